This design comes from an exercise in tuning for small area and a short achievable clock period on the open sky130 flow, not from production work.
RTL that was checked went through simulation tests only; none was proved equivalent to the original.
Runs are listed by start time; runs that overlapped did not see each other's results, and the first one shown may already differ from the original design.
Not every run is shown, and edits may drop behaviour that the tests do not exercise.
The RTL of runs 3 to 5, 7 to 10, 12, 20 and 21 was laid out without a check of its function.
Power and IR drop assume default switching activity.

==> design/flow/design.v <==
package cr16IsaPkg;
	typedef enum logic [3:0] {
		OP_REG   = 4'b0000,  
		OP_ANDI  = 4'b0001,
		OP_ORI   = 4'b0010,
		OP_XORI  = 4'b0011,
		OP_ADDI  = 4'b0101,
		OP_SHIFT = 4'b1000,  
		OP_SUBI  = 4'b1001,
		OP_CMPI  = 4'b1011,
		OP_MOVI  = 4'b1101,
		OP_LUI   = 4'b1111
	} opcodeT;
	typedef enum logic [3:0] {
		EXT_LSHI = 4'b0000,  
		EXT_AND  = 4'b0001,
		EXT_OR   = 4'b0010,
		EXT_XOR  = 4'b0011,
		EXT_LSH  = 4'b0100,
		EXT_ADD  = 4'b0101,
		EXT_SUB  = 4'b1001,
		EXT_CMP  = 4'b1011,
		EXT_MOV  = 4'b1101
	} extT;
	localparam int unsigned OP_MSB       = 15;
	localparam int unsigned OP_LSB       = 12;
	localparam int unsigned DST_MSB      = 11;  
	localparam int unsigned DST_LSB      = 8;
	localparam int unsigned EXT_MSB      = 7;
	localparam int unsigned EXT_LSB      = 4;
	localparam int unsigned SRC_MSB      = 3;   
	localparam int unsigned SRC_LSB      = 0;
	localparam int unsigned IMM_MSB      = 7;
	localparam int unsigned IMM_LSB      = 0;
	localparam int unsigned CNT_SIGN_BIT = 4;   
	localparam int unsigned IMM_WIDTH    = IMM_MSB - IMM_LSB + 1;
endpackage
package cr16DpPkg;
	typedef enum logic [2:0] {
		ALU_ADD = 3'b000,
		ALU_AND = 3'b001,
		ALU_OR  = 3'b010,
		ALU_XOR = 3'b011,
		ALU_SUB = 3'b100
	} aluOpT;
	typedef enum logic [1:0] {
		RES_ALU   = 2'b00,
		RES_SHIFT = 2'b01,
		RES_OPB   = 2'b10,  
		RES_LUI   = 2'b11
	} resultSrcT;
	typedef enum logic [1:0] {
		FLAG_NONE  = 2'b00,
		FLAG_ARITH = 2'b01,  
		FLAG_CMP   = 2'b10   
	} flagUpdT;
endpackage
`timescale 1ns/10ps
module regFile (
	input  logic                       clk,
	input  logic                       rstN,
	input  logic [4-1:0] srcAddr,
	input  logic [4-1:0] dstAddr,
	input  logic                       wrEn,
	input  logic [4-1:0] wrAddr,
	input  logic [16-1:0]     wrData,
	output logic [16-1:0]     srcData,
	output logic [16-1:0]     dstData
);
	logic [16-1:0] regs [16];  
	always_ff @(posedge clk or negedge rstN) begin
		if (!rstN) begin
			for (int i = 0; i < 16; i++) begin
				regs[i] <= '0;
			end
		end else if (wrEn) begin
			regs[wrAddr] <= wrData;
		end
	end
	assign srcData = regs[srcAddr];
	assign dstData = regs[dstAddr];
endmodule
`timescale 1ns/10ps
module alu
(
	input  logic [16-1:0] regSrc,       
	input  logic [16-1:0] regDst,       
	input  cr16DpPkg::aluOpT                  aluOp,
	output logic [16-1:0] aluResult,
	output logic                   aluCarry,
	output logic                   aluLow,
	output logic                   aluOverflow,
	output logic                   aluZero,
	output logic                   aluNegative
);
	logic [16-1:0] regSrc2;   
	logic [16:0]   sumFull;   
	logic [16-1:0] sum;
	logic                   carryOut;
	assign regSrc2  = aluOp[2] ? ~regSrc : regSrc;
	assign sumFull  = {1'b0, regDst} + {1'b0, regSrc2} + {{16{1'b0}}, aluOp[2]};
	assign sum      = sumFull[16-1:0];
	assign carryOut = sumFull[16];
	assign aluCarry = aluOp[2] ? ~carryOut : carryOut;
	assign aluOverflow = (regDst[16-1] == regSrc2[16-1]) &&
		(sum[16-1] != regDst[16-1]);
	assign aluLow      = regDst < regSrc;                    
	assign aluZero     = regDst == regSrc;
	assign aluNegative = $signed(regDst) < $signed(regSrc);  
	always_comb begin
		case (aluOp[1:0])
			2'b00:   aluResult = sum;               
			2'b01:   aluResult = regDst & regSrc;
			2'b10:   aluResult = regDst | regSrc;
			default: aluResult = regDst ^ regSrc;
		endcase
	end
endmodule
`timescale 1ns/10ps
module shifter (
	input  logic [16-1:0] value,        
	input  logic [4:0]             shiftCount,   
	output logic [16-1:0] shiftResult
);
	logic [4:0] magnitude;  
	assign magnitude = ~shiftCount + 5'd1;
	always_comb begin
		if (shiftCount[4]) begin
			shiftResult = value >> magnitude;  
		end else begin
			shiftResult = value << shiftCount[3:0];
		end
	end
endmodule
`timescale 1ns/10ps
module execControl
(
	input  logic                       clk,
	input  logic                       rstN,
	input  logic                       instrValid,   
	input  logic [15:0]                instr,
	input  logic [16-1:0]     srcData,      
	input  logic [16-1:0]     dstData,      
	input  logic [16-1:0]     aluResult,
	input  logic                       aluCarry,
	input  logic                       aluLow,
	input  logic                       aluOverflow,
	input  logic                       aluZero,
	input  logic                       aluNegative,
	input  logic [16-1:0]     shiftResult,
	output logic [4-1:0] srcAddr,
	output logic [4-1:0] dstAddr,
	output logic [16-1:0]     opB,          
	output cr16DpPkg::aluOpT                      aluOp,
	output logic [4:0]                 shiftCount,   
	output logic                       wrEn,
	output logic [4-1:0] wrAddr,
	output logic [16-1:0]     wrData,
	output logic                       wbValid,
	output logic [4-1:0] wbReg,
	output logic [16-1:0]     wbData,
	output logic                       carry,
	output logic                       low,
	output logic                       overflow,
	output logic                       zero,
	output logic                       negative
);
	cr16IsaPkg::opcodeT                  opcode;
	cr16IsaPkg::extT                     ext;
	logic [cr16IsaPkg::IMM_WIDTH-1:0]    imm;
	logic [16-1:0]  immSext, immZext, luiValue;
	logic                    known;       
	logic                    useImm;      
	logic                    immSigned;
	logic                    countImm;    
	cr16DpPkg::resultSrcT               resultSrc;
	cr16DpPkg::flagUpdT                 flagUpd;
	logic [16-1:0]  result;
	assign opcode  = cr16IsaPkg::opcodeT'(instr[cr16IsaPkg::OP_MSB:cr16IsaPkg::OP_LSB]);
	assign ext     = cr16IsaPkg::extT'(instr[cr16IsaPkg::EXT_MSB:cr16IsaPkg::EXT_LSB]);
	assign dstAddr = instr[cr16IsaPkg::DST_MSB:cr16IsaPkg::DST_LSB];
	assign srcAddr = instr[cr16IsaPkg::SRC_MSB:cr16IsaPkg::SRC_LSB];
	assign imm     = instr[cr16IsaPkg::IMM_MSB:cr16IsaPkg::IMM_LSB];
	assign immSext  = {{(16-cr16IsaPkg::IMM_WIDTH){imm[cr16IsaPkg::IMM_WIDTH-1]}}, imm};
	assign immZext  = {{(16-cr16IsaPkg::IMM_WIDTH){1'b0}}, imm};
	assign luiValue = {imm, {(16-cr16IsaPkg::IMM_WIDTH){1'b0}}};  
	always_comb begin
		known     = 1'b1;
		aluOp     = cr16DpPkg::ALU_ADD;
		resultSrc = cr16DpPkg::RES_ALU;
		flagUpd   = cr16DpPkg::FLAG_NONE;
		useImm    = 1'b0;
		immSigned = 1'b0;
		countImm  = 1'b0;
		case (opcode)
			cr16IsaPkg::OP_REG: begin
				case (ext)
					cr16IsaPkg::EXT_AND: aluOp = cr16DpPkg::ALU_AND;
					cr16IsaPkg::EXT_OR:  aluOp = cr16DpPkg::ALU_OR;
					cr16IsaPkg::EXT_XOR: aluOp = cr16DpPkg::ALU_XOR;
					cr16IsaPkg::EXT_ADD: begin
						aluOp   = cr16DpPkg::ALU_ADD;
						flagUpd = cr16DpPkg::FLAG_ARITH;
					end
					cr16IsaPkg::EXT_SUB: begin
						aluOp   = cr16DpPkg::ALU_SUB;
						flagUpd = cr16DpPkg::FLAG_ARITH;
					end
					cr16IsaPkg::EXT_CMP: begin
						aluOp   = cr16DpPkg::ALU_SUB;  
						flagUpd = cr16DpPkg::FLAG_CMP;
					end
					cr16IsaPkg::EXT_MOV: resultSrc = cr16DpPkg::RES_OPB;
					default: known = 1'b0;
				endcase
			end
			cr16IsaPkg::OP_ANDI: begin
				aluOp  = cr16DpPkg::ALU_AND;
				useImm = 1'b1;
			end
			cr16IsaPkg::OP_ORI: begin
				aluOp  = cr16DpPkg::ALU_OR;
				useImm = 1'b1;
			end
			cr16IsaPkg::OP_XORI: begin
				aluOp  = cr16DpPkg::ALU_XOR;
				useImm = 1'b1;
			end
			cr16IsaPkg::OP_ADDI: begin
				aluOp     = cr16DpPkg::ALU_ADD;
				flagUpd   = cr16DpPkg::FLAG_ARITH;
				useImm    = 1'b1;
				immSigned = 1'b1;
			end
			cr16IsaPkg::OP_SUBI: begin
				aluOp     = cr16DpPkg::ALU_SUB;
				flagUpd   = cr16DpPkg::FLAG_ARITH;
				useImm    = 1'b1;
				immSigned = 1'b1;
			end
			cr16IsaPkg::OP_CMPI: begin
				aluOp     = cr16DpPkg::ALU_SUB;
				flagUpd   = cr16DpPkg::FLAG_CMP;
				useImm    = 1'b1;
				immSigned = 1'b1;
			end
			cr16IsaPkg::OP_MOVI: begin
				resultSrc = cr16DpPkg::RES_OPB;
				useImm    = 1'b1;
			end
			cr16IsaPkg::OP_LUI: resultSrc = cr16DpPkg::RES_LUI;
			cr16IsaPkg::OP_SHIFT: begin
				resultSrc = cr16DpPkg::RES_SHIFT;
				if (ext == cr16IsaPkg::EXT_LSH)
					countImm = 1'b0;   
				else if ({ext[3:1], 1'b0} == cr16IsaPkg::EXT_LSHI)
					countImm = 1'b1;   
				else
					known = 1'b0;
			end
			default: known = 1'b0;
		endcase
	end
	assign opB        = useImm ? (immSigned ? immSext : immZext) : srcData;
	assign shiftCount = countImm ? {instr[cr16IsaPkg::CNT_SIGN_BIT], instr[cr16IsaPkg::SRC_MSB:cr16IsaPkg::SRC_LSB]} : srcData[4:0];
	always_comb begin
		case (resultSrc)
			cr16DpPkg::RES_ALU:   result = aluResult;
			cr16DpPkg::RES_SHIFT: result = shiftResult;
			cr16DpPkg::RES_OPB:   result = opB;
			default:   result = luiValue;
		endcase
	end
	assign wrEn   = instrValid && known && (flagUpd != cr16DpPkg::FLAG_CMP);  
	assign wrAddr = dstAddr;
	assign wrData = result;
	always_ff @(posedge clk or negedge rstN) begin
		if (!rstN) begin
			wbValid  <= 1'b0;
			wbReg    <= '0;
			wbData   <= '0;
			carry    <= 1'b0;
			low      <= 1'b0;
			overflow <= 1'b0;
			zero     <= 1'b0;
			negative <= 1'b0;
		end else begin
			wbValid <= wrEn;  
			if (wrEn) begin
				wbReg  <= wrAddr;
				wbData <= wrData;
			end
			if (instrValid && known) begin
				case (flagUpd)
					cr16DpPkg::FLAG_ARITH: begin
						carry    <= aluCarry;     
						overflow <= aluOverflow;
					end
					cr16DpPkg::FLAG_CMP: begin
						low      <= aluLow;
						zero     <= aluZero;
						negative <= aluNegative;
					end
					default: ;  
				endcase
			end
		end
	end
endmodule
`timescale 1ns/10ps
module execCore
(
	input  logic                       clk,
	input  logic                       rstN,
	input  logic                       instrValid,
	input  logic [15:0]                instr,
	output logic                       wbValid,
	output logic [4-1:0] wbReg,
	output logic [16-1:0]     wbData,
	output logic                       carry,
	output logic                       low,
	output logic                       overflow,
	output logic                       zero,
	output logic                       negative
);
	logic [4-1:0] srcAddr, dstAddr, wrAddr;
	logic [16-1:0]     srcData, dstData, wrData;
	logic                       wrEn;
	logic [16-1:0] opB, aluResult, shiftResult;
	cr16DpPkg::aluOpT                  aluOp;
	logic [4:0]             shiftCount;
	logic                   aluCarry, aluLow, aluOverflow, aluZero, aluNegative;
	execControl i_control (
		.clk         (clk),
		.rstN        (rstN),
		.instrValid  (instrValid),
		.instr       (instr),
		.srcData     (srcData),
		.dstData     (dstData),
		.aluResult   (aluResult),
		.aluCarry    (aluCarry),
		.aluLow      (aluLow),
		.aluOverflow (aluOverflow),
		.aluZero     (aluZero),
		.aluNegative (aluNegative),
		.shiftResult (shiftResult),
		.srcAddr     (srcAddr),
		.dstAddr     (dstAddr),
		.opB         (opB),
		.aluOp       (aluOp),
		.shiftCount  (shiftCount),
		.wrEn        (wrEn),
		.wrAddr      (wrAddr),
		.wrData      (wrData),
		.wbValid     (wbValid),
		.wbReg       (wbReg),
		.wbData      (wbData),
		.carry       (carry),
		.low         (low),
		.overflow    (overflow),
		.zero        (zero),
		.negative    (negative)
	);
	regFile i_regFile (
		.clk     (clk),
		.rstN    (rstN),
		.srcAddr (srcAddr),
		.dstAddr (dstAddr),
		.wrEn    (wrEn),
		.wrAddr  (wrAddr),
		.wrData  (wrData),
		.srcData (srcData),
		.dstData (dstData)
	);
	alu i_alu (
		.regSrc      (opB),
		.regDst      (dstData),
		.aluOp       (aluOp),
		.aluResult   (aluResult),
		.aluCarry    (aluCarry),
		.aluLow      (aluLow),
		.aluOverflow (aluOverflow),
		.aluZero     (aluZero),
		.aluNegative (aluNegative)
	);
	shifter i_shifter (
		.value       (dstData),
		.shiftCount  (shiftCount),
		.shiftResult (shiftResult)
	);
endmodule
==> design/flow/run.sh <==
#!/bin/bash
# synth_recipe.tcl (not shown) runs the flow's synth.tcl, then flattens the netlist and writes it again
# the make line also repeats each setting of config.mk as NAME=value (left out here)
make -C /OpenROAD-flow-scripts/flow DESIGN_CONFIG=/design/flow/config.mk WORK_HOME=/design/flow/orfs CLKGATE_MAP_FILE= SYNTH_SCRIPT=/design/flow/synth_recipe.tcl finish
==> design/flow/config.mk <==
export PLATFORM = sky130hd
export DESIGN_NAME = execCore
export DESIGN_NICKNAME = execCore
export VERILOG_FILES = /design/flow/design.v
export SDC_FILE = /design/flow/constraint.sdc
export NUM_CORES = 4
export LEC_CHECK = 0
export CAP_MARGIN = 20
export CORE_MARGIN = 2
export CORE_UTILIZATION = 40
export SLEW_MARGIN = 20
==> design/flow/constraint.sdc <==
create_clock -name core_clock -period 5.5 [get_ports {clk}]
set_input_delay 1.1000 -clock core_clock [delete_from_list [all_inputs] [get_ports {clk}]]
set_output_delay 1.1000 -clock core_clock [all_outputs]
set_load 0.01 [all_outputs]
==> flow_summary.html, run 1 <==
<table>
<tr><th>Metric</th><th>Value</th></tr>
<tr><th colspan="2">CTS</th></tr>
<tr><td>CTS H-tree lvls</td><td>2</td></tr>
<tr><td>Worst-path clk slew</td><td>60 ps</td></tr>
<tr><td>TritonCTS Buffers</td><td>36</td></tr>
<tr><td>Max Buffers Root-to-Sink</td><td>3</td></tr>
<tr><td>CTS Hold Buffers Added</td><td>0</td></tr>
<tr><td>Number of sinks handled by clock tree synthesis</td><td>282</td></tr>
<tr><td>CTS tree</td><td>done</td></tr>
<tr><td>CTS Root Cell</td><td>sky130_fd_sc_hd__clkbuf_16</td></tr>
<tr><td>Worst-Skew Late Latency</td><td>580 ps</td></tr>
<tr><th colspan="2">Yosys</th></tr>
<tr><td>Mean post-synth cell area</td><td>8.74 um^2</td></tr>
<tr><td>Number of enable flip-flop cells after synthesis</td><td>0</td></tr>
<tr><td>Cell Area, Synth</td><td>21,500 um^2</td></tr>
<tr><td>Async set-or-reset flop fraction in the synthesized netlist</td><td>1.00</td></tr>
<tr><td>Gate count of the mapped netlist</td><td>2,459</td></tr>
<tr><td>Post-synthesis sequential element count</td><td>282</td></tr>
<tr><td>Yosys warnings</td><td>5</td></tr>
<tr><td>Primary FF master, synth</td><td>sky130_fd_sc_hd__dfrtp_1</td></tr>
<tr><td>Cell type with the highest aggregate area in the netlist</td><td>sky130_fd_sc_hd__dfrtp_1</td></tr>
<tr><td>Most frequent cell after synthesis</td><td>sky130_fd_sc_hd__dfrtp_1</td></tr>
<tr><td>Distinct cell type count after synthesis</td><td>106</td></tr>
<tr><td>Synth area leaders</td><td>sky130_fd_sc_hd__dfrtp_1 (33%), sky130_fd_sc_hd__mux2_2 (5.2%), sky130_fd_sc_hd__mux2i_1 (4.9%), sky130_fd_sc_hd__nor2_1 (4.0%), sky130_fd_sc_hd__ha_1 (3.7%)</td></tr>
<tr><td>Leading post-synthesis cells by instance count</td><td>sky130_fd_sc_hd__dfrtp_1 (282), sky130_fd_sc_hd__nor2_1 (227), sky130_fd_sc_hd__nand2_1 (212)</td></tr>
<tr><td>Synth top area share</td><td>0.328</td></tr>
<tr><td>Register area share after synthesis</td><td>0.328</td></tr>
<tr><th colspan="2">Drt</th></tr>
<tr><td>First DRT Iteration DRCs</td><td>3,474</td></tr>
<tr><td>Average wire per standard cell</td><td>33.6 um</td></tr>
<tr><td>Vias/cell</td><td>6.73</td></tr>
<tr><td>Wire length after detailed routing</td><td>119,000 um</td></tr>
<tr><td>Remaining antenna violation count after routing</td><td>0</td></tr>
<tr><td>Post-route DRC</td><td>0</td></tr>
<tr><td>Via total after detailed routing</td><td>23.9k</td></tr>
<tr><td>Number of detailed-routing iterations run before antenna repair</td><td>6</td></tr>
<tr><th colspan="2">Timing</th></tr>
<tr><td>Min Tclk post-route</td><td>5310 ps</td></tr>
<tr><td>Layout Skew</td><td>39.8 ps</td></tr>
<tr><td>Final worst path period share</td><td>0.966</td></tr>
<tr><td>Max Transition Viols Final</td><td>0</td></tr>
<tr><td>Total of endpoints with negative setup slack in the final report</td><td>0</td></tr>
<tr><td>Relative slew margins</td><td>0.238</td></tr>
<tr><td>Worst-margin pin slew</td><td>1140 ps</td></tr>
<tr><td>Final Worst Setup Slack</td><td>186 ps</td></tr>
<tr><td>Unrepaired setup endpoints after global routing</td><td>no</td></tr>
<tr><td>Achievable clock frequency</td><td>188 MHz</td></tr>
<tr><td>Setup TNS</td><td>0 ps</td></tr>
<tr><td>Final hold vios</td><td>0</td></tr>
<tr><th colspan="2">Worst setup path</th></tr>
<tr><td>Nature of the critical path startpoint</td><td>input port</td></tr>
<tr><td>Launch point of the critical path</td><td>instr[1]</td></tr>
<tr><td>R2R Setup Slk</td><td>640 ps</td></tr>
<tr><td>Slowest cell on the critical path</td><td>sky130_fd_sc_hd__nor3_1</td></tr>
<tr><td>Crit Path Class</td><td>input port to flip-flop</td></tr>
<tr><td>Origin of the critical flop-to-flop path</td><td>i_regFile.regs[6][2]$_DFFE_PN0P_</td></tr>
<tr><td>CP arrival</td><td>5730 ps</td></tr>
<tr><td>Max FO, Critical Path</td><td>11</td></tr>
<tr><td>Delay of the slowest critical-path stage</td><td>400 ps</td></tr>
<tr><td>WP data required</td><td>5910 ps</td></tr>
<tr><td>Endpoint kind of the worst setup timing path</td><td>flip-flop</td></tr>
<tr><th colspan="2">Floorplanning</th></tr>
<tr><td>Die width</td><td>236 um</td></tr>
<tr><td>Core Region</td><td>52,900 um^2</td></tr>
<tr><td>Initial standard-cell utilization of the core</td><td>0.407</td></tr>
<tr><td>Cell Rows</td><td>84</td></tr>
<tr><td>Top Ports</td><td>45</td></tr>
<tr><td>Die area</td><td>55,600 um^2</td></tr>
<tr><td>Height of the die</td><td>236 um</td></tr>
<tr><th colspan="2">Global route</th></tr>
<tr><td>Overall overflow remaining after global route</td><td>0</td></tr>
<tr><td>First-pass GRT wire length</td><td>169,000 um</td></tr>
<tr><td>Maximum number of pins on one net before global-route repair</td><td>95</td></tr>
<tr><td>Via count of the first global-routing pass</td><td>22.9k</td></tr>
<tr><td>All-Layer GR Usage</td><td>0.421</td></tr>
<tr><td>Antenna violations before repair</td><td>4</td></tr>
<tr><th colspan="2">Power</th></tr>
<tr><td>PwrDens</td><td>419 nW/um^2</td></tr>
<tr><td>Post-route total power</td><td>0.0115 W</td></tr>
<tr><td>Leak Pwr</td><td>11.8 nW</td></tr>
<tr><td>Largest vdd supply drop</td><td>0.000325 V</td></tr>
<tr><th colspan="2">Placed design</th></tr>
<tr><td>Placed wire-length estimate</td><td>91,400 um</td></tr>
<tr><td>IO buf count</td><td>44</td></tr>
<tr><td>Placement-stage worst setup slack</td><td>-486 ps</td></tr>
<tr><td>GPL Wtd Cong</td><td>1.07</td></tr>
<tr><th colspan="2">Job</th></tr>
<tr><td>Max-Cap Viols</td><td>0</td></tr>
<tr><th colspan="2">Cells and area</th></tr>
<tr><td>Register Area</td><td>7060 um^2</td></tr>
<tr><td>Fraction of final layout cells sized beyond drive strength 1</td><td>0.268</td></tr>
<tr><td>Area Growth Syn to Fin</td><td>27.8%</td></tr>
<tr><td>Area of combinational cells with multiple inputs</td><td>13,300 um^2</td></tr>
<tr><td>Final-stage net count</td><td>2,914</td></tr>
<tr><td>Fill count</td><td>5,043</td></tr>
<tr><th colspan="2">Min path</th></tr>
<tr><td>Critical hold path startpoint</td><td>i_control.wbReg[1]$_DFFE_PN0P_</td></tr>
<tr><td>Class of the most critical hold timing path</td><td>flip-flop to flip-flop</td></tr>
<tr><th colspan="2">Run status</th></tr>
<tr><td>Outcome</td><td>complete, no violations</td></tr>
</table>
==> state kept, by name, summed over array words and instances (netlist names) <==
| register | flops |
|---|---|
| i_control.carry | 1 |
| i_control.low | 1 |
| i_control.negative | 1 |
| i_control.overflow | 1 |
| i_control.wbData | 16 |
| i_control.wbReg | 4 |
| i_control.wbValid | 1 |
| i_control.zero | 1 |
| i_regFile.regs | 256 |
==> where the power goes <==
group | internal [W] | leakage [nW] | switching (W) | total [W]
sequential | 0.00277 | 3.58 | 0.000845 | 0.00361
combinational | 0.00238 | 7.64 | 0.00305 | 0.00543
clock | 0.00145 | 0.589 | 0.00103 | 0.00248
==> through the flow <==
stage                     hold slack, ps  std cells   util  cell area (um^2)
after floorplan                      456       2459      -             21500
after global placement               461       3478  0.495             26100
after detailed placement             475       3478  0.495             26100
after CTS                            489       3541  0.517             27400
after global routing                 512       3543  0.519             27500
final                                483       3548  0.520             27500
==> kinds of logic (layout without fill, tap and decap cells) <==
family                     count (synthesis)  count (layout)  synth area share
AOI/OAI and AO/OA                        813             813             0.269
xor gates and xnor gates                  28              28            0.0121
other                                      0               5                 0
adders and majority gates                 65              65            0.0382
DFF                                      282             282             0.328
and+or+nand+nor                          773             773             0.171
buffers and inverters                    269             665            0.0569
muxes                                    229             229             0.125
==> per-layer routing <==
metal / track usage / vias to the layer above / share of wire
met5: 0 / - / 0.00036
met4: 0.212 / 6 / 0.058
met3: 0.116 / 405 / 0.12
met2: 0.609 / 1705 / 0.41
met1: 0.574 / 11700 / 0.41
li1: - / 10000 / -
==> placed cells by master (no fill, tap or decap), types with 69 or more instances in the layout <==
cell	Yosys	routed
sky130_fd_sc_hd__nand3_1	90	90
sky130_fd_sc_hd__nand2_1	212	211
sky130_fd_sc_hd__mux2i_1	106	105
sky130_fd_sc_hd__a21oi_1	117	112
sky130_fd_sc_hd__buf_4	10	456
sky130_fd_sc_hd__o21ai_0	130	129
sky130_fd_sc_hd__mux2_2	100	100
sky130_fd_sc_hd__a31oi_1	71	69
sky130_fd_sc_hd__dfrtp_1	282	282
sky130_fd_sc_hd__o31ai_1	96	95
sky130_fd_sc_hd__nor2_1	227	215
==> cell type report <==
type	count	area share
Antenna cell	5	0.000455
Clock buffer	50	0.0388
Clock inverter	13	0.00528
Inverter	58	0.00811
Multi-Input combinational cell	1908	0.486
Sequential cell	282	0.257
Tap cell	688	0.0313
Timing Repair Buffer	544	0.173
==> worst max-delay path: cells and delay by family <==
family / cells / cell delay [ps]
xor+xnor: 2 / 360
compound gates: 11 / 2030
fa+ha+maj: 1 / 250
simple gates: 4 / 860
buf+inv: 7 / 1120
==> timing repair <==
item	4_1_cts	5_1_grt
resized for setup	0	15
setup buffers	0	1
setup endpoints to repair	0	103
==> final timing paths <==
| check | to | depth (start not counted) |
|---|---|---|
| max in group asynchronous | i_regFile.regs[4][10]$_DFFE_PN0P_ | 2 |
| min reg2reg | i_control.wbReg[1]$_DFFE_PN0P_ | 2 |
| max | i_regFile.regs[11][12]$_DFFE_PN0P_ | 25 |
| max reg2reg | i_regFile.regs[11][12]$_DFFE_PN0P_ | 20 |
| min in group asynchronous | i_regFile.regs[9][13]$_DFFE_PN0P_ | 1 |
| min | i_control.wbReg[1]$_DFFE_PN0P_ | 2 |
==> run 2, diff against run 1 <==
==> design/flow/design.v (replaced) <==
package cr16IsaPkg;
	typedef enum logic [3:0] {
		OP_REG   = 4'b0000,  
		OP_ANDI  = 4'b0001,
		OP_ORI   = 4'b0010,
		OP_XORI  = 4'b0011,
		OP_ADDI  = 4'b0101,
		OP_SHIFT = 4'b1000,  
		OP_SUBI  = 4'b1001,
		OP_CMPI  = 4'b1011,
		OP_MOVI  = 4'b1101,
		OP_LUI   = 4'b1111
	} opcodeT;
	typedef enum logic [3:0] {
		EXT_LSHI = 4'b0000,  
		EXT_AND  = 4'b0001,
		EXT_OR   = 4'b0010,
		EXT_XOR  = 4'b0011,
		EXT_LSH  = 4'b0100,
		EXT_ADD  = 4'b0101,
		EXT_SUB  = 4'b1001,
		EXT_CMP  = 4'b1011,
		EXT_MOV  = 4'b1101
	} extT;
	localparam int unsigned OP_MSB       = 15;
	localparam int unsigned OP_LSB       = 12;
	localparam int unsigned DST_MSB      = 11;  
	localparam int unsigned DST_LSB      = 8;
	localparam int unsigned EXT_MSB      = 7;
	localparam int unsigned EXT_LSB      = 4;
	localparam int unsigned SRC_MSB      = 3;   
	localparam int unsigned SRC_LSB      = 0;
	localparam int unsigned IMM_MSB      = 7;
	localparam int unsigned IMM_LSB      = 0;
	localparam int unsigned CNT_SIGN_BIT = 4;   
	localparam int unsigned IMM_WIDTH    = IMM_MSB - IMM_LSB + 1;
endpackage
package cr16DpPkg;
	typedef enum logic [2:0] {
		ALU_ADD = 3'b000,
		ALU_AND = 3'b001,
		ALU_OR  = 3'b010,
		ALU_XOR = 3'b011,
		ALU_SUB = 3'b100
	} aluOpT;
	typedef enum logic [1:0] {
		RES_ALU   = 2'b00,
		RES_SHIFT = 2'b01,
		RES_OPB   = 2'b10,  
		RES_LUI   = 2'b11
	} resultSrcT;
	typedef enum logic [1:0] {
		FLAG_NONE  = 2'b00,
		FLAG_ARITH = 2'b01,  
		FLAG_CMP   = 2'b10   
	} flagUpdT;
endpackage
`timescale 1ns/10ps
module regFile (
	input  logic                       clk,
	input  logic                       rstN,
	input  logic [4-1:0] srcAddr,
	input  logic [4-1:0] dstAddr,
	input  logic                       wrEn,
	input  logic [16-1:0]     wrData,
	output logic [16-1:0]     srcData,
	output logic [16-1:0]     dstData,
	output logic [4-1:0] wbReg,
	output logic [16-1:0]     wbData
);
	logic [16-1:0] regs [16];  
	logic [16-1:0]  valid;              
	logic [16-1:0]  wbHit;              
	logic [16-1:0]  arrayUse;           
	logic [16-1:0]  srcSel, dstSel;
	always_ff @(posedge clk or negedge rstN) begin
		if (!rstN) begin
			wbReg  <= '0;
			wbData <= '0;
		end else if (wrEn) begin
			wbReg  <= dstAddr;
			wbData <= wrData;
		end
	end
	always_comb begin
		for (int i = 0; i < 16; i++) begin
			wbHit[i] = (wbReg == i);
		end
	end
	always_ff @(posedge clk) begin
		for (int i = 0; i < 16; i++) begin
			if (wbHit[i])
				regs[i] <= wbData;
		end
	end
	always_ff @(posedge clk or negedge rstN) begin
		if (!rstN)
			valid <= '0;
		else
			valid <= valid | wbHit;
	end
	assign arrayUse = valid & ~wbHit;
	always_comb begin
		for (int i = 0; i < 16; i++) begin
			srcSel[i] = (srcAddr == i) & arrayUse[i];
			dstSel[i] = (dstAddr == i) & arrayUse[i];
		end
		srcData = (srcAddr == wbReg) ? wbData : '0;
		dstData = (dstAddr == wbReg) ? wbData : '0;
		for (int i = 0; i < 16; i++) begin
			srcData = srcData | ({16{srcSel[i]}} & regs[i]);
			dstData = dstData | ({16{dstSel[i]}} & regs[i]);
		end
	end
endmodule
`timescale 1ns/10ps
module alu
(
	input  logic [16-1:0] regSrc,       
	input  logic [16-1:0] regDst,       
	input  logic                   sub,          
	input  logic                   arith,        
	input  logic [3:1]             lut,          
	output logic [16-1:0] aluResult,
	output logic                   aluCarry,
	output logic                   aluLow,
	output logic                   aluOverflow,
	output logic                   aluZero,
	output logic                   aluNegative
);
	localparam int W = 16;
	logic [W-1:0] a, b, p, g, h;
	logic [W:0]   c;  
	assign a = regDst;
	assign b = regSrc ^ {W{sub}};
	assign p = a ^ b;
	assign g = a & b & {W{arith}};
	always_comb begin
		for (int i = 0; i < W; i++) begin
			h[i] = b[i] ? (a[i] ? lut[3] : lut[1]) : (a[i] & lut[2]);
		end
	end
	logic [W-1:0] gg [0:4];
	logic [W-1:0] pp [0:4];
	always_comb begin
		gg[0] = g;
		pp[0] = p;
		gg[0][0] = g[0] | (p[0] & sub);
		for (int l = 0; l < 4; l++) begin
			gg[l+1] = gg[l];
			pp[l+1] = pp[l];
			for (int i = 0; i < W; i++) begin
				if ((i >> l) & 1) begin
					gg[l+1][i] = gg[l][i] | (pp[l][i] & gg[l][((i >> l) << l) - 1]);
					pp[l+1][i] = pp[l][i] & pp[l][((i >> l) << l) - 1];
				end
			end
		end
	end
	assign c[0] = sub;
	assign c[W:1] = gg[4];
	assign aluResult = h ^ (c[W-1:0] & {W{arith}});
	assign aluCarry    = c[W] ^ sub;
	assign aluOverflow = c[W] ^ c[W-1];
	assign aluLow      = ~c[W];
	assign aluZero     = &p;
	assign aluNegative = p[W-1] ^ c[W-1] ^ aluOverflow;
endmodule
`timescale 1ns/10ps
module shifter (
	input  logic [16-1:0] value,        
	input  logic [4:0]             shiftCount,   
	output logic [16-1:0] shiftResult
);
	logic [2*16-1:0] wide;
	assign wide        = {{16{1'b0}}, value} << shiftCount[3:0];
	assign shiftResult = shiftCount[4] ? wide[2*16-1:16] : wide[16-1:0];
endmodule
`timescale 1ns/10ps
module execControl
(
	input  logic                       clk,
	input  logic                       rstN,
	input  logic                       instrValid,   
	input  logic [15:0]                instr,
	input  logic [16-1:0]     srcData,      
	input  logic                       aluCarry,
	input  logic                       aluLow,
	input  logic                       aluOverflow,
	input  logic                       aluZero,
	input  logic                       aluNegative,
	output logic [4-1:0] srcAddr,
	output logic [4-1:0] dstAddr,
	output logic [16-1:0]     opB,          
	output logic                       sub,
	output logic                       arith,
	output logic [3:1]                 lut,
	output logic                       useShift,
	output logic [4:0]                 shiftCount,   
	output logic                       wrEn,
	output logic                       wbValid,
	output logic                       carry,
	output logic                       low,
	output logic                       overflow,
	output logic                       zero,
	output logic                       negative
);
	logic [3:0] op, ext;
	logic [7:0] imm;
	logic       isReg, isAnd, isOr, isXor, isAdd, isSub, isCmp, isMov, isLui, isShift, countImm;
	logic       known, updArith, updCmp;
	assign op      = instr[15:12];
	assign dstAddr = instr[11:8];
	assign ext     = instr[7:4];
	assign srcAddr = instr[3:0];
	assign imm     = instr[7:0];
	assign isReg    = (op == 4'h0);
	assign isAnd    = isReg ? (ext == 4'h1) : (op == 4'h1);
	assign isOr     = isReg ? (ext == 4'h2) : (op == 4'h2);
	assign isXor    = isReg ? (ext == 4'h3) : (op == 4'h3);
	assign isAdd    = isReg ? (ext == 4'h5) : (op == 4'h5);
	assign isSub    = isReg ? (ext == 4'h9) : (op == 4'h9);
	assign isCmp    = isReg ? (ext == 4'hB) : (op == 4'hB);
	assign isMov    = isReg ? (ext == 4'hD) : (op == 4'hD);
	assign isLui    = (op == 4'hF);
	assign countImm = (ext[3:1] == 3'b000);
	assign isShift  = (op == 4'h8) && ((ext == 4'h4) || countImm);
	assign known = isAnd | isOr | isXor | isAdd | isSub | isCmp | isMov | isLui | isShift;
	always_comb begin
		if (isReg)
			opB = srcData;
		else if (op == 4'hF)
			opB = {imm, 8'h00};
		else if (op[3] ^ op[2])  
			opB = {{8{imm[7]}}, imm};
		else
			opB = {8'h00, imm};
	end
	assign sub   = isSub | isCmp;
	assign arith = isAdd | isSub | isCmp;
	assign lut[1] = ~isAnd;
	assign lut[2] = ~(isAnd | isMov | isLui);
	assign lut[3] = isAnd | isOr | isMov | isLui;
	assign useShift   = (op == 4'h8);
	assign shiftCount = countImm ? instr[4:0] : srcData[4:0];
	assign wrEn     = instrValid && known && !isCmp;
	assign updArith = instrValid && (isAdd | isSub);
	assign updCmp   = instrValid && isCmp;
	always_ff @(posedge clk or negedge rstN) begin
		if (!rstN) begin
			wbValid  <= 1'b0;
			carry    <= 1'b0;
			low      <= 1'b0;
			overflow <= 1'b0;
			zero     <= 1'b0;
			negative <= 1'b0;
		end else begin
			wbValid <= wrEn;
			if (updArith) begin
				carry    <= aluCarry;
				overflow <= aluOverflow;
			end
			if (updCmp) begin
				low      <= aluLow;
				zero     <= aluZero;
				negative <= aluNegative;
			end
		end
	end
endmodule
`timescale 1ns/10ps
module execCore
(
	input  logic                       clk,
	input  logic                       rstN,
	input  logic                       instrValid,
	input  logic [15:0]                instr,
	output logic                       wbValid,
	output logic [4-1:0] wbReg,
	output logic [16-1:0]     wbData,
	output logic                       carry,
	output logic                       low,
	output logic                       overflow,
	output logic                       zero,
	output logic                       negative
);
	logic [4-1:0] srcAddr, dstAddr;
	logic [16-1:0]     srcData, dstData, wrData;
	logic                       wrEn;
	logic [16-1:0] opB, aluResult, shiftResult;
	logic                   sub, arith, useShift;
	logic [3:1]             lut;
	logic [4:0]             shiftCount;
	logic                   aluCarry, aluLow, aluOverflow, aluZero, aluNegative;
	execControl i_control (
		.clk         (clk),
		.rstN        (rstN),
		.instrValid  (instrValid),
		.instr       (instr),
		.srcData     (srcData),
		.aluCarry    (aluCarry),
		.aluLow      (aluLow),
		.aluOverflow (aluOverflow),
		.aluZero     (aluZero),
		.aluNegative (aluNegative),
		.srcAddr     (srcAddr),
		.dstAddr     (dstAddr),
		.opB         (opB),
		.sub         (sub),
		.arith       (arith),
		.lut         (lut),
		.useShift    (useShift),
		.shiftCount  (shiftCount),
		.wrEn        (wrEn),
		.wbValid     (wbValid),
		.carry       (carry),
		.low         (low),
		.overflow    (overflow),
		.zero        (zero),
		.negative    (negative)
	);
	regFile i_regFile (
		.clk     (clk),
		.rstN    (rstN),
		.srcAddr (srcAddr),
		.dstAddr (dstAddr),
		.wrEn    (wrEn),
		.wrData  (wrData),
		.srcData (srcData),
		.dstData (dstData),
		.wbReg   (wbReg),
		.wbData  (wbData)
	);
	alu i_alu (
		.regSrc      (opB),
		.regDst      (dstData),
		.sub         (sub),
		.arith       (arith),
		.lut         (lut),
		.aluResult   (aluResult),
		.aluCarry    (aluCarry),
		.aluLow      (aluLow),
		.aluOverflow (aluOverflow),
		.aluZero     (aluZero),
		.aluNegative (aluNegative)
	);
	shifter i_shifter (
		.value       (dstData),
		.shiftCount  (shiftCount),
		.shiftResult (shiftResult)
	);
	assign wrData = useShift ? shiftResult : aluResult;
endmodule
==> flow_summary.html, run 2 <==
<table>
<tr><th>Metric</th><th>Value</th></tr>
<tr><th colspan="2">Cells and area</th></tr>
<tr><td>Fill count</td><td>3,680 (was 5,043)</td></tr>
<tr><td>Most frequent cells in the layout</td><td>sky130_fd_sc_hd__buf_4 (272), sky130_fd_sc_hd__edfxtp_1 (256), sky130_fd_sc_hd__a22oi_1 (134) (was sky130_fd_sc_hd__buf_4 (456), sky130_fd_sc_hd__dfrtp_1 (282), sky130_fd_sc_hd__nor2_1 (215))</td></tr>
<tr><td>Largest registers</td><td>i_regFile.regs: 256 flops, i_regFile.valid: 16 flops, i_regFile.wbData: 16 flops (was i_regFile.regs: 256 flops, i_control.wbData: 16 flops, i_control.wbReg: 4 flops)</td></tr>
<tr><td>Area of combinational cells with multiple inputs</td><td>7200 um^2 (was 13,300 um^2)</td></tr>
<tr><td>Area Growth Syn to Fin</td><td>25.2% (was 27.8%)</td></tr>
<tr><td>Final Non-Filler Cells</td><td>2,261 (was 3,548)</td></tr>
<tr><td>Final-stage net count</td><td>1,740 (was 2,914)</td></tr>
<tr><td>Flip-flop count of the largest register, all copies and words added</td><td>256 (unchanged)</td></tr>
<tr><td>Fin area</td><td>20,800 um^2 (was 27,500 um^2)</td></tr>
<tr><td>Antenna Diode Count</td><td>0 (was 5)</td></tr>
<tr><td>Fraction of final layout cells sized beyond drive strength 1</td><td>0.239 (was 0.268)</td></tr>
<tr><td>Register bank with the most flops</td><td>i_regFile.regs (unchanged)</td></tr>
<tr><td>Register Area</td><td>8740 um^2 (was 7060 um^2)</td></tr>
<tr><td>Most frequent standard cell in the layout excluding fill and tap cells</td><td>sky130_fd_sc_hd__buf_4 (unchanged)</td></tr>
<tr><th colspan="2">Power</th></tr>
<tr><td>Share of power burned in combinational logic</td><td>0.352 (was 0.471)</td></tr>
<tr><td>Switching Share</td><td>0.389 (was 0.427)</td></tr>
<tr><td>Part of the power in the clock network</td><td>0.258 (was 0.215)</td></tr>
<tr><td>PwrDens</td><td>439 nW/um^2 (was 419 nW/um^2)</td></tr>
<tr><td>Net load switching power</td><td>0.00356 W (was 0.00492 W)</td></tr>
<tr><td>Leak Pwr</td><td>7.89 nW (was 11.8 nW)</td></tr>
<tr><td>Total internal power</td><td>0.00559 W (was 0.00661 W)</td></tr>
<tr><td>Largest vdd supply drop</td><td>0.000311 V (was 0.000325 V)</td></tr>
<tr><td>Flop pwr share</td><td>0.390 (was 0.314)</td></tr>
<tr><th colspan="2">Timing</th></tr>
<tr><td>Achievable clock frequency</td><td>190 MHz (was 188 MHz)</td></tr>
<tr><td>Final worst path period share</td><td>0.958 (was 0.966)</td></tr>
<tr><td>Setup TNS</td><td>0 ps (unchanged)</td></tr>
<tr><td>Final hold vios</td><td>0 (unchanged)</td></tr>
<tr><td>Unrepaired setup endpoints after global routing</td><td>no (unchanged)</td></tr>
<tr><td>Layout Skew</td><td>25.7 ps (was 39.8 ps)</td></tr>
<tr><td>Min Tclk post-route</td><td>5270 ps (was 5310 ps)</td></tr>
<tr><td>Total of endpoints with negative setup slack in the final report</td><td>0 (unchanged)</td></tr>
<tr><td>Max Transition Viols Final</td><td>0 (unchanged)</td></tr>
<tr><td>Relative slew margins</td><td>0.199 (was 0.238)</td></tr>
<tr><td>Worst-margin pin slew</td><td>1200 ps (was 1140 ps)</td></tr>
<tr><th colspan="2">Worst setup path</th></tr>
<tr><td>Max FO, Critical Path</td><td>6 (was 11)</td></tr>
<tr><td>Crit Path Class</td><td>input port to flip-flop (unchanged)</td></tr>
<tr><td>Slowest cell on the critical path</td><td>sky130_fd_sc_hd__clkdlybuf4s50_1 (was sky130_fd_sc_hd__nor3_1)</td></tr>
<tr><td>Nature of the critical path startpoint</td><td>input port (unchanged)</td></tr>
<tr><td>WP data required</td><td>5950 ps (was 5910 ps)</td></tr>
<tr><td>Delay of the slowest critical-path stage</td><td>580 ps (was 400 ps)</td></tr>
<tr><td>Endpoint kind of the worst setup timing path</td><td>flip-flop (unchanged)</td></tr>
<tr><td>Crit path buffers/inverters</td><td>5 (was 7)</td></tr>
<tr><td>CP arrival</td><td>5710 ps (was 5730 ps)</td></tr>
<tr><td>Top delay family on crit path</td><td>compound AO/OA/AOI/OAI gates (unchanged)</td></tr>
<tr><td>Most repeated library cell on the critical path</td><td>sky130_fd_sc_hd__a21o_1</td></tr>
<tr><td>Crit-path cells</td><td>clkdlybuf4s50_1 -&gt; nor4bb_4 -&gt; buf_4 -&gt; and3_1 -&gt; buf_12 -&gt; a22oi_1 -&gt; and4_1 -&gt; a41oi_1 -&gt; buf_4 -&gt; xnor2_1 -&gt; inv_1 -&gt; ha_1 -&gt; a21o_1 -&gt; a21o_1 -&gt; a21o_1 -&gt; a22o_1 -&gt; a41o_1 -&gt; a22o_1 -&gt; xor2_1 -&gt; mux2_2</td></tr>
<tr><th colspan="2">Yosys</th></tr>
<tr><td>Register area share after synthesis</td><td>0.525 (was 0.328)</td></tr>
<tr><td>Cell Area, Synth</td><td>16,600 um^2 (was 21,500 um^2)</td></tr>
<tr><td>Synth top area share</td><td>0.462 (was 0.328)</td></tr>
<tr><td>Gate count of the mapped netlist</td><td>1,457 (was 2,459)</td></tr>
<tr><td>Most frequent cell after synthesis</td><td>sky130_fd_sc_hd__edfxtp_1 (was sky130_fd_sc_hd__dfrtp_1)</td></tr>
<tr><td>Cell type with the highest aggregate area in the netlist</td><td>sky130_fd_sc_hd__edfxtp_1 (was sky130_fd_sc_hd__dfrtp_1)</td></tr>
<tr><td>Post-synthesis sequential element count</td><td>298 (was 282)</td></tr>
<tr><td>Distinct cell type count after synthesis</td><td>91 (was 106)</td></tr>
<tr><td>Yosys warnings</td><td>6 (was 5)</td></tr>
<tr><td>Async set-or-reset flop fraction in the synthesized netlist</td><td>0.141 (was 1.00)</td></tr>
<tr><td>Synth area leaders</td><td>sky130_fd_sc_hd__edfxtp_1 (46%), sky130_fd_sc_hd__dfrtp_1 (6.3%), sky130_fd_sc_hd__a22oi_1 (6.0%), sky130_fd_sc_hd__nand4_1 (4.8%), sky130_fd_sc_hd__mux2i_1 (3.5%) (was sky130_fd_sc_hd__dfrtp_1 (33%), sky130_fd_sc_hd__mux2_2 (5.2%), sky130_fd_sc_hd__mux2i_1 (4.9%), sky130_fd_sc_hd__nor2_1 (4.0%), sky130_fd_sc_hd__ha_1 (3.7%))</td></tr>
<tr><td>Leading post-synthesis cells by instance count</td><td>sky130_fd_sc_hd__edfxtp_1 (256), sky130_fd_sc_hd__a22oi_1 (134), sky130_fd_sc_hd__nand4_1 (128) (was sky130_fd_sc_hd__dfrtp_1 (282), sky130_fd_sc_hd__nor2_1 (227), sky130_fd_sc_hd__nand2_1 (212))</td></tr>
<tr><td>Number of enable flip-flop cells after synthesis</td><td>256 (was 0)</td></tr>
<tr><td>Mean post-synth cell area</td><td>11.4 um^2 (was 8.74 um^2)</td></tr>
<tr><td>Primary FF master, synth</td><td>sky130_fd_sc_hd__edfxtp_1 (was sky130_fd_sc_hd__dfrtp_1)</td></tr>
<tr><th colspan="2">CTS</th></tr>
<tr><td>Worst-Skew Late Latency</td><td>560 ps (was 580 ps)</td></tr>
<tr><td>CTS Hold Buffers Added</td><td>0 (unchanged)</td></tr>
<tr><td>CTS H-tree lvls</td><td>2 (unchanged)</td></tr>
<tr><td>Number of sinks handled by clock tree synthesis</td><td>298 (was 282)</td></tr>
<tr><td>Worst-path clk slew</td><td>70 ps (was 60 ps)</td></tr>
<tr><td>CTS Root Cell</td><td>sky130_fd_sc_hd__clkbuf_16 (unchanged)</td></tr>
<tr><td>CTS tree</td><td>done (unchanged)</td></tr>
<tr><td>TritonCTS Buffers</td><td>35 (was 36)</td></tr>
<tr><td>Max Buffers Root-to-Sink</td><td>3 (unchanged)</td></tr>
<tr><td>Buffers inserted by post-CTS timing repair</td><td>0 (unchanged)</td></tr>
<tr><th colspan="2">Floorplanning</th></tr>
<tr><td>Core Region</td><td>40,900 um^2 (was 52,900 um^2)</td></tr>
<tr><td>Initial standard-cell utilization of the core</td><td>0.407 (about the same)</td></tr>
<tr><td>Height of the die</td><td>208 um (was 236 um)</td></tr>
<tr><td>Die width</td><td>208 um (was 236 um)</td></tr>
<tr><td>Cell Rows</td><td>74 (was 84)</td></tr>
<tr><td>Die area</td><td>43,200 um^2 (was 55,600 um^2)</td></tr>
<tr><td>Top Ports</td><td>45 (unchanged)</td></tr>
<tr><th colspan="2">Drt</th></tr>
<tr><td>Remaining antenna violation count after routing</td><td>0 (unchanged)</td></tr>
<tr><td>Via total after detailed routing</td><td>15.9k (was 23.9k)</td></tr>
<tr><td>Vias/cell</td><td>7.01 (was 6.73)</td></tr>
<tr><td>Post-route DRC</td><td>0 (unchanged)</td></tr>
<tr><td>Wire length after detailed routing</td><td>85,200 um (was 119,000 um)</td></tr>
<tr><td>Average wire per standard cell</td><td>37.7 um (was 33.6 um)</td></tr>
<tr><td>Number of detailed-routing iterations run before antenna repair</td><td>8 (was 6)</td></tr>
<tr><td>First DRT Iteration DRCs</td><td>2,835 (was 3,474)</td></tr>
<tr><th colspan="2">Placed design</th></tr>
<tr><td>IO buf count</td><td>44 (unchanged)</td></tr>
<tr><td>GPL Wtd Cong</td><td>1.03 (was 1.07)</td></tr>
<tr><td>Placed wire-length estimate</td><td>63,400 um (was 91,400 um)</td></tr>
<tr><td>DP Area</td><td>19,600 um^2 (was 26,100 um^2)</td></tr>
<tr><td>Number of instances in the placed design</td><td>2,197 (was 3,478)</td></tr>
<tr><th colspan="2">Global route</th></tr>
<tr><td>Via count of the first global-routing pass</td><td>15.1k (was 22.9k)</td></tr>
<tr><td>All-Layer GR Usage</td><td>0.385 (was 0.421)</td></tr>
<tr><td>Antenna violations before repair</td><td>4 (unchanged)</td></tr>
<tr><td>First-pass GRT wire length</td><td>118,000 um (was 169,000 um)</td></tr>
<tr><td>Overall overflow remaining after global route</td><td>0 (unchanged)</td></tr>
<tr><td>Maximum number of pins on one net before global-route repair</td><td>43 (was 95)</td></tr>
<tr><th colspan="2">Min path</th></tr>
<tr><td>Class of the most critical hold timing path</td><td>flip-flop to flip-flop (unchanged)</td></tr>
<tr><th colspan="2">Run status</th></tr>
<tr><td>Outcome</td><td>complete, no violations (unchanged)</td></tr>
<tr><th colspan="2">Job</th></tr>
<tr><td>Max-Cap Viols</td><td>0 (unchanged)</td></tr>
</table>
## run 2: cell types whose count changed after synthesis, sizes merged, moves of 85 or more
cell and change:
a22oi +85, dfrtp -240, edfxtp +256, mux2 -98, nand2 -131, nand4 +120, nor2 -181, o21ai -122
o31ai -96
## run 2: path summary, 6_finish.rpt
kind | startpoint | end | slack [ps] | depth (start not counted)
worst min-delay path | i_regFile.valid[0]$_DFF_PN0_ | i_regFile.valid[0]$_DFF_PN0_ | 490 | 1
worst min register to register | i_regFile.valid[0]$_DFF_PN0_ | i_regFile.valid[0]$_DFF_PN0_ | 490 | 1
max in group asynchronous | rstN | i_regFile.wbData[0]$_DFFE_PN0P_ | 4320 | 2
worst max register to register | i_regFile.wbReg[0]$_DFFE_PN0P_ | i_control.negative$_DFFE_PN0P_ | 270 | 16
min in group asynchronous | rstN | i_regFile.valid[2]$_DFF_PN0_ | 700 | 2
worst max-delay path | instr[2] | i_control.negative$_DFFE_PN0P_ | 230 | 20
## run 2: timing repair
action                                  in CTS  in global routing
endpoints found under the hold margin        0                  0
endpoints found under the setup margin       0                  6
gates resized for setup                      0                  9
## run 2: stage by stage
stage / worst slack (ps) / util / total power, W / hold slack (ps)
6_report: 233 / 0.509 / 0.00914 / 488
5_1_grt: 47.6 / 0.509 / 0.00938 / 506
4_1_cts: 160 / 0.508 / 0.00902 / 486
3_5_place_dp: -422 / 0.480 / 0.00669 / 464
3_3_place_gp: -356 / 0.480 / 0.00672 / 458
2_1_floorplan: 252 / - / 0.00486 / 440
## run 2: cells by family after synthesis
kind of cell	share of synthesized area
xor+xnor	0.0235
mux	0.0376
buf+inv	0.0464
fa+ha+maj	0.0143
flops	0.525
compound gates	0.175
simple gates	0.178
## run 2: area by class of cell
| class | instances | share of cell area |
|---|---|---|
| Sequential cell | 298 | 0.419 |
| Multi-Input combinational cell | 991 | 0.345 |
| Timing Repair Buffer | 340 | 0.142 |
| Clock buffer | 40 | 0.0449 |
| Tap cell | 532 | 0.0319 |
| Clock inverter | 24 | 0.00997 |
| Inverter | 36 | 0.00648 |
## run 2: power by group through the flow
stage / Combinational (W) / Sequential (W) / Clock, W
floorplan: 0.00144 / 0.00342 / 0
global placement: 0.00313 / 0.00359 / 0
detailed placement: 0.00312 / 0.00358 / 0
CTS: 0.00312 / 0.00353 / 0.00237
global route: 0.00335 / 0.00358 / 0.00246
finish: 0.00322 / 0.00357 / 0.00236
## run 2: routing by layer
layer	GRT usage	up-vias	wire (um)
met5	0	-	12
met4	0.186	2	5240
met3	0.114	334	11000
met2	0.568	1259	36000
met1	0.520	7862	32900
li1	-	6398	-
## run 2: worst register-to-register path, stage by stage (launching register included)
cell                        delay [ps]
sky130_fd_sc_hd__dfrtp_1           780
sky130_fd_sc_hd__nand4bb_1         720
sky130_fd_sc_hd__and3_1            570
sky130_fd_sc_hd__buf_12            210
sky130_fd_sc_hd__a22oi_1           240
sky130_fd_sc_hd__nand2_1            90
sky130_fd_sc_hd__or3_1             550
sky130_fd_sc_hd__ha_1              270
sky130_fd_sc_hd__a21o_1            170
sky130_fd_sc_hd__a21o_1            160
sky130_fd_sc_hd__a21oi_1           140
sky130_fd_sc_hd__a21oi_1           110
sky130_fd_sc_hd__a22o_1            250
sky130_fd_sc_hd__a41o_1            260
sky130_fd_sc_hd__a22o_1            210
sky130_fd_sc_hd__xor2_1            150
sky130_fd_sc_hd__mux2_2            260
==> run 3, diff against run 2 <==
--- a/design/flow/design.v
+++ b/design/flow/design.v
@@ -170,11 +170,20 @@
 module shifter (
 	input  logic [16-1:0] value,        
 	input  logic [4:0]             shiftCount,   
-	output logic [16-1:0] shiftResult
+	output logic [16-1:0] rotated,      
+	output logic [16-1:0] keep          
 );
-	logic [2*16-1:0] wide;
-	assign wide        = {{16{1'b0}}, value} << shiftCount[3:0];
-	assign shiftResult = shiftCount[4] ? wide[2*16-1:16] : wide[16-1:0];
+	localparam int W = 16;
+	logic [W-1:0] r1, r2, r4;
+	assign r1      = shiftCount[0] ? {value[W-2:0], value[W-1]}  : value;
+	assign r2      = shiftCount[1] ? {r1[W-3:0], r1[W-1:W-2]}    : r1;
+	assign r4      = shiftCount[2] ? {r2[W-5:0], r2[W-1:W-4]}    : r2;
+	assign rotated = shiftCount[3] ? {r4[W-9:0], r4[W-1:W-8]}    : r4;
+	always_comb begin
+		for (int j = 0; j < W; j++) begin
+			keep[j] = (j >= shiftCount[3:0]) ^ shiftCount[4];
+		end
+	end
 endmodule
 `timescale 1ns/10ps
 module execControl
@@ -287,7 +296,7 @@
 	logic [4-1:0] srcAddr, dstAddr;
 	logic [16-1:0]     srcData, dstData, wrData;
 	logic                       wrEn;
-	logic [16-1:0] opB, aluResult, shiftResult;
+	logic [16-1:0] opB, aluResult, rotated, keep;
 	logic                   sub, arith, useShift;
 	logic [3:1]             lut;
 	logic [4:0]             shiftCount;
@@ -347,7 +356,8 @@
 	shifter i_shifter (
 		.value       (dstData),
 		.shiftCount  (shiftCount),
-		.shiftResult (shiftResult)
+		.rotated     (rotated),
+		.keep        (keep)
 	);
-	assign wrData = useShift ? shiftResult : aluResult;
+	assign wrData = useShift ? (rotated & keep) : aluResult;
 endmodule
==> flow_summary.html, run 3 <==
<table>
<tr><th>Metric</th><th>Value</th></tr>
<tr><th colspan="2">Global route</th></tr>
<tr><td>Overall overflow remaining after global route</td><td>0 (unchanged)</td></tr>
<tr><td>Maximum number of pins on one net before global-route repair</td><td>43 (unchanged)</td></tr>
<tr><td>Via count of the first global-routing pass</td><td>13.8k (was 15.1k)</td></tr>
<tr><td>First-pass GRT wire length</td><td>100,000 um (was 118,000 um)</td></tr>
<tr><td>All-Layer GR Usage</td><td>0.337 (was 0.385)</td></tr>
<tr><td>Antenna violations before repair</td><td>2 (was 4)</td></tr>
<tr><th colspan="2">Placed design</th></tr>
<tr><td>Placed wire-length estimate</td><td>51,600 um (was 63,400 um)</td></tr>
<tr><td>IO buf count</td><td>44 (unchanged)</td></tr>
<tr><td>GPL Wtd Cong</td><td>0.990 (was 1.03)</td></tr>
<tr><td>Placement-stage worst setup slack</td><td>-278 ps (was -422 ps)</td></tr>
<tr><td>Number of instances in the placed design</td><td>2,082 (was 2,197)</td></tr>
<tr><th colspan="2">CTS</th></tr>
<tr><td>CTS Hold Buffers Added</td><td>0 (unchanged)</td></tr>
<tr><td>CTS Root Cell</td><td>sky130_fd_sc_hd__clkbuf_16 (unchanged)</td></tr>
<tr><td>Buffers inserted by post-CTS timing repair</td><td>0 (unchanged)</td></tr>
<tr><td>Worst-path clk slew</td><td>60 ps (was 70 ps)</td></tr>
<tr><td>Number of sinks handled by clock tree synthesis</td><td>298 (unchanged)</td></tr>
<tr><td>Number of instances resized during post-cts repair</td><td>0 (unchanged)</td></tr>
<tr><td>CTS H-tree lvls</td><td>2 (unchanged)</td></tr>
<tr><td>CTS tree</td><td>done (unchanged)</td></tr>
<tr><td>Worst-Skew Late Latency</td><td>550 ps (was 560 ps)</td></tr>
<tr><td>Max Buffers Root-to-Sink</td><td>3 (unchanged)</td></tr>
<tr><td>TritonCTS Buffers</td><td>35 (unchanged)</td></tr>
<tr><th colspan="2">Power</th></tr>
<tr><td>Post-route total power</td><td>0.00854 W (was 0.00914 W)</td></tr>
<tr><td>Leak Pwr</td><td>7.42 nW (was 7.89 nW)</td></tr>
<tr><td>PwrDens</td><td>424 nW/um^2 (was 439 nW/um^2)</td></tr>
<tr><td>Largest vdd supply drop</td><td>0.000278 V (was 0.000311 V)</td></tr>
<tr><th colspan="2">Drt</th></tr>
<tr><td>Via total after detailed routing</td><td>14.6k (was 15.9k)</td></tr>
<tr><td>Average wire per standard cell</td><td>33.2 um (was 37.7 um)</td></tr>
<tr><td>First DRT Iteration DRCs</td><td>2,332 (was 2,835)</td></tr>
<tr><td>Vias/cell</td><td>6.78 (was 7.01)</td></tr>
<tr><td>Wire length after detailed routing</td><td>71,300 um (was 85,200 um)</td></tr>
<tr><td>Remaining antenna violation count after routing</td><td>0 (unchanged)</td></tr>
<tr><td>Post-route DRC</td><td>0 (unchanged)</td></tr>
<tr><td>Number of detailed-routing iterations run before antenna repair</td><td>6 (was 8)</td></tr>
<tr><th colspan="2">Cells and area</th></tr>
<tr><td>Fill count</td><td>3,548 (was 3,680)</td></tr>
<tr><td>Fraction of final layout cells sized beyond drive strength 1</td><td>0.234 (was 0.239)</td></tr>
<tr><td>Flip-flop count of the largest register, all copies and words added</td><td>256 (unchanged)</td></tr>
<tr><td>Area Growth Syn to Fin</td><td>25.2% (about the same)</td></tr>
<tr><td>Register bank with the most flops</td><td>i_regFile.regs (unchanged)</td></tr>
<tr><td>Final Non-Filler Cells</td><td>2,147 (was 2,261)</td></tr>
<tr><td>Largest registers</td><td>i_regFile.regs: 256 flops, i_regFile.valid: 16 flops, i_regFile.wbData: 16 flops (unchanged)</td></tr>
<tr><td>Most frequent cells in the layout</td><td>sky130_fd_sc_hd__edfxtp_1 (256), sky130_fd_sc_hd__buf_4 (250), sky130_fd_sc_hd__a22oi_1 (155) (was sky130_fd_sc_hd__buf_4 (272), sky130_fd_sc_hd__edfxtp_1 (256), sky130_fd_sc_hd__a22oi_1 (134))</td></tr>
<tr><td>Final-stage net count</td><td>1,633 (was 1,740)</td></tr>
<tr><td>Most frequent standard cell in the layout excluding fill and tap cells</td><td>sky130_fd_sc_hd__edfxtp_1 (was sky130_fd_sc_hd__buf_4)</td></tr>
<tr><th colspan="2">Yosys</th></tr>
<tr><td>Yosys warnings</td><td>7 (was 6)</td></tr>
<tr><td>Primary FF master, synth</td><td>sky130_fd_sc_hd__edfxtp_1 (unchanged)</td></tr>
<tr><td>Synth area leaders</td><td>sky130_fd_sc_hd__edfxtp_1 (48%), sky130_fd_sc_hd__a22oi_1 (7.2%), sky130_fd_sc_hd__dfrtp_1 (6.5%), sky130_fd_sc_hd__mux2i_1 (3.3%), sky130_fd_sc_hd__nand4_1 (2.9%) (was sky130_fd_sc_hd__edfxtp_1 (46%), sky130_fd_sc_hd__dfrtp_1 (6.3%), sky130_fd_sc_hd__a22oi_1 (6.0%), sky130_fd_sc_hd__nand4_1 (4.8%), sky130_fd_sc_hd__mux2i_1 (3.5%))</td></tr>
<tr><td>Async set-or-reset flop fraction in the synthesized netlist</td><td>0.141 (unchanged)</td></tr>
<tr><td>Register area share after synthesis</td><td>0.543 (was 0.525)</td></tr>
<tr><td>Number of enable flip-flop cells after synthesis</td><td>256 (unchanged)</td></tr>
<tr><td>Cell Area, Synth</td><td>16,100 um^2 (was 16,600 um^2)</td></tr>
<tr><td>Cell type with the highest aggregate area in the netlist</td><td>sky130_fd_sc_hd__edfxtp_1 (unchanged)</td></tr>
<tr><td>Gate count of the mapped netlist</td><td>1,359 (was 1,457)</td></tr>
<tr><td>Post-synthesis sequential element count</td><td>298 (unchanged)</td></tr>
<tr><td>Mean post-synth cell area</td><td>11.8 um^2 (was 11.4 um^2)</td></tr>
<tr><td>Distinct cell type count after synthesis</td><td>82 (was 91)</td></tr>
<tr><td>Leading post-synthesis cells by instance count</td><td>sky130_fd_sc_hd__edfxtp_1 (256), sky130_fd_sc_hd__a22oi_1 (155), sky130_fd_sc_hd__clkbuf_1 (80) (was sky130_fd_sc_hd__edfxtp_1 (256), sky130_fd_sc_hd__a22oi_1 (134), sky130_fd_sc_hd__nand4_1 (128))</td></tr>
<tr><td>Most frequent cell after synthesis</td><td>sky130_fd_sc_hd__edfxtp_1 (unchanged)</td></tr>
<tr><td>Synth top area share</td><td>0.478 (was 0.462)</td></tr>
<tr><th colspan="2">Timing</th></tr>
<tr><td>Final Worst Setup Slack</td><td>277 ps (was 233 ps)</td></tr>
<tr><td>Worst-margin pin slew</td><td>1210 ps (was 1200 ps)</td></tr>
<tr><td>Min Tclk post-route</td><td>5220 ps (was 5270 ps)</td></tr>
<tr><td>Total of endpoints with negative setup slack in the final report</td><td>0 (unchanged)</td></tr>
<tr><td>Final worst path period share</td><td>0.950 (was 0.958)</td></tr>
<tr><td>Layout Skew</td><td>25.6 ps (was 25.7 ps)</td></tr>
<tr><td>Relative slew margins</td><td>0.195 (was 0.199)</td></tr>
<tr><td>Achievable clock frequency</td><td>191 MHz (was 190 MHz)</td></tr>
<tr><td>Max Transition Viols Final</td><td>0 (unchanged)</td></tr>
<tr><td>Final hold vios</td><td>0 (unchanged)</td></tr>
<tr><td>Unrepaired setup endpoints after global routing</td><td>no (unchanged)</td></tr>
<tr><td>Final hold slack</td><td>479 ps (was 488 ps)</td></tr>
<tr><td>Setup TNS</td><td>0 ps (unchanged)</td></tr>
<tr><th colspan="2">Floorplanning</th></tr>
<tr><td>Die area</td><td>41,800 um^2 (was 43,200 um^2)</td></tr>
<tr><td>Cell Rows</td><td>73 (was 74)</td></tr>
<tr><td>Top Ports</td><td>45 (unchanged)</td></tr>
<tr><td>Die width</td><td>205 um (was 208 um)</td></tr>
<tr><td>Height of the die</td><td>205 um (was 208 um)</td></tr>
<tr><td>Initial standard-cell utilization of the core</td><td>0.405 (was 0.407)</td></tr>
<tr><td>Core Region</td><td>39,700 um^2 (was 40,900 um^2)</td></tr>
<tr><th colspan="2">Run status</th></tr>
<tr><td>Outcome</td><td>complete, no violations (unchanged)</td></tr>
<tr><th colspan="2">Worst setup path</th></tr>
<tr><td>CP arrival</td><td>5630 ps (was 5710 ps)</td></tr>
<tr><td>Max FO, Critical Path</td><td>14 (was 6)</td></tr>
<tr><td>WP data required</td><td>5910 ps (was 5950 ps)</td></tr>
<tr><td>Nature of the critical path startpoint</td><td>input port (unchanged)</td></tr>
<tr><td>Endpoint kind of the worst setup timing path</td><td>flip-flop (unchanged)</td></tr>
<tr><td>Crit Path Class</td><td>input port to flip-flop (unchanged)</td></tr>
<tr><th colspan="2">Min path</th></tr>
<tr><td>Class of the most critical hold timing path</td><td>flip-flop to flip-flop (unchanged)</td></tr>
<tr><th colspan="2">Job</th></tr>
<tr><td>Max-Cap Viols</td><td>0 (unchanged)</td></tr>
</table>
[run 3: changes by cell type in the layout (fill, tap and decap cells not counted), moves of 14 or more]
cell,delta
sky130_fd_sc_hd__a221oi_1,-14
sky130_fd_sc_hd__nand4_1,-53
sky130_fd_sc_hd__nand2_1,-28
sky130_fd_sc_hd__a22o_1,-28
sky130_fd_sc_hd__a22oi_1,+21
sky130_fd_sc_hd__a222oi_1,+23
sky130_fd_sc_hd__buf_4,-22
[run 3: power breakdown]
part	internal [W]	switching [W]	leakage, nW
registers	0.00305	0.000374	2.81
clock network	0.00132	0.000988	0.531
logic	0.00112	0.00169	4.08
total	0.00549	0.00305	7.42
[run 3: cell families after synthesis]
family | synth area share
compound gates | 0.180
xor+xnor | 0.0234
fa+ha+maj | 0.0148
buf+inv | 0.0408
flops | 0.543
mux | 0.0442
simple gates | 0.153
[run 3: layout make-up]
cell class,instances,area (um^2),share of cell area
Clock inverter,23,198,0.00981
Sequential cell,298,8740,0.434
Antenna cell,1,2.50,0.000124
Timing Repair Buffer,317,2770,0.138
Inverter,32,120,0.00596
Multi-Input combinational cell,911,6740,0.334
Tap cell,525,657,0.0326
Clock buffer,40,926,0.0459
[run 3: path summary, 6_finish.rpt]
| path | from | end | slack [ps] | cells past startpoint |
|---|---|---|---|---|
| max | instr[0] | i_regFile.wbData[14]$_DFFE_PN0P_ | 280 | 24 |
| min reg2reg | i_control.carry$_DFFE_PN0P_ | i_control.carry$_DFFE_PN0P_ | 480 | 2 |
| max in group asynchronous | rstN | i_regFile.wbReg[1]$_DFFE_PN0P_ | 4350 | 2 |
| min | i_control.carry$_DFFE_PN0P_ | i_control.carry$_DFFE_PN0P_ | 480 | 2 |
| max reg2reg | i_regFile.wbReg[1]$_DFFE_PN0P_ | i_regFile.wbData[14]$_DFFE_PN0P_ | 410 | 21 |
| min in group asynchronous | rstN | i_regFile.valid[7]$_DFF_PN0_ | 670 | 2 |
[run 3: critical path, stage by stage]
cell                              delay (ps)
sky130_fd_sc_hd__clkdlybuf4s50_1         400
sky130_fd_sc_hd__buf_4                   180
sky130_fd_sc_hd__buf_4                   170
sky130_fd_sc_hd__nor4bb_1                430
sky130_fd_sc_hd__and3_1                  320
sky130_fd_sc_hd__buf_12                  180
sky130_fd_sc_hd__a21oi_1                  70
sky130_fd_sc_hd__and3_1                  180
sky130_fd_sc_hd__a41oi_1                 240
sky130_fd_sc_hd__buf_4                   170
sky130_fd_sc_hd__xnor2_1                 150
sky130_fd_sc_hd__inv_1                    70
sky130_fd_sc_hd__ha_1                    220
sky130_fd_sc_hd__a21o_1                  190
sky130_fd_sc_hd__a21o_1                  180
sky130_fd_sc_hd__a21oi_1                 200
sky130_fd_sc_hd__o21ai_0                 120
sky130_fd_sc_hd__a32oi_1                 160
sky130_fd_sc_hd__buf_4                   170
sky130_fd_sc_hd__o21ai_0                 100
sky130_fd_sc_hd__a22oi_1                 200
sky130_fd_sc_hd__xor2_1                  110
sky130_fd_sc_hd__a22oi_1                 180
sky130_fd_sc_hd__o21ai_0                 140
[run 3: metal layers]
metal | vias to the layer above | share of wire | global-route usage
met3 | 224 | 0.13 | 0.0846
met5 | - | 0.00024 | 0
met2 | 1139 | 0.43 | 0.510
met4 | 2 | 0.052 | 0.151
met1 | 7164 | 0.38 | 0.457
li1 | 6036 | - | -
[run 3: per-stage QoR]
stage / utilization / area, um^2
CTS: 0.506 / 20100
finish: 0.507 / 20200
floorplan: - / 16100
global placement: 0.477 / 18900
global route: 0.507 / 20200
detailed placement: 0.478 / 19000
==> run 4, diff against run 3 <==
--- a/design/flow/config.mk
+++ b/design/flow/config.mk
@@ -8,4 +8,5 @@
 export CAP_MARGIN = 20
 export CORE_MARGIN = 2
 export CORE_UTILIZATION = 40
+export SETUP_SLACK_MARGIN = 1.5
 export SLEW_MARGIN = 20
==> flow_summary.html, run 4 <==
<table>
<tr><th>Metric</th><th>Value</th></tr>
<tr><th colspan="2">Worst setup path</th></tr>
<tr><td>CP arrival</td><td>5000 ps (was 5630 ps)</td></tr>
<tr><td>Critical Path Sink</td><td>i_regFile.wbData[15]$_DFFE_PN0P_ (was i_regFile.wbData[14]$_DFFE_PN0P_)</td></tr>
<tr><td>Top delay family on crit path</td><td>compound AO/OA/AOI/OAI gates (unchanged)</td></tr>
<tr><td>Delay of the slowest critical-path stage</td><td>530 ps (was 430 ps)</td></tr>
<tr><td>Endpoint of the worst register-to-register path</td><td>i_regFile.wbData[15]$_DFFE_PN0P_ (was i_regFile.wbData[14]$_DFFE_PN0P_)</td></tr>
<tr><td>Slowest cell on the critical path</td><td>sky130_fd_sc_hd__a222oi_1 (was sky130_fd_sc_hd__nor4bb_1)</td></tr>
<tr><td>Endpoint kind of the worst setup timing path</td><td>flip-flop (unchanged)</td></tr>
<tr><td>Nature of the critical path startpoint</td><td>input port (unchanged)</td></tr>
<tr><td>Crit-path cells</td><td>dlygate4sd2_1 -&gt; buf_6 -&gt; buf_6 -&gt; nand4bb_4 -&gt; nor3b_4 -&gt; buf_4 -&gt; a222oi_1 -&gt; nand4_1 -&gt; or2_4 -&gt; ha_1 -&gt; a21o_1 -&gt; a21o_1 -&gt; a21oi_2 -&gt; o21ai_2 -&gt; a32oi_4 -&gt; o22a_2 -&gt; xor2_2 -&gt; a211o_1 (was clkdlybuf4s50_1 -&gt; buf_4 -&gt; buf_4 -&gt; nor4bb_1 -&gt; and3_1 -&gt; buf_12 -&gt; a21oi_1 -&gt; and3_1 -&gt; a41oi_1 -&gt; buf_4 -&gt; xnor2_1 -&gt; inv_1 -&gt; ha_1 -&gt; a21o_1 -&gt; a21o_1 -&gt; a21oi_1 -&gt; o21ai_0 -&gt; a32oi_1 -&gt; buf_4 -&gt; o21ai_0 -&gt; a22oi_1 -&gt; xor2_1 -&gt; a22oi_1 -&gt; o21ai_0)</td></tr>
<tr><td>WP data required</td><td>5950 ps (was 5910 ps)</td></tr>
<tr><td>Max FO, Critical Path</td><td>7 (was 14)</td></tr>
<tr><td>Crit Path Class</td><td>input port to flip-flop (unchanged)</td></tr>
<tr><td>Logic depth of the worst register-to-register path</td><td>18 (was 21)</td></tr>
<tr><td>Launch point of the critical path</td><td>instr[11] (was instr[0])</td></tr>
<tr><td>Path length in cells of the critical path</td><td>18 (was 24)</td></tr>
<tr><td>Crit path buffers/inverters</td><td>4 (was 7)</td></tr>
<tr><td>Origin of the critical flop-to-flop path</td><td>i_regFile.wbReg[0]$_DFFE_PN0P_ (was i_regFile.wbReg[1]$_DFFE_PN0P_)</td></tr>
<tr><td>R2R Setup Slk</td><td>980 ps (was 410 ps)</td></tr>
<tr><th colspan="2">Drt</th></tr>
<tr><td>Post-route DRC</td><td>0 (unchanged)</td></tr>
<tr><td>Vias/cell</td><td>6.79 (was 6.78)</td></tr>
<tr><td>First DRT Iteration DRCs</td><td>2,462 (was 2,332)</td></tr>
<tr><td>Average wire per standard cell</td><td>33.2 um (about the same)</td></tr>
<tr><td>Via total after detailed routing</td><td>15.2k (was 14.6k)</td></tr>
<tr><td>Wire length after detailed routing</td><td>74,300 um (was 71,300 um)</td></tr>
<tr><td>Remaining antenna violation count after routing</td><td>0 (unchanged)</td></tr>
<tr><td>Number of detailed-routing iterations run before antenna repair</td><td>8 (was 6)</td></tr>
<tr><th colspan="2">Yosys</th></tr>
<tr><td>Number of enable flip-flop cells after synthesis</td><td>256 (unchanged)</td></tr>
<tr><td>Gate count of the mapped netlist</td><td>1,359 (unchanged)</td></tr>
<tr><td>Mean post-synth cell area</td><td>11.8 um^2 (unchanged)</td></tr>
<tr><td>Cell Area, Synth</td><td>16,100 um^2 (unchanged)</td></tr>
<tr><td>Yosys warnings</td><td>7 (unchanged)</td></tr>
<tr><td>Synth top area share</td><td>0.478 (unchanged)</td></tr>
<tr><td>Register area share after synthesis</td><td>0.543 (unchanged)</td></tr>
<tr><td>Post-synthesis sequential element count</td><td>298 (unchanged)</td></tr>
<tr><td>Distinct cell type count after synthesis</td><td>82 (unchanged)</td></tr>
<tr><td>Leading post-synthesis cells by instance count</td><td>sky130_fd_sc_hd__edfxtp_1 (256), sky130_fd_sc_hd__a22oi_1 (155), sky130_fd_sc_hd__clkbuf_1 (80) (unchanged)</td></tr>
<tr><td>Most frequent cell after synthesis</td><td>sky130_fd_sc_hd__edfxtp_1 (unchanged)</td></tr>
<tr><td>Synth area leaders</td><td>sky130_fd_sc_hd__edfxtp_1 (48%), sky130_fd_sc_hd__a22oi_1 (7.2%), sky130_fd_sc_hd__dfrtp_1 (6.5%), sky130_fd_sc_hd__mux2i_1 (3.3%), sky130_fd_sc_hd__nand4_1 (2.9%) (unchanged)</td></tr>
<tr><td>Async set-or-reset flop fraction in the synthesized netlist</td><td>0.141 (unchanged)</td></tr>
<tr><td>Primary FF master, synth</td><td>sky130_fd_sc_hd__edfxtp_1 (unchanged)</td></tr>
<tr><td>Cell type with the highest aggregate area in the netlist</td><td>sky130_fd_sc_hd__edfxtp_1 (unchanged)</td></tr>
<tr><th colspan="2">CTS</th></tr>
<tr><td>Max Buffers Root-to-Sink</td><td>3 (unchanged)</td></tr>
<tr><td>CTS tree</td><td>done (unchanged)</td></tr>
<tr><td>TritonCTS Buffers</td><td>37 (was 35)</td></tr>
<tr><td>CTS Root Cell</td><td>sky130_fd_sc_hd__clkbuf_16 (unchanged)</td></tr>
<tr><td>Number of sinks handled by clock tree synthesis</td><td>298 (unchanged)</td></tr>
<tr><td>Worst-Skew Late Latency</td><td>570 ps (was 550 ps)</td></tr>
<tr><td>Worst-path clk slew</td><td>60 ps (about the same)</td></tr>
<tr><td>CTS H-tree lvls</td><td>2 (unchanged)</td></tr>
<tr><th colspan="2">Min path</th></tr>
<tr><td>Instance count along the most critical hold path</td><td>2 (unchanged)</td></tr>
<tr><td>Class of the most critical hold timing path</td><td>flip-flop to flip-flop (unchanged)</td></tr>
<tr><th colspan="2">Timing</th></tr>
<tr><td>Achievable clock frequency</td><td>220 MHz (was 191 MHz)</td></tr>
<tr><td>Min Tclk post-route</td><td>4550 ps (was 5220 ps)</td></tr>
<tr><td>Max Transition Viols Final</td><td>0 (unchanged)</td></tr>
<tr><td>Relative slew margins</td><td>0.193 (was 0.195)</td></tr>
<tr><td>Worst-margin pin slew</td><td>1210 ps (about the same)</td></tr>
<tr><td>Final hold vios</td><td>0 (unchanged)</td></tr>
<tr><td>Total of endpoints with negative setup slack in the final report</td><td>0 (unchanged)</td></tr>
<tr><td>Final hold slack</td><td>491 ps (was 479 ps)</td></tr>
<tr><td>Layout Skew</td><td>12.4 ps (was 25.6 ps)</td></tr>
<tr><td>Final worst path period share</td><td>0.827 (was 0.950)</td></tr>
<tr><td>Unrepaired setup endpoints after global routing</td><td>yes (was no)</td></tr>
<tr><th colspan="2">Job</th></tr>
<tr><td>Max-Cap Viols</td><td>0 (unchanged)</td></tr>
<tr><th colspan="2">Global route</th></tr>
<tr><td>Overall overflow remaining after global route</td><td>0 (unchanged)</td></tr>
<tr><td>Via count of the first global-routing pass</td><td>14.5k (was 13.8k)</td></tr>
<tr><td>GR Util met1</td><td>0.496 (was 0.457)</td></tr>
<tr><td>Gr busiest metal</td><td>met2 (unchanged)</td></tr>
<tr><td>M2 GR Usage</td><td>0.511 (was 0.510)</td></tr>
<tr><td>Maximum number of pins on one net before global-route repair</td><td>43 (unchanged)</td></tr>
<tr><td>Antenna violations before repair</td><td>3 (was 2)</td></tr>
<tr><td>First-pass GRT wire length</td><td>105,000 um (was 100,000 um)</td></tr>
<tr><td>All-Layer GR Usage</td><td>0.354 (was 0.337)</td></tr>
<tr><td>Met3 Use GR</td><td>0.104 (was 0.0846)</td></tr>
<tr><th colspan="2">Floorplanning</th></tr>
<tr><td>Die width</td><td>205 um (unchanged)</td></tr>
<tr><td>Top Ports</td><td>45 (unchanged)</td></tr>
<tr><td>Height of the die</td><td>205 um (unchanged)</td></tr>
<tr><td>Die area</td><td>41,800 um^2 (unchanged)</td></tr>
<tr><td>Core Region</td><td>39,700 um^2 (unchanged)</td></tr>
<tr><td>Cell Rows</td><td>73 (unchanged)</td></tr>
<tr><td>Initial standard-cell utilization of the core</td><td>0.405 (unchanged)</td></tr>
<tr><th colspan="2">Run status</th></tr>
<tr><td>Outcome</td><td>complete, no violations (unchanged)</td></tr>
<tr><th colspan="2">Cells and area</th></tr>
<tr><td>Area Growth Syn to Fin</td><td>37.3% (was 25.2%)</td></tr>
<tr><td>Flip-flop count of the largest register, all copies and words added</td><td>256 (unchanged)</td></tr>
<tr><td>Most frequent cells in the layout</td><td>sky130_fd_sc_hd__buf_4 (296), sky130_fd_sc_hd__edfxtp_1 (256), sky130_fd_sc_hd__a22oi_1 (152) (was sky130_fd_sc_hd__edfxtp_1 (256), sky130_fd_sc_hd__buf_4 (250), sky130_fd_sc_hd__a22oi_1 (155))</td></tr>
<tr><td>Largest registers</td><td>i_regFile.regs: 256 flops, i_regFile.valid: 16 flops, i_regFile.wbData: 16 flops (unchanged)</td></tr>
<tr><td>Most frequent standard cell in the layout excluding fill and tap cells</td><td>sky130_fd_sc_hd__buf_4 (was sky130_fd_sc_hd__edfxtp_1)</td></tr>
<tr><td>Fraction of final layout cells sized beyond drive strength 1</td><td>0.368 (was 0.234)</td></tr>
<tr><td>Fin area</td><td>22,100 um^2 (was 20,200 um^2)</td></tr>
<tr><td>Final-stage net count</td><td>1,719 (was 1,633)</td></tr>
<tr><td>Register bank with the most flops</td><td>i_regFile.regs (unchanged)</td></tr>
<tr><th colspan="2">Power</th></tr>
<tr><td>PwrDens</td><td>414 nW/um^2 (was 424 nW/um^2)</td></tr>
<tr><td>Leak Pwr</td><td>8.18 nW (was 7.42 nW)</td></tr>
<tr><td>Largest vdd supply drop</td><td>0.000299 V (was 0.000278 V)</td></tr>
<tr><th colspan="2">Placed design</th></tr>
<tr><td>IO buf count</td><td>44 (unchanged)</td></tr>
<tr><td>DP Area</td><td>19,000 um^2 (about the same)</td></tr>
<tr><td>GPL Wtd Cong</td><td>0.994 (was 0.990)</td></tr>
<tr><td>Placed wire-length estimate</td><td>51,500 um (was 51,600 um)</td></tr>
</table>
==> run 4: cell count changes in the layout (fill, tap and decap cells not counted), sizes merged, moves of 4 or more <==
cell,before,now
clkinvlp,7,2
buf,273,358
clkinv,14,18
clkdlybuf4s50,43,32
clkdlybuf4s15,0,4
clkbuf,41,48
==> run 4: worst min-delay path by stage <==
| stage | from | end | slack, ps |
|---|---|---|---|
| 2_1_floorplan | i_regFile.valid[0]$_DFF_PN0_ | i_regFile.valid[0]$_DFF_PN0_ | 440 |
| 3_3_place_gp | i_regFile.valid[0]$_DFF_PN0_ | i_regFile.valid[0]$_DFF_PN0_ | 460 |
| 3_5_place_dp | i_regFile.valid[0]$_DFF_PN0_ | i_regFile.valid[0]$_DFF_PN0_ | 460 |
| 4_1_cts | i_regFile.valid[0]$_DFF_PN0_ | i_regFile.valid[0]$_DFF_PN0_ | 490 |
| 5_1_grt | i_control.carry$_DFFE_PN0P_ | i_control.carry$_DFFE_PN0P_ | 520 |
| 6_report | i_control.carry$_DFFE_PN0P_ | i_control.carry$_DFFE_PN0P_ | 490 |
==> run 4: area by class of cell <==
| type | count | area [um^2] |
|---|---|---|
| tap | 525 | 657 |
| antenna | 1 | 2.50 |
| clock inverter | 21 | 169 |
| fill | 3327 | 17600 |
| clock buffer | 47 | 1000 |
| multi-input combinational | 911 | 7800 |
| sequential | 298 | 8740 |
| inverter | 32 | 121 |
| timing repair buffer | 401 | 3590 |
==> run 4: repair_timing <==
item	4_1_cts	5_1_grt
gates cloned	5	0
setup buffers	83	21
gates resized for setup	189	73
hold buffers	0	0
endpoints found under the setup margin	21	21
pin swaps	70	48
==> run 4: cells by family after synthesis <==
logic type	share of synthesized area
DFF	0.543
adders and majority gates	0.0148
AOI/OAI and AO/OA	0.180
and+or+nand+nor	0.153
muxes	0.0442
buffers and inverters	0.0408
xor gates and xnor gates	0.0234
==> run 4: worst min-delay path, stage by stage (launching register included) <==
cell                      delay, ps
sky130_fd_sc_hd__dfrtp_1        340
sky130_fd_sc_hd__nand2_1         50
sky130_fd_sc_hd__o21ai_0         60
==> run 4: metrics by stage <==
stage          worst slack [ps]  cells  TNS, ps  total power [W]   util
2_1_floorplan               806   1359        0          0.00475      -
3_3_place_gp               -294   2056    -2230          0.00618  0.476
3_5_place_dp               -330   2058    -2810          0.00619  0.477
4_1_cts                    1050   2214        0          0.00887  0.544
5_1_grt                     860   2235        0          0.00942  0.556
6_report                    954   2236        0          0.00914  0.556
==> run 4: where the power goes <==
group	leakage (nW)	internal [W]	switching [W]
sequential	2.81	0.00305	0.000376
combinational	4.80	0.00142	0.00190
clock	0.572	0.00136	0.00103
total	8.18	0.00583	0.00331
==> run 4: per-layer routing <==
layer / share of wire / vias to the layer above
li1: - / 6222
met1: 0.40 / 7551
met2: 0.43 / 1192
met5: 0.00017 / -
met4: 0.045 / 2
met3: 0.13 / 213
==> run 5, diff against run 4 <==
--- a/design/flow/design.v
+++ b/design/flow/design.v
@@ -77,9 +77,10 @@
 		if (!rstN) begin
 			wbReg  <= '0;
 			wbData <= '0;
-		end else if (wrEn) begin
-			wbReg  <= dstAddr;
-			wbData <= wrData;
+		end else begin
+			if (wrEn)
+				wbReg <= dstAddr;
+			wbData <= wrData;  
 		end
 	end
 	always_comb begin
@@ -121,7 +122,9 @@
 	input  logic                   sub,          
 	input  logic                   arith,        
 	input  logic [3:1]             lut,          
-	output logic [16-1:0] aluResult,
+	input  logic                   selAlu,       
+	input  logic [16-1:0] other,        
+	output logic [16-1:0] nextValue,
 	output logic                   aluCarry,
 	output logic                   aluLow,
 	output logic                   aluOverflow,
@@ -159,7 +162,10 @@
 	end
 	assign c[0] = sub;
 	assign c[W:1] = gg[4];
-	assign aluResult = h ^ (c[W-1:0] & {W{arith}});
+	logic [W-1:0] next0, next1;
+	assign next0     = selAlu ? h  : other;
+	assign next1     = selAlu ? ~h : other;
+	assign nextValue = (next1 & c[W-1:0]) | (next0 & ~c[W-1:0]);
 	assign aluCarry    = c[W] ^ sub;
 	assign aluOverflow = c[W] ^ c[W-1];
 	assign aluLow      = ~c[W];
@@ -296,7 +302,8 @@
 	logic [4-1:0] srcAddr, dstAddr;
 	logic [16-1:0]     srcData, dstData, wrData;
 	logic                       wrEn;
-	logic [16-1:0] opB, aluResult, rotated, keep;
+	logic [16-1:0] opB, other, rotated, keep;
+	logic                   selAlu;
 	logic                   sub, arith, useShift;
 	logic [3:1]             lut;
 	logic [4:0]             shiftCount;
@@ -346,7 +353,9 @@
 		.sub         (sub),
 		.arith       (arith),
 		.lut         (lut),
-		.aluResult   (aluResult),
+		.selAlu      (selAlu),
+		.other       (other),
+		.nextValue   (wrData),
 		.aluCarry    (aluCarry),
 		.aluLow      (aluLow),
 		.aluOverflow (aluOverflow),
@@ -359,5 +368,6 @@
 		.rotated     (rotated),
 		.keep        (keep)
 	);
-	assign wrData = useShift ? (rotated & keep) : aluResult;
+	assign selAlu = wrEn & ~useShift;
+	assign other  = wrEn ? (rotated & keep) : wbData;
 endmodule
==> flow_summary.html, run 5 <==
<table>
<tr><th>Metric</th><th>Value</th></tr>
<tr><th colspan="2">Run status</th></tr>
<tr><td>Outcome</td><td>complete, no violations (unchanged)</td></tr>
<tr><th colspan="2">Min path</th></tr>
<tr><td>Instance count along the most critical hold path</td><td>2 (unchanged)</td></tr>
<tr><td>Class of the most critical hold timing path</td><td>flip-flop to flip-flop (unchanged)</td></tr>
<tr><td>Critical hold path startpoint</td><td>i_control.zero$_DFFE_PN0P_ (was i_control.carry$_DFFE_PN0P_)</td></tr>
<tr><td>Worst Hold End</td><td>i_control.zero$_DFFE_PN0P_ (was i_control.carry$_DFFE_PN0P_)</td></tr>
<tr><th colspan="2">Yosys</th></tr>
<tr><td>Cell type with the highest aggregate area in the netlist</td><td>sky130_fd_sc_hd__edfxtp_1 (unchanged)</td></tr>
<tr><td>Compound-gate portion of the synthesized area</td><td>0.183 (was 0.180)</td></tr>
<tr><td>Yosys warnings</td><td>7 (unchanged)</td></tr>
<tr><td>Share of synthesized area spent on multiplexers</td><td>0.0381 (was 0.0442)</td></tr>
<tr><td>Most frequent cell after synthesis</td><td>sky130_fd_sc_hd__edfxtp_1 (unchanged)</td></tr>
<tr><td>Gate count of the mapped netlist</td><td>1,405 (was 1,359)</td></tr>
<tr><td>Leading post-synthesis cells by instance count</td><td>sky130_fd_sc_hd__edfxtp_1 (256), sky130_fd_sc_hd__a22oi_1 (127), sky130_fd_sc_hd__nand4_1 (96) (was sky130_fd_sc_hd__edfxtp_1 (256), sky130_fd_sc_hd__a22oi_1 (155), sky130_fd_sc_hd__clkbuf_1 (80))</td></tr>
<tr><td>Post-synthesis simple-gate area fraction</td><td>0.163 (was 0.153)</td></tr>
<tr><td>Primary FF master, synth</td><td>sky130_fd_sc_hd__edfxtp_1 (unchanged)</td></tr>
<tr><td>Register area share after synthesis</td><td>0.531 (was 0.543)</td></tr>
<tr><td>Number of enable flip-flop cells after synthesis</td><td>256 (unchanged)</td></tr>
<tr><td>Cell Area, Synth</td><td>16,500 um^2 (was 16,100 um^2)</td></tr>
<tr><td>Adder-cell share of the synthesized area</td><td>0.0144 (was 0.0148)</td></tr>
<tr><td>Mean post-synth cell area</td><td>11.7 um^2 (was 11.8 um^2)</td></tr>
<tr><td>Async set-or-reset flop fraction in the synthesized netlist</td><td>0.141 (unchanged)</td></tr>
<tr><td>Distinct cell type count after synthesis</td><td>88 (was 82)</td></tr>
<tr><td>Synth top area share</td><td>0.467 (was 0.478)</td></tr>
<tr><td>Post-synthesis sequential element count</td><td>298 (unchanged)</td></tr>
<tr><td>Synth area leaders</td><td>sky130_fd_sc_hd__edfxtp_1 (47%), sky130_fd_sc_hd__dfrtp_1 (6.4%), sky130_fd_sc_hd__a22oi_1 (5.8%), sky130_fd_sc_hd__a22o_1 (4.0%), sky130_fd_sc_hd__nand4_1 (3.6%) (was sky130_fd_sc_hd__edfxtp_1 (48%), sky130_fd_sc_hd__a22oi_1 (7.2%), sky130_fd_sc_hd__dfrtp_1 (6.5%), sky130_fd_sc_hd__mux2i_1 (3.3%), sky130_fd_sc_hd__nand4_1 (2.9%))</td></tr>
<tr><td>Largest family of logic cells by synthesized area</td><td>compound AO/OA/AOI/OAI gates (unchanged)</td></tr>
<tr><td>Xor/xnor cell area share of the yosys netlist</td><td>0.0266 (was 0.0234)</td></tr>
<tr><th colspan="2">Power</th></tr>
<tr><td>Largest vdd supply drop</td><td>0.000288 V (was 0.000299 V)</td></tr>
<tr><td>Leak Pwr</td><td>8.47 nW (was 8.18 nW)</td></tr>
<tr><td>PwrDens</td><td>416 nW/um^2 (was 414 nW/um^2)</td></tr>
<tr><td>Post-route total power</td><td>0.00949 W (was 0.00914 W)</td></tr>
<tr><th colspan="2">Drt</th></tr>
<tr><td>Remaining antenna violation count after routing</td><td>0 (unchanged)</td></tr>
<tr><td>Number of detailed-routing iterations run before antenna repair</td><td>7 (was 8)</td></tr>
<tr><td>Via total after detailed routing</td><td>15.8k (was 15.2k)</td></tr>
<tr><td>Post-route DRC</td><td>0 (unchanged)</td></tr>
<tr><td>First DRT Iteration DRCs</td><td>2,317 (was 2,462)</td></tr>
<tr><td>Wire length after detailed routing</td><td>83,500 um (was 74,300 um)</td></tr>
<tr><td>Average wire per standard cell</td><td>36.4 um (was 33.2 um)</td></tr>
<tr><td>Vias/cell</td><td>6.88 (was 6.79)</td></tr>
<tr><th colspan="2">Worst setup path</th></tr>
<tr><td>Logic depth of the worst register-to-register path</td><td>18 (unchanged)</td></tr>
<tr><td>Crit Path Class</td><td>input port to flip-flop (unchanged)</td></tr>
<tr><td>Nature of the critical path startpoint</td><td>input port (unchanged)</td></tr>
<tr><td>R2R Setup Slk</td><td>1040 ps (was 980 ps)</td></tr>
<tr><td>Delay of the slowest critical-path stage</td><td>390 ps (was 530 ps)</td></tr>
<tr><td>Endpoint kind of the worst setup timing path</td><td>flip-flop (unchanged)</td></tr>
<tr><td>Slowest cell on the critical path</td><td>sky130_fd_sc_hd__nor4bb_1 (was sky130_fd_sc_hd__a222oi_1)</td></tr>
<tr><td>Crit-path cells</td><td>clkdlybuf4s15_1 -&gt; buf_6 -&gt; nor4bb_1 -&gt; and3_2 -&gt; buf_4 -&gt; a22oi_1 -&gt; and4_1 -&gt; nand3_2 -&gt; ha_1 -&gt; a21o_1 -&gt; a21o_1 -&gt; a21oi_2 -&gt; o21ai_2 -&gt; a22o_1 -&gt; a22oi_2 -&gt; buf_4 -&gt; xnor2_1 -&gt; mux2_2 (was dlygate4sd2_1 -&gt; buf_6 -&gt; buf_6 -&gt; nand4bb_4 -&gt; nor3b_4 -&gt; buf_4 -&gt; a222oi_1 -&gt; nand4_1 -&gt; or2_4 -&gt; ha_1 -&gt; a21o_1 -&gt; a21o_1 -&gt; a21oi_2 -&gt; o21ai_2 -&gt; a32oi_4 -&gt; o22a_2 -&gt; xor2_2 -&gt; a211o_1)</td></tr>
<tr><td>Endpoint of the worst register-to-register path</td><td>i_control.carry$_DFFE_PN0P_ (was i_regFile.wbData[15]$_DFFE_PN0P_)</td></tr>
<tr><td>CP arrival</td><td>4960 ps (was 5000 ps)</td></tr>
<tr><td>Max FO, Critical Path</td><td>17 (was 7)</td></tr>
<tr><td>WP data required</td><td>5950 ps (about the same)</td></tr>
<tr><td>Origin of the critical flop-to-flop path</td><td>i_regFile.wbReg[3]$_DFFE_PN0P_ (was i_regFile.wbReg[0]$_DFFE_PN0P_)</td></tr>
<tr><th colspan="2">Cells and area</th></tr>
<tr><td>Most frequent cells in the layout</td><td>sky130_fd_sc_hd__buf_4 (290), sky130_fd_sc_hd__edfxtp_1 (256), sky130_fd_sc_hd__a22oi_1 (109) (was sky130_fd_sc_hd__buf_4 (296), sky130_fd_sc_hd__edfxtp_1 (256), sky130_fd_sc_hd__a22oi_1 (152))</td></tr>
<tr><td>Largest registers</td><td>i_regFile.regs: 256 flops, i_regFile.valid: 16 flops, i_regFile.wbData: 16 flops (unchanged)</td></tr>
<tr><td>Fill count</td><td>3,409 (was 3,327)</td></tr>
<tr><td>Final Core Density</td><td>0.560 (was 0.556)</td></tr>
<tr><td>Final Non-Filler Cells</td><td>2,292 (was 2,236)</td></tr>
<tr><td>Final-stage net count</td><td>1,771 (was 1,719)</td></tr>
<tr><td>Fraction of final layout cells sized beyond drive strength 1</td><td>0.367 (was 0.368)</td></tr>
<tr><td>Register bank with the most flops</td><td>i_regFile.regs (unchanged)</td></tr>
<tr><td>Area Growth Syn to Fin</td><td>38.6% (was 37.3%)</td></tr>
<tr><td>Flip-flop count of the largest register, all copies and words added</td><td>256 (unchanged)</td></tr>
<tr><td>Antenna Diode Count</td><td>0 (was 1)</td></tr>
<tr><td>Most frequent standard cell in the layout excluding fill and tap cells</td><td>sky130_fd_sc_hd__buf_4 (unchanged)</td></tr>
<tr><th colspan="2">Timing</th></tr>
<tr><td>Achievable clock frequency</td><td>222 MHz (was 220 MHz)</td></tr>
<tr><td>Total of endpoints with negative setup slack in the final report</td><td>0 (unchanged)</td></tr>
<tr><td>Layout Skew</td><td>15.2 ps (was 12.4 ps)</td></tr>
<tr><td>Worst-margin pin slew</td><td>1210 ps (about the same)</td></tr>
<tr><td>Final hold vios</td><td>0 (unchanged)</td></tr>
<tr><td>Relative slew margins</td><td>0.189 (was 0.193)</td></tr>
<tr><td>Final Worst Setup Slack</td><td>999 ps (was 954 ps)</td></tr>
<tr><td>Max Transition Viols Final</td><td>0 (unchanged)</td></tr>
<tr><td>Final hold slack</td><td>487 ps (was 491 ps)</td></tr>
<tr><td>Final worst path period share</td><td>0.818 (was 0.827)</td></tr>
<tr><td>Unrepaired setup endpoints after global routing</td><td>yes (unchanged)</td></tr>
<tr><td>Min Tclk post-route</td><td>4500 ps (was 4550 ps)</td></tr>
<tr><th colspan="2">Placed design</th></tr>
<tr><td>GPL Wtd Cong</td><td>1.03 (was 0.994)</td></tr>
<tr><td>Number of instances in the placed design</td><td>2,104 (was 2,058)</td></tr>
<tr><td>Placed wire-length estimate</td><td>57,500 um (was 51,500 um)</td></tr>
<tr><td>IO buf count</td><td>44 (unchanged)</td></tr>
<tr><td>Placement-stage worst setup slack</td><td>-322 ps (was -330 ps)</td></tr>
<tr><th colspan="2">Floorplanning</th></tr>
<tr><td>Height of the die</td><td>207 um (was 205 um)</td></tr>
<tr><td>Core Region</td><td>40,700 um^2 (was 39,700 um^2)</td></tr>
<tr><td>Die area</td><td>42,800 um^2 (was 41,800 um^2)</td></tr>
<tr><td>Die width</td><td>207 um (was 205 um)</td></tr>
<tr><td>Top Ports</td><td>45 (unchanged)</td></tr>
<tr><td>Cell Rows</td><td>74 (was 73)</td></tr>
<tr><td>Initial standard-cell utilization of the core</td><td>0.404 (was 0.405)</td></tr>
<tr><th colspan="2">Global route</th></tr>
<tr><td>All-Layer GR Usage</td><td>0.392 (was 0.354)</td></tr>
<tr><td>First-pass GRT wire length</td><td>116,000 um (was 105,000 um)</td></tr>
<tr><td>Antenna violations before repair</td><td>0 (was 3)</td></tr>
<tr><td>Maximum number of pins on one net before global-route repair</td><td>43 (unchanged)</td></tr>
<tr><td>Via count of the first global-routing pass</td><td>15.5k (was 14.5k)</td></tr>
<tr><td>Overall overflow remaining after global route</td><td>0 (unchanged)</td></tr>
<tr><th colspan="2">CTS</th></tr>
<tr><td>CTS H-tree lvls</td><td>2 (unchanged)</td></tr>
<tr><td>CTS Hold Buffers Added</td><td>0 (unchanged)</td></tr>
<tr><td>TritonCTS Buffers</td><td>35 (was 37)</td></tr>
<tr><td>CTS Root Cell</td><td>sky130_fd_sc_hd__clkbuf_16 (unchanged)</td></tr>
<tr><td>Max Buffers Root-to-Sink</td><td>3 (unchanged)</td></tr>
<tr><td>CTS tree</td><td>done (unchanged)</td></tr>
<tr><td>Number of sinks handled by clock tree synthesis</td><td>298 (unchanged)</td></tr>
<tr><td>Worst-Skew Late Latency</td><td>570 ps (about the same)</td></tr>
<tr><td>Worst-path clk slew</td><td>60 ps (about the same)</td></tr>
<tr><th colspan="2">Job</th></tr>
<tr><td>Max-Cap Viols</td><td>0 (unchanged)</td></tr>
</table>
run 5: through the flow:
stage               setup TNS [ps]  area, um^2
floorplan                        0       16900
global placement             -1370       19300
detailed placement           -2240       19300
CTS                              0       22200
global route                     0       22800
finish                           0       22800
run 5: repair_timing:
| action | CTS | global route |
|---|---|---|
| resized for setup | 218 | 73 |
| cloned | 4 | 0 |
| pin swaps | 101 | 76 |
| setup endpoints to repair | 21 | 21 |
| setup buffers | 100 | 20 |
run 5: worst max path at each step:
stage          startpoint  cells after the start  slack, ps                             end
6_report        instr[10]                     18       1000     i_control.carry$_DFFE_PN0P_
5_1_grt          instr[0]                     20        950   i_regFile.wbData[9]$_DFF_PN0_
4_1_cts          instr[2]                     21       1060  i_control.negative$_DFFE_PN0P_
3_5_place_dp     instr[0]                     21       -320  i_control.negative$_DFFE_PN0P_
3_3_place_gp     instr[0]                     21       -230  i_control.negative$_DFFE_PN0P_
2_1_floorplan    instr[3]                     18        840     i_control.carry$_DFFE_PN0P_
run 5: layout make-up:
class                   count  area, um^2  area share
flip-flops and latches    298        8750       0.383
multi-input cells         953        8230       0.361
clock inverters            19         245      0.0107
clock buffers              45         943      0.0413
inverters                  35         131     0.00576
well taps                 532         666      0.0292
repair buffers            410        3850       0.169
run 5: critical path: cells and delay by family:
kind / cells / cell delay (ps)
AO/OA/AOI/OAI: 7 / 1180
XOR/XNOR: 1 / 50
adder cells (fa/ha/maj): 1 / 270
buffers and inverters: 4 / 1040
multiplexers: 1 / 260
AND/OR/NAND/NOR: 4 / 1040
run 5: cell families (layout without fill, tap and decap cells):
group	count (synthesis)	count (layout)
compound gates	397	397
xor+xnor	50	50
fa+ha+maj	19	19
buf+inv	154	509
flops	298	298
mux	54	54
simple gates	433	433
run 5: where the power goes:
group	leakage [nW]	switching [W]	internal, W
clock	0.578	0.00102	0.00146
combinational	5.07	0.00202	0.00143
sequential	2.83	0.000476	0.00308
total	8.47	0.00351	0.00597
run 5: layer usage:
layer  part of all wire  GRT usage  up-vias
met4              0.074      0.232        0
met5                  0          0        -
li1                   -          -     6381
met1               0.37      0.498     7823
met3               0.12      0.110      351
met2               0.43      0.598     1223
==> run 6, diff against run 5 <==
==> design/flow/design.v (replaced) <==
package cr16IsaPkg;
	typedef enum logic [3:0] {
		OP_REG   = 4'b0000,  
		OP_ANDI  = 4'b0001,
		OP_ORI   = 4'b0010,
		OP_XORI  = 4'b0011,
		OP_ADDI  = 4'b0101,
		OP_SHIFT = 4'b1000,  
		OP_SUBI  = 4'b1001,
		OP_CMPI  = 4'b1011,
		OP_MOVI  = 4'b1101,
		OP_LUI   = 4'b1111
	} opcodeT;
	typedef enum logic [3:0] {
		EXT_LSHI = 4'b0000,  
		EXT_AND  = 4'b0001,
		EXT_OR   = 4'b0010,
		EXT_XOR  = 4'b0011,
		EXT_LSH  = 4'b0100,
		EXT_ADD  = 4'b0101,
		EXT_SUB  = 4'b1001,
		EXT_CMP  = 4'b1011,
		EXT_MOV  = 4'b1101
	} extT;
	localparam int unsigned OP_MSB       = 15;
	localparam int unsigned OP_LSB       = 12;
	localparam int unsigned DST_MSB      = 11;  
	localparam int unsigned DST_LSB      = 8;
	localparam int unsigned EXT_MSB      = 7;
	localparam int unsigned EXT_LSB      = 4;
	localparam int unsigned SRC_MSB      = 3;   
	localparam int unsigned SRC_LSB      = 0;
	localparam int unsigned IMM_MSB      = 7;
	localparam int unsigned IMM_LSB      = 0;
	localparam int unsigned CNT_SIGN_BIT = 4;   
	localparam int unsigned IMM_WIDTH    = IMM_MSB - IMM_LSB + 1;
endpackage
package cr16DpPkg;
	typedef enum logic [2:0] {
		ALU_ADD = 3'b000,
		ALU_AND = 3'b001,
		ALU_OR  = 3'b010,
		ALU_XOR = 3'b011,
		ALU_SUB = 3'b100
	} aluOpT;
	typedef enum logic [1:0] {
		RES_ALU   = 2'b00,
		RES_SHIFT = 2'b01,
		RES_OPB   = 2'b10,  
		RES_LUI   = 2'b11
	} resultSrcT;
	typedef enum logic [1:0] {
		FLAG_NONE  = 2'b00,
		FLAG_ARITH = 2'b01,  
		FLAG_CMP   = 2'b10   
	} flagUpdT;
endpackage
`timescale 1ns/10ps
module readSel #(
	parameter bit HAS_EN = 1'b1
) (
	input  logic [4-1:0] addr,
	input  logic                       en,         
	input  logic [16-1:0]      current,    
	input  logic [4-1:0] wbReg,
	output logic [16-1:0]      sel,        
	output logic                       bypass      
);
	always_comb begin
		for (int i = 0; i < 16; i++) begin
			sel[i] = (en | ~HAS_EN) & current[i] & (addr == i);
		end
	end
	assign bypass = (en | ~HAS_EN) & (addr == wbReg);
endmodule
module readMux #(
	parameter bit HAS_EXTRA = 1'b1
) (
	input  logic [16-1:0]                    sel,
	input  logic                                     bypass,
	input  logic [16*16-1:0]        words,
	input  logic [16-1:0]                   wbData,
	input  logic [16-1:0]                   extra,    
	output logic [16-1:0]                   data
);
	always_comb begin
		data = ({16{HAS_EXTRA}} & extra) | ({16{bypass}} & wbData);
		for (int i = 0; i < 16; i++) begin
			data = data | ({16{sel[i]}} & words[i*16 +: 16]);
		end
	end
endmodule
`timescale 1ns/10ps
module alu
(
	input  logic [16-1:0] regSrc,       
	input  logic [16-1:0] regDst,       
	input  logic                   sub,          
	input  logic                   arith,        
	input  logic [3:1]             lut,          
	output logic [16-1:0] half,         
	output logic [16:0]   carry,        
	output logic                   equal         
);
	localparam int W = 16;
	logic [W-1:0] a, b, p, g;
	assign a = regDst;
	assign b = regSrc ^ {W{sub}};
	assign p = a ^ b;
	assign g = a & b & {W{arith}};
	always_comb begin
		for (int i = 0; i < W; i++) begin
			half[i] = b[i] ? (a[i] ? lut[3] : lut[1]) : (a[i] & lut[2]);
		end
	end
	logic [W-1:0] gg [0:4];
	logic [W-1:0] pp [0:4];
	always_comb begin
		gg[0] = g;
		pp[0] = p;
		gg[0][0] = g[0] | (p[0] & sub);
		for (int l = 0; l < 4; l++) begin
			gg[l+1] = gg[l];
			pp[l+1] = pp[l];
			for (int i = 0; i < W; i++) begin
				if ((i >> l) & 1) begin
					gg[l+1][i] = gg[l][i] | (pp[l][i] & gg[l][((i >> l) << l) - 1]);
					pp[l+1][i] = pp[l][i] & pp[l][((i >> l) << l) - 1];
				end
			end
		end
	end
	assign carry = {gg[4], sub};
	assign equal = &p;
endmodule
module carryMux
(
	input  logic [16-1:0] carry,
	input  logic [16-1:0] if0,
	input  logic [16-1:0] if1,
	output logic [16-1:0] out
);
	always_comb begin
		for (int i = 0; i < 16; i++) begin
			out[i] = carry[i] ? if1[i] : if0[i];
		end
	end
endmodule
`timescale 1ns/10ps
module shifter (
	input  logic [16-1:0] value,        
	input  logic [4:0]             shiftCount,   
	output logic [16-1:0] shiftResult
);
	localparam int W = 16;
	logic [W-1:0] r1, r2, r4, r8, keep;
	assign r1 = shiftCount[0] ? {value[W-2:0], value[W-1]} : value;
	assign r2 = shiftCount[1] ? {r1[W-3:0], r1[W-1:W-2]}   : r1;
	assign r4 = shiftCount[2] ? {r2[W-5:0], r2[W-1:W-4]}   : r2;
	assign r8 = shiftCount[3] ? {r4[W-9:0], r4[W-1:W-8]}   : r4;
	always_comb begin
		for (int j = 0; j < W; j++) begin
			keep[j] = (j >= shiftCount[3:0]) ^ shiftCount[4];
		end
	end
	assign shiftResult = r8 & keep;
endmodule
`timescale 1ns/10ps
module execControl
(
	input  logic                       instrValid,
	input  logic [15:0]                instr,
	output logic                       srcIsReg,     
	output logic [16-1:0]     immB,         
	output logic                       sub,
	output logic                       arith,
	output logic [3:1]                 lut,
	output logic                       countImm,     
	output logic                       wrEn,
	output logic                       wrAlu,        
	output logic                       wrShift,      
	output logic                       updArith,
	output logic                       updCmp
);
	logic [3:0] op, ext;
	logic [7:0] imm;
	logic       isReg, isAnd, isOr, isXor, isAdd, isSub, isCmp, isMov, isLui, isShift;
	logic       knownAlu;
	assign op  = instr[15:12];
	assign ext = instr[7:4];
	assign imm = instr[7:0];
	assign isReg    = (op == 4'h0);
	assign isAnd    = isReg ? (ext == 4'h1) : (op == 4'h1);
	assign isOr     = isReg ? (ext == 4'h2) : (op == 4'h2);
	assign isXor    = isReg ? (ext == 4'h3) : (op == 4'h3);
	assign isAdd    = isReg ? (ext == 4'h5) : (op == 4'h5);
	assign isSub    = isReg ? (ext == 4'h9) : (op == 4'h9);
	assign isCmp    = isReg ? (ext == 4'hB) : (op == 4'hB);
	assign isMov    = isReg ? (ext == 4'hD) : (op == 4'hD);
	assign isLui    = (op == 4'hF);
	assign countImm = (ext[3:1] == 3'b000);
	assign isShift  = (op == 4'h8) && ((ext == 4'h4) || countImm);
	assign srcIsReg = isReg | (op == 4'h8);
	always_comb begin
		if (srcIsReg)
			immB = '0;
		else if (op == 4'hF)
			immB = {imm, 8'h00};
		else if (op[3] ^ op[2])  
			immB = {{8{imm[7]}}, imm};
		else
			immB = {8'h00, imm};
	end
	assign sub   = isSub | isCmp;
	assign arith = isAdd | isSub | isCmp;
	assign lut[1] = ~isAnd;
	assign lut[2] = ~(isAnd | isMov | isLui);
	assign lut[3] = isAnd | isOr | isMov | isLui;
	assign knownAlu = isAnd | isOr | isXor | isAdd | isSub | isMov | isLui;
	assign wrAlu    = instrValid & knownAlu;
	assign wrShift  = instrValid & isShift;
	assign wrEn     = wrAlu | wrShift;
	assign updArith = instrValid & (isAdd | isSub);
	assign updCmp   = instrValid & isCmp;
endmodule
`timescale 1ns/10ps
module execCore
(
	input  logic                       clk,
	input  logic                       rstN,
	input  logic                       instrValid,
	input  logic [15:0]                instr,
	output logic                       wbValid,
	output logic [4-1:0] wbReg,
	output logic [16-1:0]     wbData,
	output logic                       carry,
	output logic                       low,
	output logic                       overflow,
	output logic                       zero,
	output logic                       negative
);
	localparam int W = 16;
	localparam int N = 16;
	logic [4-1:0] srcAddr, dstAddr;
	logic [W-1:0]   regs [N];
	logic [N*W-1:0] words;
	logic [N-1:0]   current, wbHit, dstHit;
	logic         srcIsReg, sub, arith, countImm, wrEn, wrAlu, wrShift, updArith, updCmp;
	logic [W-1:0] immB;
	logic [3:1]   lut;
	assign dstAddr = instr[11:8];
	assign srcAddr = instr[3:0];
	execControl i_control (
		.instrValid (instrValid),
		.instr      (instr),
		.srcIsReg   (srcIsReg),
		.immB       (immB),
		.sub        (sub),
		.arith      (arith),
		.lut        (lut),
		.countImm   (countImm),
		.wrEn       (wrEn),
		.wrAlu      (wrAlu),
		.wrShift    (wrShift),
		.updArith   (updArith),
		.updCmp     (updCmp)
	);
	logic [N-1:0] srcSel, dstSel;
	logic         srcBypass, dstBypass;
	logic [W-1:0] opB, dstData;
	always_comb begin
		for (int i = 0; i < N; i++) begin
			words[i*W +: W] = regs[i];
			wbHit[i]        = (wbReg == i);
			dstHit[i]       = (dstAddr == i);
		end
	end
	readSel i_srcSel (
		.addr    (srcAddr),
		.en      (srcIsReg),
		.current (current),
		.wbReg   (wbReg),
		.sel     (srcSel),
		.bypass  (srcBypass)
	);
	readSel #(.HAS_EN(1'b0)) i_dstSel (
		.addr    (dstAddr),
		.en      (1'b1),
		.current (current),
		.wbReg   (wbReg),
		.sel     (dstSel),
		.bypass  (dstBypass)
	);
	readMux i_srcMux (
		.sel    (srcSel),
		.bypass (srcBypass),
		.words  (words),
		.wbData (wbData),
		.extra  (immB),
		.data   (opB)
	);
	readMux #(.HAS_EXTRA(1'b0)) i_dstMux (
		.sel    (dstSel),
		.bypass (dstBypass),
		.words  (words),
		.wbData (wbData),
		.extra  ({W{1'b0}}),
		.data   (dstData)
	);
	logic [W-1:0] half, shiftResult, other, if0, if1, wbNext;
	logic [W:0]   aluCarry;
	logic         equal;
	logic [4:0]   shiftCount;
	alu i_alu (
		.regSrc (opB),
		.regDst (dstData),
		.sub    (sub),
		.arith  (arith),
		.lut    (lut),
		.half   (half),
		.carry  (aluCarry),
		.equal  (equal)
	);
	assign shiftCount = countImm ? instr[4:0] : opB[4:0];
	shifter i_shifter (
		.value       (dstData),
		.shiftCount  (shiftCount),
		.shiftResult (shiftResult)
	);
	assign other = wrShift ? shiftResult : wbData;
	assign if0   = wrAlu ? half  : other;
	assign if1   = wrAlu ? ~half : other;
	carryMux i_carryMux (
		.carry (aluCarry[W-1:0]),
		.if0   (if0),
		.if1   (if1),
		.out   (wbNext)
	);
	always_ff @(posedge clk or negedge rstN) begin
		if (!rstN) begin
			wbValid  <= 1'b0;
			wbReg    <= '0;
			wbData   <= '0;
			current  <= '0;
			carry    <= 1'b0;
			low      <= 1'b0;
			overflow <= 1'b0;
			zero     <= 1'b0;
			negative <= 1'b0;
		end else begin
			wbValid <= wrEn;
			if (wrEn)
				wbReg <= dstAddr;
			wbData  <= wbNext;
			current <= ~(dstHit & {N{wrEn}}) & (current | (wbHit & {N{wrEn}}));
			if (updArith) begin
				carry    <= aluCarry[W] ^ sub;
				overflow <= aluCarry[W] ^ aluCarry[W-1];
			end
			if (updCmp) begin
				low      <= ~aluCarry[W];
				zero     <= equal;
				negative <= dstData[W-1] ^ opB[W-1] ^ ~aluCarry[W];
			end
		end
	end
	always_ff @(posedge clk) begin
		for (int i = 0; i < N; i++) begin
			if (wbHit[i])
				regs[i] <= wbData;
		end
	end
endmodule
--- a/design/flow/config.mk
+++ b/design/flow/config.mk
@@ -10,3 +10,4 @@
 export CORE_UTILIZATION = 40
 export SETUP_SLACK_MARGIN = 1.5
 export SLEW_MARGIN = 20
+export SYNTH_HIERARCHICAL = 1
==> flow_summary.html, run 6 <==
<table>
<tr><th>Metric</th><th>Value</th></tr>
<tr><th colspan="2">Drt</th></tr>
<tr><td>Post-route DRC</td><td>0 (unchanged)</td></tr>
<tr><td>Wire length on met1</td><td>23,600 um (was 31,200 um)</td></tr>
<tr><td>Vias/cell</td><td>6.55 (was 6.88)</td></tr>
<tr><td>Remaining antenna violation count after routing</td><td>0 (unchanged)</td></tr>
<tr><td>Met3 layer wire length in the routed design</td><td>6380 um (was 9940 um)</td></tr>
<tr><td>Wire length after detailed routing</td><td>62,900 um (was 83,500 um)</td></tr>
<tr><td>Average wire per standard cell</td><td>29.8 um (was 36.4 um)</td></tr>
<tr><td>WL met2</td><td>29,700 um (was 36,200 um)</td></tr>
<tr><td>Top layer in use</td><td>met5 (was met4)</td></tr>
<tr><td>Number of detailed-routing iterations run before antenna repair</td><td>8 (was 7)</td></tr>
<tr><td>First DRT Iteration DRCs</td><td>1,910 (was 2,317)</td></tr>
<tr><td>Via total after detailed routing</td><td>13.8k (was 15.8k)</td></tr>
<tr><th colspan="2">Cells and area</th></tr>
<tr><td>Fraction of final layout cells sized beyond drive strength 1</td><td>0.342 (was 0.367)</td></tr>
<tr><td>Register bank with the most flops</td><td>regs (was i_regFile.regs)</td></tr>
<tr><td>Fill count</td><td>3,500 (was 3,409)</td></tr>
<tr><td>Area Growth Syn to Fin</td><td>27.5% (was 38.6%)</td></tr>
<tr><td>Fin area</td><td>21,100 um^2 (was 22,800 um^2)</td></tr>
<tr><td>Largest registers</td><td>regs: 256 flops, current: 16 flops, wbData: 16 flops (was i_regFile.regs: 256 flops, i_regFile.valid: 16 flops, i_regFile.wbData: 16 flops)</td></tr>
<tr><td>Final-stage net count</td><td>1,586 (was 1,771)</td></tr>
<tr><td>Final Non-Filler Cells</td><td>2,108 (was 2,292)</td></tr>
<tr><td>Most frequent standard cell in the layout excluding fill and tap cells</td><td>sky130_fd_sc_hd__edfxtp_1 (was sky130_fd_sc_hd__buf_4)</td></tr>
<tr><td>Flip-flop count of the largest register, all copies and words added</td><td>256 (unchanged)</td></tr>
<tr><td>Most frequent cells in the layout</td><td>sky130_fd_sc_hd__edfxtp_1 (256), sky130_fd_sc_hd__buf_4 (205), sky130_fd_sc_hd__a22oi_1 (97) (was sky130_fd_sc_hd__buf_4 (290), sky130_fd_sc_hd__edfxtp_1 (256), sky130_fd_sc_hd__a22oi_1 (109))</td></tr>
<tr><th colspan="2">Floorplanning</th></tr>
<tr><td>Height of the die</td><td>207 um (about the same)</td></tr>
<tr><td>Initial standard-cell utilization of the core</td><td>0.405 (was 0.404)</td></tr>
<tr><td>Die width</td><td>207 um (about the same)</td></tr>
<tr><td>Core Region</td><td>40,800 um^2 (was 40,700 um^2)</td></tr>
<tr><td>Top Ports</td><td>45 (unchanged)</td></tr>
<tr><td>Cell Rows</td><td>74 (unchanged)</td></tr>
<tr><td>Die area</td><td>43,000 um^2 (was 42,800 um^2)</td></tr>
<tr><th colspan="2">Timing</th></tr>
<tr><td>Worst-margin pin slew</td><td>1090 ps (was 1210 ps)</td></tr>
<tr><td>Relative slew margins</td><td>0.270 (was 0.189)</td></tr>
<tr><td>Max Transition Viols Final</td><td>0 (unchanged)</td></tr>
<tr><td>Total of endpoints with negative setup slack in the final report</td><td>0 (unchanged)</td></tr>
<tr><td>Final worst path period share</td><td>0.875 (was 0.818)</td></tr>
<tr><td>Min Tclk post-route</td><td>4810 ps (was 4500 ps)</td></tr>
<tr><td>Layout Skew</td><td>26.2 ps (was 15.2 ps)</td></tr>
<tr><td>Unrepaired setup endpoints after global routing</td><td>yes (unchanged)</td></tr>
<tr><td>Achievable clock frequency</td><td>208 MHz (was 222 MHz)</td></tr>
<tr><td>Final hold slack</td><td>528 ps (was 487 ps)</td></tr>
<tr><td>Final hold vios</td><td>0 (unchanged)</td></tr>
<tr><th colspan="2">Placed design</th></tr>
<tr><td>GPL Wtd Cong</td><td>0.988 (was 1.03)</td></tr>
<tr><td>Placed wire-length estimate</td><td>43,800 um (was 57,500 um)</td></tr>
<tr><td>IO buf count</td><td>44 (unchanged)</td></tr>
<tr><td>Number of instances in the placed design</td><td>2,016 (was 2,104)</td></tr>
<tr><td>DP Area</td><td>19,100 um^2 (was 19,300 um^2)</td></tr>
<tr><th colspan="2">CTS</th></tr>
<tr><td>Worst-Skew Late Latency</td><td>530 ps (was 570 ps)</td></tr>
<tr><td>Number of sinks handled by clock tree synthesis</td><td>298 (unchanged)</td></tr>
<tr><td>Worst-path clk slew</td><td>60 ps (about the same)</td></tr>
<tr><td>Max Buffers Root-to-Sink</td><td>3 (unchanged)</td></tr>
<tr><td>CTS tree</td><td>done (unchanged)</td></tr>
<tr><td>TritonCTS Buffers</td><td>34 (was 35)</td></tr>
<tr><td>CTS H-tree lvls</td><td>2 (unchanged)</td></tr>
<tr><td>CTS Root Cell</td><td>sky130_fd_sc_hd__clkbuf_16 (unchanged)</td></tr>
<tr><th colspan="2">Min path</th></tr>
<tr><td>Critical hold path startpoint</td><td>low$_DFFE_PN0P_ (was i_control.zero$_DFFE_PN0P_)</td></tr>
<tr><td>Class of the most critical hold timing path</td><td>flip-flop to flip-flop (unchanged)</td></tr>
<tr><th colspan="2">Worst setup path</th></tr>
<tr><td>R2R Setup Slk</td><td>970 ps (was 1040 ps)</td></tr>
<tr><td>Crit Path Class</td><td>input port to flip-flop (unchanged)</td></tr>
<tr><td>Launch point of the critical path</td><td>instr[15] (was instr[10])</td></tr>
<tr><td>Max FO, Critical Path</td><td>6 (was 17)</td></tr>
<tr><td>Endpoint kind of the worst setup timing path</td><td>flip-flop (unchanged)</td></tr>
<tr><td>CP arrival</td><td>5230 ps (was 4960 ps)</td></tr>
<tr><td>WP data required</td><td>5920 ps (was 5950 ps)</td></tr>
<tr><td>Origin of the critical flop-to-flop path</td><td>wbReg[3]$_DFFE_PN0P_ (was i_regFile.wbReg[3]$_DFFE_PN0P_)</td></tr>
<tr><td>Nature of the critical path startpoint</td><td>input port (unchanged)</td></tr>
<tr><th colspan="2">Yosys</th></tr>
<tr><td>Cell Area, Synth</td><td>16,600 um^2 (was 16,500 um^2)</td></tr>
<tr><td>Gate count of the mapped netlist</td><td>1,325 (was 1,405)</td></tr>
<tr><td>Yosys warnings</td><td>18 (was 7)</td></tr>
<tr><td>Mean post-synth cell area</td><td>12.5 um^2 (was 11.7 um^2)</td></tr>
<tr><th colspan="2">Power</th></tr>
<tr><td>Largest vdd supply drop</td><td>0.000328 V (was 0.000288 V)</td></tr>
<tr><td>Leak Pwr</td><td>7.69 nW (was 8.47 nW)</td></tr>
<tr><td>Post-route total power</td><td>0.00840 W (was 0.00949 W)</td></tr>
<tr><td>PwrDens</td><td>398 nW/um^2 (was 416 nW/um^2)</td></tr>
<tr><th colspan="2">Run status</th></tr>
<tr><td>Outcome</td><td>complete, no violations (unchanged)</td></tr>
<tr><th colspan="2">Global route</th></tr>
<tr><td>Overall overflow remaining after global route</td><td>0 (unchanged)</td></tr>
<tr><td>Maximum number of pins on one net before global-route repair</td><td>49 (was 43)</td></tr>
<tr><td>First-pass GRT wire length</td><td>90,200 um (was 116,000 um)</td></tr>
<tr><td>Via count of the first global-routing pass</td><td>13.6k (was 15.5k)</td></tr>
<tr><td>All-Layer GR Usage</td><td>0.282 (was 0.392)</td></tr>
<tr><td>Antenna violations before repair</td><td>4 (was 0)</td></tr>
<tr><th colspan="2">Job</th></tr>
<tr><td>Max-Cap Viols</td><td>0 (unchanged)</td></tr>
</table>
run 6: cell types whose count changed in the layout (fill, tap and decap cells not counted), moves of 16 or more:
cell                       delta
sky130_fd_sc_hd__a221oi_1    +43
sky130_fd_sc_hd__a211oi_2    +16
sky130_fd_sc_hd__and3_1      +29
sky130_fd_sc_hd__and3_4      -19
sky130_fd_sc_hd__buf_6       -18
sky130_fd_sc_hd__mux2_4      +28
sky130_fd_sc_hd__nor2b_1     +22
sky130_fd_sc_hd__a22oi_2     -17
sky130_fd_sc_hd__buf_4       -85
sky130_fd_sc_hd__nand4_1     -78
sky130_fd_sc_hd__a21oi_1     +37
sky130_fd_sc_hd__nor3_1      -17
run 6: power by group:
| group | internal [W] | total, W | switching (W) | leakage (nW) |
|---|---|---|---|---|
| clock network | 0.00150 | 0.00251 | 0.00101 | 0.592 |
| logic | 0.00105 | 0.00248 | 0.00143 | 4.29 |
| registers | 0.00303 | 0.00341 | 0.000379 | 2.81 |
run 6: final timing paths:
path,end,cells after the start
worst min register to register,low$_DFFE_PN0P_,2
worst max register to register,wbData[14]$_DFF_PN0_,17
worst max-delay path,wbData[6]$_DFF_PN0_,22
worst min-delay path,low$_DFFE_PN0P_,2
max in group asynchronous,wbData[13]$_DFF_PN0_,2
min in group asynchronous,wbReg[3]$_DFFE_PN0P_,2
run 6: area by class of cell:
cell class                      instances  area, um^2  area share
Sequential cell                       298        8740       0.414
Antenna cell                            2        5.00    0.000237
Timing Repair Buffer                  291        2630       0.125
Inverter                               29         136     0.00646
Clock inverter                         24         323      0.0153
Tap cell                              532         666      0.0315
Multi-Input combinational cell        894        7700       0.365
Clock buffer                           38         907      0.0430
run 6: critical path, stage by stage:
cell	delay [ps]
sky130_fd_sc_hd__buf_6	90
sky130_fd_sc_hd__buf_8	130
sky130_fd_sc_hd__ha_4	160
sky130_fd_sc_hd__nor2_4	110
sky130_fd_sc_hd__nor3_4	60
sky130_fd_sc_hd__and3_4	190
sky130_fd_sc_hd__buf_6	110
sky130_fd_sc_hd__and3_4	190
sky130_fd_sc_hd__buf_4	150
sky130_fd_sc_hd__a22o_4	230
sky130_fd_sc_hd__a221oi_2	160
sky130_fd_sc_hd__and3_1	210
sky130_fd_sc_hd__nand4_1	140
sky130_fd_sc_hd__mux2_4	390
sky130_fd_sc_hd__buf_12	150
sky130_fd_sc_hd__mux4_2	440
sky130_fd_sc_hd__mux2_4	290
sky130_fd_sc_hd__a21oi_2	110
sky130_fd_sc_hd__o21ba_2	190
sky130_fd_sc_hd__a211oi_2	210
sky130_fd_sc_hd__a21oi_1	70
sky130_fd_sc_hd__mux2_4	310
run 6: through the flow:
stage	setup TNS [ps]	setup WS [ps]	util
3_3_place_gp	-5490	-368	0.468
2_1_floorplan	0	744	-
3_5_place_dp	-5670	-359	0.468
6_report	0	690	0.517
5_1_grt	0	545	0.517
4_1_cts	0	761	0.512
run 6: routing by layer:
metal	track usage	vias to the layer above
met3	0.0605	231
met2	0.466	951
met1	0.351	6815
met5	0.0200	-
li1	-	5815
met4	0.131	2
run 6: repair_timing:
action	in CTS	in global routing
setup buffers	21	6
endpoints found under the setup margin	21	21
pin swaps	49	25
cloned	1	0
hold buffers	0	0
hold endpoints to repair	0	0
resized for setup	103	28
==> run 7, diff against run 6 <==
==> design/flow/design.v: back to that of run 3 <==
--- a/design/flow/config.mk
+++ b/design/flow/config.mk
@@ -8,6 +8,6 @@
 export CAP_MARGIN = 20
 export CORE_MARGIN = 2
 export CORE_UTILIZATION = 40
+export GPL_TIMING_DRIVEN = 0
 export SETUP_SLACK_MARGIN = 1.5
 export SLEW_MARGIN = 20
-export SYNTH_HIERARCHICAL = 1
==> flow_summary.html, run 7 <==
<table>
<tr><th>Metric</th><th>Value</th></tr>
<tr><th colspan="2">Yosys</th></tr>
<tr><td>Distinct cell type count after synthesis</td><td>82</td></tr>
<tr><td>Cell Area, Synth</td><td>16,100 um^2 (was 16,600 um^2)</td></tr>
<tr><td>Async set-or-reset flop fraction in the synthesized netlist</td><td>0.141</td></tr>
<tr><td>Post-synthesis sequential element count</td><td>298</td></tr>
<tr><td>Gate count of the mapped netlist</td><td>1,359 (was 1,325)</td></tr>
<tr><td>Primary FF master, synth</td><td>sky130_fd_sc_hd__edfxtp_1</td></tr>
<tr><td>Mean post-synth cell area</td><td>11.8 um^2 (was 12.5 um^2)</td></tr>
<tr><td>Most frequent cell after synthesis</td><td>sky130_fd_sc_hd__edfxtp_1</td></tr>
<tr><td>Number of enable flip-flop cells after synthesis</td><td>256</td></tr>
<tr><td>Cell type with the highest aggregate area in the netlist</td><td>sky130_fd_sc_hd__edfxtp_1</td></tr>
<tr><td>Yosys warnings</td><td>7 (was 18)</td></tr>
<tr><td>Synth top area share</td><td>0.478</td></tr>
<tr><td>Leading post-synthesis cells by instance count</td><td>sky130_fd_sc_hd__edfxtp_1 (256), sky130_fd_sc_hd__a22oi_1 (155), sky130_fd_sc_hd__clkbuf_1 (80)</td></tr>
<tr><td>Register area share after synthesis</td><td>0.543</td></tr>
<tr><td>Synth area leaders</td><td>sky130_fd_sc_hd__edfxtp_1 (48%), sky130_fd_sc_hd__a22oi_1 (7.2%), sky130_fd_sc_hd__dfrtp_1 (6.5%), sky130_fd_sc_hd__mux2i_1 (3.3%), sky130_fd_sc_hd__nand4_1 (2.9%)</td></tr>
<tr><th colspan="2">CTS</th></tr>
<tr><td>CTS tree</td><td>done (unchanged)</td></tr>
<tr><td>CTS Root Cell</td><td>sky130_fd_sc_hd__clkbuf_16 (unchanged)</td></tr>
<tr><td>Number of sinks handled by clock tree synthesis</td><td>298 (unchanged)</td></tr>
<tr><td>CTS H-tree lvls</td><td>2 (unchanged)</td></tr>
<tr><td>Worst-path clk slew</td><td>60 ps (about the same)</td></tr>
<tr><td>TritonCTS Buffers</td><td>34 (unchanged)</td></tr>
<tr><td>Max Buffers Root-to-Sink</td><td>3 (unchanged)</td></tr>
<tr><td>Worst-Skew Late Latency</td><td>550 ps (was 530 ps)</td></tr>
<tr><th colspan="2">Power</th></tr>
<tr><td>PwrDens</td><td>421 nW/um^2 (was 398 nW/um^2)</td></tr>
<tr><td>Leak Pwr</td><td>7.82 nW (was 7.69 nW)</td></tr>
<tr><td>Largest vdd supply drop</td><td>0.000224 V (was 0.000328 V)</td></tr>
<tr><th colspan="2">Timing</th></tr>
<tr><td>Total of endpoints with negative setup slack in the final report</td><td>0 (unchanged)</td></tr>
<tr><td>Final hold slack</td><td>472 ps (was 528 ps)</td></tr>
<tr><td>Relative slew margins</td><td>0.204 (was 0.270)</td></tr>
<tr><td>Min Tclk post-route</td><td>4850 ps (was 4810 ps)</td></tr>
<tr><td>Max Transition Viols Final</td><td>0 (unchanged)</td></tr>
<tr><td>Final Worst Setup Slack</td><td>646 ps (was 690 ps)</td></tr>
<tr><td>Achievable clock frequency</td><td>206 MHz (was 208 MHz)</td></tr>
<tr><td>Final worst path period share</td><td>0.883 (was 0.875)</td></tr>
<tr><td>Unrepaired setup endpoints after global routing</td><td>yes (unchanged)</td></tr>
<tr><td>Worst-margin pin slew</td><td>1190 ps (was 1090 ps)</td></tr>
<tr><td>Layout Skew</td><td>12.3 ps (was 26.2 ps)</td></tr>
<tr><td>Final hold vios</td><td>0 (unchanged)</td></tr>
<tr><th colspan="2">Global route</th></tr>
<tr><td>Via count of the first global-routing pass</td><td>14.2k (was 13.6k)</td></tr>
<tr><td>Antenna violations before repair</td><td>3 (was 4)</td></tr>
<tr><td>Overall overflow remaining after global route</td><td>0 (unchanged)</td></tr>
<tr><td>First-pass GRT wire length</td><td>102,000 um (was 90,200 um)</td></tr>
<tr><td>Maximum number of pins on one net before global-route repair</td><td>43 (was 49)</td></tr>
<tr><td>All-Layer GR Usage</td><td>0.347 (was 0.282)</td></tr>
<tr><th colspan="2">Placed design</th></tr>
<tr><td>Placement-stage worst setup slack</td><td>-1520 ps (was -359 ps)</td></tr>
<tr><td>Number of instances in the placed design</td><td>1,932 (was 2,016)</td></tr>
<tr><td>GPL Wtd Cong</td><td>0.996 (was 0.988)</td></tr>
<tr><td>Placed wire-length estimate</td><td>47,500 um (was 43,800 um)</td></tr>
<tr><td>IO buf count</td><td>40 (was 44)</td></tr>
<tr><th colspan="2">Drt</th></tr>
<tr><td>Average wire per standard cell</td><td>34.4 um (was 29.8 um)</td></tr>
<tr><td>Number of detailed-routing iterations run before antenna repair</td><td>9 (was 8)</td></tr>
<tr><td>Wire length after detailed routing</td><td>73,600 um (was 62,900 um)</td></tr>
<tr><td>Via total after detailed routing</td><td>15.2k (was 13.8k)</td></tr>
<tr><td>Post-route DRC</td><td>0 (unchanged)</td></tr>
<tr><td>Vias/cell</td><td>7.12 (was 6.55)</td></tr>
<tr><td>First DRT Iteration DRCs</td><td>3,109 (was 1,910)</td></tr>
<tr><td>Remaining antenna violation count after routing</td><td>0 (unchanged)</td></tr>
<tr><th colspan="2">Worst setup path</th></tr>
<tr><td>Endpoint kind of the worst setup timing path</td><td>flip-flop (unchanged)</td></tr>
<tr><td>Crit-path cells</td><td>buf_4 -&gt; buf_4 -&gt; nand4b_1 -&gt; buf_4 -&gt; and3_1 -&gt; buf_2 -&gt; clkbuf_16 -&gt; a22o_1 -&gt; a221oi_2 -&gt; a41oi_2 -&gt; xnor2_2 -&gt; inv_2 -&gt; ha_4 -&gt; a21o_1 -&gt; a21o_1 -&gt; a21oi_4 -&gt; o21ai_2 -&gt; a32oi_2 -&gt; buf_6 -&gt; o21ai_4 -&gt; a22oi_2 -&gt; xor2_1 -&gt; a22oi_1 -&gt; o21ai_1 (was buf_6 -&gt; buf_8 -&gt; ha_4 -&gt; nor2_4 -&gt; nor3_4 -&gt; and3_4 -&gt; buf_6 -&gt; and3_4 -&gt; buf_4 -&gt; a22o_4 -&gt; a221oi_2 -&gt; and3_1 -&gt; nand4_1 -&gt; mux2_4 -&gt; buf_12 -&gt; mux4_2 -&gt; mux2_4 -&gt; a21oi_2 -&gt; o21ba_2 -&gt; a211oi_2 -&gt; a21oi_1 -&gt; mux2_4)</td></tr>
<tr><td>Nature of the critical path startpoint</td><td>flip-flop (was input port)</td></tr>
<tr><td>Crit path buffers/inverters</td><td>7 (was 5)</td></tr>
<tr><td>Slowest cell on the critical path</td><td>sky130_fd_sc_hd__dfrtp_1 (was sky130_fd_sc_hd__mux4_2)</td></tr>
<tr><td>Max FO, Critical Path</td><td>10 (was 6)</td></tr>
<tr><td>Crit Path Class</td><td>flip-flop to flip-flop (was input port to flip-flop)</td></tr>
<tr><td>Delay of the slowest critical-path stage</td><td>410 ps (was 440 ps)</td></tr>
<tr><td>WP data required</td><td>5900 ps (was 5920 ps)</td></tr>
<tr><td>CP arrival</td><td>5260 ps (was 5230 ps)</td></tr>
<tr><td>Top delay family on crit path</td><td>compound AO/OA/AOI/OAI gates (was multiplexers)</td></tr>
<tr><td>Most repeated library cell on the critical path</td><td>sky130_fd_sc_hd__buf_4 (was sky130_fd_sc_hd__mux2_4)</td></tr>
<tr><th colspan="2">Cells and area</th></tr>
<tr><td>Flip-flop count of the largest register, all copies and words added</td><td>256 (unchanged)</td></tr>
<tr><td>Most frequent standard cell in the layout excluding fill and tap cells</td><td>sky130_fd_sc_hd__edfxtp_1 (unchanged)</td></tr>
<tr><td>Final-stage net count</td><td>1,623 (was 1,586)</td></tr>
<tr><td>Fill count</td><td>3,249 (was 3,500)</td></tr>
<tr><td>Largest registers</td><td>i_regFile.regs: 256 flops, i_regFile.valid: 16 flops, i_regFile.wbData: 16 flops (was regs: 256 flops, current: 16 flops, wbData: 16 flops)</td></tr>
<tr><td>Fraction of final layout cells sized beyond drive strength 1</td><td>0.325 (was 0.342)</td></tr>
<tr><td>Register bank with the most flops</td><td>i_regFile.regs (was regs)</td></tr>
<tr><td>Area Growth Syn to Fin</td><td>35.3% (was 27.5%)</td></tr>
<tr><td>Most frequent cells in the layout</td><td>sky130_fd_sc_hd__edfxtp_1 (256), sky130_fd_sc_hd__a22oi_1 (149), sky130_fd_sc_hd__buf_4 (125) (was sky130_fd_sc_hd__edfxtp_1 (256), sky130_fd_sc_hd__buf_4 (205), sky130_fd_sc_hd__a22oi_1 (97))</td></tr>
<tr><td>Final Non-Filler Cells</td><td>2,137 (was 2,108)</td></tr>
<tr><th colspan="2">Floorplanning</th></tr>
<tr><td>Die area</td><td>41,800 um^2 (was 43,000 um^2)</td></tr>
<tr><td>Cell Rows</td><td>73 (was 74)</td></tr>
<tr><td>Core Region</td><td>39,700 um^2 (was 40,800 um^2)</td></tr>
<tr><td>Top Ports</td><td>45 (unchanged)</td></tr>
<tr><td>Die width</td><td>205 um (was 207 um)</td></tr>
<tr><td>Initial standard-cell utilization of the core</td><td>0.405 (about the same)</td></tr>
<tr><td>Height of the die</td><td>205 um (was 207 um)</td></tr>
<tr><th colspan="2">Min path</th></tr>
<tr><td>Class of the most critical hold timing path</td><td>flip-flop to flip-flop (unchanged)</td></tr>
<tr><th colspan="2">Run status</th></tr>
<tr><td>Outcome</td><td>complete, no violations (unchanged)</td></tr>
<tr><th colspan="2">Job</th></tr>
<tr><td>Max-Cap Viols</td><td>0 (unchanged)</td></tr>
</table>
## run 7: layout make-up
class	count	area [um^2]	area share
diodes	1	2.50	0.000115
well taps	525	657	0.0302
clock inverters	23	379	0.0174
clock buffers	39	911	0.0418
plain buffers	118	1330	0.0608
multi-input cells	911	7940	0.365
repair buffers	190	1700	0.0780
flip-flops and latches	298	8740	0.401
inverters	32	123	0.00563
## run 7: worst paths after layout
path	depth (start not counted)	to	start	slack [ps]
worst max-delay path	24	i_regFile.wbData[14]$_DFFE_PN0P_	i_regFile.wbReg[0]$_DFFE_PN0P_	650
worst min register to register	1	i_regFile.valid[0]$_DFF_PN0_	i_regFile.valid[0]$_DFF_PN0_	470
worst min-delay path	1	i_regFile.valid[0]$_DFF_PN0_	i_regFile.valid[0]$_DFF_PN0_	470
worst max register to register	24	i_regFile.wbData[14]$_DFFE_PN0P_	i_regFile.wbReg[0]$_DFFE_PN0P_	650
max in group asynchronous	1	i_regFile.wbData[7]$_DFFE_PN0P_	rstN	4430
min in group asynchronous	1	i_regFile.valid[15]$_DFF_PN0_	rstN	590
## run 7: cells by family (layout without fill, tap and decap cells)
logic type / count (synthesis) / in the layout / share of synthesized area
simple gates: 400 / 400 / 0.153
compound gates: 380 / 380 / 0.180
other cells: 0 / 1 / 0
xor+xnor: 43 / 43 / 0.0234
buf+inv: 150 / 402 / 0.0408
fa+ha+maj: 19 / 19 / 0.0148
mux: 69 / 69 / 0.0442
flops: 298 / 298 / 0.543
## run 7: stage by stage
step | TNS, ps | util | area (um^2) | total power [W]
after floorplan | 0 | - | 16500 | 0.00475
after global placement | -25520 | 0.441 | 17500 | 0.00580
after detailed placement | -20440 | 0.443 | 17600 | 0.00581
after CTS | 0 | 0.531 | 21100 | 0.00882
after global routing | 0 | 0.548 | 21800 | 0.00940
final | 0 | 0.548 | 21800 | 0.00918
## run 7: report_power, final
| part | switching (W) | internal [W] |
|---|---|---|
| clock | 0.00100 | 0.00163 |
| sequential | 0.000576 | 0.00305 |
| combinational | 0.00167 | 0.00125 |
| total | 0.00325 | 0.00593 |
## run 7: what timing repair did
item,CTS,global route
gates cloned,7,0
gates resized for setup,318,92
setup endpoints to repair,26,26
setup buffers,104,30
hold buffers,0,0
pin swaps,72,64
## run 7: layer usage
metal | vias up | GRT usage | wire [um]
li1 | 6016 | - | -
met1 | 7406 | 0.477 | 27600
met2 | 1470 | 0.495 | 29800
met3 | 328 | 0.108 | 11400
met4 | 4 | 0.169 | 4770
met5 | - | 0 | 27
==> run 8, diff against run 7 <==
--- a/design/flow/config.mk
+++ b/design/flow/config.mk
@@ -9,5 +9,4 @@
 export CORE_MARGIN = 2
 export CORE_UTILIZATION = 40
 export GPL_TIMING_DRIVEN = 0
-export SETUP_SLACK_MARGIN = 1.5
 export SLEW_MARGIN = 20
==> flow_summary.html, run 8 <==
<table>
<tr><th>Metric</th><th>Value</th></tr>
<tr><th colspan="2">Run status</th></tr>
<tr><td>Outcome</td><td>failed layout checks (was complete, no violations)</td></tr>
<tr><td>SO Faults</td><td>negative setup slack</td></tr>
<tr><th colspan="2">Yosys</th></tr>
<tr><td>Gate count of the mapped netlist</td><td>1,359 (unchanged)</td></tr>
<tr><td>Xor/xnor cell area share of the yosys netlist</td><td>0.0234 (unchanged)</td></tr>
<tr><td>Number of enable flip-flop cells after synthesis</td><td>256 (unchanged)</td></tr>
<tr><td>Leading post-synthesis cells by instance count</td><td>sky130_fd_sc_hd__edfxtp_1 (256), sky130_fd_sc_hd__a22oi_1 (155), sky130_fd_sc_hd__clkbuf_1 (80) (unchanged)</td></tr>
<tr><td>Yosys warnings</td><td>7 (unchanged)</td></tr>
<tr><td>Synth top area share</td><td>0.478 (unchanged)</td></tr>
<tr><td>Primary FF master, synth</td><td>sky130_fd_sc_hd__edfxtp_1 (unchanged)</td></tr>
<tr><td>Cell type with the highest aggregate area in the netlist</td><td>sky130_fd_sc_hd__edfxtp_1 (unchanged)</td></tr>
<tr><td>Distinct cell type count after synthesis</td><td>82 (unchanged)</td></tr>
<tr><td>Post-synthesis sequential element count</td><td>298 (unchanged)</td></tr>
<tr><td>Async set-or-reset flop fraction in the synthesized netlist</td><td>0.141 (unchanged)</td></tr>
<tr><td>Mean post-synth cell area</td><td>11.8 um^2 (unchanged)</td></tr>
<tr><td>Most frequent cell after synthesis</td><td>sky130_fd_sc_hd__edfxtp_1 (unchanged)</td></tr>
<tr><td>Adder-cell share of the synthesized area</td><td>0.0148 (unchanged)</td></tr>
<tr><td>Largest family of logic cells by synthesized area</td><td>compound AO/OA/AOI/OAI gates (unchanged)</td></tr>
<tr><td>Compound-gate portion of the synthesized area</td><td>0.180 (unchanged)</td></tr>
<tr><td>Cell Area, Synth</td><td>16,100 um^2 (unchanged)</td></tr>
<tr><td>Synth area leaders</td><td>sky130_fd_sc_hd__edfxtp_1 (48%), sky130_fd_sc_hd__a22oi_1 (7.2%), sky130_fd_sc_hd__dfrtp_1 (6.5%), sky130_fd_sc_hd__mux2i_1 (3.3%), sky130_fd_sc_hd__nand4_1 (2.9%) (unchanged)</td></tr>
<tr><td>Post-synthesis simple-gate area fraction</td><td>0.153 (unchanged)</td></tr>
<tr><td>Register area share after synthesis</td><td>0.543 (unchanged)</td></tr>
<tr><td>Share of synthesized area spent on multiplexers</td><td>0.0442 (unchanged)</td></tr>
<tr><th colspan="2">Power</th></tr>
<tr><td>Flop pwr share</td><td>0.439 (was 0.396)</td></tr>
<tr><td>Switching Share</td><td>0.366 (was 0.354)</td></tr>
<tr><td>Largest vdd supply drop</td><td>0.000202 V (was 0.000224 V)</td></tr>
<tr><td>Share of power burned in combinational logic</td><td>0.284 (was 0.317)</td></tr>
<tr><td>Total internal power</td><td>0.00527 W (was 0.00593 W)</td></tr>
<tr><td>PwrDens</td><td>433 nW/um^2 (was 421 nW/um^2)</td></tr>
<tr><td>Part of the power in the clock network</td><td>0.277 (was 0.287)</td></tr>
<tr><td>Leak Pwr</td><td>6.64 nW (was 7.82 nW)</td></tr>
<tr><td>Net load switching power</td><td>0.00304 W (was 0.00325 W)</td></tr>
<tr><th colspan="2">Cells and area</th></tr>
<tr><td>Final-stage net count</td><td>1,496 (was 1,623)</td></tr>
<tr><td>Most frequent standard cell in the layout excluding fill and tap cells</td><td>sky130_fd_sc_hd__edfxtp_1 (unchanged)</td></tr>
<tr><td>Area Growth Syn to Fin</td><td>19.3% (was 35.3%)</td></tr>
<tr><td>Fraction of final layout cells sized beyond drive strength 1</td><td>0.178 (was 0.325)</td></tr>
<tr><td>Most frequent cells in the layout</td><td>sky130_fd_sc_hd__edfxtp_1 (256), sky130_fd_sc_hd__a22oi_1 (154), sky130_fd_sc_hd__nand4_1 (75) (was sky130_fd_sc_hd__edfxtp_1 (256), sky130_fd_sc_hd__a22oi_1 (149), sky130_fd_sc_hd__buf_4 (125))</td></tr>
<tr><td>Antenna Diode Count</td><td>0 (was 1)</td></tr>
<tr><td>Register bank with the most flops</td><td>i_regFile.regs (unchanged)</td></tr>
<tr><td>Flip-flop count of the largest register, all copies and words added</td><td>256 (unchanged)</td></tr>
<tr><td>Largest registers</td><td>i_regFile.regs: 256 flops, i_regFile.valid: 16 flops, i_regFile.wbData: 16 flops (unchanged)</td></tr>
<tr><th colspan="2">CTS</th></tr>
<tr><td>TritonCTS Buffers</td><td>34 (unchanged)</td></tr>
<tr><td>CTS Hold Buffers Added</td><td>0 (unchanged)</td></tr>
<tr><td>Worst-path clk slew</td><td>70 ps (was 60 ps)</td></tr>
<tr><td>CTS tree</td><td>done (unchanged)</td></tr>
<tr><td>Number of sinks handled by clock tree synthesis</td><td>298 (unchanged)</td></tr>
<tr><td>Max Buffers Root-to-Sink</td><td>3 (unchanged)</td></tr>
<tr><td>CTS Root Cell</td><td>sky130_fd_sc_hd__clkbuf_16 (unchanged)</td></tr>
<tr><td>CTS H-tree lvls</td><td>2 (unchanged)</td></tr>
<tr><td>Worst-Skew Late Latency</td><td>550 ps (about the same)</td></tr>
<tr><th colspan="2">Worst setup path</th></tr>
<tr><td>Crit Path Class</td><td>input port to flip-flop (was flip-flop to flip-flop)</td></tr>
<tr><td>CP arrival</td><td>5930 ps (was 5260 ps)</td></tr>
<tr><td>Nature of the critical path startpoint</td><td>input port (was flip-flop)</td></tr>
<tr><td>Endpoint kind of the worst setup timing path</td><td>flip-flop (unchanged)</td></tr>
<tr><td>WP data required</td><td>5880 ps (was 5900 ps)</td></tr>
<tr><td>Max FO, Critical Path</td><td>10 (unchanged)</td></tr>
<tr><th colspan="2">Global route</th></tr>
<tr><td>All-Layer GR Usage</td><td>0.344 (was 0.347)</td></tr>
<tr><td>Maximum number of pins on one net before global-route repair</td><td>29 (was 43)</td></tr>
<tr><td>Via count of the first global-routing pass</td><td>13.6k (was 14.2k)</td></tr>
<tr><td>Overall overflow remaining after global route</td><td>0 (unchanged)</td></tr>
<tr><td>Antenna violations before repair</td><td>0 (was 3)</td></tr>
<tr><td>First-pass GRT wire length</td><td>101,000 um (was 102,000 um)</td></tr>
<tr><th colspan="2">Floorplanning</th></tr>
<tr><td>Initial standard-cell utilization of the core</td><td>0.405 (unchanged)</td></tr>
<tr><td>Die width</td><td>205 um (unchanged)</td></tr>
<tr><td>Top Ports</td><td>45 (unchanged)</td></tr>
<tr><td>Core Region</td><td>39,700 um^2 (unchanged)</td></tr>
<tr><td>Height of the die</td><td>205 um (unchanged)</td></tr>
<tr><td>Die area</td><td>41,800 um^2 (unchanged)</td></tr>
<tr><td>Cell Rows</td><td>73 (unchanged)</td></tr>
<tr><th colspan="2">Drt</th></tr>
<tr><td>Post-route DRC</td><td>0 (unchanged)</td></tr>
<tr><td>Average wire per standard cell</td><td>36.0 um (was 34.4 um)</td></tr>
<tr><td>Remaining antenna violation count after routing</td><td>0 (unchanged)</td></tr>
<tr><td>Wire length after detailed routing</td><td>72,300 um (was 73,600 um)</td></tr>
<tr><td>Vias/cell</td><td>7.11 (was 7.12)</td></tr>
<tr><td>Via total after detailed routing</td><td>14.3k (was 15.2k)</td></tr>
<tr><td>First DRT Iteration DRCs</td><td>2,514 (was 3,109)</td></tr>
<tr><td>Number of detailed-routing iterations run before antenna repair</td><td>8 (was 9)</td></tr>
<tr><th colspan="2">Min path</th></tr>
<tr><td>Class of the most critical hold timing path</td><td>flip-flop to flip-flop (unchanged)</td></tr>
<tr><th colspan="2">Timing</th></tr>
<tr><td>Total of endpoints with negative setup slack in the final report</td><td>1 (was 0)</td></tr>
<tr><td>Final Worst Setup Slack</td><td>-48.9 ps (was 646 ps)</td></tr>
<tr><td>Setup TNS</td><td>-48.9 ps (was 0 ps)</td></tr>
<tr><td>Final worst path period share</td><td>1.01 (was 0.883)</td></tr>
<tr><td>Layout Skew</td><td>22.8 ps (was 12.3 ps)</td></tr>
<tr><td>Final hold vios</td><td>0 (unchanged)</td></tr>
<tr><td>Max Transition Viols Final</td><td>0 (unchanged)</td></tr>
<tr><td>Relative slew margins</td><td>0.208 (was 0.204)</td></tr>
<tr><td>Min Tclk post-route</td><td>5550 ps (was 4850 ps)</td></tr>
<tr><td>Achievable clock frequency</td><td>180 MHz (was 206 MHz)</td></tr>
<tr><td>Worst-margin pin slew</td><td>1190 ps (about the same)</td></tr>
<tr><th colspan="2">Placed design</th></tr>
<tr><td>IO buf count</td><td>40 (unchanged)</td></tr>
<tr><td>Placed wire-length estimate</td><td>48,900 um (was 47,500 um)</td></tr>
<tr><td>GPL Wtd Cong</td><td>1.01 (was 0.996)</td></tr>
<tr><td>Placement-stage worst setup slack</td><td>-1930 ps (was -1520 ps)</td></tr>
<tr><th colspan="2">Job</th></tr>
<tr><td>Max-Cap Viols</td><td>0 (unchanged)</td></tr>
</table>
[run 8: critical path, stage by stage]
cell	delay (ps)
sky130_fd_sc_hd__buf_2	190
sky130_fd_sc_hd__nor4bb_1	440
sky130_fd_sc_hd__and3_1	550
sky130_fd_sc_hd__clkbuf_4	450
sky130_fd_sc_hd__a22oi_1	140
sky130_fd_sc_hd__nand3_1	100
sky130_fd_sc_hd__or2_0	330
sky130_fd_sc_hd__clkbuf_2	300
sky130_fd_sc_hd__ha_1	290
sky130_fd_sc_hd__a21o_1	200
sky130_fd_sc_hd__a21o_1	180
sky130_fd_sc_hd__a21oi_2	180
sky130_fd_sc_hd__o22ai_4	120
sky130_fd_sc_hd__buf_4	200
sky130_fd_sc_hd__a21oi_2	190
sky130_fd_sc_hd__nor2_1	90
sky130_fd_sc_hd__o31ai_2	300
sky130_fd_sc_hd__xnor2_1	170
sky130_fd_sc_hd__a22oi_1	200
sky130_fd_sc_hd__o221ai_1	170
[run 8: cell families (layout without fill, tap and decap cells)]
group / count (synthesis) / after routing
xor+xnor: 43 / 43
mux: 69 / 69
flops: 298 / 298
fa+ha+maj: 19 / 19
simple gates: 400 / 400
buf+inv: 150 / 275
compound gates: 380 / 380
[run 8: cell type report]
| type | count | area, um^2 |
|---|---|---|
| buffer | 104 | 694 |
| clock buffer | 41 | 898 |
| clock inverter | 21 | 219 |
| fill | 3520 | 20500 |
| inverter | 32 | 120 |
| multi-input combinational | 911 | 7130 |
| sequential | 298 | 8740 |
| tap | 525 | 657 |
| timing repair buffer | 77 | 736 |
[run 8: what timing repair did]
item	4_1_cts	5_1_grt
endpoints found under the hold margin	0	0
pin swaps	9	16
setup buffers	11	16
setup endpoints to repair	21	10
gates cloned	0	0
resized for setup	120	83
[run 8: path summary, 6_finish.rpt]
| kind | start | slack (ps) | end | cells after the start |
|---|---|---|---|---|
| setup / recovery | instr[10] | -50 | i_regFile.wbData[11]$_DFFE_PN0P_ | 20 |
| hold / removal | i_control.carry$_DFFE_PN0P_ | 480 | i_control.carry$_DFFE_PN0P_ | 2 |
| setup reg to reg | i_regFile.wbReg[3]$_DFFE_PN0P_ | -30 | i_regFile.wbData[11]$_DFFE_PN0P_ | 21 |
| hold reg to reg | i_control.carry$_DFFE_PN0P_ | 480 | i_control.carry$_DFFE_PN0P_ | 2 |
| max in group asynchronous | rstN | 4470 | i_regFile.wbData[12]$_DFFE_PN0P_ | 2 |
| min in group asynchronous | rstN | 500 | i_control.wbValid$_DFF_PN0_ | 1 |
[run 8: metal layers]
metal,wire length (um),track usage,share of wire
met1,26700,0.449,0.37
met3,9990,0.103,0.14
met5,0,0,0
met2,30700,0.508,0.42
met4,4950,0.196,0.068
[run 8: power groups by stage]
stage / sequential, W / combinational (W) / clock [W]
detailed placement: 0.00366 / 0.00216 / 0
floorplan: 0.00340 / 0.00130 / 0
global route: 0.00368 / 0.00246 / 0.00239
global placement: 0.00366 / 0.00214 / 0
CTS: 0.00362 / 0.00223 / 0.00230
finish: 0.00365 / 0.00236 / 0.00230
[run 8: through the flow]
stage               cells  area (um^2)   util  hold slack (ps)  power, W
floorplan            1359        16100      -              440   0.00471
global placement     1924        17100  0.432              463   0.00580
detailed placement   1933        17300  0.434              471   0.00582
CTS                  1996        18800  0.474              486   0.00814
global route         2009        19200  0.483              519   0.00853
finish               2009        19200  0.483              483   0.00831
==> run 9, diff against run 8 <==
==> design/flow/design.v (replaced) <==
package cr16IsaPkg;
	typedef enum logic [3:0] {
		OP_REG   = 4'b0000,  
		OP_ANDI  = 4'b0001,
		OP_ORI   = 4'b0010,
		OP_XORI  = 4'b0011,
		OP_ADDI  = 4'b0101,
		OP_SHIFT = 4'b1000,  
		OP_SUBI  = 4'b1001,
		OP_CMPI  = 4'b1011,
		OP_MOVI  = 4'b1101,
		OP_LUI   = 4'b1111
	} opcodeT;
	typedef enum logic [3:0] {
		EXT_LSHI = 4'b0000,  
		EXT_AND  = 4'b0001,
		EXT_OR   = 4'b0010,
		EXT_XOR  = 4'b0011,
		EXT_LSH  = 4'b0100,
		EXT_ADD  = 4'b0101,
		EXT_SUB  = 4'b1001,
		EXT_CMP  = 4'b1011,
		EXT_MOV  = 4'b1101
	} extT;
	localparam int unsigned OP_MSB       = 15;
	localparam int unsigned OP_LSB       = 12;
	localparam int unsigned DST_MSB      = 11;  
	localparam int unsigned DST_LSB      = 8;
	localparam int unsigned EXT_MSB      = 7;
	localparam int unsigned EXT_LSB      = 4;
	localparam int unsigned SRC_MSB      = 3;   
	localparam int unsigned SRC_LSB      = 0;
	localparam int unsigned IMM_MSB      = 7;
	localparam int unsigned IMM_LSB      = 0;
	localparam int unsigned CNT_SIGN_BIT = 4;   
	localparam int unsigned IMM_WIDTH    = IMM_MSB - IMM_LSB + 1;
endpackage
package cr16DpPkg;
	typedef enum logic [2:0] {
		ALU_ADD = 3'b000,
		ALU_AND = 3'b001,
		ALU_OR  = 3'b010,
		ALU_XOR = 3'b011,
		ALU_SUB = 3'b100
	} aluOpT;
	typedef enum logic [1:0] {
		RES_ALU   = 2'b00,
		RES_SHIFT = 2'b01,
		RES_OPB   = 2'b10,  
		RES_LUI   = 2'b11
	} resultSrcT;
	typedef enum logic [1:0] {
		FLAG_NONE  = 2'b00,
		FLAG_ARITH = 2'b01,  
		FLAG_CMP   = 2'b10   
	} flagUpdT;
endpackage
`timescale 1ns/10ps
module readSel #(
	parameter bit HAS_EN = 1'b1
) (
	input  logic [4-1:0] addr,
	input  logic                       en,         
	input  logic [16-1:0]      current,    
	input  logic [4-1:0] wbReg,
	output logic [16-1:0]      sel,        
	output logic                       bypass      
);
	always_comb begin
		for (int i = 0; i < 16; i++) begin
			sel[i] = (en | ~HAS_EN) & current[i] & (addr == i);
		end
	end
	assign bypass = (en | ~HAS_EN) & (addr == wbReg);
endmodule
module readMux #(
	parameter bit HAS_EXTRA = 1'b1
) (
	input  logic [16-1:0]                    sel,
	input  logic                                     bypass,
	input  logic [16*16-1:0]        words,
	input  logic [16-1:0]                   wbData,
	input  logic [16-1:0]                   extra,    
	output logic [16-1:0]                   data
);
	always_comb begin
		data = ({16{HAS_EXTRA}} & extra) | ({16{bypass}} & wbData);
		for (int i = 0; i < 16; i++) begin
			data = data | ({16{sel[i]}} & words[i*16 +: 16]);
		end
	end
endmodule
`timescale 1ns/10ps
module alu
(
	input  logic [16-1:0] regSrc,       
	input  logic [16-1:0] regDst,       
	input  logic                   sub,          
	input  logic                   arith,        
	input  logic [3:1]             lut,          
	output logic [16-1:0] half,         
	output logic [16:0]   carry,        
	output logic                   equal         
);
	localparam int W = 16;
	logic [W-1:0] a, b, bg, p, g;
	assign a  = regDst;
	assign b  = regSrc ^ {W{sub}};
	assign bg = ~(regSrc ^ {W{~sub}});
	assign p  = a ^ b;
	assign g  = a & bg & {W{arith}};
	always_comb begin
		for (int i = 0; i < W; i++) begin
			half[i] = b[i] ? (a[i] ? lut[3] : lut[1]) : (a[i] & lut[2]);
		end
	end
	logic [W-1:0] gg [0:4];
	logic [W-1:0] pp [0:4];
	always_comb begin
		gg[0] = g;
		pp[0] = p;
		gg[0][0] = g[0] | (p[0] & sub);
		for (int l = 0; l < 4; l++) begin
			gg[l+1] = gg[l];
			pp[l+1] = pp[l];
			for (int i = 0; i < W; i++) begin
				if ((i >> l) & 1) begin
					gg[l+1][i] = gg[l][i] | (pp[l][i] & gg[l][((i >> l) << l) - 1]);
					pp[l+1][i] = pp[l][i] & pp[l][((i >> l) << l) - 1];
				end
			end
		end
	end
	assign carry = {gg[4], sub};
	assign equal = &p;
endmodule
module carryMux
(
	input  logic [16-1:0] carry,
	input  logic [16-1:0] if0,
	input  logic [16-1:0] if1,
	output logic [16-1:0] out
);
	always_comb begin
		for (int i = 0; i < 16; i++) begin
			out[i] = carry[i] ? if1[i] : if0[i];
		end
	end
endmodule
`timescale 1ns/10ps
module shifter (
	input  logic [16-1:0] value,        
	input  logic [4:0]             shiftCount,   
	output logic [16-1:0] shiftResult
);
	localparam int W = 16;
	logic [W-1:0] r1, r2, r4, r8, keep;
	assign r1 = shiftCount[0] ? {value[W-2:0], value[W-1]} : value;
	assign r2 = shiftCount[1] ? {r1[W-3:0], r1[W-1:W-2]}   : r1;
	assign r4 = shiftCount[2] ? {r2[W-5:0], r2[W-1:W-4]}   : r2;
	assign r8 = shiftCount[3] ? {r4[W-9:0], r4[W-1:W-8]}   : r4;
	always_comb begin
		for (int j = 0; j < W; j++) begin
			keep[j] = (j >= shiftCount[3:0]) ^ shiftCount[4];
		end
	end
	assign shiftResult = r8 & keep;
endmodule
`timescale 1ns/10ps
module execControl
(
	input  logic                       instrValid,
	input  logic [15:0]                instr,
	output logic                       srcIsReg,     
	output logic [16-1:0]     immB,         
	output logic                       sub,
	output logic                       arith,
	output logic [3:1]                 lut,
	output logic                       countImm,     
	output logic                       wrEn,
	output logic                       wrAlu,        
	output logic                       wrShift,      
	output logic                       updArith,
	output logic                       updCmp
);
	logic [3:0] op, ext;
	logic [7:0] imm;
	logic       isReg, isAnd, isOr, isXor, isAdd, isSub, isCmp, isMov, isLui, isShift;
	logic       knownAlu;
	assign op  = instr[15:12];
	assign ext = instr[7:4];
	assign imm = instr[7:0];
	assign isReg    = (op == 4'h0);
	assign isAnd    = isReg ? (ext == 4'h1) : (op == 4'h1);
	assign isOr     = isReg ? (ext == 4'h2) : (op == 4'h2);
	assign isXor    = isReg ? (ext == 4'h3) : (op == 4'h3);
	assign isAdd    = isReg ? (ext == 4'h5) : (op == 4'h5);
	assign isSub    = isReg ? (ext == 4'h9) : (op == 4'h9);
	assign isCmp    = isReg ? (ext == 4'hB) : (op == 4'hB);
	assign isMov    = isReg ? (ext == 4'hD) : (op == 4'hD);
	assign isLui    = (op == 4'hF);
	assign countImm = (ext[3:1] == 3'b000);
	assign isShift  = (op == 4'h8) && ((ext == 4'h4) || countImm);
	assign srcIsReg = isReg | (op == 4'h8);
	always_comb begin
		if (srcIsReg)
			immB = '0;
		else if (op == 4'hF)
			immB = {imm, 8'h00};
		else if (op[3] ^ op[2])  
			immB = {{8{imm[7]}}, imm};
		else
			immB = {8'h00, imm};
	end
	assign sub   = isSub | isCmp;
	assign arith = isAdd | isSub | isCmp;
	assign lut[1] = ~isAnd;
	assign lut[2] = ~(isAnd | isMov | isLui);
	assign lut[3] = isAnd | isOr | isMov | isLui;
	assign knownAlu = isAnd | isOr | isXor | isAdd | isSub | isMov | isLui;
	assign wrAlu    = instrValid & knownAlu;
	assign wrShift  = instrValid & isShift;
	assign wrEn     = wrAlu | wrShift;
	assign updArith = instrValid & (isAdd | isSub);
	assign updCmp   = instrValid & isCmp;
endmodule
`timescale 1ns/10ps
module execCore
(
	input  logic                       clk,
	input  logic                       rstN,
	input  logic                       instrValid,
	input  logic [15:0]                instr,
	output logic                       wbValid,
	output logic [4-1:0] wbReg,
	output logic [16-1:0]     wbData,
	output logic                       carry,
	output logic                       low,
	output logic                       overflow,
	output logic                       zero,
	output logic                       negative
);
	localparam int W = 16;
	localparam int N = 16;
	logic [4-1:0] srcAddr, dstAddr;
	logic [W-1:0]   regs [N];
	logic [N*W-1:0] words;
	logic [N-1:0]   current, wbHit, dstHit;
	logic [4-1:0] wbRegN;  
	logic         srcIsReg, sub, arith, countImm, wrEn, wrAlu, wrShift, updArith, updCmp;
	logic [W-1:0] immB;
	logic [3:1]   lut;
	assign dstAddr = instr[11:8];
	assign srcAddr = instr[3:0];
	execControl i_control (
		.instrValid (instrValid),
		.instr      (instr),
		.srcIsReg   (srcIsReg),
		.immB       (immB),
		.sub        (sub),
		.arith      (arith),
		.lut        (lut),
		.countImm   (countImm),
		.wrEn       (wrEn),
		.wrAlu      (wrAlu),
		.wrShift    (wrShift),
		.updArith   (updArith),
		.updCmp     (updCmp)
	);
	logic [N-1:0] srcSel, dstSel;
	logic         srcBypass, dstBypass;
	logic [W-1:0] opB, dstData;
	always_comb begin
		for (int i = 0; i < N; i++) begin
			words[i*W +: W] = regs[i];
			wbHit[i]        = (wbReg == i);
			dstHit[i]       = (dstAddr == i);
		end
	end
	readSel i_srcSel (
		.addr    (srcAddr),
		.en      (srcIsReg),
		.current (current),
		.wbReg   (~wbRegN),
		.sel     (srcSel),
		.bypass  (srcBypass)
	);
	readSel #(.HAS_EN(1'b0)) i_dstSel (
		.addr    (dstAddr),
		.en      (1'b1),
		.current (current),
		.wbReg   (~wbRegN),
		.sel     (dstSel),
		.bypass  (dstBypass)
	);
	readMux i_srcMux (
		.sel    (srcSel),
		.bypass (srcBypass),
		.words  (words),
		.wbData (wbData),
		.extra  (immB),
		.data   (opB)
	);
	readMux #(.HAS_EXTRA(1'b0)) i_dstMux (
		.sel    (dstSel),
		.bypass (dstBypass),
		.words  (words),
		.wbData (wbData),
		.extra  ({W{1'b0}}),
		.data   (dstData)
	);
	logic [W-1:0] half, shiftResult, other, if0, if1, wbNext;
	logic [W:0]   aluCarry;
	logic         equal;
	logic [4:0]   shiftCount;
	alu i_alu (
		.regSrc (opB),
		.regDst (dstData),
		.sub    (sub),
		.arith  (arith),
		.lut    (lut),
		.half   (half),
		.carry  (aluCarry),
		.equal  (equal)
	);
	assign shiftCount = countImm ? instr[4:0] : opB[4:0];
	shifter i_shifter (
		.value       (dstData),
		.shiftCount  (shiftCount),
		.shiftResult (shiftResult)
	);
	assign other = wrShift ? shiftResult : wbData;
	assign if0   = wrAlu ? half  : other;
	assign if1   = wrAlu ? ~half : other;
	carryMux i_carryMux (
		.carry (aluCarry[W-1:0]),
		.if0   (if0),
		.if1   (if1),
		.out   (wbNext)
	);
	always_ff @(posedge clk or negedge rstN) begin
		if (!rstN) begin
			wbValid  <= 1'b0;
			wbReg    <= '0;
			wbRegN   <= '1;
			wbData   <= '0;
			current  <= '0;
			carry    <= 1'b0;
			low      <= 1'b0;
			overflow <= 1'b0;
			zero     <= 1'b0;
			negative <= 1'b0;
		end else begin
			wbValid <= wrEn;
			if (wrEn) begin
				wbReg  <= dstAddr;
				wbRegN <= ~dstAddr;
			end
			wbData  <= wbNext;
			current <= ~(dstHit & {N{wrEn}}) & (current | (wbHit & {N{wrEn}}));
			if (updArith) begin
				carry    <= aluCarry[W] ^ sub;
				overflow <= aluCarry[W] ^ aluCarry[W-1];
			end
			if (updCmp) begin
				low      <= ~aluCarry[W];
				zero     <= equal;
				negative <= dstData[W-1] ^ opB[W-1] ^ ~aluCarry[W];
			end
		end
	end
	always_ff @(posedge clk) begin
		for (int i = 0; i < N; i++) begin
			if (wbHit[i])
				regs[i] <= wbData;
		end
	end
endmodule
==> design/flow/flow/run.sh (new file) <==
#!/bin/bash
# The standard layout, with plain buffers on the ports (instead of the delay
# cells buffer_ports picks by default) and a clock tree without dummy loads.
set -euo pipefail
bash standard.sh finish \
  "BUFFER_PORTS_ARGS=-buffer_cell sky130_fd_sc_hd__buf_2" \
  "CTS_ARGS=-sink_clustering_enable -repair_clock_nets -dont_use_dummy_load" \
  > make_finish.log 2>&1
==> design/flow/standard.sh (new file) <==
#!/bin/bash
# synth_recipe.tcl (not shown) runs the flow's synth.tcl, then flattens the netlist and writes it again
# the make line also repeats each setting of config.mk as NAME=value (left out here)
make -C /OpenROAD-flow-scripts/flow DESIGN_CONFIG=/design/flow/config.mk WORK_HOME=/design/flow/orfs CLKGATE_MAP_FILE= SYNTH_SCRIPT=/design/flow/synth_recipe.tcl "${@:-finish}"
--- a/design/flow/config.mk
+++ b/design/flow/config.mk
@@ -8,5 +8,6 @@
 export CAP_MARGIN = 20
 export CORE_MARGIN = 2
 export CORE_UTILIZATION = 40
-export GPL_TIMING_DRIVEN = 0
+export SETUP_SLACK_MARGIN = 1.5
 export SLEW_MARGIN = 20
+export SYNTH_HIERARCHICAL = 1
removed: design/flow/run.sh
==> flow_summary.html, run 9 <==
<table>
<tr><th>Metric</th><th>Value</th></tr>
<tr><th colspan="2">Run status</th></tr>
<tr><td>Outcome</td><td>complete, no violations (was failed layout checks)</td></tr>
<tr><th colspan="2">Drt</th></tr>
<tr><td>Vias/cell</td><td>6.76 (was 7.11)</td></tr>
<tr><td>Wire length after detailed routing</td><td>64,200 um (was 72,300 um)</td></tr>
<tr><td>Wire length on met1</td><td>24,700 um (was 26,700 um)</td></tr>
<tr><td>First DRT Iteration DRCs</td><td>2,392 (was 2,514)</td></tr>
<tr><td>Met3 layer wire length in the routed design</td><td>7220 um (was 9990 um)</td></tr>
<tr><td>Via total after detailed routing</td><td>14.4k (was 14.3k)</td></tr>
<tr><td>Average wire per standard cell</td><td>30.2 um (was 36.0 um)</td></tr>
<tr><td>Remaining antenna violation count after routing</td><td>0 (unchanged)</td></tr>
<tr><td>Post-route DRC</td><td>0 (unchanged)</td></tr>
<tr><td>WL met2</td><td>28,900 um (was 30,700 um)</td></tr>
<tr><td>Number of detailed-routing iterations run before antenna repair</td><td>6 (was 8)</td></tr>
<tr><td>Top layer in use</td><td>met5 (was met4)</td></tr>
<tr><th colspan="2">Global route</th></tr>
<tr><td>Antenna violations before repair</td><td>0 (unchanged)</td></tr>
<tr><td>Via count of the first global-routing pass</td><td>13.8k (was 13.6k)</td></tr>
<tr><td>Overall overflow remaining after global route</td><td>0 (unchanged)</td></tr>
<tr><td>First-pass GRT wire length</td><td>93,100 um (was 101,000 um)</td></tr>
<tr><td>Maximum number of pins on one net before global-route repair</td><td>49 (was 29)</td></tr>
<tr><td>All-Layer GR Usage</td><td>0.287 (was 0.344)</td></tr>
<tr><th colspan="2">CTS</th></tr>
<tr><td>CTS Hold Buffers Added</td><td>0 (unchanged)</td></tr>
<tr><td>Worst-Skew Late Latency</td><td>530 ps (was 550 ps)</td></tr>
<tr><td>CTS tree</td><td>done (unchanged)</td></tr>
<tr><td>CTS H-tree lvls</td><td>2 (unchanged)</td></tr>
<tr><td>Max Buffers Root-to-Sink</td><td>3 (unchanged)</td></tr>
<tr><td>Worst-path clk slew</td><td>60 ps (was 70 ps)</td></tr>
<tr><td>TritonCTS Buffers</td><td>35 (was 34)</td></tr>
<tr><td>Number of sinks handled by clock tree synthesis</td><td>302 (was 298)</td></tr>
<tr><td>CTS Root Cell</td><td>sky130_fd_sc_hd__clkbuf_16 (unchanged)</td></tr>
<tr><th colspan="2">Timing</th></tr>
<tr><td>Achievable clock frequency</td><td>206 MHz (was 180 MHz)</td></tr>
<tr><td>Layout Skew</td><td>35.6 ps (was 22.8 ps)</td></tr>
<tr><td>Total of endpoints with negative setup slack in the final report</td><td>0 (was 1)</td></tr>
<tr><td>Worst-margin pin slew</td><td>1070 ps (was 1190 ps)</td></tr>
<tr><td>Unrepaired setup endpoints after global routing</td><td>yes</td></tr>
<tr><td>Relative slew margins</td><td>0.287 (was 0.208)</td></tr>
<tr><td>Min Tclk post-route</td><td>4850 ps (was 5550 ps)</td></tr>
<tr><td>Final Worst Setup Slack</td><td>649 ps (was -48.9 ps)</td></tr>
<tr><td>Final worst path period share</td><td>0.882 (was 1.01)</td></tr>
<tr><td>Max Transition Viols Final</td><td>0 (unchanged)</td></tr>
<tr><td>Final hold vios</td><td>0 (unchanged)</td></tr>
<tr><th colspan="2">Worst setup path</th></tr>
<tr><td>WP data required</td><td>5920 ps (was 5880 ps)</td></tr>
<tr><td>Endpoint kind of the worst setup timing path</td><td>flip-flop (unchanged)</td></tr>
<tr><td>Max FO, Critical Path</td><td>6 (was 10)</td></tr>
<tr><td>Origin of the critical flop-to-flop path</td><td>wbRegN[1]$_DFFE_PN1P_ (was i_regFile.wbReg[3]$_DFFE_PN0P_)</td></tr>
<tr><td>Nature of the critical path startpoint</td><td>input port (unchanged)</td></tr>
<tr><td>CP arrival</td><td>5270 ps (was 5930 ps)</td></tr>
<tr><td>Launch point of the critical path</td><td>instr[14] (was instr[10])</td></tr>
<tr><td>Crit Path Class</td><td>input port to flip-flop (unchanged)</td></tr>
<tr><th colspan="2">Placed design</th></tr>
<tr><td>GPL Wtd Cong</td><td>0.955 (was 1.01)</td></tr>
<tr><td>Placement-stage worst setup slack</td><td>-73.1 ps (was -1930 ps)</td></tr>
<tr><td>Placed wire-length estimate</td><td>42,300 um (was 48,900 um)</td></tr>
<tr><td>DP Area</td><td>18,500 um^2 (was 17,300 um^2)</td></tr>
<tr><td>IO buf count</td><td>44 (was 40)</td></tr>
<tr><th colspan="2">Yosys</th></tr>
<tr><td>Yosys warnings</td><td>18 (was 7)</td></tr>
<tr><td>Gate count of the mapped netlist</td><td>1,423 (was 1,359)</td></tr>
<tr><td>Cell Area, Synth</td><td>16,900 um^2 (was 16,100 um^2)</td></tr>
<tr><td>Mean post-synth cell area</td><td>11.9 um^2 (was 11.8 um^2)</td></tr>
<tr><th colspan="2">Power</th></tr>
<tr><td>Leak Pwr</td><td>7.42 nW (was 6.64 nW)</td></tr>
<tr><td>Switching Share</td><td>0.350 (was 0.366)</td></tr>
<tr><td>Part of the power in the clock network</td><td>0.251 (was 0.277)</td></tr>
<tr><td>Net load switching power</td><td>0.00279 W (was 0.00304 W)</td></tr>
<tr><td>Total internal power</td><td>0.00518 W (was 0.00527 W)</td></tr>
<tr><td>PwrDens</td><td>383 nW/um^2 (was 433 nW/um^2)</td></tr>
<tr><td>Flop pwr share</td><td>0.431 (was 0.439)</td></tr>
<tr><td>Largest vdd supply drop</td><td>0.000187 V (was 0.000202 V)</td></tr>
<tr><td>Share of power burned in combinational logic</td><td>0.318 (was 0.284)</td></tr>
<tr><th colspan="2">Min path</th></tr>
<tr><td>Critical hold path startpoint</td><td>zero$_DFFE_PN0P_ (was i_control.carry$_DFFE_PN0P_)</td></tr>
<tr><td>Class of the most critical hold timing path</td><td>flip-flop to flip-flop (unchanged)</td></tr>
<tr><th colspan="2">Cells and area</th></tr>
<tr><td>Largest registers</td><td>regs: 256 flops, current: 16 flops, wbData: 16 flops (was i_regFile.regs: 256 flops, i_regFile.valid: 16 flops, i_regFile.wbData: 16 flops)</td></tr>
<tr><td>Fraction of final layout cells sized beyond drive strength 1</td><td>0.328 (was 0.178)</td></tr>
<tr><td>Most frequent cells in the layout</td><td>sky130_fd_sc_hd__edfxtp_1 (256), sky130_fd_sc_hd__buf_4 (153), sky130_fd_sc_hd__a22oi_1 (97) (was sky130_fd_sc_hd__edfxtp_1 (256), sky130_fd_sc_hd__a22oi_1 (154), sky130_fd_sc_hd__nand4_1 (75))</td></tr>
<tr><td>Final-stage net count</td><td>1,613 (was 1,496)</td></tr>
<tr><td>Area Growth Syn to Fin</td><td>23.1% (was 19.3%)</td></tr>
<tr><td>Fin area</td><td>20,800 um^2 (was 19,200 um^2)</td></tr>
<tr><td>Flip-flop count of the largest register, all copies and words added</td><td>256 (unchanged)</td></tr>
<tr><td>Most frequent standard cell in the layout excluding fill and tap cells</td><td>sky130_fd_sc_hd__edfxtp_1 (unchanged)</td></tr>
<tr><td>Register bank with the most flops</td><td>regs (was i_regFile.regs)</td></tr>
<tr><th colspan="2">Floorplanning</th></tr>
<tr><td>Height of the die</td><td>210 um (was 205 um)</td></tr>
<tr><td>Top Ports</td><td>45 (unchanged)</td></tr>
<tr><td>Initial standard-cell utilization of the core</td><td>0.404 (was 0.405)</td></tr>
<tr><td>Core Region</td><td>41,900 um^2 (was 39,700 um^2)</td></tr>
<tr><td>Die width</td><td>210 um (was 205 um)</td></tr>
<tr><td>Die area</td><td>43,900 um^2 (was 41,800 um^2)</td></tr>
<tr><td>Cell Rows</td><td>75 (was 73)</td></tr>
<tr><th colspan="2">Job</th></tr>
<tr><td>Max-Cap Viols</td><td>0 (unchanged)</td></tr>
</table>
run 9: per-stage QoR:
step                 util  TNS (ps)  total power [W]  hold slack [ps]  instances
floorplan               -         0          0.00471              481       1423
global placement    0.443     -47.3          0.00563              490       2025
detailed placement  0.443     -93.9          0.00565              498       2025
CTS                 0.488         0          0.00780              509       2114
global route        0.497         0          0.00825              538       2127
finish              0.497         0          0.00796              508       2128
run 9: layout make-up:
cell class	count	area (um^2)
Fill cell	3634	21100
Sequential cell	302	8840
Multi-Input combinational cell	966	8150
Timing Repair Buffer	244	2060
Clock buffer	35	876
Tap cell	539	674
Inverter	41	184
Antenna cell	1	2.50
run 9: power groups by stage:
stage | clock network (W) | registers [W] | logic [W]
after floorplan | 0 | 0.00341 | 0.00130
after global placement | 0 | 0.00345 | 0.00218
after detailed placement | 0 | 0.00344 | 0.00221
after CTS | 0.00201 | 0.00341 | 0.00238
after global routing | 0.00209 | 0.00346 | 0.00269
final | 0.00200 | 0.00343 | 0.00253
run 9: critical path, cell delays in order:
cell and delay [ps]:
sky130_fd_sc_hd__buf_12 90, sky130_fd_sc_hd__inv_12 30, sky130_fd_sc_hd__ha_4 150, sky130_fd_sc_hd__nor2_4 110
sky130_fd_sc_hd__nor3_4 40, sky130_fd_sc_hd__buf_6 130, sky130_fd_sc_hd__and3_4 190, sky130_fd_sc_hd__and3_4 250
sky130_fd_sc_hd__buf_6 140, sky130_fd_sc_hd__a22o_1 230, sky130_fd_sc_hd__a221oi_2 180, sky130_fd_sc_hd__and3_1 190
sky130_fd_sc_hd__nand4_1 170, sky130_fd_sc_hd__xor2_2 200, sky130_fd_sc_hd__ha_1 330, sky130_fd_sc_hd__nand2_1 60
sky130_fd_sc_hd__o21bai_4 180, sky130_fd_sc_hd__a211oi_2 230, sky130_fd_sc_hd__a211oi_4 80, sky130_fd_sc_hd__buf_4 160
sky130_fd_sc_hd__buf_6 120, sky130_fd_sc_hd__a21oi_4 190, sky130_fd_sc_hd__o21ai_2 70, sky130_fd_sc_hd__a211oi_2 290
sky130_fd_sc_hd__mux2_4 320
run 9: timing repair:
action / 4_1_cts / 5_1_grt
setup buffers: 47 / 13
pin swaps: 64 / 41
setup endpoints to repair: 21 / 21
gates cloned: 7 / 0
resized for setup: 108 / 61
run 9: final timing paths:
check / end / slack (ps) / cells past startpoint
max reg2reg: wbData[13]$_DFF_PN0_ / 1210 / 19
max: wbData[13]$_DFF_PN0_ / 650 / 25
min in group asynchronous: wbReg[1]$_DFFE_PN0P_ / 670 / 2
min reg2reg: zero$_DFFE_PN0P_ / 510 / 1
min: zero$_DFFE_PN0P_ / 510 / 1
max in group asynchronous: wbData[1]$_DFF_PN0_ / 4320 / 2
run 9: routing by layer:
layer	track usage	up-vias
met5	0	-
met4	0.131	2
met3	0.0634	228
met2	0.453	1045
met1	0.379	7074
li1	-	6032
==> run 10, diff against run 9 <==
--- a/design/flow/design.v
+++ b/design/flow/design.v
@@ -73,21 +73,49 @@
 	end
 	assign bypass = (en | ~HAS_EN) & (addr == wbReg);
 endmodule
-module readMux #(
-	parameter bit HAS_EXTRA = 1'b1
-) (
+module aoi222 (
+	input  logic a1, a2, b1, b2, c1, c2,
+	output logic y
+);
+	assign y = ~((a1 & a2) | (b1 & b2) | (c1 & c2));
+endmodule
+module readBit (
+	input  logic [17:0] sel,
+	input  logic [17:0] data,
+	output logic        out
+);
+	logic [5:0] t;
+	for (genvar k = 0; k < 6; k++) begin : g_aoi
+		aoi222 i_aoi (
+			.a1 (sel[3*k]),   .a2 (data[3*k]),
+			.b1 (sel[3*k+1]), .b2 (data[3*k+1]),
+			.c1 (sel[3*k+2]), .c2 (data[3*k+2]),
+			.y  (t[k])
+		);
+	end
+	assign out = ~&t;
+endmodule
+module readMux (
 	input  logic [16-1:0]                    sel,
 	input  logic                                     bypass,
 	input  logic [16*16-1:0]        words,
 	input  logic [16-1:0]                   wbData,
+	input  logic                                     extraEn,
 	input  logic [16-1:0]                   extra,    
 	output logic [16-1:0]                   data
 );
-	always_comb begin
-		data = ({16{HAS_EXTRA}} & extra) | ({16{bypass}} & wbData);
-		for (int i = 0; i < 16; i++) begin
-			data = data | ({16{sel[i]}} & words[i*16 +: 16]);
+	for (genvar b = 0; b < 16; b++) begin : g_bit
+		logic [17:0] bitData;
+		for (genvar i = 0; i < 16; i++) begin : g_word
+			assign bitData[i] = words[i*16 + b];
 		end
+		assign bitData[16] = wbData[b];
+		assign bitData[17] = extra[b];
+		readBit i_bit (
+			.sel  ({extraEn, bypass, sel}),
+			.data (bitData),
+			.out  (data[b])
+		);
 	end
 endmodule
 `timescale 1ns/10ps
@@ -203,9 +231,7 @@
 	assign isShift  = (op == 4'h8) && ((ext == 4'h4) || countImm);
 	assign srcIsReg = isReg | (op == 4'h8);
 	always_comb begin
-		if (srcIsReg)
-			immB = '0;
-		else if (op == 4'hF)
+		if (op == 4'hF)
 			immB = {imm, 8'h00};
 		else if (op[3] ^ op[2])  
 			immB = {{8{imm[7]}}, imm};
@@ -294,19 +320,21 @@
 		.bypass  (dstBypass)
 	);
 	readMux i_srcMux (
-		.sel    (srcSel),
-		.bypass (srcBypass),
-		.words  (words),
-		.wbData (wbData),
-		.extra  (immB),
+		.sel     (srcSel),
+		.bypass  (srcBypass),
+		.words   (words),
+		.wbData  (wbData),
+		.extraEn (~srcIsReg),
+		.extra   (immB),
 		.data   (opB)
 	);
-	readMux #(.HAS_EXTRA(1'b0)) i_dstMux (
-		.sel    (dstSel),
-		.bypass (dstBypass),
-		.words  (words),
-		.wbData (wbData),
-		.extra  ({W{1'b0}}),
+	readMux i_dstMux (
+		.sel     (dstSel),
+		.bypass  (dstBypass),
+		.words   (words),
+		.wbData  (wbData),
+		.extraEn (1'b0),
+		.extra   ({W{1'b0}}),
 		.data   (dstData)
 	);
 	logic [W-1:0] half, shiftResult, other, if0, if1, wbNext;
==> flow_summary.html, run 10 <==
<table>
<tr><th>Metric</th><th>Value</th></tr>
<tr><th colspan="2">Worst setup path</th></tr>
<tr><td>Nature of the critical path startpoint</td><td>input port (unchanged)</td></tr>
<tr><td>WP data required</td><td>5940 ps (was 5920 ps)</td></tr>
<tr><td>Crit-path cells</td><td>buf_8 -&gt; clkinvlp_4 -&gt; ha_4 -&gt; nor2_4 -&gt; nor3_4 -&gt; and3b_2 -&gt; and3_4 -&gt; buf_4 -&gt; buf_4 -&gt; a222oi_1 -&gt; and4_1 -&gt; nand3_1 -&gt; maj3_2 -&gt; a211oi_4 -&gt; a211oi_4 -&gt; buf_4 -&gt; a21oi_4 -&gt; o21ai_2 -&gt; a211oi_2 -&gt; mux2_4</td></tr>
<tr><td>Max FO, Critical Path</td><td>8 (was 6)</td></tr>
<tr><td>Crit Path Class</td><td>input port to flip-flop (unchanged)</td></tr>
<tr><td>Delay of the slowest critical-path stage</td><td>420 ps (was 330 ps)</td></tr>
<tr><td>Endpoint kind of the worst setup timing path</td><td>flip-flop (unchanged)</td></tr>
<tr><td>Most repeated library cell on the critical path</td><td>sky130_fd_sc_hd__buf_4 (was sky130_fd_sc_hd__buf_6)</td></tr>
<tr><td>Crit path buffers/inverters</td><td>5 (was 6)</td></tr>
<tr><td>Slowest cell on the critical path</td><td>sky130_fd_sc_hd__maj3_2 (was sky130_fd_sc_hd__ha_1)</td></tr>
<tr><td>CP arrival</td><td>5240 ps (was 5270 ps)</td></tr>
<tr><td>Top delay family on crit path</td><td>compound AO/OA/AOI/OAI gates (unchanged)</td></tr>
<tr><th colspan="2">Timing</th></tr>
<tr><td>Achievable clock frequency</td><td>208 MHz (was 206 MHz)</td></tr>
<tr><td>Final hold vios</td><td>0 (unchanged)</td></tr>
<tr><td>Layout Skew</td><td>40.7 ps (was 35.6 ps)</td></tr>
<tr><td>Max Transition Viols Final</td><td>0 (unchanged)</td></tr>
<tr><td>Setup TNS</td><td>0 ps (unchanged)</td></tr>
<tr><td>Total of endpoints with negative setup slack in the final report</td><td>0 (unchanged)</td></tr>
<tr><td>Final worst path period share</td><td>0.874 (was 0.882)</td></tr>
<tr><td>Worst-margin pin slew</td><td>1130 ps (was 1070 ps)</td></tr>
<tr><td>Unrepaired setup endpoints after global routing</td><td>yes (unchanged)</td></tr>
<tr><td>Min Tclk post-route</td><td>4800 ps (was 4850 ps)</td></tr>
<tr><td>Relative slew margins</td><td>0.244 (was 0.287)</td></tr>
<tr><th colspan="2">Drt</th></tr>
<tr><td>Average wire per standard cell</td><td>28.8 um (was 30.2 um)</td></tr>
<tr><td>Via total after detailed routing</td><td>13.6k (was 14.4k)</td></tr>
<tr><td>Post-route DRC</td><td>0 (unchanged)</td></tr>
<tr><td>Wire length after detailed routing</td><td>57,600 um (was 64,200 um)</td></tr>
<tr><td>Number of detailed-routing iterations run before antenna repair</td><td>10 (was 6)</td></tr>
<tr><td>First DRT Iteration DRCs</td><td>2,223 (was 2,392)</td></tr>
<tr><td>Remaining antenna violation count after routing</td><td>0 (unchanged)</td></tr>
<tr><td>Vias/cell</td><td>6.78 (was 6.76)</td></tr>
<tr><th colspan="2">Power</th></tr>
<tr><td>PwrDens</td><td>379 nW/um^2 (was 383 nW/um^2)</td></tr>
<tr><td>Flop pwr share</td><td>0.464 (was 0.431)</td></tr>
<tr><td>Share of power burned in combinational logic</td><td>0.299 (was 0.318)</td></tr>
<tr><td>Switching Share</td><td>0.341 (was 0.350)</td></tr>
<tr><td>Part of the power in the clock network</td><td>0.237 (was 0.251)</td></tr>
<tr><td>Net load switching power</td><td>0.00258 W (was 0.00279 W)</td></tr>
<tr><td>Leak Pwr</td><td>7.04 nW (was 7.42 nW)</td></tr>
<tr><td>Largest vdd supply drop</td><td>0.000245 V (was 0.000187 V)</td></tr>
<tr><td>Total internal power</td><td>0.00498 W (was 0.00518 W)</td></tr>
<tr><th colspan="2">Global route</th></tr>
<tr><td>Overall overflow remaining after global route</td><td>0 (unchanged)</td></tr>
<tr><td>Via count of the first global-routing pass</td><td>12.9k (was 13.8k)</td></tr>
<tr><td>First-pass GRT wire length</td><td>83,200 um (was 93,100 um)</td></tr>
<tr><td>Antenna violations before repair</td><td>0 (unchanged)</td></tr>
<tr><td>Maximum number of pins on one net before global-route repair</td><td>49 (unchanged)</td></tr>
<tr><td>All-Layer GR Usage</td><td>0.268 (was 0.287)</td></tr>
<tr><th colspan="2">Floorplanning</th></tr>
<tr><td>Die area</td><td>41,900 um^2 (was 43,900 um^2)</td></tr>
<tr><td>Top Ports</td><td>45 (unchanged)</td></tr>
<tr><td>Cell Rows</td><td>73 (was 75)</td></tr>
<tr><td>Initial standard-cell utilization of the core</td><td>0.406 (was 0.404)</td></tr>
<tr><td>Die width</td><td>205 um (was 210 um)</td></tr>
<tr><td>Height of the die</td><td>205 um (was 210 um)</td></tr>
<tr><td>Core Region</td><td>39,700 um^2 (was 41,900 um^2)</td></tr>
<tr><th colspan="2">Cells and area</th></tr>
<tr><td>Area of combinational cells with multiple inputs</td><td>7960 um^2 (was 8150 um^2)</td></tr>
<tr><td>Register bank with the most flops</td><td>regs (unchanged)</td></tr>
<tr><td>Most frequent standard cell in the layout excluding fill and tap cells</td><td>sky130_fd_sc_hd__edfxtp_1 (unchanged)</td></tr>
<tr><td>Most frequent cells in the layout</td><td>sky130_fd_sc_hd__edfxtp_1 (256), sky130_fd_sc_hd__a222oi_1 (192), sky130_fd_sc_hd__buf_4 (143) (was sky130_fd_sc_hd__edfxtp_1 (256), sky130_fd_sc_hd__buf_4 (153), sky130_fd_sc_hd__a22oi_1 (97))</td></tr>
<tr><td>Largest registers</td><td>regs: 256 flops, current: 16 flops, wbData: 16 flops (unchanged)</td></tr>
<tr><td>Area Growth Syn to Fin</td><td>23.7% (was 23.1%)</td></tr>
<tr><td>Fill count</td><td>3,441 (was 3,634)</td></tr>
<tr><td>Fraction of final layout cells sized beyond drive strength 1</td><td>0.315 (was 0.328)</td></tr>
<tr><td>Register Area</td><td>8840 um^2 (unchanged)</td></tr>
<tr><td>Antenna Diode Count</td><td>0 (was 1)</td></tr>
<tr><td>Fin area</td><td>19,900 um^2 (was 20,800 um^2)</td></tr>
<tr><td>Flip-flop count of the largest register, all copies and words added</td><td>256 (unchanged)</td></tr>
<tr><td>Final-stage net count</td><td>1,504 (was 1,613)</td></tr>
<tr><th colspan="2">Yosys</th></tr>
<tr><td>Cell Area, Synth</td><td>16,100 um^2 (was 16,900 um^2)</td></tr>
<tr><td>Gate count of the mapped netlist</td><td>1,260 (was 1,423)</td></tr>
<tr><td>Mean post-synth cell area</td><td>12.8 um^2 (was 11.9 um^2)</td></tr>
<tr><td>Yosys warnings</td><td>16 (was 18)</td></tr>
<tr><th colspan="2">CTS</th></tr>
<tr><td>CTS tree</td><td>done (unchanged)</td></tr>
<tr><td>Worst-path clk slew</td><td>60 ps (about the same)</td></tr>
<tr><td>CTS H-tree lvls</td><td>1 (was 2)</td></tr>
<tr><td>CTS Root Cell</td><td>sky130_fd_sc_hd__clkbuf_16 (unchanged)</td></tr>
<tr><td>Worst-Skew Late Latency</td><td>590 ps (was 530 ps)</td></tr>
<tr><td>Number of sinks handled by clock tree synthesis</td><td>302 (unchanged)</td></tr>
<tr><td>TritonCTS Buffers</td><td>31 (was 35)</td></tr>
<tr><td>Max Buffers Root-to-Sink</td><td>3 (unchanged)</td></tr>
<tr><th colspan="2">Placed design</th></tr>
<tr><td>GPL Wtd Cong</td><td>0.957 (was 0.955)</td></tr>
<tr><td>DP Area</td><td>17,900 um^2 (was 18,500 um^2)</td></tr>
<tr><td>IO buf count</td><td>44 (unchanged)</td></tr>
<tr><td>Placed wire-length estimate</td><td>37,300 um (was 42,300 um)</td></tr>
<tr><th colspan="2">Job</th></tr>
<tr><td>Max-Cap Viols</td><td>0 (unchanged)</td></tr>
<tr><th colspan="2">Run status</th></tr>
<tr><td>Outcome</td><td>complete, no violations (unchanged)</td></tr>
<tr><th colspan="2">Min path</th></tr>
<tr><td>Class of the most critical hold timing path</td><td>flip-flop to flip-flop (unchanged)</td></tr>
</table>
==> run 10: cell types whose count changed in the layout (fill, tap and decap cells not counted), sizes merged, moves of 29 or more <==
| cell | before | now |
|---|---|---|
| and3 | 73 | 44 |
| buf | 244 | 205 |
| a22o | 67 | 2 |
| and4 | 1 | 33 |
| conb | 0 | 32 |
| a222oi | 16 | 192 |
| a221oi | 80 | 2 |
| a22oi | 99 | 1 |
==> run 10: power groups by stage <==
stage          sequential, W  clock (W)  combinational [W]
2_1_floorplan        0.00342          0            0.00118
3_5_place_dp         0.00352          0            0.00194
5_1_grt              0.00354    0.00191            0.00241
4_1_cts              0.00348    0.00182            0.00211
3_3_place_gp         0.00351          0            0.00192
6_report             0.00350    0.00179            0.00226
==> run 10: tightest hold or removal path, delay by kind of cell (launching register included) <==
family           cells  cell delay, ps
AO/OA/AOI/OAI        1              50
flip-flops           1             370
AND/OR/NAND/NOR      1              90
==> run 10: worst paths after layout <==
path,depth (start not counted),startpoint,to,slack [ps]
hold / removal,2,wbRegN[2]$_DFFE_PN1P_,wbRegN[2]$_DFFE_PN1P_,510
setup / recovery,20,instr[14],wbData[11]$_DFF_PN0_,700
hold reg to reg,2,wbRegN[2]$_DFFE_PN1P_,wbRegN[2]$_DFFE_PN1P_,510
min in group asynchronous,2,rstN,wbData[5]$_DFF_PN0_,660
max in group asynchronous,2,rstN,current[3]$_DFF_PN0_,4310
setup reg to reg,16,current[12]$_DFF_PN0_,overflow$_DFFE_PN0P_,1270
==> run 10: cell type report <==
| type | instances | area share |
|---|---|---|
| tap | 525 | 0.0329 |
| timing repair buffer | 205 | 0.0775 |
| multi-input combinational | 900 | 0.399 |
| inverter | 41 | 0.00791 |
| sequential | 302 | 0.443 |
| clock buffer | 31 | 0.0389 |
==> run 10: what timing repair did <==
action	CTS	global route
endpoints found under the setup margin	21	21
setup buffers	41	10
hold buffers	0	0
gates cloned	4	0
resized for setup	132	50
pin swaps	88	36
==> run 10: per-stage QoR <==
step	cells	total power [W]	hold slack (ps)	worst slack, ps	util
final	2004	0.00755	507	696	0.502
after detailed placement	1918	0.00546	505	-108	0.451
after CTS	1994	0.00741	512	810	0.493
after floorplan	1291	0.00460	481	829	-
after global routing	2004	0.00785	543	543	0.502
after global placement	1918	0.00543	490	-82.0	0.451
==> run 10: routing by layer <==
layer  part of all wire  wire length [um]  vias to the layer above  GRT usage
li1                   -                 -                     5812          -
met1               0.39             22700                     6756      0.363
met2               0.45             26100                      880      0.421
met3               0.12              6840                      140     0.0614
met4              0.034              1970                        0     0.0960
met5                  0                 0                        -          0
==> run 11, diff against run 10 <==
==> design/flow/design.v: back to that of run 6 <==
==> flow_summary.html, run 11 <==
<table>
<tr><th>Metric</th><th>Value</th></tr>
<tr><th colspan="2">Global route</th></tr>
<tr><td>All-Layer GR Usage</td><td>0.276 (was 0.268)</td></tr>
<tr><td>First-pass GRT wire length</td><td>88,700 um (was 83,200 um)</td></tr>
<tr><td>Antenna violations before repair</td><td>0 (unchanged)</td></tr>
<tr><td>Maximum number of pins on one net before global-route repair</td><td>49 (unchanged)</td></tr>
<tr><td>Overall overflow remaining after global route</td><td>0 (unchanged)</td></tr>
<tr><td>Via count of the first global-routing pass</td><td>13.1k (was 12.9k)</td></tr>
<tr><th colspan="2">Power</th></tr>
<tr><td>PwrDens</td><td>387 nW/um^2 (was 379 nW/um^2)</td></tr>
<tr><td>Net load switching power</td><td>0.00264 W (was 0.00258 W)</td></tr>
<tr><td>Flop pwr share</td><td>0.439 (was 0.464)</td></tr>
<tr><td>Total internal power</td><td>0.00505 W (was 0.00498 W)</td></tr>
<tr><td>Switching Share</td><td>0.343 (was 0.341)</td></tr>
<tr><td>Largest vdd supply drop</td><td>0.000240 V (was 0.000245 V)</td></tr>
<tr><td>Part of the power in the clock network</td><td>0.250 (was 0.237)</td></tr>
<tr><td>Share of power burned in combinational logic</td><td>0.312 (was 0.299)</td></tr>
<tr><td>Leak Pwr</td><td>7.08 nW (was 7.04 nW)</td></tr>
<tr><th colspan="2">Timing</th></tr>
<tr><td>Achievable clock frequency</td><td>216 MHz (was 208 MHz)</td></tr>
<tr><td>Worst-margin pin slew</td><td>1200 ps (was 1130 ps)</td></tr>
<tr><td>Final hold vios</td><td>0 (unchanged)</td></tr>
<tr><td>Unrepaired setup endpoints after global routing</td><td>yes (unchanged)</td></tr>
<tr><td>Final worst path period share</td><td>0.841 (was 0.874)</td></tr>
<tr><td>Relative slew margins</td><td>0.197 (was 0.244)</td></tr>
<tr><td>Setup TNS</td><td>0 ps (unchanged)</td></tr>
<tr><td>Total of endpoints with negative setup slack in the final report</td><td>0 (unchanged)</td></tr>
<tr><td>Layout Skew</td><td>65.1 ps (was 40.7 ps)</td></tr>
<tr><td>Min Tclk post-route</td><td>4630 ps (was 4800 ps)</td></tr>
<tr><td>Final Worst Setup Slack</td><td>872 ps (was 696 ps)</td></tr>
<tr><td>Max Transition Viols Final</td><td>0 (unchanged)</td></tr>
<tr><th colspan="2">Cells and area</th></tr>
<tr><td>Most frequent standard cell in the layout excluding fill and tap cells</td><td>sky130_fd_sc_hd__edfxtp_1 (unchanged)</td></tr>
<tr><td>Register bank with the most flops</td><td>regs (unchanged)</td></tr>
<tr><td>Antenna Diode Count</td><td>0 (unchanged)</td></tr>
<tr><td>Final-stage net count</td><td>1,506 (was 1,504)</td></tr>
<tr><td>Largest registers</td><td>regs: 256 flops, current: 16 flops, wbData: 16 flops (unchanged)</td></tr>
<tr><td>Area Growth Syn to Fin</td><td>20.0% (was 23.7%)</td></tr>
<tr><td>Most frequent cells in the layout</td><td>sky130_fd_sc_hd__edfxtp_1 (256), sky130_fd_sc_hd__buf_4 (140), sky130_fd_sc_hd__a22oi_1 (98) (was sky130_fd_sc_hd__edfxtp_1 (256), sky130_fd_sc_hd__a222oi_1 (192), sky130_fd_sc_hd__buf_4 (143))</td></tr>
<tr><td>Flip-flop count of the largest register, all copies and words added</td><td>256 (unchanged)</td></tr>
<tr><td>Fraction of final layout cells sized beyond drive strength 1</td><td>0.334 (was 0.315)</td></tr>
<tr><th colspan="2">Drt</th></tr>
<tr><td>Vias/cell</td><td>6.81 (was 6.78)</td></tr>
<tr><td>Via total after detailed routing</td><td>13.6k (about the same)</td></tr>
<tr><td>Post-route DRC</td><td>0 (unchanged)</td></tr>
<tr><td>Average wire per standard cell</td><td>30.8 um (was 28.8 um)</td></tr>
<tr><td>Number of detailed-routing iterations run before antenna repair</td><td>8 (was 10)</td></tr>
<tr><td>Wire length after detailed routing</td><td>61,500 um (was 57,600 um)</td></tr>
<tr><td>Remaining antenna violation count after routing</td><td>0 (unchanged)</td></tr>
<tr><td>First DRT Iteration DRCs</td><td>2,121 (was 2,223)</td></tr>
<tr><th colspan="2">Floorplanning</th></tr>
<tr><td>Core Region</td><td>40,800 um^2 (was 39,700 um^2)</td></tr>
<tr><td>Die width</td><td>207 um (was 205 um)</td></tr>
<tr><td>Top Ports</td><td>45 (unchanged)</td></tr>
<tr><td>Cell Rows</td><td>74 (was 73)</td></tr>
<tr><td>Height of the die</td><td>207 um (was 205 um)</td></tr>
<tr><td>Initial standard-cell utilization of the core</td><td>0.405 (was 0.406)</td></tr>
<tr><td>Die area</td><td>43,000 um^2 (was 41,900 um^2)</td></tr>
<tr><th colspan="2">Yosys</th></tr>
<tr><td>Mean post-synth cell area</td><td>12.5 um^2 (was 12.8 um^2)</td></tr>
<tr><td>Cell Area, Synth</td><td>16,600 um^2 (was 16,100 um^2)</td></tr>
<tr><td>Yosys warnings</td><td>18 (was 16)</td></tr>
<tr><td>Gate count of the mapped netlist</td><td>1,325 (was 1,260)</td></tr>
<tr><th colspan="2">Min path</th></tr>
<tr><td>Class of the most critical hold timing path</td><td>flip-flop to flip-flop (unchanged)</td></tr>
<tr><th colspan="2">Placed design</th></tr>
<tr><td>GPL Wtd Cong</td><td>0.965 (was 0.957)</td></tr>
<tr><td>Placed wire-length estimate</td><td>40,900 um (was 37,300 um)</td></tr>
<tr><td>Placement-stage worst setup slack</td><td>148 ps (was -108 ps)</td></tr>
<tr><td>IO buf count</td><td>44 (unchanged)</td></tr>
<tr><th colspan="2">CTS</th></tr>
<tr><td>CTS tree</td><td>done (unchanged)</td></tr>
<tr><td>CTS Root Cell</td><td>sky130_fd_sc_hd__clkbuf_16 (unchanged)</td></tr>
<tr><td>Number of sinks handled by clock tree synthesis</td><td>298 (was 302)</td></tr>
<tr><td>Worst-path clk slew</td><td>60 ps (about the same)</td></tr>
<tr><td>Worst-Skew Late Latency</td><td>540 ps (was 590 ps)</td></tr>
<tr><td>CTS H-tree lvls</td><td>2 (was 1)</td></tr>
<tr><td>CTS Hold Buffers Added</td><td>0 (unchanged)</td></tr>
<tr><td>TritonCTS Buffers</td><td>34 (was 31)</td></tr>
<tr><td>Max Buffers Root-to-Sink</td><td>3 (unchanged)</td></tr>
<tr><th colspan="2">Job</th></tr>
<tr><td>Max-Cap Viols</td><td>0 (unchanged)</td></tr>
<tr><th colspan="2">Worst setup path</th></tr>
<tr><td>CP arrival</td><td>4990 ps (was 5240 ps)</td></tr>
<tr><td>Nature of the critical path startpoint</td><td>input port (unchanged)</td></tr>
<tr><td>WP data required</td><td>5860 ps (was 5940 ps)</td></tr>
<tr><td>Crit Path Class</td><td>input port to flip-flop (unchanged)</td></tr>
<tr><td>R2R Setup Slk</td><td>1130 ps (was 1270 ps)</td></tr>
<tr><td>Endpoint kind of the worst setup timing path</td><td>flip-flop (unchanged)</td></tr>
<tr><td>Max FO, Critical Path</td><td>8 (unchanged)</td></tr>
<tr><th colspan="2">Run status</th></tr>
<tr><td>Outcome</td><td>complete, no violations (unchanged)</td></tr>
</table>
-- run 11: final cells by class --
cell class	instances	area (um^2)
inverters	29	138
flip-flops and latches	298	8740
fillers	3557	21000
multi-input cells	894	7800
repair buffers	211	1670
well taps	532	666
clock buffers	34	851
-- run 11: power groups by stage --
stage	Combinational, W	Sequential, W	Clock (W)
6_report	0.00240	0.00338	0.00192
5_1_grt	0.00254	0.00340	0.00204
4_1_cts	0.00223	0.00336	0.00194
3_5_place_dp	0.00210	0.00339	0
3_3_place_gp	0.00207	0.00340	0
2_1_floorplan	0.00118	0.00338	0
-- run 11: layer usage --
| layer | part of all wire | track usage | vias up |
|---|---|---|---|
| li1 | - | - | 5639 |
| met1 | 0.39 | 0.368 | 6719 |
| met2 | 0.44 | 0.422 | 1012 |
| met3 | 0.12 | 0.0719 | 234 |
| met4 | 0.050 | 0.129 | 0 |
| met5 | 0 | 0.00667 | - |
-- run 11: final timing paths --
| path | from | to | cells past startpoint |
|---|---|---|---|
| max | instr[14] | wbData[11]$_DFF_PN0_ | 21 |
| min | low$_DFFE_PN0P_ | low$_DFFE_PN0P_ | 2 |
| max reg2reg | wbReg[3]$_DFFE_PN0P_ | wbData[11]$_DFF_PN0_ | 16 |
| min reg2reg | low$_DFFE_PN0P_ | low$_DFFE_PN0P_ | 2 |
| max in group asynchronous | rstN | wbData[11]$_DFF_PN0_ | 1 |
| min in group asynchronous | rstN | wbReg[2]$_DFFE_PN0P_ | 1 |
-- run 11: critical path, cell delays in order --
cell and delay (ps):
sky130_fd_sc_hd__buf_12 90, sky130_fd_sc_hd__inv_12 30, sky130_fd_sc_hd__ha_4 150, sky130_fd_sc_hd__nor2_4 110
sky130_fd_sc_hd__nor3_4 60, sky130_fd_sc_hd__and3_4 200, sky130_fd_sc_hd__and3_4 200, sky130_fd_sc_hd__buf_6 130
sky130_fd_sc_hd__a22o_4 230, sky130_fd_sc_hd__a221oi_2 180, sky130_fd_sc_hd__and3_1 200, sky130_fd_sc_hd__nand4_1 140
sky130_fd_sc_hd__mux2_4 380, sky130_fd_sc_hd__buf_4 160, sky130_fd_sc_hd__mux4_2 420, sky130_fd_sc_hd__and2_1 170
sky130_fd_sc_hd__a41oi_2 200, sky130_fd_sc_hd__o22ai_2 150, sky130_fd_sc_hd__a211oi_2 280, sky130_fd_sc_hd__a21oi_1 80
sky130_fd_sc_hd__mux2_4 310
-- run 11: through the flow --
stage               utilization  instance area (um^2)  total power [W]  hold WS [ps]  std cells
floorplan                     -                 16800          0.00455           496       1325
global placement          0.440                 18000          0.00546           513       1918
detailed placement        0.440                 18000          0.00549           512       1918
CTS                       0.476                 19400          0.00753           523       1983
global route              0.486                 19900          0.00798           567       1998
finish                    0.486                 19900          0.00769           525       1998
-- run 11: timing repair --
item,4_1_cts,5_1_grt
resized for setup,76,66
pin swaps,40,31
setup buffers,30,15
setup endpoints to repair,21,21
cloned,1,0
==> run 12, diff against run 11 <==
--- a/design/flow/design.v
+++ b/design/flow/design.v
@@ -73,78 +73,286 @@
 	end
 	assign bypass = (en | ~HAS_EN) & (addr == wbReg);
 endmodule
-module readMux #(
-	parameter bit HAS_EXTRA = 1'b1
-) (
+module aoi222 (
+	input  logic a1, a2, b1, b2, c1, c2,
+	output logic y
+);
+	assign y = ~((a1 & a2) | (b1 & b2) | (c1 & c2));
+endmodule
+module readBit (
+	input  logic [17:0] sel,
+	input  logic [17:0] data,
+	output logic        out
+);
+	logic [5:0] t;
+	for (genvar k = 0; k < 6; k++) begin : g_aoi
+		aoi222 i_aoi (
+			.a1 (sel[3*k]),   .a2 (data[3*k]),
+			.b1 (sel[3*k+1]), .b2 (data[3*k+1]),
+			.c1 (sel[3*k+2]), .c2 (data[3*k+2]),
+			.y  (t[k])
+		);
+	end
+	assign out = ~&t;
+endmodule
+module readMux (
 	input  logic [16-1:0]                    sel,
 	input  logic                                     bypass,
 	input  logic [16*16-1:0]        words,
 	input  logic [16-1:0]                   wbData,
+	input  logic                                     extraEn,
 	input  logic [16-1:0]                   extra,    
 	output logic [16-1:0]                   data
 );
-	always_comb begin
-		data = ({16{HAS_EXTRA}} & extra) | ({16{bypass}} & wbData);
-		for (int i = 0; i < 16; i++) begin
-			data = data | ({16{sel[i]}} & words[i*16 +: 16]);
+	for (genvar b = 0; b < 16; b++) begin : g_bit
+		logic [17:0] bitData;
+		for (genvar i = 0; i < 16; i++) begin : g_word
+			assign bitData[i] = words[i*16 + b];
 		end
+		assign bitData[16] = wbData[b];
+		assign bitData[17] = extra[b];
+		readBit i_bit (
+			.sel  ({extraEn, bypass, sel}),
+			.data (bitData),
+			.out  (data[b])
+		);
 	end
 endmodule
 `timescale 1ns/10ps
+module pfxAoi (input logic t, gl, g, output logic y); assign y = ~((t & gl) | g); endmodule
+module pfxOai (input logic t, gl, g, output logic y); assign y = ~((t | gl) & g); endmodule
+module pfxNand (input logic a, b, output logic y); assign y = ~(a & b); endmodule
+module pfxNor (input logic a, b, output logic y); assign y = ~(a | b); endmodule
+module pfxInv (input logic a, output logic y); assign y = ~a; endmodule
+module pfxMux (input logic s, a0, a1, output logic y); assign y = s ? a1 : a0; endmodule
 module alu
 (
 	input  logic [16-1:0] regSrc,       
 	input  logic [16-1:0] regDst,       
 	input  logic                   sub,          
-	input  logic                   arith,        
 	input  logic [3:1]             lut,          
+	input  logic [16-1:0] if0,          
+	input  logic [16-1:0] if1,          
 	output logic [16-1:0] half,         
-	output logic [16:0]   carry,        
+	output logic [16-1:0] nextValue,
+	output logic                   carryOut,     
+	output logic                   carry15,      
 	output logic                   equal         
 );
-	localparam int W = 16;
-	logic [W-1:0] a, b, p, g;
+	logic [16-1:0] a, b, p;
 	assign a = regDst;
-	assign b = regSrc ^ {W{sub}};
+	assign b = regSrc ^ {16{sub}};
 	assign p = a ^ b;
-	assign g = a & b & {W{arith}};
-	always_comb begin
-		for (int i = 0; i < W; i++) begin
-			half[i] = b[i] ? (a[i] ? lut[3] : lut[1]) : (a[i] & lut[2]);
-		end
-	end
-	logic [W-1:0] gg [0:4];
-	logic [W-1:0] pp [0:4];
-	always_comb begin
-		gg[0] = g;
-		pp[0] = p;
-		gg[0][0] = g[0] | (p[0] & sub);
-		for (int l = 0; l < 4; l++) begin
-			gg[l+1] = gg[l];
-			pp[l+1] = pp[l];
-			for (int i = 0; i < W; i++) begin
-				if ((i >> l) & 1) begin
-					gg[l+1][i] = gg[l][i] | (pp[l][i] & gg[l][((i >> l) << l) - 1]);
-					pp[l+1][i] = pp[l][i] & pp[l][((i >> l) << l) - 1];
-				end
-			end
-		end
-	end
-	assign carry = {gg[4], sub};
 	assign equal = &p;
-endmodule
-module carryMux
-(
-	input  logic [16-1:0] carry,
-	input  logic [16-1:0] if0,
-	input  logic [16-1:0] if1,
-	output logic [16-1:0] out
-);
 	always_comb begin
 		for (int i = 0; i < 16; i++) begin
-			out[i] = carry[i] ? if1[i] : if0[i];
+			half[i] = b[i] ? (a[i] ? lut[3] : lut[1]) : (a[i] & lut[2]);
 		end
 	end
+	logic g0c;
+	logic gn0_1;
+	logic tn0_1;
+	logic gn0_2;
+	logic tn0_2;
+	logic gn0_3;
+	logic tn0_3;
+	logic gn0_4;
+	logic tn0_4;
+	logic gn0_5;
+	logic tn0_5;
+	logic gn0_6;
+	logic tn0_6;
+	logic gn0_7;
+	logic tn0_7;
+	logic gn0_8;
+	logic tn0_8;
+	logic gn0_9;
+	logic tn0_9;
+	logic gn0_10;
+	logic tn0_10;
+	logic gn0_11;
+	logic tn0_11;
+	logic gn0_12;
+	logic tn0_12;
+	logic gn0_13;
+	logic tn0_13;
+	logic gn0_14;
+	logic tn0_14;
+	logic gn0_15;
+	logic tn0_15;
+	logic g0c_i;
+	logic g1_1;
+	logic g1_3;
+	logic t1_3;
+	logic g1_5;
+	logic t1_5;
+	logic g1_7;
+	logic t1_7;
+	logic g1_9;
+	logic t1_9;
+	logic g1_11;
+	logic t1_11;
+	logic g1_13;
+	logic t1_13;
+	logic g1_15;
+	logic t1_15;
+	logic g1_1_i;
+	logic g2_2;
+	logic gn2_3;
+	logic g1_5_i;
+	logic g2_6;
+	logic t2_6;
+	logic t1_5_i;
+	logic gn2_7;
+	logic tn2_7;
+	logic g1_9_i;
+	logic g2_10;
+	logic t2_10;
+	logic t1_9_i;
+	logic gn2_11;
+	logic tn2_11;
+	logic g1_13_i;
+	logic g2_14;
+	logic t2_14;
+	logic t1_13_i;
+	logic gn2_15;
+	logic tn2_15;
+	logic g3_4;
+	logic gn2_3_i;
+	logic gn3_5;
+	logic gn3_6;
+	logic g3_7;
+	logic g3_12;
+	logic t3_12;
+	logic gn2_11_i;
+	logic gn3_13;
+	logic tn3_13;
+	logic tn2_11_i;
+	logic gn3_14;
+	logic tn3_14;
+	logic g3_15;
+	logic t3_15;
+	logic g3_7_i;
+	logic g4_8;
+	logic gn4_9;
+	logic gn4_10;
+	logic g4_11;
+	logic gn4_12;
+	logic g4_13;
+	logic g4_14;
+	logic gn4_15;
+	logic gn4_15_i;
+	assign g0c = (a[0] & b[0]) | ((a[0] | b[0]) & sub);
+	pfxNand u1 (.a(a[1]), .b(b[1]), .y(gn0_1));
+	pfxNor u2 (.a(a[1]), .b(b[1]), .y(tn0_1));
+	pfxNand u3 (.a(a[2]), .b(b[2]), .y(gn0_2));
+	pfxNor u4 (.a(a[2]), .b(b[2]), .y(tn0_2));
+	pfxNand u5 (.a(a[3]), .b(b[3]), .y(gn0_3));
+	pfxNor u6 (.a(a[3]), .b(b[3]), .y(tn0_3));
+	pfxNand u7 (.a(a[4]), .b(b[4]), .y(gn0_4));
+	pfxNor u8 (.a(a[4]), .b(b[4]), .y(tn0_4));
+	pfxNand u9 (.a(a[5]), .b(b[5]), .y(gn0_5));
+	pfxNor u10 (.a(a[5]), .b(b[5]), .y(tn0_5));
+	pfxNand u11 (.a(a[6]), .b(b[6]), .y(gn0_6));
+	pfxNor u12 (.a(a[6]), .b(b[6]), .y(tn0_6));
+	pfxNand u13 (.a(a[7]), .b(b[7]), .y(gn0_7));
+	pfxNor u14 (.a(a[7]), .b(b[7]), .y(tn0_7));
+	pfxNand u15 (.a(a[8]), .b(b[8]), .y(gn0_8));
+	pfxNor u16 (.a(a[8]), .b(b[8]), .y(tn0_8));
+	pfxNand u17 (.a(a[9]), .b(b[9]), .y(gn0_9));
+	pfxNor u18 (.a(a[9]), .b(b[9]), .y(tn0_9));
+	pfxNand u19 (.a(a[10]), .b(b[10]), .y(gn0_10));
+	pfxNor u20 (.a(a[10]), .b(b[10]), .y(tn0_10));
+	pfxNand u21 (.a(a[11]), .b(b[11]), .y(gn0_11));
+	pfxNor u22 (.a(a[11]), .b(b[11]), .y(tn0_11));
+	pfxNand u23 (.a(a[12]), .b(b[12]), .y(gn0_12));
+	pfxNor u24 (.a(a[12]), .b(b[12]), .y(tn0_12));
+	pfxNand u25 (.a(a[13]), .b(b[13]), .y(gn0_13));
+	pfxNor u26 (.a(a[13]), .b(b[13]), .y(tn0_13));
+	pfxNand u27 (.a(a[14]), .b(b[14]), .y(gn0_14));
+	pfxNor u28 (.a(a[14]), .b(b[14]), .y(tn0_14));
+	pfxNand u29 (.a(a[15]), .b(b[15]), .y(gn0_15));
+	pfxNor u30 (.a(a[15]), .b(b[15]), .y(tn0_15));
+	pfxInv u31 (.a(g0c), .y(g0c_i));
+	pfxOai u32 (.t(tn0_1), .gl(g0c_i), .g(gn0_1), .y(g1_1));
+	pfxOai u33 (.t(tn0_3), .gl(gn0_2), .g(gn0_3), .y(g1_3));
+	pfxNor u34 (.a(tn0_3), .b(tn0_2), .y(t1_3));
+	pfxOai u35 (.t(tn0_5), .gl(gn0_4), .g(gn0_5), .y(g1_5));
+	pfxNor u36 (.a(tn0_5), .b(tn0_4), .y(t1_5));
+	pfxOai u37 (.t(tn0_7), .gl(gn0_6), .g(gn0_7), .y(g1_7));
+	pfxNor u38 (.a(tn0_7), .b(tn0_6), .y(t1_7));
+	pfxOai u39 (.t(tn0_9), .gl(gn0_8), .g(gn0_9), .y(g1_9));
+	pfxNor u40 (.a(tn0_9), .b(tn0_8), .y(t1_9));
+	pfxOai u41 (.t(tn0_11), .gl(gn0_10), .g(gn0_11), .y(g1_11));
+	pfxNor u42 (.a(tn0_11), .b(tn0_10), .y(t1_11));
+	pfxOai u43 (.t(tn0_13), .gl(gn0_12), .g(gn0_13), .y(g1_13));
+	pfxNor u44 (.a(tn0_13), .b(tn0_12), .y(t1_13));
+	pfxOai u45 (.t(tn0_15), .gl(gn0_14), .g(gn0_15), .y(g1_15));
+	pfxNor u46 (.a(tn0_15), .b(tn0_14), .y(t1_15));
+	pfxInv u47 (.a(g1_1), .y(g1_1_i));
+	pfxOai u48 (.t(tn0_2), .gl(g1_1_i), .g(gn0_2), .y(g2_2));
+	pfxAoi u49 (.t(t1_3), .gl(g1_1), .g(g1_3), .y(gn2_3));
+	pfxInv u50 (.a(g1_5), .y(g1_5_i));
+	pfxOai u51 (.t(tn0_6), .gl(g1_5_i), .g(gn0_6), .y(g2_6));
+	pfxInv u52 (.a(t1_5), .y(t1_5_i));
+	pfxNor u53 (.a(tn0_6), .b(t1_5_i), .y(t2_6));
+	pfxAoi u54 (.t(t1_7), .gl(g1_5), .g(g1_7), .y(gn2_7));
+	pfxNand u55 (.a(t1_7), .b(t1_5), .y(tn2_7));
+	pfxInv u56 (.a(g1_9), .y(g1_9_i));
+	pfxOai u57 (.t(tn0_10), .gl(g1_9_i), .g(gn0_10), .y(g2_10));
+	pfxInv u58 (.a(t1_9), .y(t1_9_i));
+	pfxNor u59 (.a(tn0_10), .b(t1_9_i), .y(t2_10));
+	pfxAoi u60 (.t(t1_11), .gl(g1_9), .g(g1_11), .y(gn2_11));
+	pfxNand u61 (.a(t1_11), .b(t1_9), .y(tn2_11));
+	pfxInv u62 (.a(g1_13), .y(g1_13_i));
+	pfxOai u63 (.t(tn0_14), .gl(g1_13_i), .g(gn0_14), .y(g2_14));
+	pfxInv u64 (.a(t1_13), .y(t1_13_i));
+	pfxNor u65 (.a(tn0_14), .b(t1_13_i), .y(t2_14));
+	pfxAoi u66 (.t(t1_15), .gl(g1_13), .g(g1_15), .y(gn2_15));
+	pfxNand u67 (.a(t1_15), .b(t1_13), .y(tn2_15));
+	pfxOai u68 (.t(tn0_4), .gl(gn2_3), .g(gn0_4), .y(g3_4));
+	pfxInv u69 (.a(gn2_3), .y(gn2_3_i));
+	pfxAoi u70 (.t(t1_5), .gl(gn2_3_i), .g(g1_5), .y(gn3_5));
+	pfxAoi u71 (.t(t2_6), .gl(gn2_3_i), .g(g2_6), .y(gn3_6));
+	pfxOai u72 (.t(tn2_7), .gl(gn2_3), .g(gn2_7), .y(g3_7));
+	pfxOai u73 (.t(tn0_12), .gl(gn2_11), .g(gn0_12), .y(g3_12));
+	pfxNor u74 (.a(tn0_12), .b(tn2_11), .y(t3_12));
+	pfxInv u75 (.a(gn2_11), .y(gn2_11_i));
+	pfxAoi u76 (.t(t1_13), .gl(gn2_11_i), .g(g1_13), .y(gn3_13));
+	pfxInv u77 (.a(tn2_11), .y(tn2_11_i));
+	pfxNand u78 (.a(t1_13), .b(tn2_11_i), .y(tn3_13));
+	pfxAoi u79 (.t(t2_14), .gl(gn2_11_i), .g(g2_14), .y(gn3_14));
+	pfxNand u80 (.a(t2_14), .b(tn2_11_i), .y(tn3_14));
+	pfxOai u81 (.t(tn2_15), .gl(gn2_11), .g(gn2_15), .y(g3_15));
+	pfxNor u82 (.a(tn2_15), .b(tn2_11), .y(t3_15));
+	pfxInv u83 (.a(g3_7), .y(g3_7_i));
+	pfxOai u84 (.t(tn0_8), .gl(g3_7_i), .g(gn0_8), .y(g4_8));
+	pfxAoi u85 (.t(t1_9), .gl(g3_7), .g(g1_9), .y(gn4_9));
+	pfxAoi u86 (.t(t2_10), .gl(g3_7), .g(g2_10), .y(gn4_10));
+	pfxOai u87 (.t(tn2_11), .gl(g3_7_i), .g(gn2_11), .y(g4_11));
+	pfxAoi u88 (.t(t3_12), .gl(g3_7), .g(g3_12), .y(gn4_12));
+	pfxOai u89 (.t(tn3_13), .gl(g3_7_i), .g(gn3_13), .y(g4_13));
+	pfxOai u90 (.t(tn3_14), .gl(g3_7_i), .g(gn3_14), .y(g4_14));
+	pfxAoi u91 (.t(t3_15), .gl(g3_7), .g(g3_15), .y(gn4_15));
+	pfxMux u92 (.s(sub), .a0(if0[0]), .a1(if1[0]), .y(nextValue[0]));
+	pfxMux u93 (.s(g0c), .a0(if0[1]), .a1(if1[1]), .y(nextValue[1]));
+	pfxMux u94 (.s(g1_1), .a0(if0[2]), .a1(if1[2]), .y(nextValue[2]));
+	pfxMux u95 (.s(g2_2), .a0(if0[3]), .a1(if1[3]), .y(nextValue[3]));
+	pfxMux u96 (.s(gn2_3), .a0(if1[4]), .a1(if0[4]), .y(nextValue[4]));
+	pfxMux u97 (.s(g3_4), .a0(if0[5]), .a1(if1[5]), .y(nextValue[5]));
+	pfxMux u98 (.s(gn3_5), .a0(if1[6]), .a1(if0[6]), .y(nextValue[6]));
+	pfxMux u99 (.s(gn3_6), .a0(if1[7]), .a1(if0[7]), .y(nextValue[7]));
+	pfxMux u100 (.s(g3_7), .a0(if0[8]), .a1(if1[8]), .y(nextValue[8]));
+	pfxMux u101 (.s(g4_8), .a0(if0[9]), .a1(if1[9]), .y(nextValue[9]));
+	pfxMux u102 (.s(gn4_9), .a0(if1[10]), .a1(if0[10]), .y(nextValue[10]));
+	pfxMux u103 (.s(gn4_10), .a0(if1[11]), .a1(if0[11]), .y(nextValue[11]));
+	pfxMux u104 (.s(g4_11), .a0(if0[12]), .a1(if1[12]), .y(nextValue[12]));
+	pfxMux u105 (.s(gn4_12), .a0(if1[13]), .a1(if0[13]), .y(nextValue[13]));
+	pfxMux u106 (.s(g4_13), .a0(if0[14]), .a1(if1[14]), .y(nextValue[14]));
+	pfxMux u107 (.s(g4_14), .a0(if0[15]), .a1(if1[15]), .y(nextValue[15]));
+	pfxInv u108 (.a(gn4_15), .y(gn4_15_i));
+	assign carryOut = gn4_15_i;
+	assign carry15  = g4_14;
 endmodule
 `timescale 1ns/10ps
 module shifter (
@@ -173,7 +381,6 @@
 	output logic                       srcIsReg,     
 	output logic [16-1:0]     immB,         
 	output logic                       sub,
-	output logic                       arith,
 	output logic [3:1]                 lut,
 	output logic                       countImm,     
 	output logic                       wrEn,
@@ -202,9 +409,7 @@
 	assign isShift  = (op == 4'h8) && ((ext == 4'h4) || countImm);
 	assign srcIsReg = isReg | (op == 4'h8);
 	always_comb begin
-		if (srcIsReg)
-			immB = '0;
-		else if (op == 4'hF)
+		if (op == 4'hF)
 			immB = {imm, 8'h00};
 		else if (op[3] ^ op[2])  
 			immB = {{8{imm[7]}}, imm};
@@ -212,7 +417,6 @@
 			immB = {8'h00, imm};
 	end
 	assign sub   = isSub | isCmp;
-	assign arith = isAdd | isSub | isCmp;
 	assign lut[1] = ~isAnd;
 	assign lut[2] = ~(isAnd | isMov | isLui);
 	assign lut[3] = isAnd | isOr | isMov | isLui;
@@ -245,7 +449,8 @@
 	logic [W-1:0]   regs [N];
 	logic [N*W-1:0] words;
 	logic [N-1:0]   current, wbHit, dstHit;
-	logic         srcIsReg, sub, arith, countImm, wrEn, wrAlu, wrShift, updArith, updCmp;
+	logic [4-1:0] wbRegN;  
+	logic         srcIsReg, sub, countImm, wrEn, wrAlu, wrShift, updArith, updCmp;
 	logic [W-1:0] immB;
 	logic [3:1]   lut;
 	assign dstAddr = instr[11:8];
@@ -256,7 +461,6 @@
 		.srcIsReg   (srcIsReg),
 		.immB       (immB),
 		.sub        (sub),
-		.arith      (arith),
 		.lut        (lut),
 		.countImm   (countImm),
 		.wrEn       (wrEn),
@@ -279,7 +483,7 @@
 		.addr    (srcAddr),
 		.en      (srcIsReg),
 		.current (current),
-		.wbReg   (wbReg),
+		.wbReg   (~wbRegN),
 		.sel     (srcSel),
 		.bypass  (srcBypass)
 	);
@@ -287,39 +491,46 @@
 		.addr    (dstAddr),
 		.en      (1'b1),
 		.current (current),
-		.wbReg   (wbReg),
+		.wbReg   (~wbRegN),
 		.sel     (dstSel),
 		.bypass  (dstBypass)
 	);
 	readMux i_srcMux (
-		.sel    (srcSel),
-		.bypass (srcBypass),
-		.words  (words),
-		.wbData (wbData),
-		.extra  (immB),
+		.sel     (srcSel),
+		.bypass  (srcBypass),
+		.words   (words),
+		.wbData  (wbData),
+		.extraEn (~srcIsReg),
+		.extra   (immB),
 		.data   (opB)
 	);
-	readMux #(.HAS_EXTRA(1'b0)) i_dstMux (
-		.sel    (dstSel),
-		.bypass (dstBypass),
-		.words  (words),
-		.wbData (wbData),
-		.extra  ({W{1'b0}}),
+	readMux i_dstMux (
+		.sel     (dstSel),
+		.bypass  (dstBypass),
+		.words   (words),
+		.wbData  (wbData),
+		.extraEn (1'b0),
+		.extra   ({W{1'b0}}),
 		.data   (dstData)
 	);
 	logic [W-1:0] half, shiftResult, other, if0, if1, wbNext;
-	logic [W:0]   aluCarry;
-	logic         equal;
+	logic         carryOut, carry15, equal;
 	logic [4:0]   shiftCount;
+	assign other = wrShift ? shiftResult : wbData;
+	assign if0   = wrAlu ? half : other;
+	assign if1   = updArith ? ~half : if0;
 	alu i_alu (
-		.regSrc (opB),
-		.regDst (dstData),
-		.sub    (sub),
-		.arith  (arith),
-		.lut    (lut),
-		.half   (half),
-		.carry  (aluCarry),
-		.equal  (equal)
+		.regSrc    (opB),
+		.regDst    (dstData),
+		.sub       (sub),
+		.lut       (lut),
+		.if0       (if0),
+		.if1       (if1),
+		.half      (half),
+		.nextValue (wbNext),
+		.carryOut  (carryOut),
+		.carry15   (carry15),
+		.equal     (equal)
 	);
 	assign shiftCount = countImm ? instr[4:0] : opB[4:0];
 	shifter i_shifter (
@@ -327,19 +538,11 @@
 		.shiftCount  (shiftCount),
 		.shiftResult (shiftResult)
 	);
-	assign other = wrShift ? shiftResult : wbData;
-	assign if0   = wrAlu ? half  : other;
-	assign if1   = wrAlu ? ~half : other;
-	carryMux i_carryMux (
-		.carry (aluCarry[W-1:0]),
-		.if0   (if0),
-		.if1   (if1),
-		.out   (wbNext)
-	);
 	always_ff @(posedge clk or negedge rstN) begin
 		if (!rstN) begin
 			wbValid  <= 1'b0;
 			wbReg    <= '0;
+			wbRegN   <= '1;
 			wbData   <= '0;
 			current  <= '0;
 			carry    <= 1'b0;
@@ -349,18 +552,20 @@
 			negative <= 1'b0;
 		end else begin
 			wbValid <= wrEn;
-			if (wrEn)
-				wbReg <= dstAddr;
+			if (wrEn) begin
+				wbReg  <= dstAddr;
+				wbRegN <= ~dstAddr;
+			end
 			wbData  <= wbNext;
 			current <= ~(dstHit & {N{wrEn}}) & (current | (wbHit & {N{wrEn}}));
 			if (updArith) begin
-				carry    <= aluCarry[W] ^ sub;
-				overflow <= aluCarry[W] ^ aluCarry[W-1];
+				carry    <= carryOut ^ sub;
+				overflow <= carryOut ^ carry15;
 			end
 			if (updCmp) begin
-				low      <= ~aluCarry[W];
+				low      <= ~carryOut;
 				zero     <= equal;
-				negative <= dstData[W-1] ^ opB[W-1] ^ ~aluCarry[W];
+				negative <= dstData[W-1] ^ opB[W-1] ^ ~carryOut;
 			end
 		end
 	end
==> flow_summary.html, run 12 <==
<table>
<tr><th>Metric</th><th>Value</th></tr>
<tr><th colspan="2">Timing</th></tr>
<tr><td>Total of endpoints with negative setup slack in the final report</td><td>0 (unchanged)</td></tr>
<tr><td>Worst-margin pin slew</td><td>943 ps (was 1200 ps)</td></tr>
<tr><td>Layout Skew</td><td>51.0 ps (was 65.1 ps)</td></tr>
<tr><td>Max Transition Viols Final</td><td>0 (unchanged)</td></tr>
<tr><td>Setup TNS</td><td>0 ps (unchanged)</td></tr>
<tr><td>Final hold vios</td><td>0 (unchanged)</td></tr>
<tr><td>Relative slew margins</td><td>0.370 (was 0.197)</td></tr>
<tr><td>Unrepaired setup endpoints after global routing</td><td>yes (unchanged)</td></tr>
<tr><td>Min Tclk post-route</td><td>4550 ps (was 4630 ps)</td></tr>
<tr><td>Final worst path period share</td><td>0.827 (was 0.841)</td></tr>
<tr><td>Achievable clock frequency</td><td>220 MHz (was 216 MHz)</td></tr>
<tr><th colspan="2">CTS</th></tr>
<tr><td>Number of sinks handled by clock tree synthesis</td><td>302 (was 298)</td></tr>
<tr><td>CTS tree</td><td>done (unchanged)</td></tr>
<tr><td>Worst-path clk slew</td><td>50 ps (was 60 ps)</td></tr>
<tr><td>Worst-Skew Late Latency</td><td>540 ps (about the same)</td></tr>
<tr><td>CTS Root Cell</td><td>sky130_fd_sc_hd__clkbuf_16 (unchanged)</td></tr>
<tr><td>CTS Hold Buffers Added</td><td>0 (unchanged)</td></tr>
<tr><td>TritonCTS Buffers</td><td>35 (was 34)</td></tr>
<tr><td>CTS H-tree lvls</td><td>2 (unchanged)</td></tr>
<tr><td>Max Buffers Root-to-Sink</td><td>3 (unchanged)</td></tr>
<tr><th colspan="2">Worst setup path</th></tr>
<tr><td>Endpoint kind of the worst setup timing path</td><td>flip-flop (unchanged)</td></tr>
<tr><td>CP arrival</td><td>4940 ps (was 4990 ps)</td></tr>
<tr><td>Delay of the slowest critical-path stage</td><td>380 ps (was 420 ps)</td></tr>
<tr><td>Endpoint of the worst register-to-register path</td><td>wbData[11]$_DFF_PN0_ (unchanged)</td></tr>
<tr><td>Slowest cell on the critical path</td><td>sky130_fd_sc_hd__mux2_4 (was sky130_fd_sc_hd__mux4_2)</td></tr>
<tr><td>R2R Setup Slk</td><td>1460 ps (was 1130 ps)</td></tr>
<tr><td>Nature of the critical path startpoint</td><td>input port (unchanged)</td></tr>
<tr><td>Logic depth of the worst register-to-register path</td><td>13 (was 16)</td></tr>
<tr><td>Max FO, Critical Path</td><td>6 (was 8)</td></tr>
<tr><td>Crit Path Class</td><td>input port to flip-flop (unchanged)</td></tr>
<tr><td>Origin of the critical flop-to-flop path</td><td>current[11]$_DFF_PN0_ (was wbReg[3]$_DFFE_PN0P_)</td></tr>
<tr><td>WP data required</td><td>5890 ps (was 5860 ps)</td></tr>
<tr><td>Most repeated library cell on the critical path</td><td>sky130_fd_sc_hd__mux2_4</td></tr>
<tr><td>Crit-path cells</td><td>buf_12 -&gt; inv_12 -&gt; ha_4 -&gt; o21a_4 -&gt; and3b_2 -&gt; and3_4 -&gt; a222oi_1 -&gt; and4_1 -&gt; nand3_2 -&gt; mux2_4 -&gt; mux2_4 -&gt; buf_4 -&gt; a222oi_1 -&gt; buf_4 -&gt; o22ai_2 -&gt; a211oi_2 -&gt; o22ai_1 -&gt; mux2_4 (was buf_12 -&gt; inv_12 -&gt; ha_4 -&gt; nor2_4 -&gt; nor3_4 -&gt; and3_4 -&gt; and3_4 -&gt; buf_6 -&gt; a22o_4 -&gt; a221oi_2 -&gt; and3_1 -&gt; nand4_1 -&gt; mux2_4 -&gt; buf_4 -&gt; mux4_2 -&gt; and2_1 -&gt; a41oi_2 -&gt; o22ai_2 -&gt; a211oi_2 -&gt; a21oi_1 -&gt; mux2_4)</td></tr>
<tr><th colspan="2">Drt</th></tr>
<tr><td>Via total after detailed routing</td><td>13.6k (about the same)</td></tr>
<tr><td>Post-route DRC</td><td>0 (unchanged)</td></tr>
<tr><td>First DRT Iteration DRCs</td><td>2,268 (was 2,121)</td></tr>
<tr><td>Wire length after detailed routing</td><td>59,500 um (was 61,500 um)</td></tr>
<tr><td>Vias/cell</td><td>6.70 (was 6.81)</td></tr>
<tr><td>Remaining antenna violation count after routing</td><td>0 (unchanged)</td></tr>
<tr><td>Average wire per standard cell</td><td>29.4 um (was 30.8 um)</td></tr>
<tr><td>Number of detailed-routing iterations run before antenna repair</td><td>9 (was 8)</td></tr>
<tr><th colspan="2">Cells and area</th></tr>
<tr><td>Final Core Density</td><td>0.500 (was 0.486)</td></tr>
<tr><td>Fraction of final layout cells sized beyond drive strength 1</td><td>0.315 (was 0.334)</td></tr>
<tr><td>Most frequent cells in the layout</td><td>sky130_fd_sc_hd__edfxtp_1 (256), sky130_fd_sc_hd__a222oi_1 (193), sky130_fd_sc_hd__buf_4 (147) (was sky130_fd_sc_hd__edfxtp_1 (256), sky130_fd_sc_hd__buf_4 (140), sky130_fd_sc_hd__a22oi_1 (98))</td></tr>
<tr><td>Largest registers</td><td>regs: 256 flops, current: 16 flops, wbData: 16 flops (unchanged)</td></tr>
<tr><td>Area Growth Syn to Fin</td><td>23.4% (was 20.0%)</td></tr>
<tr><td>Most frequent standard cell in the layout excluding fill and tap cells</td><td>sky130_fd_sc_hd__edfxtp_1 (unchanged)</td></tr>
<tr><td>Flip-flop count of the largest register, all copies and words added</td><td>256 (unchanged)</td></tr>
<tr><td>Antenna Diode Count</td><td>0 (unchanged)</td></tr>
<tr><td>Register Area</td><td>8840 um^2 (was 8740 um^2)</td></tr>
<tr><td>Register bank with the most flops</td><td>regs (unchanged)</td></tr>
<tr><td>Final-stage net count</td><td>1,523 (was 1,506)</td></tr>
<tr><td>Fill count</td><td>3,479 (was 3,557)</td></tr>
<tr><td>Area of combinational cells with multiple inputs</td><td>7750 um^2 (was 7800 um^2)</td></tr>
<tr><th colspan="2">Floorplanning</th></tr>
<tr><td>Height of the die</td><td>205 um (was 207 um)</td></tr>
<tr><td>Top Ports</td><td>45 (unchanged)</td></tr>
<tr><td>Die width</td><td>205 um (was 207 um)</td></tr>
<tr><td>Die area</td><td>41,800 um^2 (was 43,000 um^2)</td></tr>
<tr><td>Core Region</td><td>39,700 um^2 (was 40,800 um^2)</td></tr>
<tr><td>Cell Rows</td><td>73 (was 74)</td></tr>
<tr><td>Initial standard-cell utilization of the core</td><td>0.405 (about the same)</td></tr>
<tr><th colspan="2">Yosys</th></tr>
<tr><td>Mean post-synth cell area</td><td>12.7 um^2 (was 12.5 um^2)</td></tr>
<tr><td>Cell Area, Synth</td><td>16,100 um^2 (was 16,600 um^2)</td></tr>
<tr><td>Gate count of the mapped netlist</td><td>1,266 (was 1,325)</td></tr>
<tr><td>Yosys warnings</td><td>13 (was 18)</td></tr>
<tr><th colspan="2">Power</th></tr>
<tr><td>PwrDens</td><td>412 nW/um^2 (was 387 nW/um^2)</td></tr>
<tr><td>Largest vdd supply drop</td><td>0.000292 V (was 0.000240 V)</td></tr>
<tr><td>Leak Pwr</td><td>7.17 nW (was 7.08 nW)</td></tr>
<tr><th colspan="2">Placed design</th></tr>
<tr><td>Placed wire-length estimate</td><td>40,100 um (was 40,900 um)</td></tr>
<tr><td>IO buf count</td><td>44 (unchanged)</td></tr>
<tr><td>GPL Wtd Cong</td><td>0.982 (was 0.965)</td></tr>
<tr><th colspan="2">Min path</th></tr>
<tr><td>Worst Hold End</td><td>wbRegN[2]$_DFFE_PN1P_ (was low$_DFFE_PN0P_)</td></tr>
<tr><td>Instance count along the most critical hold path</td><td>2 (unchanged)</td></tr>
<tr><td>Class of the most critical hold timing path</td><td>flip-flop to flip-flop (unchanged)</td></tr>
<tr><td>Critical hold path startpoint</td><td>wbRegN[2]$_DFFE_PN1P_ (was low$_DFFE_PN0P_)</td></tr>
<tr><th colspan="2">Global route</th></tr>
<tr><td>All-Layer GR Usage</td><td>0.281 (was 0.276)</td></tr>
<tr><td>Maximum number of pins on one net before global-route repair</td><td>47 (was 49)</td></tr>
<tr><td>First-pass GRT wire length</td><td>86,500 um (was 88,700 um)</td></tr>
<tr><td>Overall overflow remaining after global route</td><td>0 (unchanged)</td></tr>
<tr><td>Via count of the first global-routing pass</td><td>13.2k (was 13.1k)</td></tr>
<tr><td>Antenna violations before repair</td><td>0 (unchanged)</td></tr>
<tr><th colspan="2">Run status</th></tr>
<tr><td>Outcome</td><td>complete, no violations (unchanged)</td></tr>
<tr><th colspan="2">Job</th></tr>
<tr><td>Max-Cap Viols</td><td>0 (unchanged)</td></tr>
</table>
## run 12: cell type report
type,instances,share of cell area
well taps,525,0.0331
repair buffers,203,0.0772
clock buffers,35,0.0441
flip-flops and latches,302,0.446
inverters,46,0.00971
multi-input cells,913,0.390
## run 12: critical path: cells and delay by family
family	cells	cell delay, ps
AO/OA/AOI/OAI	6	1330
adder cells (fa/ha/maj)	1	150
buffers and inverters	4	450
multiplexers	3	1010
AND/OR/NAND/NOR	4	890
## run 12: what timing repair did
item | 4_1_cts | 5_1_grt
gates cloned | 5 | 0
setup endpoints to repair | 21 | 21
pin swaps | 61 | 36
gates resized for setup | 112 | 34
setup buffers | 41 | 7
## run 12: through the flow
stage	instance area [um^2]	total power [W]	hold WS (ps)	worst slack [ps]	instances
floorplan	16400	0.00482	481	907	1297
global placement	17900	0.00587	489	74.3	1935
detailed placement	17900	0.00591	502	58.8	1935
CTS	19600	0.00804	506	1070	2016
global route	19800	0.00849	542	873	2024
finish	19800	0.00818	500	953	2024
## run 12: worst max-delay path by stage
stage,startpoint,endpoint,depth (start not counted)
final,instr[14],wbData[11]$_DFF_PN0_,18
after global routing,instr[14],wbData[11]$_DFF_PN0_,18
after global placement,instr[14],wbData[10]$_DFF_PN0_,19
after CTS,instr[14],wbData[5]$_DFF_PN0_,17
after floorplan,instr[14],wbData[13]$_DFF_PN0_,17
after detailed placement,instr[14],wbData[10]$_DFF_PN0_,19
## run 12: power by group
part	leakage (nW)	switching (W)	internal [W]
Clock	0.431	0.000846	0.00112
Sequential	2.86	0.000353	0.00313
Combinational	3.88	0.00167	0.00106
Total	7.17	0.00287	0.00531
## run 12: per-layer routing
metal	share of wire	wire length (um)	global-route usage
met1	0.39	23400	0.377
met2	0.46	27400	0.446
met3	0.11	6490	0.0581
met4	0.037	2200	0.111
met5	0	0	0
==> run 13, diff against run 12 <==
--- a/design/flow/design.v
+++ b/design/flow/design.v
@@ -407,7 +407,7 @@
 	assign isLui    = (op == 4'hF);
 	assign countImm = (ext[3:1] == 3'b000);
 	assign isShift  = (op == 4'h8) && ((ext == 4'h4) || countImm);
-	assign srcIsReg = isReg | (op == 4'h8);
+	regFormDecode i_regForm (.op(op[2:0]), .srcIsReg(srcIsReg));
 	always_comb begin
 		if (op == 4'hF)
 			immB = {imm, 8'h00};
@@ -427,6 +427,13 @@
 	assign updArith = instrValid & (isAdd | isSub);
 	assign updCmp   = instrValid & isCmp;
 endmodule
+module regFormDecode
+(
+	input  logic [2:0] op,
+	output logic       srcIsReg
+);
+	assign srcIsReg = ~|op;
+endmodule
 `timescale 1ns/10ps
 module execCore
 (
==> flow_summary.html, run 13 <==
<table>
<tr><th>Metric</th><th>Value</th></tr>
<tr><th colspan="2">Worst setup path</th></tr>
<tr><td>Path length in cells of the critical path</td><td>17 (was 18)</td></tr>
<tr><td>Endpoint of the worst register-to-register path</td><td>wbData[15]$_DFF_PN0_ (was wbData[11]$_DFF_PN0_)</td></tr>
<tr><td>Nature of the critical path startpoint</td><td>input port (unchanged)</td></tr>
<tr><td>Origin of the critical flop-to-flop path</td><td>wbRegN[2]$_DFFE_PN1P_ (was current[11]$_DFF_PN0_)</td></tr>
<tr><td>Crit path buffers/inverters</td><td>3 (was 4)</td></tr>
<tr><td>Critical Path Sink</td><td>wbData[10]$_DFF_PN0_ (was wbData[11]$_DFF_PN0_)</td></tr>
<tr><td>Launch point of the critical path</td><td>instr[14] (unchanged)</td></tr>
<tr><td>Crit-path cells</td><td>buf_8 -&gt; nor3_4 -&gt; buf_12 -&gt; and3b_2 -&gt; and3_4 -&gt; a222oi_1 -&gt; and4_2 -&gt; nand3_4 -&gt; mux2_4 -&gt; buf_6 -&gt; mux2_4 -&gt; mux2i_1 -&gt; o32a_1 -&gt; o22ai_2 -&gt; a211oi_2 -&gt; o22ai_1 -&gt; mux2_4 (was buf_12 -&gt; inv_12 -&gt; ha_4 -&gt; o21a_4 -&gt; and3b_2 -&gt; and3_4 -&gt; a222oi_1 -&gt; and4_1 -&gt; nand3_2 -&gt; mux2_4 -&gt; mux2_4 -&gt; buf_4 -&gt; a222oi_1 -&gt; buf_4 -&gt; o22ai_2 -&gt; a211oi_2 -&gt; o22ai_1 -&gt; mux2_4)</td></tr>
<tr><td>Most repeated library cell on the critical path</td><td>sky130_fd_sc_hd__mux2_4 (unchanged)</td></tr>
<tr><td>Top delay family on crit path</td><td>multiplexers (was compound AO/OA/AOI/OAI gates)</td></tr>
<tr><td>CP arrival</td><td>4690 ps (was 4940 ps)</td></tr>
<tr><td>Crit Path Class</td><td>input port to flip-flop (unchanged)</td></tr>
<tr><td>Endpoint kind of the worst setup timing path</td><td>flip-flop (unchanged)</td></tr>
<tr><td>Logic depth of the worst register-to-register path</td><td>16 (was 13)</td></tr>
<tr><td>Delay of the slowest critical-path stage</td><td>380 ps (about the same)</td></tr>
<tr><td>Slowest cell on the critical path</td><td>sky130_fd_sc_hd__mux2_4 (unchanged)</td></tr>
<tr><td>R2R Setup Slk</td><td>1460 ps (about the same)</td></tr>
<tr><td>WP data required</td><td>5940 ps (was 5890 ps)</td></tr>
<tr><td>Max FO, Critical Path</td><td>8 (was 6)</td></tr>
<tr><th colspan="2">Drt</th></tr>
<tr><td>Post-route DRC</td><td>0 (unchanged)</td></tr>
<tr><td>Wire length after detailed routing</td><td>57,300 um (was 59,500 um)</td></tr>
<tr><td>Via total after detailed routing</td><td>13.4k (was 13.6k)</td></tr>
<tr><td>Number of detailed-routing iterations run before antenna repair</td><td>10 (was 9)</td></tr>
<tr><td>Average wire per standard cell</td><td>28.7 um (was 29.4 um)</td></tr>
<tr><td>First DRT Iteration DRCs</td><td>2,590 (was 2,268)</td></tr>
<tr><td>Remaining antenna violation count after routing</td><td>0 (unchanged)</td></tr>
<tr><td>Vias/cell</td><td>6.71 (was 6.70)</td></tr>
<tr><th colspan="2">Floorplanning</th></tr>
<tr><td>Height of the die</td><td>205 um (about the same)</td></tr>
<tr><td>Core Region</td><td>39,700 um^2 (unchanged)</td></tr>
<tr><td>Top Ports</td><td>45 (unchanged)</td></tr>
<tr><td>Cell Rows</td><td>73 (unchanged)</td></tr>
<tr><td>Die width</td><td>205 um (about the same)</td></tr>
<tr><td>Die area</td><td>41,900 um^2 (was 41,800 um^2)</td></tr>
<tr><td>Initial standard-cell utilization of the core</td><td>0.405 (about the same)</td></tr>
<tr><th colspan="2">Timing</th></tr>
<tr><td>Achievable clock frequency</td><td>235 MHz (was 220 MHz)</td></tr>
<tr><td>Total of endpoints with negative setup slack in the final report</td><td>0 (unchanged)</td></tr>
<tr><td>Final hold vios</td><td>0 (unchanged)</td></tr>
<tr><td>Worst-margin pin slew</td><td>935 ps (was 943 ps)</td></tr>
<tr><td>Min Tclk post-route</td><td>4250 ps (was 4550 ps)</td></tr>
<tr><td>Setup TNS</td><td>0 ps (unchanged)</td></tr>
<tr><td>Unrepaired setup endpoints after global routing</td><td>yes (unchanged)</td></tr>
<tr><td>Final worst path period share</td><td>0.773 (was 0.827)</td></tr>
<tr><td>Final hold slack</td><td>498 ps (was 500 ps)</td></tr>
<tr><td>Relative slew margins</td><td>0.377 (was 0.370)</td></tr>
<tr><td>Layout Skew</td><td>53.8 ps (was 51.0 ps)</td></tr>
<tr><td>Max Transition Viols Final</td><td>0 (unchanged)</td></tr>
<tr><th colspan="2">Placed design</th></tr>
<tr><td>GPL Wtd Cong</td><td>0.904 (was 0.982)</td></tr>
<tr><td>DP Area</td><td>17,600 um^2 (was 17,900 um^2)</td></tr>
<tr><td>IO buf count</td><td>44 (unchanged)</td></tr>
<tr><td>Placed wire-length estimate</td><td>38,000 um (was 40,100 um)</td></tr>
<tr><th colspan="2">Yosys</th></tr>
<tr><td>Cell Area, Synth</td><td>16,100 um^2 (about the same)</td></tr>
<tr><td>Yosys warnings</td><td>13 (unchanged)</td></tr>
<tr><td>Mean post-synth cell area</td><td>12.9 um^2 (was 12.7 um^2)</td></tr>
<tr><td>Gate count of the mapped netlist</td><td>1,247 (was 1,266)</td></tr>
<tr><th colspan="2">Run status</th></tr>
<tr><td>Outcome</td><td>complete, no violations (unchanged)</td></tr>
<tr><th colspan="2">Power</th></tr>
<tr><td>PwrDens</td><td>398 nW/um^2 (was 412 nW/um^2)</td></tr>
<tr><td>Leak Pwr</td><td>7.18 nW (was 7.17 nW)</td></tr>
<tr><td>Largest vdd supply drop</td><td>0.000293 V (was 0.000292 V)</td></tr>
<tr><td>Post-route total power</td><td>0.00791 W (was 0.00818 W)</td></tr>
<tr><th colspan="2">Min path</th></tr>
<tr><td>Class of the most critical hold timing path</td><td>flip-flop to flip-flop (unchanged)</td></tr>
<tr><td>Critical hold path startpoint</td><td>zero$_DFFE_PN0P_ (was wbRegN[2]$_DFFE_PN1P_)</td></tr>
<tr><th colspan="2">Cells and area</th></tr>
<tr><td>Final Core Density</td><td>0.500 (about the same)</td></tr>
<tr><td>Flip-flop count of the largest register, all copies and words added</td><td>256 (unchanged)</td></tr>
<tr><td>Antenna Diode Count</td><td>0 (unchanged)</td></tr>
<tr><td>Register bank with the most flops</td><td>regs (unchanged)</td></tr>
<tr><td>Fraction of final layout cells sized beyond drive strength 1</td><td>0.343 (was 0.315)</td></tr>
<tr><td>Most frequent standard cell in the layout excluding fill and tap cells</td><td>sky130_fd_sc_hd__edfxtp_1 (unchanged)</td></tr>
<tr><td>Most frequent cells in the layout</td><td>sky130_fd_sc_hd__edfxtp_1 (256), sky130_fd_sc_hd__a222oi_1 (192), sky130_fd_sc_hd__buf_4 (141) (was sky130_fd_sc_hd__edfxtp_1 (256), sky130_fd_sc_hd__a222oi_1 (193), sky130_fd_sc_hd__buf_4 (147))</td></tr>
<tr><td>Fin area</td><td>19,900 um^2 (was 19,800 um^2)</td></tr>
<tr><td>Area Growth Syn to Fin</td><td>23.4% (about the same)</td></tr>
<tr><td>Largest registers</td><td>regs: 256 flops, current: 16 flops, wbData: 16 flops (unchanged)</td></tr>
<tr><td>Final-stage net count</td><td>1,492 (was 1,523)</td></tr>
<tr><th colspan="2">CTS</th></tr>
<tr><td>CTS H-tree lvls</td><td>1 (was 2)</td></tr>
<tr><td>Worst-Skew Late Latency</td><td>600 ps (was 540 ps)</td></tr>
<tr><td>TritonCTS Buffers</td><td>31 (was 35)</td></tr>
<tr><td>Worst-path clk slew</td><td>50 ps (about the same)</td></tr>
<tr><td>CTS Hold Buffers Added</td><td>0 (unchanged)</td></tr>
<tr><td>Number of sinks handled by clock tree synthesis</td><td>302 (unchanged)</td></tr>
<tr><td>CTS tree</td><td>done (unchanged)</td></tr>
<tr><td>CTS Root Cell</td><td>sky130_fd_sc_hd__clkbuf_16 (unchanged)</td></tr>
<tr><td>Max Buffers Root-to-Sink</td><td>3 (unchanged)</td></tr>
<tr><th colspan="2">Global route</th></tr>
<tr><td>First-pass GRT wire length</td><td>82,500 um (was 86,500 um)</td></tr>
<tr><td>Maximum number of pins on one net before global-route repair</td><td>47 (unchanged)</td></tr>
<tr><td>All-Layer GR Usage</td><td>0.267 (was 0.281)</td></tr>
<tr><td>Antenna violations before repair</td><td>1 (was 0)</td></tr>
<tr><td>Via count of the first global-routing pass</td><td>12.7k (was 13.2k)</td></tr>
<tr><td>Overall overflow remaining after global route</td><td>0 (unchanged)</td></tr>
<tr><th colspan="2">Job</th></tr>
<tr><td>Max-Cap Viols</td><td>0 (unchanged)</td></tr>
</table>
[run 13: repair_timing]
| item | in CTS | in global routing |
|---|---|---|
| resized for setup | 121 | 92 |
| cloned | 6 | 0 |
| setup endpoints to repair | 21 | 21 |
| pin swaps | 59 | 69 |
| setup buffers | 47 | 27 |
[run 13: worst reg2reg max path, stage by stage (launching register included)]
cell,delay (ps)
sky130_fd_sc_hd__dfstp_2,530
sky130_fd_sc_hd__inv_1,70
sky130_fd_sc_hd__xor2_1,230
sky130_fd_sc_hd__nor4_4,100
sky130_fd_sc_hd__buf_4,190
sky130_fd_sc_hd__a222oi_1,340
sky130_fd_sc_hd__and4_4,340
sky130_fd_sc_hd__nand3_4,120
sky130_fd_sc_hd__mux2_4,380
sky130_fd_sc_hd__buf_6,140
sky130_fd_sc_hd__mux4_2,330
sky130_fd_sc_hd__buf_4,160
sky130_fd_sc_hd__mux2i_1,180
sky130_fd_sc_hd__o22ai_2,140
sky130_fd_sc_hd__a211oi_2,240
sky130_fd_sc_hd__o22ai_1,120
sky130_fd_sc_hd__mux2_4,280
[run 13: power breakdown]
| part | leakage (nW) | total (W) | switching (W) | internal, W |
|---|---|---|---|---|
| combinational | 3.94 | 0.00259 | 0.00156 | 0.00104 |
| clock | 0.382 | 0.00180 | 0.000825 | 0.000977 |
| sequential | 2.86 | 0.00351 | 0.000381 | 0.00313 |
| total | 7.18 | 0.00791 | 0.00276 | 0.00514 |
[run 13: cell type report]
class / count / area (um^2)
Timing Repair Buffer: 195 / 1570
Tap cell: 525 / 657
Multi-Input combinational cell: 892 / 7830
Sequential cell: 302 / 8840
Clock buffer: 31 / 776
Inverter: 48 / 188
Fill cell: 3474 / 19900
[run 13: how the worst min path moves through the flow]
stage / endpoint / cells after the start
floorplan: wbRegN[2]$_DFFE_PN1P_ / 2
CTS: zero$_DFFE_PN0P_ / 1
detailed placement: zero$_DFFE_PN0P_ / 1
finish: zero$_DFFE_PN0P_ / 1
global placement: zero$_DFFE_PN0P_ / 1
global route: zero$_DFFE_PN0P_ / 1
[run 13: per-layer routing]
| metal | track usage | vias to the layer above | wire, um |
|---|---|---|---|
| met1 | 0.369 | 6661 | 22800 |
| met4 | 0.0927 | 2 | 1940 |
| met2 | 0.420 | 852 | 26200 |
| li1 | - | 5721 | - |
| met5 | 0 | - | 13 |
| met3 | 0.0520 | 143 | 6310 |
[run 13: through the flow]
step	setup slack (ps)	cells
finish	1250	1993
detailed placement	233	1882
global placement	294	1882
CTS	1350	1966
global route	1190	1993
floorplan	1150	1278
==> run 14, diff against run 13 <==
--- a/design/flow/design.v
+++ b/design/flow/design.v
@@ -56,6 +56,25 @@
 	} flagUpdT;
 endpackage
 `timescale 1ns/10ps
+module predecode2 #(
+	parameter bit HAS_EN = 1'b1
+) (
+	input  logic [1:0] addr,
+	input  logic       en,
+	output logic [3:0] hit
+);
+	always_comb begin
+		for (int k = 0; k < 4; k++) begin
+			hit[k] = (en | ~HAS_EN) & (addr == k);
+		end
+	end
+endmodule
+module and3g (
+	input  logic a, b, c,
+	output logic y
+);
+	assign y = a & b & c;
+endmodule
 module readSel #(
 	parameter bit HAS_EN = 1'b1
 ) (
@@ -66,10 +85,11 @@
 	output logic [16-1:0]      sel,        
 	output logic                       bypass      
 );
-	always_comb begin
-		for (int i = 0; i < 16; i++) begin
-			sel[i] = (en | ~HAS_EN) & current[i] & (addr == i);
-		end
+	logic [3:0] lo, hi;
+	predecode2 #(.HAS_EN(1'b0))   i_lo (.addr(addr[1:0]), .en(1'b1), .hit(lo));
+	predecode2 #(.HAS_EN(HAS_EN)) i_hi (.addr(addr[3:2]), .en(en),   .hit(hi));
+	for (genvar i = 0; i < 16; i++) begin : g_sel
+		and3g i_and (.a(current[i]), .b(hi[i/4]), .c(lo[i%4]), .y(sel[i]));
 	end
 	assign bypass = (en | ~HAS_EN) & (addr == wbReg);
 endmodule
@@ -79,6 +99,18 @@
 );
 	assign y = ~((a1 & a2) | (b1 & b2) | (c1 & c2));
 endmodule
+module nand3g (
+	input  logic a, b, c,
+	output logic y
+);
+	assign y = ~(a & b & c);
+endmodule
+module or2g (
+	input  logic a, b,
+	output logic y
+);
+	assign y = a | b;
+endmodule
 module readBit (
 	input  logic [17:0] sel,
 	input  logic [17:0] data,
@@ -93,7 +125,10 @@
 			.y  (t[k])
 		);
 	end
-	assign out = ~&t;
+	logic [1:0] n;
+	nand3g i_n0 (.a(t[0]), .b(t[1]), .c(t[2]), .y(n[0]));
+	nand3g i_n1 (.a(t[3]), .b(t[4]), .c(t[5]), .y(n[1]));
+	or2g   i_or (.a(n[0]), .b(n[1]), .y(out));
 endmodule
 module readMux (
 	input  logic [16-1:0]                    sel,
@@ -358,20 +393,26 @@
 module shifter (
 	input  logic [16-1:0] value,        
 	input  logic [4:0]             shiftCount,   
-	output logic [16-1:0] shiftResult
+	output logic [16-1:0] rotated,      
+	output logic [16-1:0] keep          
 );
 	localparam int W = 16;
-	logic [W-1:0] r1, r2, r4, r8, keep;
+	logic [W-1:0] r1, r2, r4;
 	assign r1 = shiftCount[0] ? {value[W-2:0], value[W-1]} : value;
 	assign r2 = shiftCount[1] ? {r1[W-3:0], r1[W-1:W-2]}   : r1;
 	assign r4 = shiftCount[2] ? {r2[W-5:0], r2[W-1:W-4]}   : r2;
-	assign r8 = shiftCount[3] ? {r4[W-9:0], r4[W-1:W-8]}   : r4;
+	assign rotated = shiftCount[3] ? {r4[W-9:0], r4[W-1:W-8]} : r4;
 	always_comb begin
 		for (int j = 0; j < W; j++) begin
 			keep[j] = (j >= shiftCount[3:0]) ^ shiftCount[4];
 		end
 	end
-	assign shiftResult = r8 & keep;
+endmodule
+module shiftMerge (
+	input  logic base, rot, keep,
+	output logic y
+);
+	assign y = base | (rot & keep);
 endmodule
 `timescale 1ns/10ps
 module execControl
@@ -382,7 +423,6 @@
 	output logic [16-1:0]     immB,         
 	output logic                       sub,
 	output logic [3:1]                 lut,
-	output logic                       countImm,     
 	output logic                       wrEn,
 	output logic                       wrAlu,        
 	output logic                       wrShift,      
@@ -405,9 +445,10 @@
 	assign isCmp    = isReg ? (ext == 4'hB) : (op == 4'hB);
 	assign isMov    = isReg ? (ext == 4'hD) : (op == 4'hD);
 	assign isLui    = (op == 4'hF);
+	logic countImm;
 	assign countImm = (ext[3:1] == 3'b000);
 	assign isShift  = (op == 4'h8) && ((ext == 4'h4) || countImm);
-	regFormDecode i_regForm (.op(op[2:0]), .srcIsReg(srcIsReg));
+	regFormDecode i_regForm (.op(op), .ext(ext[3:1]), .srcIsReg(srcIsReg));
 	always_comb begin
 		if (op == 4'hF)
 			immB = {imm, 8'h00};
@@ -429,10 +470,11 @@
 endmodule
 module regFormDecode
 (
-	input  logic [2:0] op,
+	input  logic [3:0] op,
+	input  logic [3:1] ext,
 	output logic       srcIsReg
 );
-	assign srcIsReg = ~|op;
+	assign srcIsReg = ~|op[2:0] & (~op[3] | (|ext));
 endmodule
 `timescale 1ns/10ps
 module execCore
@@ -457,7 +499,7 @@
 	logic [N*W-1:0] words;
 	logic [N-1:0]   current, wbHit, dstHit;
 	logic [4-1:0] wbRegN;  
-	logic         srcIsReg, sub, countImm, wrEn, wrAlu, wrShift, updArith, updCmp;
+	logic         srcIsReg, sub, wrEn, wrAlu, wrShift, updArith, updCmp;
 	logic [W-1:0] immB;
 	logic [3:1]   lut;
 	assign dstAddr = instr[11:8];
@@ -469,7 +511,6 @@
 		.immB       (immB),
 		.sub        (sub),
 		.lut        (lut),
-		.countImm   (countImm),
 		.wrEn       (wrEn),
 		.wrAlu      (wrAlu),
 		.wrShift    (wrShift),
@@ -520,12 +561,21 @@
 		.extra   ({W{1'b0}}),
 		.data   (dstData)
 	);
-	logic [W-1:0] half, shiftResult, other, if0, if1, wbNext;
+	logic [W-1:0] half, rotated, keep, shKeep, base0, base1, if0, if1, wbNext;
 	logic         carryOut, carry15, equal;
-	logic [4:0]   shiftCount;
-	assign other = wrShift ? shiftResult : wbData;
-	assign if0   = wrAlu ? half : other;
-	assign if1   = updArith ? ~half : if0;
+	shifter i_shifter (
+		.value      (dstData),
+		.shiftCount (opB[4:0]),
+		.rotated    (rotated),
+		.keep       (keep)
+	);
+	assign base0  = ({W{wrAlu}} & half) | ({W{~wrEn}} & wbData);
+	assign base1  = updArith ? ~half : base0;
+	assign shKeep = {W{wrShift}} & keep;
+	for (genvar i = 0; i < W; i++) begin : g_merge
+		shiftMerge i_m0 (.base(base0[i]), .rot(rotated[i]), .keep(shKeep[i]), .y(if0[i]));
+		shiftMerge i_m1 (.base(base1[i]), .rot(rotated[i]), .keep(shKeep[i]), .y(if1[i]));
+	end
 	alu i_alu (
 		.regSrc    (opB),
 		.regDst    (dstData),
@@ -539,12 +589,6 @@
 		.carry15   (carry15),
 		.equal     (equal)
 	);
-	assign shiftCount = countImm ? instr[4:0] : opB[4:0];
-	shifter i_shifter (
-		.value       (dstData),
-		.shiftCount  (shiftCount),
-		.shiftResult (shiftResult)
-	);
 	always_ff @(posedge clk or negedge rstN) begin
 		if (!rstN) begin
 			wbValid  <= 1'b0;
==> flow_summary.html, run 14 <==
<table>
<tr><th>Metric</th><th>Value</th></tr>
<tr><th colspan="2">Power</th></tr>
<tr><td>Leak Pwr</td><td>7.17 nW (was 7.18 nW)</td></tr>
<tr><td>PwrDens</td><td>393 nW/um^2 (was 398 nW/um^2)</td></tr>
<tr><td>Post-route total power</td><td>0.00754 W (was 0.00791 W)</td></tr>
<tr><td>Largest vdd supply drop</td><td>0.000159 V (was 0.000293 V)</td></tr>
<tr><th colspan="2">Timing</th></tr>
<tr><td>Layout Skew</td><td>58.3 ps (was 53.8 ps)</td></tr>
<tr><td>Final worst path period share</td><td>0.809 (was 0.773)</td></tr>
<tr><td>Relative slew margins</td><td>0.292 (was 0.377)</td></tr>
<tr><td>Unrepaired setup endpoints after global routing</td><td>yes (unchanged)</td></tr>
<tr><td>Setup TNS</td><td>0 ps (unchanged)</td></tr>
<tr><td>Max Transition Viols Final</td><td>0 (unchanged)</td></tr>
<tr><td>Final hold vios</td><td>0 (unchanged)</td></tr>
<tr><td>Achievable clock frequency</td><td>225 MHz (was 235 MHz)</td></tr>
<tr><td>Worst-margin pin slew</td><td>1060 ps (was 935 ps)</td></tr>
<tr><td>Min Tclk post-route</td><td>4450 ps (was 4250 ps)</td></tr>
<tr><td>Total of endpoints with negative setup slack in the final report</td><td>0 (unchanged)</td></tr>
<tr><th colspan="2">Yosys</th></tr>
<tr><td>Mean post-synth cell area</td><td>12.9 um^2 (about the same)</td></tr>
<tr><td>Gate count of the mapped netlist</td><td>1,257 (was 1,247)</td></tr>
<tr><td>Cell Area, Synth</td><td>16,200 um^2 (was 16,100 um^2)</td></tr>
<tr><td>Yosys warnings</td><td>13 (unchanged)</td></tr>
<tr><th colspan="2">Placed design</th></tr>
<tr><td>DP Area</td><td>17,700 um^2 (was 17,600 um^2)</td></tr>
<tr><td>GPL Wtd Cong</td><td>0.881 (was 0.904)</td></tr>
<tr><td>IO buf count</td><td>44 (unchanged)</td></tr>
<tr><td>Placed wire-length estimate</td><td>36,000 um (was 38,000 um)</td></tr>
<tr><th colspan="2">Drt</th></tr>
<tr><td>Average wire per standard cell</td><td>28.3 um (was 28.7 um)</td></tr>
<tr><td>Number of detailed-routing iterations run before antenna repair</td><td>10 (unchanged)</td></tr>
<tr><td>Post-route DRC</td><td>0 (unchanged)</td></tr>
<tr><td>Remaining antenna violation count after routing</td><td>0 (unchanged)</td></tr>
<tr><td>Vias/cell</td><td>6.68 (was 6.71)</td></tr>
<tr><td>Via total after detailed routing</td><td>12.9k (was 13.4k)</td></tr>
<tr><td>Wire length after detailed routing</td><td>54,800 um (was 57,300 um)</td></tr>
<tr><td>First DRT Iteration DRCs</td><td>2,487 (was 2,590)</td></tr>
<tr><th colspan="2">Min path</th></tr>
<tr><td>Worst Hold End</td><td>wbRegN[2]$_DFFE_PN1P_ (was zero$_DFFE_PN0P_)</td></tr>
<tr><td>Class of the most critical hold timing path</td><td>flip-flop to flip-flop (unchanged)</td></tr>
<tr><td>Instance count along the most critical hold path</td><td>2 (was 1)</td></tr>
<tr><td>Critical hold path startpoint</td><td>wbRegN[2]$_DFFE_PN1P_ (was zero$_DFFE_PN0P_)</td></tr>
<tr><th colspan="2">Worst setup path</th></tr>
<tr><td>Delay of the slowest critical-path stage</td><td>440 ps (was 380 ps)</td></tr>
<tr><td>Endpoint of the worst register-to-register path</td><td>wbData[12]$_DFF_PN0_ (was wbData[15]$_DFF_PN0_)</td></tr>
<tr><td>Origin of the critical flop-to-flop path</td><td>current[0]$_DFF_PN0_ (was wbRegN[2]$_DFFE_PN1P_)</td></tr>
<tr><td>Logic depth of the worst register-to-register path</td><td>9 (was 16)</td></tr>
<tr><td>Max FO, Critical Path</td><td>8 (unchanged)</td></tr>
<tr><td>Crit-path cells</td><td>buf_12 -&gt; nor4b_4 -&gt; nor4_2 -&gt; buf_4 -&gt; and3b_2 -&gt; and3_2 -&gt; a222oi_1 -&gt; nand3_1 -&gt; or2_4 -&gt; xor2_4 -&gt; mux2_4 -&gt; nand2_1 -&gt; o21ai_1 -&gt; a22o_1 -&gt; o21a_1 -&gt; a21o_1 -&gt; mux2_4 (was buf_8 -&gt; nor3_4 -&gt; buf_12 -&gt; and3b_2 -&gt; and3_4 -&gt; a222oi_1 -&gt; and4_2 -&gt; nand3_4 -&gt; mux2_4 -&gt; buf_6 -&gt; mux2_4 -&gt; mux2i_1 -&gt; o32a_1 -&gt; o22ai_2 -&gt; a211oi_2 -&gt; o22ai_1 -&gt; mux2_4)</td></tr>
<tr><td>Slowest cell on the critical path</td><td>sky130_fd_sc_hd__a222oi_1 (was sky130_fd_sc_hd__mux2_4)</td></tr>
<tr><td>Endpoint kind of the worst setup timing path</td><td>flip-flop (unchanged)</td></tr>
<tr><td>Top delay family on crit path</td><td>simple AND/OR/NAND/NOR gates (was multiplexers)</td></tr>
<tr><td>Nature of the critical path startpoint</td><td>input port (unchanged)</td></tr>
<tr><td>WP data required</td><td>5860 ps (was 5940 ps)</td></tr>
<tr><td>CP arrival</td><td>4810 ps (was 4690 ps)</td></tr>
<tr><td>Crit Path Class</td><td>input port to flip-flop (unchanged)</td></tr>
<tr><td>R2R Setup Slk</td><td>1760 ps (was 1460 ps)</td></tr>
<tr><td>Crit path buffers/inverters</td><td>2 (was 3)</td></tr>
<tr><td>Most repeated library cell on the critical path</td><td>sky130_fd_sc_hd__mux2_4 (unchanged)</td></tr>
<tr><th colspan="2">Cells and area</th></tr>
<tr><td>Antenna Diode Count</td><td>0 (unchanged)</td></tr>
<tr><td>Fraction of final layout cells sized beyond drive strength 1</td><td>0.260 (was 0.343)</td></tr>
<tr><td>Largest registers</td><td>regs: 256 flops, current: 16 flops, wbData: 16 flops (unchanged)</td></tr>
<tr><td>Fin area</td><td>19,200 um^2 (was 19,900 um^2)</td></tr>
<tr><td>Area Growth Syn to Fin</td><td>18.4% (was 23.4%)</td></tr>
<tr><td>Register bank with the most flops</td><td>regs (unchanged)</td></tr>
<tr><td>Most frequent cells in the layout</td><td>sky130_fd_sc_hd__edfxtp_1 (256), sky130_fd_sc_hd__a222oi_1 (193), sky130_fd_sc_hd__nand2_1 (70) (was sky130_fd_sc_hd__edfxtp_1 (256), sky130_fd_sc_hd__a222oi_1 (192), sky130_fd_sc_hd__buf_4 (141))</td></tr>
<tr><td>Flip-flop count of the largest register, all copies and words added</td><td>256 (unchanged)</td></tr>
<tr><td>Final-stage net count</td><td>1,434 (was 1,492)</td></tr>
<tr><td>Fill count</td><td>3,516 (was 3,474)</td></tr>
<tr><td>Most frequent standard cell in the layout excluding fill and tap cells</td><td>sky130_fd_sc_hd__edfxtp_1 (unchanged)</td></tr>
<tr><th colspan="2">CTS</th></tr>
<tr><td>Worst-Skew Late Latency</td><td>530 ps (was 600 ps)</td></tr>
<tr><td>CTS H-tree lvls</td><td>2 (was 1)</td></tr>
<tr><td>CTS tree</td><td>done (unchanged)</td></tr>
<tr><td>TritonCTS Buffers</td><td>34 (was 31)</td></tr>
<tr><td>Max Buffers Root-to-Sink</td><td>3 (unchanged)</td></tr>
<tr><td>CTS Root Cell</td><td>sky130_fd_sc_hd__clkbuf_16 (unchanged)</td></tr>
<tr><td>Worst-path clk slew</td><td>60 ps (was 50 ps)</td></tr>
<tr><td>Number of sinks handled by clock tree synthesis</td><td>302 (unchanged)</td></tr>
<tr><td>CTS Hold Buffers Added</td><td>0 (unchanged)</td></tr>
<tr><th colspan="2">Global route</th></tr>
<tr><td>First-pass GRT wire length</td><td>79,500 um (was 82,500 um)</td></tr>
<tr><td>Antenna violations before repair</td><td>3 (was 1)</td></tr>
<tr><td>Maximum number of pins on one net before global-route repair</td><td>47 (unchanged)</td></tr>
<tr><td>All-Layer GR Usage</td><td>0.255 (was 0.267)</td></tr>
<tr><td>Via count of the first global-routing pass</td><td>12.7k (about the same)</td></tr>
<tr><td>Overall overflow remaining after global route</td><td>0 (unchanged)</td></tr>
<tr><th colspan="2">Floorplanning</th></tr>
<tr><td>Die area</td><td>42,100 um^2 (was 41,900 um^2)</td></tr>
<tr><td>Cell Rows</td><td>73 (unchanged)</td></tr>
<tr><td>Core Region</td><td>39,800 um^2 (was 39,700 um^2)</td></tr>
<tr><td>Initial standard-cell utilization of the core</td><td>0.406 (was 0.405)</td></tr>
<tr><td>Die width</td><td>205 um (about the same)</td></tr>
<tr><td>Top Ports</td><td>45 (unchanged)</td></tr>
<tr><td>Height of the die</td><td>205 um (about the same)</td></tr>
<tr><th colspan="2">Run status</th></tr>
<tr><td>Outcome</td><td>complete, no violations (unchanged)</td></tr>
<tr><th colspan="2">Job</th></tr>
<tr><td>Max-Cap Viols</td><td>0 (unchanged)</td></tr>
</table>
-- run 14: power by group --
group / leakage (nW) / switching, W / internal, W
registers: 2.92 / 0.000500 / 0.00308
logic: 3.84 / 0.00119 / 0.000862
clock network: 0.419 / 0.000818 / 0.00108
-- run 14: final cells by class --
type	count	area, um^2	area share
multi-input cells	915	7710	0.403
clock buffers	34	851	0.0444
well taps	525	657	0.0343
repair buffers	125	946	0.0494
inverters	34	153	0.00796
flip-flops and latches	302	8840	0.461
-- run 14: worst max path at each step --
stage | from | end | slack (ps) | depth (start not counted)
final | instr[7] | wbData[14]$_DFF_PN0_ | 1050 | 17
after global routing | instr[7] | wbData[11]$_DFF_PN0_ | 970 | 18
after CTS | instr[7] | wbData[11]$_DFF_PN0_ | 1160 | 18
after detailed placement | instr[15] | wbData[11]$_DFF_PN0_ | 360 | 18
after global placement | instr[15] | wbData[13]$_DFF_PN0_ | 400 | 18
after floorplan | instr[15] | wbData[7]$_DFF_PN0_ | 1210 | 16
-- run 14: metal layers --
metal	global-route usage	vias to the layer above	share of wire	routed length, um
met5	0	-	0.00038	21
met4	0.0979	4	0.034	1860
met3	0.0523	108	0.096	5270
met2	0.419	767	0.48	26400
met1	0.332	6492	0.39	21200
li1	-	5562	-	-
-- run 14: metrics by stage --
step	hold slack, ps	utilization	instances	setup slack [ps]
floorplan	467	-	1288	1210
global placement	479	0.444	1863	398
detailed placement	483	0.444	1863	358
CTS	495	0.475	1925	1160
global route	506	0.481	1935	965
finish	491	0.481	1935	1050
-- run 14: timing repair --
item,in CTS,in global routing
setup buffers,25,9
cloned,3,1
pin swaps,37,29
resized for setup,64,42
endpoints found under the setup margin,21,21
-- run 14: worst register-to-register path: cells and delay by family (launching register included) --
family / cells / cell delay (ps)
compound gates: 2 / 730
flops: 1 / 410
mux: 4 / 1300
simple gates: 3 / 1150
==> run 15, diff against run 14 <==
==> design/flow/flow/run.sh (replaced) <==
#!/bin/bash
# The standard layout, with plain buffers on the ports (instead of the delay
# cells buffer_ports picks by default) and a clock tree of smaller buffers
# without dummy loads.
set -euo pipefail
bash standard.sh finish \
  "BUFFER_PORTS_ARGS=-buffer_cell sky130_fd_sc_hd__buf_2" \
  "CTS_ARGS=-sink_clustering_enable -repair_clock_nets -dont_use_dummy_load -buf_list sky130_fd_sc_hd__clkbuf_8 -sink_clustering_size 16 -sink_clustering_max_diameter 60" \
  > make_finish.log 2>&1
--- a/design/flow/config.mk
+++ b/design/flow/config.mk
@@ -8,6 +8,6 @@
 export CAP_MARGIN = 20
 export CORE_MARGIN = 2
 export CORE_UTILIZATION = 40
-export SETUP_SLACK_MARGIN = 1.5
+export SETUP_SLACK_MARGIN = 2.5
 export SLEW_MARGIN = 20
 export SYNTH_HIERARCHICAL = 1
==> flow_summary.html, run 15 <==
<table>
<tr><th>Metric</th><th>Value</th></tr>
<tr><th colspan="2">Yosys</th></tr>
<tr><td>Cell Area, Synth</td><td>16,200 um^2 (unchanged)</td></tr>
<tr><td>Gate count of the mapped netlist</td><td>1,257 (unchanged)</td></tr>
<tr><td>Yosys warnings</td><td>13 (unchanged)</td></tr>
<tr><td>Mean post-synth cell area</td><td>12.9 um^2 (unchanged)</td></tr>
<tr><th colspan="2">Worst setup path</th></tr>
<tr><td>Delay of the slowest critical-path stage</td><td>420 ps (was 440 ps)</td></tr>
<tr><td>Nature of the critical path startpoint</td><td>input port (unchanged)</td></tr>
<tr><td>Max FO, Critical Path</td><td>5 (was 8)</td></tr>
<tr><td>Crit Path Class</td><td>input port to flip-flop (unchanged)</td></tr>
<tr><td>Endpoint kind of the worst setup timing path</td><td>flip-flop (unchanged)</td></tr>
<tr><td>CP arrival</td><td>4840 ps (was 4810 ps)</td></tr>
<tr><td>Most repeated library cell on the critical path</td><td>sky130_fd_sc_hd__mux2_4 (unchanged)</td></tr>
<tr><td>Slowest cell on the critical path</td><td>sky130_fd_sc_hd__a222oi_1 (unchanged)</td></tr>
<tr><td>Crit-path cells</td><td>buf_8 -&gt; nor4b_4 -&gt; nor4_4 -&gt; buf_6 -&gt; and3b_2 -&gt; buf_4 -&gt; and3_4 -&gt; a222oi_1 -&gt; nand3_2 -&gt; or2_4 -&gt; xor2_4 -&gt; mux2_4 -&gt; nand2_1 -&gt; o21ai_1 -&gt; a22o_1 -&gt; o21a_1 -&gt; a21o_1 -&gt; mux2_4 (was buf_12 -&gt; nor4b_4 -&gt; nor4_2 -&gt; buf_4 -&gt; and3b_2 -&gt; and3_2 -&gt; a222oi_1 -&gt; nand3_1 -&gt; or2_4 -&gt; xor2_4 -&gt; mux2_4 -&gt; nand2_1 -&gt; o21ai_1 -&gt; a22o_1 -&gt; o21a_1 -&gt; a21o_1 -&gt; mux2_4)</td></tr>
<tr><td>Top delay family on crit path</td><td>simple AND/OR/NAND/NOR gates (unchanged)</td></tr>
<tr><td>Crit path buffers/inverters</td><td>3 (was 2)</td></tr>
<tr><td>WP data required</td><td>5950 ps (was 5860 ps)</td></tr>
<tr><th colspan="2">CTS</th></tr>
<tr><td>CTS tree</td><td>done (unchanged)</td></tr>
<tr><td>TritonCTS Buffers</td><td>29 (was 34)</td></tr>
<tr><td>CTS H-tree lvls</td><td>1 (was 2)</td></tr>
<tr><td>Worst-Skew Late Latency</td><td>660 ps (was 530 ps)</td></tr>
<tr><td>CTS Hold Buffers Added</td><td>0 (unchanged)</td></tr>
<tr><td>Worst-path clk slew</td><td>80 ps (was 60 ps)</td></tr>
<tr><td>Max Buffers Root-to-Sink</td><td>3 (unchanged)</td></tr>
<tr><td>CTS Root Cell</td><td>sky130_fd_sc_hd__clkbuf_8 (was sky130_fd_sc_hd__clkbuf_16)</td></tr>
<tr><td>Number of sinks handled by clock tree synthesis</td><td>302 (unchanged)</td></tr>
<tr><th colspan="2">Global route</th></tr>
<tr><td>All-Layer GR Usage</td><td>0.272 (was 0.255)</td></tr>
<tr><td>Maximum number of pins on one net before global-route repair</td><td>47 (unchanged)</td></tr>
<tr><td>Overall overflow remaining after global route</td><td>0 (unchanged)</td></tr>
<tr><td>First-pass GRT wire length</td><td>83,300 um (was 79,500 um)</td></tr>
<tr><td>Via count of the first global-routing pass</td><td>12.6k (was 12.7k)</td></tr>
<tr><td>Antenna violations before repair</td><td>1 (was 3)</td></tr>
<tr><th colspan="2">Cells and area</th></tr>
<tr><td>Fin area</td><td>19,400 um^2 (was 19,200 um^2)</td></tr>
<tr><td>Area of combinational cells with multiple inputs</td><td>8020 um^2 (was 7710 um^2)</td></tr>
<tr><td>Fraction of final layout cells sized beyond drive strength 1</td><td>0.297 (was 0.260)</td></tr>
<tr><td>Most frequent cells in the layout</td><td>sky130_fd_sc_hd__edfxtp_1 (256), sky130_fd_sc_hd__a222oi_1 (193), sky130_fd_sc_hd__buf_4 (89) (was sky130_fd_sc_hd__edfxtp_1 (256), sky130_fd_sc_hd__a222oi_1 (193), sky130_fd_sc_hd__nand2_1 (70))</td></tr>
<tr><td>Final Non-Filler Cells</td><td>1,965 (was 1,935)</td></tr>
<tr><td>Largest registers</td><td>regs: 256 flops, current: 16 flops, wbData: 16 flops (unchanged)</td></tr>
<tr><td>Area Growth Syn to Fin</td><td>19.7% (was 18.4%)</td></tr>
<tr><td>Fill count</td><td>3,518 (was 3,516)</td></tr>
<tr><td>Flip-flop count of the largest register, all copies and words added</td><td>256 (unchanged)</td></tr>
<tr><td>Most frequent standard cell in the layout excluding fill and tap cells</td><td>sky130_fd_sc_hd__edfxtp_1 (unchanged)</td></tr>
<tr><td>Final Core Density</td><td>0.486 (was 0.481)</td></tr>
<tr><td>Final-stage net count</td><td>1,463 (was 1,434)</td></tr>
<tr><td>Register Area</td><td>8840 um^2 (unchanged)</td></tr>
<tr><td>Register bank with the most flops</td><td>regs (unchanged)</td></tr>
<tr><th colspan="2">Floorplanning</th></tr>
<tr><td>Cell Rows</td><td>73 (unchanged)</td></tr>
<tr><td>Top Ports</td><td>45 (unchanged)</td></tr>
<tr><td>Height of the die</td><td>205 um (unchanged)</td></tr>
<tr><td>Die area</td><td>42,100 um^2 (unchanged)</td></tr>
<tr><td>Initial standard-cell utilization of the core</td><td>0.406 (unchanged)</td></tr>
<tr><td>Die width</td><td>205 um (unchanged)</td></tr>
<tr><td>Core Region</td><td>39,800 um^2 (unchanged)</td></tr>
<tr><th colspan="2">Timing</th></tr>
<tr><td>Max Transition Viols Final</td><td>0 (unchanged)</td></tr>
<tr><td>Worst-margin pin slew</td><td>1140 ps (was 1060 ps)</td></tr>
<tr><td>Final hold vios</td><td>0 (unchanged)</td></tr>
<tr><td>Relative slew margins</td><td>0.238 (was 0.292)</td></tr>
<tr><td>Min Tclk post-route</td><td>4390 ps (was 4450 ps)</td></tr>
<tr><td>Setup TNS</td><td>0 ps (unchanged)</td></tr>
<tr><td>Unrepaired setup endpoints after global routing</td><td>yes (unchanged)</td></tr>
<tr><td>Final worst path period share</td><td>0.798 (was 0.809)</td></tr>
<tr><td>Layout Skew</td><td>90.4 ps (was 58.3 ps)</td></tr>
<tr><td>Total of endpoints with negative setup slack in the final report</td><td>0 (unchanged)</td></tr>
<tr><td>Achievable clock frequency</td><td>228 MHz (was 225 MHz)</td></tr>
<tr><th colspan="2">Drt</th></tr>
<tr><td>Post-route DRC</td><td>0 (unchanged)</td></tr>
<tr><td>Wire length on met1</td><td>22,900 um (was 21,200 um)</td></tr>
<tr><td>First DRT Iteration DRCs</td><td>2,487 (unchanged)</td></tr>
<tr><td>WL met2</td><td>26,500 um (was 26,400 um)</td></tr>
<tr><td>Wire length after detailed routing</td><td>58,500 um (was 54,800 um)</td></tr>
<tr><td>Via total after detailed routing</td><td>13.3k (was 12.9k)</td></tr>
<tr><td>Number of detailed-routing iterations run before antenna repair</td><td>14 (was 10)</td></tr>
<tr><td>Vias/cell</td><td>6.77 (was 6.68)</td></tr>
<tr><td>Met3 layer wire length in the routed design</td><td>6720 um (was 5270 um)</td></tr>
<tr><td>Remaining antenna violation count after routing</td><td>0 (unchanged)</td></tr>
<tr><td>Top layer in use</td><td>met5 (unchanged)</td></tr>
<tr><td>Average wire per standard cell</td><td>29.8 um (was 28.3 um)</td></tr>
<tr><th colspan="2">Placed design</th></tr>
<tr><td>GPL Wtd Cong</td><td>0.936 (was 0.881)</td></tr>
<tr><td>Placed wire-length estimate</td><td>36,900 um (was 36,000 um)</td></tr>
<tr><td>Number of instances in the placed design</td><td>1,865 (was 1,863)</td></tr>
<tr><td>IO buf count</td><td>44 (unchanged)</td></tr>
<tr><td>DP Area</td><td>17,800 um^2 (was 17,700 um^2)</td></tr>
<tr><th colspan="2">Job</th></tr>
<tr><td>Max-Cap Viols</td><td>0 (unchanged)</td></tr>
<tr><th colspan="2">Power</th></tr>
<tr><td>PwrDens</td><td>368 nW/um^2 (was 393 nW/um^2)</td></tr>
<tr><td>Largest vdd supply drop</td><td>0.000177 V (was 0.000159 V)</td></tr>
<tr><td>Leak Pwr</td><td>7.20 nW (was 7.17 nW)</td></tr>
<tr><th colspan="2">Min path</th></tr>
<tr><td>Class of the most critical hold timing path</td><td>flip-flop to flip-flop (unchanged)</td></tr>
<tr><th colspan="2">Run status</th></tr>
<tr><td>Outcome</td><td>complete, no violations (unchanged)</td></tr>
</table>
-- run 15: cell types whose count changed in the layout (fill, tap and decap cells not counted), moves of 5 or more --
cell	change
sky130_fd_sc_hd__clkbuf_8	+29
sky130_fd_sc_hd__mux2i_1	-12
sky130_fd_sc_hd__and3_4	+6
sky130_fd_sc_hd__nor2_2	+6
sky130_fd_sc_hd__clkbuf_16	-33
sky130_fd_sc_hd__buf_6	+5
sky130_fd_sc_hd__nand3_2	+5
sky130_fd_sc_hd__mux2i_4	+12
sky130_fd_sc_hd__buf_4	+20
-- run 15: path summary, 6_finish.rpt --
kind / start / endpoint / slack [ps] / cells past startpoint
min in group asynchronous: rstN / wbData[13]$_DFF_PN0_ / 590 / 2
setup reg to reg: current[7]$_DFF_PN0_ / wbData[1]$_DFF_PN0_ / 1620 / 9
max in group asynchronous: rstN / wbData[0]$_DFF_PN0_ / 4360 / 2
setup / recovery: instr[5] / wbData[7]$_DFF_PN0_ / 1110 / 18
hold / removal: wbRegN[2]$_DFFE_PN1P_ / wbRegN[2]$_DFFE_PN1P_ / 500 / 2
hold reg to reg: wbRegN[2]$_DFFE_PN1P_ / wbRegN[2]$_DFFE_PN1P_ / 500 / 2
-- run 15: what timing repair did --
action / 4_1_cts / 5_1_grt
pin swaps: 80 / 47
setup endpoints to repair: 43 / 31
cloned: 5 / 1
gates resized for setup: 92 / 56
setup buffers: 34 / 28
-- run 15: routing by layer --
| metal | global-route usage | vias up |
|---|---|---|
| li1 | - | 5613 |
| met3 | 0.0689 | 131 |
| met2 | 0.425 | 879 |
| met4 | 0.106 | 2 |
| met1 | 0.362 | 6679 |
| met5 | 0 | - |
-- run 15: per-stage QoR --
step / hold WS (ps) / setup slack [ps] / total power (W)
6_report: 497 / 1110 / 0.00712
5_1_grt: 525 / 1040 / 0.00740
2_1_floorplan: 467 / 1210 / 0.00470
3_5_place_dp: 483 / 263 / 0.00558
4_1_cts: 499 / 1190 / 0.00694
3_3_place_gp: 480 / 242 / 0.00555
-- run 15: worst register-to-register path, cell delays in order, from the launching register on --
cell and delay, ps:
sky130_fd_sc_hd__dfrtp_1 420, sky130_fd_sc_hd__and3_1 490, sky130_fd_sc_hd__a222oi_1 450, sky130_fd_sc_hd__nand3_1 320
sky130_fd_sc_hd__or2_1 500, sky130_fd_sc_hd__mux2i_1 270, sky130_fd_sc_hd__mux2i_1 190, sky130_fd_sc_hd__mux4_1 580
sky130_fd_sc_hd__a21o_1 210, sky130_fd_sc_hd__mux2_4 260
-- run 15: power breakdown --
| group | switching, W | total [W] | internal (W) |
|---|---|---|---|
| Combinational | 0.00144 | 0.00245 | 0.00102 |
| Clock | 0.000724 | 0.00119 | 0.000465 |
| Sequential | 0.000399 | 0.00348 | 0.00308 |
| Total | 0.00256 | 0.00712 | 0.00456 |
-- run 15: final cells by class --
type                            instances  area share
Clock buffer                           29      0.0206
Sequential cell                       302       0.456
Timing Repair Buffer                  158      0.0667
Inverter                               34     0.00840
Multi-Input combinational cell        916       0.414
Tap cell                              525      0.0339
Antenna cell                            1    0.000129
==> run 16, diff against run 15 <==
--- a/design/flow/design.v
+++ b/design/flow/design.v
@@ -423,6 +423,7 @@
 	output logic [16-1:0]     immB,         
 	output logic                       sub,
 	output logic [3:1]                 lut,
+	output logic                       countImm,     
 	output logic                       wrEn,
 	output logic                       wrAlu,        
 	output logic                       wrShift,      
@@ -445,10 +446,9 @@
 	assign isCmp    = isReg ? (ext == 4'hB) : (op == 4'hB);
 	assign isMov    = isReg ? (ext == 4'hD) : (op == 4'hD);
 	assign isLui    = (op == 4'hF);
-	logic countImm;
 	assign countImm = (ext[3:1] == 3'b000);
 	assign isShift  = (op == 4'h8) && ((ext == 4'h4) || countImm);
-	regFormDecode i_regForm (.op(op), .ext(ext[3:1]), .srcIsReg(srcIsReg));
+	regFormDecode i_regForm (.op(op[2:0]), .srcIsReg(srcIsReg));
 	always_comb begin
 		if (op == 4'hF)
 			immB = {imm, 8'h00};
@@ -470,11 +470,10 @@
 endmodule
 module regFormDecode
 (
-	input  logic [3:0] op,
-	input  logic [3:1] ext,
+	input  logic [2:0] op,
 	output logic       srcIsReg
 );
-	assign srcIsReg = ~|op[2:0] & (~op[3] | (|ext));
+	assign srcIsReg = ~|op;
 endmodule
 `timescale 1ns/10ps
 module execCore
@@ -499,7 +498,7 @@
 	logic [N*W-1:0] words;
 	logic [N-1:0]   current, wbHit, dstHit;
 	logic [4-1:0] wbRegN;  
-	logic         srcIsReg, sub, wrEn, wrAlu, wrShift, updArith, updCmp;
+	logic         srcIsReg, sub, countImm, wrEn, wrAlu, wrShift, updArith, updCmp;
 	logic [W-1:0] immB;
 	logic [3:1]   lut;
 	assign dstAddr = instr[11:8];
@@ -511,6 +510,7 @@
 		.immB       (immB),
 		.sub        (sub),
 		.lut        (lut),
+		.countImm   (countImm),
 		.wrEn       (wrEn),
 		.wrAlu      (wrAlu),
 		.wrShift    (wrShift),
@@ -563,9 +563,11 @@
 	);
 	logic [W-1:0] half, rotated, keep, shKeep, base0, base1, if0, if1, wbNext;
 	logic         carryOut, carry15, equal;
+	logic [4:0] shiftCount;
+	assign shiftCount = countImm ? instr[4:0] : opB[4:0];
 	shifter i_shifter (
 		.value      (dstData),
-		.shiftCount (opB[4:0]),
+		.shiftCount (shiftCount),
 		.rotated    (rotated),
 		.keep       (keep)
 	);
==> design/flow/flow/run.sh (replaced) <==
#!/bin/bash
# The standard layout, with plain buffers on the ports (instead of the delay
# cells buffer_ports picks by default) and a clock tree without dummy loads.
set -euo pipefail
bash standard.sh finish \
  "BUFFER_PORTS_ARGS=-buffer_cell sky130_fd_sc_hd__buf_2" \
  "CTS_ARGS=-sink_clustering_enable -repair_clock_nets -dont_use_dummy_load" \
  > make_finish.log 2>&1
--- a/design/flow/config.mk
+++ b/design/flow/config.mk
@@ -8,6 +8,6 @@
 export CAP_MARGIN = 20
 export CORE_MARGIN = 2
 export CORE_UTILIZATION = 40
-export SETUP_SLACK_MARGIN = 2.5
+export SETUP_SLACK_MARGIN = 1.5
 export SLEW_MARGIN = 20
 export SYNTH_HIERARCHICAL = 1
==> flow_summary.html, run 16 <==
<table>
<tr><th>Metric</th><th>Value</th></tr>
<tr><th colspan="2">Global route</th></tr>
<tr><td>First-pass GRT wire length</td><td>85,500 um (was 83,300 um)</td></tr>
<tr><td>Antenna violations before repair</td><td>3 (was 1)</td></tr>
<tr><td>Via count of the first global-routing pass</td><td>13.0k (was 12.6k)</td></tr>
<tr><td>Overall overflow remaining after global route</td><td>0 (unchanged)</td></tr>
<tr><td>All-Layer GR Usage</td><td>0.279 (was 0.272)</td></tr>
<tr><td>Maximum number of pins on one net before global-route repair</td><td>47 (unchanged)</td></tr>
<tr><th colspan="2">Run status</th></tr>
<tr><td>Outcome</td><td>complete, no violations (unchanged)</td></tr>
<tr><th colspan="2">Timing</th></tr>
<tr><td>Total of endpoints with negative setup slack in the final report</td><td>0 (unchanged)</td></tr>
<tr><td>Max Transition Viols Final</td><td>0 (unchanged)</td></tr>
<tr><td>Final hold vios</td><td>0 (unchanged)</td></tr>
<tr><td>Final hold slack</td><td>491 ps (was 497 ps)</td></tr>
<tr><td>Setup TNS</td><td>0 ps (unchanged)</td></tr>
<tr><td>Min Tclk post-route</td><td>4230 ps (was 4390 ps)</td></tr>
<tr><td>Worst-margin pin slew</td><td>1110 ps (was 1140 ps)</td></tr>
<tr><td>Relative slew margins</td><td>0.259 (was 0.238)</td></tr>
<tr><td>Final worst path period share</td><td>0.770 (was 0.798)</td></tr>
<tr><td>Layout Skew</td><td>45.6 ps (was 90.4 ps)</td></tr>
<tr><td>Achievable clock frequency</td><td>236 MHz (was 228 MHz)</td></tr>
<tr><td>Unrepaired setup endpoints after global routing</td><td>yes (unchanged)</td></tr>
<tr><th colspan="2">Yosys</th></tr>
<tr><td>Mean post-synth cell area</td><td>12.9 um^2 (about the same)</td></tr>
<tr><td>Yosys warnings</td><td>13 (unchanged)</td></tr>
<tr><td>Gate count of the mapped netlist</td><td>1,254 (was 1,257)</td></tr>
<tr><td>Cell Area, Synth</td><td>16,200 um^2 (about the same)</td></tr>
<tr><th colspan="2">Min path</th></tr>
<tr><td>Class of the most critical hold timing path</td><td>flip-flop to flip-flop (unchanged)</td></tr>
<tr><th colspan="2">Cells and area</th></tr>
<tr><td>Flip-flop count of the largest register, all copies and words added</td><td>256 (unchanged)</td></tr>
<tr><td>Area of combinational cells with multiple inputs</td><td>8070 um^2 (was 8020 um^2)</td></tr>
<tr><td>Area Growth Syn to Fin</td><td>22.6% (was 19.7%)</td></tr>
<tr><td>Fill count</td><td>3,525 (was 3,518)</td></tr>
<tr><td>Final Core Density</td><td>0.498 (was 0.486)</td></tr>
<tr><td>Register Area</td><td>8840 um^2 (unchanged)</td></tr>
<tr><td>Final-stage net count</td><td>1,474 (was 1,463)</td></tr>
<tr><td>Most frequent standard cell in the layout excluding fill and tap cells</td><td>sky130_fd_sc_hd__edfxtp_1 (unchanged)</td></tr>
<tr><td>Most frequent cells in the layout</td><td>sky130_fd_sc_hd__edfxtp_1 (256), sky130_fd_sc_hd__a222oi_1 (193), sky130_fd_sc_hd__buf_4 (112) (was sky130_fd_sc_hd__edfxtp_1 (256), sky130_fd_sc_hd__a222oi_1 (193), sky130_fd_sc_hd__buf_4 (89))</td></tr>
<tr><td>Largest registers</td><td>regs: 256 flops, current: 16 flops, wbData: 16 flops (unchanged)</td></tr>
<tr><td>Fin area</td><td>19,800 um^2 (was 19,400 um^2)</td></tr>
<tr><td>Register bank with the most flops</td><td>regs (unchanged)</td></tr>
<tr><td>Fraction of final layout cells sized beyond drive strength 1</td><td>0.306 (was 0.297)</td></tr>
<tr><th colspan="2">CTS</th></tr>
<tr><td>TritonCTS Buffers</td><td>35 (was 29)</td></tr>
<tr><td>Max Buffers Root-to-Sink</td><td>3 (unchanged)</td></tr>
<tr><td>Number of sinks handled by clock tree synthesis</td><td>302 (unchanged)</td></tr>
<tr><td>CTS Root Cell</td><td>sky130_fd_sc_hd__clkbuf_16 (was sky130_fd_sc_hd__clkbuf_8)</td></tr>
<tr><td>CTS Hold Buffers Added</td><td>0 (unchanged)</td></tr>
<tr><td>CTS tree</td><td>done (unchanged)</td></tr>
<tr><td>Worst-path clk slew</td><td>60 ps (was 80 ps)</td></tr>
<tr><td>CTS H-tree lvls</td><td>2 (was 1)</td></tr>
<tr><td>Worst-Skew Late Latency</td><td>530 ps (was 660 ps)</td></tr>
<tr><th colspan="2">Floorplanning</th></tr>
<tr><td>Die area</td><td>42,100 um^2 (about the same)</td></tr>
<tr><td>Height of the die</td><td>205 um (about the same)</td></tr>
<tr><td>Die width</td><td>205 um (about the same)</td></tr>
<tr><td>Core Region</td><td>39,800 um^2 (unchanged)</td></tr>
<tr><td>Initial standard-cell utilization of the core</td><td>0.406 (about the same)</td></tr>
<tr><td>Cell Rows</td><td>73 (unchanged)</td></tr>
<tr><td>Top Ports</td><td>45 (unchanged)</td></tr>
<tr><th colspan="2">Drt</th></tr>
<tr><td>Vias/cell</td><td>6.86 (was 6.77)</td></tr>
<tr><td>Remaining antenna violation count after routing</td><td>0 (unchanged)</td></tr>
<tr><td>Via total after detailed routing</td><td>13.6k (was 13.3k)</td></tr>
<tr><td>Met3 layer wire length in the routed design</td><td>7610 um (was 6720 um)</td></tr>
<tr><td>Number of detailed-routing iterations run before antenna repair</td><td>12 (was 14)</td></tr>
<tr><td>Wire length on met1</td><td>22,500 um (was 22,900 um)</td></tr>
<tr><td>Average wire per standard cell</td><td>30.3 um (was 29.8 um)</td></tr>
<tr><td>Post-route DRC</td><td>0 (unchanged)</td></tr>
<tr><td>First DRT Iteration DRCs</td><td>3,135 (was 2,487)</td></tr>
<tr><td>Wire length after detailed routing</td><td>59,900 um (was 58,500 um)</td></tr>
<tr><td>WL met2</td><td>27,300 um (was 26,500 um)</td></tr>
<tr><td>Top layer in use</td><td>met5 (unchanged)</td></tr>
<tr><th colspan="2">Worst setup path</th></tr>
<tr><td>CP arrival</td><td>4610 ps (was 4840 ps)</td></tr>
<tr><td>WP data required</td><td>5870 ps (was 5950 ps)</td></tr>
<tr><td>Crit Path Class</td><td>input port to flip-flop (unchanged)</td></tr>
<tr><td>Nature of the critical path startpoint</td><td>input port (unchanged)</td></tr>
<tr><td>Endpoint kind of the worst setup timing path</td><td>flip-flop (unchanged)</td></tr>
<tr><td>Max FO, Critical Path</td><td>11 (was 5)</td></tr>
<tr><th colspan="2">Power</th></tr>
<tr><td>Leak Pwr</td><td>7.35 nW (was 7.20 nW)</td></tr>
<tr><td>PwrDens</td><td>402 nW/um^2 (was 368 nW/um^2)</td></tr>
<tr><td>Largest vdd supply drop</td><td>0.000244 V (was 0.000177 V)</td></tr>
<tr><th colspan="2">Placed design</th></tr>
<tr><td>GPL Wtd Cong</td><td>0.944 (was 0.936)</td></tr>
<tr><td>IO buf count</td><td>44 (unchanged)</td></tr>
<tr><td>DP Area</td><td>17,500 um^2 (was 17,800 um^2)</td></tr>
<tr><td>Placed wire-length estimate</td><td>38,800 um (was 36,900 um)</td></tr>
<tr><th colspan="2">Job</th></tr>
<tr><td>Max-Cap Viols</td><td>0 (unchanged)</td></tr>
</table>
[run 16: worst max-delay path: stages]
cell and delay (ps):
sky130_fd_sc_hd__buf_4 230, sky130_fd_sc_hd__nor2b_1 210, sky130_fd_sc_hd__and3_4 300, sky130_fd_sc_hd__a222oi_1 350
sky130_fd_sc_hd__nand3_1 270, sky130_fd_sc_hd__or2_4 360, sky130_fd_sc_hd__mux2_4 400, sky130_fd_sc_hd__mux2i_4 280
sky130_fd_sc_hd__mux2i_4 130, sky130_fd_sc_hd__mux4_2 520, sky130_fd_sc_hd__a21o_1 180, sky130_fd_sc_hd__mux2_4 260
[run 16: layout make-up]
class | instances | share of cell area
antenna | 1 | 0.000126
clock buffer | 35 | 0.0441
inverter | 32 | 0.00631
multi-input combinational | 918 | 0.407
sequential | 302 | 0.446
tap | 525 | 0.0331
timing repair buffer | 163 | 0.0640
[run 16: what timing repair did]
action	CTS	global route
pin swaps	37	51
resized for setup	116	82
setup buffers	47	10
gates cloned	6	0
endpoints found under the setup margin	21	21
[run 16: where the power goes]
part           total, W  switching [W]  internal, W
registers       0.00349       0.000411      0.00308
clock network   0.00197       0.000857      0.00112
logic           0.00251        0.00150      0.00101
total           0.00798        0.00276      0.00521
[run 16: worst paths after layout]
| kind | endpoint | cells after the start | slack, ps | startpoint |
|---|---|---|---|---|
| setup / recovery | wbData[2]$_DFF_PN0_ | 12 | 1270 | instr[1] |
| hold / removal | wbRegN[2]$_DFFE_PN1P_ | 2 | 490 | wbRegN[2]$_DFFE_PN1P_ |
| setup reg to reg | wbData[2]$_DFF_PN0_ | 13 | 1580 | wbRegN[2]$_DFFE_PN1P_ |
| hold reg to reg | wbRegN[2]$_DFFE_PN1P_ | 2 | 490 | wbRegN[2]$_DFFE_PN1P_ |
| max in group asynchronous | wbData[7]$_DFF_PN0_ | 2 | 4340 | rstN |
| min in group asynchronous | wbData[13]$_DFF_PN0_ | 2 | 700 | rstN |
[run 16: stage by stage]
| step | total power (W) | instances | worst slack, ps |
|---|---|---|---|
| after floorplan | 0.00469 | 1285 | 1440 |
| after global placement | 0.00557 | 1877 | 488 |
| after detailed placement | 0.00562 | 1877 | 357 |
| after CTS | 0.00778 | 1965 | 1380 |
| after global routing | 0.00824 | 1975 | 1270 |
| final | 0.00798 | 1976 | 1270 |
[run 16: per-layer routing]
metal / track usage / vias up
met4: 0.107 / 2
met3: 0.0565 / 197
met1: 0.382 / 6698
met2: 0.437 / 1011
li1: - / 5647
met5: 0 / -
==> run 17, diff against run 16 <==
--- a/design/flow/design.v
+++ b/design/flow/design.v
@@ -165,10 +165,8 @@
 	input  logic [16-1:0] regSrc,       
 	input  logic [16-1:0] regDst,       
 	input  logic                   sub,          
-	input  logic [3:1]             lut,          
 	input  logic [16-1:0] if0,          
 	input  logic [16-1:0] if1,          
-	output logic [16-1:0] half,         
 	output logic [16-1:0] nextValue,
 	output logic                   carryOut,     
 	output logic                   carry15,      
@@ -179,11 +177,6 @@
 	assign b = regSrc ^ {16{sub}};
 	assign p = a ^ b;
 	assign equal = &p;
-	always_comb begin
-		for (int i = 0; i < 16; i++) begin
-			half[i] = b[i] ? (a[i] ? lut[3] : lut[1]) : (a[i] & lut[2]);
-		end
-	end
 	logic g0c;
 	logic gn0_1;
 	logic tn0_1;
@@ -408,11 +401,24 @@
 		end
 	end
 endmodule
-module shiftMerge (
-	input  logic base, rot, keep,
+module lutSel (
+	input  logic       a, b,
+	input  logic [3:0] tab,
+	output logic       y
+);
+	assign y = a ? (b ? tab[3] : tab[2]) : (b ? tab[1] : tab[0]);
+endmodule
+module holdTerm (
+	input  logic hold, held, rot, keep,
+	output logic yn
+);
+	assign yn = ~((hold & held) | (rot & keep));
+endmodule
+module nand2g (
+	input  logic a, b,
 	output logic y
 );
-	assign y = base | (rot & keep);
+	assign y = ~(a & b);
 endmodule
 `timescale 1ns/10ps
 module execControl
@@ -561,7 +567,7 @@
 		.extra   ({W{1'b0}}),
 		.data   (dstData)
 	);
-	logic [W-1:0] half, rotated, keep, shKeep, base0, base1, if0, if1, wbNext;
+	logic [W-1:0] rotated, keep, shKeep, if0, if1, wbNext;
 	logic         carryOut, carry15, equal;
 	logic [4:0] shiftCount;
 	assign shiftCount = countImm ? instr[4:0] : opB[4:0];
@@ -571,21 +577,33 @@
 		.rotated    (rotated),
 		.keep       (keep)
 	);
-	assign base0  = ({W{wrAlu}} & half) | ({W{~wrEn}} & wbData);
-	assign base1  = updArith ? ~half : base0;
+	logic [3:0] tab0n, tab1n;  
+	logic [3:0] lutVal;        
+	always_comb begin
+		for (int k = 0; k < 4; k++) begin
+			if (k[0] ^ sub)
+				lutVal[k] = k[1] ? lut[3] : lut[1];
+			else
+				lutVal[k] = k[1] & lut[2];
+			tab0n[k] = ~(wrAlu & lutVal[k]);
+			tab1n[k] = updArith ? lutVal[k] : tab0n[k];
+		end
+	end
 	assign shKeep = {W{wrShift}} & keep;
-	for (genvar i = 0; i < W; i++) begin : g_merge
-		shiftMerge i_m0 (.base(base0[i]), .rot(rotated[i]), .keep(shKeep[i]), .y(if0[i]));
-		shiftMerge i_m1 (.base(base1[i]), .rot(rotated[i]), .keep(shKeep[i]), .y(if1[i]));
+	for (genvar i = 0; i < W; i++) begin : g_next
+		logic f0n, f1n, kn;
+		lutSel   i_f0 (.a(dstData[i]), .b(opB[i]), .tab(tab0n), .y(f0n));
+		lutSel   i_f1 (.a(dstData[i]), .b(opB[i]), .tab(tab1n), .y(f1n));
+		holdTerm i_k  (.hold(~wrEn), .held(wbData[i]), .rot(rotated[i]), .keep(shKeep[i]), .yn(kn));
+		nand2g   i_n0 (.a(f0n), .b(kn), .y(if0[i]));
+		nand2g   i_n1 (.a(f1n), .b(kn), .y(if1[i]));
 	end
 	alu i_alu (
 		.regSrc    (opB),
 		.regDst    (dstData),
 		.sub       (sub),
-		.lut       (lut),
 		.if0       (if0),
 		.if1       (if1),
-		.half      (half),
 		.nextValue (wbNext),
 		.carryOut  (carryOut),
 		.carry15   (carry15),
==> flow_summary.html, run 17 <==
<table>
<tr><th>Metric</th><th>Value</th></tr>
<tr><th colspan="2">Power</th></tr>
<tr><td>Largest vdd supply drop</td><td>0.000189 V (was 0.000244 V)</td></tr>
<tr><td>Leak Pwr</td><td>7.25 nW (was 7.35 nW)</td></tr>
<tr><td>PwrDens</td><td>387 nW/um^2 (was 402 nW/um^2)</td></tr>
<tr><th colspan="2">Timing</th></tr>
<tr><td>Final worst path period share</td><td>0.757 (was 0.770)</td></tr>
<tr><td>Min Tclk post-route</td><td>4170 ps (was 4230 ps)</td></tr>
<tr><td>Unrepaired setup endpoints after global routing</td><td>yes (unchanged)</td></tr>
<tr><td>Setup TNS</td><td>0 ps (unchanged)</td></tr>
<tr><td>Relative slew margins</td><td>0.233 (was 0.259)</td></tr>
<tr><td>Total of endpoints with negative setup slack in the final report</td><td>0 (unchanged)</td></tr>
<tr><td>Layout Skew</td><td>50.2 ps (was 45.6 ps)</td></tr>
<tr><td>Final hold slack</td><td>497 ps (was 491 ps)</td></tr>
<tr><td>Final hold vios</td><td>0 (unchanged)</td></tr>
<tr><td>Max Transition Viols Final</td><td>0 (unchanged)</td></tr>
<tr><td>Worst-margin pin slew</td><td>1150 ps (was 1110 ps)</td></tr>
<tr><td>Achievable clock frequency</td><td>240 MHz (was 236 MHz)</td></tr>
<tr><th colspan="2">Cells and area</th></tr>
<tr><td>Most frequent standard cell in the layout excluding fill and tap cells</td><td>sky130_fd_sc_hd__edfxtp_1 (unchanged)</td></tr>
<tr><td>Register bank with the most flops</td><td>regs (unchanged)</td></tr>
<tr><td>Largest registers</td><td>regs: 256 flops, current: 16 flops, wbData: 16 flops (unchanged)</td></tr>
<tr><td>Final-stage net count</td><td>1,438 (was 1,474)</td></tr>
<tr><td>Register Area</td><td>8840 um^2 (unchanged)</td></tr>
<tr><td>Most frequent cells in the layout</td><td>sky130_fd_sc_hd__edfxtp_1 (256), sky130_fd_sc_hd__a222oi_1 (193), sky130_fd_sc_hd__buf_4 (124) (was sky130_fd_sc_hd__edfxtp_1 (256), sky130_fd_sc_hd__a222oi_1 (193), sky130_fd_sc_hd__buf_4 (112))</td></tr>
<tr><td>Fin area</td><td>20,000 um^2 (was 19,800 um^2)</td></tr>
<tr><td>Fill count</td><td>3,394 (was 3,525)</td></tr>
<tr><td>Area of combinational cells with multiple inputs</td><td>8060 um^2 (was 8070 um^2)</td></tr>
<tr><td>Area Growth Syn to Fin</td><td>22.9% (was 22.6%)</td></tr>
<tr><td>Fraction of final layout cells sized beyond drive strength 1</td><td>0.349 (was 0.306)</td></tr>
<tr><td>Final Non-Filler Cells</td><td>1,939 (was 1,976)</td></tr>
<tr><td>Flip-flop count of the largest register, all copies and words added</td><td>256 (unchanged)</td></tr>
<tr><td>Antenna Diode Count</td><td>0 (was 1)</td></tr>
<tr><th colspan="2">Drt</th></tr>
<tr><td>Average wire per standard cell</td><td>29.4 um (was 30.3 um)</td></tr>
<tr><td>Via total after detailed routing</td><td>13.3k (was 13.6k)</td></tr>
<tr><td>Wire length after detailed routing</td><td>57,100 um (was 59,900 um)</td></tr>
<tr><td>Remaining antenna violation count after routing</td><td>0 (unchanged)</td></tr>
<tr><td>Number of detailed-routing iterations run before antenna repair</td><td>9 (was 12)</td></tr>
<tr><td>Vias/cell</td><td>6.86 (about the same)</td></tr>
<tr><td>Post-route DRC</td><td>0 (unchanged)</td></tr>
<tr><td>First DRT Iteration DRCs</td><td>2,906 (was 3,135)</td></tr>
<tr><th colspan="2">Global route</th></tr>
<tr><td>Via count of the first global-routing pass</td><td>12.7k (was 13.0k)</td></tr>
<tr><td>Antenna violations before repair</td><td>0 (was 3)</td></tr>
<tr><td>Maximum number of pins on one net before global-route repair</td><td>47 (unchanged)</td></tr>
<tr><td>First-pass GRT wire length</td><td>81,800 um (was 85,500 um)</td></tr>
<tr><td>All-Layer GR Usage</td><td>0.264 (was 0.279)</td></tr>
<tr><td>Overall overflow remaining after global route</td><td>0 (unchanged)</td></tr>
<tr><th colspan="2">Placed design</th></tr>
<tr><td>DP Area</td><td>17,500 um^2 (about the same)</td></tr>
<tr><td>IO buf count</td><td>44 (unchanged)</td></tr>
<tr><td>Placed wire-length estimate</td><td>35,000 um (was 38,800 um)</td></tr>
<tr><td>GPL Wtd Cong</td><td>0.904 (was 0.944)</td></tr>
<tr><td>Number of instances in the placed design</td><td>1,805 (was 1,877)</td></tr>
<tr><th colspan="2">Yosys</th></tr>
<tr><td>Mean post-synth cell area</td><td>13.6 um^2 (was 12.9 um^2)</td></tr>
<tr><td>Gate count of the mapped netlist</td><td>1,193 (was 1,254)</td></tr>
<tr><td>Yosys warnings</td><td>12 (was 13)</td></tr>
<tr><td>Cell Area, Synth</td><td>16,200 um^2 (about the same)</td></tr>
<tr><th colspan="2">Worst setup path</th></tr>
<tr><td>CP arrival</td><td>4540 ps (was 4610 ps)</td></tr>
<tr><td>Endpoint kind of the worst setup timing path</td><td>flip-flop (unchanged)</td></tr>
<tr><td>Nature of the critical path startpoint</td><td>input port (unchanged)</td></tr>
<tr><td>Crit Path Class</td><td>input port to flip-flop (unchanged)</td></tr>
<tr><td>Max FO, Critical Path</td><td>12 (was 11)</td></tr>
<tr><td>WP data required</td><td>5880 ps (was 5870 ps)</td></tr>
<tr><th colspan="2">Min path</th></tr>
<tr><td>Class of the most critical hold timing path</td><td>flip-flop to flip-flop (unchanged)</td></tr>
<tr><th colspan="2">Job</th></tr>
<tr><td>Max-Cap Viols</td><td>0 (unchanged)</td></tr>
<tr><th colspan="2">CTS</th></tr>
<tr><td>TritonCTS Buffers</td><td>34 (was 35)</td></tr>
<tr><td>Worst-Skew Late Latency</td><td>540 ps (was 530 ps)</td></tr>
<tr><td>Max Buffers Root-to-Sink</td><td>3 (unchanged)</td></tr>
<tr><td>CTS tree</td><td>done (unchanged)</td></tr>
<tr><td>CTS H-tree lvls</td><td>2 (unchanged)</td></tr>
<tr><td>CTS Hold Buffers Added</td><td>0 (unchanged)</td></tr>
<tr><td>Worst-path clk slew</td><td>50 ps (was 60 ps)</td></tr>
<tr><td>CTS Root Cell</td><td>sky130_fd_sc_hd__clkbuf_16 (unchanged)</td></tr>
<tr><td>Number of sinks handled by clock tree synthesis</td><td>302 (unchanged)</td></tr>
<tr><th colspan="2">Run status</th></tr>
<tr><td>Outcome</td><td>complete, no violations (unchanged)</td></tr>
<tr><th colspan="2">Floorplanning</th></tr>
<tr><td>Die area</td><td>42,200 um^2 (was 42,100 um^2)</td></tr>
<tr><td>Cell Rows</td><td>73 (unchanged)</td></tr>
<tr><td>Initial standard-cell utilization of the core</td><td>0.407 (was 0.406)</td></tr>
<tr><td>Die width</td><td>206 um (was 205 um)</td></tr>
<tr><td>Core Region</td><td>39,900 um^2 (was 39,800 um^2)</td></tr>
<tr><td>Height of the die</td><td>206 um (was 205 um)</td></tr>
<tr><td>Top Ports</td><td>45 (unchanged)</td></tr>
</table>
## run 17: repair_timing
item,in CTS,in global routing
pin swaps,25,52
endpoints found under the hold margin,0,0
gates resized for setup,106,88
endpoints found under the setup margin,21,21
gates cloned,5,1
setup buffers,62,32
## run 17: area by class of cell
| type | count | area share |
|---|---|---|
| inverter | 31 | 0.00633 |
| tap | 525 | 0.0329 |
| multi-input combinational | 868 | 0.404 |
| sequential | 302 | 0.443 |
| clock buffer | 34 | 0.0426 |
| timing repair buffer | 179 | 0.0714 |
## run 17: worst paths after layout
check / startpoint / endpoint / slack, ps / cells after the start
setup / recovery: instr[0] / wbData[5]$_DFF_PN0_ / 1330 / 13
hold / removal: zero$_DFFE_PN0P_ / zero$_DFFE_PN0P_ / 500 / 1
setup reg to reg: wbRegN[2]$_DFFE_PN1P_ / wbData[5]$_DFF_PN0_ / 1690 / 14
hold reg to reg: zero$_DFFE_PN0P_ / zero$_DFFE_PN0P_ / 500 / 1
max in group asynchronous: rstN / wbData[5]$_DFF_PN0_ / 4300 / 2
min in group asynchronous: rstN / wbReg[2]$_DFFE_PN0P_ / 710 / 2
## run 17: metal layers
layer / track usage / vias to the layer above / part of all wire
li1: - / 5534 / -
met1: 0.362 / 6548 / 0.38
met2: 0.400 / 1040 / 0.44
met3: 0.0543 / 180 / 0.13
met4: 0.129 / 0 / 0.049
met5: 0 / - / 0
## run 17: worst max-delay path, stage by stage
cell	delay, ps
sky130_fd_sc_hd__buf_6	150
sky130_fd_sc_hd__and2b_2	320
sky130_fd_sc_hd__and3_4	260
sky130_fd_sc_hd__a222oi_1	320
sky130_fd_sc_hd__nand3_1	190
sky130_fd_sc_hd__or2_4	350
sky130_fd_sc_hd__mux2_4	390
sky130_fd_sc_hd__mux2i_4	240
sky130_fd_sc_hd__mux2i_2	150
sky130_fd_sc_hd__mux4_2	530
sky130_fd_sc_hd__a22oi_2	170
sky130_fd_sc_hd__nand2_1	90
sky130_fd_sc_hd__mux2_4	270
## run 17: per-stage QoR
stage               worst slack, ps  utilization  total power, W
finish                         1330        0.500         0.00773
global route                   1250        0.500         0.00802
CTS                            1420        0.484         0.00751
detailed placement              395        0.437         0.00543
global placement                411        0.437         0.00540
floorplan                      1370            -         0.00465
## run 17: report_power, final
part | switching (W) | internal (W) | total [W]
combinational | 0.00125 | 0.000952 | 0.00220
clock | 0.000830 | 0.00108 | 0.00191
sequential | 0.000518 | 0.00310 | 0.00362
total | 0.00259 | 0.00514 | 0.00773
==> run 18, diff against run 17 <==
==> design/flow/design.v: back to that of run 14 <==
==> design/flow/flow/run.sh (replaced) <==
#!/bin/bash
# The standard layout, with plain buffers on the ports (instead of the delay
# cells buffer_ports picks by default) and a clock tree of smaller buffers
# without dummy loads.
set -euo pipefail
bash standard.sh finish \
  "BUFFER_PORTS_ARGS=-buffer_cell sky130_fd_sc_hd__buf_2" \
  "CTS_ARGS=-sink_clustering_enable -repair_clock_nets -dont_use_dummy_load -buf_list sky130_fd_sc_hd__clkbuf_8 -sink_clustering_size 16 -sink_clustering_max_diameter 60" \
  > make_finish.log 2>&1
==> flow_summary.html, run 18 <==
<table>
<tr><th>Metric</th><th>Value</th></tr>
<tr><th colspan="2">Cells and area</th></tr>
<tr><td>Fraction of final layout cells sized beyond drive strength 1</td><td>0.288 (was 0.349)</td></tr>
<tr><td>Final-stage net count</td><td>1,458 (was 1,438)</td></tr>
<tr><td>Antenna Diode Count</td><td>0 (unchanged)</td></tr>
<tr><td>Register bank with the most flops</td><td>regs (unchanged)</td></tr>
<tr><td>Most frequent standard cell in the layout excluding fill and tap cells</td><td>sky130_fd_sc_hd__edfxtp_1 (unchanged)</td></tr>
<tr><td>Flip-flop count of the largest register, all copies and words added</td><td>256 (unchanged)</td></tr>
<tr><td>Most frequent cells in the layout</td><td>sky130_fd_sc_hd__edfxtp_1 (256), sky130_fd_sc_hd__a222oi_1 (193), sky130_fd_sc_hd__buf_4 (90) (was sky130_fd_sc_hd__edfxtp_1 (256), sky130_fd_sc_hd__a222oi_1 (193), sky130_fd_sc_hd__buf_4 (124))</td></tr>
<tr><td>Area Growth Syn to Fin</td><td>18.9% (was 22.9%)</td></tr>
<tr><td>Final Non-Filler Cells</td><td>1,959 (was 1,939)</td></tr>
<tr><td>Largest registers</td><td>regs: 256 flops, current: 16 flops, wbData: 16 flops (unchanged)</td></tr>
<tr><th colspan="2">Floorplanning</th></tr>
<tr><td>Initial standard-cell utilization of the core</td><td>0.406 (was 0.407)</td></tr>
<tr><td>Die area</td><td>42,100 um^2 (was 42,200 um^2)</td></tr>
<tr><td>Die width</td><td>205 um (was 206 um)</td></tr>
<tr><td>Height of the die</td><td>205 um (was 206 um)</td></tr>
<tr><td>Top Ports</td><td>45 (unchanged)</td></tr>
<tr><td>Core Region</td><td>39,800 um^2 (was 39,900 um^2)</td></tr>
<tr><td>Cell Rows</td><td>73 (unchanged)</td></tr>
<tr><th colspan="2">Yosys</th></tr>
<tr><td>Yosys warnings</td><td>13 (was 12)</td></tr>
<tr><td>Gate count of the mapped netlist</td><td>1,257 (was 1,193)</td></tr>
<tr><td>Mean post-synth cell area</td><td>12.9 um^2 (was 13.6 um^2)</td></tr>
<tr><td>Cell Area, Synth</td><td>16,200 um^2 (about the same)</td></tr>
<tr><th colspan="2">Placed design</th></tr>
<tr><td>GPL Wtd Cong</td><td>0.881 (was 0.904)</td></tr>
<tr><td>Number of instances in the placed design</td><td>1,863 (was 1,805)</td></tr>
<tr><td>Placed wire-length estimate</td><td>36,000 um (was 35,000 um)</td></tr>
<tr><td>IO buf count</td><td>44 (unchanged)</td></tr>
<tr><th colspan="2">Global route</th></tr>
<tr><td>All-Layer GR Usage</td><td>0.257 (was 0.264)</td></tr>
<tr><td>Maximum number of pins on one net before global-route repair</td><td>47 (unchanged)</td></tr>
<tr><td>Antenna violations before repair</td><td>3 (was 0)</td></tr>
<tr><td>First-pass GRT wire length</td><td>80,100 um (was 81,800 um)</td></tr>
<tr><td>Overall overflow remaining after global route</td><td>0 (unchanged)</td></tr>
<tr><td>Via count of the first global-routing pass</td><td>12.8k (was 12.7k)</td></tr>
<tr><th colspan="2">Timing</th></tr>
<tr><td>Setup TNS</td><td>0 ps (unchanged)</td></tr>
<tr><td>Final worst path period share</td><td>0.793 (was 0.757)</td></tr>
<tr><td>Max Transition Viols Final</td><td>0 (unchanged)</td></tr>
<tr><td>Worst-margin pin slew</td><td>1100 ps (was 1150 ps)</td></tr>
<tr><td>Achievable clock frequency</td><td>229 MHz (was 240 MHz)</td></tr>
<tr><td>Relative slew margins</td><td>0.269 (was 0.233)</td></tr>
<tr><td>Layout Skew</td><td>65.2 ps (was 50.2 ps)</td></tr>
<tr><td>Total of endpoints with negative setup slack in the final report</td><td>0 (unchanged)</td></tr>
<tr><td>Unrepaired setup endpoints after global routing</td><td>yes (unchanged)</td></tr>
<tr><td>Final hold vios</td><td>0 (unchanged)</td></tr>
<tr><td>Min Tclk post-route</td><td>4360 ps (was 4170 ps)</td></tr>
<tr><th colspan="2">Drt</th></tr>
<tr><td>Average wire per standard cell</td><td>28.2 um (was 29.4 um)</td></tr>
<tr><td>Remaining antenna violation count after routing</td><td>0 (unchanged)</td></tr>
<tr><td>Wire length after detailed routing</td><td>55,200 um (was 57,100 um)</td></tr>
<tr><td>First DRT Iteration DRCs</td><td>2,249 (was 2,906)</td></tr>
<tr><td>Number of detailed-routing iterations run before antenna repair</td><td>10 (was 9)</td></tr>
<tr><td>Post-route DRC</td><td>0 (unchanged)</td></tr>
<tr><td>Via total after detailed routing</td><td>13.0k (was 13.3k)</td></tr>
<tr><td>Vias/cell</td><td>6.65 (was 6.86)</td></tr>
<tr><th colspan="2">CTS</th></tr>
<tr><td>Max Buffers Root-to-Sink</td><td>3 (unchanged)</td></tr>
<tr><td>CTS tree</td><td>done (unchanged)</td></tr>
<tr><td>TritonCTS Buffers</td><td>28 (was 34)</td></tr>
<tr><td>CTS H-tree lvls</td><td>1 (was 2)</td></tr>
<tr><td>Number of sinks handled by clock tree synthesis</td><td>302 (unchanged)</td></tr>
<tr><td>Worst-Skew Late Latency</td><td>630 ps (was 540 ps)</td></tr>
<tr><td>Worst-path clk slew</td><td>100 ps (was 50 ps)</td></tr>
<tr><td>CTS Root Cell</td><td>sky130_fd_sc_hd__clkbuf_8 (was sky130_fd_sc_hd__clkbuf_16)</td></tr>
<tr><td>CTS Hold Buffers Added</td><td>0 (unchanged)</td></tr>
<tr><th colspan="2">Worst setup path</th></tr>
<tr><td>R2R Setup Slk</td><td>1680 ps (was 1690 ps)</td></tr>
<tr><td>WP data required</td><td>5950 ps (was 5880 ps)</td></tr>
<tr><td>Nature of the critical path startpoint</td><td>input port (unchanged)</td></tr>
<tr><td>Max FO, Critical Path</td><td>8 (was 12)</td></tr>
<tr><td>Crit Path Class</td><td>input port to flip-flop (unchanged)</td></tr>
<tr><td>Logic depth of the worst register-to-register path</td><td>9 (was 14)</td></tr>
<tr><td>Endpoint kind of the worst setup timing path</td><td>flip-flop (unchanged)</td></tr>
<tr><td>Origin of the critical flop-to-flop path</td><td>current[0]$_DFF_PN0_ (was wbRegN[2]$_DFFE_PN1P_)</td></tr>
<tr><td>Critical Path Sink</td><td>wbData[2]$_DFF_PN0_ (was wbData[5]$_DFF_PN0_)</td></tr>
<tr><td>Endpoint of the worst register-to-register path</td><td>wbData[2]$_DFF_PN0_ (was wbData[5]$_DFF_PN0_)</td></tr>
<tr><td>Launch point of the critical path</td><td>instr[6] (was instr[0])</td></tr>
<tr><td>CP arrival</td><td>4810 ps (was 4540 ps)</td></tr>
<tr><th colspan="2">Power</th></tr>
<tr><td>PwrDens</td><td>359 nW/um^2 (was 387 nW/um^2)</td></tr>
<tr><td>Largest vdd supply drop</td><td>0.000184 V (was 0.000189 V)</td></tr>
<tr><td>Post-route total power</td><td>0.00691 W (was 0.00773 W)</td></tr>
<tr><td>Leak Pwr</td><td>7.20 nW (was 7.25 nW)</td></tr>
<tr><th colspan="2">Min path</th></tr>
<tr><td>Instance count along the most critical hold path</td><td>2 (was 1)</td></tr>
<tr><td>Class of the most critical hold timing path</td><td>flip-flop to flip-flop (unchanged)</td></tr>
<tr><th colspan="2">Job</th></tr>
<tr><td>Max-Cap Viols</td><td>0 (unchanged)</td></tr>
<tr><th colspan="2">Run status</th></tr>
<tr><td>Outcome</td><td>complete, no violations (unchanged)</td></tr>
</table>
## run 18: changes by cell type in the layout (fill, tap and decap cells not counted), moves of 13 or more
cell	delta
sky130_fd_sc_hd__a22oi_2	-16
sky130_fd_sc_hd__mux4_2	-40
sky130_fd_sc_hd__clkbuf_16	-34
sky130_fd_sc_hd__mux2i_1	+14
sky130_fd_sc_hd__a21o_1	+32
sky130_fd_sc_hd__o21a_1	+15
sky130_fd_sc_hd__a22o_1	+16
sky130_fd_sc_hd__buf_4	-34
sky130_fd_sc_hd__o21ai_2	+14
sky130_fd_sc_hd__mux2i_4	-15
sky130_fd_sc_hd__or2_1	+13
sky130_fd_sc_hd__clkbuf_8	+28
## run 18: routing by layer
layer	routed length (um)	vias to the layer above	track usage
met5	0	-	0
met2	26300	773	0.422
met1	21200	6552	0.336
met4	2040	0	0.102
li1	-	5598	-
met3	5650	111	0.0471
## run 18: stage by stage
stage / worst slack, ps / cell area (um^2) / utilization / hold WS (ps)
after floorplan: 1210 / 16600 / - / 467
after global placement: 398 / 17700 / 0.444 / 479
after detailed placement: 358 / 17700 / 0.444 / 483
after CTS: 1230 / 18600 / 0.468 / 501
after global routing: 1080 / 19200 / 0.483 / 512
final: 1140 / 19200 / 0.483 / 497
## run 18: where the power goes
group / switching (W) / leakage (nW) / total, W / internal, W
combinational: 0.00125 / 4.08 / 0.00217 / 0.000924
sequential: 0.000501 / 2.92 / 0.00358 / 0.00308
clock: 0.000712 / 0.201 / 0.00116 / 0.000451
## run 18: final cells by class
| cell class | count | area, um^2 |
|---|---|---|
| Clock buffer | 28 | 385 |
| Inverter | 34 | 155 |
| Multi-Input combinational cell | 915 | 7920 |
| Fill cell | 3509 | 20600 |
| Timing Repair Buffer | 155 | 1290 |
| Sequential cell | 302 | 8840 |
| Tap cell | 525 | 657 |
## run 18: worst min-delay path by stage
stage                                from  slack, ps                     to
finish              wbRegN[2]$_DFFE_PN1P_        500  wbRegN[2]$_DFFE_PN1P_
global route        wbRegN[2]$_DFFE_PN1P_        510  wbRegN[2]$_DFFE_PN1P_
CTS                 wbRegN[2]$_DFFE_PN1P_        500  wbRegN[2]$_DFFE_PN1P_
detailed placement  wbRegN[2]$_DFFE_PN1P_        480  wbRegN[2]$_DFFE_PN1P_
global placement    wbRegN[2]$_DFFE_PN1P_        480  wbRegN[2]$_DFFE_PN1P_
floorplan           wbRegN[2]$_DFFE_PN1P_        470  wbRegN[2]$_DFFE_PN1P_
## run 18: repair_timing
item | 4_1_cts | 5_1_grt
pin swaps | 52 | 67
cloned | 2 | 2
endpoints found under the setup margin | 21 | 21
setup buffers | 39 | 25
gates resized for setup | 72 | 88
## run 18: critical path, stage by stage
cell,delay (ps)
sky130_fd_sc_hd__buf_12,100
sky130_fd_sc_hd__nor4b_4,270
sky130_fd_sc_hd__nor4_2,70
sky130_fd_sc_hd__buf_4,180
sky130_fd_sc_hd__and3b_2,260
sky130_fd_sc_hd__and3_4,200
sky130_fd_sc_hd__buf_6,160
sky130_fd_sc_hd__a222oi_1,330
sky130_fd_sc_hd__nand3_1,300
sky130_fd_sc_hd__or2_4,350
sky130_fd_sc_hd__xor2_4,180
sky130_fd_sc_hd__mux2_4,320
sky130_fd_sc_hd__nand2_2,70
sky130_fd_sc_hd__o21ai_2,70
sky130_fd_sc_hd__a22o_1,240
sky130_fd_sc_hd__o21a_1,170
sky130_fd_sc_hd__a21o_1,150
sky130_fd_sc_hd__mux2_4,260
==> run 19, diff against run 18 <==
--- a/design/flow/config.mk
+++ b/design/flow/config.mk
@@ -7,7 +7,7 @@
 export LEC_CHECK = 0
 export CAP_MARGIN = 20
 export CORE_MARGIN = 2
-export CORE_UTILIZATION = 40
+export CORE_UTILIZATION = 50
 export SETUP_SLACK_MARGIN = 1.5
 export SLEW_MARGIN = 20
 export SYNTH_HIERARCHICAL = 1
==> flow_summary.html, run 19 <==
<table>
<tr><th>Metric</th><th>Value</th></tr>
<tr><th colspan="2">Run status</th></tr>
<tr><td>Outcome</td><td>complete, no violations (unchanged)</td></tr>
<tr><th colspan="2">Drt</th></tr>
<tr><td>First DRT Iteration DRCs</td><td>2,200 (was 2,249)</td></tr>
<tr><td>Remaining antenna violation count after routing</td><td>0 (unchanged)</td></tr>
<tr><td>Via total after detailed routing</td><td>13.1k (was 13.0k)</td></tr>
<tr><td>Average wire per standard cell</td><td>29.4 um (was 28.2 um)</td></tr>
<tr><td>Vias/cell</td><td>7.14 (was 6.65)</td></tr>
<tr><td>Number of detailed-routing iterations run before antenna repair</td><td>12 (was 10)</td></tr>
<tr><td>Post-route DRC</td><td>0 (unchanged)</td></tr>
<tr><td>Wire length after detailed routing</td><td>53,800 um (was 55,200 um)</td></tr>
<tr><th colspan="2">Yosys</th></tr>
<tr><td>Mean post-synth cell area</td><td>12.9 um^2 (unchanged)</td></tr>
<tr><td>Cell Area, Synth</td><td>16,200 um^2 (unchanged)</td></tr>
<tr><td>Gate count of the mapped netlist</td><td>1,257 (unchanged)</td></tr>
<tr><td>Yosys warnings</td><td>13 (unchanged)</td></tr>
<tr><th colspan="2">Cells and area</th></tr>
<tr><td>Fraction of final layout cells sized beyond drive strength 1</td><td>0.284 (was 0.288)</td></tr>
<tr><td>Most frequent cells in the layout</td><td>sky130_fd_sc_hd__edfxtp_1 (256), sky130_fd_sc_hd__a222oi_1 (193), sky130_fd_sc_hd__buf_4 (93) (was sky130_fd_sc_hd__edfxtp_1 (256), sky130_fd_sc_hd__a222oi_1 (193), sky130_fd_sc_hd__buf_4 (90))</td></tr>
<tr><td>Register bank with the most flops</td><td>regs (unchanged)</td></tr>
<tr><td>Most frequent standard cell in the layout excluding fill and tap cells</td><td>sky130_fd_sc_hd__edfxtp_1 (unchanged)</td></tr>
<tr><td>Largest registers</td><td>regs: 256 flops, current: 16 flops, wbData: 16 flops (unchanged)</td></tr>
<tr><td>Fill count</td><td>2,552 (was 3,509)</td></tr>
<tr><td>Register Area</td><td>8840 um^2 (unchanged)</td></tr>
<tr><td>Fin area</td><td>19,000 um^2 (was 19,200 um^2)</td></tr>
<tr><td>Flip-flop count of the largest register, all copies and words added</td><td>256 (unchanged)</td></tr>
<tr><td>Area of combinational cells with multiple inputs</td><td>7840 um^2 (was 7920 um^2)</td></tr>
<tr><td>Area Growth Syn to Fin</td><td>17.2% (was 18.9%)</td></tr>
<tr><td>Final-stage net count</td><td>1,455 (was 1,458)</td></tr>
<tr><th colspan="2">Timing</th></tr>
<tr><td>Min Tclk post-route</td><td>4350 ps (was 4360 ps)</td></tr>
<tr><td>Final hold vios</td><td>0 (unchanged)</td></tr>
<tr><td>Worst-margin pin slew</td><td>1010 ps (was 1100 ps)</td></tr>
<tr><td>Layout Skew</td><td>111 ps (was 65.2 ps)</td></tr>
<tr><td>Max Transition Viols Final</td><td>0 (unchanged)</td></tr>
<tr><td>Final worst path period share</td><td>0.791 (was 0.793)</td></tr>
<tr><td>Achievable clock frequency</td><td>230 MHz (was 229 MHz)</td></tr>
<tr><td>Unrepaired setup endpoints after global routing</td><td>yes (unchanged)</td></tr>
<tr><td>Total of endpoints with negative setup slack in the final report</td><td>0 (unchanged)</td></tr>
<tr><td>Setup TNS</td><td>0 ps (unchanged)</td></tr>
<tr><td>Relative slew margins</td><td>0.328 (was 0.269)</td></tr>
<tr><th colspan="2">Floorplanning</th></tr>
<tr><td>Core Region</td><td>31,700 um^2 (was 39,800 um^2)</td></tr>
<tr><td>Cell Rows</td><td>65 (was 73)</td></tr>
<tr><td>Top Ports</td><td>45 (unchanged)</td></tr>
<tr><td>Initial standard-cell utilization of the core</td><td>0.510 (was 0.406)</td></tr>
<tr><td>Die width</td><td>184 um (was 205 um)</td></tr>
<tr><td>Height of the die</td><td>184 um (was 205 um)</td></tr>
<tr><td>Die area</td><td>33,800 um^2 (was 42,100 um^2)</td></tr>
<tr><th colspan="2">Placed design</th></tr>
<tr><td>DP Area</td><td>17,600 um^2 (was 17,700 um^2)</td></tr>
<tr><td>GPL Wtd Cong</td><td>0.885 (was 0.881)</td></tr>
<tr><td>IO buf count</td><td>44 (unchanged)</td></tr>
<tr><td>Placed wire-length estimate</td><td>34,900 um (was 36,000 um)</td></tr>
<tr><th colspan="2">Min path</th></tr>
<tr><td>Class of the most critical hold timing path</td><td>flip-flop to flip-flop (unchanged)</td></tr>
<tr><th colspan="2">Worst setup path</th></tr>
<tr><td>Slowest cell on the critical path</td><td>sky130_fd_sc_hd__or2_4 (unchanged)</td></tr>
<tr><td>Endpoint kind of the worst setup timing path</td><td>flip-flop (unchanged)</td></tr>
<tr><td>Delay of the slowest critical-path stage</td><td>380 ps (was 350 ps)</td></tr>
<tr><td>WP data required</td><td>5940 ps (was 5950 ps)</td></tr>
<tr><td>CP arrival</td><td>4790 ps (was 4810 ps)</td></tr>
<tr><td>Crit Path Class</td><td>input port to flip-flop (unchanged)</td></tr>
<tr><td>Crit-path cells</td><td>buf_12 -&gt; nor4b_4 -&gt; nor4_2 -&gt; buf_4 -&gt; and3b_2 -&gt; buf_4 -&gt; and3_4 -&gt; a222oi_1 -&gt; nand3_1 -&gt; or2_4 -&gt; xor2_4 -&gt; nor2_1 -&gt; o21ai_1 -&gt; a21oi_4 -&gt; o21ai_4 -&gt; inv_2 -&gt; o21ai_2 -&gt; mux2_4 (was buf_12 -&gt; nor4b_4 -&gt; nor4_2 -&gt; buf_4 -&gt; and3b_2 -&gt; and3_4 -&gt; buf_6 -&gt; a222oi_1 -&gt; nand3_1 -&gt; or2_4 -&gt; xor2_4 -&gt; mux2_4 -&gt; nand2_2 -&gt; o21ai_2 -&gt; a22o_1 -&gt; o21a_1 -&gt; a21o_1 -&gt; mux2_4)</td></tr>
<tr><td>Most repeated library cell on the critical path</td><td>sky130_fd_sc_hd__buf_4 (was sky130_fd_sc_hd__mux2_4)</td></tr>
<tr><td>Nature of the critical path startpoint</td><td>input port (unchanged)</td></tr>
<tr><td>Max FO, Critical Path</td><td>8 (unchanged)</td></tr>
<tr><th colspan="2">CTS</th></tr>
<tr><td>Worst-path clk slew</td><td>70 ps (was 100 ps)</td></tr>
<tr><td>Number of sinks handled by clock tree synthesis</td><td>302 (unchanged)</td></tr>
<tr><td>Worst-Skew Late Latency</td><td>660 ps (was 630 ps)</td></tr>
<tr><td>CTS H-tree lvls</td><td>1 (unchanged)</td></tr>
<tr><td>Max Buffers Root-to-Sink</td><td>3 (unchanged)</td></tr>
<tr><td>CTS Root Cell</td><td>sky130_fd_sc_hd__clkbuf_8 (unchanged)</td></tr>
<tr><td>CTS tree</td><td>done (unchanged)</td></tr>
<tr><td>CTS Hold Buffers Added</td><td>0 (unchanged)</td></tr>
<tr><td>TritonCTS Buffers</td><td>28 (unchanged)</td></tr>
<tr><th colspan="2">Global route</th></tr>
<tr><td>First-pass GRT wire length</td><td>79,800 um (was 80,100 um)</td></tr>
<tr><td>Via count of the first global-routing pass</td><td>12.7k (was 12.8k)</td></tr>
<tr><td>Antenna violations before repair</td><td>3 (unchanged)</td></tr>
<tr><td>Overall overflow remaining after global route</td><td>0 (unchanged)</td></tr>
<tr><td>Maximum number of pins on one net before global-route repair</td><td>47 (unchanged)</td></tr>
<tr><td>All-Layer GR Usage</td><td>0.317 (was 0.257)</td></tr>
<tr><th colspan="2">Power</th></tr>
<tr><td>Post-route total power</td><td>0.00691 W (about the same)</td></tr>
<tr><td>Leak Pwr</td><td>7.11 nW (was 7.20 nW)</td></tr>
<tr><td>PwrDens</td><td>365 nW/um^2 (was 359 nW/um^2)</td></tr>
<tr><td>Largest vdd supply drop</td><td>0.000213 V (was 0.000184 V)</td></tr>
<tr><th colspan="2">Job</th></tr>
<tr><td>Max-Cap Viols</td><td>0 (unchanged)</td></tr>
</table>
## run 19: path summary, 6_finish.rpt
kind,cells after the start,endpoint,startpoint,slack [ps]
max in group asynchronous,2,wbData[5]$_DFF_PN0_,rstN,4390
min in group asynchronous,2,current[12]$_DFF_PN0_,rstN,580
worst max-delay path,18,wbData[15]$_DFF_PN0_,instr[7],1150
worst max register to register,15,wbData[15]$_DFF_PN0_,wbRegN[1]$_DFFE_PN1P_,1550
worst min register to register,2,wbRegN[2]$_DFFE_PN1P_,wbRegN[2]$_DFFE_PN1P_,490
worst min-delay path,2,wbRegN[2]$_DFFE_PN1P_,wbRegN[2]$_DFFE_PN1P_,490
## run 19: worst max-delay path: cells and delay by family
| family | cells | cell delay [ps] |
|---|---|---|
| xor+xnor | 1 | 200 |
| compound gates | 5 | 1070 |
| simple gates | 7 | 1520 |
| buf+inv | 4 | 570 |
| mux | 1 | 330 |
## run 19: layout make-up
type | count | share of cell area
flip-flops and latches | 302 | 0.466
multi-input cells | 915 | 0.414
repair buffers | 152 | 0.0651
well taps | 402 | 0.0265
clock buffers | 28 | 0.0203
inverters | 34 | 0.00805
diodes | 1 | 0.000132
## run 19: stage by stage
stage / cells / setup WS [ps] / utilization / hold WS [ps]
final: 1834 / 1150 / 0.598 / 493
after floorplan: 1288 / 1210 / - / 467
after global placement: 1749 / 509 / 0.556 / 479
after detailed placement: 1749 / 430 / 0.556 / 479
after CTS: 1815 / 1280 / 0.589 / 493
after global routing: 1833 / 1050 / 0.598 / 522
## run 19: layer usage
| metal | global-route usage | up-vias | part of all wire |
|---|---|---|---|
| met4 | 0.122 | 0 | 0.043 |
| met1 | 0.414 | 6538 | 0.38 |
| met2 | 0.528 | 835 | 0.48 |
| met5 | 0 | - | 0 |
| met3 | 0.0574 | 128 | 0.094 |
| li1 | - | 5598 | - |
## run 19: what timing repair did
action                                  4_1_cts  5_1_grt
gates resized for setup                     102       33
endpoints found under the setup margin       21       21
pin swaps                                    66       32
setup buffers                                34       17
cloned                                        4        1
## run 19: power breakdown
part	switching (W)	internal, W
Sequential	0.000442	0.00308
Clock	0.000725	0.000450
Combinational	0.00127	0.000951
==> run 20, diff against run 19 <==
--- a/design/flow/design.v
+++ b/design/flow/design.v
@@ -80,18 +80,19 @@
 ) (
 	input  logic [4-1:0] addr,
 	input  logic                       en,         
+	input  logic                       en2,
 	input  logic [16-1:0]      current,    
 	input  logic [4-1:0] wbReg,
 	output logic [16-1:0]      sel,        
 	output logic                       bypass      
 );
 	logic [3:0] lo, hi;
-	predecode2 #(.HAS_EN(1'b0))   i_lo (.addr(addr[1:0]), .en(1'b1), .hit(lo));
+	predecode2 #(.HAS_EN(HAS_EN)) i_lo (.addr(addr[1:0]), .en(en2),  .hit(lo));
 	predecode2 #(.HAS_EN(HAS_EN)) i_hi (.addr(addr[3:2]), .en(en),   .hit(hi));
 	for (genvar i = 0; i < 16; i++) begin : g_sel
 		and3g i_and (.a(current[i]), .b(hi[i/4]), .c(lo[i%4]), .y(sel[i]));
 	end
-	assign bypass = (en | ~HAS_EN) & (addr == wbReg);
+	assign bypass = ((en & en2) | ~HAS_EN) & (addr == wbReg);
 endmodule
 module aoi222 (
 	input  logic a1, a2, b1, b2, c1, c2,
@@ -423,6 +424,7 @@
 	output logic [16-1:0]     immB,         
 	output logic                       sub,
 	output logic [3:1]                 lut,
+	output logic                       notLshi,      
 	output logic                       wrEn,
 	output logic                       wrAlu,        
 	output logic                       wrShift,      
@@ -448,7 +450,8 @@
 	logic countImm;
 	assign countImm = (ext[3:1] == 3'b000);
 	assign isShift  = (op == 4'h8) && ((ext == 4'h4) || countImm);
-	regFormDecode i_regForm (.op(op), .ext(ext[3:1]), .srcIsReg(srcIsReg));
+	regFormDecode i_regForm (.op(op[2:0]), .srcIsReg(srcIsReg));
+	lshiDecode    i_lshi    (.op3(op[3]), .ext(ext[3:1]), .notLshi(notLshi));
 	always_comb begin
 		if (op == 4'hF)
 			immB = {imm, 8'h00};
@@ -470,11 +473,18 @@
 endmodule
 module regFormDecode
 (
-	input  logic [3:0] op,
-	input  logic [3:1] ext,
+	input  logic [2:0] op,
 	output logic       srcIsReg
 );
-	assign srcIsReg = ~|op[2:0] & (~op[3] | (|ext));
+	assign srcIsReg = ~|op;
+endmodule
+module lshiDecode
+(
+	input  logic       op3,
+	input  logic [3:1] ext,
+	output logic       notLshi
+);
+	assign notLshi = ~op3 | (|ext);
 endmodule
 `timescale 1ns/10ps
 module execCore
@@ -499,7 +509,7 @@
 	logic [N*W-1:0] words;
 	logic [N-1:0]   current, wbHit, dstHit;
 	logic [4-1:0] wbRegN;  
-	logic         srcIsReg, sub, wrEn, wrAlu, wrShift, updArith, updCmp;
+	logic         srcIsReg, notLshi, sub, wrEn, wrAlu, wrShift, updArith, updCmp;
 	logic [W-1:0] immB;
 	logic [3:1]   lut;
 	assign dstAddr = instr[11:8];
@@ -511,6 +521,7 @@
 		.immB       (immB),
 		.sub        (sub),
 		.lut        (lut),
+		.notLshi    (notLshi),
 		.wrEn       (wrEn),
 		.wrAlu      (wrAlu),
 		.wrShift    (wrShift),
@@ -530,6 +541,7 @@
 	readSel i_srcSel (
 		.addr    (srcAddr),
 		.en      (srcIsReg),
+		.en2     (notLshi),
 		.current (current),
 		.wbReg   (~wbRegN),
 		.sel     (srcSel),
@@ -538,6 +550,7 @@
 	readSel #(.HAS_EN(1'b0)) i_dstSel (
 		.addr    (dstAddr),
 		.en      (1'b1),
+		.en2     (1'b1),
 		.current (current),
 		.wbReg   (~wbRegN),
 		.sel     (dstSel),
@@ -548,7 +561,7 @@
 		.bypass  (srcBypass),
 		.words   (words),
 		.wbData  (wbData),
-		.extraEn (~srcIsReg),
+		.extraEn (~(srcIsReg & notLshi)),
 		.extra   (immB),
 		.data   (opB)
 	);
@@ -563,9 +576,11 @@
 	);
 	logic [W-1:0] half, rotated, keep, shKeep, base0, base1, if0, if1, wbNext;
 	logic         carryOut, carry15, equal;
+	logic [4:0] shiftCount;
+	assign shiftCount = opB[4:0];
 	shifter i_shifter (
 		.value      (dstData),
-		.shiftCount (opB[4:0]),
+		.shiftCount (shiftCount),
 		.rotated    (rotated),
 		.keep       (keep)
 	);
--- a/design/flow/config.mk
+++ b/design/flow/config.mk
@@ -7,7 +7,7 @@
 export LEC_CHECK = 0
 export CAP_MARGIN = 20
 export CORE_MARGIN = 2
-export CORE_UTILIZATION = 50
+export CORE_UTILIZATION = 40
 export SETUP_SLACK_MARGIN = 1.5
 export SLEW_MARGIN = 20
 export SYNTH_HIERARCHICAL = 1
==> flow_summary.html, run 20 <==
<table>
<tr><th>Metric</th><th>Value</th></tr>
<tr><th colspan="2">Global route</th></tr>
<tr><td>Overall overflow remaining after global route</td><td>0 (unchanged)</td></tr>
<tr><td>All-Layer GR Usage</td><td>0.279 (was 0.317)</td></tr>
<tr><td>Via count of the first global-routing pass</td><td>12.8k (was 12.7k)</td></tr>
<tr><td>Maximum number of pins on one net before global-route repair</td><td>47 (unchanged)</td></tr>
<tr><td>Antenna violations before repair</td><td>0 (was 3)</td></tr>
<tr><td>First-pass GRT wire length</td><td>85,500 um (was 79,800 um)</td></tr>
<tr><th colspan="2">CTS</th></tr>
<tr><td>CTS Hold Buffers Added</td><td>0 (unchanged)</td></tr>
<tr><td>Worst-path clk slew</td><td>100 ps (was 70 ps)</td></tr>
<tr><td>Max Buffers Root-to-Sink</td><td>3 (unchanged)</td></tr>
<tr><td>CTS Root Cell</td><td>sky130_fd_sc_hd__clkbuf_8 (unchanged)</td></tr>
<tr><td>CTS H-tree lvls</td><td>1 (unchanged)</td></tr>
<tr><td>Worst-Skew Late Latency</td><td>680 ps (was 660 ps)</td></tr>
<tr><td>TritonCTS Buffers</td><td>30 (was 28)</td></tr>
<tr><td>CTS tree</td><td>done (unchanged)</td></tr>
<tr><td>Number of sinks handled by clock tree synthesis</td><td>302 (unchanged)</td></tr>
<tr><th colspan="2">Worst setup path</th></tr>
<tr><td>Crit-path cells</td><td>buf_12 -&gt; or4b_4 -&gt; and3b_2 -&gt; and3_4 -&gt; buf_12 -&gt; a222oi_1 -&gt; nand3_2 -&gt; buf_6 -&gt; or2_4 -&gt; mux2i_2 -&gt; mux2i_2 -&gt; mux4_2 -&gt; a21o_1 -&gt; mux2_4 (was buf_12 -&gt; nor4b_4 -&gt; nor4_2 -&gt; buf_4 -&gt; and3b_2 -&gt; buf_4 -&gt; and3_4 -&gt; a222oi_1 -&gt; nand3_1 -&gt; or2_4 -&gt; xor2_4 -&gt; nor2_1 -&gt; o21ai_1 -&gt; a21oi_4 -&gt; o21ai_4 -&gt; inv_2 -&gt; o21ai_2 -&gt; mux2_4)</td></tr>
<tr><td>Top delay family on crit path</td><td>simple AND/OR/NAND/NOR gates (unchanged)</td></tr>
<tr><td>CP arrival</td><td>5010 ps (was 4790 ps)</td></tr>
<tr><td>Crit path buffers/inverters</td><td>3 (was 4)</td></tr>
<tr><td>Slowest cell on the critical path</td><td>sky130_fd_sc_hd__or4b_4 (was sky130_fd_sc_hd__or2_4)</td></tr>
<tr><td>Max FO, Critical Path</td><td>8 (unchanged)</td></tr>
<tr><td>Nature of the critical path startpoint</td><td>input port (unchanged)</td></tr>
<tr><td>Delay of the slowest critical-path stage</td><td>590 ps (was 380 ps)</td></tr>
<tr><td>Endpoint kind of the worst setup timing path</td><td>flip-flop (unchanged)</td></tr>
<tr><td>Crit Path Class</td><td>input port to flip-flop (unchanged)</td></tr>
<tr><td>WP data required</td><td>5980 ps (was 5940 ps)</td></tr>
<tr><th colspan="2">Floorplanning</th></tr>
<tr><td>Height of the die</td><td>205 um (was 184 um)</td></tr>
<tr><td>Cell Rows</td><td>73 (was 65)</td></tr>
<tr><td>Die area</td><td>42,100 um^2 (was 33,800 um^2)</td></tr>
<tr><td>Die width</td><td>205 um (was 184 um)</td></tr>
<tr><td>Initial standard-cell utilization of the core</td><td>0.406 (was 0.510)</td></tr>
<tr><td>Top Ports</td><td>45 (unchanged)</td></tr>
<tr><td>Core Region</td><td>39,800 um^2 (was 31,700 um^2)</td></tr>
<tr><th colspan="2">Timing</th></tr>
<tr><td>Min Tclk post-route</td><td>4530 ps (was 4350 ps)</td></tr>
<tr><td>Achievable clock frequency</td><td>221 MHz (was 230 MHz)</td></tr>
<tr><td>Layout Skew</td><td>108 ps (was 111 ps)</td></tr>
<tr><td>Final hold vios</td><td>0 (unchanged)</td></tr>
<tr><td>Total of endpoints with negative setup slack in the final report</td><td>0 (unchanged)</td></tr>
<tr><td>Max Transition Viols Final</td><td>0 (unchanged)</td></tr>
<tr><td>Setup TNS</td><td>0 ps (unchanged)</td></tr>
<tr><td>Unrepaired setup endpoints after global routing</td><td>yes (unchanged)</td></tr>
<tr><td>Worst-margin pin slew</td><td>1040 ps (was 1010 ps)</td></tr>
<tr><td>Final worst path period share</td><td>0.824 (was 0.791)</td></tr>
<tr><td>Relative slew margins</td><td>0.307 (was 0.328)</td></tr>
<tr><th colspan="2">Yosys</th></tr>
<tr><td>Mean post-synth cell area</td><td>12.9 um^2 (about the same)</td></tr>
<tr><td>Cell Area, Synth</td><td>16,200 um^2 (about the same)</td></tr>
<tr><td>Yosys warnings</td><td>13 (unchanged)</td></tr>
<tr><td>Gate count of the mapped netlist</td><td>1,256 (was 1,257)</td></tr>
<tr><th colspan="2">Drt</th></tr>
<tr><td>First DRT Iteration DRCs</td><td>2,686 (was 2,200)</td></tr>
<tr><td>Via total after detailed routing</td><td>13.2k (was 13.1k)</td></tr>
<tr><td>Average wire per standard cell</td><td>30.5 um (was 29.4 um)</td></tr>
<tr><td>Remaining antenna violation count after routing</td><td>0 (unchanged)</td></tr>
<tr><td>Post-route DRC</td><td>0 (unchanged)</td></tr>
<tr><td>Vias/cell</td><td>6.76 (was 7.14)</td></tr>
<tr><td>Number of detailed-routing iterations run before antenna repair</td><td>10 (was 12)</td></tr>
<tr><td>Wire length after detailed routing</td><td>59,500 um (was 53,800 um)</td></tr>
<tr><th colspan="2">Power</th></tr>
<tr><td>Leak Pwr</td><td>7.09 nW (was 7.11 nW)</td></tr>
<tr><td>PwrDens</td><td>373 nW/um^2 (was 365 nW/um^2)</td></tr>
<tr><td>Largest vdd supply drop</td><td>0.000165 V (was 0.000213 V)</td></tr>
<tr><td>Post-route total power</td><td>0.00721 W (was 0.00691 W)</td></tr>
<tr><th colspan="2">Placed design</th></tr>
<tr><td>Number of instances in the placed design</td><td>1,865 (was 1,749)</td></tr>
<tr><td>Placed wire-length estimate</td><td>38,100 um (was 34,900 um)</td></tr>
<tr><td>IO buf count</td><td>44 (unchanged)</td></tr>
<tr><td>GPL Wtd Cong</td><td>0.902 (was 0.885)</td></tr>
<tr><th colspan="2">Cells and area</th></tr>
<tr><td>Final Non-Filler Cells</td><td>1,952 (was 1,834)</td></tr>
<tr><td>Flip-flop count of the largest register, all copies and words added</td><td>256 (unchanged)</td></tr>
<tr><td>Register bank with the most flops</td><td>regs (unchanged)</td></tr>
<tr><td>Fraction of final layout cells sized beyond drive strength 1</td><td>0.286 (was 0.284)</td></tr>
<tr><td>Final-stage net count</td><td>1,450 (was 1,455)</td></tr>
<tr><td>Most frequent cells in the layout</td><td>sky130_fd_sc_hd__edfxtp_1 (256), sky130_fd_sc_hd__a222oi_1 (193), sky130_fd_sc_hd__buf_4 (84) (was sky130_fd_sc_hd__edfxtp_1 (256), sky130_fd_sc_hd__a222oi_1 (193), sky130_fd_sc_hd__buf_4 (93))</td></tr>
<tr><td>Area Growth Syn to Fin</td><td>19.2% (was 17.2%)</td></tr>
<tr><td>Largest registers</td><td>regs: 256 flops, current: 16 flops, wbData: 16 flops (unchanged)</td></tr>
<tr><td>Most frequent standard cell in the layout excluding fill and tap cells</td><td>sky130_fd_sc_hd__edfxtp_1 (unchanged)</td></tr>
<tr><th colspan="2">Min path</th></tr>
<tr><td>Class of the most critical hold timing path</td><td>input port to asynchronous set/reset pin (was flip-flop to flip-flop)</td></tr>
<tr><th colspan="2">Run status</th></tr>
<tr><td>Outcome</td><td>complete, no violations (unchanged)</td></tr>
<tr><th colspan="2">Job</th></tr>
<tr><td>Max-Cap Viols</td><td>0 (unchanged)</td></tr>
</table>
==> run 20: cell count changes in the layout (fill, tap and decap cells not counted), sizes merged, moves of 2 or more <==
cell and change:
bufbuf +2, or2 -2, buf -6, clkbuf +2, and3b +2
==> run 20: worst reg2reg max path, stage by stage (launching register included) <==
cell	delay, ps
sky130_fd_sc_hd__dfstp_2	530
sky130_fd_sc_hd__inv_1	110
sky130_fd_sc_hd__a222oi_1	350
sky130_fd_sc_hd__nor4b_4	270
sky130_fd_sc_hd__buf_4	250
sky130_fd_sc_hd__a222oi_1	100
sky130_fd_sc_hd__nand3_1	260
sky130_fd_sc_hd__or2_4	280
sky130_fd_sc_hd__buf_12	180
sky130_fd_sc_hd__mux2i_4	330
sky130_fd_sc_hd__mux2i_4	150
sky130_fd_sc_hd__mux4_2	530
sky130_fd_sc_hd__a21o_1	200
sky130_fd_sc_hd__mux2_4	250
==> run 20: area by class of cell <==
cell class                 count  area (um^2)
sequential                   302         8840
multi-input combinational    913         8010
timing repair buffer         148         1240
antenna                        1         2.50
clock buffer                  30          413
tap                          525          657
fill                        3577        20500
inverter                      33          126
==> run 20: worst paths after layout <==
path	from	end	slack, ps	depth (start not counted)
setup reg to reg	wbRegN[1]$_DFFE_PN1P_	wbData[9]$_DFF_PN0_	1530	13
max in group asynchronous	rstN	wbData[1]$_DFF_PN0_	4550	1
setup / recovery	instr[7]	wbData[14]$_DFF_PN0_	970	14
hold / removal	rstN	current[9]$_DFF_PN0_	450	1
hold reg to reg	wbRegN[2]$_DFFE_PN1P_	wbRegN[2]$_DFFE_PN1P_	500	2
min in group core_clock	wbRegN[2]$_DFFE_PN1P_	wbRegN[2]$_DFFE_PN1P_	500	2
==> run 20: metrics by stage <==
| stage | utilization | hold WS [ps] | setup slack (ps) | instance area (um^2) |
|---|---|---|---|---|
| 2_1_floorplan | - | 467 | 1130 | 16400 |
| 5_1_grt | 0.484 | 473 | 917 | 19300 |
| 6_report | 0.485 | 454 | 970 | 19300 |
| 3_3_place_gp | 0.439 | 477 | 321 | 17500 |
| 3_5_place_dp | 0.439 | 494 | 323 | 17500 |
| 4_1_cts | 0.480 | 501 | 1090 | 19100 |
==> run 20: report_power, final <==
group	total (W)	internal (W)	switching, W
registers	0.00358	0.00308	0.000507
logic	0.00239	0.00100	0.00139
clock network	0.00123	0.000480	0.000747
total	0.00721	0.00456	0.00265
==> run 20: layer usage <==
metal  up-vias  global-route usage  wire (um)
li1       5592                   -          -
met1      6538               0.384      23300
met2       902               0.417      26000
met3       155              0.0646       7260
met4         0               0.131       2910
met5         -                   0          0
==> run 20: what timing repair did <==
action | in CTS | in global routing
setup endpoints to repair | 21 | 21
pin swaps | 78 | 15
setup buffers | 45 | 7
gates cloned | 4 | 0
resized for setup | 149 | 27
==> run 21, diff against run 20 <==
--- a/design/flow/design.v
+++ b/design/flow/design.v
@@ -166,10 +166,8 @@
 	input  logic [16-1:0] regSrc,       
 	input  logic [16-1:0] regDst,       
 	input  logic                   sub,          
-	input  logic [3:1]             lut,          
 	input  logic [16-1:0] if0,          
 	input  logic [16-1:0] if1,          
-	output logic [16-1:0] half,         
 	output logic [16-1:0] nextValue,
 	output logic                   carryOut,     
 	output logic                   carry15,      
@@ -180,11 +178,6 @@
 	assign b = regSrc ^ {16{sub}};
 	assign p = a ^ b;
 	assign equal = &p;
-	always_comb begin
-		for (int i = 0; i < 16; i++) begin
-			half[i] = b[i] ? (a[i] ? lut[3] : lut[1]) : (a[i] & lut[2]);
-		end
-	end
 	logic g0c;
 	logic gn0_1;
 	logic tn0_1;
@@ -409,11 +402,24 @@
 		end
 	end
 endmodule
-module shiftMerge (
-	input  logic base, rot, keep,
+module lutSel (
+	input  logic       a, b,
+	input  logic [3:0] tab,
+	output logic       y
+);
+	assign y = a ? (b ? tab[3] : tab[2]) : (b ? tab[1] : tab[0]);
+endmodule
+module holdTerm (
+	input  logic hold, held, rot, keep,
+	output logic yn
+);
+	assign yn = ~((hold & held) | (rot & keep));
+endmodule
+module nand2g (
+	input  logic a, b,
 	output logic y
 );
-	assign y = base | (rot & keep);
+	assign y = ~(a & b);
 endmodule
 `timescale 1ns/10ps
 module execControl
@@ -574,7 +580,7 @@
 		.extra   ({W{1'b0}}),
 		.data   (dstData)
 	);
-	logic [W-1:0] half, rotated, keep, shKeep, base0, base1, if0, if1, wbNext;
+	logic [W-1:0] rotated, keep, shKeep, if0, if1, wbNext;
 	logic         carryOut, carry15, equal;
 	logic [4:0] shiftCount;
 	assign shiftCount = opB[4:0];
@@ -584,21 +590,33 @@
 		.rotated    (rotated),
 		.keep       (keep)
 	);
-	assign base0  = ({W{wrAlu}} & half) | ({W{~wrEn}} & wbData);
-	assign base1  = updArith ? ~half : base0;
+	logic [3:0] tab0n, tab1n;  
+	logic [3:0] lutVal;        
+	always_comb begin
+		for (int k = 0; k < 4; k++) begin
+			if (k[0] ^ sub)
+				lutVal[k] = k[1] ? lut[3] : lut[1];
+			else
+				lutVal[k] = k[1] & lut[2];
+			tab0n[k] = ~(wrAlu & lutVal[k]);
+			tab1n[k] = updArith ? lutVal[k] : tab0n[k];
+		end
+	end
 	assign shKeep = {W{wrShift}} & keep;
-	for (genvar i = 0; i < W; i++) begin : g_merge
-		shiftMerge i_m0 (.base(base0[i]), .rot(rotated[i]), .keep(shKeep[i]), .y(if0[i]));
-		shiftMerge i_m1 (.base(base1[i]), .rot(rotated[i]), .keep(shKeep[i]), .y(if1[i]));
+	for (genvar i = 0; i < W; i++) begin : g_next
+		logic f0n, f1n, kn;
+		lutSel   i_f0 (.a(dstData[i]), .b(opB[i]), .tab(tab0n), .y(f0n));
+		lutSel   i_f1 (.a(dstData[i]), .b(opB[i]), .tab(tab1n), .y(f1n));
+		holdTerm i_k  (.hold(~wrEn), .held(wbData[i]), .rot(rotated[i]), .keep(shKeep[i]), .yn(kn));
+		nand2g   i_n0 (.a(f0n), .b(kn), .y(if0[i]));
+		nand2g   i_n1 (.a(f1n), .b(kn), .y(if1[i]));
 	end
 	alu i_alu (
 		.regSrc    (opB),
 		.regDst    (dstData),
 		.sub       (sub),
-		.lut       (lut),
 		.if0       (if0),
 		.if1       (if1),
-		.half      (half),
 		.nextValue (wbNext),
 		.carryOut  (carryOut),
 		.carry15   (carry15),
==> flow_summary.html, run 21 <==
<table>
<tr><th>Metric</th><th>Value</th></tr>
<tr><th colspan="2">Placed design</th></tr>
<tr><td>Placed wire-length estimate</td><td>35,500 um (was 38,100 um)</td></tr>
<tr><td>GPL Wtd Cong</td><td>0.901 (was 0.902)</td></tr>
<tr><td>Placement-stage worst setup slack</td><td>399 ps (was 323 ps)</td></tr>
<tr><td>IO buf count</td><td>44 (unchanged)</td></tr>
<tr><th colspan="2">Drt</th></tr>
<tr><td>Number of detailed-routing iterations run before antenna repair</td><td>12 (was 10)</td></tr>
<tr><td>First DRT Iteration DRCs</td><td>2,408 (was 2,686)</td></tr>
<tr><td>Via total after detailed routing</td><td>13.2k (about the same)</td></tr>
<tr><td>Remaining antenna violation count after routing</td><td>0 (unchanged)</td></tr>
<tr><td>Wire length after detailed routing</td><td>58,100 um (was 59,500 um)</td></tr>
<tr><td>Average wire per standard cell</td><td>30.6 um (was 30.5 um)</td></tr>
<tr><td>Post-route DRC</td><td>0 (unchanged)</td></tr>
<tr><td>Vias/cell</td><td>6.92 (was 6.76)</td></tr>
<tr><th colspan="2">CTS</th></tr>
<tr><td>TritonCTS Buffers</td><td>28 (was 30)</td></tr>
<tr><td>Max Buffers Root-to-Sink</td><td>3 (unchanged)</td></tr>
<tr><td>CTS tree</td><td>done (unchanged)</td></tr>
<tr><td>Worst-path clk slew</td><td>70 ps (was 100 ps)</td></tr>
<tr><td>CTS H-tree lvls</td><td>1 (unchanged)</td></tr>
<tr><td>CTS Root Cell</td><td>sky130_fd_sc_hd__clkbuf_8 (unchanged)</td></tr>
<tr><td>Number of sinks handled by clock tree synthesis</td><td>302 (unchanged)</td></tr>
<tr><td>Worst-Skew Late Latency</td><td>630 ps (was 680 ps)</td></tr>
<tr><th colspan="2">Cells and area</th></tr>
<tr><td>Flip-flop count of the largest register, all copies and words added</td><td>256 (unchanged)</td></tr>
<tr><td>Largest registers</td><td>regs: 256 flops, current: 16 flops, wbData: 16 flops (unchanged)</td></tr>
<tr><td>Fraction of final layout cells sized beyond drive strength 1</td><td>0.330 (was 0.286)</td></tr>
<tr><td>Most frequent standard cell in the layout excluding fill and tap cells</td><td>sky130_fd_sc_hd__edfxtp_1 (unchanged)</td></tr>
<tr><td>Most frequent cells in the layout</td><td>sky130_fd_sc_hd__edfxtp_1 (256), sky130_fd_sc_hd__a222oi_1 (193), sky130_fd_sc_hd__buf_4 (94) (was sky130_fd_sc_hd__edfxtp_1 (256), sky130_fd_sc_hd__a222oi_1 (193), sky130_fd_sc_hd__buf_4 (84))</td></tr>
<tr><td>Area Growth Syn to Fin</td><td>18.0% (was 19.2%)</td></tr>
<tr><td>Register bank with the most flops</td><td>regs (unchanged)</td></tr>
<tr><td>Antenna Diode Count</td><td>0 (was 1)</td></tr>
<tr><td>Final-stage net count</td><td>1,401 (was 1,450)</td></tr>
<tr><th colspan="2">Power</th></tr>
<tr><td>Share of power burned in combinational logic</td><td>0.350 (was 0.332)</td></tr>
<tr><td>Leak Pwr</td><td>6.88 nW (was 7.09 nW)</td></tr>
<tr><td>Largest vdd supply drop</td><td>0.000174 V (was 0.000165 V)</td></tr>
<tr><td>Net load switching power</td><td>0.00258 W (was 0.00265 W)</td></tr>
<tr><td>PwrDens</td><td>370 nW/um^2 (was 373 nW/um^2)</td></tr>
<tr><td>Switching Share</td><td>0.364 (was 0.367)</td></tr>
<tr><td>Part of the power in the clock network</td><td>0.165 (was 0.170)</td></tr>
<tr><td>Total internal power</td><td>0.00449 W (was 0.00456 W)</td></tr>
<tr><td>Flop pwr share</td><td>0.485 (was 0.497)</td></tr>
<tr><th colspan="2">Worst setup path</th></tr>
<tr><td>Crit Path Class</td><td>input port to flip-flop (unchanged)</td></tr>
<tr><td>WP data required</td><td>5980 ps (about the same)</td></tr>
<tr><td>CP arrival</td><td>4970 ps (was 5010 ps)</td></tr>
<tr><td>Max FO, Critical Path</td><td>8 (unchanged)</td></tr>
<tr><td>Nature of the critical path startpoint</td><td>input port (unchanged)</td></tr>
<tr><td>Endpoint kind of the worst setup timing path</td><td>flip-flop (unchanged)</td></tr>
<tr><td>Logic depth of the worst register-to-register path</td><td>10 (was 13)</td></tr>
<tr><th colspan="2">Timing</th></tr>
<tr><td>Min Tclk post-route</td><td>4500 ps (was 4530 ps)</td></tr>
<tr><td>Relative slew margins</td><td>0.322 (was 0.307)</td></tr>
<tr><td>Unrepaired setup endpoints after global routing</td><td>yes (unchanged)</td></tr>
<tr><td>Setup TNS</td><td>0 ps (unchanged)</td></tr>
<tr><td>Final worst path period share</td><td>0.817 (was 0.824)</td></tr>
<tr><td>Max Transition Viols Final</td><td>0 (unchanged)</td></tr>
<tr><td>Layout Skew</td><td>49.1 ps (was 108 ps)</td></tr>
<tr><td>Final Worst Setup Slack</td><td>1000 ps (was 970 ps)</td></tr>
<tr><td>Final hold vios</td><td>0 (unchanged)</td></tr>
<tr><td>Achievable clock frequency</td><td>222 MHz (was 221 MHz)</td></tr>
<tr><td>Worst-margin pin slew</td><td>1020 ps (was 1040 ps)</td></tr>
<tr><td>Total of endpoints with negative setup slack in the final report</td><td>0 (unchanged)</td></tr>
<tr><th colspan="2">Floorplanning</th></tr>
<tr><td>Core Region</td><td>39,900 um^2 (was 39,800 um^2)</td></tr>
<tr><td>Top Ports</td><td>45 (unchanged)</td></tr>
<tr><td>Die width</td><td>205 um (about the same)</td></tr>
<tr><td>Cell Rows</td><td>73 (unchanged)</td></tr>
<tr><td>Die area</td><td>42,200 um^2 (was 42,100 um^2)</td></tr>
<tr><td>Initial standard-cell utilization of the core</td><td>0.406 (about the same)</td></tr>
<tr><td>Height of the die</td><td>205 um (about the same)</td></tr>
<tr><th colspan="2">Yosys</th></tr>
<tr><td>Cell Area, Synth</td><td>16,200 um^2 (about the same)</td></tr>
<tr><td>Mean post-synth cell area</td><td>13.6 um^2 (was 12.9 um^2)</td></tr>
<tr><td>Yosys warnings</td><td>12 (was 13)</td></tr>
<tr><td>Gate count of the mapped netlist</td><td>1,190 (was 1,256)</td></tr>
<tr><th colspan="2">Global route</th></tr>
<tr><td>First-pass GRT wire length</td><td>83,100 um (was 85,500 um)</td></tr>
<tr><td>Antenna violations before repair</td><td>1 (was 0)</td></tr>
<tr><td>Via count of the first global-routing pass</td><td>12.5k (was 12.8k)</td></tr>
<tr><td>Overall overflow remaining after global route</td><td>0 (unchanged)</td></tr>
<tr><td>All-Layer GR Usage</td><td>0.271 (was 0.279)</td></tr>
<tr><td>Maximum number of pins on one net before global-route repair</td><td>47 (unchanged)</td></tr>
<tr><th colspan="2">Job</th></tr>
<tr><td>Max-Cap Viols</td><td>0 (unchanged)</td></tr>
<tr><th colspan="2">Run status</th></tr>
<tr><td>Outcome</td><td>complete, no violations (unchanged)</td></tr>
<tr><th colspan="2">Min path</th></tr>
<tr><td>Instance count along the most critical hold path</td><td>1</td></tr>
<tr><td>Class of the most critical hold timing path</td><td>flip-flop to flip-flop (was input port to asynchronous set/reset pin)</td></tr>
</table>
-- run 21: per-layer routing --
layer / wire length (um) / share of wire / GRT usage
met1: 21500 / 0.37 / 0.355
met2: 26500 / 0.46 / 0.431
met3: 7160 / 0.12 / 0.0603
met4: 2940 / 0.051 / 0.121
met5: 0 / 0 / 0
-- run 21: final cells by class --
type / count / area, um^2
Fill cell: 3435 / 20800
Sequential cell: 302 / 8840
Multi-Input combinational cell: 864 / 7950
Timing Repair Buffer: 151 / 1180
Tap cell: 525 / 657
Clock buffer: 28 / 385
Inverter: 32 / 120
-- run 21: stage by stage --
stage	utilization	area [um^2]	instances	hold WS [ps]	power, W
2_1_floorplan	-	16500	1221	497	0.00469
3_3_place_gp	0.438	17500	1802	489	0.00556
3_5_place_dp	0.438	17500	1802	498	0.00560
4_1_cts	0.468	18700	1881	517	0.00691
5_1_grt	0.479	19100	1902	540	0.00735
6_report	0.479	19100	1902	508	0.00707
-- run 21: worst max-delay path: stages --
cell and delay (ps):
sky130_fd_sc_hd__buf_8 100, sky130_fd_sc_hd__or4b_4 610, sky130_fd_sc_hd__and3b_2 270, sky130_fd_sc_hd__and3_4 240
sky130_fd_sc_hd__a222oi_1 410, sky130_fd_sc_hd__nand3_2 200, sky130_fd_sc_hd__buf_4 200, sky130_fd_sc_hd__or2_4 340
sky130_fd_sc_hd__mux2i_4 230, sky130_fd_sc_hd__mux2i_2 150, sky130_fd_sc_hd__mux4_2 520, sky130_fd_sc_hd__a22oi_2 220
sky130_fd_sc_hd__nand2_1 90, sky130_fd_sc_hd__mux2_4 270
-- run 21: power by group through the flow --
stage | registers, W | logic, W | clock network, W
after floorplan | 0.00347 | 0.00122 | 0
after detailed placement | 0.00346 | 0.00214 | 0
after global placement | 0.00345 | 0.00211 | 0
after CTS | 0.00342 | 0.00229 | 0.00120
final | 0.00343 | 0.00247 | 0.00117
after global routing | 0.00346 | 0.00261 | 0.00127
-- run 21: path summary, 6_finish.rpt --
check	startpoint	endpoint	slack [ps]
setup / recovery	instr[7]	wbData[11]$_DFF_PN0_	1000
hold / removal	zero$_DFFE_PN0P_	zero$_DFFE_PN0P_	510
setup reg to reg	current[0]$_DFF_PN0_	wbData[11]$_DFF_PN0_	1390
hold reg to reg	zero$_DFFE_PN0P_	zero$_DFFE_PN0P_	510
max in group asynchronous	rstN	wbData[11]$_DFF_PN0_	4360
min in group asynchronous	rstN	wbReg[3]$_DFFE_PN0P_	570
-- run 21: timing repair --
action                     in CTS  in global routing
setup endpoints to repair      21                 21
gates resized for setup        85                 63
hold buffers                    0                  0
setup buffers                  44                 19
pin swaps                      53                 47
gates cloned                    7                  1
==> run 22, diff against run 21 <==
==> design/flow/design.v: back to that of run 16 <==
==> flow_summary.html, run 22 <==
<table>
<tr><th>Metric</th><th>Value</th></tr>
<tr><th colspan="2">Worst setup path</th></tr>
<tr><td>Nature of the critical path startpoint</td><td>input port (unchanged)</td></tr>
<tr><td>R2R Setup Slk</td><td>1500 ps (was 1390 ps)</td></tr>
<tr><td>WP data required</td><td>5960 ps (was 5980 ps)</td></tr>
<tr><td>Endpoint of the worst register-to-register path</td><td>wbData[6]$_DFF_PN0_ (was wbData[11]$_DFF_PN0_)</td></tr>
<tr><td>Logic depth of the worst register-to-register path</td><td>14 (was 10)</td></tr>
<tr><td>CP arrival</td><td>4560 ps (was 4970 ps)</td></tr>
<tr><td>Crit Path Class</td><td>input port to flip-flop (unchanged)</td></tr>
<tr><td>Endpoint kind of the worst setup timing path</td><td>flip-flop (unchanged)</td></tr>
<tr><td>Max FO, Critical Path</td><td>11 (was 8)</td></tr>
<tr><td>Origin of the critical flop-to-flop path</td><td>wbRegN[1]$_DFFE_PN1P_ (was current[0]$_DFF_PN0_)</td></tr>
<tr><th colspan="2">Cells and area</th></tr>
<tr><td>Final-stage net count</td><td>1,469 (was 1,401)</td></tr>
<tr><td>Most frequent cells in the layout</td><td>sky130_fd_sc_hd__edfxtp_1 (256), sky130_fd_sc_hd__a222oi_1 (193), sky130_fd_sc_hd__buf_4 (118) (was sky130_fd_sc_hd__edfxtp_1 (256), sky130_fd_sc_hd__a222oi_1 (193), sky130_fd_sc_hd__buf_4 (94))</td></tr>
<tr><td>Fraction of final layout cells sized beyond drive strength 1</td><td>0.302 (was 0.330)</td></tr>
<tr><td>Most frequent standard cell in the layout excluding fill and tap cells</td><td>sky130_fd_sc_hd__edfxtp_1 (unchanged)</td></tr>
<tr><td>Register bank with the most flops</td><td>regs (unchanged)</td></tr>
<tr><td>Flip-flop count of the largest register, all copies and words added</td><td>256 (unchanged)</td></tr>
<tr><td>Fill count</td><td>3,605 (was 3,435)</td></tr>
<tr><td>Area Growth Syn to Fin</td><td>19.0% (was 18.0%)</td></tr>
<tr><td>Largest registers</td><td>regs: 256 flops, current: 16 flops, wbData: 16 flops (unchanged)</td></tr>
<tr><td>Antenna Diode Count</td><td>0 (unchanged)</td></tr>
<tr><th colspan="2">Floorplanning</th></tr>
<tr><td>Initial standard-cell utilization of the core</td><td>0.406 (about the same)</td></tr>
<tr><td>Die width</td><td>205 um (about the same)</td></tr>
<tr><td>Cell Rows</td><td>73 (unchanged)</td></tr>
<tr><td>Core Region</td><td>39,800 um^2 (was 39,900 um^2)</td></tr>
<tr><td>Top Ports</td><td>45 (unchanged)</td></tr>
<tr><td>Die area</td><td>42,100 um^2 (was 42,200 um^2)</td></tr>
<tr><td>Height of the die</td><td>205 um (about the same)</td></tr>
<tr><th colspan="2">Power</th></tr>
<tr><td>Part of the power in the clock network</td><td>0.163 (was 0.165)</td></tr>
<tr><td>Share of power burned in combinational logic</td><td>0.349 (was 0.350)</td></tr>
<tr><td>Leak Pwr</td><td>7.11 nW (was 6.88 nW)</td></tr>
<tr><td>Net load switching power</td><td>0.00262 W (was 0.00258 W)</td></tr>
<tr><td>Largest vdd supply drop</td><td>0.000257 V (was 0.000174 V)</td></tr>
<tr><td>Switching Share</td><td>0.367 (was 0.364)</td></tr>
<tr><td>PwrDens</td><td>371 nW/um^2 (was 370 nW/um^2)</td></tr>
<tr><td>Post-route total power</td><td>0.00714 W (was 0.00707 W)</td></tr>
<tr><td>Total internal power</td><td>0.00452 W (was 0.00449 W)</td></tr>
<tr><td>Flop pwr share</td><td>0.488 (was 0.485)</td></tr>
<tr><th colspan="2">Placed design</th></tr>
<tr><td>GPL Wtd Cong</td><td>0.944 (was 0.901)</td></tr>
<tr><td>IO buf count</td><td>44 (unchanged)</td></tr>
<tr><td>Placed wire-length estimate</td><td>38,800 um (was 35,500 um)</td></tr>
<tr><th colspan="2">CTS</th></tr>
<tr><td>Worst-path clk slew</td><td>100 ps (was 70 ps)</td></tr>
<tr><td>CTS H-tree lvls</td><td>1 (unchanged)</td></tr>
<tr><td>Worst-Skew Late Latency</td><td>650 ps (was 630 ps)</td></tr>
<tr><td>Number of sinks handled by clock tree synthesis</td><td>302 (unchanged)</td></tr>
<tr><td>Max Buffers Root-to-Sink</td><td>3 (unchanged)</td></tr>
<tr><td>CTS Hold Buffers Added</td><td>0 (unchanged)</td></tr>
<tr><td>CTS tree</td><td>done (unchanged)</td></tr>
<tr><td>CTS Root Cell</td><td>sky130_fd_sc_hd__clkbuf_8 (unchanged)</td></tr>
<tr><td>TritonCTS Buffers</td><td>27 (was 28)</td></tr>
<tr><th colspan="2">Yosys</th></tr>
<tr><td>Yosys warnings</td><td>13 (was 12)</td></tr>
<tr><td>Gate count of the mapped netlist</td><td>1,254 (was 1,190)</td></tr>
<tr><td>Cell Area, Synth</td><td>16,200 um^2 (about the same)</td></tr>
<tr><td>Mean post-synth cell area</td><td>12.9 um^2 (was 13.6 um^2)</td></tr>
<tr><th colspan="2">Drt</th></tr>
<tr><td>Vias/cell</td><td>6.80 (was 6.92)</td></tr>
<tr><td>Post-route DRC</td><td>0 (unchanged)</td></tr>
<tr><td>Wire length after detailed routing</td><td>58,700 um (was 58,100 um)</td></tr>
<tr><td>Number of detailed-routing iterations run before antenna repair</td><td>13 (was 12)</td></tr>
<tr><td>First DRT Iteration DRCs</td><td>2,788 (was 2,408)</td></tr>
<tr><td>Remaining antenna violation count after routing</td><td>0 (unchanged)</td></tr>
<tr><td>Via total after detailed routing</td><td>13.4k (was 13.2k)</td></tr>
<tr><td>Average wire per standard cell</td><td>29.8 um (was 30.6 um)</td></tr>
<tr><th colspan="2">Job</th></tr>
<tr><td>Max-Cap Viols</td><td>0 (unchanged)</td></tr>
<tr><th colspan="2">Min path</th></tr>
<tr><td>Critical hold path startpoint</td><td>wbRegN[2]$_DFFE_PN1P_ (was zero$_DFFE_PN0P_)</td></tr>
<tr><td>Worst Hold End</td><td>wbRegN[2]$_DFFE_PN1P_ (was zero$_DFFE_PN0P_)</td></tr>
<tr><td>Class of the most critical hold timing path</td><td>flip-flop to flip-flop (unchanged)</td></tr>
<tr><td>Instance count along the most critical hold path</td><td>2 (was 1)</td></tr>
<tr><th colspan="2">Global route</th></tr>
<tr><td>Maximum number of pins on one net before global-route repair</td><td>47 (unchanged)</td></tr>
<tr><td>Via count of the first global-routing pass</td><td>12.6k (was 12.5k)</td></tr>
<tr><td>Overall overflow remaining after global route</td><td>0 (unchanged)</td></tr>
<tr><td>Gr busiest metal</td><td>met2 (unchanged)</td></tr>
<tr><td>GR Util met1</td><td>0.374 (was 0.355)</td></tr>
<tr><td>First-pass GRT wire length</td><td>83,500 um (was 83,100 um)</td></tr>
<tr><td>All-Layer GR Usage</td><td>0.272 (was 0.271)</td></tr>
<tr><td>Antenna violations before repair</td><td>3 (was 1)</td></tr>
<tr><td>M2 GR Usage</td><td>0.434 (was 0.431)</td></tr>
<tr><td>Met3 Use GR</td><td>0.0527 (was 0.0603)</td></tr>
<tr><th colspan="2">Timing</th></tr>
<tr><td>Unrepaired setup endpoints after global routing</td><td>yes (unchanged)</td></tr>
<tr><td>Final worst path period share</td><td>0.747 (was 0.817)</td></tr>
<tr><td>Min Tclk post-route</td><td>4110 ps (was 4500 ps)</td></tr>
<tr><td>Max Transition Viols Final</td><td>0 (unchanged)</td></tr>
<tr><td>Worst-margin pin slew</td><td>1130 ps (was 1020 ps)</td></tr>
<tr><td>Layout Skew</td><td>113 ps (was 49.1 ps)</td></tr>
<tr><td>Setup TNS</td><td>0 ps (unchanged)</td></tr>
<tr><td>Achievable clock frequency</td><td>243 MHz (was 222 MHz)</td></tr>
<tr><td>Relative slew margins</td><td>0.247 (was 0.322)</td></tr>
<tr><td>Total of endpoints with negative setup slack in the final report</td><td>0 (unchanged)</td></tr>
<tr><td>Final hold vios</td><td>0 (unchanged)</td></tr>
<tr><th colspan="2">Run status</th></tr>
<tr><td>Outcome</td><td>complete, no violations (unchanged)</td></tr>
</table>
[run 22: changes by cell type in the layout (fill, tap and decap cells not counted), sizes merged, moves of 5 or more]
cell and delta:
a21o +32, mux4 -32, mux2 +20, o21a +17
a22o +16, a22oi -16, buf +16, o21ai +16
nand2 +13, nor2 +7, mux2i -6, or2 -5
[run 22: power groups by stage]
stage / logic, W / clock network (W) / registers, W
finish: 0.00249 / 0.00117 / 0.00348
floorplan: 0.00126 / 0 / 0.00343
global placement: 0.00206 / 0 / 0.00350
global route: 0.00263 / 0.00125 / 0.00351
detailed placement: 0.00210 / 0 / 0.00352
CTS: 0.00222 / 0.00118 / 0.00347
[run 22: worst max path at each step]
| stage | endpoint | slack (ps) | startpoint |
|---|---|---|---|
| CTS | wbData[13]$_DFF_PN0_ | 1460 | instr[15] |
| floorplan | wbData[14]$_DFF_PN0_ | 1440 | instr[12] |
| global placement | wbData[13]$_DFF_PN0_ | 490 | instr[13] |
| global route | wbData[9]$_DFF_PN0_ | 1350 | instr[14] |
| detailed placement | wbData[13]$_DFF_PN0_ | 360 | instr[13] |
| finish | wbData[6]$_DFF_PN0_ | 1390 | instr[1] |
[run 22: area by class of cell]
type	count	area [um^2]	share of cell area
clock buffers	27	372	0.0193
flip-flops and latches	302	8840	0.459
well taps	525	657	0.0341
multi-input cells	916	7970	0.414
repair buffers	168	1280	0.0664
inverters	32	123	0.00637
[run 22: routing by layer]
layer  vias up  share of wire
li1       5610              -
met4         2          0.036
met2       962           0.46
met3       149           0.11
met5         -        0.00019
met1      6682           0.39
[run 22: worst max-delay path, stage by stage]
cell and delay (ps):
sky130_fd_sc_hd__buf_4 230, sky130_fd_sc_hd__nor2_1 160, sky130_fd_sc_hd__and3_4 250, sky130_fd_sc_hd__a222oi_1 390
sky130_fd_sc_hd__nand3_1 260, sky130_fd_sc_hd__or2_4 330, sky130_fd_sc_hd__mux2_4 390, sky130_fd_sc_hd__mux2i_2 270
sky130_fd_sc_hd__mux2i_1 210, sky130_fd_sc_hd__mux4_2 520, sky130_fd_sc_hd__a21o_1 170, sky130_fd_sc_hd__mux2_4 260
[run 22: metrics by stage]
| stage | hold WS, ps | worst slack, ps | util | cell area [um^2] | cells |
|---|---|---|---|---|---|
| floorplan | 467 | 1440 | - | 16400 | 1285 |
| global placement | 478 | 488 | 0.440 | 17500 | 1877 |
| detailed placement | 483 | 357 | 0.440 | 17500 | 1877 |
| CTS | 501 | 1460 | 0.466 | 18500 | 1943 |
| global route | 517 | 1350 | 0.483 | 19200 | 1970 |
| finish | 499 | 1390 | 0.483 | 19200 | 1970 |
[run 22: timing repair]
action | in CTS | in global routing
gates resized for setup | 82 | 107
pin swaps | 38 | 72
setup buffers | 36 | 26
gates cloned | 3 | 1
setup endpoints to repair | 21 | 20
==> run 23, diff against run 22 <==
--- a/design/flow/config.mk
+++ b/design/flow/config.mk
@@ -7,7 +7,7 @@
 export LEC_CHECK = 0
 export CAP_MARGIN = 20
 export CORE_MARGIN = 2
-export CORE_UTILIZATION = 40
+export CORE_UTILIZATION = 50
 export SETUP_SLACK_MARGIN = 1.5
 export SLEW_MARGIN = 20
 export SYNTH_HIERARCHICAL = 1
==> flow_summary.html, run 23 <==
<table>
<tr><th>Metric</th><th>Value</th></tr>
<tr><th colspan="2">Run status</th></tr>
<tr><td>Outcome</td><td>complete, no violations (unchanged)</td></tr>
<tr><th colspan="2">Floorplanning</th></tr>
<tr><td>Core Region</td><td>31,700 um^2 (was 39,800 um^2)</td></tr>
<tr><td>Die width</td><td>184 um (was 205 um)</td></tr>
<tr><td>Initial standard-cell utilization of the core</td><td>0.510 (was 0.406)</td></tr>
<tr><td>Die area</td><td>33,800 um^2 (was 42,100 um^2)</td></tr>
<tr><td>Top Ports</td><td>45 (unchanged)</td></tr>
<tr><td>Height of the die</td><td>184 um (was 205 um)</td></tr>
<tr><td>Cell Rows</td><td>65 (was 73)</td></tr>
<tr><th colspan="2">Power</th></tr>
<tr><td>Total internal power</td><td>0.00453 W (was 0.00452 W)</td></tr>
<tr><td>Switching Share</td><td>0.369 (was 0.367)</td></tr>
<tr><td>Leak Pwr</td><td>7.18 nW (was 7.11 nW)</td></tr>
<tr><td>Largest vdd supply drop</td><td>0.000230 V (was 0.000257 V)</td></tr>
<tr><td>PwrDens</td><td>374 nW/um^2 (was 371 nW/um^2)</td></tr>
<tr><td>Net load switching power</td><td>0.00265 W (was 0.00262 W)</td></tr>
<tr><td>Part of the power in the clock network</td><td>0.165 (was 0.163)</td></tr>
<tr><td>Share of power burned in combinational logic</td><td>0.349 (about the same)</td></tr>
<tr><td>Flop pwr share</td><td>0.486 (was 0.488)</td></tr>
<tr><th colspan="2">Timing</th></tr>
<tr><td>Layout Skew</td><td>127 ps (was 113 ps)</td></tr>
<tr><td>Unrepaired setup endpoints after global routing</td><td>yes (unchanged)</td></tr>
<tr><td>Total of endpoints with negative setup slack in the final report</td><td>0 (unchanged)</td></tr>
<tr><td>Worst-margin pin slew</td><td>1100 ps (was 1130 ps)</td></tr>
<tr><td>Final Worst Setup Slack</td><td>1190 ps (was 1390 ps)</td></tr>
<tr><td>Final hold slack</td><td>497 ps (was 499 ps)</td></tr>
<tr><td>Final worst path period share</td><td>0.783 (was 0.747)</td></tr>
<tr><td>Max Transition Viols Final</td><td>0 (unchanged)</td></tr>
<tr><td>Final hold vios</td><td>0 (unchanged)</td></tr>
<tr><td>Achievable clock frequency</td><td>232 MHz (was 243 MHz)</td></tr>
<tr><td>Setup TNS</td><td>0 ps (unchanged)</td></tr>
<tr><td>Min Tclk post-route</td><td>4310 ps (was 4110 ps)</td></tr>
<tr><td>Relative slew margins</td><td>0.265 (was 0.247)</td></tr>
<tr><th colspan="2">Placed design</th></tr>
<tr><td>Placed wire-length estimate</td><td>39,000 um (was 38,800 um)</td></tr>
<tr><td>Placement-stage worst setup slack</td><td>380 ps (was 357 ps)</td></tr>
<tr><td>DP Area</td><td>17,400 um^2 (was 17,500 um^2)</td></tr>
<tr><td>IO buf count</td><td>44 (unchanged)</td></tr>
<tr><td>GPL Wtd Cong</td><td>1.03 (was 0.944)</td></tr>
<tr><th colspan="2">CTS</th></tr>
<tr><td>CTS H-tree lvls</td><td>1 (unchanged)</td></tr>
<tr><td>TritonCTS Buffers</td><td>28 (was 27)</td></tr>
<tr><td>CTS tree</td><td>done (unchanged)</td></tr>
<tr><td>Max Buffers Root-to-Sink</td><td>3 (unchanged)</td></tr>
<tr><td>CTS Root Cell</td><td>sky130_fd_sc_hd__clkbuf_8 (unchanged)</td></tr>
<tr><td>Worst-path clk slew</td><td>90 ps (was 100 ps)</td></tr>
<tr><td>Number of sinks handled by clock tree synthesis</td><td>302 (unchanged)</td></tr>
<tr><td>Worst-Skew Late Latency</td><td>650 ps (about the same)</td></tr>
<tr><th colspan="2">Worst setup path</th></tr>
<tr><td>Endpoint kind of the worst setup timing path</td><td>flip-flop (unchanged)</td></tr>
<tr><td>Max FO, Critical Path</td><td>9 (was 11)</td></tr>
<tr><td>CP arrival</td><td>4760 ps (was 4560 ps)</td></tr>
<tr><td>Slowest cell on the critical path</td><td>sky130_fd_sc_hd__a222oi_1 (was sky130_fd_sc_hd__mux4_2)</td></tr>
<tr><td>Top delay family on crit path</td><td>compound AO/OA/AOI/OAI gates (was multiplexers)</td></tr>
<tr><td>Delay of the slowest critical-path stage</td><td>940 ps (was 520 ps)</td></tr>
<tr><td>Crit Path Class</td><td>input port to flip-flop (unchanged)</td></tr>
<tr><td>Path length in cells of the critical path</td><td>14 (was 12)</td></tr>
<tr><td>Nature of the critical path startpoint</td><td>input port (unchanged)</td></tr>
<tr><td>Most repeated library cell on the critical path</td><td>sky130_fd_sc_hd__mux2_4 (unchanged)</td></tr>
<tr><td>Endpoint of the worst register-to-register path</td><td>wbData[5]$_DFF_PN0_ (was wbData[6]$_DFF_PN0_)</td></tr>
<tr><td>Origin of the critical flop-to-flop path</td><td>wbRegN[2]$_DFFE_PN1P_ (was wbRegN[1]$_DFFE_PN1P_)</td></tr>
<tr><td>WP data required</td><td>5950 ps (was 5960 ps)</td></tr>
<tr><td>Crit-path cells</td><td>buf_6 -&gt; nor2b_1 -&gt; and3_4 -&gt; a222oi_1 -&gt; nand3_1 -&gt; or2_4 -&gt; xor2_4 -&gt; mux2_4 -&gt; nand2_2 -&gt; o21ai_2 -&gt; a22o_1 -&gt; o21a_1 -&gt; a21o_1 -&gt; mux2_4 (was buf_4 -&gt; nor2_1 -&gt; and3_4 -&gt; a222oi_1 -&gt; nand3_1 -&gt; or2_4 -&gt; mux2_4 -&gt; mux2i_2 -&gt; mux2i_1 -&gt; mux4_2 -&gt; a21o_1 -&gt; mux2_4)</td></tr>
<tr><td>Crit path buffers/inverters</td><td>1 (unchanged)</td></tr>
<tr><td>R2R Setup Slk</td><td>1540 ps (was 1500 ps)</td></tr>
<tr><td>Logic depth of the worst register-to-register path</td><td>16 (was 14)</td></tr>
<tr><th colspan="2">Drt</th></tr>
<tr><td>Average wire per standard cell</td><td>31.9 um (was 29.8 um)</td></tr>
<tr><td>Vias/cell</td><td>7.23 (was 6.80)</td></tr>
<tr><td>Post-route DRC</td><td>0 (unchanged)</td></tr>
<tr><td>Number of detailed-routing iterations run before antenna repair</td><td>9 (was 13)</td></tr>
<tr><td>First DRT Iteration DRCs</td><td>2,633 (was 2,788)</td></tr>
<tr><td>Wire length after detailed routing</td><td>59,300 um (was 58,700 um)</td></tr>
<tr><td>Via total after detailed routing</td><td>13.4k (about the same)</td></tr>
<tr><td>Remaining antenna violation count after routing</td><td>0 (unchanged)</td></tr>
<tr><th colspan="2">Cells and area</th></tr>
<tr><td>Most frequent cells in the layout</td><td>sky130_fd_sc_hd__edfxtp_1 (256), sky130_fd_sc_hd__a222oi_1 (193), sky130_fd_sc_hd__buf_4 (124) (was sky130_fd_sc_hd__edfxtp_1 (256), sky130_fd_sc_hd__a222oi_1 (193), sky130_fd_sc_hd__buf_4 (118))</td></tr>
<tr><td>Flip-flop count of the largest register, all copies and words added</td><td>256 (unchanged)</td></tr>
<tr><td>Fin area</td><td>19,200 um^2 (about the same)</td></tr>
<tr><td>Area Growth Syn to Fin</td><td>18.5% (was 19.0%)</td></tr>
<tr><td>Fraction of final layout cells sized beyond drive strength 1</td><td>0.295 (was 0.302)</td></tr>
<tr><td>Antenna Diode Count</td><td>0 (unchanged)</td></tr>
<tr><td>Most frequent standard cell in the layout excluding fill and tap cells</td><td>sky130_fd_sc_hd__edfxtp_1 (unchanged)</td></tr>
<tr><td>Largest registers</td><td>regs: 256 flops, current: 16 flops, wbData: 16 flops (unchanged)</td></tr>
<tr><td>Final-stage net count</td><td>1,481 (was 1,469)</td></tr>
<tr><td>Final Core Density</td><td>0.604 (was 0.483)</td></tr>
<tr><td>Register bank with the most flops</td><td>regs (unchanged)</td></tr>
<tr><th colspan="2">Min path</th></tr>
<tr><td>Critical hold path startpoint</td><td>wbRegN[2]$_DFFE_PN1P_ (unchanged)</td></tr>
<tr><td>Class of the most critical hold timing path</td><td>flip-flop to flip-flop (unchanged)</td></tr>
<tr><td>Instance count along the most critical hold path</td><td>2 (unchanged)</td></tr>
<tr><td>Worst Hold End</td><td>wbRegN[2]$_DFFE_PN1P_ (unchanged)</td></tr>
<tr><th colspan="2">Global route</th></tr>
<tr><td>Via count of the first global-routing pass</td><td>12.5k (was 12.6k)</td></tr>
<tr><td>Maximum number of pins on one net before global-route repair</td><td>47 (unchanged)</td></tr>
<tr><td>All-Layer GR Usage</td><td>0.346 (was 0.272)</td></tr>
<tr><td>First-pass GRT wire length</td><td>84,000 um (was 83,500 um)</td></tr>
<tr><td>Overall overflow remaining after global route</td><td>0 (unchanged)</td></tr>
<tr><td>Antenna violations before repair</td><td>2 (was 3)</td></tr>
<tr><th colspan="2">Yosys</th></tr>
<tr><td>Gate count of the mapped netlist</td><td>1,254 (unchanged)</td></tr>
<tr><td>Yosys warnings</td><td>13 (unchanged)</td></tr>
<tr><td>Mean post-synth cell area</td><td>12.9 um^2 (unchanged)</td></tr>
<tr><td>Cell Area, Synth</td><td>16,200 um^2 (unchanged)</td></tr>
<tr><th colspan="2">Job</th></tr>
<tr><td>Max-Cap Viols</td><td>0 (unchanged)</td></tr>
</table>
run 23: metrics by stage:
stage | power, W | instances
floorplan | 0.00469 | 1285
global placement | 0.00562 | 1750
detailed placement | 0.00566 | 1750
CTS | 0.00697 | 1815
global route | 0.00743 | 1859
finish | 0.00717 | 1859
run 23: cell type report:
type / instances / area, um^2
Sequential cell: 302 / 8840
Inverter: 32 / 120
Fill cell: 2539 / 12600
Clock buffer: 28 / 385
Timing Repair Buffer: 179 / 1440
Multi-Input combinational cell: 916 / 7880
Tap cell: 402 / 503
run 23: worst min-delay path, cell delays in order, from the launching register on:
cell,delay (ps)
sky130_fd_sc_hd__dfstp_2,380
sky130_fd_sc_hd__nor2_1,80
sky130_fd_sc_hd__a21oi_1,50
run 23: worst max path at each step:
stage,startpoint,slack (ps),end
after floorplan,instr[12],1440,wbData[14]$_DFF_PN0_
after global placement,instr[13],360,wbData[8]$_DFF_PN0_
after detailed placement,instr[13],380,wbData[8]$_DFF_PN0_
after CTS,instr[14],1340,wbData[8]$_DFF_PN0_
after global routing,instr[14],1300,wbData[8]$_DFF_PN0_
final,instr[0],1190,wbData[8]$_DFF_PN0_
run 23: per-layer routing:
metal,wire (um),vias to the layer above,GRT usage
met2,26200,991,0.529
met4,4050,0,0.192
li1,-,5638,-
met5,0,-,0
met1,21600,6608,0.455
met3,7420,202,0.0818
run 23: power by group through the flow:
stage               clock network [W]  logic [W]  registers [W]
floorplan                           0    0.00126        0.00343
global placement                    0    0.00210        0.00351
detailed placement                  0    0.00214        0.00352
CTS                           0.00119    0.00230        0.00348
global route                  0.00127    0.00265        0.00352
finish                        0.00118    0.00250        0.00349
run 23: what timing repair did:
action / CTS / global route
pin swaps: 35 / 41
setup endpoints to repair: 21 / 21
gates resized for setup: 96 / 76
hold buffers: 0 / 0
gates cloned: 3 / 1
setup buffers: 34 / 43
==> run 24, diff against run 23 <==
==> design/flow/design.v: back to that of run 17 <==
--- a/design/flow/config.mk
+++ b/design/flow/config.mk
@@ -7,7 +7,7 @@
 export LEC_CHECK = 0
 export CAP_MARGIN = 20
 export CORE_MARGIN = 2
-export CORE_UTILIZATION = 50
+export CORE_UTILIZATION = 40
 export SETUP_SLACK_MARGIN = 1.5
 export SLEW_MARGIN = 20
 export SYNTH_HIERARCHICAL = 1
==> flow_summary.html, run 24 <==
<table>
<tr><th>Metric</th><th>Value</th></tr>
<tr><th colspan="2">Worst setup path</th></tr>
<tr><td>Launch point of the critical path</td><td>instr[13] (was instr[0])</td></tr>
<tr><td>Endpoint kind of the worst setup timing path</td><td>flip-flop (unchanged)</td></tr>
<tr><td>Origin of the critical flop-to-flop path</td><td>wbRegN[1]$_DFFE_PN1P_ (was wbRegN[2]$_DFFE_PN1P_)</td></tr>
<tr><td>Endpoint of the worst register-to-register path</td><td>wbData[4]$_DFF_PN0_ (was wbData[5]$_DFF_PN0_)</td></tr>
<tr><td>R2R Setup Slk</td><td>1710 ps (was 1540 ps)</td></tr>
<tr><td>Max FO, Critical Path</td><td>8 (was 9)</td></tr>
<tr><td>Nature of the critical path startpoint</td><td>input port (unchanged)</td></tr>
<tr><td>WP data required</td><td>5960 ps (was 5950 ps)</td></tr>
<tr><td>Critical Path Sink</td><td>wbData[4]$_DFF_PN0_ (was wbData[8]$_DFF_PN0_)</td></tr>
<tr><td>CP arrival</td><td>4580 ps (was 4760 ps)</td></tr>
<tr><td>Logic depth of the worst register-to-register path</td><td>15 (was 16)</td></tr>
<tr><td>Crit Path Class</td><td>input port to flip-flop (unchanged)</td></tr>
<tr><th colspan="2">Global route</th></tr>
<tr><td>Maximum number of pins on one net before global-route repair</td><td>47 (unchanged)</td></tr>
<tr><td>Antenna violations before repair</td><td>0 (was 2)</td></tr>
<tr><td>Overall overflow remaining after global route</td><td>0 (unchanged)</td></tr>
<tr><td>First-pass GRT wire length</td><td>81,400 um (was 84,000 um)</td></tr>
<tr><td>All-Layer GR Usage</td><td>0.262 (was 0.346)</td></tr>
<tr><td>Via count of the first global-routing pass</td><td>12.6k (was 12.5k)</td></tr>
<tr><th colspan="2">Timing</th></tr>
<tr><td>Max Transition Viols Final</td><td>0 (unchanged)</td></tr>
<tr><td>Relative slew margins</td><td>0.233 (was 0.265)</td></tr>
<tr><td>Final worst path period share</td><td>0.749 (was 0.783)</td></tr>
<tr><td>Layout Skew</td><td>103 ps (was 127 ps)</td></tr>
<tr><td>Final hold slack</td><td>500 ps (was 497 ps)</td></tr>
<tr><td>Min Tclk post-route</td><td>4120 ps (was 4310 ps)</td></tr>
<tr><td>Unrepaired setup endpoints after global routing</td><td>yes (unchanged)</td></tr>
<tr><td>Final hold vios</td><td>0 (unchanged)</td></tr>
<tr><td>Achievable clock frequency</td><td>243 MHz (was 232 MHz)</td></tr>
<tr><td>Total of endpoints with negative setup slack in the final report</td><td>0 (unchanged)</td></tr>
<tr><td>Setup TNS</td><td>0 ps (unchanged)</td></tr>
<tr><td>Worst-margin pin slew</td><td>1150 ps (was 1100 ps)</td></tr>
<tr><td>Final Worst Setup Slack</td><td>1380 ps (was 1190 ps)</td></tr>
<tr><th colspan="2">Drt</th></tr>
<tr><td>Number of detailed-routing iterations run before antenna repair</td><td>12 (was 9)</td></tr>
<tr><td>First DRT Iteration DRCs</td><td>2,493 (was 2,633)</td></tr>
<tr><td>Vias/cell</td><td>6.87 (was 7.23)</td></tr>
<tr><td>Remaining antenna violation count after routing</td><td>0 (unchanged)</td></tr>
<tr><td>Post-route DRC</td><td>0 (unchanged)</td></tr>
<tr><td>Wire length after detailed routing</td><td>56,700 um (was 59,300 um)</td></tr>
<tr><td>Via total after detailed routing</td><td>13.2k (was 13.4k)</td></tr>
<tr><td>Average wire per standard cell</td><td>29.4 um (was 31.9 um)</td></tr>
<tr><th colspan="2">Yosys</th></tr>
<tr><td>Mean post-synth cell area</td><td>13.6 um^2 (was 12.9 um^2)</td></tr>
<tr><td>Gate count of the mapped netlist</td><td>1,193 (was 1,254)</td></tr>
<tr><td>Cell Area, Synth</td><td>16,200 um^2 (about the same)</td></tr>
<tr><td>Yosys warnings</td><td>12 (was 13)</td></tr>
<tr><th colspan="2">Floorplanning</th></tr>
<tr><td>Initial standard-cell utilization of the core</td><td>0.407 (was 0.510)</td></tr>
<tr><td>Height of the die</td><td>206 um (was 184 um)</td></tr>
<tr><td>Top Ports</td><td>45 (unchanged)</td></tr>
<tr><td>Core Region</td><td>39,900 um^2 (was 31,700 um^2)</td></tr>
<tr><td>Die width</td><td>206 um (was 184 um)</td></tr>
<tr><td>Cell Rows</td><td>73 (was 65)</td></tr>
<tr><td>Die area</td><td>42,200 um^2 (was 33,800 um^2)</td></tr>
<tr><th colspan="2">Power</th></tr>
<tr><td>Leak Pwr</td><td>6.95 nW (was 7.18 nW)</td></tr>
<tr><td>Part of the power in the clock network</td><td>0.170 (was 0.165)</td></tr>
<tr><td>Largest vdd supply drop</td><td>0.000146 V (was 0.000230 V)</td></tr>
<tr><td>Total internal power</td><td>0.00446 W (was 0.00453 W)</td></tr>
<tr><td>PwrDens</td><td>360 nW/um^2 (was 374 nW/um^2)</td></tr>
<tr><td>Post-route total power</td><td>0.00692 W (was 0.00717 W)</td></tr>
<tr><td>Flop pwr share</td><td>0.523 (was 0.486)</td></tr>
<tr><td>Switching Share</td><td>0.356 (was 0.369)</td></tr>
<tr><td>Share of power burned in combinational logic</td><td>0.307 (was 0.349)</td></tr>
<tr><td>Net load switching power</td><td>0.00246 W (was 0.00265 W)</td></tr>
<tr><th colspan="2">Cells and area</th></tr>
<tr><td>Fraction of final layout cells sized beyond drive strength 1</td><td>0.332 (was 0.295)</td></tr>
<tr><td>Final-stage net count</td><td>1,426 (was 1,481)</td></tr>
<tr><td>Flip-flop count of the largest register, all copies and words added</td><td>256 (unchanged)</td></tr>
<tr><td>Most frequent cells in the layout</td><td>sky130_fd_sc_hd__edfxtp_1 (256), sky130_fd_sc_hd__a222oi_1 (193), sky130_fd_sc_hd__buf_4 (120) (was sky130_fd_sc_hd__edfxtp_1 (256), sky130_fd_sc_hd__a222oi_1 (193), sky130_fd_sc_hd__buf_4 (124))</td></tr>
<tr><td>Most frequent standard cell in the layout excluding fill and tap cells</td><td>sky130_fd_sc_hd__edfxtp_1 (unchanged)</td></tr>
<tr><td>Register bank with the most flops</td><td>regs (unchanged)</td></tr>
<tr><td>Antenna Diode Count</td><td>0 (unchanged)</td></tr>
<tr><td>Area Growth Syn to Fin</td><td>18.4% (was 18.5%)</td></tr>
<tr><td>Largest registers</td><td>regs: 256 flops, current: 16 flops, wbData: 16 flops (unchanged)</td></tr>
<tr><td>Final Core Density</td><td>0.482 (was 0.604)</td></tr>
<tr><th colspan="2">CTS</th></tr>
<tr><td>CTS tree</td><td>done (unchanged)</td></tr>
<tr><td>Number of sinks handled by clock tree synthesis</td><td>302 (unchanged)</td></tr>
<tr><td>Worst-path clk slew</td><td>60 ps (was 90 ps)</td></tr>
<tr><td>CTS H-tree lvls</td><td>1 (unchanged)</td></tr>
<tr><td>TritonCTS Buffers</td><td>28 (unchanged)</td></tr>
<tr><td>Max Buffers Root-to-Sink</td><td>3 (unchanged)</td></tr>
<tr><td>Worst-Skew Late Latency</td><td>660 ps (was 650 ps)</td></tr>
<tr><td>CTS Root Cell</td><td>sky130_fd_sc_hd__clkbuf_8 (unchanged)</td></tr>
<tr><th colspan="2">Placed design</th></tr>
<tr><td>Placed wire-length estimate</td><td>35,000 um (was 39,000 um)</td></tr>
<tr><td>GPL Wtd Cong</td><td>0.904 (was 1.03)</td></tr>
<tr><td>Placement-stage worst setup slack</td><td>395 ps (was 380 ps)</td></tr>
<tr><td>IO buf count</td><td>44 (unchanged)</td></tr>
<tr><th colspan="2">Run status</th></tr>
<tr><td>Outcome</td><td>complete, no violations (unchanged)</td></tr>
<tr><th colspan="2">Min path</th></tr>
<tr><td>Class of the most critical hold timing path</td><td>flip-flop to flip-flop (unchanged)</td></tr>
<tr><td>Instance count along the most critical hold path</td><td>1 (was 2)</td></tr>
<tr><th colspan="2">Job</th></tr>
<tr><td>Max-Cap Viols</td><td>0 (unchanged)</td></tr>
</table>
[run 24: power by group through the flow]
| stage | Clock (W) | Combinational [W] | Sequential [W] |
|---|---|---|---|
| floorplan | 0 | 0.00120 | 0.00346 |
| global placement | 0 | 0.00177 | 0.00363 |
| detailed placement | 0 | 0.00178 | 0.00365 |
| CTS | 0.00121 | 0.00189 | 0.00361 |
| global route | 0.00128 | 0.00225 | 0.00368 |
| finish | 0.00118 | 0.00212 | 0.00362 |
[run 24: repair_timing]
action	in CTS	in global routing
setup buffers	58	29
resized for setup	78	77
hold endpoints to repair	0	0
hold buffers	0	0
endpoints found under the setup margin	21	21
cloned	4	3
pin swaps	22	29
[run 24: cell type report]
type	instances	area (um^2)
Multi-Input combinational cell	869	7890
Fill cell	3483	20700
Inverter	31	124
Sequential cell	302	8840
Tap cell	525	657
Clock buffer	28	385
Timing Repair Buffer	172	1330
[run 24: worst min-delay path by stage]
stage                          start                    end  slack (ps)
4_1_cts             zero$_DFFE_PN0P_       zero$_DFFE_PN0P_         510
3_5_place_dp        zero$_DFFE_PN0P_       zero$_DFFE_PN0P_         490
2_1_floorplan  wbRegN[1]$_DFFE_PN1P_  wbRegN[1]$_DFFE_PN1P_         480
5_1_grt        wbRegN[1]$_DFFE_PN1P_  wbRegN[1]$_DFFE_PN1P_         530
3_3_place_gp        zero$_DFFE_PN0P_       zero$_DFFE_PN0P_         490
6_report            zero$_DFFE_PN0P_       zero$_DFFE_PN0P_         500
[run 24: layer usage]
metal | vias up | part of all wire | routed length [um] | track usage
met5 | - | 0 | 0 | 0
li1 | 5501 | - | - | -
met2 | 1027 | 0.44 | 24800 | 0.399
met1 | 6519 | 0.38 | 21700 | 0.364
met3 | 186 | 0.13 | 7190 | 0.0504
met4 | 0 | 0.053 | 3020 | 0.117
[run 24: per-stage QoR]
stage               cells  cell area, um^2
global placement     1805            17500
detailed placement   1805            17500
CTS                  1895            18600
finish               1927            19200
global route         1927            19200
floorplan            1224            16400
[run 24: critical path, cell delays in order]
cell and delay [ps]:
sky130_fd_sc_hd__buf_12 80, sky130_fd_sc_hd__nor3_4 30, sky130_fd_sc_hd__buf_6 120, sky130_fd_sc_hd__and3b_2 280, sky130_fd_sc_hd__and3_4 250, sky130_fd_sc_hd__a222oi_1 310
sky130_fd_sc_hd__nand3_1 200, sky130_fd_sc_hd__or2_4 350, sky130_fd_sc_hd__mux2_4 350, sky130_fd_sc_hd__mux2i_2 300, sky130_fd_sc_hd__mux2i_2 160, sky130_fd_sc_hd__mux4_2 520
sky130_fd_sc_hd__a22oi_2 160, sky130_fd_sc_hd__nand2_1 80, sky130_fd_sc_hd__mux2_4 260
==> run 25, diff against run 24 <==
==> design/flow/design.v: back to that of run 16 <==
--- a/design/flow/config.mk
+++ b/design/flow/config.mk
@@ -8,6 +8,6 @@
 export CAP_MARGIN = 20
 export CORE_MARGIN = 2
 export CORE_UTILIZATION = 40
-export SETUP_SLACK_MARGIN = 1.5
+export SETUP_SLACK_MARGIN = 2.0
 export SLEW_MARGIN = 20
 export SYNTH_HIERARCHICAL = 1
==> flow_summary.html, run 25 <==
<table>
<tr><th>Metric</th><th>Value</th></tr>
<tr><th colspan="2">Cells and area</th></tr>
<tr><td>Most frequent standard cell in the layout excluding fill and tap cells</td><td>sky130_fd_sc_hd__edfxtp_1 (unchanged)</td></tr>
<tr><td>Fraction of final layout cells sized beyond drive strength 1</td><td>0.294 (was 0.332)</td></tr>
<tr><td>Fill count</td><td>3,582 (was 3,483)</td></tr>
<tr><td>Largest registers</td><td>regs: 256 flops, current: 16 flops, wbData: 16 flops (unchanged)</td></tr>
<tr><td>Final Core Density</td><td>0.481 (was 0.482)</td></tr>
<tr><td>Register bank with the most flops</td><td>regs (unchanged)</td></tr>
<tr><td>Flip-flop count of the largest register, all copies and words added</td><td>256 (unchanged)</td></tr>
<tr><td>Area Growth Syn to Fin</td><td>18.4% (about the same)</td></tr>
<tr><td>Most frequent cells in the layout</td><td>sky130_fd_sc_hd__edfxtp_1 (256), sky130_fd_sc_hd__a222oi_1 (193), sky130_fd_sc_hd__buf_4 (104) (was sky130_fd_sc_hd__edfxtp_1 (256), sky130_fd_sc_hd__a222oi_1 (193), sky130_fd_sc_hd__buf_4 (120))</td></tr>
<tr><td>Final-stage net count</td><td>1,456 (was 1,426)</td></tr>
<tr><th colspan="2">Worst setup path</th></tr>
<tr><td>Slowest cell on the critical path</td><td>sky130_fd_sc_hd__mux4_2 (unchanged)</td></tr>
<tr><td>Max FO, Critical Path</td><td>8 (unchanged)</td></tr>
<tr><td>Crit Path Class</td><td>input port to flip-flop (unchanged)</td></tr>
<tr><td>Crit path buffers/inverters</td><td>2 (unchanged)</td></tr>
<tr><td>CP arrival</td><td>4550 ps (was 4580 ps)</td></tr>
<tr><td>Top delay family on crit path</td><td>multiplexers (unchanged)</td></tr>
<tr><td>Crit-path cells</td><td>buf_12 -&gt; nor3_4 -&gt; buf_12 -&gt; and3b_1 -&gt; and3_4 -&gt; a222oi_1 -&gt; nand3_1 -&gt; or2_4 -&gt; mux2_4 -&gt; mux2i_2 -&gt; mux2i_1 -&gt; mux4_2 -&gt; a21o_1 -&gt; mux2_4 (was buf_12 -&gt; nor3_4 -&gt; buf_6 -&gt; and3b_2 -&gt; and3_4 -&gt; a222oi_1 -&gt; nand3_1 -&gt; or2_4 -&gt; mux2_4 -&gt; mux2i_2 -&gt; mux2i_2 -&gt; mux4_2 -&gt; a22oi_2 -&gt; nand2_1 -&gt; mux2_4)</td></tr>
<tr><td>WP data required</td><td>5980 ps (was 5960 ps)</td></tr>
<tr><td>Delay of the slowest critical-path stage</td><td>540 ps (was 520 ps)</td></tr>
<tr><td>Endpoint kind of the worst setup timing path</td><td>flip-flop (unchanged)</td></tr>
<tr><td>Nature of the critical path startpoint</td><td>input port (unchanged)</td></tr>
<tr><th colspan="2">Global route</th></tr>
<tr><td>Overall overflow remaining after global route</td><td>0 (unchanged)</td></tr>
<tr><td>All-Layer GR Usage</td><td>0.281 (was 0.262)</td></tr>
<tr><td>First-pass GRT wire length</td><td>85,900 um (was 81,400 um)</td></tr>
<tr><td>Maximum number of pins on one net before global-route repair</td><td>47 (unchanged)</td></tr>
<tr><td>Via count of the first global-routing pass</td><td>13.0k (was 12.6k)</td></tr>
<tr><td>Antenna violations before repair</td><td>3 (was 0)</td></tr>
<tr><th colspan="2">Yosys</th></tr>
<tr><td>Cell Area, Synth</td><td>16,200 um^2 (about the same)</td></tr>
<tr><td>Mean post-synth cell area</td><td>12.9 um^2 (was 13.6 um^2)</td></tr>
<tr><td>Yosys warnings</td><td>13 (was 12)</td></tr>
<tr><td>Gate count of the mapped netlist</td><td>1,254 (was 1,193)</td></tr>
<tr><th colspan="2">CTS</th></tr>
<tr><td>Worst-Skew Late Latency</td><td>640 ps (was 660 ps)</td></tr>
<tr><td>CTS tree</td><td>done (unchanged)</td></tr>
<tr><td>CTS H-tree lvls</td><td>1 (unchanged)</td></tr>
<tr><td>TritonCTS Buffers</td><td>27 (was 28)</td></tr>
<tr><td>Number of sinks handled by clock tree synthesis</td><td>302 (unchanged)</td></tr>
<tr><td>CTS Root Cell</td><td>sky130_fd_sc_hd__clkbuf_8 (unchanged)</td></tr>
<tr><td>CTS Hold Buffers Added</td><td>0 (unchanged)</td></tr>
<tr><td>Max Buffers Root-to-Sink</td><td>3 (unchanged)</td></tr>
<tr><td>Worst-path clk slew</td><td>100 ps (was 60 ps)</td></tr>
<tr><th colspan="2">Floorplanning</th></tr>
<tr><td>Cell Rows</td><td>73 (unchanged)</td></tr>
<tr><td>Core Region</td><td>39,800 um^2 (was 39,900 um^2)</td></tr>
<tr><td>Height of the die</td><td>205 um (was 206 um)</td></tr>
<tr><td>Initial standard-cell utilization of the core</td><td>0.406 (was 0.407)</td></tr>
<tr><td>Die width</td><td>205 um (was 206 um)</td></tr>
<tr><td>Top Ports</td><td>45 (unchanged)</td></tr>
<tr><td>Die area</td><td>42,100 um^2 (was 42,200 um^2)</td></tr>
<tr><th colspan="2">Timing</th></tr>
<tr><td>Final hold vios</td><td>0 (unchanged)</td></tr>
<tr><td>Min Tclk post-route</td><td>4070 ps (was 4120 ps)</td></tr>
<tr><td>Max Transition Viols Final</td><td>0 (unchanged)</td></tr>
<tr><td>Layout Skew</td><td>66.5 ps (was 103 ps)</td></tr>
<tr><td>Worst-margin pin slew</td><td>911 ps (was 1150 ps)</td></tr>
<tr><td>Achievable clock frequency</td><td>246 MHz (was 243 MHz)</td></tr>
<tr><td>Relative slew margins</td><td>0.390 (was 0.233)</td></tr>
<tr><td>Unrepaired setup endpoints after global routing</td><td>yes (unchanged)</td></tr>
<tr><td>Total of endpoints with negative setup slack in the final report</td><td>0 (unchanged)</td></tr>
<tr><td>Final worst path period share</td><td>0.740 (was 0.749)</td></tr>
<tr><td>Setup TNS</td><td>0 ps (unchanged)</td></tr>
<tr><th colspan="2">Drt</th></tr>
<tr><td>Remaining antenna violation count after routing</td><td>0 (unchanged)</td></tr>
<tr><td>Number of detailed-routing iterations run before antenna repair</td><td>13 (was 12)</td></tr>
<tr><td>Vias/cell</td><td>6.83 (was 6.87)</td></tr>
<tr><td>First DRT Iteration DRCs</td><td>2,758 (was 2,493)</td></tr>
<tr><td>Wire length after detailed routing</td><td>59,400 um (was 56,700 um)</td></tr>
<tr><td>Average wire per standard cell</td><td>30.3 um (was 29.4 um)</td></tr>
<tr><td>Via total after detailed routing</td><td>13.4k (was 13.2k)</td></tr>
<tr><td>Post-route DRC</td><td>0 (unchanged)</td></tr>
<tr><th colspan="2">Power</th></tr>
<tr><td>Leak Pwr</td><td>7.05 nW (was 6.95 nW)</td></tr>
<tr><td>Largest vdd supply drop</td><td>0.000219 V (was 0.000146 V)</td></tr>
<tr><td>PwrDens</td><td>371 nW/um^2 (was 360 nW/um^2)</td></tr>
<tr><th colspan="2">Placed design</th></tr>
<tr><td>GPL Wtd Cong</td><td>0.950 (was 0.904)</td></tr>
<tr><td>IO buf count</td><td>44 (unchanged)</td></tr>
<tr><td>Placed wire-length estimate</td><td>38,200 um (was 35,000 um)</td></tr>
<tr><th colspan="2">Run status</th></tr>
<tr><td>Outcome</td><td>complete, no violations (unchanged)</td></tr>
<tr><th colspan="2">Job</th></tr>
<tr><td>Max-Cap Viols</td><td>0 (unchanged)</td></tr>
<tr><th colspan="2">Min path</th></tr>
<tr><td>Class of the most critical hold timing path</td><td>flip-flop to flip-flop (unchanged)</td></tr>
</table>
==> run 25: metal layers <==
layer / share of wire / GRT usage
met1: 0.38 / 0.367
met2: 0.46 / 0.447
met3: 0.13 / 0.0748
met4: 0.044 / 0.110
met5: 0 / 0
==> run 25: metrics by stage <==
step	total power (W)	cell area [um^2]	std cells	hold WS, ps	setup WS, ps
final	0.00710	19200	1959	496	1430
after global routing	0.00737	19200	1957	532	1390
after detailed placement	0.00564	17500	1859	479	213
after global placement	0.00559	17400	1858	478	275
after CTS	0.00699	18900	1947	496	1520
after floorplan	0.00470	16400	1285	467	1440
==> run 25: final cells by class <==
cell class	instances	area [um^2]	area share
Tap cell	525	657	0.0343
Antenna cell	2	5.00	0.000261
Inverter	32	133	0.00692
Timing Repair Buffer	154	1230	0.0641
Sequential cell	302	8840	0.462
Clock buffer	27	372	0.0194
Multi-Input combinational cell	917	7920	0.413
==> run 25: worst paths after layout <==
path | slack (ps) | start | cells after the start | endpoint
max in group asynchronous | 4420 | rstN | 2 | zero$_DFFE_PN0P_
min | 500 | wbRegN[2]$_DFFE_PN1P_ | 2 | wbRegN[2]$_DFFE_PN1P_
min in group asynchronous | 600 | rstN | 2 | current[1]$_DFF_PN0_
max | 1430 | instr[14] | 14 | wbData[7]$_DFF_PN0_
max reg2reg | 1670 | wbRegN[2]$_DFFE_PN1P_ | 13 | wbData[7]$_DFF_PN0_
min reg2reg | 500 | wbRegN[2]$_DFFE_PN1P_ | 2 | wbRegN[2]$_DFFE_PN1P_
==> run 25: worst min-delay path, cell delays in order (launching register included) <==
cell	delay [ps]
sky130_fd_sc_hd__dfstp_2	380
sky130_fd_sc_hd__nor2_1	80
sky130_fd_sc_hd__a21oi_1	50
==> run 25: what timing repair did <==
action,CTS,global route
resized for setup,129,33
endpoints found under the hold margin,0,0
setup buffers,56,10
pin swaps,43,27
setup endpoints to repair,21,21
cloned,5,0
==> run 25: power by group <==
part,switching (W),internal [W],total (W)
clock network,0.000732,0.000436,0.00117
registers,0.000343,0.00308,0.00342
logic,0.00153,0.000983,0.00251
==> run 26, diff against run 25 <==
==> design/flow/design.v: back to that of run 17 <==
==> flow_summary.html, run 26 <==
<table>
<tr><th>Metric</th><th>Value</th></tr>
<tr><th colspan="2">Cells and area</th></tr>
<tr><td>Flip-flop count of the largest register, all copies and words added</td><td>256 (unchanged)</td></tr>
<tr><td>Most frequent cells in the layout</td><td>sky130_fd_sc_hd__edfxtp_1 (256), sky130_fd_sc_hd__a222oi_1 (193), sky130_fd_sc_hd__buf_4 (119) (was sky130_fd_sc_hd__edfxtp_1 (256), sky130_fd_sc_hd__a222oi_1 (193), sky130_fd_sc_hd__buf_4 (104))</td></tr>
<tr><td>Most frequent standard cell in the layout excluding fill and tap cells</td><td>sky130_fd_sc_hd__edfxtp_1 (unchanged)</td></tr>
<tr><td>Register bank with the most flops</td><td>regs (unchanged)</td></tr>
<tr><td>Antenna Diode Count</td><td>0 (was 2)</td></tr>
<tr><td>Fill count</td><td>3,436 (was 3,582)</td></tr>
<tr><td>Area Growth Syn to Fin</td><td>19.8% (was 18.4%)</td></tr>
<tr><td>Fraction of final layout cells sized beyond drive strength 1</td><td>0.354 (was 0.294)</td></tr>
<tr><td>Final-stage net count</td><td>1,426 (was 1,456)</td></tr>
<tr><td>Largest registers</td><td>regs: 256 flops, current: 16 flops, wbData: 16 flops (unchanged)</td></tr>
<tr><td>Final Core Density</td><td>0.488 (was 0.481)</td></tr>
<tr><th colspan="2">Timing</th></tr>
<tr><td>Total of endpoints with negative setup slack in the final report</td><td>0 (unchanged)</td></tr>
<tr><td>Min Tclk post-route</td><td>4100 ps (was 4070 ps)</td></tr>
<tr><td>Max Transition Viols Final</td><td>0 (unchanged)</td></tr>
<tr><td>Layout Skew</td><td>81.3 ps (was 66.5 ps)</td></tr>
<tr><td>Relative slew margins</td><td>0.217 (was 0.390)</td></tr>
<tr><td>Achievable clock frequency</td><td>244 MHz (was 246 MHz)</td></tr>
<tr><td>Worst-margin pin slew</td><td>1170 ps (was 911 ps)</td></tr>
<tr><td>Final hold vios</td><td>0 (unchanged)</td></tr>
<tr><td>Unrepaired setup endpoints after global routing</td><td>yes (unchanged)</td></tr>
<tr><td>Final worst path period share</td><td>0.746 (was 0.740)</td></tr>
<tr><td>Setup TNS</td><td>0 ps (unchanged)</td></tr>
<tr><th colspan="2">CTS</th></tr>
<tr><td>CTS Hold Buffers Added</td><td>0 (unchanged)</td></tr>
<tr><td>Worst-path clk slew</td><td>50 ps (was 100 ps)</td></tr>
<tr><td>Max Buffers Root-to-Sink</td><td>3 (unchanged)</td></tr>
<tr><td>Number of sinks handled by clock tree synthesis</td><td>302 (unchanged)</td></tr>
<tr><td>CTS tree</td><td>done (unchanged)</td></tr>
<tr><td>TritonCTS Buffers</td><td>29 (was 27)</td></tr>
<tr><td>CTS H-tree lvls</td><td>1 (unchanged)</td></tr>
<tr><td>Worst-Skew Late Latency</td><td>650 ps (was 640 ps)</td></tr>
<tr><td>CTS Root Cell</td><td>sky130_fd_sc_hd__clkbuf_8 (unchanged)</td></tr>
<tr><th colspan="2">Worst setup path</th></tr>
<tr><td>Delay of the slowest critical-path stage</td><td>500 ps (was 540 ps)</td></tr>
<tr><td>Crit path buffers/inverters</td><td>1 (was 2)</td></tr>
<tr><td>Top delay family on crit path</td><td>multiplexers (unchanged)</td></tr>
<tr><td>Nature of the critical path startpoint</td><td>input port (unchanged)</td></tr>
<tr><td>Crit-path cells</td><td>buf_4 -&gt; and3b_2 -&gt; and3_4 -&gt; a222oi_1 -&gt; nand3_1 -&gt; or2_4 -&gt; mux2_4 -&gt; mux2i_4 -&gt; mux2i_4 -&gt; mux4_2 -&gt; a22oi_2 -&gt; nand2_1 -&gt; mux2_4 (was buf_12 -&gt; nor3_4 -&gt; buf_12 -&gt; and3b_1 -&gt; and3_4 -&gt; a222oi_1 -&gt; nand3_1 -&gt; or2_4 -&gt; mux2_4 -&gt; mux2i_2 -&gt; mux2i_1 -&gt; mux4_2 -&gt; a21o_1 -&gt; mux2_4)</td></tr>
<tr><td>Slowest cell on the critical path</td><td>sky130_fd_sc_hd__mux4_2 (unchanged)</td></tr>
<tr><td>CP arrival</td><td>4580 ps (was 4550 ps)</td></tr>
<tr><td>Endpoint kind of the worst setup timing path</td><td>flip-flop (unchanged)</td></tr>
<tr><td>Crit Path Class</td><td>input port to flip-flop (unchanged)</td></tr>
<tr><td>WP data required</td><td>5970 ps (was 5980 ps)</td></tr>
<tr><td>Max FO, Critical Path</td><td>9 (was 8)</td></tr>
<tr><th colspan="2">Drt</th></tr>
<tr><td>Vias/cell</td><td>7.01 (was 6.83)</td></tr>
<tr><td>Average wire per standard cell</td><td>31.4 um (was 30.3 um)</td></tr>
<tr><td>Remaining antenna violation count after routing</td><td>0 (unchanged)</td></tr>
<tr><td>Number of detailed-routing iterations run before antenna repair</td><td>10 (was 13)</td></tr>
<tr><td>Wire length after detailed routing</td><td>60,400 um (was 59,400 um)</td></tr>
<tr><td>Via total after detailed routing</td><td>13.5k (was 13.4k)</td></tr>
<tr><td>Post-route DRC</td><td>0 (unchanged)</td></tr>
<tr><td>First DRT Iteration DRCs</td><td>2,631 (was 2,758)</td></tr>
<tr><th colspan="2">Power</th></tr>
<tr><td>PwrDens</td><td>370 nW/um^2 (was 371 nW/um^2)</td></tr>
<tr><td>Largest vdd supply drop</td><td>0.000188 V (was 0.000219 V)</td></tr>
<tr><td>Post-route total power</td><td>0.00720 W (was 0.00710 W)</td></tr>
<tr><td>Leak Pwr</td><td>6.96 nW (was 7.05 nW)</td></tr>
<tr><th colspan="2">Global route</th></tr>
<tr><td>Maximum number of pins on one net before global-route repair</td><td>47 (unchanged)</td></tr>
<tr><td>First-pass GRT wire length</td><td>87,100 um (was 85,900 um)</td></tr>
<tr><td>All-Layer GR Usage</td><td>0.284 (was 0.281)</td></tr>
<tr><td>Antenna violations before repair</td><td>2 (was 3)</td></tr>
<tr><td>Overall overflow remaining after global route</td><td>0 (unchanged)</td></tr>
<tr><td>Via count of the first global-routing pass</td><td>13.0k (about the same)</td></tr>
<tr><th colspan="2">Floorplanning</th></tr>
<tr><td>Height of the die</td><td>206 um (was 205 um)</td></tr>
<tr><td>Die area</td><td>42,200 um^2 (was 42,100 um^2)</td></tr>
<tr><td>Die width</td><td>206 um (was 205 um)</td></tr>
<tr><td>Cell Rows</td><td>73 (unchanged)</td></tr>
<tr><td>Top Ports</td><td>45 (unchanged)</td></tr>
<tr><td>Core Region</td><td>39,900 um^2 (was 39,800 um^2)</td></tr>
<tr><td>Initial standard-cell utilization of the core</td><td>0.407 (was 0.406)</td></tr>
<tr><th colspan="2">Yosys</th></tr>
<tr><td>Mean post-synth cell area</td><td>13.6 um^2 (was 12.9 um^2)</td></tr>
<tr><td>Cell Area, Synth</td><td>16,200 um^2 (about the same)</td></tr>
<tr><td>Yosys warnings</td><td>12 (was 13)</td></tr>
<tr><td>Gate count of the mapped netlist</td><td>1,193 (was 1,254)</td></tr>
<tr><th colspan="2">Min path</th></tr>
<tr><td>Class of the most critical hold timing path</td><td>flip-flop to flip-flop (unchanged)</td></tr>
<tr><th colspan="2">Placed design</th></tr>
<tr><td>IO buf count</td><td>44 (unchanged)</td></tr>
<tr><td>Placed wire-length estimate</td><td>39,700 um (was 38,200 um)</td></tr>
<tr><td>GPL Wtd Cong</td><td>0.991 (was 0.950)</td></tr>
<tr><th colspan="2">Run status</th></tr>
<tr><td>Outcome</td><td>complete, no violations (unchanged)</td></tr>
<tr><th colspan="2">Job</th></tr>
<tr><td>Max-Cap Viols</td><td>0 (unchanged)</td></tr>
</table>
-- run 26: cell count changes in the layout (fill, tap and decap cells not counted), moves of 7 or more --
cell,delta
sky130_fd_sc_hd__a22oi_2,+16
sky130_fd_sc_hd__o21ai_1,-14
sky130_fd_sc_hd__a21o_1,-32
sky130_fd_sc_hd__buf_4,+15
sky130_fd_sc_hd__and3_4,+7
sky130_fd_sc_hd__o21a_1,-16
sky130_fd_sc_hd__nor2_1,-7
sky130_fd_sc_hd__xor2_2,+7
sky130_fd_sc_hd__a22o_1,-16
sky130_fd_sc_hd__nor2_2,+10
sky130_fd_sc_hd__xor2_4,-10
sky130_fd_sc_hd__mux4_2,+32
sky130_fd_sc_hd__mux2_1,-9
sky130_fd_sc_hd__nand2_1,-11
-- run 26: path summary, 6_finish.rpt --
path | startpoint | end | slack, ps | cells after the start
setup / recovery | instr[2] | wbData[4]$_DFF_PN0_ | 1400 | 13
min in group asynchronous | rstN | current[9]$_DFF_PN0_ | 590 | 2
hold / removal | zero$_DFFE_PN0P_ | zero$_DFFE_PN0P_ | 510 | 1
max in group asynchronous | rstN | negative$_DFFE_PN0P_ | 4400 | 2
setup reg to reg | wbRegN[2]$_DFFE_PN1P_ | wbData[4]$_DFF_PN0_ | 1630 | 14
hold reg to reg | zero$_DFFE_PN0P_ | zero$_DFFE_PN0P_ | 510 | 1
-- run 26: power by group --
group,internal [W],switching [W]
Combinational,0.000992,0.00152
Sequential,0.00309,0.000377
Clock,0.000466,0.000754
-- run 26: metrics by stage --
step           instances  setup slack [ps]  area, um^2  hold WS, ps
2_1_floorplan       1224              1370       16500          481
3_3_place_gp        1823               557       17600          492
3_5_place_dp        1823               527       17600          499
4_1_cts             1903              1500       19000          512
5_1_grt             1927              1350       19500          537
6_report            1927              1400       19500          507
-- run 26: cell type report --
| class | instances | area (um^2) | area share |
|---|---|---|---|
| sequential | 302 | 8840 | 0.454 |
| multi-input combinational | 870 | 8150 | 0.419 |
| clock buffer | 29 | 399 | 0.0205 |
| inverter | 31 | 129 | 0.00662 |
| tap | 525 | 657 | 0.0337 |
| timing repair buffer | 170 | 1290 | 0.0663 |
-- run 26: layer usage --
layer  up-vias  share of wire  global-route usage
met5         -              0                   0
li1       5493              -                   -
met4         0          0.056               0.138
met1      6783           0.37               0.380
met2      1061           0.45               0.446
met3       166           0.12              0.0532
-- run 26: timing repair --
item / CTS / global route
gates cloned: 6 / 1
setup buffers: 45 / 23
pin swaps: 38 / 56
gates resized for setup: 131 / 74
endpoints found under the setup margin: 21 / 21

==> separate check: timing with driven ports <==
The flow's constraints put no driver on any port. The routed layouts listed below were extracted and timed again, unchanged, in two steps.
Step 1 assumes that a clkbuf_16 drives the clock port and a buf_2 every other input.
Step 2 also shifts input and output timing later by t, the mid clock arrival at the registers, as if the neighbouring blocks saw the same clock.
Three values: no drivers, after step 1, after step 2; two values: the first two.
| run | shift t [ns] | slack for setup (ns) | worst setup path at the end | latest minus earliest clock arrival (ns) | worst register clock-pin slew, ns |
|---|---|---|---|---|---|
| run 1 | 0.621 | 0.186 / 0.221 / -0.400 | input to register | 0.040 / 0.040 | 0.07 / 0.07 |
| run 2 | 0.604 | 0.233 / 0.253 / -0.351 | input to register | 0.026 / 0.026 | 0.07 / 0.07 |
| run 3 | 0.589 | 0.277 / 0.307 / -0.283 | input to register | 0.026 / 0.027 | 0.07 / 0.07 |
| run 4 | 0.622 | 0.954 / 0.985 / 0.374 | input to register | 0.013 / 0.014 | 0.06 / 0.06 |
| run 5 | 0.618 | 0.999 / 1.031 / 0.413 | input to register | 0.020 / 0.020 | 0.07 / 0.07 |
| run 6 | 0.579 | 0.690 / 0.717 / 0.139 | input to register | 0.026 / 0.027 | 0.07 / 0.07 |
| run 7 | 0.597 | 0.646 / 0.646 / 0.122 | input to register | 0.014 / 0.014 | 0.07 / 0.07 |
| run 8 | 0.591 | -0.049 / -0.031 / -0.609 | input to register | 0.022 / 0.023 | 0.07 / 0.07 |
| run 9 | 0.569 | 0.649 / 0.640 / 0.071 | input to register | 0.036 / 0.036 | 0.06 / 0.06 |
| run 10 | 0.623 | 0.696 / 0.694 / 0.071 | input to register | 0.041 / 0.041 | 0.07 / 0.07 |
| run 11 | 0.562 | 0.872 / 0.859 / 0.296 | input to register | 0.066 / 0.065 | 0.06 / 0.06 |
| run 12 | 0.566 | 0.953 / 0.926 / 0.361 | input to register | 0.055 / 0.055 | 0.06 / 0.06 |
| run 13 | 0.627 | 1.248 / 1.244 / 0.617 | input to register | 0.058 / 0.058 | 0.07 / 0.07 |
| run 14 | 0.557 | 1.052 / 1.057 / 0.500 | input to register | 0.058 / 0.058 | 0.06 / 0.06 |
| run 15 | 0.663 | 1.109 / 1.116 / 0.453 | input to register | 0.091 / 0.090 | 0.10 / 0.10 |
| run 16 | 0.560 | 1.266 / 1.257 / 0.697 | input to register | 0.046 / 0.045 | 0.06 / 0.06 |
| run 17 | 0.563 | 1.334 / 1.345 / 0.782 | input to register | 0.054 / 0.054 | 0.06 / 0.06 |
| run 18 | 0.653 | 1.140 / 1.143 / 0.490 | input to register | 0.066 / 0.065 | 0.10 / 0.10 |
| run 19 | 0.649 | 1.151 / 1.148 / 0.499 | input to register | 0.110 / 0.111 | 0.11 / 0.11 |
| run 20 | 0.677 | 0.970 / 0.976 / 0.299 | input to register | 0.109 / 0.110 | 0.11 / 0.11 |
| run 21 | 0.653 | 1.005 / 1.011 / 0.358 | input to register | 0.049 / 0.050 | 0.10 / 0.10 |
| run 22 | 0.647 | 1.391 / 1.385 / 0.738 | input to register | 0.112 / 0.112 | 0.11 / 0.11 |
| run 23 | 0.634 | 1.192 / 1.160 / 0.526 | input to register | 0.133 / 0.132 | 0.11 / 0.11 |
| run 24 | 0.658 | 1.382 / 1.365 / 0.706 | input to register | 0.103 / 0.103 | 0.10 / 0.10 |
| run 25 | 0.659 | 1.429 / 1.420 / 0.761 | input to register | 0.066 / 0.066 | 0.10 / 0.10 |
| run 26 | 0.656 | 1.398 / 1.384 / 0.728 | input to register | 0.081 / 0.081 | 0.10 / 0.10 |
With both steps, setup timing fails in run 1, run 2 and run 3, where it was met with ideal ports. For run 24, which loses most, drivers alone change the setup slack by -0.017 ns; drivers and shift together by -0.676 ns.
